This design comes from an exercise in tuning for small area, a short achievable clock period and few clock cycles on the open sky130 flow, not from production work. RTL that was checked went through simulation tests only; none was proved equivalent to the original. Order is by start time. A run may have started before the one above it ended, and the first run may already hold edits. Some runs may be left out. An edit can pass the tests and still lose a function that they never use. The RTL of runs 2 to 4, 6, 8, 9, 15, 25 to 27 and 29 was laid out without a check of its function. Power figures rest on the tool's default switching activity, not on a simulated workload.

===== flow/run.sh =====
#!/bin/bash
# synth_recipe.tcl (not shown) runs the flow's synth.tcl, then flattens the netlist and writes it again
# the make line also repeats each setting of config.mk as NAME=value (left out here)
make -C /OpenROAD-flow-scripts/flow DESIGN_CONFIG=/design/flow/config.mk WORK_HOME=/design/flow/orfs CLKGATE_MAP_FILE= SYNTH_SCRIPT=/design/flow/synth_recipe.tcl finish

===== flow/design.v =====
package agna_mm2s_pkg;
  localparam int INSTR_VAR_BIT = 63;
  localparam int PTYPE_LSB     = 60;
  localparam int P_IH_LSB      = 47;    
  localparam int P_IW_LSB      = 38;    
  localparam int P_C_LSB       = 18;    
  localparam int P_IWIH_LSB    = 32;    
  localparam int P_EOM_BIT     = 58;
  localparam int V_EOL_BIT     = 60;
  localparam int V_STC_LSB     = 48;    
  localparam int V_STH_LSB     = 29;    
  localparam int V_STW_LSB     = 20;    
  localparam logic [2:0] PT_TILE  = 3'b000;
  localparam logic [2:0] PT_LAYER = 3'b001;
  localparam logic [2:0] PT_IWIH  = 3'b011;
  localparam logic [2:0] PT_BADDR = 3'b111;
  localparam int CMD_BTT_W     = 23;
  localparam int CMD_TYPE_BIT  = 23;
  localparam int CMD_EOF_BIT   = 30;
  localparam int CMD_SADDR_LSB = 32;
  localparam int CMD_TAG_LSB   = 72;
  localparam logic [3:0] TAG_EOM  = 4'b1111;
  localparam logic [3:0] TAG_LAST = 4'b1100;
  localparam logic [3:0] TAG_NONE = 4'b0000;
  localparam logic [1:0] MODE_ROW   = 2'b00;
  localparam logic [1:0] MODE_CHAN  = 2'b01;
  localparam logic [1:0] MODE_WHOLE = 2'b11;
  localparam logic [2:0] S_IDLE = 3'd0;
  localparam logic [2:0] S_C0   = 3'd1;
  localparam logic [2:0] S_C1   = 3'd2;
  localparam logic [2:0] S_C2   = 3'd3;
  localparam logic [2:0] S_GEN  = 3'd4;
endpackage
import agna_mm2s_pkg::*;
module mm2s_tile_geom
(
  input  logic        clk,
  input  logic        c0_en,
  input  logic        c1_en,
  input  logic [8:0]  tile_ih,
  input  logic [8:0]  tile_iw,
  input  logic [9:0]  tile_c,
  input  logic [8:0]  layer_ih,
  input  logic [8:0]  layer_iw,
  input  logic [15:0] layer_c,
  input  logic [17:0] layer_iwih,
  input  logic [31:0] fin_baddr,
  input  logic [8:0]  st_h,
  input  logic [8:0]  st_w,
  input  logic [9:0]  st_c,
  output logic [31:0] base,
  output logic [1:0]  mode,
  output logic [22:0] btt,
  output logic        empty,
  output logic [15:0] r_h,
  output logic [15:0] r_c
);
  logic [15:0] s_w_q, s_w_d, s_h_q, s_h_d, s_c_q, s_c_d;
  logic [15:0] r_w_q, r_w_d, r_h_q, r_h_d, r_c_q, r_c_d;
  logic        empty_q, empty_d;
  logic        w_full;
  function automatic logic [15:0] clip(input logic [15:0] s, input logic [15:0] t,
                                       input logic [15:0] l);
    if (({1'b0, s} + {1'b0, t}) > {1'b0, l}) clip = l - s;
    else clip = t;
  endfunction
  always_comb begin
    s_w_d   = s_w_q;
    s_h_d   = s_h_q;
    s_c_d   = s_c_q;
    r_w_d   = r_w_q;
    r_h_d   = r_h_q;
    r_c_d   = r_c_q;
    empty_d = empty_q;
    if (c0_en) begin
      s_w_d = 16'(tile_iw) * 16'(st_w);
      s_h_d = 16'(tile_ih) * 16'(st_h);
      s_c_d = 16'(tile_c) * 16'(st_c);
    end
    if (c1_en) begin
      r_w_d   = clip(s_w_q, 16'(tile_iw), 16'(layer_iw));
      r_h_d   = clip(s_h_q, 16'(tile_ih), 16'(layer_ih));
      r_c_d   = clip(s_c_q, 16'(tile_c), layer_c);
      empty_d = (s_w_q >= 16'(layer_iw)) || (s_h_q >= 16'(layer_ih)) || (s_c_q >= layer_c);
    end
  end
  always_ff @(posedge clk) begin
    s_w_q   <= s_w_d;
    s_h_q   <= s_h_d;
    s_c_q   <= s_c_d;
    r_w_q   <= r_w_d;
    r_h_q   <= r_h_d;
    r_c_q   <= r_c_d;
    empty_q <= empty_d;
  end
  always_comb begin
    base   = fin_baddr + 32'(s_w_q) + 32'(s_h_q) * 32'(layer_iw)
           + 32'(s_c_q) * 32'(layer_iwih);
    w_full = (s_w_q == '0) && (r_w_q == 16'(layer_iw));
    if (w_full && (s_h_q == '0) && (r_h_q == 16'(layer_ih))) begin
      mode = MODE_WHOLE;
      btt  = 23'(32'(layer_iwih) * 32'(r_c_q));
    end else if (w_full) begin
      mode = MODE_CHAN;
      btt  = 23'(32'(layer_iw) * 32'(r_h_q));
    end else begin
      mode = MODE_ROW;
      btt  = 23'(r_w_q);
    end
  end
  assign empty = empty_q;
  assign r_h   = r_h_q;
  assign r_c   = r_c_q;
endmodule
import agna_mm2s_pkg::*;
module mm2s_cmd_gen
#(
  parameter int CORE_INSTR_WIDTH = 64,
  parameter int CORE_CMD_WIDTH   = 80
) (
  input  logic                        clk,
  input  logic                        rst_n,
  input  logic [CORE_INSTR_WIDTH-1:0] s_axis_mm2s_instr_tdata,
  input  logic                        s_axis_mm2s_instr_tvalid,
  output logic                        s_axis_mm2s_instr_tready,
  output logic [CORE_CMD_WIDTH-1:0]   m_axis_mm2s_cmd_tdata,
  output logic                        m_axis_mm2s_cmd_tvalid,
  input  logic                        m_axis_mm2s_cmd_tready
);
  logic [2:0]  state_q, state_d;
  logic [8:0]  tile_ih_q, tile_ih_d, tile_iw_q, tile_iw_d;
  logic [9:0]  tile_c_q, tile_c_d;
  logic [8:0]  layer_ih_q, layer_ih_d, layer_iw_q, layer_iw_d;
  logic [15:0] layer_c_q, layer_c_d;
  logic [17:0] layer_iwih_q, layer_iwih_d;
  logic [31:0] fin_baddr_q, fin_baddr_d;
  logic        eom_q, eom_d, eol_q, eol_d;
  logic [8:0]  st_h_q, st_h_d, st_w_q, st_w_d;
  logic [9:0]  st_c_q, st_c_d;
  logic [31:0] addr_q, addr_d, chan_base_q, chan_base_d;
  logic [15:0] c_idx_q, c_idx_d, h_idx_q, h_idx_d;
  logic [1:0]  mode_q, mode_d;
  logic [22:0] btt_q, btt_d;
  logic [31:0] g_base;
  logic [1:0]  g_mode;
  logic [22:0] g_btt;
  logic        g_empty;
  logic [15:0] g_r_h, g_r_c;
  logic        instr_hs, last_cmd;
  logic [3:0]  tag;
  logic        unused_instr_bit;
  function automatic logic [79:0] pack_cmd(input logic [22:0] btt, input logic [31:0] saddr,
                                           input logic [3:0] tag);
    logic [79:0] c;
    c = '0;
    c[CMD_BTT_W-1:0]         = btt;
    c[CMD_TYPE_BIT]          = 1'b1;    
    c[CMD_EOF_BIT]           = 1'b1;
    c[CMD_SADDR_LSB +: 32]   = saddr;
    c[CMD_TAG_LSB +: 4]      = tag;
    pack_cmd = c;
  endfunction
  wire [63:0] instr = s_axis_mm2s_instr_tdata;
  assign unused_instr_bit = instr[59];
  assign s_axis_mm2s_instr_tready = (state_q == S_IDLE);
  assign instr_hs = s_axis_mm2s_instr_tvalid && s_axis_mm2s_instr_tready;
  mm2s_tile_geom u_geom (
    .clk        (clk),
    .c0_en      (state_q == S_C0),
    .c1_en      (state_q == S_C1),
    .tile_ih    (tile_ih_q),
    .tile_iw    (tile_iw_q),
    .tile_c     (tile_c_q),
    .layer_ih   (layer_ih_q),
    .layer_iw   (layer_iw_q),
    .layer_c    (layer_c_q),
    .layer_iwih (layer_iwih_q),
    .fin_baddr  (fin_baddr_q),
    .st_h       (st_h_q),
    .st_w       (st_w_q),
    .st_c       (st_c_q),
    .base       (g_base),
    .mode       (g_mode),
    .btt        (g_btt),
    .empty      (g_empty),
    .r_h        (g_r_h),
    .r_c        (g_r_c)
  );
  always_comb begin
    tile_ih_d    = tile_ih_q;
    tile_iw_d    = tile_iw_q;
    tile_c_d     = tile_c_q;
    layer_ih_d   = layer_ih_q;
    layer_iw_d   = layer_iw_q;
    layer_c_d    = layer_c_q;
    layer_iwih_d = layer_iwih_q;
    fin_baddr_d  = fin_baddr_q;
    eom_d        = eom_q;
    eol_d        = eol_q;
    st_h_d       = st_h_q;
    st_w_d       = st_w_q;
    st_c_d       = st_c_q;
    if (instr_hs && instr[INSTR_VAR_BIT]) begin
      eol_d  = instr[V_EOL_BIT];
      st_c_d = instr[V_STC_LSB +: 10];
      st_h_d = instr[V_STH_LSB +: 9];
      st_w_d = instr[V_STW_LSB +: 9];
    end else if (instr_hs) begin
      case (instr[PTYPE_LSB +: 3])
        PT_TILE: begin
          tile_ih_d = instr[P_IH_LSB +: 9];
          tile_iw_d = instr[P_IW_LSB +: 9];
          tile_c_d  = instr[P_C_LSB +: 10];
        end
        PT_LAYER: begin
          layer_ih_d = instr[P_IH_LSB +: 9];
          layer_iw_d = instr[P_IW_LSB +: 9];
          layer_c_d  = instr[P_C_LSB +: 16];
        end
        PT_IWIH:  layer_iwih_d = instr[P_IWIH_LSB +: 18];
        PT_BADDR: begin
          eom_d       = instr[P_EOM_BIT];
          fin_baddr_d = instr[31:0];
        end
        default: ;
      endcase
    end
  end
  assign last_cmd = (mode_q == MODE_WHOLE) ||
                    ((c_idx_q == g_r_c - 16'd1) &&
                     ((mode_q == MODE_CHAN) || (h_idx_q == g_r_h - 16'd1)));
  always_comb begin
    state_d     = state_q;
    addr_d      = addr_q;
    chan_base_d = chan_base_q;
    c_idx_d     = c_idx_q;
    h_idx_d     = h_idx_q;
    mode_d      = mode_q;
    btt_d       = btt_q;
    case (state_q)
      S_IDLE: if (instr_hs && instr[INSTR_VAR_BIT]) state_d = S_C0;
      S_C0:   state_d = S_C1;
      S_C1:   state_d = S_C2;
      S_C2: begin
        if (g_empty) begin
          state_d = S_IDLE;
        end else begin
          state_d     = S_GEN;
          addr_d      = g_base;
          chan_base_d = g_base;
          c_idx_d     = '0;
          h_idx_d     = '0;
          mode_d      = g_mode;
          btt_d       = g_btt;
        end
      end
      S_GEN: begin
        if (m_axis_mm2s_cmd_tready) begin
          if (last_cmd) begin
            state_d = S_IDLE;
          end else if (mode_q == MODE_CHAN) begin
            c_idx_d = c_idx_q + 16'd1;
            addr_d  = addr_q + 32'(layer_iwih_q);
          end else if (h_idx_q == g_r_h - 16'd1) begin
            h_idx_d     = '0;
            c_idx_d     = c_idx_q + 16'd1;
            chan_base_d = chan_base_q + 32'(layer_iwih_q);
            addr_d      = chan_base_q + 32'(layer_iwih_q);
          end else begin
            h_idx_d = h_idx_q + 16'd1;
            addr_d  = addr_q + 32'(layer_iw_q);
          end
        end
      end
      default: state_d = S_IDLE;
    endcase
  end
  always_ff @(posedge clk) begin
    if (!rst_n) state_q <= S_IDLE;
    else        state_q <= state_d;
    tile_ih_q    <= tile_ih_d;
    tile_iw_q    <= tile_iw_d;
    tile_c_q     <= tile_c_d;
    layer_ih_q   <= layer_ih_d;
    layer_iw_q   <= layer_iw_d;
    layer_c_q    <= layer_c_d;
    layer_iwih_q <= layer_iwih_d;
    fin_baddr_q  <= fin_baddr_d;
    eom_q        <= eom_d;
    eol_q        <= eol_d;
    st_h_q       <= st_h_d;
    st_w_q       <= st_w_d;
    st_c_q       <= st_c_d;
    addr_q       <= addr_d;
    chan_base_q  <= chan_base_d;
    c_idx_q      <= c_idx_d;
    h_idx_q      <= h_idx_d;
    mode_q       <= mode_d;
    btt_q        <= btt_d;
  end
  assign tag = !last_cmd ? TAG_NONE : (eol_q && eom_q) ? TAG_EOM : TAG_LAST;
  assign m_axis_mm2s_cmd_tvalid = (state_q == S_GEN);
  assign m_axis_mm2s_cmd_tdata  = pack_cmd(btt_q, addr_q, tag);
endmodule

===== flow/constraint.sdc =====
create_clock -name core_clock -period 11.0 [get_ports {clk}]
set_input_delay 2.2000 -clock core_clock [delete_from_list [all_inputs] [get_ports {clk}]]
set_output_delay 2.2000 -clock core_clock [all_outputs]
set_load 0.01 [all_outputs]

===== flow/config.mk =====
export PLATFORM = sky130hd
export DESIGN_NAME = mm2s_cmd_gen
export DESIGN_NICKNAME = mm2s_cmd_gen
export VERILOG_FILES = /design/flow/design.v
export SDC_FILE = /design/flow/constraint.sdc
export NUM_CORES = 4
export LEC_CHECK = 0
export CAP_MARGIN = 20
export CORE_MARGIN = 2
export CORE_UTILIZATION = 40
export SLEW_MARGIN = 20

==> summary.txt, run 1 <==
STA
  – Tcrit/Tclk final: 95.2%
  – Slew @ Worst Pin: 1.06 ns
  – Max Clock Skew: 0.0250 ns
  – Minimum clock period: 10.47 ns
  – Hold Slack: 0.634 ns
  – Fmax: 95.5 MHz
  – Max-slew violations: 0
  – Fin. Hold Viols: 0
  – TNS Setup: 0 ns
  – Final setup fails: 0
  – Slew HR: 29.2%

Logic synthesis
  – Seq/Total Area, Yosys: 19.5%
  – Yosys top cell area share: 29.6%
  – Synth Warn #: 2
  – Ranking of synthesized cells by area: fa_1 30%, edfxtp_1 19%, ha_1 11%
  – Synth cell types: 100
  – Cells after Synth: 6017
  – Share of synthesized flip-flops with an asynchronous set or reset: 0%
  – Ys flop type: edfxtp_1
  – Cell Area, Synth: 55700 um^2
  – Register bit total from synthesis: 363
  – Avg Cell Area, Syn: 9.26 um^2
  – Largest area contributor in the netlist: fa_1
  – EDFF count, synth: 360

GRT
  – Initial antenna violation count: 8
  – Number of global-route vias before repair: 44100
  – Gr usage total: 24.3%
  – Global-route wire length before repair: 262000 um
  – Grt ovf: 0
  – Largest net degree at the start of global routing: 69

CTS
  – Clk latency of the worst-skew pair: 0.66 ns
  – CTS tree: done
  – CTS clk-pin slew, worst paths: 0.06 ns
  – CTS root buffer: clkbuf_16
  – Clock Sinks: 363
  – Total number of H-tree levels: 2
  – Clock tree buffer depth: 3
  – TritonCTS Buffers: 49

Layout
  – Post-Route Utilization: 44.1%
  – # nets final: 7455
  – Commonest non-fill, non-tap cells in the layout: 1100 x inv_1, 837 x nand2_1, 824 x fa_1, 498 x ha_1, 360 x edfxtp_1
  – Share of cells above drive strength 1: 4.64%
  – Most common cell after layout, fill and taps aside: inv_1
  – # fillers: 13300
  – Area growth from synthesis to final layout: 9.14%
  – Final Non-Filler Cells: 7902

Floorplan
  – CORE AREA: 138000 um^2
  – Die area: 142000 um^2
  – Cell row count: 136
  – Die Y: 377 um
  – Ports: 150
  – Starting density of the core: 40.4%
  – Die W: 377 um

Place
  – GPL Wtd Cong: 0.937
  – Hpwl dp: 133000 um
  – Placed cells: 7803
  – Port-buffer cells: 127

Detailed routing
  – Wirelength per Cell: 21.5 um
  – Met1 wire length: 74900 um
  – Routed vias/inst: 5.40
  – Met3 wire len: 14300 um
  – Iter 0 DRT Violations: 3609
  – Routed vias: 42700
  – Met2 wire len: 75600 um
  – DR pass1 iterations: 5
  – Post-detailed-route DRC marker count: 0
  – Post-Route WL: 170000 um
  – Highest routed metal layer: met4
  – Routed Antenna Nets: 0

Setup path
  – CP Data Required Time: 11.40 ns
  – Critical Path AT: 10.87 ns
  – Worst path slowest cell: fa_1
  – CP startpoint kind: flop
  – Max FO, Critical Path: 10
  – Crit path kind: flop to flop
  – CP peak stage delay: 0.57 ns
  – Most common cell on crit path: fa_1
  – Crit end category: flop

Job
  – Max Cap Violations: 0

Run status
  – Status: no timing/DRC/antenna violations

Min path
  – Worst hold path class: flop to flop
==> stage by stage <==
stage	setup WS [ns]	instance area (um^2)
floorplan	1.22	55800
global placement	0.253	59100
detailed placement	0.201	59100
CTS	0.145	60700
global route	-0.0221	60800
finish	0.530	60800
==> routing by layer <==
metal | track usage [%] | vias to the layer above
met5 | 0 | -
met4 | 7.62 | 0
met3 | 4.38 | 281
met2 | 38.2 | 1641
met1 | 33.8 | 21700
li1 | - | 19100
==> state kept, by name, indices dropped and copies added (netlist names), 10 cells and up <==
register      count
addr_q           32
btt_q            23
c_idx_q          16
chan_base_q      32
fin_baddr_q      32
h_idx_q          16
layer_c_q        16
layer_iwih_q     18
st_c_q           10
tile_c_q         10
u_geom.r_c_q     16
u_geom.r_h_q     16
u_geom.r_w_q     16
u_geom.s_c_q     16
u_geom.s_h_q     16
u_geom.s_w_q     16
==> layout make-up <==
class | instances | area (um^2) | share of cell area, %
Tap cell | 1794 | 2240 | 3.69
Clock buffer | 51 | 1230 | 2.03
Timing Repair Buffer | 247 | 2180 | 3.59
Sequential cell | 363 | 10900 | 17.9
Inverter | 1107 | 4160 | 6.84
Multi-Input combinational cell | 4297 | 39700 | 65.3
Clock inverter | 38 | 378 | 0.622
Antenna cell | 5 | 12.5 | 0.0206
==> synthesized netlist by cell type (37+ instances only) <==
cell type and number:
and3_1 37, o21ai_0 145, and2_1 342, a21oi_1 176
nor3_1 72, inv_1 1102, clkbuf_1 212, nor2_1 322
fa_1 824, nand3_1 72, xor2_1 111, a21o_1 54
xnor2_1 236, ha_1 498, edfxtp_1 360, o21a_1 45
nand2_1 838
==> final timing paths <==
check | startpoint | to | slack (ns) | depth (start not counted)
hold reg to reg | addr_q[21] | addr_q[21] | 0.63 | 1
setup reg to reg | layer_iw_q[3] | chan_base_q[29] | 0.53 | 43
hold / removal | addr_q[21] | addr_q[21] | 0.63 | 1
setup / recovery | layer_iw_q[3] | chan_base_q[29] | 0.53 | 43
==> critical path: cells and delay by family, from the launching register on <==
kind	cells	cell delay (ns)
and+or+nand+nor	8	1.45
xor gates and xnor gates	1	0.15
buffers and inverters	10	1.16
DFF	1	0.36
adders and majority gates	12	4.99
AOI/OAI and AO/OA	12	2.07
==> cells by family after synthesis <==
| group | count (synthesis) | share of synthesized area (%) |
|---|---|---|
| other | 2 | 0.0135 |
| multiplexers | 46 | 0.887 |
| AND/OR/NAND/NOR | 1875 | 15.8 |
| buffers and inverters | 1376 | 9.49 |
| adder cells (fa/ha/maj) | 1322 | 40.8 |
| flip-flops | 363 | 19.5 |
| AO/OA/AOI/OAI | 686 | 8.06 |
| XOR/XNOR | 347 | 5.46 |
==> what timing repair did <==
item	CTS	global route
hold buffers	0	0
setup buffers	0	5
gates resized for setup	0	9
setup endpoints to repair	0	18
hold endpoints to repair	0	0
Testbench counts, summed over its fixed seeds: cycles 16,039.
Power of run 1 is left out: the tool's default activity adds up to more than one toggle a clock period on the data nets, which glitch-free logic cannot reach.
==> run 2: changes to the inputs <==
==> flow/design.v (replaced) <==
package agna_mm2s_pkg;
  localparam int INSTR_VAR_BIT = 63;
  localparam int PTYPE_LSB     = 60;
  localparam int P_IH_LSB      = 47;    
  localparam int P_IW_LSB      = 38;    
  localparam int P_C_LSB       = 18;    
  localparam int P_IWIH_LSB    = 32;    
  localparam int P_EOM_BIT     = 58;
  localparam int V_EOL_BIT     = 60;
  localparam int V_STC_LSB     = 48;    
  localparam int V_STH_LSB     = 29;    
  localparam int V_STW_LSB     = 20;    
  localparam logic [2:0] PT_TILE  = 3'b000;
  localparam logic [2:0] PT_LAYER = 3'b001;
  localparam logic [2:0] PT_IWIH  = 3'b011;
  localparam logic [2:0] PT_BADDR = 3'b111;
  localparam int CMD_BTT_W     = 23;
  localparam int CMD_TYPE_BIT  = 23;
  localparam int CMD_EOF_BIT   = 30;
  localparam int CMD_SADDR_LSB = 32;
  localparam int CMD_TAG_LSB   = 72;
  localparam logic [3:0] TAG_EOM  = 4'b1111;
  localparam logic [3:0] TAG_LAST = 4'b1100;
  localparam logic [3:0] TAG_NONE = 4'b0000;
  localparam logic [1:0] MODE_ROW   = 2'b00;
  localparam logic [1:0] MODE_CHAN  = 2'b01;
  localparam logic [1:0] MODE_WHOLE = 2'b11;
  localparam logic [2:0] S_IDLE = 3'd0;
  localparam logic [2:0] S_C0   = 3'd1;
  localparam logic [2:0] S_C1   = 3'd2;
  localparam logic [2:0] S_C2   = 3'd3;
  localparam logic [2:0] S_GEN  = 3'd4;
endpackage
module mm2s_tile_geom
(
  input  logic [15:0] s,
  input  logic [9:0]  t,
  input  logic [15:0] l,
  output logic        empty,
  output logic [9:0]  r,
  output logic        full
);
  logic [16:0] s_plus_t;
  logic [15:0] l_minus_s;
  assign s_plus_t  = {1'b0, s} + {7'b0, t};
  assign l_minus_s = l - s;
  assign empty     = (s >= l);
  assign r         = (s_plus_t > {1'b0, l}) ? l_minus_s[9:0] : t;
  assign full      = (s == 16'd0) && ({6'b0, t} >= l);
endmodule
import agna_mm2s_pkg::*;
module mm2s_cmd_gen
#(
  parameter int CORE_INSTR_WIDTH = 64,
  parameter int CORE_CMD_WIDTH   = 80
) (
  input  logic                        clk,
  input  logic                        rst_n,
  input  logic [CORE_INSTR_WIDTH-1:0] s_axis_mm2s_instr_tdata,
  input  logic                        s_axis_mm2s_instr_tvalid,
  output logic                        s_axis_mm2s_instr_tready,
  output logic [CORE_CMD_WIDTH-1:0]   m_axis_mm2s_cmd_tdata,
  output logic                        m_axis_mm2s_cmd_tvalid,
  input  logic                        m_axis_mm2s_cmd_tready
);
  localparam logic [2:0] E_IDLE = 3'd0;
  localparam logic [2:0] E_C    = 3'd1;    
  localparam logic [2:0] E_W    = 3'd2;    
  localparam logic [2:0] E_H    = 3'd3;    
  localparam logic [2:0] E_E    = 3'd4;    
  localparam logic [2:0] E_E2   = 3'd5;    
  localparam logic [2:0] E_D    = 3'd6;    
  localparam logic [2:0] E_F    = 3'd7;    
  wire [63:0] instr = s_axis_mm2s_instr_tdata;
  logic [8:0]  tile_ih_q, tile_iw_q, layer_ih_q, layer_iw_q;
  logic [9:0]  tile_c_q;
  logic [15:0] layer_c_q;
  logic [17:0] layer_iwih_q;
  logic [31:0] fin_baddr_q;
  logic        eom_q;
  logic [2:0]  est_q;
  logic [15:0] sc_q;           
  logic [8:0]  sw_q, sh_q;     
  logic [9:0]  rc_q;
  logic [8:0]  rh_q, rw_q;
  logic        eol_q, emp_q, wfull_q, hfull_q, hi_q;
  logic [31:0] acc_q;
  logic        w_valid_q, w_last_q, w_tl_q;
  logic [31:0] w_addr_q, w_cbase_q;
  logic [22:0] w_btt_q;
  logic [8:0]  w_hlen_q, w_hrem_q, w_iw_q;
  logic [9:0]  w_crem_q;
  logic [17:0] w_iwih_q;
  logic        instr_hs, ho, adv, wrap;
  logic [31:0] mac, mac_a1, mac_a2, w_sum;
  logic [17:0] mac_x;
  logic [9:0]  mac_y;
  logic [15:0] cu_l;
  logic [9:0]  cu_t;
  logic        cu_empty, cu_full;
  logic [9:0]  cu_r;
  logic        whole, chan;
  assign whole = wfull_q && hfull_q;
  assign chan  = wfull_q && !hfull_q;
  assign s_axis_mm2s_instr_tready = (est_q == E_IDLE) || ((est_q == E_F) && !w_valid_q);
  assign instr_hs = s_axis_mm2s_instr_tvalid && s_axis_mm2s_instr_tready;
  assign adv = w_valid_q && m_axis_mm2s_cmd_tready;
  assign ho  = (est_q == E_F) && (!w_valid_q || (m_axis_mm2s_cmd_tready && w_last_q));
  always_comb begin
    mac_x  = '0;
    mac_y  = '0;
    mac_a1 = '0;
    mac_a2 = '0;
    case (est_q)
      E_C: begin mac_x = 18'(tile_c_q);  mac_y = sc_q[9:0]; end
      E_W: begin mac_x = 18'(tile_iw_q); mac_y = 10'(sw_q);  end
      E_H: begin mac_x = 18'(tile_ih_q); mac_y = 10'(sh_q);  end
      E_E: begin
        mac_x = layer_iwih_q;
        if (hi_q) mac_y = {4'b0, sc_q[15:10]};
        else begin mac_y = sc_q[9:0]; mac_a2 = fin_baddr_q; end
      end
      E_E2: begin
        mac_x = layer_iwih_q; mac_y = sc_q[9:0];
        mac_a1 = {acc_q[21:0], 10'b0}; mac_a2 = fin_baddr_q;
      end
      E_D: begin
        mac_x = 18'(layer_iw_q); mac_y = 10'(sh_q);
        mac_a1 = acc_q; mac_a2 = 32'(sw_q);
      end
      E_F: begin
        if (whole) begin mac_x = layer_iwih_q; mac_y = rc_q; end
        else if (chan) begin mac_x = 18'(layer_iw_q); mac_y = 10'(rh_q); end
        else mac_a2 = 32'(rw_q);
      end
      default: ;
    endcase
  end
  assign mac = mac_a1 + mac_a2 + 32'(mac_x) * 32'(mac_y);
  always_comb begin
    case (est_q)
      E_W:     begin cu_t = tile_c_q;         cu_l = layer_c_q;         end
      E_H:     begin cu_t = 10'(tile_iw_q);   cu_l = 16'(layer_iw_q);   end
      default: begin cu_t = 10'(tile_ih_q);   cu_l = 16'(layer_ih_q);   end
    endcase
  end
  mm2s_tile_geom u_clip (
    .s     (acc_q[15:0]),
    .t     (cu_t),
    .l     (cu_l),
    .empty (cu_empty),
    .r     (cu_r),
    .full  (cu_full)
  );
  always_ff @(posedge clk) begin
    if (instr_hs && !instr[INSTR_VAR_BIT]) begin
      case (instr[PTYPE_LSB +: 3])
        PT_TILE: begin
          tile_ih_q <= instr[P_IH_LSB +: 9];
          tile_iw_q <= instr[P_IW_LSB +: 9];
          tile_c_q  <= instr[P_C_LSB +: 10];
        end
        PT_LAYER: begin
          layer_ih_q <= instr[P_IH_LSB +: 9];
          layer_iw_q <= instr[P_IW_LSB +: 9];
          layer_c_q  <= instr[P_C_LSB +: 16];
        end
        PT_IWIH:  layer_iwih_q <= instr[P_IWIH_LSB +: 18];
        PT_BADDR: begin
          eom_q       <= instr[P_EOM_BIT];
          fin_baddr_q <= instr[31:0];
        end
        default: ;
      endcase
    end
    if (est_q != E_IDLE && est_q != E_F) acc_q <= mac;
    case (est_q)
      E_W: begin
        sc_q  <= acc_q[15:0];
        rc_q  <= cu_r;
        emp_q <= cu_empty;
      end
      E_H: begin
        sw_q    <= acc_q[8:0];
        rw_q    <= cu_r[8:0];
        wfull_q <= cu_full;
        emp_q   <= emp_q || cu_empty;
        hi_q    <= (sc_q[15:10] != 6'd0);
      end
      E_E: begin
        sh_q    <= acc_q[8:0];
        rh_q    <= cu_r[8:0];
        hfull_q <= cu_full;
      end
      default: ;
    endcase
    if (instr_hs && instr[INSTR_VAR_BIT]) begin
      sc_q  <= {6'b0, instr[V_STC_LSB +: 10]};
      sw_q  <= instr[V_STW_LSB +: 9];
      sh_q  <= instr[V_STH_LSB +: 9];
      eol_q <= instr[V_EOL_BIT];
    end
    if (!rst_n) est_q <= E_IDLE;
    else begin
      case (est_q)
        E_IDLE: ;
        E_C:  est_q <= E_W;
        E_W:  est_q <= E_H;
        E_H:  est_q <= E_E;
        E_E: begin
          if (emp_q || cu_empty) est_q <= E_IDLE;
          else if (hi_q)         est_q <= E_E2;
          else if ((sw_q != 9'd0) || (acc_q[8:0] != 9'd0)) est_q <= E_D;
          else                   est_q <= E_F;
        end
        E_E2: est_q <= ((sw_q != 9'd0) || (sh_q != 9'd0)) ? E_D : E_F;
        E_D:  est_q <= E_F;
        E_F:  if (ho) est_q <= E_IDLE;
        default: est_q <= E_IDLE;
      endcase
      if (instr_hs && instr[INSTR_VAR_BIT]) est_q <= E_C;
    end
  end
  assign wrap  = (w_hrem_q == 9'd1);
  assign w_sum = (wrap ? w_cbase_q : w_addr_q) + (wrap ? 32'(w_iwih_q) : 32'(w_iw_q));
  always_ff @(posedge clk) begin
    if (ho) begin
      w_addr_q  <= acc_q;
      w_cbase_q <= acc_q;
      w_btt_q   <= mac[22:0];
      w_hlen_q  <= (whole || chan) ? 9'd1 : rh_q;
      w_hrem_q  <= (whole || chan) ? 9'd1 : rh_q;
      w_crem_q  <= whole ? 10'd1 : rc_q;
      w_last_q  <= whole || ((rc_q == 10'd1) && (chan || (rh_q == 9'd1)));
      w_tl_q    <= eol_q && eom_q;
      w_iw_q    <= layer_iw_q;
      w_iwih_q  <= layer_iwih_q;
    end else if (adv) begin
      w_addr_q <= w_sum;
      if (wrap) begin
        w_cbase_q <= w_sum;
        w_hrem_q  <= w_hlen_q;
        w_crem_q  <= w_crem_q - 10'd1;
        w_last_q  <= (w_crem_q == 10'd2) && (w_hlen_q == 9'd1);
      end else begin
        w_hrem_q  <= w_hrem_q - 9'd1;
        w_last_q  <= (w_crem_q == 10'd1) && (w_hrem_q == 9'd2);
      end
    end
    if (!rst_n) w_valid_q <= 1'b0;
    else if (ho) w_valid_q <= 1'b1;
    else if (adv && w_last_q) w_valid_q <= 1'b0;
  end
  assign m_axis_mm2s_cmd_tvalid = w_valid_q;
  always_comb begin
    m_axis_mm2s_cmd_tdata = '0;
    m_axis_mm2s_cmd_tdata[CMD_BTT_W-1:0]       = w_btt_q;
    m_axis_mm2s_cmd_tdata[CMD_TYPE_BIT]        = 1'b1;
    m_axis_mm2s_cmd_tdata[CMD_EOF_BIT]         = 1'b1;
    m_axis_mm2s_cmd_tdata[CMD_SADDR_LSB +: 32] = w_addr_q;
    m_axis_mm2s_cmd_tdata[CMD_TAG_LSB +: 4]    = {w_last_q, w_last_q,
                                                  w_last_q && w_tl_q, w_last_q && w_tl_q};
  end
endmodule
==> run 2 against run 1 <==
- still clean
- worst hold slack got worse by 0.15 ns
- clock skew decreased by 0.0063 ns
- final cell count decreased by 57%
- sequential cell count decreased by 3
- global-route usage decreased by 0.60 points
- sequential share of layout area increased by 19 points
- critical path type unchanged
- largest cell class unchanged
==> summary.txt, run 2 <==
Run status
  – Status: no timing/DRC/antenna violations

Layout
  – Share of cells above drive strength 1: 5.17%
  – Commonest non-fill, non-tap cells in the layout: 403 x nand2_1, 350 x edfxtp_1, 283 x inv_1, 185 x fa_1, 169 x ha_1
  – # nets final: 2942
  – # diodes: 0
  – Most common cell after layout, fill and taps aside: nand2_1
  – Post-Route Utilization: 46.0%
  – Area growth from synthesis to final layout: 14.0%

STA
  – Fmax: 116 MHz
  – Fin. Hold Viols: 0
  – Hold Slack: 0.483 ns
  – TNS Setup: 0 ns
  – Tcrit/Tclk final: 78.2%
  – Setup ws final: 2.39 ns
  – Minimum clock period: 8.61 ns
  – RSZ-0062 raised after global routing: false
  – Slew @ Worst Pin: 1.13 ns
  – Max Clock Skew: 0.0187 ns
  – Final setup fails: 0
  – Max-slew violations: 0
  – Slew HR: 24.2%

Logic synthesis
  – XOR/XNOR Fraction of Synth Area: 2.93%
  – Ys flop type: edfxtp_1
  – Synth cell types: 83
  – Synth Warn #: 1
  – Cells after Synth: 2414
  – Most frequent cell after synthesis: nand2_1
  – Cell Area, Synth: 25400 um^2
  – Ranking of synthesized cells by area: edfxtp_1 41%, fa_1 15%, ha_1 8.3%
  – Adder-cell share of the synthesized area: 22.9%
  – EDFF count, synth: 350
  – Seq/Total Area, Yosys: 42.2%
  – Main combinational cell family by area after synthesis: adder cells
  – Largest area contributor in the netlist: edfxtp_1
  – Yosys top cell area share: 41.4%
  – Register bit total from synthesis: 360
  – Most frequent cells after synthesis: 403 x nand2_1, 350 x edfxtp_1, 283 x inv_1
  – Share of synthesized flip-flops with an asynchronous set or reset: 0%
  – Post-synthesis compound-gate area fraction: 10.8%
  – Avg Cell Area, Syn: 10.5 um^2
  – Post-synthesis mux area share: 0.956%
  – Simple-Gate Fraction of Synth Area: 13.8%

CTS
  – CTS clk-pin slew, worst paths: 0.06 ns
  – CTS resizes: 0
  – TritonCTS Buffers: 41
  – Postcts setup bufs: 0
  – Total number of H-tree levels: 2
  – Clock Sinks: 360
  – CTS tree: done
  – CTS root buffer: clkbuf_16
  – Clock tree buffer depth: 3
  – Clk latency of the worst-skew pair: 0.57 ns
  – Post-CTS Hold Buffers: 0

Detailed routing
  – Post-detailed-route DRC marker count: 0
  – Routed Antenna Nets: 0
  – Routed vias: 18600
  – Iter 0 DRT Violations: 1965
  – Post-Route WL: 77300 um
  – Routed vias/inst: 5.48
  – DR pass1 iterations: 8
  – Wirelength per Cell: 22.7 um

Setup path
  – Most common cell on crit path: fa_1
  – CP Data Required Time: 11.32 ns
  – Worst path slowest cell: fa_1
  – Largest delay share family, worst path: adder cells
  – Crit path kind: flop to flop
  – Max FO, Critical Path: 30
  – Crit path buf inv count: 6
  – Crit end category: flop
  – CP startpoint kind: flop
  – Critical Path AT: 8.92 ns
  – CP peak stage delay: 0.57 ns

GRT
  – Grt ovf: 0
  – Initial antenna violation count: 1
  – Global-route wire length before repair: 117000 um
  – Gr usage total: 23.7%
  – Largest net degree at the start of global routing: 85
  – Number of global-route vias before repair: 19300

Floorplan
  – Cell row count: 92
  – Ports: 150
  – Die Y: 256 um
  – Die W: 256 um
  – CORE AREA: 62900 um^2
  – Starting density of the core: 40.4%
  – Die area: 65500 um^2

Place
  – GPL Wtd Cong: 0.922
  – Place WS: 2.56 ns
  – Hpwl dp: 59400 um
  – Port-buffer cells: 127

Job
  – Max Cap Violations: 0

Power and ir drop
  – P per Cell Area: 199 nW/um^2
  – Pleak: 11.9 nW
  – VDD IR max: 107 uV
  – Total power: 0.00576 W

Min path
  – Worst hold path class: flop to flop
## run 2: logic make-up after synthesis
kind of cell / after synthesis
AOI/OAI and AO/OA: 400
buffers and inverters: 397
DFF: 360
muxes: 23
adders and majority gates: 354
and+or+nand+nor: 793
xor gates and xnor gates: 85
other: 2
## run 2: path summary, 6_finish.rpt
path | start | end | slack [ns] | depth (start not counted)
setup / recovery | est_q[1] | acc_q[31] | 2.39 | 27
hold / removal | layer_iwih_q[8] | w_iwih_q[8] | 0.48 | 0
setup reg to reg | est_q[1] | acc_q[31] | 2.39 | 27
hold reg to reg | layer_iwih_q[8] | w_iwih_q[8] | 0.48 | 0
## run 2: routing by layer
| metal | global-route usage [%] | vias up | routed length [um] |
|---|---|---|---|
| li1 | - | 8463 | - |
| met1 | 32.0 | 9252 | 32500 |
| met2 | 38.3 | 755 | 35700 |
| met3 | 3.41 | 142 | 5800 |
| met4 | 9.55 | 0 | 3240 |
| met5 | 0 | - | 0 |
## run 2: report_power, final
group / total, W / switching, W / internal (W) / leakage, nW
clock: 0.00145 / 0.000575 / 0.000876 / 0.676
combinational: 0.00223 / 0.00143 / 0.000803 / 7.92
sequential: 0.00207 / 0.000290 / 0.00178 / 3.29
## run 2: stage by stage
stage               instance area [um^2]  cells
floorplan                          25500   2433
global placement                   27500   3323
detailed placement                 27500   3323
CTS                                28900   3397
global route                       28900   3397
finish                             28900   3397
## run 2: cell type report
cell class	instances	area (um^2)
Inverter	285	1070
Fill cell	5878	33900
Clock buffer	50	1100
Timing Repair Buffer	156	1490
Clock inverter	24	297
Multi-Input combinational cell	1676	13200
Sequential cell	360	10700
Tap cell	846	1060
## run 2: worst register-to-register path, cell delays in order, from the launching register on
cell and delay, ns:
dfxtp_1 0.39, ha_1 0.18, buf_4 0.36, nand2_1 0.33, nor2_1 0.18, buf_4 0.20
or3_1 0.57, buf_4 0.44, and2_0 0.40, nand2_1 0.14, fa_1 0.57, inv_1 0.05
fa_1 0.57, fa_1 0.45, fa_1 0.50, inv_1 0.05, fa_1 0.48, inv_1 0.05
ha_1 0.36, and2_1 0.20, o2111ai_1 0.14, a31oi_1 0.52, o2111ai_1 0.39, nand4b_1 0.27
nand2_1 0.12, o21ai_0 0.23, a21oi_1 0.11, xnor2_1 0.13
==> run 3: changes to the inputs <==
--- a/flow/config.mk
+++ b/flow/config.mk
@@ -5,6 +5,7 @@
 export SDC_FILE = /design/flow/constraint.sdc
 export NUM_CORES = 4
 export LEC_CHECK = 0
+export ABC_CLOCK_PERIOD_IN_PS = 4000
 export CAP_MARGIN = 20
 export CORE_MARGIN = 2
 export CORE_UTILIZATION = 40
==> run 3 against run 2 <==
- global-route usage did not move
- highest routed layer unchanged
- largest cell class unchanged
- critical path type unchanged
- final cell count unchanged
- sequential cell count unchanged
- still clean on timing, DRC and antenna
==> summary.txt, run 3 <==
Detailed routing
  – DR pass1 iterations: 8
  – Post-Route WL: 77300 um
  – Wirelength per Cell: 22.7 um
  – Post-detailed-route DRC marker count: 0
  – Routed Antenna Nets: 0
  – Iter 0 DRT Violations: 1965
  – Routed vias: 18600
  – Routed vias/inst: 5.48

Layout
  – Commonest non-fill, non-tap cells in the layout: 403 x nand2_1, 350 x edfxtp_1, 283 x inv_1, 185 x fa_1, 169 x ha_1
  – Most common cell after layout, fill and taps aside: nand2_1
  – Area growth from synthesis to final layout: 14.0%
  – Post-Route Utilization: 46.0%
  – # diodes: 0
  – # nets final: 2942
  – Share of cells above drive strength 1: 5.17%
  – # fillers: 5878

Power and ir drop
  – Seq pwr share: 36.0%
  – Comb pwr share: 38.8%
  – VDD IR max: 107 uV
  – P per Cell Area: 199 nW/um^2
  – Pleak: 11.9 nW
  – Sw Share: 39.9%
  – Clock power share: 25.2%
  – Internal power: 0.00346 W
  – Switching power: 0.00230 W

STA
  – Fmax: 116 MHz
  – RSZ-0062 raised after global routing: false
  – Minimum clock period: 8.61 ns
  – Max-slew violations: 0
  – Final setup fails: 0
  – Max Clock Skew: 0.0187 ns
  – Slew @ Worst Pin: 1.13 ns
  – Tcrit/Tclk final: 78.2%
  – TNS Setup: 0 ns
  – Fin. Hold Viols: 0
  – Slew HR: 24.2%

Setup path
  – Flop2flop setup slack: 2.39 ns
  – Most common cell on crit path: fa_1
  – Max FO, Critical Path: 30
  – CP peak stage delay: 0.57 ns
  – Worst R2R Start: est_q[1]
  – Crit end category: flop
  – Critical Path AT: 8.92 ns
  – CP startpoint kind: flop
  – Crit path kind: flop to flop
  – CP Data Required Time: 11.32 ns
  – R2r endpoint: acc_q[31]
  – Worst path slowest cell: fa_1
  – Reg2reg path depth: 27

GRT
  – Largest net degree at the start of global routing: 85
  – Number of global-route vias before repair: 19300
  – Global-route wire length before repair: 117000 um
  – Grt ovf: 0
  – Gr usage total: 23.7%
  – Initial antenna violation count: 1

CTS
  – Clock tree buffer depth: 3
  – TritonCTS Buffers: 41
  – CTS root buffer: clkbuf_16
  – Clk latency of the worst-skew pair: 0.57 ns
  – CTS clk-pin slew, worst paths: 0.06 ns
  – Total number of H-tree levels: 2
  – Clock Sinks: 360
  – CTS resizes: 0
  – Postcts setup bufs: 0
  – Post-CTS Hold Buffers: 0
  – CTS tree: done

Logic synthesis
  – Share of synthesized flip-flops with an asynchronous set or reset: 0%
  – EDFF count, synth: 350
  – Main combinational cell family by area after synthesis: adder cells
  – Most frequent cell after synthesis: nand2_1
  – Yosys top cell area share: 41.4%
  – Simple-Gate Fraction of Synth Area: 13.8%
  – Avg Cell Area, Syn: 10.5 um^2
  – Synth Warn #: 1
  – Adder-cell share of the synthesized area: 22.9%
  – Cell Area, Synth: 25400 um^2
  – Ranking of synthesized cells by area: edfxtp_1 41%, fa_1 15%, ha_1 8.3%
  – Most frequent cells after synthesis: 403 x nand2_1, 350 x edfxtp_1, 283 x inv_1
  – Largest area contributor in the netlist: edfxtp_1
  – Seq/Total Area, Yosys: 42.2%
  – Ys flop type: edfxtp_1
  – Synth cell types: 83
  – Post-synthesis compound-gate area fraction: 10.8%
  – Register bit total from synthesis: 360
  – XOR/XNOR Fraction of Synth Area: 2.93%
  – Post-synthesis mux area share: 0.956%
  – Cells after Synth: 2414

Floorplan
  – Starting density of the core: 40.4%
  – Ports: 150
  – Die W: 256 um
  – Cell row count: 92
  – Die area: 65500 um^2
  – CORE AREA: 62900 um^2
  – Die Y: 256 um

Min path
  – Worst hold path class: flop to flop
  – Hold Path Cell Cnt: 0
  – HP Start: layer_iwih_q[8]
  – WHS Endpoint: w_iwih_q[8]

Job
  – Max Cap Violations: 0

Run status
  – Status: no timing/DRC/antenna violations

Place
  – GPL Wtd Cong: 0.922
  – Port-buffer cells: 127
  – Hpwl dp: 59400 um
-- run 3: cell counts after synthesis --
Identical to the previous run, type by type.
-- run 3: worst max-delay path by stage --
stage | slack, ns | cells past startpoint | from | endpoint
after floorplan | 4.05 | 27 | est_q[0] | acc_q[18]
after global placement | 2.66 | 25 | est_q[0] | w_btt_q[18]
after detailed placement | 2.56 | 25 | est_q[0] | w_btt_q[18]
after CTS | 2.52 | 25 | est_q[0] | w_btt_q[18]
after global routing | 2.01 | 27 | est_q[1] | acc_q[31]
final | 2.39 | 27 | est_q[1] | acc_q[31]
-- run 3: kinds of logic (layout without fill, tap and decap cells) --
family,Yosys count,after routing
compound gates,400,400
xor+xnor,85,85
fa+ha+maj,354,354
buf+inv,397,515
flops,360,360
mux,23,23
other cells,2,21
simple gates,793,793
-- run 3: worst max-delay path, delay by kind of cell, from the launching register on --
family,cells,cell delay [ns]
simple gates,8,2.19
flops,1,0.39
xor+xnor,1,0.13
buf+inv,6,1.14
fa+ha+maj,7,3.11
compound gates,5,1.39
-- run 3: metal layers --
layer	track usage, %	vias to the layer above	share of wire, %
met5	0	-	0
li1	-	8463	-
met3	3.41	142	7.5
met4	9.55	0	4.2
met1	32.0	9252	42
met2	38.3	755	46
-- run 3: area by class of cell --
cell class	count	area (um^2)	share of cell area, %
Inverter	285	1070	3.71
Multi-Input combinational cell	1676	13200	45.6
Sequential cell	360	10700	37.0
Tap cell	846	1060	3.66
Clock inverter	24	297	1.03
Timing Repair Buffer	156	1490	5.15
Clock buffer	50	1100	3.81
-- run 3: stage by stage --
stage,area [um^2],hold WS (ns),std cells,setup WS (ns),power (W)
3_3_place_gp,27500,0.455,3323,2.66,0.00424
2_1_floorplan,25500,0.428,2433,4.05,0.00339
6_report,28900,0.483,3397,2.39,0.00576
4_1_cts,28900,0.481,3397,2.52,0.00575
5_1_grt,28900,0.494,3397,2.01,0.00604
3_5_place_dp,27500,0.466,3323,2.56,0.00427
-- run 3: power groups by stage --
stage	sequential, W	clock (W)	combinational, W
after detailed placement	0.00209	0	0.00218
final	0.00207	0.00145	0.00223
after CTS	0.00206	0.00147	0.00221
after floorplan	0.00188	0	0.00152
after global placement	0.00209	0	0.00214
after global routing	0.00207	0.00152	0.00245
==> run 4: changes to the inputs <==
--- a/flow/config.mk
+++ b/flow/config.mk
@@ -9,4 +9,5 @@
 export CAP_MARGIN = 20
 export CORE_MARGIN = 2
 export CORE_UTILIZATION = 40
+export SETUP_SLACK_MARGIN = 5
 export SLEW_MARGIN = 20
==> run 4 against run 3 <==
- still clean on timing, DRC and antenna
- utilization rose by 3.6 points
- sequential share of layout area fell by 2.6 points
- synthesized cell count is the same
- global-route usage grew 1.9 points
- final cell count increased by 3.9%
- count of clock-buffer cells in the layout decreased by 7
- fmax increased by 21%
- synthesized area is the same
- wire length is 9.6% higher
- die area is the same
- clock skew is 0.0047 ns higher
==> summary.txt, run 4 <==
Run status
  – Status: no timing/DRC/antenna violations

STA
  – Fmax: 141 MHz
  – RSZ-0062 raised after global routing: true
  – Max-slew violations: 0
  – Slew @ Worst Pin: 0.886 ns
  – Final setup fails: 0
  – TNS Setup: 0 ns
  – Fin. Hold Viols: 0
  – Minimum clock period: 7.11 ns
  – Max Clock Skew: 0.0234 ns
  – Slew HR: 40.9%
  – Tcrit/Tclk final: 64.7%

Layout
  – Most common cell after layout, fill and taps aside: nand2_1
  – Commonest non-fill, non-tap cells in the layout: 391 x nand2_1, 350 x edfxtp_1, 271 x inv_1, 179 x fa_1, 155 x nor2_1
  – Area growth from synthesis to final layout: 22.9%
  – Post-route cell area: 31200 um^2
  – # nets final: 3071
  – Share of cells above drive strength 1: 15.5%

Place
  – Hpwl dp: 61400 um
  – GPL Wtd Cong: 0.928
  – Post-DP Area: 27700 um^2
  – Port-buffer cells: 127

Setup path
  – Critical Path AT: 7.43 ns
  – CP Data Required Time: 11.32 ns
  – Crit path kind: flop to flop
  – Crit end category: flop
  – CP startpoint kind: flop
  – Max FO, Critical Path: 5

Logic synthesis
  – Synth Warn #: 1
  – EDFF count, synth: 350
  – Register bit total from synthesis: 360
  – Synth cell types: 83
  – Most frequent cell after synthesis: nand2_1
  – Ys flop type: edfxtp_1
  – Share of synthesized flip-flops with an asynchronous set or reset: 0%
  – Avg Cell Area, Syn: 10.5 um^2
  – Cells after Synth: 2414
  – Yosys top cell area share: 41.4%
  – Cell Area, Synth: 25400 um^2
  – Ranking of synthesized cells by area: edfxtp_1 41%, fa_1 15%, ha_1 8.3%
  – Largest area contributor in the netlist: edfxtp_1
  – Seq/Total Area, Yosys: 42.2%
  – Most frequent cells after synthesis: 403 x nand2_1, 350 x edfxtp_1, 283 x inv_1

Min path
  – Worst hold path class: flop to flop

GRT
  – Grt ovf: 0
  – Gr usage total: 25.5%
  – Largest net degree at the start of global routing: 68
  – Number of global-route vias before repair: 19900
  – Global-route wire length before repair: 126000 um
  – Initial antenna violation count: 2

Power and ir drop
  – VDD IR max: 120 uV
  – Pleak: 12.8 nW
  – P per Cell Area: 202 nW/um^2

Floorplan
  – Die Y: 256 um
  – Die area: 65500 um^2
  – Cell row count: 92
  – Starting density of the core: 40.4%
  – Die W: 256 um
  – Ports: 150
  – CORE AREA: 62900 um^2

Detailed routing
  – Routed Antenna Nets: 0
  – Iter 0 DRT Violations: 1876
  – Routed vias: 19400
  – Post-Route WL: 84700 um
  – DR pass1 iterations: 6
  – Routed vias/inst: 5.50
  – Wirelength per Cell: 24.0 um
  – Post-detailed-route DRC marker count: 0

CTS
  – CTS clk-pin slew, worst paths: 0.06 ns
  – Total number of H-tree levels: 2
  – Clk latency of the worst-skew pair: 0.58 ns
  – Clock Sinks: 360
  – Clock tree buffer depth: 3
  – TritonCTS Buffers: 41
  – CTS tree: done
  – CTS root buffer: clkbuf_16

Job
  – Max Cap Violations: 0
[run 4: cell counts after synthesis]
Identical to the previous run, type by type.
[run 4: kinds of logic after synthesis]
logic type,after synthesis,share of synthesized area [%]
adders and majority gates,354,22.9
xor gates and xnor gates,85,2.93
AOI/OAI and AO/OA,400,10.8
DFF,360,42.2
other,2,0.0296
muxes,23,0.956
and+or+nand+nor,793,13.8
buffers and inverters,397,6.31
[run 4: report_power, final]
| group | leakage (nW) | switching [W] | total, W | internal (W) |
|---|---|---|---|---|
| clock network | 0.684 | 0.000608 | 0.00147 | 0.000859 |
| logic | 8.82 | 0.00165 | 0.00277 | 0.00112 |
| registers | 3.29 | 0.000293 | 0.00208 | 0.00178 |
[run 4: worst max-delay path: stages (launching register included)]
cell        delay (ns)
dfxtp_4           0.37
inv_2             0.07
ha_4              0.17
nand2_4           0.08
clkinvlp_4        0.16
buf_6             0.16
or3_4             0.42
buf_4             0.17
buf_6             0.12
a221o_1           0.36
nand2b_1          0.12
fa_1              0.44
fa_1              0.50
inv_1             0.06
fa_1              0.46
fa_1              0.50
inv_1             0.05
fa_1              0.50
inv_2             0.05
ha_4              0.15
or4_4             0.55
o221ai_4          0.26
o211ai_1          0.14
and4b_2           0.29
buf_4             0.14
buf_4             0.15
o31a_1            0.25
xor2_1            0.14
[run 4: repair_timing]
action,CTS,global route
hold buffers,0,0
setup endpoints to repair,75,67
gates cloned,5,2
setup buffers,89,32
pin swaps,55,44
resized for setup,130,77
[run 4: cell type report]
type                    instances  area (um^2)
clock buffers                  43         1030
well taps                     846         1060
diodes                          1         2.50
fillers                      5691        31700
inverters                     285         1080
multi-input cells            1679        14100
repair buffers                282         2740
clock inverters                32          400
flip-flops and latches        360        10700
[run 4: path summary, 6_finish.rpt]
check	start	to	slack, ns	cells past startpoint
hold / removal	sc_q[15]	sc_q[15]	0.52	2
setup / recovery	est_q[1]	acc_q[26]	3.89	27
setup reg to reg	est_q[1]	acc_q[26]	3.89	27
hold reg to reg	sc_q[15]	sc_q[15]	0.52	2
[run 4: stage by stage]
stage               power (W)  hold WS, ns  instances  utilization (%)  setup WS [ns]
finish                0.00631        0.518       3528             49.6           3.89
global placement      0.00431        0.490       3324             44.0           2.57
detailed placement    0.00433        0.497       3324             44.0           2.55
global route          0.00658        0.546       3527             49.6           3.72
floorplan             0.00343        0.428       2433                -           4.30
CTS                   0.00615        0.508       3493             48.6           3.99
[run 4: per-layer routing]
layer,share of wire [%],GRT usage [%],up-vias
met2,47,41.8,846
met4,4.1,9.37,0
li1,-,-,8741
met5,0,0,-
met3,8.0,3.77,161
met1,41,34.5,9644
==> run 5: changes to the inputs <==
--- a/flow/design.v
+++ b/flow/design.v
@@ -40,13 +40,13 @@
   output logic [9:0]  r,
   output logic        full
 );
-  logic [16:0] s_plus_t;
-  logic [15:0] l_minus_s;
-  assign s_plus_t  = {1'b0, s} + {7'b0, t};
-  assign l_minus_s = l - s;
-  assign empty     = (s >= l);
-  assign r         = (s_plus_t > {1'b0, l}) ? l_minus_s[9:0] : t;
-  assign full      = (s == 16'd0) && ({6'b0, t} >= l);
+  logic [16:0] d;
+  logic        t_lt_d;
+  assign d      = {1'b0, l} - {1'b0, s};
+  assign empty  = d[16] || (d[15:0] == 16'd0);
+  assign t_lt_d = (d[15:10] != 6'd0) || (t < d[9:0]);
+  assign r      = t_lt_d ? t : d[9:0];
+  assign full   = (s == 16'd0) && !t_lt_d;
 endmodule
 import agna_mm2s_pkg::*;
 module mm2s_cmd_gen
@@ -78,65 +78,40 @@
   logic [17:0] layer_iwih_q;
   logic [31:0] fin_baddr_q;
   logic        eom_q;
-  logic [2:0]  est_q;
+  logic [2:0]  est_q, est_d;
   logic [15:0] sc_q;           
   logic [8:0]  sw_q, sh_q;     
   logic [9:0]  rc_q;
   logic [8:0]  rh_q, rw_q;
   logic        eol_q, emp_q, wfull_q, hfull_q, hi_q;
   logic [31:0] acc_q;
+  logic [17:0] x_q, x_d;
+  logic [9:0]  y_q, y_d;
+  logic        a1_acc_q, a1_acc10_q, a2_fin_q, a2_sw_q, a2_rw_q;
+  logic        a1_acc_d, a1_acc10_d, a2_fin_d, a2_sw_d, a2_rw_d;
   logic        w_valid_q, w_last_q, w_tl_q;
   logic [31:0] w_addr_q, w_cbase_q;
   logic [22:0] w_btt_q;
   logic [8:0]  w_hlen_q, w_hrem_q, w_iw_q;
   logic [9:0]  w_crem_q;
   logic [17:0] w_iwih_q;
-  logic        instr_hs, ho, adv, wrap;
+  logic        instr_hs, var_hs, ho, adv, wrap;
   logic [31:0] mac, mac_a1, mac_a2, w_sum;
-  logic [17:0] mac_x;
-  logic [9:0]  mac_y;
   logic [15:0] cu_l;
   logic [9:0]  cu_t;
   logic        cu_empty, cu_full;
   logic [9:0]  cu_r;
-  logic        whole, chan;
+  logic        whole, chan, nz_wh;
   assign whole = wfull_q && hfull_q;
   assign chan  = wfull_q && !hfull_q;
   assign s_axis_mm2s_instr_tready = (est_q == E_IDLE) || ((est_q == E_F) && !w_valid_q);
   assign instr_hs = s_axis_mm2s_instr_tvalid && s_axis_mm2s_instr_tready;
+  assign var_hs   = instr_hs && instr[INSTR_VAR_BIT];
   assign adv = w_valid_q && m_axis_mm2s_cmd_tready;
   assign ho  = (est_q == E_F) && (!w_valid_q || (m_axis_mm2s_cmd_tready && w_last_q));
-  always_comb begin
-    mac_x  = '0;
-    mac_y  = '0;
-    mac_a1 = '0;
-    mac_a2 = '0;
-    case (est_q)
-      E_C: begin mac_x = 18'(tile_c_q);  mac_y = sc_q[9:0]; end
-      E_W: begin mac_x = 18'(tile_iw_q); mac_y = 10'(sw_q);  end
-      E_H: begin mac_x = 18'(tile_ih_q); mac_y = 10'(sh_q);  end
-      E_E: begin
-        mac_x = layer_iwih_q;
-        if (hi_q) mac_y = {4'b0, sc_q[15:10]};
-        else begin mac_y = sc_q[9:0]; mac_a2 = fin_baddr_q; end
-      end
-      E_E2: begin
-        mac_x = layer_iwih_q; mac_y = sc_q[9:0];
-        mac_a1 = {acc_q[21:0], 10'b0}; mac_a2 = fin_baddr_q;
-      end
-      E_D: begin
-        mac_x = 18'(layer_iw_q); mac_y = 10'(sh_q);
-        mac_a1 = acc_q; mac_a2 = 32'(sw_q);
-      end
-      E_F: begin
-        if (whole) begin mac_x = layer_iwih_q; mac_y = rc_q; end
-        else if (chan) begin mac_x = 18'(layer_iw_q); mac_y = 10'(rh_q); end
-        else mac_a2 = 32'(rw_q);
-      end
-      default: ;
-    endcase
-  end
-  assign mac = mac_a1 + mac_a2 + 32'(mac_x) * 32'(mac_y);
+  assign mac_a1 = a1_acc_q ? acc_q : a1_acc10_q ? {acc_q[21:0], 10'b0} : 32'd0;
+  assign mac_a2 = a2_fin_q ? fin_baddr_q : a2_sw_q ? 32'(sw_q) : a2_rw_q ? 32'(rw_q) : 32'd0;
+  assign mac    = mac_a1 + mac_a2 + 32'(x_q) * 32'(y_q);
   always_comb begin
     case (est_q)
       E_W:     begin cu_t = tile_c_q;         cu_l = layer_c_q;         end
@@ -152,6 +127,82 @@
     .r     (cu_r),
     .full  (cu_full)
   );
+  assign nz_wh = (sw_q != 9'd0) || ((est_q == E_E) ? (acc_q[8:0] != 9'd0) : (sh_q != 9'd0));
+  always_comb begin
+    est_d      = est_q;
+    x_d        = x_q;
+    y_d        = y_q;
+    a1_acc_d   = 1'b0;
+    a1_acc10_d = 1'b0;
+    a2_fin_d   = 1'b0;
+    a2_sw_d    = 1'b0;
+    a2_rw_d    = 1'b0;
+    case (est_q)
+      E_IDLE: ;
+      E_C: begin
+        est_d = E_W;
+        x_d   = 18'(tile_iw_q);
+        y_d   = 10'(sw_q);
+      end
+      E_W: begin
+        est_d = E_H;
+        x_d   = 18'(tile_ih_q);
+        y_d   = 10'(sh_q);
+      end
+      E_H: begin
+        est_d = E_E;
+        x_d   = layer_iwih_q;
+        if (sc_q[15:10] != 6'd0) y_d = {4'b0, sc_q[15:10]};
+        else begin y_d = sc_q[9:0]; a2_fin_d = 1'b1; end
+      end
+      E_E: begin
+        if (emp_q || cu_empty) est_d = E_IDLE;
+        else if (hi_q) begin
+          est_d = E_E2;
+          x_d = layer_iwih_q; y_d = sc_q[9:0];
+          a1_acc10_d = 1'b1; a2_fin_d = 1'b1;
+        end else if (nz_wh) begin
+          est_d = E_D;
+          x_d = 18'(layer_iw_q); y_d = 10'(acc_q[8:0]);
+          a1_acc_d = 1'b1; a2_sw_d = 1'b1;
+        end else begin
+          est_d = E_F;
+          if (!wfull_q) begin x_d = '0; y_d = '0; a2_rw_d = 1'b1; end
+          else if (cu_full) begin x_d = layer_iwih_q; y_d = rc_q; end
+          else begin x_d = 18'(layer_iw_q); y_d = 10'(cu_r[8:0]); end
+        end
+      end
+      E_E2: begin
+        if (nz_wh) begin
+          est_d = E_D;
+          x_d = 18'(layer_iw_q); y_d = 10'(sh_q);
+          a1_acc_d = 1'b1; a2_sw_d = 1'b1;
+        end else begin
+          est_d = E_F;
+          if (whole) begin x_d = layer_iwih_q; y_d = rc_q; end
+          else if (chan) begin x_d = 18'(layer_iw_q); y_d = 10'(rh_q); end
+          else begin x_d = '0; y_d = '0; a2_rw_d = 1'b1; end
+        end
+      end
+      E_D: begin
+        est_d = E_F;
+        if (whole) begin x_d = layer_iwih_q; y_d = rc_q; end
+        else if (chan) begin x_d = 18'(layer_iw_q); y_d = 10'(rh_q); end
+        else begin x_d = '0; y_d = '0; a2_rw_d = 1'b1; end
+      end
+      E_F: begin
+        if (ho) est_d = E_IDLE;
+        a2_rw_d = a2_rw_q;      
+      end
+      default: est_d = E_IDLE;
+    endcase
+    if (var_hs) begin
+      est_d = E_C;
+      x_d   = 18'(tile_c_q);
+      y_d   = instr[V_STC_LSB +: 10];
+      a2_rw_d = 1'b0;
+    end
+  end
   always_ff @(posedge clk) begin
     if (instr_hs && !instr[INSTR_VAR_BIT]) begin
       case (instr[PTYPE_LSB +: 3])
@@ -174,6 +225,13 @@
       endcase
     end
     if (est_q != E_IDLE && est_q != E_F) acc_q <= mac;
+    x_q        <= x_d;
+    y_q        <= y_d;
+    a1_acc_q   <= a1_acc_d;
+    a1_acc10_q <= a1_acc10_d;
+    a2_fin_q   <= a2_fin_d;
+    a2_sw_q    <= a2_sw_d;
+    a2_rw_q    <= a2_rw_d;
     case (est_q)
       E_W: begin
         sc_q  <= acc_q[15:0];
@@ -194,32 +252,13 @@
       end
       default: ;
     endcase
-    if (instr_hs && instr[INSTR_VAR_BIT]) begin
-      sc_q  <= {6'b0, instr[V_STC_LSB +: 10]};
+    if (var_hs) begin
       sw_q  <= instr[V_STW_LSB +: 9];
       sh_q  <= instr[V_STH_LSB +: 9];
       eol_q <= instr[V_EOL_BIT];
     end
     if (!rst_n) est_q <= E_IDLE;
-    else begin
-      case (est_q)
-        E_IDLE: ;
-        E_C:  est_q <= E_W;
-        E_W:  est_q <= E_H;
-        E_H:  est_q <= E_E;
-        E_E: begin
-          if (emp_q || cu_empty) est_q <= E_IDLE;
-          else if (hi_q)         est_q <= E_E2;
-          else if ((sw_q != 9'd0) || (acc_q[8:0] != 9'd0)) est_q <= E_D;
-          else                   est_q <= E_F;
-        end
-        E_E2: est_q <= ((sw_q != 9'd0) || (sh_q != 9'd0)) ? E_D : E_F;
-        E_D:  est_q <= E_F;
-        E_F:  if (ho) est_q <= E_IDLE;
-        default: est_q <= E_IDLE;
-      endcase
-      if (instr_hs && instr[INSTR_VAR_BIT]) est_q <= E_C;
-    end
+    else        est_q <= est_d;
   end
   assign wrap  = (w_hrem_q == 9'd1);
   assign w_sum = (wrap ? w_cbase_q : w_addr_q) + (wrap ? 32'(w_iwih_q) : 32'(w_iw_q));
--- a/flow/config.mk
+++ b/flow/config.mk
@@ -5,9 +5,7 @@
 export SDC_FILE = /design/flow/constraint.sdc
 export NUM_CORES = 4
 export LEC_CHECK = 0
-export ABC_CLOCK_PERIOD_IN_PS = 4000
 export CAP_MARGIN = 20
 export CORE_MARGIN = 2
 export CORE_UTILIZATION = 40
-export SETUP_SLACK_MARGIN = 5
 export SLEW_MARGIN = 20
==> run 5 against run 4 <==
- still clean on timing, DRC and antenna
- global-route usage down 1.3 points
- die area is 4.7% higher
- critical path depth down 6
- clock skew up 0.0010 ns
- final area fell by 3.0%
- non-clock buffer count down 123
- sequential power increased by 3%
- fmax increased by 4.1%
- wire length shrank 2.4%
- sequential cell count is 32 higher
- critical path type unchanged
- highest routed layer is now met5
==> summary.txt, run 5 <==
CTS
  – CTS root buffer: clkbuf_16
  – Clock Sinks: 392
  – CTS clk-pin slew, worst paths: 0.06 ns
  – Total number of H-tree levels: 2
  – CTS tree: done
  – CTS resizes: 0
  – TritonCTS Buffers: 46
  – Postcts setup bufs: 0
  – Post-CTS Hold Buffers: 0
  – Clk latency of the worst-skew pair: 0.61 ns
  – Clock tree buffer depth: 3

Setup path
  – Largest delay share family, worst path: compound AO/OA/AOI/OAI gates
  – Crit end category: flop
  – Critical Path AT: 7.18 ns
  – R2r endpoint: acc_q[31]
  – Critical path origin: a2_sw_q
  – Reg2reg path depth: 21
  – CP Data Required Time: 11.34 ns
  – Worst-path cell chain: buf_4 -> nor2b_1 -> a22oi_1 -> nor2_1 -> a21oi_1 -> fa_1 -> fa_1 -> inv_1 -> fa_1 -> inv_1 -> fa_1 -> inv_1 -> ha_1 -> o21ai_0 -> a211oi_1 -> o21ai_0 -> a31oi_1 -> a41oi_1 -> o31ai_1 -> a21oi_1 -> xnor2_1
  – Worst R2R Start: a2_sw_q
  – CP startpoint kind: flop
  – Most common cell on crit path: fa_1
  – Worst path slowest cell: a211oi_1
  – Crit path buf inv count: 4
  – Flop2flop setup slack: 4.17 ns
  – Critical path capture point: acc_q[31]
  – CP peak stage delay: 0.56 ns
  – Critical Path Stages: 21
  – Crit path kind: flop to flop
  – Max FO, Critical Path: 44

Logic synthesis
  – Largest area contributor in the netlist: edfxtp_1
  – Cell Area, Synth: 26600 um^2
  – Synth cell types: 74
  – Synth Warn #: 1
  – Ranking of synthesized cells by area: edfxtp_1 42%, fa_1 14%, ha_1 6.0%
  – Register bit total from synthesis: 392
  – Most frequent cells after synthesis: 415 x nand2_1, 376 x edfxtp_1, 234 x inv_1
  – Yosys top cell area share: 42.5%
  – Avg Cell Area, Syn: 10.6 um^2
  – Seq/Total Area, Yosys: 43.7%
  – Share of synthesized flip-flops with an asynchronous set or reset: 0%
  – EDFF count, synth: 376
  – Ys flop type: edfxtp_1
  – Most frequent cell after synthesis: nand2_1
  – Cells after Synth: 2515

Min path
  – Worst hold path class: flop to flop

Layout
  – Share of cells above drive strength 1: 5.05%
  – # nets final: 2978
  – Most common cell after layout, fill and taps aside: nand2_1
  – Commonest non-fill, non-tap cells in the layout: 415 x nand2_1, 376 x edfxtp_1, 233 x inv_1, 184 x fa_1, 128 x ha_1
  – Area growth from synthesis to final layout: 13.7%

GRT
  – Global-route wire length before repair: 123000 um
  – Number of global-route vias before repair: 19500
  – Grt ovf: 0
  – Initial antenna violation count: 8
  – Largest net degree at the start of global routing: 59
  – Gr usage total: 24.3%

Power and ir drop
  – Total power: 0.00614 W
  – VDD IR max: 237 uV
  – P per Cell Area: 203 nW/um^2
  – Pleak: 11.8 nW

Floorplan
  – Die area: 68600 um^2
  – CORE AREA: 65700 um^2
  – Ports: 150
  – Starting density of the core: 40.4%
  – Die W: 262 um
  – Die Y: 262 um
  – Cell row count: 94

Detailed routing
  – Routed Antenna Nets: 0
  – Routed vias/inst: 5.62
  – Post-detailed-route DRC marker count: 0
  – Post-Route WL: 82600 um
  – Routed vias: 19700
  – DR pass1 iterations: 5
  – Iter 0 DRT Violations: 2025
  – Wirelength per Cell: 23.6 um

Job
  – Max Cap Violations: 0

STA
  – Fin. Hold Viols: 0
  – RSZ-0062 raised after global routing: false
  – Fmax: 146 MHz
  – Tcrit/Tclk final: 62.1%
  – Slew @ Worst Pin: 1.05 ns
  – Final setup fails: 0
  – TNS Setup: 0 ns
  – Max Clock Skew: 0.0244 ns
  – Setup ws final: 4.17 ns
  – Max-slew violations: 0
  – Minimum clock period: 6.83 ns
  – Slew HR: 30.0%

Place
  – Place WS: 4.29 ns
  – Port-buffer cells: 127
  – Hpwl dp: 61700 um
  – GPL Wtd Cong: 0.962

Run status
  – Status: no timing/DRC/antenna violations
## run 5: kinds of logic (layout without fill, tap and decap cells)
family	Yosys count	count (layout)	share of synthesized area (%)
AOI/OAI and AO/OA	464	464	11.3
xor gates and xnor gates	80	80	2.63
adders and majority gates	312	312	19.9
buffers and inverters	381	480	5.73
DFF	392	392	43.7
muxes	59	59	2.27
other	2	25	0.0282
and+or+nand+nor	825	825	14.5
## run 5: worst register-to-register path, cell delays in order, from the launching register on
cell and delay [ns]:
dfxtp_1 0.30, buf_4 0.46, nor2b_1 0.30, a22oi_1 0.33
nor2_1 0.09, a21oi_1 0.23, fa_1 0.45, fa_1 0.51
inv_1 0.06, fa_1 0.54, inv_1 0.06, fa_1 0.48
inv_1 0.04, ha_1 0.31, o21ai_0 0.19, a211oi_1 0.56
o21ai_0 0.28, a31oi_1 0.51, a41oi_1 0.31, o31ai_1 0.33
a21oi_1 0.12, xnor2_1 0.13
## run 5: layout make-up
cell class	instances	area, um^2
Fill cell	6106	35500
Inverter	238	896
Sequential cell	392	11600
Clock inverter	31	353
Antenna cell	4	10.0
Clock buffer	52	1170
Timing Repair Buffer	159	1520
Multi-Input combinational cell	1761	13600
Tap cell	864	1080
## run 5: worst min path at each step
stage	from	end	slack (ns)	cells after the start
3_3_place_gp	layer_iwih_q[4]	w_iwih_q[4]	0.46	0
6_report	layer_iwih_q[4]	w_iwih_q[4]	0.47	0
2_1_floorplan	layer_iwih_q[0]	w_iwih_q[0]	0.43	0
5_1_grt	layer_iwih_q[4]	w_iwih_q[4]	0.49	0
3_5_place_dp	layer_iwih_q[4]	w_iwih_q[4]	0.46	0
4_1_cts	layer_iwih_q[4]	w_iwih_q[4]	0.48	0
## run 5: routing by layer
metal  vias to the layer above  routed length, um  track usage, %
met5                         -                 13               0
met4                         2               3090            8.49
met3                       163               6740            4.56
met2                       824              37000            37.9
met1                      9840              35800            33.9
li1                       8864                  -               -
## run 5: power by group
| group | total, W | leakage (nW) | switching, W | internal [W] |
|---|---|---|---|---|
| Sequential | 0.00214 | 3.55 | 0.000219 | 0.00192 |
| Clock | 0.00157 | 0.726 | 0.000673 | 0.000897 |
| Combinational | 0.00243 | 7.50 | 0.00145 | 0.000989 |
| Total | 0.00614 | 11.8 | 0.00234 | 0.00380 |
## run 5: through the flow
step / instances / hold slack (ns) / utilization, % / area [um^2]
6_report: 3501 / 0.475 / 46.0 / 30200
3_5_place_dp: 3413 / 0.464 / 43.6 / 28700
5_1_grt: 3497 / 0.491 / 46.0 / 30200
4_1_cts: 3496 / 0.478 / 45.9 / 30200
2_1_floorplan: 2534 / 0.426 / - / 26700
3_3_place_gp: 3413 / 0.459 / 43.6 / 28700
Testbench counts for the RTL of run 5, summed over its fixed seeds: cycles 13,383.
==> run 6: changes to the inputs <==
--- a/flow/design.v
+++ b/flow/design.v
@@ -87,8 +87,10 @@
   logic [31:0] acc_q;
   logic [17:0] x_q, x_d;
   logic [9:0]  y_q, y_d;
-  logic        a1_acc_q, a1_acc10_q, a2_fin_q, a2_sw_q, a2_rw_q;
+  logic        a1_acc_q, a1_acc10_q, a2_rw_q;
   logic        a1_acc_d, a1_acc10_d, a2_fin_d, a2_sw_d, a2_rw_d;
+  logic [31:0] a2_q, a2_d;
+  logic        tready_q;
   logic        w_valid_q, w_last_q, w_tl_q;
   logic [31:0] w_addr_q, w_cbase_q;
   logic [22:0] w_btt_q;
@@ -96,7 +98,7 @@
   logic [9:0]  w_crem_q;
   logic [17:0] w_iwih_q;
   logic        instr_hs, var_hs, ho, adv, wrap;
-  logic [31:0] mac, mac_a1, mac_a2, w_sum;
+  logic [31:0] mac, mac_a1, w_sum;
   logic [15:0] cu_l;
   logic [9:0]  cu_t;
   logic        cu_empty, cu_full;
@@ -104,14 +106,13 @@
   logic        whole, chan, nz_wh;
   assign whole = wfull_q && hfull_q;
   assign chan  = wfull_q && !hfull_q;
-  assign s_axis_mm2s_instr_tready = (est_q == E_IDLE) || ((est_q == E_F) && !w_valid_q);
+  assign s_axis_mm2s_instr_tready = tready_q;
   assign instr_hs = s_axis_mm2s_instr_tvalid && s_axis_mm2s_instr_tready;
   assign var_hs   = instr_hs && instr[INSTR_VAR_BIT];
   assign adv = w_valid_q && m_axis_mm2s_cmd_tready;
   assign ho  = (est_q == E_F) && (!w_valid_q || (m_axis_mm2s_cmd_tready && w_last_q));
   assign mac_a1 = a1_acc_q ? acc_q : a1_acc10_q ? {acc_q[21:0], 10'b0} : 32'd0;
-  assign mac_a2 = a2_fin_q ? fin_baddr_q : a2_sw_q ? 32'(sw_q) : a2_rw_q ? 32'(rw_q) : 32'd0;
-  assign mac    = mac_a1 + mac_a2 + 32'(x_q) * 32'(y_q);
+  assign mac    = mac_a1 + a2_q + 32'(x_q) * 32'(y_q);
   always_comb begin
     case (est_q)
       E_W:     begin cu_t = tile_c_q;         cu_l = layer_c_q;         end
@@ -201,7 +202,10 @@
       x_d   = 18'(tile_c_q);
       y_d   = instr[V_STC_LSB +: 10];
       a2_rw_d = 1'b0;
+      a2_fin_d = 1'b0;
+      a2_sw_d = 1'b0;
     end
+    a2_d = a2_fin_d ? fin_baddr_q : a2_sw_d ? 32'(sw_q) : a2_rw_d ? 32'(rw_q) : 32'd0;
   end
   always_ff @(posedge clk) begin
     if (instr_hs && !instr[INSTR_VAR_BIT]) begin
@@ -229,9 +233,11 @@
     y_q        <= y_d;
     a1_acc_q   <= a1_acc_d;
     a1_acc10_q <= a1_acc10_d;
-    a2_fin_q   <= a2_fin_d;
-    a2_sw_q    <= a2_sw_d;
     a2_rw_q    <= a2_rw_d;
+    a2_q       <= a2_d;
+    if (!rst_n) tready_q <= 1'b1;
+    else tready_q <= (est_d == E_IDLE) ||
+                     ((est_d == E_F) && !(ho || (w_valid_q && !(adv && w_last_q))));
     case (est_q)
       E_W: begin
         sc_q  <= acc_q[15:0];
--- a/flow/config.mk
+++ b/flow/config.mk
@@ -8,4 +8,5 @@
 export CAP_MARGIN = 20
 export CORE_MARGIN = 2
 export CORE_UTILIZATION = 40
+export SETUP_SLACK_MARGIN = 5
 export SLEW_MARGIN = 20
==> run 6 against run 5 <==
- still clean
- synthesized cell count decreased by 6.8%
- die area is 1.2% lower
- worst hold slack got worse by 0.025 ns
- final area is 2.8% higher
- sequential power up 2%
- count of clock-buffer cells in the layout rose by 10
- fmax is 16% higher
- critical path depth unchanged
- sequential cell count increased by 32
- critical path type unchanged
- highest routed layer is now met4
==> summary.txt, run 6 <==
Power and ir drop
  – Sw Share: 37.1%
  – VDD IR max: 357 uV
  – Total power: 0.00720 W
  – Seq pwr share: 30.3%
  – Switching power: 0.00268 W
  – Clock power share: 24.3%
  – Comb pwr share: 45.4%
  – P per Cell Area: 232 nW/um^2
  – Pleak: 12.3 nW
  – Internal power: 0.00453 W

Logic synthesis
  – Register bit total from synthesis: 424
  – Yosys top cell area share: 43.0%
  – Ranking of synthesized cells by area: edfxtp_1 43%, fa_1 14%, ha_1 6.1%
  – Seq/Total Area, Yosys: 46.6%
  – Synth Warn #: 1
  – Most frequent cell after synthesis: edfxtp_1
  – EDFF count, synth: 376
  – Cell Area, Synth: 26300 um^2
  – Cells after Synth: 2344
  – Ys flop type: edfxtp_1
  – Synth cell types: 81
  – Share of synthesized flip-flops with an asynchronous set or reset: 0%
  – Avg Cell Area, Syn: 11.2 um^2
  – Most frequent cells after synthesis: 376 x edfxtp_1, 349 x nand2_1, 215 x inv_1
  – Largest area contributor in the netlist: edfxtp_1

Setup path
  – Crit path kind: flop to flop
  – Flop2flop setup slack: 5.08 ns
  – CP peak stage delay: 0.56 ns
  – Most common cell on crit path: fa_1
  – Worst path slowest cell: fa_1
  – Worst-path cell chain: and2_4 -> fa_1 -> inv_1 -> fa_1 -> fa_1 -> fa_1 -> inv_1 -> fa_1 -> ha_4 -> a21o_1 -> a21o_1 -> a21oi_4 -> o21a_1 -> a311oi_4 -> buf_6 -> nand2_4 -> a21oi_4 -> a2111o_1 -> a31o_2 -> a21oi_2 -> xnor2_1
  – CP startpoint kind: flop
  – CP Data Required Time: 11.33 ns
  – Critical path origin: y_q[6]
  – Worst R2R Start: y_q[6]
  – Critical Path AT: 6.24 ns
  – Max FO, Critical Path: 5
  – Crit end category: flop

STA
  – Max Clock Skew: 0.0342 ns
  – Max-slew violations: 0
  – Fmax: 169 MHz
  – TNS Setup: 0 ns
  – Final setup fails: 0
  – Fin. Hold Viols: 0
  – RSZ-0062 raised after global routing: true
  – Slew @ Worst Pin: 0.995 ns
  – Minimum clock period: 5.92 ns
  – Tcrit/Tclk final: 53.8%
  – Slew HR: 33.7%

Min path
  – HP Start: fin_baddr_q[13]
  – Worst hold path class: flop to flop

Detailed routing
  – Iter 0 DRT Violations: 1943
  – Post-detailed-route DRC marker count: 0
  – Routed vias/inst: 5.54
  – Routed Antenna Nets: 0
  – DR pass1 iterations: 5
  – Routed vias: 19000
  – Wirelength per Cell: 23.3 um
  – Post-Route WL: 79700 um

CTS
  – Clock tree buffer depth: 3
  – Total number of H-tree levels: 2
  – CTS root buffer: clkbuf_16
  – TritonCTS Buffers: 49
  – Post-CTS Hold Buffers: 0
  – CTS clk-pin slew, worst paths: 0.06 ns
  – Clk latency of the worst-skew pair: 0.61 ns
  – Clock Sinks: 424
  – CTS tree: done

Floorplan
  – Cell row count: 93
  – Die Y: 260 um
  – Die W: 260 um
  – Starting density of the core: 40.6%
  – Ports: 150
  – CORE AREA: 64700 um^2
  – Die area: 67700 um^2

Layout
  – Register area: 12300 um^2
  – Most common cell after layout, fill and taps aside: edfxtp_1
  – Multi-input logic area: 13100 um^2
  – Share of cells above drive strength 1: 10.2%
  – # nets final: 2907
  – Commonest non-fill, non-tap cells in the layout: 376 x edfxtp_1, 347 x nand2_1, 214 x inv_1, 181 x fa_1, 127 x clkdlybuf4s50_1
  – # fillers: 5866
  – Area growth from synthesis to final layout: 18.3%

GRT
  – Grt ovf: 0
  – Number of global-route vias before repair: 18900
  – Initial antenna violation count: 9
  – Global-route wire length before repair: 119000 um
  – Largest net degree at the start of global routing: 61
  – Gr usage total: 23.6%

Run status
  – Status: no timing/DRC/antenna violations

Job
  – Max Cap Violations: 0

Place
  – GPL Wtd Cong: 0.903
  – Port-buffer cells: 127
  – Hpwl dp: 57300 um
==> run 6: metal layers <==
metal  routed length (um)  track usage (%)  share of wire (%)
met1                34300             33.6                 43
met2                36100             36.6                 45
met3                 6500             3.62                8.2
met4                 2800             8.71                3.5
met5                    0                0                  0
==> run 6: stage by stage <==
stage	instances	util (%)	setup slack, ns	hold slack [ns]	cell area (um^2)
floorplan	2363	-	5.01	0.420	26400
global placement	3258	44.0	4.08	0.431	28500
detailed placement	3258	44.0	4.07	0.432	28500
CTS	3392	47.4	4.95	0.455	30700
global route	3420	48.0	4.91	0.469	31100
finish	3422	48.0	5.08	0.450	31100
==> run 6: path summary, 6_finish.rpt <==
check	endpoint	cells after the start
worst max-delay path	acc_q[30]	21
worst min-delay path	a2_q[13]	1
worst max register to register	acc_q[30]	21
worst min register to register	a2_q[13]	1
==> run 6: logic make-up (layout without fill, tap and decap cells) <==
kind of cell / Yosys count / in the layout / synth area share, %
AOI/OAI and AO/OA: 379 / 379 / 9.84
buffers and inverters: 339 / 539 / 5.24
adders and majority gates: 312 / 312 / 20.1
xor gates and xnor gates: 86 / 86 / 2.87
other: 2 / 23 / 0.0286
DFF: 424 / 424 / 46.6
and+or+nand+nor: 772 / 774 / 14.1
muxes: 30 / 30 / 1.15
==> run 6: power by group through the flow <==
stage | combinational [W] | clock [W] | sequential (W)
after floorplan | 0.00186 | 0 | 0.00214
after global placement | 0.00258 | 0 | 0.00226
after detailed placement | 0.00260 | 0 | 0.00226
after CTS | 0.00294 | 0.00177 | 0.00220
after global routing | 0.00361 | 0.00184 | 0.00219
final | 0.00327 | 0.00175 | 0.00218
==> run 6: cell type report <==
type / instances / area share (%)
antenna: 2 / 0.0161
inverter: 218 / 2.66
clock buffer: 62 / 4.14
timing repair buffer: 232 / 6.90
tap: 855 / 3.44
clock inverter: 27 / 1.33
sequential: 424 / 39.4
multi-input combinational: 1602 / 42.1
==> run 6: worst max-delay path: cells and delay by family, from the launching register on <==
| kind | cells | cell delay (ns) |
|---|---|---|
| flops | 1 | 0.50 |
| compound gates | 9 | 1.63 |
| xor+xnor | 1 | 0.09 |
| fa+ha+maj | 6 | 2.89 |
| buf+inv | 3 | 0.26 |
| simple gates | 2 | 0.27 |
==> run 6: repair_timing <==
| item | 4_1_cts | 5_1_grt |
|---|---|---|
| gates resized for setup | 29 | 40 |
| pin swaps | 5 | 32 |
| gates cloned | 1 | 1 |
| setup endpoints to repair | 77 | 55 |
| setup buffers | 44 | 27 |
==> run 7: changes to the inputs <==
--- a/flow/design.v
+++ b/flow/design.v
@@ -87,10 +87,8 @@
   logic [31:0] acc_q;
   logic [17:0] x_q, x_d;
   logic [9:0]  y_q, y_d;
-  logic        a1_acc_q, a1_acc10_q, a2_rw_q;
+  logic        a1_acc_q, a1_acc10_q, a2_fin_q, a2_sw_q, a2_rw_q;
   logic        a1_acc_d, a1_acc10_d, a2_fin_d, a2_sw_d, a2_rw_d;
-  logic [31:0] a2_q, a2_d;
-  logic        tready_q;
   logic        w_valid_q, w_last_q, w_tl_q;
   logic [31:0] w_addr_q, w_cbase_q;
   logic [22:0] w_btt_q;
@@ -98,7 +96,7 @@
   logic [9:0]  w_crem_q;
   logic [17:0] w_iwih_q;
   logic        instr_hs, var_hs, ho, adv, wrap;
-  logic [31:0] mac, mac_a1, w_sum;
+  logic [31:0] mac, mac_a1, mac_a2, w_sum;
   logic [15:0] cu_l;
   logic [9:0]  cu_t;
   logic        cu_empty, cu_full;
@@ -106,13 +104,14 @@
   logic        whole, chan, nz_wh;
   assign whole = wfull_q && hfull_q;
   assign chan  = wfull_q && !hfull_q;
-  assign s_axis_mm2s_instr_tready = tready_q;
+  assign s_axis_mm2s_instr_tready = (est_q == E_IDLE) || ((est_q == E_F) && !w_valid_q);
   assign instr_hs = s_axis_mm2s_instr_tvalid && s_axis_mm2s_instr_tready;
   assign var_hs   = instr_hs && instr[INSTR_VAR_BIT];
   assign adv = w_valid_q && m_axis_mm2s_cmd_tready;
   assign ho  = (est_q == E_F) && (!w_valid_q || (m_axis_mm2s_cmd_tready && w_last_q));
   assign mac_a1 = a1_acc_q ? acc_q : a1_acc10_q ? {acc_q[21:0], 10'b0} : 32'd0;
-  assign mac    = mac_a1 + a2_q + 32'(x_q) * 32'(y_q);
+  assign mac_a2 = a2_fin_q ? fin_baddr_q : a2_sw_q ? 32'(sw_q) : a2_rw_q ? 32'(rw_q) : 32'd0;
+  assign mac    = mac_a1 + mac_a2 + 32'(x_q) * 32'(y_q);
   always_comb begin
     case (est_q)
       E_W:     begin cu_t = tile_c_q;         cu_l = layer_c_q;         end
@@ -202,10 +201,7 @@
       x_d   = 18'(tile_c_q);
       y_d   = instr[V_STC_LSB +: 10];
       a2_rw_d = 1'b0;
-      a2_fin_d = 1'b0;
-      a2_sw_d = 1'b0;
     end
-    a2_d = a2_fin_d ? fin_baddr_q : a2_sw_d ? 32'(sw_q) : a2_rw_d ? 32'(rw_q) : 32'd0;
   end
   always_ff @(posedge clk) begin
     if (instr_hs && !instr[INSTR_VAR_BIT]) begin
@@ -233,11 +229,9 @@
     y_q        <= y_d;
     a1_acc_q   <= a1_acc_d;
     a1_acc10_q <= a1_acc10_d;
+    a2_fin_q   <= a2_fin_d;
+    a2_sw_q    <= a2_sw_d;
     a2_rw_q    <= a2_rw_d;
-    a2_q       <= a2_d;
-    if (!rst_n) tready_q <= 1'b1;
-    else tready_q <= (est_d == E_IDLE) ||
-                     ((est_d == E_F) && !(ho || (w_valid_q && !(adv && w_last_q))));
     case (est_q)
       E_W: begin
         sc_q  <= acc_q[15:0];
==> run 7 against run 6 <==
- utilization fell by 1.4 points
- still clean on timing, DRC and antenna
- count of clock-buffer cells in the layout shrank 10
- power fell by 13%
- sequential power decreased by 4%
==> summary.txt, run 7 <==
Power and ir drop
  – P per Cell Area: 203 nW/um^2
  – Pleak: 12.0 nW
  – VDD IR max: 217 uV

Detailed routing
  – Routed Antenna Nets: 0
  – Post-Route WL: 83100 um
  – Wirelength per Cell: 23.4 um
  – Routed vias: 19800
  – Iter 0 DRT Violations: 1942
  – Routed vias/inst: 5.59
  – Post-detailed-route DRC marker count: 0
  – DR pass1 iterations: 6

Logic synthesis
  – Post-synthesis mux area share: 2.27%
  – Share of synthesized flip-flops with an asynchronous set or reset: 0%
  – Cell Area, Synth: 26600 um^2
  – Post-synthesis compound-gate area fraction: 11.3%
  – Largest area contributor in the netlist: edfxtp_1
  – Most frequent cells after synthesis: 415 x nand2_1, 376 x edfxtp_1, 234 x inv_1
  – Synth cell types: 74
  – Yosys top cell area share: 42.5%
  – Ranking of synthesized cells by area: edfxtp_1 42%, fa_1 14%, ha_1 6.0%
  – Simple-Gate Fraction of Synth Area: 14.5%
  – Adder-cell share of the synthesized area: 19.9%
  – XOR/XNOR Fraction of Synth Area: 2.63%
  – EDFF count, synth: 376
  – Seq/Total Area, Yosys: 43.7%
  – Register bit total from synthesis: 392
  – Cells after Synth: 2515
  – Most frequent cell after synthesis: nand2_1
  – Ys flop type: edfxtp_1
  – Avg Cell Area, Syn: 10.6 um^2
  – Main combinational cell family by area after synthesis: adder cells
  – Synth Warn #: 1

Place
  – Placed cells: 3413
  – GPL Wtd Cong: 0.962
  – Place WS: 4.29 ns
  – Port-buffer cells: 127
  – Hpwl dp: 61700 um

STA
  – Slew HR: 28.4%
  – Fmax: 170 MHz
  – RSZ-0062 raised after global routing: true
  – Max Clock Skew: 0.0223 ns
  – Final setup fails: 0
  – Setup ws final: 5.12 ns
  – Max-slew violations: 0
  – Tcrit/Tclk final: 53.5%
  – Fin. Hold Viols: 0
  – TNS Setup: 0 ns
  – Minimum clock period: 5.88 ns
  – Slew @ Worst Pin: 1.07 ns

CTS
  – Total number of H-tree levels: 2
  – TritonCTS Buffers: 46
  – Clock Sinks: 392
  – CTS clk-pin slew, worst paths: 0.07 ns
  – Clock tree buffer depth: 3
  – CTS tree: done
  – Clk latency of the worst-skew pair: 0.61 ns
  – CTS root buffer: clkbuf_16

Min path
  – Worst hold path class: flop to flop
  – HP Start: layer_iwih_q[4]

Floorplan
  – Starting density of the core: 40.4%
  – Die Y: 262 um
  – Ports: 150
  – Die area: 68600 um^2
  – Cell row count: 94
  – CORE AREA: 65700 um^2
  – Die W: 262 um

Setup path
  – Worst-path cell chain: and2_1 -> fa_1 -> inv_1 -> fa_1 -> fa_1 -> fa_1 -> inv_1 -> fa_1 -> ha_1 -> a21o_1 -> a21oi_2 -> o21ai_1 -> o21ai_2 -> a31oi_4 -> a41oi_1 -> o31ai_1 -> a21oi_1 -> xnor2_1
  – Max FO, Critical Path: 8
  – CP startpoint kind: flop
  – Crit path kind: flop to flop
  – Worst R2R Start: x_q[5]
  – Critical path origin: x_q[5]
  – CP Data Required Time: 11.34 ns
  – Worst path slowest cell: fa_1
  – Crit end category: flop
  – CP peak stage delay: 0.58 ns
  – Critical Path AT: 6.23 ns
  – Most common cell on crit path: fa_1

GRT
  – Grt ovf: 0
  – Number of global-route vias before repair: 19600
  – Gr usage total: 24.4%
  – Initial antenna violation count: 8
  – Largest net degree at the start of global routing: 59
  – Global-route wire length before repair: 123000 um

Job
  – Max Cap Violations: 0

Layout
  – Most common cell after layout, fill and taps aside: nand2_1
  – # nets final: 3018
  – Final Non-Filler Cells: 3542
  – Multi-input logic area: 13700 um^2
  – Register area: 11600 um^2
  – Share of cells above drive strength 1: 7.11%
  – Area growth from synthesis to final layout: 15.2%
  – Commonest non-fill, non-tap cells in the layout: 414 x nand2_1, 376 x edfxtp_1, 233 x inv_1, 184 x fa_1
  – # fillers: 6084

Run status
  – Status: no timing/DRC/antenna violations
==> run 7: logic make-up (layout without fill, tap and decap cells) <==
| family | Yosys count | in the layout |
|---|---|---|
| AND/OR/NAND/NOR | 825 | 825 |
| AO/OA/AOI/OAI | 464 | 464 |
| flip-flops | 392 | 392 |
| buffers and inverters | 381 | 520 |
| adder cells (fa/ha/maj) | 312 | 312 |
| XOR/XNOR | 80 | 80 |
| multiplexers | 59 | 59 |
| other | 2 | 26 |
==> run 7: metrics by stage <==
stage                     total power [W]  hold slack, ns  cell area (um^2)  utilization [%]
final                             0.00623           0.474             30600             46.6
after global routing              0.00662           0.491             30600             46.6
after CTS                         0.00621           0.478             30500             46.4
after detailed placement          0.00454           0.464             28700             43.6
after global placement            0.00454           0.459             28700             43.6
after floorplan                   0.00377           0.426             26700                -
==> run 7: where the power goes <==
part / total (W) / internal (W) / leakage [nW] / switching, W
Clock: 0.00157 / 0.000897 / 0.726 / 0.000671
Combinational: 0.00257 / 0.00104 / 7.71 / 0.00153
Sequential: 0.00210 / 0.00192 / 3.55 / 0.000183
==> run 7: worst max-delay path: cells and delay by family (launching register included) <==
kind	cells	cell delay [ns]
adders and majority gates	6	2.84
AOI/OAI and AO/OA	8	1.79
DFF	1	0.55
and+or+nand+nor	1	0.24
buffers and inverters	2	0.12
xor gates and xnor gates	1	0.08
==> run 7: final timing paths <==
kind	cells past startpoint	slack (ns)	endpoint
hold reg to reg	0	0.47	w_iwih_q[4]
setup / recovery	18	5.12	acc_q[31]
setup reg to reg	18	5.12	acc_q[31]
hold / removal	0	0.47	w_iwih_q[4]
==> run 7: what timing repair did <==
action                                 in CTS  in global routing
pin swaps                                   1                  3
hold buffers                                0                  0
setup endpoints to repair                  13                 65
endpoints found under the hold margin       0                  0
resized for setup                          11                 16
setup buffers                              30                 10
==> run 7: cell type report <==
class,count,area share [%]
Antenna cell,5,0.0408
Clock buffer,52,3.83
Clock inverter,31,1.15
Inverter,238,2.92
Multi-Input combinational cell,1761,44.6
Sequential cell,392,37.9
Tap cell,864,3.53
Timing Repair Buffer,199,6.03
==> run 7: routing by layer <==
| metal | vias to the layer above | global-route usage [%] | wire (um) |
|---|---|---|---|
| li1 | 8951 | - | - |
| met1 | 9841 | 34.0 | 35500 |
| met2 | 839 | 38.2 | 37500 |
| met3 | 153 | 4.55 | 7160 |
| met4 | 2 | 8.35 | 2880 |
| met5 | - | 0 | 13 |
Testbench counts for the RTL of run 7, summed over its fixed seeds: cycles 13,383.
==> run 8: changes to the inputs <==
==> flow/design.v (replaced) <==
package agna_mm2s_pkg;
  localparam int INSTR_VAR_BIT = 63;
  localparam int PTYPE_LSB     = 60;
  localparam int P_IH_LSB      = 47;    
  localparam int P_IW_LSB      = 38;    
  localparam int P_C_LSB       = 18;    
  localparam int P_IWIH_LSB    = 32;    
  localparam int P_EOM_BIT     = 58;
  localparam int V_EOL_BIT     = 60;
  localparam int V_STC_LSB     = 48;    
  localparam int V_STH_LSB     = 29;    
  localparam int V_STW_LSB     = 20;    
  localparam logic [2:0] PT_TILE  = 3'b000;
  localparam logic [2:0] PT_LAYER = 3'b001;
  localparam logic [2:0] PT_IWIH  = 3'b011;
  localparam logic [2:0] PT_BADDR = 3'b111;
  localparam int CMD_BTT_W     = 23;
  localparam int CMD_TYPE_BIT  = 23;
  localparam int CMD_EOF_BIT   = 30;
  localparam int CMD_SADDR_LSB = 32;
  localparam int CMD_TAG_LSB   = 72;
  localparam logic [3:0] TAG_EOM  = 4'b1111;
  localparam logic [3:0] TAG_LAST = 4'b1100;
  localparam logic [3:0] TAG_NONE = 4'b0000;
  localparam logic [1:0] MODE_ROW   = 2'b00;
  localparam logic [1:0] MODE_CHAN  = 2'b01;
  localparam logic [1:0] MODE_WHOLE = 2'b11;
  localparam logic [2:0] S_IDLE = 3'd0;
  localparam logic [2:0] S_C0   = 3'd1;
  localparam logic [2:0] S_C1   = 3'd2;
  localparam logic [2:0] S_C2   = 3'd3;
  localparam logic [2:0] S_GEN  = 3'd4;
endpackage
module mm2s_tile_geom
(
  input  logic [15:0] s,
  input  logic [9:0]  t,
  input  logic [15:0] l,
  output logic        empty,
  output logic [9:0]  r,
  output logic        full
);
  logic [16:0] d;
  logic        t_lt_d;
  assign d      = {1'b0, l} - {1'b0, s};
  assign empty  = d[16] || (d[15:0] == 16'd0);
  assign t_lt_d = (d[15:10] != 6'd0) || (t < d[9:0]);
  assign r      = t_lt_d ? t : d[9:0];
  assign full   = (s == 16'd0) && !t_lt_d;
endmodule
import agna_mm2s_pkg::*;
module mm2s_cmd_gen
#(
  parameter int CORE_INSTR_WIDTH = 64,
  parameter int CORE_CMD_WIDTH   = 80
) (
  input  logic                        clk,
  input  logic                        rst_n,
  input  logic [CORE_INSTR_WIDTH-1:0] s_axis_mm2s_instr_tdata,
  input  logic                        s_axis_mm2s_instr_tvalid,
  output logic                        s_axis_mm2s_instr_tready,
  output logic [CORE_CMD_WIDTH-1:0]   m_axis_mm2s_cmd_tdata,
  output logic                        m_axis_mm2s_cmd_tvalid,
  input  logic                        m_axis_mm2s_cmd_tready
);
  localparam logic [3:0] E_IDLE = 4'd0;
  localparam logic [3:0] E_PC   = 4'd1;    
  localparam logic [3:0] E_PW   = 4'd2;    
  localparam logic [3:0] E_PH   = 4'd3;    
  localparam logic [3:0] E_BUB  = 4'd4;    
  localparam logic [3:0] E_E1   = 4'd5;    
  localparam logic [3:0] E_E2   = 4'd6;    
  localparam logic [3:0] E_D    = 4'd7;    
  localparam logic [3:0] E_WT   = 4'd8;    
  localparam logic [3:0] E_F    = 4'd9;    
  wire [63:0] instr = s_axis_mm2s_instr_tdata;
  logic [8:0]  tile_ih_q, tile_iw_q, layer_ih_q, layer_iw_q;
  logic [9:0]  tile_c_q;
  logic [15:0] layer_c_q;
  logic [17:0] layer_iwih_q;
  logic [31:0] fin_baddr_q;
  logic        eom_q;
  logic [3:0]  est_q, est_d;
  logic [15:0] sc_q;           
  logic [8:0]  sw_q, sh_q;     
  logic [9:0]  rc_q;
  logic [8:0]  rh_q, rw_q;
  logic        eol_q, emp_q, wfull_q, hfull_q;
  logic        need_w_q, need_h_q, prev_c_q, prev_w_q, prev_h_q;
  logic        pend_c_q, pend_w_q, pend_h_q;    
  logic [31:0] acc_q;
  logic [17:0] x_q, x_d;
  logic [9:0]  y_q, y_d;
  logic        a1_acc_q, a1_acc10_q, a2_fin_q, a2_sw_q, a2_niw_q;
  logic        a1_acc_d, a1_acc10_d, a2_fin_d, a2_sw_d, a2_niw_d;
  logic        tready_q;
  logic        w_valid_q, w_last_q, w_tl_q;
  logic [31:0] w_addr_q;
  logic [18:0] w_delta_q;
  logic [22:0] w_btt_q;
  logic [8:0]  w_hlen_q, w_hrem_q, w_iw_q;
  logic [9:0]  w_crem_q;
  logic        instr_hs, var_hs, ho, adv, wrap;
  logic [31:0] mac, mac_a1, mac_a2, w_sum;
  logic        whole, chan;
  logic        cl_c, cl_w, cl_h, cl_zero;
  logic [15:0] cl_s, cl_l;
  logic [9:0]  cl_t, cl_r;
  logic        cl_e, cl_f, pend_left;
  logic [9:0]  rc_cur;
  logic [8:0]  rh_cur, sw_cur, sh_cur;
  logic [15:0] sc_cur;
  logic        wfull_cur, hfull_cur;
  assign whole = wfull_q && hfull_q;
  assign chan  = wfull_q && !hfull_q;
  assign s_axis_mm2s_instr_tready = tready_q;
  assign instr_hs = s_axis_mm2s_instr_tvalid && tready_q;
  assign var_hs   = instr_hs && instr[INSTR_VAR_BIT];
  assign adv = w_valid_q && m_axis_mm2s_cmd_tready;
  assign ho  = (est_q == E_F) && !emp_q &&
               (!w_valid_q || (m_axis_mm2s_cmd_tready && w_last_q));
  assign mac_a1 = a1_acc_q ? acc_q : a1_acc10_q ? {acc_q[21:0], 10'b0} : 32'd0;
  assign mac_a2 = a2_fin_q ? fin_baddr_q : a2_sw_q ? 32'(sw_q) :
                  a2_niw_q ? {14'h3fff, ~layer_iwih_q} : 32'd0;
  assign mac    = mac_a1 + mac_a2 + 32'(x_q) * 32'(y_q);
  assign cl_zero = !(prev_c_q || prev_w_q || prev_h_q);
  assign cl_c = prev_c_q || (cl_zero && pend_c_q);
  assign cl_w = prev_w_q || (cl_zero && !pend_c_q && pend_w_q);
  assign cl_h = prev_h_q || (cl_zero && !pend_c_q && !pend_w_q && pend_h_q);
  assign pend_left = (pend_c_q && !cl_c) || (pend_w_q && !cl_w) || (pend_h_q && !cl_h);
  always_comb begin
    cl_s = cl_zero ? 16'd0 : acc_q[15:0];
    if (cl_c)      begin cl_t = tile_c_q;       cl_l = layer_c_q;       end
    else if (cl_w) begin cl_t = 10'(tile_iw_q); cl_l = 16'(layer_iw_q); end
    else           begin cl_t = 10'(tile_ih_q); cl_l = 16'(layer_ih_q); end
  end
  mm2s_tile_geom u_clip (
    .s (cl_s), .t (cl_t), .l (cl_l), .empty (cl_e), .r (cl_r), .full (cl_f));
  assign rc_cur    = cl_c ? cl_r : rc_q;
  assign rh_cur    = cl_h ? cl_r[8:0] : rh_q;
  assign wfull_cur = cl_w ? cl_f : wfull_q;
  assign hfull_cur = cl_h ? cl_f : hfull_q;
  assign sc_cur    = prev_c_q ? acc_q[15:0] : sc_q;
  assign sw_cur    = prev_w_q ? acc_q[8:0] : sw_q;
  assign sh_cur    = prev_h_q ? acc_q[8:0] : sh_q;
  always_comb begin
    logic to_e, to_f;
    est_d      = est_q;
    x_d        = x_q;
    y_d        = y_q;
    a1_acc_d   = 1'b0;
    a1_acc10_d = 1'b0;
    a2_fin_d   = 1'b0;
    a2_sw_d    = 1'b0;
    a2_niw_d   = 1'b0;
    to_e       = 1'b0;
    to_f       = 1'b0;
    case (est_q)
      E_IDLE: ;
      E_PC: begin
        if (need_w_q)      begin est_d = E_PW; x_d = 18'(tile_iw_q); y_d = 10'(sw_q); end
        else if (need_h_q) begin est_d = E_PH; x_d = 18'(tile_ih_q); y_d = 10'(sh_q); end
        else                     est_d = E_BUB;
      end
      E_PW: begin
        if (need_h_q) begin est_d = E_PH; x_d = 18'(tile_ih_q); y_d = 10'(sh_q); end
        else to_e = 1'b1;
      end
      E_PH:  to_e = 1'b1;
      E_BUB: to_e = 1'b1;
      E_E1: begin
        est_d = E_E2;
        x_d = layer_iwih_q; y_d = sc_q[9:0];
        a1_acc10_d = 1'b1; a2_fin_d = 1'b1;
      end
      E_E2: begin
        if ((sw_cur != 9'd0) || (sh_cur != 9'd0)) begin
          est_d = E_D;
          x_d = 18'(layer_iw_q); y_d = 10'(sh_cur);
          a1_acc_d = 1'b1; a2_sw_d = 1'b1;
        end else to_f = 1'b1;
      end
      E_D:  to_f = 1'b1;
      E_WT: to_f = 1'b1;
      E_F: begin
        if (ho || emp_q) est_d = E_IDLE;
        a2_niw_d = a2_niw_q;      
      end
      default: est_d = E_IDLE;
    endcase
    if (to_e) begin
      x_d = layer_iwih_q;
      if (sc_cur[15:10] != 6'd0) begin
        est_d = E_E1; y_d = {4'b0, sc_cur[15:10]};
      end else begin
        est_d = E_E2; y_d = sc_cur[9:0]; a2_fin_d = 1'b1;
      end
    end
    if (to_f) begin
      if (pend_left) est_d = E_WT;
      else begin
        est_d = E_F;
        if (wfull_cur && hfull_cur) begin x_d = layer_iwih_q; y_d = rc_cur; end
        else if (wfull_cur) begin x_d = 18'(layer_iw_q); y_d = 10'(rh_cur); end
        else begin x_d = 18'(layer_iw_q); y_d = 10'(rh_cur - 9'd1); a2_niw_d = 1'b1; end
      end
    end
    if (var_hs) begin
      a2_niw_d = 1'b0;
      if (instr[V_STC_LSB +: 10] != 10'd0) begin
        est_d = E_PC; x_d = 18'(tile_c_q); y_d = instr[V_STC_LSB +: 10];
      end else if (instr[V_STW_LSB +: 9] != 9'd0) begin
        est_d = E_PW; x_d = 18'(tile_iw_q); y_d = 10'(instr[V_STW_LSB +: 9]);
      end else if (instr[V_STH_LSB +: 9] != 9'd0) begin
        est_d = E_PH; x_d = 18'(tile_ih_q); y_d = 10'(instr[V_STH_LSB +: 9]);
      end else begin
        est_d = E_E2; x_d = layer_iwih_q; y_d = '0; a2_fin_d = 1'b1;
      end
    end
  end
  always_ff @(posedge clk) begin
    if (instr_hs && !instr[INSTR_VAR_BIT]) begin
      case (instr[PTYPE_LSB +: 3])
        PT_TILE: begin
          tile_ih_q <= instr[P_IH_LSB +: 9];
          tile_iw_q <= instr[P_IW_LSB +: 9];
          tile_c_q  <= instr[P_C_LSB +: 10];
        end
        PT_LAYER: begin
          layer_ih_q <= instr[P_IH_LSB +: 9];
          layer_iw_q <= instr[P_IW_LSB +: 9];
          layer_c_q  <= instr[P_C_LSB +: 16];
        end
        PT_IWIH:  layer_iwih_q <= instr[P_IWIH_LSB +: 18];
        PT_BADDR: begin
          eom_q       <= instr[P_EOM_BIT];
          fin_baddr_q <= instr[31:0];
        end
        default: ;
      endcase
    end
    if (est_q != E_IDLE && est_q != E_F && est_q != E_WT) acc_q <= mac;
    x_q        <= x_d;
    y_q        <= y_d;
    a1_acc_q   <= a1_acc_d;
    a1_acc10_q <= a1_acc10_d;
    a2_fin_q   <= a2_fin_d;
    a2_sw_q    <= a2_sw_d;
    a2_niw_q   <= a2_niw_d;
    prev_c_q   <= (est_q == E_PC);
    prev_w_q   <= (est_q == E_PW);
    prev_h_q   <= (est_q == E_PH);
    if (prev_c_q) sc_q <= acc_q[15:0];
    if (prev_w_q) sw_q <= acc_q[8:0];
    if (prev_h_q) sh_q <= acc_q[8:0];
    if (cl_c) rc_q <= cl_r;
    if (cl_w) begin rw_q <= cl_r[8:0]; wfull_q <= cl_f; end
    if (cl_h) begin rh_q <= cl_r[8:0]; hfull_q <= cl_f; end
    emp_q    <= emp_q || ((cl_c || cl_w || cl_h) && cl_e);
    pend_c_q <= pend_c_q && !cl_c;
    pend_w_q <= pend_w_q && !cl_w;
    pend_h_q <= pend_h_q && !cl_h;
    if (var_hs) begin
      sc_q     <= {6'b0, instr[V_STC_LSB +: 10]};
      sw_q     <= instr[V_STW_LSB +: 9];
      sh_q     <= instr[V_STH_LSB +: 9];
      eol_q    <= instr[V_EOL_BIT];
      need_w_q <= (instr[V_STW_LSB +: 9] != 9'd0);
      need_h_q <= (instr[V_STH_LSB +: 9] != 9'd0);
      pend_c_q <= (instr[V_STC_LSB +: 10] == 10'd0);
      pend_w_q <= (instr[V_STW_LSB +: 9] == 9'd0);
      pend_h_q <= (instr[V_STH_LSB +: 9] == 9'd0);
      emp_q    <= 1'b0;
    end
    if (!rst_n) begin
      est_q    <= E_IDLE;
      tready_q <= 1'b1;
    end else begin
      est_q    <= est_d;
      tready_q <= (est_d == E_IDLE) ||
                  ((est_d == E_F) && !emp_q && !(ho || (w_valid_q && !(adv && w_last_q))));
    end
  end
  assign wrap  = (w_hrem_q == 9'd1);
  assign w_sum = w_addr_q + (wrap ? {{13{w_delta_q[18]}}, w_delta_q} : 32'(w_iw_q));
  always_ff @(posedge clk) begin
    if (ho) begin
      w_addr_q  <= acc_q;
      w_btt_q   <= wfull_q ? mac[22:0] : 23'(rw_q);
      w_delta_q <= chan ? 19'(layer_iwih_q) : ~mac[18:0];
      w_hlen_q  <= wfull_q ? 9'd1 : rh_q;
      w_hrem_q  <= wfull_q ? 9'd1 : rh_q;
      w_crem_q  <= whole ? 10'd1 : rc_q;
      w_last_q  <= whole || ((rc_q == 10'd1) && (chan || (rh_q == 9'd1)));
      w_tl_q    <= eol_q && eom_q;
      w_iw_q    <= layer_iw_q;
    end else if (adv) begin
      w_addr_q <= w_sum;
      if (wrap) begin
        w_hrem_q  <= w_hlen_q;
        w_crem_q  <= w_crem_q - 10'd1;
        w_last_q  <= (w_crem_q == 10'd2) && (w_hlen_q == 9'd1);
      end else begin
        w_hrem_q  <= w_hrem_q - 9'd1;
        w_last_q  <= (w_crem_q == 10'd1) && (w_hrem_q == 9'd2);
      end
    end
    if (!rst_n) w_valid_q <= 1'b0;
    else if (ho) w_valid_q <= 1'b1;
    else if (adv && w_last_q) w_valid_q <= 1'b0;
  end
  assign m_axis_mm2s_cmd_tvalid = w_valid_q;
  always_comb begin
    m_axis_mm2s_cmd_tdata = '0;
    m_axis_mm2s_cmd_tdata[CMD_BTT_W-1:0]       = w_btt_q;
    m_axis_mm2s_cmd_tdata[CMD_TYPE_BIT]        = 1'b1;
    m_axis_mm2s_cmd_tdata[CMD_EOF_BIT]         = 1'b1;
    m_axis_mm2s_cmd_tdata[CMD_SADDR_LSB +: 32] = w_addr_q;
    m_axis_mm2s_cmd_tdata[CMD_TAG_LSB +: 4]    = {w_last_q, w_last_q,
                                                  w_last_q && w_tl_q, w_last_q && w_tl_q};
  end
endmodule
==> run 8 against run 7 <==
- synthesized area rose by 1.0%
- die area up 1.0%
- worst hold slack improved by 0.034 ns
- global-route usage is 2.5 points higher
==> summary.txt, run 8 <==
Run status
  – Status: no timing/DRC/antenna violations

Setup path
  – Critical Path AT: 6.36 ns
  – CP startpoint kind: flop
  – Crit end category: flop
  – CP peak stage delay: 0.58 ns
  – Worst path slowest cell: or4_4
  – CP Data Required Time: 11.46 ns
  – Crit path kind: flop to flop
  – Max FO, Critical Path: 24

Detailed routing
  – Routed Antenna Nets: 0
  – Iter 0 DRT Violations: 2629
  – Post-detailed-route DRC marker count: 0
  – Wirelength per Cell: 24.8 um
  – Routed vias: 22000
  – Post-Route WL: 95100 um
  – DR pass1 iterations: 8
  – Routed vias/inst: 5.73

Logic synthesis
  – Most frequent cell after synthesis: nand2_1
  – Synth Warn #: 1
  – Seq/Total Area, Yosys: 37.6%
  – EDFF count, synth: 270
  – Register bit total from synthesis: 370
  – Cell Area, Synth: 26900 um^2
  – Cells after Synth: 2769
  – Largest area contributor in the netlist: edfxtp_1
  – Yosys top cell area share: 30.2%
  – Avg Cell Area, Syn: 9.70 um^2
  – Ys flop type: edfxtp_1
  – Synth cell types: 98
  – Share of synthesized flip-flops with an asynchronous set or reset: 0%
  – Ranking of synthesized cells by area: edfxtp_1 30%, fa_1 14%, dfxtp_1 7.5%
  – Most frequent cells after synthesis: 384 x nand2_1, 270 x edfxtp_1, 240 x inv_1

STA
  – TNS Setup: 0 ns
  – Fmax: 169 MHz
  – Max Clock Skew: 0.0139 ns
  – RSZ-0062 raised after global routing: true
  – Tcrit/Tclk final: 53.6%
  – Slew HR: 21.7%
  – Slew @ Worst Pin: 1.16 ns
  – Max-slew violations: 0
  – Final setup fails: 0
  – Minimum clock period: 5.90 ns
  – Fin. Hold Viols: 0

Floorplan
  – Die Y: 263 um
  – Die W: 263 um
  – Starting density of the core: 40.2%
  – Ports: 150
  – CORE AREA: 66800 um^2
  – Cell row count: 95
  – Die area: 69200 um^2

Layout
  – Largest regs: acc_q (32), fin_baddr_q (32), w_addr_q (32)
  – # nets final: 3312
  – Area growth from synthesis to final layout: 18.5%
  – Most common cell after layout, fill and taps aside: nand2_1
  – Commonest non-fill, non-tap cells in the layout: 377 x nand2_1, 270 x edfxtp_1, 239 x inv_1, 212 x nor2_1, 183 x fa_1
  – Share of cells above drive strength 1: 12.2%

CTS
  – TritonCTS Buffers: 44
  – CTS root buffer: clkbuf_16
  – CTS clk-pin slew, worst paths: 0.06 ns
  – Clock Sinks: 370
  – CTS tree: done
  – Clock tree buffer depth: 3
  – Total number of H-tree levels: 2
  – Clk latency of the worst-skew pair: 0.59 ns

GRT
  – Grt ovf: 0
  – GR Util met2: 41.4%
  – Initial antenna violation count: 7
  – Largest net degree at the start of global routing: 89
  – Gr busiest metal: met2
  – Global-route wire length before repair: 140000 um
  – Number of global-route vias before repair: 21200
  – Gr usage total: 26.9%
  – Grt met3 use: 4.58%
  – Met1 Use GR: 37.3%

Place
  – Port-buffer cells: 127
  – GPL Wtd Cong: 0.988
  – Hpwl dp: 70000 um

Job
  – Max Cap Violations: 0

Min path
  – Worst hold path class: flop to flop
[run 8: worst paths after layout]
check,startpoint,end,slack [ns],cells after the start
min reg2reg,sc_q[9],sc_q[9],0.51,2
min,sc_q[9],sc_q[9],0.51,2
max reg2reg,pend_c_q,y_q[3],5.10,29
max,pend_c_q,y_q[3],5.10,29
[run 8: critical path: cells and delay by family (launching register included)]
family | cells | cell delay [ns]
AND/OR/NAND/NOR | 9 | 1.98
AO/OA/AOI/OAI | 9 | 1.35
buffers and inverters | 6 | 0.82
adder cells (fa/ha/maj) | 2 | 0.61
flip-flops | 1 | 0.46
XOR/XNOR | 2 | 0.28
multiplexers | 1 | 0.23
[run 8: repair_timing]
action,CTS,global route
endpoints found under the setup margin,63,51
gates cloned,3,5
pin swaps,12,51
resized for setup,63,113
hold endpoints to repair,0,0
hold buffers,0,0
setup buffers,16,53
[run 8: cell families (layout without fill, tap and decap cells)]
logic type                 Yosys count  count (layout)  synth area share (%)
xor gates and xnor gates            85              85                  2.80
other                                2              25                0.0280
adders and majority gates          327             327                  20.4
muxes                               68              68                  2.63
DFF                                370             370                  37.6
buffers and inverters              412             574                  6.21
and+or+nand+nor                    918             919                  15.8
AOI/OAI and AO/OA                  587             588                  14.5
[run 8: cell type report]
class                   count  area (um^2)
fillers                  6249        35000
multi-input cells        2008        15800
flip-flops and latches    370        10200
repair buffers            246         2370
clock buffers              55         1160
well taps                 873         1090
inverters                 246          938
clock inverters            26          265
diodes                      4         10.0
repair inverters            1         5.00
[run 8: metrics by stage]
step	cells	utilization, %	area [um^2]	setup slack, ns	hold slack [ns]
after CTS	3767	46.2	30800	5.01	0.502
after detailed placement	3667	43.4	29000	4.00	0.494
after global placement	3667	43.4	29000	4.09	0.481
final	3829	47.6	31800	5.10	0.508
after floorplan	2788	-	26900	5.01	0.447
after global routing	3825	47.6	31800	4.90	0.541
[run 8: routing by layer]
metal	wire, um	share of wire [%]
met3	8270	8.7
met4	4750	5.0
met2	41800	44
met1	40300	42
met5	36	0.038
Power of run 8 is left out: the tool's default activity adds up to more than one toggle a clock period on the data nets, which glitch-free logic cannot reach.
==> run 9: changes to the inputs <==
--- a/flow/design.v
+++ b/flow/design.v
@@ -68,11 +68,12 @@
   localparam logic [3:0] E_PW   = 4'd2;    
   localparam logic [3:0] E_PH   = 4'd3;    
   localparam logic [3:0] E_BUB  = 4'd4;    
-  localparam logic [3:0] E_E1   = 4'd5;    
-  localparam logic [3:0] E_E2   = 4'd6;    
-  localparam logic [3:0] E_D    = 4'd7;    
+  localparam logic [3:0] E_E    = 4'd5;    
+  localparam logic [3:0] E_D    = 4'd6;    
+  localparam logic [3:0] E_D2   = 4'd7;    
   localparam logic [3:0] E_WT   = 4'd8;    
-  localparam logic [3:0] E_F    = 4'd9;    
+  localparam logic [3:0] E_F1   = 4'd9;    
+  localparam logic [3:0] E_F    = 4'd10;   
   wire [63:0] instr = s_axis_mm2s_instr_tdata;
   logic [8:0]  tile_ih_q, tile_iw_q, layer_ih_q, layer_iw_q;
   logic [9:0]  tile_c_q;
@@ -81,6 +82,7 @@
   logic [31:0] fin_baddr_q;
   logic        eom_q;
   logic [3:0]  est_q, est_d;
+  logic [1:0]  dg_q, dg_d;      
   logic [15:0] sc_q;           
   logic [8:0]  sw_q, sh_q;     
   logic [9:0]  rc_q;
@@ -89,10 +91,11 @@
   logic        need_w_q, need_h_q, prev_c_q, prev_w_q, prev_h_q;
   logic        pend_c_q, pend_w_q, pend_h_q;    
   logic [31:0] acc_q;
+  logic [16:0] eb_q;           
   logic [17:0] x_q, x_d;
-  logic [9:0]  y_q, y_d;
-  logic        a1_acc_q, a1_acc10_q, a2_fin_q, a2_sw_q, a2_niw_q;
-  logic        a1_acc_d, a1_acc10_d, a2_fin_d, a2_sw_d, a2_niw_d;
+  logic [5:0]  y_q, y_d;
+  logic        a1_acc_q, a1_acc6_q, a1_eb6_q, a2_fin_q, a2_sw_q, a2_niw_q;
+  logic        a1_acc_d, a1_acc6_d, a1_eb6_d, a2_fin_d, a2_sw_d, a2_niw_d;
   logic        tready_q;
   logic        w_valid_q, w_last_q, w_tl_q;
   logic [31:0] w_addr_q;
@@ -111,6 +114,12 @@
   logic [8:0]  rh_cur, sw_cur, sh_cur;
   logic [15:0] sc_cur;
   logic        wfull_cur, hfull_cur;
+  function automatic logic [1:0] top_dig(input logic [15:0] v);
+    top_dig = (v[15:12] != 4'd0) ? 2'd2 : (v[11:6] != 6'd0) ? 2'd1 : 2'd0;
+  endfunction
+  function automatic logic [5:0] dig(input logic [15:0] v, input logic [1:0] k);
+    dig = (k == 2'd2) ? {2'b0, v[15:12]} : (k == 2'd1) ? v[11:6] : v[5:0];
+  endfunction
   assign whole = wfull_q && hfull_q;
   assign chan  = wfull_q && !hfull_q;
   assign s_axis_mm2s_instr_tready = tready_q;
@@ -119,7 +128,9 @@
   assign adv = w_valid_q && m_axis_mm2s_cmd_tready;
   assign ho  = (est_q == E_F) && !emp_q &&
                (!w_valid_q || (m_axis_mm2s_cmd_tready && w_last_q));
-  assign mac_a1 = a1_acc_q ? acc_q : a1_acc10_q ? {acc_q[21:0], 10'b0} : 32'd0;
+  assign mac_a1 = a1_acc_q  ? acc_q :
+                  a1_acc6_q ? {acc_q[25:0], 6'b0} :
+                  a1_eb6_q  ? 32'({eb_q, 6'b0}) : 32'd0;
   assign mac_a2 = a2_fin_q ? fin_baddr_q : a2_sw_q ? 32'(sw_q) :
                   a2_niw_q ? {14'h3fff, ~layer_iwih_q} : 32'd0;
   assign mac    = mac_a1 + mac_a2 + 32'(x_q) * 32'(y_q);
@@ -144,77 +155,118 @@
   assign sw_cur    = prev_w_q ? acc_q[8:0] : sw_q;
   assign sh_cur    = prev_h_q ? acc_q[8:0] : sh_q;
   always_comb begin
-    logic to_e, to_f;
+    logic        to_e, to_f, to_pw, to_ph;
+    logic [15:0] fv;
     est_d      = est_q;
+    dg_d       = 2'd0;
     x_d        = x_q;
     y_d        = y_q;
     a1_acc_d   = 1'b0;
-    a1_acc10_d = 1'b0;
+    a1_acc6_d  = 1'b0;
+    a1_eb6_d   = 1'b0;
     a2_fin_d   = 1'b0;
     a2_sw_d    = 1'b0;
     a2_niw_d   = 1'b0;
     to_e       = 1'b0;
     to_f       = 1'b0;
+    to_pw      = 1'b0;
+    to_ph      = 1'b0;
+    fv         = '0;
     case (est_q)
       E_IDLE: ;
       E_PC: begin
-        if (need_w_q)      begin est_d = E_PW; x_d = 18'(tile_iw_q); y_d = 10'(sw_q); end
-        else if (need_h_q) begin est_d = E_PH; x_d = 18'(tile_ih_q); y_d = 10'(sh_q); end
-        else                     est_d = E_BUB;
+        if (dg_q != 2'd0) begin
+          dg_d = dg_q - 2'd1; y_d = dig(sc_q, dg_q - 2'd1); a1_acc6_d = 1'b1;
+        end else if (need_w_q) to_pw = 1'b1;
+        else if (need_h_q)     to_ph = 1'b1;
+        else                   est_d = E_BUB;
       end
       E_PW: begin
-        if (need_h_q) begin est_d = E_PH; x_d = 18'(tile_ih_q); y_d = 10'(sh_q); end
-        else to_e = 1'b1;
+        if (dg_q != 2'd0) begin
+          dg_d = dg_q - 2'd1; y_d = dig(16'(sw_q), dg_q - 2'd1); a1_acc6_d = 1'b1;
+        end else if (need_h_q) to_ph = 1'b1;
+        else                   to_e = 1'b1;
+      end
+      E_PH: begin
+        if (dg_q != 2'd0) begin
+          dg_d = dg_q - 2'd1; y_d = dig(16'(sh_q), dg_q - 2'd1); a1_acc6_d = 1'b1;
+        end else to_e = 1'b1;
       end
-      E_PH:  to_e = 1'b1;
       E_BUB: to_e = 1'b1;
-      E_E1: begin
-        est_d = E_E2;
-        x_d = layer_iwih_q; y_d = sc_q[9:0];
-        a1_acc10_d = 1'b1; a2_fin_d = 1'b1;
-      end
-      E_E2: begin
-        if ((sw_cur != 9'd0) || (sh_cur != 9'd0)) begin
+      E_E: begin
+        if (dg_q != 2'd0) begin
+          dg_d = dg_q - 2'd1; y_d = dig(sc_q, dg_q - 2'd1); a1_acc6_d = 1'b1;
+          a2_fin_d = (dg_q == 2'd1);
+        end else if ((sw_cur != 9'd0) || (sh_cur != 9'd0)) begin
           est_d = E_D;
-          x_d = 18'(layer_iw_q); y_d = 10'(sh_cur);
+          x_d = 18'(layer_iw_q); y_d = sh_cur[5:0];
           a1_acc_d = 1'b1; a2_sw_d = 1'b1;
         end else to_f = 1'b1;
       end
-      E_D:  to_f = 1'b1;
+      E_D: begin
+        if (sh_q[8:6] != 3'd0) begin
+          est_d = E_D2;
+          x_d = {3'b0, layer_iw_q, 6'b0}; y_d = {3'b0, sh_q[8:6]};
+          a1_acc_d = 1'b1;
+        end else to_f = 1'b1;
+      end
+      E_D2: to_f = 1'b1;
       E_WT: to_f = 1'b1;
+      E_F1: begin
+        est_d = E_F;
+        fv = whole ? 16'(rc_q) : chan ? 16'(rh_q) : 16'(rh_q - 9'd1);
+        y_d = fv[5:0]; a1_eb6_d = 1'b1; a2_niw_d = !wfull_q;
+      end
       E_F: begin
         if (ho || emp_q) est_d = E_IDLE;
-        a2_niw_d = a2_niw_q;      
+        a1_eb6_d = a1_eb6_q;      
+        a2_niw_d = a2_niw_q;
       end
       default: est_d = E_IDLE;
     endcase
+    if (to_pw) begin
+      est_d = E_PW; x_d = 18'(tile_iw_q);
+      dg_d = top_dig(16'(sw_q)); y_d = dig(16'(sw_q), top_dig(16'(sw_q)));
+    end
+    if (to_ph) begin
+      est_d = E_PH; x_d = 18'(tile_ih_q);
+      dg_d = top_dig(16'(sh_q)); y_d = dig(16'(sh_q), top_dig(16'(sh_q)));
+    end
     if (to_e) begin
-      x_d = layer_iwih_q;
-      if (sc_cur[15:10] != 6'd0) begin
-        est_d = E_E1; y_d = {4'b0, sc_cur[15:10]};
-      end else begin
-        est_d = E_E2; y_d = sc_cur[9:0]; a2_fin_d = 1'b1;
-      end
+      est_d = E_E; x_d = layer_iwih_q;
+      dg_d = top_dig(sc_cur); y_d = dig(sc_cur, top_dig(sc_cur));
+      a2_fin_d = (top_dig(sc_cur) == 2'd0);
     end
     if (to_f) begin
       if (pend_left) est_d = E_WT;
       else begin
-        est_d = E_F;
-        if (wfull_cur && hfull_cur) begin x_d = layer_iwih_q; y_d = rc_cur; end
-        else if (wfull_cur) begin x_d = 18'(layer_iw_q); y_d = 10'(rh_cur); end
-        else begin x_d = 18'(layer_iw_q); y_d = 10'(rh_cur - 9'd1); a2_niw_d = 1'b1; end
+        if (wfull_cur && hfull_cur) begin x_d = layer_iwih_q;     fv = 16'(rc_cur); end
+        else if (wfull_cur)         begin x_d = 18'(layer_iw_q); fv = 16'(rh_cur); end
+        else                        begin x_d = 18'(layer_iw_q); fv = 16'(rh_cur - 9'd1); end
+        if (fv[11:6] != 6'd0) begin
+          est_d = E_F1; y_d = fv[11:6];
+        end else begin
+          est_d = E_F; y_d = fv[5:0]; a2_niw_d = !wfull_cur;
+        end
       end
     end
     if (var_hs) begin
+      a1_eb6_d = 1'b0;
       a2_niw_d = 1'b0;
       if (instr[V_STC_LSB +: 10] != 10'd0) begin
-        est_d = E_PC; x_d = 18'(tile_c_q); y_d = instr[V_STC_LSB +: 10];
+        est_d = E_PC; x_d = 18'(tile_c_q);
+        dg_d = top_dig(16'(instr[V_STC_LSB +: 10]));
+        y_d = dig(16'(instr[V_STC_LSB +: 10]), top_dig(16'(instr[V_STC_LSB +: 10])));
       end else if (instr[V_STW_LSB +: 9] != 9'd0) begin
-        est_d = E_PW; x_d = 18'(tile_iw_q); y_d = 10'(instr[V_STW_LSB +: 9]);
+        est_d = E_PW; x_d = 18'(tile_iw_q);
+        dg_d = top_dig(16'(instr[V_STW_LSB +: 9]));
+        y_d = dig(16'(instr[V_STW_LSB +: 9]), top_dig(16'(instr[V_STW_LSB +: 9])));
       end else if (instr[V_STH_LSB +: 9] != 9'd0) begin
-        est_d = E_PH; x_d = 18'(tile_ih_q); y_d = 10'(instr[V_STH_LSB +: 9]);
+        est_d = E_PH; x_d = 18'(tile_ih_q);
+        dg_d = top_dig(16'(instr[V_STH_LSB +: 9]));
+        y_d = dig(16'(instr[V_STH_LSB +: 9]), top_dig(16'(instr[V_STH_LSB +: 9])));
       end else begin
-        est_d = E_E2; x_d = layer_iwih_q; y_d = '0; a2_fin_d = 1'b1;
+        est_d = E_E; x_d = layer_iwih_q; y_d = '0; dg_d = 2'd0; a2_fin_d = 1'b1;
       end
     end
   end
@@ -239,17 +291,21 @@
         default: ;
       endcase
     end
-    if (est_q != E_IDLE && est_q != E_F && est_q != E_WT) acc_q <= mac;
+    if (est_q == E_PC || est_q == E_PW || est_q == E_PH || est_q == E_E ||
+        est_q == E_D || est_q == E_D2) acc_q <= mac;
+    if (est_q == E_F1) eb_q <= mac[16:0];
+    dg_q       <= dg_d;
     x_q        <= x_d;
     y_q        <= y_d;
     a1_acc_q   <= a1_acc_d;
-    a1_acc10_q <= a1_acc10_d;
+    a1_acc6_q  <= a1_acc6_d;
+    a1_eb6_q   <= a1_eb6_d;
     a2_fin_q   <= a2_fin_d;
     a2_sw_q    <= a2_sw_d;
     a2_niw_q   <= a2_niw_d;
-    prev_c_q   <= (est_q == E_PC);
-    prev_w_q   <= (est_q == E_PW);
-    prev_h_q   <= (est_q == E_PH);
+    prev_c_q   <= (est_q == E_PC) && (dg_q == 2'd0);
+    prev_w_q   <= (est_q == E_PW) && (dg_q == 2'd0);
+    prev_h_q   <= (est_q == E_PH) && (dg_q == 2'd0);
     if (prev_c_q) sc_q <= acc_q[15:0];
     if (prev_w_q) sw_q <= acc_q[8:0];
     if (prev_h_q) sh_q <= acc_q[8:0];
==> run 9 against run 8 <==
- die area is 2.0% lower
- final cell count is 0.37% higher
- final area is 1.8% lower
- non-clock buffer count is 18 higher
- setup slack worse by 0.60 ns
- highest routed layer is now met4
==> summary.txt, run 9 <==
STA
  – Max-slew violations: 0
  – RSZ-0062 raised after global routing: true
  – Fmax: 154 MHz
  – Slew @ Worst Pin: 1.10 ns
  – Final setup fails: 0
  – Setup ws final: 4.50 ns
  – Tcrit/Tclk final: 59.1%
  – Fin. Hold Viols: 0
  – Max Clock Skew: 0.0539 ns
  – Minimum clock period: 6.50 ns
  – Slew HR: 25.8%
  – TNS Setup: 0 ns

Detailed routing
  – Routed vias/inst: 5.87
  – Iter 0 DRT Violations: 2669
  – DR pass1 iterations: 8
  – Post-Route WL: 98100 um
  – Post-detailed-route DRC marker count: 0
  – Wirelength per Cell: 25.5 um
  – Routed vias: 22500
  – Routed Antenna Nets: 0

Setup path
  – CP Data Required Time: 11.50 ns
  – Worst path slowest cell: or4b_4
  – Max FO, Critical Path: 6
  – Critical path origin: prev_c_q
  – Crit path kind: flop to flop
  – Critical Path AT: 7.00 ns
  – Worst R2R Start: prev_c_q
  – CP startpoint kind: flop
  – CP peak stage delay: 0.48 ns
  – Crit end category: flop
  – Most common cell on crit path: buf_12
  – Reg2reg path depth: 30

Layout
  – Share of cells above drive strength 1: 12.1%
  – Register area: 10600 um^2
  – Post-Route Utilization: 47.8%
  – Area growth from synthesis to final layout: 18.8%
  – # nets final: 3251
  – Most common cell after layout, fill and taps aside: nand2_1
  – Commonest non-fill, non-tap cells in the layout: 330 x nand2_1, 287 x edfxtp_1, 244 x nor2_1, 205 x a21oi_1, 170 x o21ai_0
  – Multi-input logic area: 15000 um^2
  – Largest regs: acc_q (32), fin_baddr_q (32), w_addr_q (32)
  – # fillers: 6179
  – Final Non-Filler Cells: 3843

Place
  – Placed cells: 3674
  – GPL Wtd Cong: 0.962
  – Place WS: 2.97 ns
  – Port-buffer cells: 127
  – Hpwl dp: 73100 um

Logic synthesis
  – Avg Cell Area, Syn: 9.48 um^2
  – Cells after Synth: 2775
  – Synth cell types: 94
  – Ys flop type: edfxtp_1
  – Most frequent cell after synthesis: nand2_1
  – Most frequent cells after synthesis: 334 x nand2_1, 287 x edfxtp_1, 248 x nor2_1
  – Ranking of synthesized cells by area: edfxtp_1 33%, fa_1 8.4%, dfxtp_1 7.6%
  – Register bit total from synthesis: 387
  – EDFF count, synth: 287
  – Synth Warn #: 1
  – Yosys top cell area share: 32.7%
  – Cell Area, Synth: 26300 um^2
  – Share of synthesized flip-flops with an asynchronous set or reset: 0%
  – Largest area contributor in the netlist: edfxtp_1
  – Seq/Total Area, Yosys: 40.4%

GRT
  – Largest net degree at the start of global routing: 71
  – Grt ovf: 0
  – Initial antenna violation count: 3
  – Gr usage total: 28.4%
  – Global-route wire length before repair: 142000 um
  – Number of global-route vias before repair: 21400

CTS
  – Post-CTS Hold Buffers: 0
  – CTS root buffer: clkbuf_16
  – CTS clk-pin slew, worst paths: 0.06 ns
  – Clock tree buffer depth: 3
  – Clock Sinks: 387
  – CTS tree: done
  – Clk latency of the worst-skew pair: 0.62 ns
  – Total number of H-tree levels: 2
  – TritonCTS Buffers: 44

Floorplan
  – Die area: 67900 um^2
  – CORE AREA: 65400 um^2
  – Starting density of the core: 40.2%
  – Cell row count: 94
  – Die Y: 261 um
  – Ports: 150
  – Die W: 261 um

Run status
  – Status: no timing/DRC/antenna violations

Min path
  – Hold Path Cell Cnt: 1
  – HP Start: eom_q
  – Worst hold path class: flop to flop

Job
  – Max Cap Violations: 0
[run 9: changes by cell type after synthesis, sizes merged, moves of 21 or more]
| cell | delta |
|---|---|
| o21ai | +74 |
| inv | -81 |
| nand2 | -51 |
| nor2 | +29 |
| a22oi | +22 |
| nor3 | +21 |
| a21oi | +32 |
| mux2i | +23 |
| fa | -73 |
[run 9: layer usage]
metal,vias to the layer above,GRT usage [%],routed length (um)
li1,10200,-,-
met1,11000,39.8,41500
met2,1143,43.9,43400
met3,185,5.19,9120
met4,0,10.8,4160
met5,-,0,0
[run 9: final cells by class]
cell class / count / area share [%]
diodes: 2 / 0.0160
clock buffers: 53 / 3.76
clock inverters: 25 / 0.969
inverters: 164 / 1.98
multi-input cells: 2084 / 48.1
flip-flops and latches: 387 / 34.0
well taps: 864 / 3.46
repair buffers: 264 / 7.68
[run 9: kinds of logic (layout without fill, tap and decap cells)]
logic type | Yosys count | in the layout | share of synthesized area, %
AND/OR/NAND/NOR | 948 | 949 | 16.9
AO/OA/AOI/OAI | 700 | 700 | 16.7
flip-flops | 387 | 387 | 40.4
buffers and inverters | 324 | 506 | 5.05
adder cells (fa/ha/maj) | 238 | 238 | 14.5
multiplexers | 96 | 96 | 3.88
XOR/XNOR | 80 | 80 | 2.66
other | 2 | 23 | 0.0285
[run 9: critical path, delay by kind of cell, from the launching register on]
kind / cells / cell delay (ns)
simple gates: 7 / 1.90
flops: 1 / 0.35
buf+inv: 6 / 0.80
mux: 2 / 0.50
compound gates: 12 / 2.28
fa+ha+maj: 3 / 0.58
[run 9: path summary, 6_finish.rpt]
kind | slack (ns) | end
setup reg to reg | 4.50 | y_q[3]
setup / recovery | 4.50 | y_q[3]
hold reg to reg | 0.52 | w_tl_q
hold / removal | 0.52 | w_tl_q
[run 9: through the flow]
step                cell area [um^2]  hold WS [ns]
detailed placement             28500         0.517
global route                   31300         0.563
floorplan                      26500         0.472
CTS                            30800         0.525
finish                         31300         0.524
global placement               28500         0.497
[run 9: timing repair]
action                                  in CTS  in global routing
endpoints found under the setup margin      85                 36
gates cloned                                 3                  1
resized for setup                           78                 56
setup buffers                               54                 31
pin swaps                                   34                 35
Power of run 9 is not shown: the default activity estimate is doubtful for this run.
==> run 10: changes to the inputs <==
--- a/flow/design.v
+++ b/flow/design.v
@@ -32,20 +32,32 @@
   localparam logic [2:0] S_GEN  = 3'd4;
 endpackage
 module mm2s_tile_geom
-(
-  input  logic [15:0] s,
-  input  logic [9:0]  t,
-  input  logic [15:0] l,
-  output logic        empty,
-  output logic [9:0]  r,
-  output logic        full
+#(
+  parameter int W  = 16,    
+  parameter int TW = 10     
+) (
+  input  logic [15:0]   s,
+  input  logic [TW-1:0] t,
+  input  logic [W-1:0]  l,
+  output logic          empty,
+  output logic [TW-1:0] r,
+  output logic          full
 );
-  logic [16:0] d;
-  logic        t_lt_d;
-  assign d      = {1'b0, l} - {1'b0, s};
-  assign empty  = d[16] || (d[15:0] == 16'd0);
-  assign t_lt_d = (d[15:10] != 6'd0) || (t < d[9:0]);
-  assign r      = t_lt_d ? t : d[9:0];
+  logic [W:0] d;
+  logic       s_hi, t_lt_d;
+  if (W < 16) begin : g_narrow
+    assign s_hi = (s[15:W] != '0);
+  end else begin : g_wide
+    assign s_hi = 1'b0;
+  end
+  assign d      = {1'b0, l} - {1'b0, s[W-1:0]};
+  assign empty  = s_hi || d[W] || (d[W-1:0] == '0);
+  if (W > TW) begin : g_dwide
+    assign t_lt_d = (d[W-1:TW] != '0) || (t < d[TW-1:0]);
+  end else begin : g_dnarrow
+    assign t_lt_d = (t < d[TW-1:0]);
+  end
+  assign r      = t_lt_d ? t : d[TW-1:0];
   assign full   = (s == 16'd0) && !t_lt_d;
 endmodule
 import agna_mm2s_pkg::*;
@@ -89,7 +101,6 @@
   logic [8:0]  rh_q, rw_q;
   logic        eol_q, emp_q, wfull_q, hfull_q;
   logic        need_w_q, need_h_q, prev_c_q, prev_w_q, prev_h_q;
-  logic        pend_c_q, pend_w_q, pend_h_q;    
   logic [31:0] acc_q;
   logic [16:0] eb_q;           
   logic [17:0] x_q, x_d;
@@ -106,14 +117,15 @@
   logic        instr_hs, var_hs, ho, adv, wrap;
   logic [31:0] mac, mac_a1, mac_a2, w_sum;
   logic        whole, chan;
-  logic        cl_c, cl_w, cl_h, cl_zero;
-  logic [15:0] cl_s, cl_l;
+  logic        cl_any;
+  logic [15:0] cl_l;
   logic [9:0]  cl_t, cl_r;
-  logic        cl_e, cl_f, pend_left;
-  logic [9:0]  rc_cur;
-  logic [8:0]  rh_cur, sw_cur, sh_cur;
+  logic        cl_e, cl_f;
+  logic [8:0]  sw_cur, sh_cur;
   logic [15:0] sc_cur;
-  logic        wfull_cur, hfull_cur;
+  logic        zc_e, zw_e, zh_e, zw_f, zh_f, zc_unused;
+  logic [9:0]  zc_r;
+  logic [8:0]  zw_r, zh_r;
   function automatic logic [1:0] top_dig(input logic [15:0] v);
     top_dig = (v[15:12] != 4'd0) ? 2'd2 : (v[11:6] != 6'd0) ? 2'd1 : 2'd0;
   endfunction
@@ -134,23 +146,20 @@
   assign mac_a2 = a2_fin_q ? fin_baddr_q : a2_sw_q ? 32'(sw_q) :
                   a2_niw_q ? {14'h3fff, ~layer_iwih_q} : 32'd0;
   assign mac    = mac_a1 + mac_a2 + 32'(x_q) * 32'(y_q);
-  assign cl_zero = !(prev_c_q || prev_w_q || prev_h_q);
-  assign cl_c = prev_c_q || (cl_zero && pend_c_q);
-  assign cl_w = prev_w_q || (cl_zero && !pend_c_q && pend_w_q);
-  assign cl_h = prev_h_q || (cl_zero && !pend_c_q && !pend_w_q && pend_h_q);
-  assign pend_left = (pend_c_q && !cl_c) || (pend_w_q && !cl_w) || (pend_h_q && !cl_h);
+  assign cl_any = prev_c_q || prev_w_q || prev_h_q;
   always_comb begin
-    cl_s = cl_zero ? 16'd0 : acc_q[15:0];
-    if (cl_c)      begin cl_t = tile_c_q;       cl_l = layer_c_q;       end
-    else if (cl_w) begin cl_t = 10'(tile_iw_q); cl_l = 16'(layer_iw_q); end
-    else           begin cl_t = 10'(tile_ih_q); cl_l = 16'(layer_ih_q); end
+    if (prev_c_q)      begin cl_t = tile_c_q;       cl_l = layer_c_q;       end
+    else if (prev_w_q) begin cl_t = 10'(tile_iw_q); cl_l = 16'(layer_iw_q); end
+    else               begin cl_t = 10'(tile_ih_q); cl_l = 16'(layer_ih_q); end
   end
   mm2s_tile_geom u_clip (
-    .s (cl_s), .t (cl_t), .l (cl_l), .empty (cl_e), .r (cl_r), .full (cl_f));
-  assign rc_cur    = cl_c ? cl_r : rc_q;
-  assign rh_cur    = cl_h ? cl_r[8:0] : rh_q;
-  assign wfull_cur = cl_w ? cl_f : wfull_q;
-  assign hfull_cur = cl_h ? cl_f : hfull_q;
+    .s (acc_q[15:0]), .t (cl_t), .l (cl_l), .empty (cl_e), .r (cl_r), .full (cl_f));
+  mm2s_tile_geom u_zclip_c (
+    .s (16'd0), .t (tile_c_q), .l (layer_c_q), .empty (zc_e), .r (zc_r), .full (zc_unused));
+  mm2s_tile_geom #(.W(9), .TW(9)) u_zclip_w (
+    .s (16'd0), .t (tile_iw_q), .l (layer_iw_q), .empty (zw_e), .r (zw_r), .full (zw_f));
+  mm2s_tile_geom #(.W(9), .TW(9)) u_zclip_h (
+    .s (16'd0), .t (tile_ih_q), .l (layer_ih_q), .empty (zh_e), .r (zh_r), .full (zh_f));
   assign sc_cur    = prev_c_q ? acc_q[15:0] : sc_q;
   assign sw_cur    = prev_w_q ? acc_q[8:0] : sw_q;
   assign sh_cur    = prev_h_q ? acc_q[8:0] : sh_q;
@@ -238,15 +247,15 @@
       a2_fin_d = (top_dig(sc_cur) == 2'd0);
     end
     if (to_f) begin
-      if (pend_left) est_d = E_WT;
+      if (cl_any) est_d = E_WT;
       else begin
-        if (wfull_cur && hfull_cur) begin x_d = layer_iwih_q;     fv = 16'(rc_cur); end
-        else if (wfull_cur)         begin x_d = 18'(layer_iw_q); fv = 16'(rh_cur); end
-        else                        begin x_d = 18'(layer_iw_q); fv = 16'(rh_cur - 9'd1); end
+        if (whole)     begin x_d = layer_iwih_q;     fv = 16'(rc_q); end
+        else if (chan) begin x_d = 18'(layer_iw_q); fv = 16'(rh_q); end
+        else           begin x_d = 18'(layer_iw_q); fv = 16'(rh_q - 9'd1); end
         if (fv[11:6] != 6'd0) begin
           est_d = E_F1; y_d = fv[11:6];
         end else begin
-          est_d = E_F; y_d = fv[5:0]; a2_niw_d = !wfull_cur;
+          est_d = E_F; y_d = fv[5:0]; a2_niw_d = !wfull_q;
         end
       end
     end
@@ -309,13 +318,10 @@
     if (prev_c_q) sc_q <= acc_q[15:0];
     if (prev_w_q) sw_q <= acc_q[8:0];
     if (prev_h_q) sh_q <= acc_q[8:0];
-    if (cl_c) rc_q <= cl_r;
-    if (cl_w) begin rw_q <= cl_r[8:0]; wfull_q <= cl_f; end
-    if (cl_h) begin rh_q <= cl_r[8:0]; hfull_q <= cl_f; end
-    emp_q    <= emp_q || ((cl_c || cl_w || cl_h) && cl_e);
-    pend_c_q <= pend_c_q && !cl_c;
-    pend_w_q <= pend_w_q && !cl_w;
-    pend_h_q <= pend_h_q && !cl_h;
+    if (prev_c_q) rc_q <= cl_r;
+    if (prev_w_q) begin rw_q <= cl_r[8:0]; wfull_q <= cl_f; end
+    if (prev_h_q) begin rh_q <= cl_r[8:0]; hfull_q <= cl_f; end
+    emp_q <= emp_q || (cl_any && cl_e);
     if (var_hs) begin
       sc_q     <= {6'b0, instr[V_STC_LSB +: 10]};
       sw_q     <= instr[V_STW_LSB +: 9];
@@ -323,10 +329,14 @@
       eol_q    <= instr[V_EOL_BIT];
       need_w_q <= (instr[V_STW_LSB +: 9] != 9'd0);
       need_h_q <= (instr[V_STH_LSB +: 9] != 9'd0);
-      pend_c_q <= (instr[V_STC_LSB +: 10] == 10'd0);
-      pend_w_q <= (instr[V_STW_LSB +: 9] == 9'd0);
-      pend_h_q <= (instr[V_STH_LSB +: 9] == 9'd0);
-      emp_q    <= 1'b0;
+      rc_q     <= zc_r;
+      rw_q     <= zw_r;
+      wfull_q  <= zw_f;
+      rh_q     <= zh_r;
+      hfull_q  <= zh_f;
+      emp_q    <= ((instr[V_STC_LSB +: 10] == 10'd0) && zc_e) ||
+                  ((instr[V_STW_LSB +: 9] == 9'd0) && zw_e) ||
+                  ((instr[V_STH_LSB +: 9] == 9'd0) && zh_e);
     end
     if (!rst_n) begin
       est_q    <= E_IDLE;
==> run 10 against run 9 <==
- via count rose by 6.1%
- synthesized area rose by 5.8%
- sequential share of layout area rose by 0.14 points
- largest cell class unchanged
- still clean on timing, DRC and antenna
- fmax rose by 13%
==> summary.txt, run 10 <==
GRT
  – Gr usage total: 29.5%
  – Global-route wire length before repair: 155000 um
  – Met1 Use GR: 40.2%
  – Gr busiest metal: met2
  – Number of global-route vias before repair: 23100
  – Initial antenna violation count: 3
  – GR Util met2: 44.4%
  – Largest net degree at the start of global routing: 72
  – Grt met3 use: 5.87%
  – Grt ovf: 0

STA
  – TNS Setup: 0 ns
  – Slew HR: 17.0%
  – Minimum clock period: 5.75 ns
  – Max-slew violations: 0
  – Slew @ Worst Pin: 1.24 ns
  – Fmax: 174 MHz
  – Final setup fails: 0
  – RSZ-0062 raised after global routing: false
  – Fin. Hold Viols: 0
  – Max Clock Skew: 0.0409 ns
  – Tcrit/Tclk final: 52.3%

Detailed routing
  – Routed Antenna Nets: 0
  – Routed vias/inst: 6.05
  – DR pass1 iterations: 7
  – Post-detailed-route DRC marker count: 0
  – Iter 0 DRT Violations: 2980
  – Wirelength per Cell: 27.0 um
  – Post-Route WL: 107000 um
  – Routed vias: 23900

CTS
  – CTS tree: done
  – Postcts setup bufs: 0
  – Total number of H-tree levels: 2
  – CTS clk-pin slew, worst paths: 0.06 ns
  – TritonCTS Buffers: 45
  – CTS root buffer: clkbuf_16
  – Clk latency of the worst-skew pair: 0.61 ns
  – Clock tree buffer depth: 3
  – Post-CTS Hold Buffers: 0
  – Clock Sinks: 384

Layout
  – Final Non-Filler Cells: 3953
  – # fillers: 6559
  – # nets final: 3314
  – Post-route cell area: 31500 um^2
  – Most common cell after layout, fill and taps aside: edfxtp_1
  – Share of cells above drive strength 1: 5.99%
  – Commonest non-fill, non-tap cells in the layout: 308 x edfxtp_1, 286 x nand2_1, 231 x inv_1, 205 x a21oi_1, 179 x nor2_1
  – Area growth from synthesis to final layout: 13.3%
  – Largest regs: acc_q (32), fin_baddr_q (32), w_addr_q (32)

Logic synthesis
  – Largest area contributor in the netlist: edfxtp_1
  – Seq/Total Area, Yosys: 38.7%
  – Avg Cell Area, Syn: 9.55 um^2
  – EDFF count, synth: 308
  – Register bit total from synthesis: 384
  – Most frequent cell after synthesis: edfxtp_1
  – Cell Area, Synth: 27800 um^2
  – Cells after Synth: 2915
  – Synth cell types: 89
  – Ranking of synthesized cells by area: edfxtp_1 33%, fa_1 8.0%, ha_1 6.8%
  – Ys flop type: edfxtp_1
  – Synth Warn #: 1
  – Share of synthesized flip-flops with an asynchronous set or reset: 0%
  – Most frequent cells after synthesis: 308 x edfxtp_1, 286 x nand2_1, 232 x inv_1
  – Yosys top cell area share: 33.2%

Setup path
  – CP startpoint kind: flop
  – Reg2reg path depth: 16
  – Max FO, Critical Path: 10
  – CP Data Required Time: 11.33 ns
  – Critical Path AT: 6.08 ns
  – Flop2flop setup slack: 5.25 ns
  – Crit path kind: flop to flop
  – Crit end category: flop

Run status
  – Status: no timing/DRC/antenna violations

Place
  – Placed cells: 3867
  – GPL Wtd Cong: 1.02
  – Port-buffer cells: 127
  – Post-DP Area: 30000 um^2
  – Hpwl dp: 82100 um

Min path
  – Worst hold path class: flop to flop
  – Hold Path Cell Cnt: 2

Floorplan
  – CORE AREA: 68700 um^2
  – Die W: 268 um
  – Cell row count: 96
  – Die area: 71700 um^2
  – Die Y: 268 um
  – Ports: 150
  – Starting density of the core: 40.5%

Job
  – Max Cap Violations: 0
==> run 10: cell types whose count changed after synthesis, moves of 21 or more <==
cell	before	now
a211oi_1	40	81
a221oi_1	4	25
dfxtp_1	100	76
edfxtp_1	287	308
ha_1	127	151
inv_1	160	232
mux2i_1	74	109
nand2_1	334	286
nor2_1	248	184
==> run 10: worst max-delay path, cell delays in order, from the launching register on <==
cell and delay, ns:
edfxtp_1 0.84, inv_1 0.35, a21oi_1 0.38, fa_1 0.51, fa_1 0.55, inv_1 0.06, fa_1 0.47, inv_1 0.04
ha_1 0.35, o21ai_0 0.17, o21ai_0 0.53, nand2_1 0.16, nand2_1 0.15, a21o_1 0.15, a21oi_1 0.09, o211ai_1 0.53
a21oi_1 0.13
==> run 10: final cells by class <==
cell class	instances	area (um^2)	area share, %
diodes	1	2.50	0.00794
clock buffers	53	1190	3.77
clock inverters	31	305	0.968
inverters	234	881	2.79
multi-input cells	2147	15600	49.5
flip-flops and latches	384	10800	34.2
well taps	931	1160	3.69
repair buffers	172	1620	5.13
==> run 10: through the flow <==
| stage | hold WS (ns) | util [%] | worst slack (ns) |
|---|---|---|---|
| floorplan | 0.472 | - | 5.42 |
| global placement | 0.497 | 43.6 | 5.19 |
| detailed placement | 0.508 | 43.7 | 5.07 |
| CTS | 0.522 | 45.8 | 5.05 |
| global route | 0.592 | 45.9 | 5.01 |
| finish | 0.528 | 45.9 | 5.25 |
==> run 10: what timing repair did <==
| action | CTS | global route |
|---|---|---|
| endpoints found under the setup margin | 0 | 27 |
| resized for setup | 0 | 11 |
| endpoints found under the hold margin | 0 | 0 |
==> run 10: layer usage <==
layer,up-vias,wire length [um],part of all wire (%)
met3,283,10200,9.5
met1,11600,44100,41
met2,1343,45500,43
li1,10700,-,-
met5,-,13,0.012
met4,2,6900,6.5
==> run 10: kinds of logic after synthesis <==
| group | count (synthesis) | synth area share, % |
|---|---|---|
| AND/OR/NAND/NOR | 890 | 15.8 |
| AO/OA/AOI/OAI | 780 | 18.1 |
| XOR/XNOR | 74 | 2.33 |
| multiplexers | 120 | 4.36 |
| flip-flops | 384 | 38.7 |
| other | 2 | 0.0270 |
| buffers and inverters | 403 | 5.85 |
| adder cells (fa/ha/maj) | 262 | 14.8 |
==> run 10: final timing paths <==
kind / startpoint / endpoint
max: acc_q[6] / w_delta_q[16]
min: a1_eb6_q / a1_eb6_q
max reg2reg: acc_q[6] / w_delta_q[16]
min reg2reg: a1_eb6_q / a1_eb6_q
Testbench counts for the RTL of run 10, summed over its fixed seeds: cycles 12,595.
Power of run 10 is not shown: the default activity estimate is doubtful for this run.
==> run 11: changes to the inputs <==
==> flow/flow/run.sh (new file) <==
#!/bin/bash
# Standard layout, with timing repair aiming at 7 ns below the clock period.
set -euo pipefail
bash standard.sh SETUP_SLACK_MARGIN=7 finish > standard_flow.log 2>&1
==> flow/standard.sh (new file) <==
#!/bin/bash
# synth_recipe.tcl (not shown) runs the flow's synth.tcl, then flattens the netlist and writes it again
# the make line also repeats each setting of config.mk as NAME=value (left out here)
make -C /OpenROAD-flow-scripts/flow DESIGN_CONFIG=/design/flow/config.mk WORK_HOME=/design/flow/orfs CLKGATE_MAP_FILE= SYNTH_SCRIPT=/design/flow/synth_recipe.tcl "${@:-finish}"
--- a/flow/config.mk
+++ b/flow/config.mk
@@ -8,5 +8,4 @@
 export CAP_MARGIN = 20
 export CORE_MARGIN = 2
 export CORE_UTILIZATION = 40
-export SETUP_SLACK_MARGIN = 5
 export SLEW_MARGIN = 20
removed: flow/run.sh
==> run 11 against run 10 <==
- still clean
- largest cell class unchanged
- first-iteration DRC count is 10% higher
- highest routed layer is now met4
- utilization increased by 7.6 points
- final cell count up 6.2%
==> summary.txt, run 11 <==
Floorplan
  – Cell row count: 96
  – Ports: 150
  – Die W: 268 um
  – CORE AREA: 68700 um^2
  – Die Y: 268 um
  – Starting density of the core: 40.5%
  – Die area: 71700 um^2

Layout
  – Area growth from synthesis to final layout: 31.9%
  – Largest regs: acc_q (32), fin_baddr_q (32), w_addr_q (32)
  – Share of cells above drive strength 1: 23.6%
  – Most common cell after layout, fill and taps aside: edfxtp_1
  – Commonest non-fill, non-tap cells in the layout: 308 x edfxtp_1, 247 x nand2_1, 213 x inv_1, 189 x buf_4, 170 x nor2_1
  – # nets final: 3558

Logic synthesis
  – Ranking of synthesized cells by area: edfxtp_1 33%, fa_1 8.0%, ha_1 6.8%
  – Ys flop type: edfxtp_1
  – Most frequent cells after synthesis: 308 x edfxtp_1, 286 x nand2_1, 232 x inv_1
  – Largest area contributor in the netlist: edfxtp_1
  – Cell Area, Synth: 27800 um^2
  – Yosys top cell area share: 33.2%
  – EDFF count, synth: 308
  – Cells after Synth: 2915
  – Register bit total from synthesis: 384
  – Most frequent cell after synthesis: edfxtp_1
  – Seq/Total Area, Yosys: 38.7%
  – Share of synthesized flip-flops with an asynchronous set or reset: 0%
  – Synth Warn #: 1
  – Avg Cell Area, Syn: 9.55 um^2
  – Synth cell types: 89

GRT
  – Initial antenna violation count: 3
  – Largest net degree at the start of global routing: 62
  – Global-route wire length before repair: 167000 um
  – Gr usage total: 31.8%
  – Grt ovf: 0
  – Number of global-route vias before repair: 24900

Place
  – GPL Wtd Cong: 1.03
  – Hpwl dp: 80900 um
  – Port-buffer cells: 127

Setup path
  – Crit path kind: flop to flop
  – Max FO, Critical Path: 6
  – CP Data Required Time: 11.32 ns
  – Worst path slowest cell: fa_1
  – Crit path buf inv count: 6
  – Reg2reg path depth: 20
  – Crit end category: flop
  – Critical Path Stages: 20
  – CP peak stage delay: 0.53 ns
  – CP startpoint kind: flop
  – Worst-path cell chain: buf_12 -> nand2_2 -> fa_1 -> inv_2 -> fa_1 -> fa_1 -> inv_1 -> fa_1 -> inv_2 -> ha_4 -> a2111oi_4 -> nor3_2 -> buf_4 -> nand2_4 -> nand2_4 -> a21o_1 -> a2111o_1 -> o211ai_1 -> buf_4 -> a21oi_1
  – Largest delay share family, worst path: adder cells
  – Most common cell on crit path: fa_1
  – Critical Path AT: 5.29 ns

Detailed routing
  – Routed vias: 25700
  – Routed Antenna Nets: 0
  – DR pass1 iterations: 8
  – Post-detailed-route DRC marker count: 0
  – Post-Route WL: 117000 um
  – Iter 0 DRT Violations: 3292
  – Wirelength per Cell: 27.8 um
  – Routed vias/inst: 6.12

CTS
  – Clock Sinks: 384
  – CTS clk-pin slew, worst paths: 0.06 ns
  – Clock tree buffer depth: 3
  – Post-CTS Hold Buffers: 0
  – TritonCTS Buffers: 47
  – CTS root buffer: clkbuf_16
  – Total number of H-tree levels: 2
  – CTS tree: done
  – Clk latency of the worst-skew pair: 0.61 ns

STA
  – Final setup fails: 0
  – Max-slew violations: 0
  – Slew HR: 23.6%
  – Max Clock Skew: 0.0223 ns
  – TNS Setup: 0 ns
  – Fin. Hold Viols: 0
  – Slew @ Worst Pin: 1.13 ns
  – Fmax: 201 MHz
  – Minimum clock period: 4.97 ns
  – Tcrit/Tclk final: 45.2%
  – RSZ-0062 raised after global routing: true

Min path
  – Hold Path Cell Cnt: 2
  – Worst hold path class: flop to flop

Run status
  – Status: no timing/DRC/antenna violations

Job
  – Max Cap Violations: 0
run 11: cell counts after synthesis:
Identical to the previous run, type by type.
run 11: area by class of cell:
class / instances / area [um^2]
repair inverters: 1 / 6.26
repair buffers: 411 / 4090
diodes: 1 / 2.50
fillers: 5989 / 32000
inverters: 234 / 922
well taps: 931 / 1160
multi-input cells: 2149 / 18100
clock inverters: 28 / 385
flip-flops and latches: 384 / 10800
clock buffers: 60 / 1270
run 11: cells by family after synthesis:
| logic type | Yosys count | synth area share [%] |
|---|---|---|
| muxes | 120 | 4.36 |
| other | 2 | 0.0270 |
| buffers and inverters | 403 | 5.85 |
| AOI/OAI and AO/OA | 780 | 18.1 |
| and+or+nand+nor | 890 | 15.8 |
| adders and majority gates | 262 | 14.8 |
| DFF | 384 | 38.7 |
| xor gates and xnor gates | 74 | 2.33 |
run 11: metrics by stage:
| stage | hold slack, ns | util (%) | worst slack (ns) | cell area [um^2] | instances |
|---|---|---|---|---|---|
| detailed placement | 0.530 | 44.2 | 5.28 | 30300 | 3865 |
| CTS | 0.539 | 51.7 | 6.14 | 35500 | 4133 |
| finish | 0.558 | 53.4 | 6.03 | 36700 | 4199 |
| global route | 0.588 | 53.4 | 5.87 | 36700 | 4198 |
| global placement | 0.523 | 44.1 | 5.38 | 30300 | 3864 |
| floorplan | 0.472 | - | 6.25 | 28500 | 2934 |
run 11: final timing paths:
check	from	to	slack, ns
max reg2reg	y_q[2]	w_delta_q[16]	6.03
min	sc_q[10]	sc_q[10]	0.56
min reg2reg	sc_q[10]	sc_q[10]	0.56
max	y_q[2]	w_delta_q[16]	6.03
run 11: timing repair:
action	in CTS	in global routing
setup buffers	172	64
cloned	8	1
pin swaps	131	112
setup endpoints to repair	227	182
gates resized for setup	435	157
run 11: routing by layer:
metal	global-route usage, %	routed length (um)	vias up
met2	47.9	51200	1517
met4	19.7	8050	0
met3	5.66	10900	336
met1	42.5	46800	12700
li1	-	-	11200
met5	0	0	-
run 11: worst min-delay path, stage by stage, from the launching register on:
cell	delay [ns]
dfxtp_1	0.34
mux2i_1	0.13
nor2_1	0.05
Power of run 11 is not shown: the default activity estimate is doubtful for this run.
==> run 12: changes to the inputs <==
==> flow/flow/run.sh (replaced) <==
#!/bin/bash
# Standard layout, with timing repair aiming at 6 ns below the clock period.
set -euo pipefail
bash standard.sh SETUP_SLACK_MARGIN=6 finish > standard_flow.log 2>&1
==> run 12 against run 11 <==
- still clean on timing, DRC and antenna
- register-to-register slack worse by 0.02 ns
- die area unchanged
- wire length down 8.7%
- via count down 5.8%
- sequential cell count unchanged
- final cell count down 4.5%
==> summary.txt, run 12 <==
Run status
  – Status: no timing/DRC/antenna violations

Detailed routing
  – Iter 0 DRT Violations: 3038
  – DR pass1 iterations: 9
  – Wirelength per Cell: 26.6 um
  – Post-detailed-route DRC marker count: 0
  – Post-Route WL: 107000 um
  – Routed Antenna Nets: 0
  – Routed vias/inst: 6.03
  – Routed vias: 24200

Layout
  – Most common cell after layout, fill and taps aside: edfxtp_1
  – Share of cells above drive strength 1: 10.5%
  – Area growth from synthesis to final layout: 17.2%
  – Post-Route Utilization: 47.5%
  – # nets final: 3376
  – Largest regs: acc_q (32), fin_baddr_q (32), w_addr_q (32)
  – Commonest non-fill, non-tap cells in the layout: 308 x edfxtp_1, 283 x nand2_1, 229 x inv_1, 198 x a21oi_1, 177 x nor2_1

Min path
  – Hold Path Cell Cnt: 2
  – Worst hold path class: flop to flop

STA
  – Tcrit/Tclk final: 45.4%
  – RSZ-0062 raised after global routing: true
  – Slew HR: 26.9%
  – Fmax: 200 MHz
  – Setup ws final: 6.01 ns
  – Minimum clock period: 4.99 ns
  – Max-slew violations: 0
  – Final setup fails: 0
  – Max Clock Skew: 0.0326 ns
  – Fin. Hold Viols: 0
  – TNS Setup: 0 ns
  – Slew @ Worst Pin: 1.08 ns

Logic synthesis
  – Register bit total from synthesis: 384
  – EDFF count, synth: 308
  – Ys flop type: edfxtp_1
  – Seq/Total Area, Yosys: 38.7%
  – Synth cell types: 89
  – Largest area contributor in the netlist: edfxtp_1
  – Cells after Synth: 2915
  – Yosys top cell area share: 33.2%
  – Most frequent cell after synthesis: edfxtp_1
  – Synth Warn #: 1
  – Ranking of synthesized cells by area: edfxtp_1 33%, fa_1 8.0%, ha_1 6.8%
  – Most frequent cells after synthesis: 308 x edfxtp_1, 286 x nand2_1, 232 x inv_1
  – Avg Cell Area, Syn: 9.55 um^2
  – Cell Area, Synth: 27800 um^2
  – Share of synthesized flip-flops with an asynchronous set or reset: 0%

Floorplan
  – Ports: 150
  – Cell row count: 96
  – Die W: 268 um
  – Die Y: 268 um
  – Die area: 71700 um^2
  – Starting density of the core: 40.5%
  – CORE AREA: 68700 um^2

Setup path
  – CP startpoint kind: flop
  – Crit path buf inv count: 4
  – Most common cell on crit path: fa_1
  – Max FO, Critical Path: 6
  – CP Data Required Time: 11.33 ns
  – Crit path kind: flop to flop
  – Worst path slowest cell: fa_1
  – Crit end category: flop
  – Critical Path AT: 5.32 ns
  – Critical Path Stages: 18
  – Reg2reg path depth: 18
  – Largest delay share family, worst path: adder cells
  – CP peak stage delay: 0.56 ns
  – Worst-path cell chain: buf_12 -> buf_4 -> and2_1 -> fa_1 -> fa_1 -> fa_1 -> inv_1 -> fa_1 -> inv_1 -> ha_1 -> nand2_1 -> nor3_1 -> a22oi_1 -> o21ai_2 -> o21ba_2 -> a311o_1 -> o31ai_2 -> xnor2_1

CTS
  – CTS tree: done
  – Clock Sinks: 384
  – CTS root buffer: clkbuf_16
  – CTS clk-pin slew, worst paths: 0.07 ns
  – TritonCTS Buffers: 45
  – Total number of H-tree levels: 2
  – Clock tree buffer depth: 3
  – Clk latency of the worst-skew pair: 0.61 ns

GRT
  – Gr usage total: 29.1%
  – Number of global-route vias before repair: 23200
  – Initial antenna violation count: 8
  – Global-route wire length before repair: 153000 um
  – Largest net degree at the start of global routing: 99
  – Grt ovf: 0

Place
  – Place WS: 4.66 ns
  – Hpwl dp: 79800 um
  – GPL Wtd Cong: 0.994
  – Port-buffer cells: 127

Job
  – Max Cap Violations: 0
[run 12: timing repair]
action                                  4_1_cts  5_1_grt
hold buffers                                  0        0
gates cloned                                  1        2
endpoints found under the setup margin       91       68
gates resized for setup                      85      101
setup buffers                                21       45
pin swaps                                     6       32
[run 12: final cells by class]
type | count | area [um^2]
diodes | 2 | 5.00
fillers | 6457 | 36100
repair buffers | 231 | 2190
multi-input cells | 2150 | 16100
clock inverters | 22 | 214
well taps | 931 | 1160
inverters | 234 | 885
flip-flops and latches | 384 | 10800
clock buffers | 57 | 1220
[run 12: per-stage QoR]
step                cell area, um^2  hold slack, ns  std cells
finish                        32600           0.521       4011
global route                  32600           0.577       4009
detailed placement            30000           0.508       3861
floorplan                     27900           0.472       2934
CTS                           31800           0.520       3962
global placement              30000           0.499       3860
[run 12: per-layer routing]
layer  routed length (um)  up-vias  share of wire [%]  track usage [%]
met2                47000     1244                 44             45.5
met4                 5950        4                5.6             13.8
met1                44000    11900                 41             39.3
met5                   27        -              0.025                0
li1                     -    10800                  -                -
met3                 9790      279                9.2             4.81
[run 12: worst min-delay path: stages (launching register included)]
cell and delay (ns):
dfxtp_1 0.35, a21oi_1 0.07, nor2_1 0.07
[run 12: kinds of logic after synthesis]
family | count (synthesis) | share of synthesized area, %
AND/OR/NAND/NOR | 890 | 15.8
AO/OA/AOI/OAI | 780 | 18.1
buffers and inverters | 403 | 5.85
flip-flops | 384 | 38.7
adder cells (fa/ha/maj) | 262 | 14.8
multiplexers | 120 | 4.36
XOR/XNOR | 74 | 2.33
other | 2 | 0.0270
[run 12: worst paths after layout]
kind	start	endpoint	slack [ns]
worst min-delay path	a1_eb6_q	a1_eb6_q	0.52
worst max-delay path	y_q[3]	acc_q[31]	6.01
worst min register to register	a1_eb6_q	a1_eb6_q	0.52
worst max register to register	y_q[3]	acc_q[31]	6.01
Power of run 12 is not shown: the default activity estimate is doubtful for this run.
==> run 13: changes to the inputs <==
==> flow/flow/run.sh (replaced) <==
#!/bin/bash
# Standard layout, with timing repair aiming at 6.4 ns below the clock period.
set -euo pipefail
bash standard.sh SETUP_SLACK_MARGIN=6.4 finish > standard_flow.log 2>&1
==> run 13 against run 12 <==
- still clean
- global-route usage up 0.97 points
- first-iteration DRC count up 4.9%
- synthesized area unchanged
- critical path depth unchanged
- fmax up 1.9%
- worst hold slack better by 0.023 ns
- final area up 4.6%
- via count up 1.3%
- critical endpoint is now w_delta_q[16]
==> summary.txt, run 13 <==
Run status
  – Status: no timing/DRC/antenna violations

Logic synthesis
  – Most frequent cell after synthesis: edfxtp_1
  – Seq/Total Area, Yosys: 38.7%
  – Avg Cell Area, Syn: 9.55 um^2
  – Cells after Synth: 2915
  – Cell Area, Synth: 27800 um^2
  – Most frequent cells after synthesis: 308 x edfxtp_1, 286 x nand2_1, 232 x inv_1
  – Largest area contributor in the netlist: edfxtp_1
  – Yosys top cell area share: 33.2%
  – Ranking of synthesized cells by area: edfxtp_1 33%, fa_1 8.0%, ha_1 6.8%
  – Ys flop type: edfxtp_1
  – Synth Warn #: 1
  – EDFF count, synth: 308
  – Share of synthesized flip-flops with an asynchronous set or reset: 0%
  – Synth cell types: 89
  – Register bit total from synthesis: 384

Floorplan
  – Starting density of the core: 40.5%
  – Die W: 268 um
  – CORE AREA: 68700 um^2
  – Cell row count: 96
  – Die Y: 268 um
  – Ports: 150
  – Die area: 71700 um^2

STA
  – Slew HR: 23.3%
  – Fmax: 204 MHz
  – Final setup fails: 0
  – Max Clock Skew: 0.0208 ns
  – Fin. Hold Viols: 0
  – Minimum clock period: 4.90 ns
  – Slew @ Worst Pin: 1.14 ns
  – Tcrit/Tclk final: 44.5%
  – RSZ-0062 raised after global routing: true
  – Max-slew violations: 0
  – TNS Setup: 0 ns

Min path
  – Worst hold path class: flop to flop

Layout
  – Commonest non-fill, non-tap cells in the layout: 308 x edfxtp_1, 276 x nand2_1, 225 x inv_1, 187 x a21oi_1, 174 x nor2_1
  – Share of cells above drive strength 1: 15.8%
  – # nets final: 3446
  – Most common cell after layout, fill and taps aside: edfxtp_1
  – Largest regs: acc_q (32), fin_baddr_q (32), w_addr_q (32)
  – Area growth from synthesis to final layout: 22.5%
  – # diodes: 0

CTS
  – TritonCTS Buffers: 48
  – CTS clk-pin slew, worst paths: 0.06 ns
  – CTS tree: done
  – Clock Sinks: 384
  – CTS root buffer: clkbuf_16
  – Clock tree buffer depth: 3
  – Total number of H-tree levels: 2
  – Clk latency of the worst-skew pair: 0.59 ns

GRT
  – Initial antenna violation count: 5
  – Global-route wire length before repair: 158000 um
  – Grt ovf: 0
  – Largest net degree at the start of global routing: 77
  – Number of global-route vias before repair: 23900
  – Gr usage total: 30.0%

Detailed routing
  – Routed Antenna Nets: 0
  – Routed vias: 24500
  – Post-Route WL: 109000 um
  – Routed vias/inst: 6.00
  – Iter 0 DRT Violations: 3188
  – Post-detailed-route DRC marker count: 0
  – DR pass1 iterations: 8
  – Wirelength per Cell: 26.7 um

Setup path
  – CP startpoint kind: flop
  – Crit end category: flop
  – Critical Path AT: 5.21 ns
  – Crit path kind: flop to flop
  – CP Data Required Time: 11.31 ns
  – Max FO, Critical Path: 9

Job
  – Max Cap Violations: 0

Place
  – Hpwl dp: 80500 um
  – Port-buffer cells: 127
  – GPL Wtd Cong: 0.995
run 13: cell counts after synthesis:
No cell type changed its count.
run 13: worst max-delay path, stage by stage, from the launching register on:
cell,delay [ns]
dfxtp_4,0.37
buf_12,0.15
and2_1,0.16
fa_1,0.56
fa_1,0.45
fa_1,0.50
inv_1,0.05
fa_1,0.47
inv_1,0.07
ha_4,0.19
a2111oi_4,0.36
o21ai_2,0.16
nand2_1,0.11
nand2_1,0.08
a21o_1,0.19
a2111o_1,0.41
o211ai_1,0.10
buf_4,0.18
a21oi_1,0.07
run 13: kinds of logic after synthesis:
logic type                 after synthesis  share of synthesized area (%)
AOI/OAI and AO/OA                      780                           18.1
xor gates and xnor gates                74                           2.33
adders and majority gates              262                           14.8
buffers and inverters                  403                           5.85
DFF                                    384                           38.7
muxes                                  120                           4.36
other                                    2                         0.0270
and+or+nand+nor                        890                           15.8
run 13: final timing paths:
path	end	cells after the start	start	slack, ns
min	a1_eb6_q	2	a1_eb6_q	0.54
max	w_delta_q[16]	18	y_q[3]	6.10
max reg2reg	w_delta_q[16]	18	y_q[3]	6.10
min reg2reg	a1_eb6_q	2	a1_eb6_q	0.54
run 13: routing by layer:
metal | up-vias | share of wire, % | GRT usage (%) | wire length, um
met5 | - | 0.021 | 0 | 23
met4 | 4 | 6.9 | 17.6 | 7560
met3 | 299 | 9.4 | 6.36 | 10200
met2 | 1293 | 43 | 45.0 | 46700
met1 | 12000 | 41 | 40.2 | 44700
li1 | 10900 | - | - | -
run 13: cell type report:
cell class	count	area, um^2
repair buffers	298	2810
multi-input cells	2150	16800
clock inverters	30	335
clock buffers	58	1250
fillers	6426	34600
flip-flops and latches	384	10800
well taps	931	1160
inverters	234	891
run 13: timing repair:
action / 4_1_cts / 5_1_grt
setup buffers: 92 / 34
hold buffers: 0 / 0
endpoints found under the setup margin: 174 / 140
cloned: 1 / 2
pin swaps: 48 / 43
resized for setup: 219 / 106
run 13: through the flow:
stage                     instances  hold slack, ns  setup slack [ns]  utilization, %  instance area, um^2
after global placement         3868           0.488              4.84            43.9                30100
after global routing           4085           0.578              5.95            49.7                34100
after floorplan                2934           0.472              6.25               -                28200
after CTS                      4049           0.546              6.17            48.6                33400
after detailed placement       3868           0.523              4.70            43.9                30100
final                          4085           0.545              6.10            49.7                34100
Power of run 13 is not shown: the default activity estimate is doubtful for this run.
==> run 14: changes to the inputs <==
--- a/flow/design.v
+++ b/flow/design.v
@@ -102,7 +102,6 @@
   logic        eol_q, emp_q, wfull_q, hfull_q;
   logic        need_w_q, need_h_q, prev_c_q, prev_w_q, prev_h_q;
   logic [31:0] acc_q;
-  logic [16:0] eb_q;           
   logic [17:0] x_q, x_d;
   logic [5:0]  y_q, y_d;
   logic        a1_acc_q, a1_acc6_q, a1_eb6_q, a2_fin_q, a2_sw_q, a2_niw_q;
@@ -142,7 +141,7 @@
                (!w_valid_q || (m_axis_mm2s_cmd_tready && w_last_q));
   assign mac_a1 = a1_acc_q  ? acc_q :
                   a1_acc6_q ? {acc_q[25:0], 6'b0} :
-                  a1_eb6_q  ? 32'({eb_q, 6'b0}) : 32'd0;
+                  a1_eb6_q  ? 32'({sh_q[0], sc_q, 6'b0}) : 32'd0;
   assign mac_a2 = a2_fin_q ? fin_baddr_q : a2_sw_q ? 32'(sw_q) :
                   a2_niw_q ? {14'h3fff, ~layer_iwih_q} : 32'd0;
   assign mac    = mac_a1 + mac_a2 + 32'(x_q) * 32'(y_q);
@@ -302,7 +301,6 @@
     end
     if (est_q == E_PC || est_q == E_PW || est_q == E_PH || est_q == E_E ||
         est_q == E_D || est_q == E_D2) acc_q <= mac;
-    if (est_q == E_F1) eb_q <= mac[16:0];
     dg_q       <= dg_d;
     x_q        <= x_d;
     y_q        <= y_d;
@@ -316,8 +314,10 @@
     prev_w_q   <= (est_q == E_PW) && (dg_q == 2'd0);
     prev_h_q   <= (est_q == E_PH) && (dg_q == 2'd0);
     if (prev_c_q) sc_q <= acc_q[15:0];
+    if (est_q == E_F1) sc_q <= mac[15:0];
     if (prev_w_q) sw_q <= acc_q[8:0];
     if (prev_h_q) sh_q <= acc_q[8:0];
+    if (est_q == E_F1) sh_q[0] <= mac[16];
     if (prev_c_q) rc_q <= cl_r;
     if (prev_w_q) begin rw_q <= cl_r[8:0]; wfull_q <= cl_f; end
     if (prev_h_q) begin rh_q <= cl_r[8:0]; hfull_q <= cl_f; end
==> flow/flow/run.sh (replaced) <==
#!/bin/bash
# Standard layout, with timing repair aiming at 6 ns below the clock period.
set -euo pipefail
bash standard.sh SETUP_SLACK_MARGIN=6 finish > standard_flow.log 2>&1
==> run 14 against run 13 <==
- still clean on timing, DRC and antenna
- setup slack got worse by 0.20 ns
- register-to-register slack worse by 0.20 ns
- final cell count down 5.5%
- utilization down 1.6 points
- clock skew grew 0.026 ns
- largest cell class unchanged
==> summary.txt, run 14 <==
CTS
  – CTS tree: done
  – Total number of H-tree levels: 2
  – Clk latency of the worst-skew pair: 0.62 ns
  – TritonCTS Buffers: 46
  – Clock Sinks: 367
  – Clock tree buffer depth: 3
  – CTS clk-pin slew, worst paths: 0.06 ns
  – CTS root buffer: clkbuf_16

Layout
  – Area growth from synthesis to final layout: 18.6%
  – Most common cell after layout, fill and taps aside: edfxtp_1
  – # nets final: 3288
  – Share of cells above drive strength 1: 11.6%
  – Commonest non-fill, non-tap cells in the layout: 300 x edfxtp_1, 275 x nand2_1, 221 x inv_1, 197 x nor2_1, 195 x a21oi_1
  – Largest regs: acc_q (32), fin_baddr_q (32), w_addr_q (32)
  – # fillers: 6214

Setup path
  – Critical Path AT: 5.43 ns
  – CP Data Required Time: 11.33 ns
  – Max FO, Critical Path: 8
  – CP startpoint kind: flop
  – Flop2flop setup slack: 5.90 ns
  – Crit path kind: flop to flop
  – R2r endpoint: acc_q[30]
  – Crit end category: flop
  – Worst R2R Start: acc_q[3]
  – Reg2reg path depth: 17

Detailed routing
  – Iter 0 DRT Violations: 2975
  – Post-detailed-route DRC marker count: 0
  – Routed Antenna Nets: 0
  – Wirelength per Cell: 27.0 um
  – DR pass1 iterations: 7
  – Routed vias: 23200
  – Post-Route WL: 104000 um
  – Routed vias/inst: 6.00

GRT
  – Initial antenna violation count: 8
  – Gr busiest metal: met2
  – Global-route wire length before repair: 152000 um
  – Number of global-route vias before repair: 22400
  – Gr usage total: 29.6%
  – Met1 Use GR: 42.0%
  – GR Util met2: 43.9%
  – Largest net degree at the start of global routing: 79
  – Grt ovf: 0
  – Grt met3 use: 6.48%

Logic synthesis
  – Synth Warn #: 1
  – EDFF count, synth: 300
  – Synth cell types: 84
  – Most frequent cell after synthesis: edfxtp_1
  – Register bit total from synthesis: 367
  – Largest area contributor in the netlist: edfxtp_1
  – Yosys top cell area share: 33.6%
  – Cell Area, Synth: 26800 um^2
  – Cells after Synth: 2818
  – Share of synthesized flip-flops with an asynchronous set or reset: 0%
  – Ranking of synthesized cells by area: edfxtp_1 34%, fa_1 8.3%, ha_1 7.0%
  – Ys flop type: edfxtp_1
  – Seq/Total Area, Yosys: 38.6%
  – Avg Cell Area, Syn: 9.51 um^2
  – Most frequent cells after synthesis: 300 x edfxtp_1, 277 x nand2_1, 225 x a21oi_1

Min path
  – HP Start: a1_eb6_q
  – Worst hold path class: flop to flop
  – Hold Path Cell Cnt: 2
  – WHS Endpoint: a1_eb6_q

Floorplan
  – Die W: 263 um
  – Die Y: 263 um
  – Die area: 69100 um^2
  – Cell row count: 94
  – CORE AREA: 66100 um^2
  – Starting density of the core: 40.5%
  – Ports: 150

STA
  – Final setup fails: 0
  – Max Clock Skew: 0.0468 ns
  – Max-slew violations: 0
  – Slew HR: 28.6%
  – Fmax: 196 MHz
  – Tcrit/Tclk final: 46.3%
  – RSZ-0062 raised after global routing: true
  – Minimum clock period: 5.10 ns
  – Slew @ Worst Pin: 1.06 ns
  – Fin. Hold Viols: 0
  – TNS Setup: 0 ns
  – Hold Slack: 0.528 ns

Place
  – GPL Wtd Cong: 1.01
  – Port-buffer cells: 127
  – Hpwl dp: 77800 um

Run status
  – Status: no timing/DRC/antenna violations

Job
  – Max Cap Violations: 0
==> run 14: cell count changes in the layout (fill, tap and decap cells not counted), moves of 11 or more <==
| cell | delta |
|---|---|
| buf_6 | -12 |
| buf_4 | -53 |
| a211oi_1 | -29 |
| o21ai_0 | +39 |
| and3_1 | +11 |
| o21ai_1 | -14 |
| nor3_1 | -11 |
| a21oi_2 | +13 |
| and2_1 | +13 |
| nor2_1 | +23 |
| mux2i_1 | -11 |
==> run 14: area by class of cell <==
type | count | area, um^2 | share of cell area (%)
well taps | 864 | 1080 | 3.40
flip-flops and latches | 367 | 10400 | 32.7
multi-input cells | 2092 | 15700 | 49.5
inverters | 227 | 858 | 2.70
clock inverters | 29 | 355 | 1.12
diodes | 2 | 5.00 | 0.0157
clock buffers | 57 | 1210 | 3.82
repair buffers | 224 | 2160 | 6.79
==> run 14: cells by family after synthesis <==
kind of cell	Yosys count	share of synthesized area, %
AND/OR/NAND/NOR	878	15.9
AO/OA/AOI/OAI	731	16.9
buffers and inverters	379	6.00
other	2	0.0280
flip-flops	367	38.6
XOR/XNOR	80	2.61
adder cells (fa/ha/maj)	262	15.3
multiplexers	119	4.57
==> run 14: through the flow <==
| step | cell area, um^2 | utilization [%] | std cells | setup slack [ns] |
|---|---|---|---|---|
| after floorplan | 26900 | - | 2837 | 6.00 |
| after global placement | 28800 | 43.6 | 3711 | 5.05 |
| after detailed placement | 28800 | 43.6 | 3711 | 4.99 |
| after CTS | 31200 | 47.2 | 3833 | 5.90 |
| after global routing | 31800 | 48.1 | 3860 | 5.74 |
| final | 31800 | 48.1 | 3862 | 5.90 |
==> run 14: critical path: stages (launching register included) <==
cell      delay, ns
edfxtp_1       0.73
a221oi_1       0.18
a21oi_1        0.52
fa_1           0.53
inv_1          0.09
fa_1           0.40
fa_1           0.49
inv_1          0.05
ha_1           0.39
o21a_1         0.18
and3_1         0.21
a21oi_4        0.09
buf_4          0.17
nor3_4         0.19
o21ai_4        0.10
a21oi_2        0.19
mux2i_1        0.21
o211ai_1       0.11
==> run 14: worst max-delay path by stage <==
stage	startpoint	depth (start not counted)	slack (ns)	endpoint
2_1_floorplan	y_q[2]	19	6.00	acc_q[31]
3_3_place_gp	s_axis_mm2s_instr_tdata[50]	7	5.05	y_q[1]
3_5_place_dp	y_q[1]	18	4.99	acc_q[31]
4_1_cts	y_q[0]	18	5.90	acc_q[31]
5_1_grt	y_q[0]	18	5.74	acc_q[31]
6_report	acc_q[3]	17	5.90	acc_q[30]
==> run 14: metal layers <==
metal  share of wire (%)  vias up  routed length (um)
met1                  43    11300               44800
met4                 4.6        4                4750
met5               0.019        -                  20
met2                  42     1270               44100
li1                    -    10300                   -
met3                  10      256               10400
==> run 14: repair_timing <==
action | in CTS | in global routing
gates resized for setup | 127 | 74
setup buffers | 32 | 27
pin swaps | 25 | 17
gates cloned | 4 | 0
setup endpoints to repair | 122 | 86
hold buffers | 0 | 0
Testbench counts for the RTL of run 14, summed over its fixed seeds: cycles 12,595.
Power of run 14 is not shown: the default activity estimate is doubtful for this run.
==> run 15: changes to the inputs <==
--- a/flow/design.v
+++ b/flow/design.v
@@ -114,7 +114,8 @@
   logic [8:0]  w_hlen_q, w_hrem_q, w_iw_q;
   logic [9:0]  w_crem_q;
   logic        instr_hs, var_hs, ho, adv, wrap;
-  logic [31:0] mac, mac_a1, mac_a2, w_sum;
+  logic [31:0] mac, mac_a1, mac_a2, mac_nb, w_sum;
+  logic [31:0] mac_row [4];
   logic        whole, chan;
   logic        cl_any;
   logic [15:0] cl_l;
@@ -144,7 +145,22 @@
                   a1_eb6_q  ? 32'({sh_q[0], sc_q, 6'b0}) : 32'd0;
   assign mac_a2 = a2_fin_q ? fin_baddr_q : a2_sw_q ? 32'(sw_q) :
                   a2_niw_q ? {14'h3fff, ~layer_iwih_q} : 32'd0;
-  assign mac    = mac_a1 + mac_a2 + 32'(x_q) * 32'(y_q);
+  always_comb begin
+    logic [6:0]  ye;
+    logic        one, two;
+    logic [18:0] m;
+    ye    = {y_q, 1'b0};
+    mac_nb = '0;
+    for (int i = 0; i < 3; i++) begin
+      one = ye[2*i+1] ^ ye[2*i];
+      two = (ye[2*i+2] && !ye[2*i+1] && !ye[2*i]) || (!ye[2*i+2] && ye[2*i+1] && ye[2*i]);
+      m   = two ? {x_q, 1'b0} : one ? {1'b0, x_q} : 19'd0;
+      mac_row[i] = ({13'd0, m} ^ {32{ye[2*i+2]}}) << (2*i);
+      mac_nb[2*i] = ye[2*i+2];
+    end
+    mac_row[3] = y_q[5] ? (32'(x_q) << 6) : 32'd0;
+  end
+  assign mac    = mac_a1 + mac_a2 + mac_row[0] + mac_row[1] + mac_row[2] + mac_row[3] + mac_nb;
   assign cl_any = prev_c_q || prev_w_q || prev_h_q;
   always_comb begin
     if (prev_c_q)      begin cl_t = tile_c_q;       cl_l = layer_c_q;       end
==> run 15 against run 14 <==
- non-clock buffer count is 24 higher
- wire length is 6.7% higher
- synthesized cell count increased by 3.5%
- count of clock-buffer cells in the layout grew 2
- clock skew decreased by 0.032 ns
- global-route usage increased by 1.2 points
- sequential share of layout area shrank 1.0 points
- worst hold slack improved by 0.043 ns
- sequential cell count unchanged
- critical endpoint is now acc_q[31]
- largest cell class unchanged
==> summary.txt, run 15 <==
Run status
  – Status: no timing/DRC/antenna violations

STA
  – Fmax: 194 MHz
  – Slew @ Worst Pin: 1.10 ns
  – Max-slew violations: 0
  – Fin. Hold Viols: 0
  – Minimum clock period: 5.16 ns
  – Final setup fails: 0
  – RSZ-0062 raised after global routing: true
  – Max Clock Skew: 0.0146 ns
  – Hold Slack: 0.571 ns
  – Slew HR: 26.5%
  – TNS Setup: 0 ns
  – Tcrit/Tclk final: 46.9%
  – Setup ws final: 5.84 ns

Detailed routing
  – Routed Antenna Nets: 0
  – DR pass1 iterations: 9
  – Post-detailed-route DRC marker count: 0
  – Wirelength per Cell: 28.1 um
  – Routed vias/inst: 6.22
  – Routed vias: 24600
  – Iter 0 DRT Violations: 3340
  – Post-Route WL: 111000 um

Floorplan
  – Starting density of the core: 40.4%
  – CORE AREA: 67300 um^2
  – Die Y: 265 um
  – Ports: 150
  – Cell row count: 95
  – Die area: 70100 um^2
  – Die W: 265 um

Logic synthesis
  – Register bit total from synthesis: 367
  – Seq/Total Area, Yosys: 38.0%
  – Avg Cell Area, Syn: 9.33 um^2
  – Most frequent cell after synthesis: edfxtp_1
  – Ranking of synthesized cells by area: edfxtp_1 33%, fa_1 7.5%, ha_1 6.1%
  – Synth Warn #: 2
  – Synth cell types: 88
  – Share of synthesized flip-flops with an asynchronous set or reset: 0%
  – Ys flop type: edfxtp_1
  – Yosys top cell area share: 33.1%
  – Cell Area, Synth: 27200 um^2
  – Largest area contributor in the netlist: edfxtp_1
  – Cells after Synth: 2916
  – EDFF count, synth: 300
  – Most frequent cells after synthesis: 300 x edfxtp_1, 286 x nand2_1, 276 x a21oi_1

Setup path
  – R2r endpoint: acc_q[31]
  – Worst path slowest cell: fa_1
  – Crit path kind: flop to flop
  – Reg2reg path depth: 19
  – Crit path buf inv count: 3
  – Largest delay share family, worst path: adder cells
  – CP peak stage delay: 0.57 ns
  – Max FO, Critical Path: 8
  – Critical Path AT: 5.50 ns
  – Worst-path cell chain: buf_12 -> xor2_4 -> and2_4 -> buf_12 -> a221oi_1 -> ha_1 -> fa_1 -> fa_1 -> ha_1 -> nor4_2 -> o21ai_2 -> a221oi_2 -> buf_4 -> o2bb2ai_4 -> a311oi_2 -> o311ai_2 -> a21o_1 -> a21oi_2 -> xnor2_1
  – Crit end category: flop
  – Worst R2R Start: y_q[3]
  – CP Data Required Time: 11.35 ns
  – Flop2flop setup slack: 5.84 ns
  – CP startpoint kind: flop

CTS
  – Post-CTS Hold Buffers: 0
  – Clock tree buffer depth: 3
  – CTS tree: done
  – Clk latency of the worst-skew pair: 0.60 ns
  – CTS root buffer: clkbuf_16
  – Total number of H-tree levels: 2
  – Clock Sinks: 367
  – TritonCTS Buffers: 44
  – CTS clk-pin slew, worst paths: 0.06 ns

Layout
  – # fillers: 6265
  – # nets final: 3349
  – Largest regs: acc_q (32), fin_baddr_q (32), w_addr_q (32)
  – Share of cells above drive strength 1: 13.4%
  – Area growth from synthesis to final layout: 20.7%
  – Most common cell after layout, fill and taps aside: edfxtp_1
  – Commonest non-fill, non-tap cells in the layout: 300 x edfxtp_1, 281 x nand2_1, 246 x a21oi_1, 244 x nor2_1, 192 x inv_1

Job
  – Max Cap Violations: 0

GRT
  – Gr busiest metal: met2
  – Grt ovf: 0
  – Gr usage total: 30.8%
  – Initial antenna violation count: 13
  – Number of global-route vias before repair: 23400
  – Largest net degree at the start of global routing: 85
  – Met1 Use GR: 42.9%
  – GR Util met2: 44.9%
  – Grt met3 use: 7.12%
  – Global-route wire length before repair: 158000 um

Place
  – GPL Wtd Cong: 0.997
  – Hpwl dp: 81500 um
  – Place WS: 4.43 ns
  – Port-buffer cells: 127

Min path
  – HP Start: a1_eb6_q
  – Hold Path Cell Cnt: 2
  – WHS Endpoint: a1_eb6_q
  – Worst hold path class: flop to flop
run 15: changes by cell type after synthesis, moves of 26 or more:
cell / delta
a21oi_1: +51
xnor2_1: +26
nor2_1: +49
and2_1: -73
inv_1: -26
a221oi_1: +39
clkbuf_1: +33
run 15: timing repair:
item                       in CTS  in global routing
setup buffers                  46                 27
pin swaps                      44                 53
resized for setup             144                120
setup endpoints to repair     124                 92
cloned                          7                  2
run 15: worst reg2reg max path, cell delays in order, from the launching register on:
cell and delay [ns]:
dfxtp_4 0.36, buf_12 0.15, xor2_4 0.19, and2_4 0.23
buf_12 0.17, a221oi_1 0.29, ha_1 0.31, fa_1 0.57
fa_1 0.45, ha_1 0.31, nor4_2 0.36, o21ai_2 0.15
a221oi_2 0.29, buf_4 0.19, o2bb2ai_4 0.07, a311oi_2 0.27
o311ai_2 0.15, a21o_1 0.20, a21oi_2 0.13, xnor2_1 0.07
run 15: worst max path at each step:
stage / from / cells past startpoint / end / slack [ns]
CTS: y_q[3] / 20 / acc_q[31] / 5.87
floorplan: y_q[3] / 21 / acc_q[31] / 6.01
detailed placement: w_hrem_q[2] / 17 / w_addr_q[30] / 4.43
global placement: w_hrem_q[2] / 17 / w_addr_q[30] / 4.61
global route: a2_niw_q / 19 / acc_q[31] / 5.70
finish: y_q[3] / 19 / acc_q[31] / 5.84
run 15: routing by layer:
metal	share of wire [%]	wire length (um)
met1	42	47200
met2	42	46400
met3	10	11300
met4	5.6	6180
met5	0.056	62
run 15: final cells by class:
type / instances / area, um^2 / share of cell area, %
flip-flops and latches: 367 / 10400 / 31.7
diodes: 2 / 5.00 / 0.0152
inverters: 200 / 759 / 2.31
repair buffers: 248 / 2540 / 7.73
well taps: 873 / 1090 / 3.33
multi-input cells: 2185 / 16600 / 50.6
clock inverters: 21 / 205 / 0.625
clock buffers: 59 / 1220 / 3.72
run 15: cell families after synthesis:
logic type	Yosys count	synth area share, %
and+or+nand+nor	850	14.6
DFF	367	38.0
other	2	0.0276
xor gates and xnor gates	112	3.61
adders and majority gates	235	13.6
buffers and inverters	385	5.72
muxes	119	4.46
AOI/OAI and AO/OA	846	19.9
run 15: through the flow:
| stage | cell area [um^2] | instances | utilization (%) |
|---|---|---|---|
| floorplan | 27500 | 2935 | - |
| global placement | 29300 | 3791 | 43.6 |
| detailed placement | 29300 | 3791 | 43.6 |
| CTS | 32000 | 3924 | 47.5 |
| global route | 32800 | 3953 | 48.8 |
| finish | 32800 | 3955 | 48.8 |
Power of run 15 is not shown: default switching activity piles up to over one toggle a cycle in this logic, so the estimate is an artifact.
==> run 16: changes to the inputs <==
--- a/flow/design.v
+++ b/flow/design.v
@@ -114,8 +114,7 @@
   logic [8:0]  w_hlen_q, w_hrem_q, w_iw_q;
   logic [9:0]  w_crem_q;
   logic        instr_hs, var_hs, ho, adv, wrap;
-  logic [31:0] mac, mac_a1, mac_a2, mac_nb, w_sum;
-  logic [31:0] mac_row [4];
+  logic [31:0] mac, mac_a1, mac_a2, w_sum;
   logic        whole, chan;
   logic        cl_any;
   logic [15:0] cl_l;
@@ -145,22 +144,7 @@
                   a1_eb6_q  ? 32'({sh_q[0], sc_q, 6'b0}) : 32'd0;
   assign mac_a2 = a2_fin_q ? fin_baddr_q : a2_sw_q ? 32'(sw_q) :
                   a2_niw_q ? {14'h3fff, ~layer_iwih_q} : 32'd0;
-  always_comb begin
-    logic [6:0]  ye;
-    logic        one, two;
-    logic [18:0] m;
-    ye    = {y_q, 1'b0};
-    mac_nb = '0;
-    for (int i = 0; i < 3; i++) begin
-      one = ye[2*i+1] ^ ye[2*i];
-      two = (ye[2*i+2] && !ye[2*i+1] && !ye[2*i]) || (!ye[2*i+2] && ye[2*i+1] && ye[2*i]);
-      m   = two ? {x_q, 1'b0} : one ? {1'b0, x_q} : 19'd0;
-      mac_row[i] = ({13'd0, m} ^ {32{ye[2*i+2]}}) << (2*i);
-      mac_nb[2*i] = ye[2*i+2];
-    end
-    mac_row[3] = y_q[5] ? (32'(x_q) << 6) : 32'd0;
-  end
-  assign mac    = mac_a1 + mac_a2 + mac_row[0] + mac_row[1] + mac_row[2] + mac_row[3] + mac_nb;
+  assign mac    = mac_a1 + mac_a2 + 32'(x_q) * 32'(y_q);
   assign cl_any = prev_c_q || prev_w_q || prev_h_q;
   always_comb begin
     if (prev_c_q)      begin cl_t = tile_c_q;       cl_l = layer_c_q;       end
==> flow/flow/run.sh (replaced) <==
#!/bin/bash
# Standard layout, with timing repair aiming at 5.7 ns below the clock period.
set -euo pipefail
bash standard.sh SETUP_SLACK_MARGIN=5.7 finish > standard_flow.log 2>&1
==> run 16 against run 15 <==
- non-clock buffer count fell by 62
- clock skew up 0.020 ns
- highest routed layer unchanged
- largest cell class unchanged
- register-to-register slack got worse by 0.06 ns
- fmax decreased by 1.2%
- first-iteration DRC count is 9.0% lower
- critical path depth fell by 1
- setup slack worse by 0.064 ns
- final area shrank 5.3%
- global-route usage shrank 1.8 points
- via count shrank 5.7%
==> summary.txt, run 16 <==
Detailed routing
  – DR pass1 iterations: 6
  – Post-detailed-route DRC marker count: 0
  – Routed Antenna Nets: 0
  – Routed vias: 23200
  – Routed vias/inst: 6.07
  – Wirelength per Cell: 27.1 um
  – Iter 0 DRT Violations: 3041
  – Post-Route WL: 104000 um

CTS
  – CTS root buffer: clkbuf_16
  – Total number of H-tree levels: 2
  – Clock Sinks: 367
  – CTS clk-pin slew, worst paths: 0.06 ns
  – Clock tree buffer depth: 3
  – CTS tree: done
  – Post-CTS Hold Buffers: 0
  – TritonCTS Buffers: 45
  – Clk latency of the worst-skew pair: 0.62 ns

STA
  – Fin. Hold Viols: 0
  – Tcrit/Tclk final: 47.5%
  – Slew HR: 20.0%
  – Minimum clock period: 5.22 ns
  – RSZ-0062 raised after global routing: true
  – Slew @ Worst Pin: 1.20 ns
  – Final setup fails: 0
  – TNS Setup: 0 ns
  – Max-slew violations: 0
  – Max Clock Skew: 0.0344 ns
  – Fmax: 192 MHz
  – Hold Slack: 0.536 ns

Logic synthesis
  – Post-synthesis mux area share: 4.57%
  – Simple-Gate Fraction of Synth Area: 15.9%
  – Ys flop type: edfxtp_1
  – Adder-cell share of the synthesized area: 15.3%
  – Ranking of synthesized cells by area: edfxtp_1 34%, fa_1 8.3%, ha_1 7.0%
  – Share of synthesized flip-flops with an asynchronous set or reset: 0%
  – Synth cell types: 84
  – XOR/XNOR Fraction of Synth Area: 2.61%
  – Largest area contributor in the netlist: edfxtp_1
  – Register bit total from synthesis: 367
  – Post-synthesis compound-gate area fraction: 16.9%
  – Most frequent cell after synthesis: edfxtp_1
  – Yosys top cell area share: 33.6%
  – Avg Cell Area, Syn: 9.51 um^2
  – EDFF count, synth: 300
  – Seq/Total Area, Yosys: 38.6%
  – Cell Area, Synth: 26800 um^2
  – Synth Warn #: 1
  – Main combinational cell family by area after synthesis: compound AO/OA/AOI/OAI gates
  – Most frequent cells after synthesis: 300 x edfxtp_1, 277 x nand2_1, 225 x a21oi_1
  – Cells after Synth: 2818

Place
  – GPL Wtd Cong: 0.985
  – Hpwl dp: 77700 um
  – Port-buffer cells: 127
  – Placed cells: 3709

Power and ir drop
  – Switching power: 0.00487 W
  – VDD IR max: 283 uV
  – Internal power: 0.00478 W
  – Pleak: 12.4 nW
  – Seq pwr share: 25.1%
  – P per Cell Area: 311 nW/um^2
  – Comb pwr share: 59.1%
  – Sw Share: 50.5%
  – Clock power share: 15.8%

Setup path
  – Crit path kind: flop to flop
  – Critical Path AT: 5.48 ns
  – Crit end category: flop
  – CP startpoint kind: flop
  – CP Data Required Time: 11.26 ns
  – Max FO, Critical Path: 7

Layout
  – Register area: 10400 um^2
  – Final Non-Filler Cells: 3822
  – Multi-input logic area: 15400 um^2
  – Largest regs: acc_q (32), fin_baddr_q (32), w_addr_q (32)
  – # nets final: 3250
  – Commonest non-fill, non-tap cells in the layout: 300 x edfxtp_1, 275 x nand2_1, 223 x inv_1, 202 x a21oi_1, 200 x nor2_1
  – Most common cell after layout, fill and taps aside: edfxtp_1
  – # fillers: 6240
  – Area growth from synthesis to final layout: 15.9%
  – Share of cells above drive strength 1: 9.00%

GRT
  – Grt ovf: 0
  – Global-route wire length before repair: 149000 um
  – Number of global-route vias before repair: 22200
  – Largest net degree at the start of global routing: 79
  – Gr usage total: 29.0%
  – Initial antenna violation count: 12

Floorplan
  – Cell row count: 94
  – Die W: 263 um
  – Die Y: 263 um
  – Ports: 150
  – Die area: 69100 um^2
  – CORE AREA: 66100 um^2
  – Starting density of the core: 40.5%

Min path
  – Worst hold path class: flop to flop

Run status
  – Status: no timing/DRC/antenna violations

Job
  – Max Cap Violations: 0
[run 16: changes by cell type after synthesis, sizes merged, moves of 18 or more]
| cell | delta |
|---|---|
| a221oi | -39 |
| nor2 | -50 |
| and2 | +73 |
| xnor2 | -26 |
| a21oi | -51 |
| o21ai | +23 |
| o22ai | -21 |
| clkbuf | -27 |
| inv | +26 |
| ha | +18 |
[run 16: metal layers]
| metal | share of wire [%] | GRT usage, % | up-vias |
|---|---|---|---|
| li1 | - | - | 10300 |
| met4 | 4.5 | 12.3 | 6 |
| met1 | 43 | 41.2 | 11400 |
| met3 | 10 | 5.56 | 251 |
| met2 | 43 | 43.0 | 1308 |
| met5 | 0.036 | 0 | - |
[run 16: final timing paths]
kind | cells after the start | to | slack (ns) | start
setup / recovery | 18 | rc_q[5] | 5.78 | acc_q[1]
hold / removal | 1 | w_tl_q | 0.54 | eol_q
setup reg to reg | 18 | rc_q[5] | 5.78 | acc_q[1]
hold reg to reg | 1 | w_tl_q | 0.54 | eol_q
[run 16: worst max-delay path, stage by stage, from the launching register on]
cell      delay (ns)
edfxtp_1        0.56
inv_1           0.53
ha_1            0.33
nor2b_1         0.14
o211a_1         0.22
o31ai_1         0.41
a21oi_1         0.26
a21oi_1         0.24
xor2_1          0.30
ha_1            0.22
o21a_1          0.12
o21ai_0         0.07
nand2b_1        0.07
a21oi_1         0.06
a31o_2          0.25
nor4_4          0.31
buf_4           0.26
mux2i_1         0.31
a21oi_1         0.18
[run 16: kinds of logic (layout without fill, tap and decap cells)]
logic type	count (synthesis)	count (layout)
other	2	23
and+or+nand+nor	878	880
muxes	119	119
buffers and inverters	379	496
xor gates and xnor gates	80	80
adders and majority gates	262	262
DFF	367	367
AOI/OAI and AO/OA	731	731
[run 16: area by class of cell]
cell class | instances | area share (%)
Antenna cell | 2 | 0.0161
Clock buffer | 50 | 3.72
Clock inverter | 33 | 1.04
Inverter | 227 | 2.75
Multi-Input combinational cell | 2093 | 49.7
Sequential cell | 367 | 33.4
Tap cell | 864 | 3.48
Timing Repair Buffer | 186 | 5.86
[run 16: repair_timing]
item	4_1_cts	5_1_grt
resized for setup	47	95
setup endpoints to repair	89	69
cloned	2	2
endpoints found under the hold margin	0	0
setup buffers	7	17
pin swaps	3	19
[run 16: power by group through the flow]
stage / logic [W] / registers [W] / clock network [W]
6_report: 0.00570 / 0.00243 / 0.00152
4_1_cts: 0.00519 / 0.00241 / 0.00154
5_1_grt: 0.00610 / 0.00243 / 0.00160
3_3_place_gp: 0.00504 / 0.00246 / 0
2_1_floorplan: 0.00331 / 0.00215 / 0
3_5_place_dp: 0.00506 / 0.00246 / 0
[run 16: through the flow]
stage / area, um^2 / total power, W / util [%] / setup WS, ns
after detailed placement: 28800 / 0.00752 / 43.6 / 4.79
after CTS: 30500 / 0.00914 / 46.1 / 5.71
after floorplan: 26900 / 0.00547 / - / 5.78
after global routing: 31100 / 0.0101 / 47.0 / 5.65
final: 31100 / 0.00965 / 47.0 / 5.78
after global placement: 28800 / 0.00749 / 43.6 / 4.39
Testbench counts for the RTL of run 16, summed over its fixed seeds: cycles 12,595.
==> run 17: changes to the inputs <==
==> flow/flow/run.sh (replaced) <==
#!/bin/bash
# Standard layout, with timing repair aiming at 6 ns below the clock period.
set -euo pipefail
bash standard.sh SETUP_SLACK_MARGIN=6 finish > standard_flow.log 2>&1
--- a/flow/config.mk
+++ b/flow/config.mk
@@ -7,5 +7,5 @@
 export LEC_CHECK = 0
 export CAP_MARGIN = 20
 export CORE_MARGIN = 2
-export CORE_UTILIZATION = 40
+export CORE_UTILIZATION = 60
 export SLEW_MARGIN = 20
==> run 17 against run 16 <==
- final cell count is 6.1% lower
- non-clock buffer count is 49 higher
- via count is 5.2% higher
- fmax is 0.69% lower
- highest routed layer unchanged
- final area is 0.78% higher
- die area is 33% lower
- critical path depth is 3 higher
- setup slack worse by 0.036 ns
- sequential share of layout area is 0.22 points lower
- largest cell class unchanged
- sequential cell count stayed put
- clock skew is 0.00081 ns lower
==> summary.txt, run 17 <==
Setup path
  – CP Data Required Time: 11.32 ns
  – Max FO, Critical Path: 7
  – Critical Path AT: 5.58 ns
  – Crit path kind: flop to flop
  – CP startpoint kind: flop
  – Crit end category: flop

GRT
  – Number of global-route vias before repair: 23100
  – Global-route wire length before repair: 147000 um
  – Grt ovf: 0
  – Largest net degree at the start of global routing: 91
  – Gr usage total: 43.1%
  – Initial antenna violation count: 11

Logic synthesis
  – Ys flop type: edfxtp_1
  – EDFF count, synth: 300
  – Yosys top cell area share: 33.6%
  – Register bit total from synthesis: 367
  – Largest area contributor in the netlist: edfxtp_1
  – Synth cell types: 84
  – Most frequent cells after synthesis: 300 x edfxtp_1, 277 x nand2_1, 225 x a21oi_1
  – Cells after Synth: 2818
  – Seq/Total Area, Yosys: 38.6%
  – Share of synthesized flip-flops with an asynchronous set or reset: 0%
  – Cell Area, Synth: 26800 um^2
  – Synth Warn #: 1
  – Most frequent cell after synthesis: edfxtp_1
  – Ranking of synthesized cells by area: edfxtp_1 34%, fa_1 8.3%, ha_1 7.0%
  – Avg Cell Area, Syn: 9.51 um^2

CTS
  – Total number of H-tree levels: 2
  – Post-CTS Hold Buffers: 0
  – Clock tree buffer depth: 3
  – Clock Sinks: 367
  – TritonCTS Buffers: 41
  – CTS clk-pin slew, worst paths: 0.06 ns
  – CTS tree: done
  – Clk latency of the worst-skew pair: 0.60 ns
  – CTS root buffer: clkbuf_16

Layout
  – Post-Route Utilization: 71.0%
  – Area growth from synthesis to final layout: 16.8%
  – Register area: 10400 um^2
  – # nets final: 3294
  – # fillers: 3313
  – Most common cell after layout, fill and taps aside: edfxtp_1
  – Multi-input logic area: 15700 um^2
  – Largest regs: acc_q (32), fin_baddr_q (32), w_addr_q (32)
  – Commonest non-fill, non-tap cells in the layout: 300 x edfxtp_1, 275 x nand2_1, 217 x inv_1, 200 x nor2_1, 192 x a21oi_1
  – Share of cells above drive strength 1: 12.1%

Floorplan
  – Ports: 150
  – Cell row count: 77
  – Starting density of the core: 60.7%
  – Die W: 215 um
  – Die Y: 215 um
  – Die area: 46400 um^2
  – CORE AREA: 44100 um^2

STA
  – Tcrit/Tclk final: 47.8%
  – Slew HR: 18.9%
  – RSZ-0062 raised after global routing: true
  – Fin. Hold Viols: 0
  – Max Clock Skew: 0.0336 ns
  – Final setup fails: 0
  – Max-slew violations: 0
  – Slew @ Worst Pin: 1.21 ns
  – TNS Setup: 0 ns
  – Fmax: 190 MHz
  – Minimum clock period: 5.26 ns

Place
  – GPL Wtd Cong: 1.00
  – Port-buffer cells: 127
  – Hpwl dp: 73500 um

Detailed routing
  – Routed vias/inst: 6.80
  – Post-detailed-route DRC marker count: 0
  – Post-Route WL: 103000 um
  – DR pass1 iterations: 6
  – Wirelength per Cell: 28.7 um
  – Routed vias: 24400
  – Routed Antenna Nets: 0
  – Iter 0 DRT Violations: 3832

Min path
  – Worst hold path class: flop to flop

Run status
  – Status: no timing/DRC/antenna violations

Job
  – Max Cap Violations: 0
==> run 17: cell counts after synthesis <==
No cell type changed its count.
==> run 17: stage by stage <==
| step | std cells | hold slack [ns] | area [um^2] | setup slack, ns |
|---|---|---|---|---|
| 6_report | 3589 | 0.544 | 31300 | 5.74 |
| 4_1_cts | 3553 | 0.534 | 30500 | 5.84 |
| 3_3_place_gp | 3439 | 0.547 | 28500 | 5.16 |
| 3_5_place_dp | 3439 | 0.547 | 28500 | 5.09 |
| 5_1_grt | 3588 | 0.550 | 31300 | 5.61 |
| 2_1_floorplan | 2837 | 0.462 | 26900 | 6.00 |
==> run 17: kinds of logic (layout without fill, tap and decap cells) <==
logic type | Yosys count | count (layout) | synth area share, %
other cells | 2 | 23 | 0.0280
xor+xnor | 80 | 80 | 2.61
simple gates | 878 | 879 | 15.9
mux | 119 | 119 | 4.57
buf+inv | 379 | 536 | 6.00
fa+ha+maj | 262 | 262 | 15.3
flops | 367 | 367 | 38.6
compound gates | 731 | 731 | 16.9
==> run 17: repair_timing <==
item	CTS	global route
endpoints found under the setup margin	113	99
gates cloned	2	3
resized for setup	125	104
pin swaps	37	43
setup buffers	38	31
==> run 17: per-layer routing <==
| metal | track usage (%) | wire length, um |
|---|---|---|
| met3 | 12.2 | 14700 |
| met1 | 58.7 | 38400 |
| met5 | 0 | 78 |
| met2 | 62.8 | 43200 |
| met4 | 22.4 | 6710 |
==> run 17: cell type report <==
class	instances	share of cell area, %
antenna	2	0.0160
timing repair buffer	235	7.25
sequential	367	33.2
clock buffer	55	3.74
multi-input combinational	2092	50.2
clock inverter	19	0.448
inverter	227	2.74
tap	592	2.37
==> run 17: worst max-delay path, stage by stage (launching register included) <==
cell	delay, ns
dfxtp_4	0.43
buf_4	0.25
nand2_1	0.11
fa_1	0.45
fa_1	0.50
inv_1	0.06
ha_1	0.27
inv_1	0.05
fa_1	0.47
inv_1	0.07
ha_1	0.32
a211oi_2	0.33
o21ai_2	0.14
a41oi_2	0.21
buf_4	0.17
buf_4	0.12
o21ai_2	0.09
a21o_1	0.22
a21oi_2	0.22
o21bai_1	0.13
xor2_2	0.19
and2_1	0.18
==> run 17: worst paths after layout <==
path,start,to,slack (ns),cells after the start
worst max-delay path,y_q[0],w_btt_q[21],5.74,21
worst min-delay path,a1_eb6_q,a1_eb6_q,0.54,2
worst max register to register,y_q[0],w_btt_q[21],5.74,21
worst min register to register,a1_eb6_q,a1_eb6_q,0.54,2
Power of run 17 is not shown: the default activity estimate is doubtful for this run.
==> run 18: changes to the inputs <==
==> flow/config.mk (replaced) <==
export PLATFORM = sky130hd
export DESIGN_NAME = mm2s_cmd_gen
export DESIGN_NICKNAME = mm2s_cmd_gen
export VERILOG_FILES = /design/flow/design.v
export SDC_FILE = /design/flow/constraint.sdc
export NUM_CORES = 4
export LEC_CHECK = 0
export CAP_MARGIN = 5
export CORE_MARGIN = 2
export CORE_UTILIZATION = 40
export CTS_BUF_LIST = sky130_fd_sc_hd__clkbuf_8
export CTS_CLUSTER_DIAMETER = 50
export CTS_CLUSTER_SIZE = 12
export SLEW_MARGIN = 5
==> run 18 against run 17 <==
- setup slack better by 0.15 ns
- synthesized area unchanged
- register-to-register slack better by 0.15 ns
- die area up 49%
- global-route usage down 13 points
- utilization down 23 points
- non-clock buffer count up 3
- critical path depth down 2
- largest cell class unchanged
- critical endpoint is now acc_q[31]
==> summary.txt, run 18 <==
STA
  – Slew @ Worst Pin: 1.03 ns
  – Max Clock Skew: 0.0505 ns
  – TNS Setup: 0 ns
  – RSZ-0062 raised after global routing: true
  – Final setup fails: 0
  – Fin. Hold Viols: 0
  – Tcrit/Tclk final: 46.4%
  – Slew HR: 31.0%
  – Fmax: 196 MHz
  – Minimum clock period: 5.10 ns
  – Max-slew violations: 0

Logic synthesis
  – Avg Cell Area, Syn: 9.51 um^2
  – Main combinational cell family by area after synthesis: compound AO/OA/AOI/OAI gates
  – Synth cell types: 84
  – XOR/XNOR Fraction of Synth Area: 2.61%
  – Post-synthesis mux area share: 4.57%
  – Share of synthesized flip-flops with an asynchronous set or reset: 0%
  – Ys flop type: edfxtp_1
  – Largest area contributor in the netlist: edfxtp_1
  – Cells after Synth: 2818
  – Seq/Total Area, Yosys: 38.6%
  – Synth Warn #: 1
  – EDFF count, synth: 300
  – Register bit total from synthesis: 367
  – Yosys top cell area share: 33.6%
  – Simple-Gate Fraction of Synth Area: 15.9%
  – Cell Area, Synth: 26800 um^2
  – Post-synthesis compound-gate area fraction: 16.9%
  – Ranking of synthesized cells by area: edfxtp_1 34%, fa_1 8.3%, ha_1 7.0%
  – Most frequent cell after synthesis: edfxtp_1
  – Adder-cell share of the synthesized area: 15.3%
  – Most frequent cells after synthesis: 300 x edfxtp_1, 277 x nand2_1, 225 x a21oi_1

GRT
  – Initial antenna violation count: 7
  – Number of global-route vias before repair: 22500
  – Global-route wire length before repair: 152000 um
  – Largest net degree at the start of global routing: 79
  – Grt ovf: 0
  – Gr usage total: 29.7%

Setup path
  – Max FO, Critical Path: 8
  – Reg2reg path depth: 19
  – Worst-path cell chain: clkbuf_16 -> and2_1 -> fa_1 -> fa_1 -> fa_1 -> inv_1 -> fa_1 -> inv_1 -> ha_4 -> o21ai_0 -> a21oi_2 -> a41oi_2 -> buf_6 -> nor3_4 -> o31a_1 -> nor4_4 -> o41ai_2 -> a21oi_1 -> xnor2_1
  – R2r endpoint: acc_q[31]
  – Worst R2R Start: y_q[3]
  – Largest delay share family, worst path: adder cells
  – Critical Path AT: 5.56 ns
  – CP peak stage delay: 0.56 ns
  – CP startpoint kind: flop
  – Crit path kind: flop to flop
  – Most common cell on crit path: fa_1
  – Worst path slowest cell: fa_1
  – Crit end category: flop
  – Crit path buf inv count: 4
  – CP Data Required Time: 11.45 ns
  – Flop2flop setup slack: 5.90 ns

Floorplan
  – Starting density of the core: 40.5%
  – Die Y: 263 um
  – Cell row count: 94
  – Die W: 263 um
  – Die area: 69100 um^2
  – Ports: 150
  – CORE AREA: 66100 um^2

Place
  – Port-buffer cells: 127
  – GPL Wtd Cong: 1.01
  – Hpwl dp: 77800 um
  – Post-DP Area: 28800 um^2

Layout
  – Area growth from synthesis to final layout: 17.7%
  – # nets final: 3309
  – # fillers: 6240
  – Share of cells above drive strength 1: 13.1%
  – Largest regs: acc_q (32), fin_baddr_q (32), w_addr_q (32)
  – Most common cell after layout, fill and taps aside: edfxtp_1
  – Commonest non-fill, non-tap cells in the layout: 300 x edfxtp_1, 275 x nand2_1, 229 x inv_1, 198 x nor2_1, 190 x a21oi_1
  – Post-route cell area: 31500 um^2

Detailed routing
  – Post-detailed-route DRC marker count: 0
  – Routed vias: 23100
  – Post-Route WL: 105000 um
  – Routed vias/inst: 5.93
  – Routed Antenna Nets: 0
  – Wirelength per Cell: 27.0 um
  – Iter 0 DRT Violations: 2822
  – DR pass1 iterations: 8

CTS
  – Clock Sinks: 367
  – CTS root buffer: clkbuf_8
  – Clk latency of the worst-skew pair: 0.72 ns
  – Post-CTS Hold Buffers: 0
  – Total number of H-tree levels: 2
  – CTS tree: done
  – TritonCTS Buffers: 53
  – CTS clk-pin slew, worst paths: 0.09 ns
  – Clock tree buffer depth: 3

Run status
  – Status: no timing/DRC/antenna violations

Min path
  – HP Start: a1_eb6_q
  – Hold Path Cell Cnt: 2
  – WHS Endpoint: a1_eb6_q
  – Worst hold path class: flop to flop

Job
  – Max Cap Violations: 0
## run 18: area by class of cell
class	instances	area [um^2]	area share (%)
Multi-Input combinational cell	2092	15800	50.0
Sequential cell	367	10400	33.0
Timing Repair Buffer	238	2280	7.25
Tap cell	864	1080	3.43
Inverter	227	862	2.73
Clock buffer	54	743	2.36
Clock inverter	46	384	1.22
Antenna cell	5	12.5	0.0397
## run 18: how the worst max path moves through the flow
stage	start	end	slack [ns]	cells after the start
after detailed placement	y_q[1]	acc_q[31]	4.99	18
after floorplan	y_q[2]	acc_q[31]	6.00	19
after CTS	x_q[12]	acc_q[31]	5.85	17
final	y_q[3]	acc_q[31]	5.90	19
after global routing	y_q[0]	acc_q[31]	5.78	18
after global placement	s_axis_mm2s_instr_tdata[50]	y_q[1]	5.05	7
## run 18: cells by family after synthesis
kind of cell    Yosys count
simple gates            878
compound gates          731
buf+inv                 379
flops                   367
fa+ha+maj               262
mux                     119
xor+xnor                 80
other cells               2
## run 18: through the flow
step	std cells	setup slack (ns)	hold WS [ns]	utilization [%]
floorplan	2837	6.00	0.462	-
global placement	3711	5.05	0.526	43.6
detailed placement	3711	4.99	0.526	43.6
CTS	3847	5.85	0.547	46.4
global route	3889	5.78	0.581	47.7
finish	3893	5.90	0.538	47.7
## run 18: layer usage
layer,vias up,share of wire (%),GRT usage (%)
met5,-,0.011,0
met1,11300,43,41.5
li1,10400,-,-
met4,2,4.3,11.8
met2,1162,43,44.2
met3,240,9.7,7.14
## run 18: worst min-delay path: cells and delay by family, from the launching register on
kind | cells | cell delay [ns]
and+or+nand+nor | 1 | 0.08
DFF | 1 | 0.35
AOI/OAI and AO/OA | 1 | 0.07
## run 18: what timing repair did
item / CTS / global route
resized for setup: 119 / 108
setup buffers: 33 / 38
endpoints found under the setup margin: 121 / 90
pin swaps: 23 / 26
cloned: 3 / 3
Power of run 18 is not shown: the default activity estimate is doubtful for this run.
==> run 19: changes to the inputs <==
--- a/flow/config.mk
+++ b/flow/config.mk
@@ -5,10 +5,10 @@
 export SDC_FILE = /design/flow/constraint.sdc
 export NUM_CORES = 4
 export LEC_CHECK = 0
-export CAP_MARGIN = 5
+export CAP_MARGIN = 20
 export CORE_MARGIN = 2
 export CORE_UTILIZATION = 40
 export CTS_BUF_LIST = sky130_fd_sc_hd__clkbuf_8
 export CTS_CLUSTER_DIAMETER = 50
 export CTS_CLUSTER_SIZE = 12
-export SLEW_MARGIN = 5
+export SLEW_MARGIN = 20
==> run 19 against run 18 <==
- first-iteration DRC count is the same
- via count is the same
- fmax is the same
- count of clock-buffer cells in the layout is the same
- non-clock buffer count is the same
- still clean on timing, DRC and antenna
- largest cell class unchanged
- setup slack is the same
==> summary.txt, run 19 <==
GRT
  – Grt ovf: 0
  – Number of global-route vias before repair: 22500
  – Largest net degree at the start of global routing: 79
  – Gr usage total: 29.7%
  – Initial antenna violation count: 7
  – Global-route wire length before repair: 152000 um

Detailed routing
  – Iter 0 DRT Violations: 2822
  – Routed vias: 23100
  – Wirelength per Cell: 27.0 um
  – Routed Antenna Nets: 0
  – DR pass1 iterations: 8
  – Post-detailed-route DRC marker count: 0
  – Post-Route WL: 105000 um
  – Routed vias/inst: 5.93

Layout
  – Commonest non-fill, non-tap cells in the layout: 300 x edfxtp_1, 275 x nand2_1, 229 x inv_1, 198 x nor2_1, 190 x a21oi_1
  – Largest regs: acc_q (32), fin_baddr_q (32), w_addr_q (32)
  – Most common cell after layout, fill and taps aside: edfxtp_1
  – # nets final: 3309
  – Share of cells above drive strength 1: 13.1%
  – Post-route cell area: 31500 um^2
  – # fillers: 6240
  – Area growth from synthesis to final layout: 17.7%

Setup path
  – Worst-path cell chain: clkbuf_16 -> and2_1 -> fa_1 -> fa_1 -> fa_1 -> inv_1 -> fa_1 -> inv_1 -> ha_4 -> o21ai_0 -> a21oi_2 -> a41oi_2 -> buf_6 -> nor3_4 -> o31a_1 -> nor4_4 -> o41ai_2 -> a21oi_1 -> xnor2_1
  – Reg2reg path depth: 19
  – Flop2flop setup slack: 5.90 ns
  – Most common cell on crit path: fa_1
  – Max FO, Critical Path: 8
  – R2r endpoint: acc_q[31]
  – CP Data Required Time: 11.45 ns
  – Largest delay share family, worst path: adder cells
  – Crit path buf inv count: 4
  – CP peak stage delay: 0.56 ns
  – CP startpoint kind: flop
  – Critical Path AT: 5.56 ns
  – Crit end category: flop
  – Crit path kind: flop to flop
  – Worst path slowest cell: fa_1
  – Worst R2R Start: y_q[3]

Logic synthesis
  – Yosys top cell area share: 33.6%
  – Avg Cell Area, Syn: 9.51 um^2
  – Cells after Synth: 2818
  – Most frequent cells after synthesis: 300 x edfxtp_1, 277 x nand2_1, 225 x a21oi_1
  – Most frequent cell after synthesis: edfxtp_1
  – Register bit total from synthesis: 367
  – Largest area contributor in the netlist: edfxtp_1
  – Ys flop type: edfxtp_1
  – Ranking of synthesized cells by area: edfxtp_1 34%, fa_1 8.3%, ha_1 7.0%
  – EDFF count, synth: 300
  – Share of synthesized flip-flops with an asynchronous set or reset: 0%
  – Cell Area, Synth: 26800 um^2
  – Synth cell types: 84
  – Synth Warn #: 1
  – Seq/Total Area, Yosys: 38.6%

CTS
  – CTS clk-pin slew, worst paths: 0.09 ns
  – CTS root buffer: clkbuf_8
  – Clock Sinks: 367
  – Clk latency of the worst-skew pair: 0.72 ns
  – CTS tree: done
  – Post-CTS Hold Buffers: 0
  – Total number of H-tree levels: 2
  – TritonCTS Buffers: 53
  – Clock tree buffer depth: 3

Min path
  – Hold Path Cell Cnt: 2
  – WHS Endpoint: a1_eb6_q
  – Worst hold path class: flop to flop
  – HP Start: a1_eb6_q

STA
  – Slew @ Worst Pin: 1.03 ns
  – TNS Setup: 0 ns
  – RSZ-0062 raised after global routing: true
  – Fmax: 196 MHz
  – Slew HR: 31.0%
  – Setup ws final: 5.90 ns
  – Max-slew violations: 0
  – Tcrit/Tclk final: 46.4%
  – Final setup fails: 0
  – Minimum clock period: 5.10 ns
  – Max Clock Skew: 0.0505 ns
  – Fin. Hold Viols: 0

Place
  – Port-buffer cells: 127
  – Place WS: 4.99 ns
  – Post-DP Area: 28800 um^2
  – Hpwl dp: 77800 um
  – GPL Wtd Cong: 1.01

Floorplan
  – Starting density of the core: 40.5%
  – Die area: 69100 um^2
  – Cell row count: 94
  – CORE AREA: 66100 um^2
  – Ports: 150
  – Die Y: 263 um
  – Die W: 263 um

Job
  – Max Cap Violations: 0

Run status
  – Status: no timing/DRC/antenna violations
==> run 19: kinds of logic after synthesis <==
logic type                 count (synthesis)  share of synthesized area [%]
and+or+nand+nor                          878                           15.9
muxes                                    119                           4.57
adders and majority gates                262                           15.3
AOI/OAI and AO/OA                        731                           16.9
buffers and inverters                    379                           6.00
DFF                                      367                           38.6
xor gates and xnor gates                  80                           2.61
other                                      2                         0.0280
==> run 19: routing by layer <==
| layer | wire, um | part of all wire, % | vias up | track usage, % |
|---|---|---|---|---|
| met1 | 45300 | 43 | 11300 | 41.5 |
| met5 | 12 | 0.011 | - | 0 |
| li1 | - | - | 10400 | - |
| met4 | 4550 | 4.3 | 2 | 11.8 |
| met3 | 10200 | 9.7 | 240 | 7.14 |
| met2 | 44900 | 43 | 1162 | 44.2 |
==> run 19: final cells by class <==
type | instances | area, um^2 | area share, %
diodes | 5 | 12.5 | 0.0397
clock buffers | 54 | 743 | 2.36
clock inverters | 46 | 384 | 1.22
inverters | 227 | 862 | 2.73
multi-input cells | 2092 | 15800 | 50.0
flip-flops and latches | 367 | 10400 | 33.0
well taps | 864 | 1080 | 3.43
repair buffers | 238 | 2280 | 7.25
==> run 19: worst reg2reg max path, stage by stage, from the launching register on <==
cell       delay (ns)
dfxtp_4          0.41
clkbuf_16        0.19
and2_1           0.16
fa_1             0.56
fa_1             0.44
fa_1             0.51
inv_1            0.06
fa_1             0.49
inv_1            0.08
ha_4             0.30
o21ai_0          0.11
a21oi_2          0.18
a41oi_2          0.15
buf_6            0.16
nor3_4           0.20
o31a_1           0.24
nor4_4           0.06
o41ai_2          0.27
a21oi_1          0.14
xnor2_1          0.14
==> run 19: stage by stage <==
| stage | utilization, % | hold slack, ns | std cells |
|---|---|---|---|
| after global routing | 47.7 | 0.581 | 3889 |
| after detailed placement | 43.6 | 0.526 | 3711 |
| after floorplan | - | 0.462 | 2837 |
| final | 47.7 | 0.538 | 3893 |
| after CTS | 46.4 | 0.547 | 3847 |
| after global placement | 43.6 | 0.526 | 3711 |
==> run 19: worst max path at each step <==
stage / startpoint / cells past startpoint / end / slack [ns]
after detailed placement: y_q[1] / 18 / acc_q[31] / 4.99
after global routing: y_q[0] / 18 / acc_q[31] / 5.78
final: y_q[3] / 19 / acc_q[31] / 5.90
after floorplan: y_q[2] / 19 / acc_q[31] / 6.00
after global placement: s_axis_mm2s_instr_tdata[50] / 7 / y_q[1] / 5.05
after CTS: x_q[12] / 17 / acc_q[31] / 5.85
==> run 19: repair_timing <==
action                                  in CTS  in global routing
setup buffers                               33                 38
gates cloned                                 3                  3
pin swaps                                   23                 26
gates resized for setup                    119                108
endpoints found under the setup margin     121                 90
Power of run 19 is not shown: the default activity estimate is doubtful for this run.
==> run 20: changes to the inputs <==
--- a/flow/config.mk
+++ b/flow/config.mk
@@ -5,6 +5,7 @@
 export SDC_FILE = /design/flow/constraint.sdc
 export NUM_CORES = 4
 export LEC_CHECK = 0
+export ABC_AREA = 1
 export CAP_MARGIN = 20
 export CORE_MARGIN = 2
 export CORE_UTILIZATION = 40
==> run 20 against run 19 <==
- highest routed layer unchanged
- critical path type unchanged
- final cell count rose by 16%
- die area grew 3.0%
- sequential share of layout area fell by 0.36 points
- still clean on timing, DRC and antenna
==> summary.txt, run 20 <==
Run status
  – Status: no timing/DRC/antenna violations

Setup path
  – CP Data Required Time: 11.38 ns
  – Flop2flop setup slack: 6.08 ns
  – Reg2reg path depth: 14
  – Critical path origin: acc_q[0]
  – CP startpoint kind: flop
  – Crit end category: flop
  – Worst R2R Start: acc_q[0]
  – Critical Path AT: 5.30 ns
  – Max FO, Critical Path: 5
  – Crit path kind: flop to flop
  – R2r endpoint: w_delta_q[11]

Floorplan
  – Cell row count: 96
  – CORE AREA: 68500 um^2
  – Die Y: 267 um
  – Ports: 150
  – Die area: 71100 um^2
  – Die W: 267 um
  – Starting density of the core: 40.3%

Layout
  – Final Non-Filler Cells: 4509
  – Commonest non-fill, non-tap cells in the layout: 766 x nand2_1, 574 x inv_1, 300 x edfxtp_1, 274 x o21ai_0, 204 x nor2_1
  – # fillers: 6841
  – Share of cells above drive strength 1: 8.50%
  – Post-route cell area: 31800 um^2
  – Largest regs: acc_q (32), fin_baddr_q (32), w_addr_q (32)
  – Most common cell after layout, fill and taps aside: nand2_1
  – Register area: 10400 um^2
  – Multi-input logic area: 14900 um^2
  – # nets final: 3910
  – Area growth from synthesis to final layout: 15.2%

Logic synthesis
  – Yosys top cell area share: 32.6%
  – Largest area contributor in the netlist: edfxtp_1
  – Synth Warn #: 1
  – Most frequent cell after synthesis: nand2_1
  – Seq/Total Area, Yosys: 37.5%
  – Register bit total from synthesis: 367
  – Avg Cell Area, Syn: 8.00 um^2
  – Cell Area, Synth: 27600 um^2
  – EDFF count, synth: 300
  – Synth cell types: 62
  – Cells after Synth: 3452
  – Share of synthesized flip-flops with an asynchronous set or reset: 0%
  – Ranking of synthesized cells by area: edfxtp_1 33%, nand2_1 10%, fa_1 8.0%
  – Ys flop type: edfxtp_1
  – Most frequent cells after synthesis: 771 x nand2_1, 575 x inv_1, 300 x edfxtp_1

Job
  – Max Cap Violations: 0

Min path
  – HP Start: a1_eb6_q
  – Hold Path Cell Cnt: 2
  – WHS Endpoint: a1_eb6_q
  – Worst hold path class: flop to flop

Detailed routing
  – Routed Antenna Nets: 0
  – Iter 0 DRT Violations: 3199
  – DR pass1 iterations: 8
  – Routed vias/inst: 5.62
  – Post-detailed-route DRC marker count: 0
  – Wirelength per Cell: 23.6 um
  – Post-Route WL: 107000 um
  – Routed vias: 25300

Power and ir drop
  – Clock power share: 14.2%
  – Sw Share: 52.8%
  – Internal power: 0.00429 W
  – Seq pwr share: 24.4%
  – Comb pwr share: 61.4%
  – P per Cell Area: 286 nW/um^2
  – Pleak: 14.5 nW
  – Switching power: 0.00480 W
  – VDD IR max: 307 uV

Place
  – Port-buffer cells: 127
  – Hpwl dp: 83200 um
  – Place WS: 4.68 ns
  – Placed cells: 4376
  – GPL Wtd Cong: 1.02
  – Post-DP Area: 29700 um^2

CTS
  – Clk latency of the worst-skew pair: 0.71 ns
  – CTS tree: done
  – Clock Sinks: 367
  – CTS clk-pin slew, worst paths: 0.08 ns
  – Clock tree buffer depth: 3
  – TritonCTS Buffers: 54
  – Total number of H-tree levels: 2
  – CTS root buffer: clkbuf_8

STA
  – Slew HR: 20.5%
  – Slew @ Worst Pin: 1.19 ns
  – Final setup fails: 0
  – TNS Setup: 0 ns
  – Minimum clock period: 4.92 ns
  – Max Clock Skew: 0.0529 ns
  – Setup ws final: 6.08 ns
  – Tcrit/Tclk final: 44.7%
  – Max-slew violations: 0
  – RSZ-0062 raised after global routing: false
  – Fmax: 203 MHz
  – Fin. Hold Viols: 0

GRT
  – Initial antenna violation count: 10
  – Number of global-route vias before repair: 23600
  – Gr usage total: 29.5%
  – Grt ovf: 0
  – Largest net degree at the start of global routing: 63
  – Global-route wire length before repair: 154000 um
[run 20: cell types whose count changed in the layout (fill, tap and decap cells not counted), sizes merged, moves of 29 or more]
cell and delta:
buf -46, nand2b -31, nand3 +139, and3 -33
and2 -120, a21o -30, nand2 +499, inv +359
a211oi -33, o221ai +29, mux2i -104, o21ai +124
[run 20: logic make-up (layout without fill, tap and decap cells)]
family	Yosys count	in the layout	share of synthesized area, %
other	2	25	0.0272
adders and majority gates	262	262	14.9
buffers and inverters	733	885	10.5
DFF	367	367	37.5
xor gates and xnor gates	62	62	1.97
and+or+nand+nor	1289	1289	19.8
AOI/OAI and AO/OA	737	737	15.3
[run 20: cell type report]
class                           count  area share, %
Multi-Input combinational cell   2371           46.9
Clock inverter                     44           1.46
Clock buffer                       55           2.38
Sequential cell                   367           32.6
Timing Repair inverter              1         0.0236
Timing Repair Buffer              189           5.91
Inverter                          596           7.20
Antenna cell                        4         0.0315
Tap cell                          882           3.47
[run 20: timing repair]
action / in CTS / in global routing
pin swaps: 4 / 16
resized for setup: 55 / 84
endpoints found under the setup margin: 111 / 82
hold buffers: 0 / 0
setup buffers: 7 / 18
gates cloned: 1 / 3
[run 20: how the worst max path moves through the flow]
stage | endpoint | slack [ns] | depth (start not counted)
after floorplan | acc_q[26] | 6.06 | 23
after global placement | w_btt_q[19] | 4.73 | 18
after detailed placement | w_btt_q[19] | 4.68 | 18
after CTS | acc_q[31] | 6.00 | 20
after global routing | w_btt_q[20] | 5.97 | 19
final | w_delta_q[11] | 6.08 | 14
[run 20: stage by stage]
stage	hold WS, ns	total power (W)	util (%)
floorplan	0.426	0.00532	-
global placement	0.463	0.00717	43.3
detailed placement	0.475	0.00719	43.3
CTS	0.486	0.00862	45.6
global route	0.501	0.00962	46.4
finish	0.490	0.00910	46.4
[run 20: power groups by stage]
stage          clock [W]  sequential, W  combinational (W)
2_1_floorplan          0        0.00208            0.00324
3_3_place_gp           0        0.00221            0.00496
3_5_place_dp           0        0.00221            0.00498
4_1_cts          0.00131        0.00218            0.00512
5_1_grt          0.00136        0.00223            0.00603
6_report         0.00129        0.00222            0.00558
[run 20: critical path: stages, from the launching register on]
cell,delay [ns]
edfxtp_1,0.65
clkinvlp_4,0.30
o221ai_4,0.27
fa_1,0.48
fa_1,0.54
inv_1,0.05
fa_1,0.47
inv_1,0.04
ha_1,0.35
a21oi_2,0.08
a21boi_2,0.17
o21ai_1,0.23
a21oi_2,0.14
xnor2_1,0.61
o21ai_0,0.21
[run 20: routing by layer]
metal / wire, um / vias up / track usage [%]
met4: 4670 / 6 / 12.0
met2: 44800 / 1290 / 43.3
li1: - / 11700 / -
met1: 45900 / 12100 / 43.1
met5: 38 / - / 0
met3: 11100 / 219 / 4.66
==> run 21: changes to the inputs <==
--- a/flow/config.mk
+++ b/flow/config.mk
@@ -5,11 +5,11 @@
 export SDC_FILE = /design/flow/constraint.sdc
 export NUM_CORES = 4
 export LEC_CHECK = 0
-export ABC_AREA = 1
 export CAP_MARGIN = 20
 export CORE_MARGIN = 2
 export CORE_UTILIZATION = 40
 export CTS_BUF_LIST = sky130_fd_sc_hd__clkbuf_8
 export CTS_CLUSTER_DIAMETER = 50
 export CTS_CLUSTER_SIZE = 12
+export PLACE_DENSITY = 0.9
 export SLEW_MARGIN = 20
==> run 21 against run 20 <==
- sequential cell count unchanged
- final cell count down 14%
- final area down 1.3%
- first-iteration DRC count up 17%
- global-route usage down 2.2 points
- utilization up 1.0 points
- non-clock buffer count up 49
- setup slack worse by 0.28 ns
- critical endpoint is now acc_q[31]
==> summary.txt, run 21 <==
Run status
  – Status: no timing/DRC/antenna violations

Logic synthesis
  – Share of synthesized flip-flops with an asynchronous set or reset: 0%
  – Synth Warn #: 1
  – EDFF count, synth: 300
  – Seq/Total Area, Yosys: 38.6%
  – Ys flop type: edfxtp_1
  – Most frequent cell after synthesis: edfxtp_1
  – Avg Cell Area, Syn: 9.51 um^2
  – Yosys top cell area share: 33.6%
  – Cell Area, Synth: 26800 um^2
  – Most frequent cells after synthesis: 300 x edfxtp_1, 277 x nand2_1, 225 x a21oi_1
  – Largest area contributor in the netlist: edfxtp_1
  – Ranking of synthesized cells by area: edfxtp_1 34%, fa_1 8.3%, ha_1 7.0%
  – Cells after Synth: 2818
  – Synth cell types: 84
  – Register bit total from synthesis: 367

Detailed routing
  – Iter 0 DRT Violations: 3756
  – Post-Route WL: 99700 um
  – Routed vias/inst: 6.22
  – Routed vias: 24100
  – DR pass1 iterations: 8
  – Wirelength per Cell: 25.7 um
  – Post-detailed-route DRC marker count: 0
  – Routed Antenna Nets: 0

Setup path
  – Crit end category: flop
  – CP Data Required Time: 11.41 ns
  – Worst R2R Start: y_q[0]
  – CP startpoint kind: flop
  – Max FO, Critical Path: 8
  – Critical path origin: y_q[0]
  – Critical path capture point: acc_q[31]
  – R2r endpoint: acc_q[31]
  – Crit path kind: flop to flop
  – Flop2flop setup slack: 5.80 ns
  – Critical Path AT: 5.61 ns
  – Reg2reg path depth: 21

Place
  – Post-DP Area: 28800 um^2
  – Port-buffer cells: 127
  – Place WS: 5.16 ns
  – GPL Wtd Cong: 1.07
  – Hpwl dp: 72000 um

GRT
  – Initial antenna violation count: 8
  – Number of global-route vias before repair: 22700
  – Global-route wire length before repair: 143000 um
  – Grt ovf: 0
  – Gr usage total: 27.3%
  – Largest net degree at the start of global routing: 83

Floorplan
  – Starting density of the core: 40.5%
  – Cell row count: 94
  – Die Y: 263 um
  – CORE AREA: 66100 um^2
  – Die W: 263 um
  – Ports: 150
  – Die area: 69100 um^2

STA
  – Fmax: 192 MHz
  – Final setup fails: 0
  – Fin. Hold Viols: 0
  – Setup ws final: 5.80 ns
  – RSZ-0062 raised after global routing: true
  – Slew @ Worst Pin: 1.46 ns
  – Max Clock Skew: 0.0368 ns
  – TNS Setup: 0 ns
  – Tcrit/Tclk final: 47.3%
  – Max-slew violations: 0
  – Slew HR: 2.04%
  – Minimum clock period: 5.20 ns

CTS
  – Clock Sinks: 367
  – Clock tree buffer depth: 3
  – TritonCTS Buffers: 45
  – Total number of H-tree levels: 2
  – CTS root buffer: clkbuf_8
  – Post-CTS Hold Buffers: 0
  – CTS clk-pin slew, worst paths: 0.08 ns
  – CTS tree: done
  – Clk latency of the worst-skew pair: 0.68 ns

Layout
  – # nets final: 3303
  – Most common cell after layout, fill and taps aside: edfxtp_1
  – Share of cells above drive strength 1: 12.3%
  – Commonest non-fill, non-tap cells in the layout: 300 x edfxtp_1, 269 x nand2_1, 229 x inv_1, 200 x nor2_1, 194 x a21oi_1
  – Largest regs: acc_q (32), fin_baddr_q (32), w_addr_q (32)
  – Post-route cell area: 31400 um^2
  – Area growth from synthesis to final layout: 17.1%

Job
  – Max Cap Violations: 0

Min path
  – Worst hold path class: flop to flop
[run 21: cell count changes after synthesis, sizes merged, moves of 33 or more]
cell    before  now
a211oi       9   42
o21ai      332  208
inv        592  225
mux2i        0  104
nand3      176   37
and2         4  124
nand2      777  278
clkbuf      76  109
and3         0   33
[run 21: area by class of cell]
class | count | area [um^2]
timing repair buffer | 238 | 2320
sequential | 367 | 10400
multi-input combinational | 2094 | 15700
inverter | 227 | 858
fill | 5840 | 34700
antenna | 2 | 5.00
tap | 864 | 1080
clock buffer | 46 | 633
clock inverter | 37 | 367
[run 21: how the worst min path moves through the flow]
| stage | start | end | cells after the start |
|---|---|---|---|
| detailed placement | eom_q | w_tl_q | 1 |
| global placement | a1_eb6_q | a1_eb6_q | 2 |
| finish | a1_eb6_q | a1_eb6_q | 2 |
| floorplan | layer_iwih_q[10] | x_q[10] | 2 |
| global route | a1_eb6_q | a1_eb6_q | 2 |
| CTS | a1_eb6_q | a1_eb6_q | 2 |
[run 21: what timing repair did]
item	CTS	global route
cloned	1	6
pin swaps	20	43
setup buffers	26	45
setup endpoints to repair	111	89
gates resized for setup	102	121
hold endpoints to repair	0	0
[run 21: cell families (layout without fill, tap and decap cells)]
family                   after synthesis  after routing  synth area share [%]
AND/OR/NAND/NOR                      878            881                  15.9
other                                  2             23                0.0280
buffers and inverters                379            548                  6.00
multiplexers                         119            119                  4.57
AO/OA/AOI/OAI                        731            731                  16.9
adder cells (fa/ha/maj)              262            262                  15.3
XOR/XNOR                              80             80                  2.61
flip-flops                           367            367                  38.6
[run 21: per-stage QoR]
stage	instances	utilization [%]	hold slack, ns
final	3875	47.5	0.531
after floorplan	2837	-	0.462
after detailed placement	3712	43.6	0.512
after global routing	3874	47.5	0.560
after global placement	3712	43.6	0.490
after CTS	3822	46.0	0.524
[run 21: metal layers]
layer,part of all wire [%],vias to the layer above,global-route usage [%]
li1,-,10300,-
met1,36,11400,35.5
met2,42,1885,40.8
met3,14,485,7.19
met4,7.7,10,16.1
met5,0.062,-,0
[run 21: worst max-delay path: stages (launching register included)]
cell,delay (ns)
dfxtp_4,0.45
buf_12,0.16
buf_4,0.11
nand2_1,0.07
fa_1,0.45
fa_1,0.50
inv_1,0.05
ha_1,0.28
inv_1,0.05
fa_1,0.48
inv_1,0.07
ha_1,0.33
a211oi_2,0.32
o21ai_2,0.14
a41oi_2,0.28
buf_6,0.15
nor3_4,0.04
o31a_1,0.34
nor4_4,0.30
o41ai_2,0.11
a21oi_1,0.17
xnor2_1,0.08
Power of run 21 is not shown: the default activity estimate is doubtful for this run.
==> run 22: changes to the inputs <==
--- a/flow/config.mk
+++ b/flow/config.mk
@@ -5,11 +5,12 @@
 export SDC_FILE = /design/flow/constraint.sdc
 export NUM_CORES = 4
 export LEC_CHECK = 0
+export ABC_AREA = 1
 export CAP_MARGIN = 20
 export CORE_MARGIN = 2
 export CORE_UTILIZATION = 40
 export CTS_BUF_LIST = sky130_fd_sc_hd__clkbuf_8
 export CTS_CLUSTER_DIAMETER = 50
 export CTS_CLUSTER_SIZE = 12
-export PLACE_DENSITY = 0.9
+export PLACE_DENSITY = 0.8
 export SLEW_MARGIN = 20
==> run 22 against run 21 <==
- count of clock-buffer cells in the layout increased by 8
- final area increased by 0.41%
- synthesized area increased by 3.0%
- highest routed layer unchanged
- synthesized cell count increased by 22%
- sequential cell count unchanged
- critical path type unchanged
- wire length increased by 7.1%
- final cell count increased by 16%
- sequential share of layout area decreased by 0.17 points
- global-route usage increased by 1.9 points
==> summary.txt, run 22 <==
Logic synthesis
  – Share of synthesized flip-flops with an asynchronous set or reset: 0%
  – Ys flop type: edfxtp_1
  – Avg Cell Area, Syn: 8.00 um^2
  – Most frequent cell after synthesis: nand2_1
  – Most frequent cells after synthesis: 771 x nand2_1, 575 x inv_1, 300 x edfxtp_1
  – Seq/Total Area, Yosys: 37.5%
  – Largest area contributor in the netlist: edfxtp_1
  – Synth Warn #: 1
  – Yosys top cell area share: 32.6%
  – Synth cell types: 62
  – Register bit total from synthesis: 367
  – EDFF count, synth: 300
  – Cells after Synth: 3452
  – Ranking of synthesized cells by area: edfxtp_1 33%, nand2_1 10%, fa_1 8.0%
  – Cell Area, Synth: 27600 um^2

Detailed routing
  – Routed vias/inst: 5.73
  – Met2 wire len: 45000 um
  – Wirelength per Cell: 23.8 um
  – Highest routed metal layer: met5
  – Post-detailed-route DRC marker count: 0
  – Routed Antenna Nets: 0
  – Met3 wire len: 12400 um
  – Met1 wire length: 42700 um
  – DR pass1 iterations: 7
  – Routed vias: 25700
  – Iter 0 DRT Violations: 3860
  – Post-Route WL: 107000 um

Power and ir drop
  – Pleak: 14.4 nW
  – P per Cell Area: 283 nW/um^2
  – VDD IR max: 249 uV
  – Total power: 0.00892 W

STA
  – TNS Setup: 0 ns
  – Fin. Hold Viols: 0
  – Slew @ Worst Pin: 1.03 ns
  – RSZ-0062 raised after global routing: true
  – Final setup fails: 0
  – Max-slew violations: 0
  – Slew HR: 30.8%
  – Tcrit/Tclk final: 45.2%
  – Fmax: 201 MHz
  – Setup ws final: 6.02 ns
  – Max Clock Skew: 0.0263 ns
  – Minimum clock period: 4.98 ns

Layout
  – Most common cell after layout, fill and taps aside: nand2_1
  – Largest regs: acc_q (32), fin_baddr_q (32), w_addr_q (32)
  – # fillers: 6665
  – Share of cells above drive strength 1: 7.82%
  – Final Non-Filler Cells: 4492
  – Area growth from synthesis to final layout: 14.2%
  – Commonest non-fill, non-tap cells in the layout: 765 x nand2_1, 578 x inv_1, 300 x edfxtp_1, 277 x o21ai_0, 202 x nor2_1
  – # nets final: 3895

CTS
  – CTS clk-pin slew, worst paths: 0.09 ns
  – Clock tree buffer depth: 3
  – CTS root buffer: clkbuf_8
  – Post-CTS Hold Buffers: 0
  – Clk latency of the worst-skew pair: 0.69 ns
  – Clock Sinks: 367
  – Total number of H-tree levels: 2
  – TritonCTS Buffers: 50
  – CTS tree: done

Setup path
  – Critical Path AT: 5.40 ns
  – Flop2flop setup slack: 6.02 ns
  – Crit end category: flop
  – Worst R2R Start: acc_q[1]
  – Max FO, Critical Path: 7
  – R2r endpoint: w_btt_q[20]
  – Crit path kind: flop to flop
  – CP startpoint kind: flop
  – CP Data Required Time: 11.42 ns
  – Reg2reg path depth: 16

GRT
  – Gr usage total: 29.2%
  – Global-route wire length before repair: 153000 um
  – Grt ovf: 0
  – Initial antenna violation count: 13
  – Largest net degree at the start of global routing: 64
  – Number of global-route vias before repair: 24200

Place
  – Placed cells: 4374
  – Port-buffer cells: 127
  – Hpwl dp: 82500 um
  – Place WS: 4.76 ns
  – GPL Wtd Cong: 1.03

Run status
  – Status: no timing/DRC/antenna violations

Floorplan
  – Die W: 267 um
  – Starting density of the core: 40.3%
  – Cell row count: 96
  – Ports: 150
  – Die Y: 267 um
  – Die area: 71100 um^2
  – CORE AREA: 68500 um^2

Min path
  – HP Start: a1_eb6_q
  – Worst hold path class: flop to flop
  – Hold Path Cell Cnt: 2
  – WHS Endpoint: a1_eb6_q

Job
  – Max Cap Violations: 0
==> run 22: changes by cell type after synthesis, moves of 29 or more <==
cell	change
nand2_1	+494
inv_1	+351
nand3_1	+135
and2_1	-120
mux2i_1	-104
o21ai_0	+79
o21ai_1	+46
and3_1	-33
a211oi_1	-32
nand2b_1	-31
a21o_1	-29
o221ai_1	+29
==> run 22: layer usage <==
layer  GRT usage, %  up-vias
met1           39.3    12100
met4           14.1        8
li1               -    11700
met3           6.73      367
met2           44.1     1602
met5              0        -
==> run 22: metrics by stage <==
step           hold WS (ns)  util, %  area (um^2)
2_1_floorplan         0.426        -        27700
3_3_place_gp          0.454     43.3        29700
3_5_place_dp          0.467     43.3        29700
4_1_cts               0.482     45.4        31100
5_1_grt               0.512     46.0        31500
6_report              0.490     46.0        31500
==> run 22: worst max path at each step <==
stage          slack [ns]     endpoint  cells past startpoint     start
2_1_floorplan        6.06    acc_q[26]                     23    y_q[0]
3_3_place_gp         4.84  w_btt_q[19]                     18  a2_niw_q
3_5_place_dp         4.76  w_btt_q[19]                     18  a2_niw_q
4_1_cts              6.01    acc_q[31]                     22  a2_niw_q
5_1_grt              5.91    acc_q[26]                     22    y_q[2]
6_report             6.02  w_btt_q[20]                     16  acc_q[1]
==> run 22: layout make-up <==
type                       instances  area [um^2]  area share, %
multi-input combinational       2371        14900           47.2
sequential                       367        10400           32.9
inverter                         596         2270           7.19
timing repair buffer             176         1780           5.63
tap                              882         1100           3.50
clock buffer                      54          743           2.36
clock inverter                    38          343           1.09
timing repair inverter             3         21.3         0.0675
antenna                            5         12.5         0.0397
==> run 22: kinds of logic (layout without fill, tap and decap cells) <==
kind of cell / after synthesis / in the layout / share of synthesized area (%)
adders and majority gates: 262 / 262 / 14.9
xor gates and xnor gates: 62 / 62 / 1.97
buffers and inverters: 733 / 867 / 10.5
and+or+nand+nor: 1289 / 1289 / 19.8
DFF: 367 / 367 / 37.5
AOI/OAI and AO/OA: 737 / 737 / 15.3
other: 2 / 26 / 0.0272
==> run 22: repair_timing <==
action,in CTS,in global routing
pin swaps,3,11
cloned,2,4
endpoints found under the setup margin,94,71
resized for setup,55,66
setup buffers,5,10
==> run 22: report_power, final <==
group          total [W]  internal, W  switching (W)
Sequential       0.00225      0.00195       0.000292
Combinational    0.00550      0.00163        0.00387
Clock            0.00118     0.000551       0.000625
==> run 22: critical path, cell delays in order, from the launching register on <==
cell and delay (ns):
edfxtp_1 0.49, inv_1 0.52, o221ai_2 0.26, fa_1 0.53, fa_1 0.55, inv_1 0.05
fa_1 0.47, inv_1 0.04, ha_1 0.33, a21o_1 0.21, a21oi_2 0.13, o21ai_1 0.12
a21oi_2 0.35, o21bai_2 0.14, a21oi_2 0.22, xor2_2 0.22, nor2_1 0.07
==> run 23: changes to the inputs <==
--- a/flow/config.mk
+++ b/flow/config.mk
@@ -5,7 +5,6 @@
 export SDC_FILE = /design/flow/constraint.sdc
 export NUM_CORES = 4
 export LEC_CHECK = 0
-export ABC_AREA = 1
 export CAP_MARGIN = 20
 export CORE_MARGIN = 2
 export CORE_UTILIZATION = 40
==> run 23 against run 22 <==
- still clean on timing, DRC and antenna
- final cell count shrank 15%
- synthesized cell count down 18%
- die area shrank 2.9%
- worst hold slack improved by 0.011 ns
- global-route usage decreased by 2.8 points
- non-clock buffer count is 29 higher
- register-to-register slack worse by 0.04 ns
- synthesized area down 2.9%
- count of clock-buffer cells in the layout shrank 6
- setup slack worse by 0.036 ns
- critical endpoint is now acc_q[28]
- largest cell class unchanged
==> summary.txt, run 23 <==
GRT
  – Global-route wire length before repair: 138000 um
  – Gr usage total: 26.4%
  – Number of global-route vias before repair: 22200
  – Grt ovf: 0
  – Largest net degree at the start of global routing: 79
  – Initial antenna violation count: 6

Layout
  – Commonest non-fill, non-tap cells in the layout: 300 x edfxtp_1, 275 x nand2_1, 234 x inv_1, 201 x nor2_1, 197 x a21oi_1
  – Share of cells above drive strength 1: 10.7%
  – Final Non-Filler Cells: 3840
  – Most common cell after layout, fill and taps aside: edfxtp_1
  – Area growth from synthesis to final layout: 15.6%
  – # fillers: 6056
  – Post-route cell area: 31000 um^2
  – Largest regs: acc_q (32), fin_baddr_q (32), w_addr_q (32)
  – # nets final: 3267

Logic synthesis
  – Cell Area, Synth: 26800 um^2
  – Yosys top cell area share: 33.6%
  – Cells after Synth: 2818
  – Most frequent cells after synthesis: 300 x edfxtp_1, 277 x nand2_1, 225 x a21oi_1
  – Avg Cell Area, Syn: 9.51 um^2
  – Synth cell types: 84
  – Ranking of synthesized cells by area: edfxtp_1 34%, fa_1 8.3%, ha_1 7.0%
  – Most frequent cell after synthesis: edfxtp_1
  – Synth Warn #: 1
  – Seq/Total Area, Yosys: 38.6%
  – Ys flop type: edfxtp_1
  – EDFF count, synth: 300
  – Share of synthesized flip-flops with an asynchronous set or reset: 0%
  – Register bit total from synthesis: 367
  – Largest area contributor in the netlist: edfxtp_1

Setup path
  – Most common cell on crit path: fa_1
  – Critical Path Stages: 18
  – Crit path buf inv count: 3
  – Crit end category: flop
  – CP Data Required Time: 11.43 ns
  – R2r endpoint: acc_q[28]
  – Critical Path AT: 5.45 ns
  – Worst path slowest cell: fa_1
  – Largest delay share family, worst path: adder cells
  – Reg2reg path depth: 18
  – Crit path kind: flop to flop
  – CP startpoint kind: flop
  – Flop2flop setup slack: 5.99 ns
  – Worst R2R Start: y_q[1]
  – Critical path origin: y_q[1]
  – Worst-path cell chain: buf_12 -> and2_4 -> fa_1 -> fa_1 -> fa_1 -> inv_1 -> fa_1 -> inv_2 -> ha_4 -> a21o_1 -> a21o_1 -> a21o_1 -> and4_1 -> or4_4 -> o21ai_4 -> nand2b_1 -> a211oi_2 -> nor2_1
  – CP peak stage delay: 0.52 ns
  – Max FO, Critical Path: 10
  – Critical path capture point: acc_q[28]

STA
  – Final setup fails: 0
  – Tcrit/Tclk final: 45.6%
  – Slew @ Worst Pin: 1.05 ns
  – TNS Setup: 0 ns
  – Max Clock Skew: 0.0450 ns
  – Minimum clock period: 5.01 ns
  – Max-slew violations: 0
  – Hold Slack: 0.502 ns
  – RSZ-0062 raised after global routing: true
  – Fmax: 200 MHz
  – Slew HR: 29.9%
  – Fin. Hold Viols: 0

CTS
  – Clock tree buffer depth: 3
  – Clock Sinks: 367
  – CTS root buffer: clkbuf_8
  – CTS clk-pin slew, worst paths: 0.09 ns
  – Post-CTS Hold Buffers: 0
  – CTS tree: done
  – TritonCTS Buffers: 44
  – Clk latency of the worst-skew pair: 0.68 ns
  – Total number of H-tree levels: 2

Place
  – Port-buffer cells: 127
  – Post-DP Area: 28800 um^2
  – Hpwl dp: 70800 um
  – GPL Wtd Cong: 1.03
  – Placed cells: 3707

Floorplan
  – Cell row count: 94
  – Die area: 69100 um^2
  – Starting density of the core: 40.5%
  – CORE AREA: 66100 um^2
  – Die Y: 263 um
  – Ports: 150
  – Die W: 263 um

Detailed routing
  – Routed vias: 23400
  – Iter 0 DRT Violations: 3436
  – Post-detailed-route DRC marker count: 0
  – Wirelength per Cell: 24.9 um
  – Routed vias/inst: 6.10
  – Post-Route WL: 95700 um
  – DR pass1 iterations: 7
  – Routed Antenna Nets: 0

Run status
  – Status: no timing/DRC/antenna violations

Min path
  – Worst hold path class: flop to flop
  – Hold Path Cell Cnt: 2

Job
  – Max Cap Violations: 0
## run 23: cell types whose count changed in the layout (fill, tap and decap cells not counted), sizes merged, moves of 27 or more
cell    previous run  this run
nand2            777       278
inv              611       246
nand3            176        37
o21ai            332       208
and2               4       124
mux2i              0       104
a211oi             9        42
and3               0        33
nand2b             0        31
a21o               8        38
buf               46        75
o221ai            41        12
xnor2             23        50
## run 23: cells by family (layout without fill, tap and decap cells)
group	Yosys count	count (layout)	share of synthesized area (%)
flip-flops	367	367	38.6
buffers and inverters	379	511	6.00
other	2	27	0.0280
adder cells (fa/ha/maj)	262	262	15.3
multiplexers	119	119	4.57
AND/OR/NAND/NOR	878	879	15.9
AO/OA/AOI/OAI	731	731	16.9
XOR/XNOR	80	80	2.61
## run 23: metal layers
metal | wire length, um | part of all wire (%) | global-route usage [%]
met1 | 35800 | 37 | 34.7
met2 | 40300 | 42 | 39.7
met3 | 12200 | 13 | 5.84
met4 | 7360 | 7.7 | 16.1
met5 | 27 | 0.028 | 0
## run 23: how the worst min path moves through the flow
stage | from | to | slack [ns]
5_1_grt | a1_eb6_q | a1_eb6_q | 0.52
3_5_place_dp | a1_eb6_q | a1_eb6_q | 0.50
3_3_place_gp | a1_eb6_q | a1_eb6_q | 0.49
6_report | a1_eb6_q | a1_eb6_q | 0.50
2_1_floorplan | layer_iwih_q[10] | x_q[10] | 0.46
4_1_cts | a1_eb6_q | a1_eb6_q | 0.52
## run 23: cell type report
cell class | instances | area, um^2 | share of cell area (%)
multi-input combinational | 2092 | 15700 | 50.6
sequential | 367 | 10400 | 33.5
timing repair buffer | 205 | 2050 | 6.61
tap | 864 | 1080 | 3.49
inverter | 227 | 855 | 2.76
clock buffer | 48 | 661 | 2.13
clock inverter | 31 | 269 | 0.868
antenna | 6 | 15.0 | 0.0484
## run 23: timing repair
item	CTS	global route
setup buffers	12	30
resized for setup	64	137
gates cloned	2	4
setup endpoints to repair	98	98
pin swaps	6	33
## run 23: worst register-to-register path, stage by stage, from the launching register on
cell and delay, ns:
dfxtp_4 0.37, buf_12 0.15, and2_4 0.15, fa_1 0.50
fa_1 0.52, fa_1 0.50, inv_1 0.05, fa_1 0.49
inv_2 0.05, ha_4 0.23, a21o_1 0.18, a21o_1 0.18
a21o_1 0.20, and4_1 0.22, or4_4 0.44, o21ai_4 0.19
nand2b_1 0.10, a211oi_2 0.22, nor2_1 0.05
## run 23: through the flow
stage / setup WS [ns] / util (%)
after floorplan: 6.00 / -
after global placement: 5.24 / 43.5
after detailed placement: 5.21 / 43.5
after CTS: 5.86 / 45.4
after global routing: 5.83 / 46.9
final: 5.99 / 46.9
Power of run 23 is not shown: the default activity estimate is doubtful for this run.
==> run 24: changes to the inputs <==
==> flow/flow/run.sh (replaced) <==
#!/bin/bash
# Standard layout, with timing repair aiming at 6.2 ns below the clock period.
set -euo pipefail
bash standard.sh SETUP_SLACK_MARGIN=6.2 finish > standard_flow.log 2>&1
==> run 24 against run 23 <==
- fmax decreased by 3.5%
- global-route usage increased by 1.2 points
- via count increased by 2.6%
- non-clock buffer count increased by 40
- final cell count increased by 1.2%
- setup slack got worse by 0.18 ns
- sequential share of layout area decreased by 0.64 points
- final area increased by 1.9%
==> summary.txt, run 24 <==
Setup path
  – Flop2flop setup slack: 5.81 ns
  – CP startpoint kind: flop
  – Max FO, Critical Path: 11
  – R2r endpoint: acc_q[31]
  – Worst-path cell chain: buf_4 -> buf_12 -> nand2_1 -> fa_2 -> fa_1 -> inv_1 -> ha_1 -> inv_1 -> fa_1 -> inv_1 -> ha_1 -> a211oi_2 -> o21ai_2 -> a41oi_4 -> nor3_4 -> o31a_1 -> nor4_4 -> o41ai_2 -> a21oi_1 -> xnor2_1
  – CP Data Required Time: 11.44 ns
  – CP peak stage delay: 0.50 ns
  – Worst R2R Start: y_q[2]
  – Reg2reg path depth: 20
  – Most common cell on crit path: inv_1
  – Crit path kind: flop to flop
  – Worst path slowest cell: fa_1
  – Crit end category: flop
  – Critical Path AT: 5.63 ns
  – Crit path buf inv count: 5
  – Largest delay share family, worst path: adder cells

GRT
  – Grt ovf: 0
  – Global-route wire length before repair: 144000 um
  – Initial antenna violation count: 7
  – Largest net degree at the start of global routing: 75
  – Gr usage total: 27.6%
  – Number of global-route vias before repair: 22700

STA
  – Minimum clock period: 5.19 ns
  – RSZ-0062 raised after global routing: true
  – Tcrit/Tclk final: 47.2%
  – Fin. Hold Viols: 0
  – Max Clock Skew: 0.0388 ns
  – Final setup fails: 0
  – Slew HR: 26.0%
  – Slew @ Worst Pin: 1.10 ns
  – Max-slew violations: 0
  – Fmax: 193 MHz
  – TNS Setup: 0 ns

Floorplan
  – Starting density of the core: 40.5%
  – Die Y: 263 um
  – Ports: 150
  – Die W: 263 um
  – Cell row count: 94
  – CORE AREA: 66100 um^2
  – Die area: 69100 um^2

Layout
  – # fillers: 5971
  – Share of cells above drive strength 1: 13.2%
  – Largest regs: acc_q (32), fin_baddr_q (32), w_addr_q (32)
  – Post-route cell area: 31600 um^2
  – Commonest non-fill, non-tap cells in the layout: 300 x edfxtp_1, 273 x nand2_1, 234 x inv_1, 199 x nor2_1, 194 x a21oi_1
  – Area growth from synthesis to final layout: 17.9%
  – Most common cell after layout, fill and taps aside: edfxtp_1
  – # nets final: 3310

Run status
  – Status: no timing/DRC/antenna violations

Logic synthesis
  – Cell Area, Synth: 26800 um^2
  – Register bit total from synthesis: 367
  – Seq/Total Area, Yosys: 38.6%
  – Most frequent cells after synthesis: 300 x edfxtp_1, 277 x nand2_1, 225 x a21oi_1
  – Most frequent cell after synthesis: edfxtp_1
  – Ranking of synthesized cells by area: edfxtp_1 34%, fa_1 8.3%, ha_1 7.0%
  – Avg Cell Area, Syn: 9.51 um^2
  – Share of synthesized flip-flops with an asynchronous set or reset: 0%
  – Cells after Synth: 2818
  – EDFF count, synth: 300
  – Synth cell types: 84
  – Largest area contributor in the netlist: edfxtp_1
  – Synth Warn #: 1
  – Ys flop type: edfxtp_1
  – Yosys top cell area share: 33.6%

Min path
  – Hold Path Cell Cnt: 2
  – Worst hold path class: flop to flop
  – WHS Endpoint: a1_eb6_q
  – HP Start: a1_eb6_q

Detailed routing
  – Routed vias/inst: 6.18
  – Post-detailed-route DRC marker count: 0
  – Routed vias: 24000
  – Wirelength per Cell: 25.8 um
  – DR pass1 iterations: 8
  – Iter 0 DRT Violations: 3360
  – Routed Antenna Nets: 0
  – Post-Route WL: 100000 um

CTS
  – CTS tree: done
  – Clock tree buffer depth: 3
  – CTS root buffer: clkbuf_8
  – Clk latency of the worst-skew pair: 0.68 ns
  – Clock Sinks: 367
  – TritonCTS Buffers: 46
  – Post-CTS Hold Buffers: 0
  – Total number of H-tree levels: 2
  – CTS clk-pin slew, worst paths: 0.08 ns

Place
  – GPL Wtd Cong: 1.04
  – Hpwl dp: 70700 um
  – Port-buffer cells: 127
  – Post-DP Area: 28800 um^2

Job
  – Max Cap Violations: 0
## run 24: worst max-delay path by stage
stage	start	end	slack (ns)	cells after the start
2_1_floorplan	y_q[5]	acc_q[30]	6.12	19
3_3_place_gp	m_axis_mm2s_cmd_tready	w_addr_q[28]	5.21	7
3_5_place_dp	m_axis_mm2s_cmd_tready	w_addr_q[28]	5.10	7
4_1_cts	y_q[0]	acc_q[30]	5.99	18
5_1_grt	y_q[2]	acc_q[31]	5.71	20
6_report	y_q[2]	acc_q[31]	5.81	20
## run 24: cell type report
class                           count  area (um^2)  area share [%]
Tap cell                          864         1080            3.42
Antenna cell                        3         7.51          0.0238
Timing Repair Buffer              245         2410            7.62
Sequential cell                   367        10400            32.9
Inverter                          227          857            2.71
Clock inverter                     36          279           0.883
Clock buffer                       50          688            2.18
Multi-Input combinational cell   2093        15900            50.3
## run 24: logic make-up after synthesis
logic type	count (synthesis)	share of synthesized area [%]
DFF	367	38.6
and+or+nand+nor	878	15.9
other	2	0.0280
adders and majority gates	262	15.3
buffers and inverters	379	6.00
AOI/OAI and AO/OA	731	16.9
xor gates and xnor gates	80	2.61
muxes	119	4.57
## run 24: timing repair
item                       in CTS  in global routing
pin swaps                      50                 40
gates resized for setup       152                 97
cloned                          5                  3
setup endpoints to repair     138                107
setup buffers                  54                 27
## run 24: metrics by stage
step / worst slack (ns) / hold slack [ns] / std cells / utilization (%)
global placement: 5.21 / 0.502 / 3707 / 43.6
finish: 5.81 / 0.557 / 3885 / 47.8
CTS: 5.99 / 0.548 / 3852 / 46.8
global route: 5.71 / 0.583 / 3883 / 47.8
floorplan: 6.12 / 0.462 / 2837 / -
detailed placement: 5.10 / 0.514 / 3707 / 43.6
## run 24: layer usage
metal	vias up	track usage [%]	wire, um
met4	2	16.6	7930
met5	-	0	13
met1	11400	35.2	36800
met2	1798	41.3	42200
li1	10400	-	-
met3	467	8.32	13300
## run 24: worst register-to-register path: stages, from the launching register on
cell      delay (ns)
dfxtp_4         0.47
buf_4           0.16
buf_12          0.15
nand2_1         0.11
fa_2            0.42
fa_1            0.50
inv_1           0.05
ha_1            0.28
inv_1           0.05
fa_1            0.48
inv_1           0.07
ha_1            0.33
a211oi_2        0.33
o21ai_2         0.12
a41oi_4         0.34
nor3_4          0.07
o31a_1          0.38
nor4_4          0.28
o41ai_2         0.11
a21oi_1         0.18
xnor2_1         0.08
Power of run 24 is not shown: the default activity estimate is doubtful for this run.
==> run 25: changes to the inputs <==
--- a/flow/design.v
+++ b/flow/design.v
@@ -79,7 +79,7 @@
   localparam logic [3:0] E_PC   = 4'd1;    
   localparam logic [3:0] E_PW   = 4'd2;    
   localparam logic [3:0] E_PH   = 4'd3;    
-  localparam logic [3:0] E_BUB  = 4'd4;    
+  localparam logic [3:0] E_ES   = 4'd4;    
   localparam logic [3:0] E_E    = 4'd5;    
   localparam logic [3:0] E_D    = 4'd6;    
   localparam logic [3:0] E_D2   = 4'd7;    
@@ -187,7 +187,9 @@
           dg_d = dg_q - 2'd1; y_d = dig(sc_q, dg_q - 2'd1); a1_acc6_d = 1'b1;
         end else if (need_w_q) to_pw = 1'b1;
         else if (need_h_q)     to_ph = 1'b1;
-        else                   est_d = E_BUB;
+        else begin
+          est_d = E_ES; x_d = layer_iwih_q; y_d = mac[5:0]; a2_fin_d = 1'b1;
+        end
       end
       E_PW: begin
         if (dg_q != 2'd0) begin
@@ -200,7 +202,22 @@
           dg_d = dg_q - 2'd1; y_d = dig(16'(sh_q), dg_q - 2'd1); a1_acc6_d = 1'b1;
         end else to_e = 1'b1;
       end
-      E_BUB: to_e = 1'b1;
+      E_ES: begin
+        if (acc_q[15:6] != 10'd0) to_e = 1'b1;    
+        else begin
+          est_d = E_F;
+          if (whole) begin
+            x_d = layer_iwih_q;
+            if (cl_r[9:6] != 4'd0) begin est_d = E_F1; y_d = {2'b0, cl_r[9:6]}; end
+            else y_d = cl_r[5:0];
+          end else begin
+            x_d = 18'(layer_iw_q);
+            fv  = chan ? 16'(rh_q) : 16'(rh_q - 9'd1);
+            if (fv[11:6] != 6'd0) begin est_d = E_F1; y_d = fv[11:6]; end
+            else begin y_d = fv[5:0]; a2_niw_d = !wfull_q; end
+          end
+        end
+      end
       E_E: begin
         if (dg_q != 2'd0) begin
           dg_d = dg_q - 2'd1; y_d = dig(sc_q, dg_q - 2'd1); a1_acc6_d = 1'b1;
@@ -299,7 +316,7 @@
         default: ;
       endcase
     end
-    if (est_q == E_PC || est_q == E_PW || est_q == E_PH || est_q == E_E ||
+    if (est_q == E_PC || est_q == E_PW || est_q == E_PH || est_q == E_E || est_q == E_ES ||
         est_q == E_D || est_q == E_D2) acc_q <= mac;
     dg_q       <= dg_d;
     x_q        <= x_d;
==> flow/flow/run.sh (replaced) <==
#!/bin/bash
# Standard layout, with timing repair aiming at 6 ns below the clock period.
set -euo pipefail
bash standard.sh SETUP_SLACK_MARGIN=6 finish > standard_flow.log 2>&1
==> run 25 against run 24 <==
- still clean on timing, DRC and antenna
- sequential cell count stayed put
- critical path depth is 3 lower
- final cell count is 1.5% higher
- utilization is 1.1 points lower
- sequential share of layout area is 0.13 points higher
- worst hold slack better by 0.041 ns
- die area is 1.6% higher
==> summary.txt, run 25 <==
Run status
  – Status: no timing/DRC/antenna violations

Place
  – Port-buffer cells: 127
  – Hpwl dp: 75800 um
  – Placed cells: 3802
  – GPL Wtd Cong: 1.03

Job
  – Max Cap Violations: 0

Detailed routing
  – Iter 0 DRT Violations: 3628
  – Post-detailed-route DRC marker count: 0
  – Routed Antenna Nets: 0
  – DR pass1 iterations: 10
  – Post-Route WL: 102000 um
  – Wirelength per Cell: 25.9 um
  – Routed vias/inst: 6.18
  – Routed vias: 24400

STA
  – Max-slew violations: 0
  – Fmax: 193 MHz
  – Tcrit/Tclk final: 47.2%
  – Max Clock Skew: 0.0383 ns
  – Hold Slack: 0.597 ns
  – Minimum clock period: 5.19 ns
  – RSZ-0062 raised after global routing: true
  – Final setup fails: 0
  – Slew @ Worst Pin: 1.17 ns
  – TNS Setup: 0 ns
  – Slew HR: 22.0%
  – Fin. Hold Viols: 0

Logic synthesis
  – Ys flop type: edfxtp_1
  – Most frequent cell after synthesis: nand2_1
  – Avg Cell Area, Syn: 9.37 um^2
  – Share of synthesized flip-flops with an asynchronous set or reset: 0%
  – Yosys top cell area share: 33.1%
  – Cells after Synth: 2907
  – EDFF count, synth: 300
  – Synth Warn #: 1
  – Most frequent cells after synthesis: 348 x nand2_1, 300 x edfxtp_1, 240 x a21oi_1
  – Synth cell types: 92
  – Seq/Total Area, Yosys: 38.0%
  – Largest area contributor in the netlist: edfxtp_1
  – Cell Area, Synth: 27200 um^2
  – Register bit total from synthesis: 367
  – Ranking of synthesized cells by area: edfxtp_1 33%, fa_1 8.2%, ha_1 7.0%

Setup path
  – Worst-path cell chain: nor2_1 -> a22oi_1 -> o21ai_0 -> fa_1 -> fa_1 -> fa_1 -> ha_4 -> a21o_1 -> a21oi_2 -> nor2b_1 -> o21a_1 -> o21ai_4 -> a21oi_4 -> buf_4 -> a22oi_1 -> xnor2_1 -> nor2_1
  – Largest delay share family, worst path: adder cells
  – Max FO, Critical Path: 5
  – Crit path buf inv count: 1
  – Worst path slowest cell: xnor2_1
  – CP startpoint kind: flop
  – Crit path kind: flop to flop
  – CP peak stage delay: 0.59 ns
  – Critical Path AT: 5.55 ns
  – Most common cell on crit path: fa_1
  – CP Data Required Time: 11.36 ns
  – Crit end category: flop

GRT
  – Grt met3 use: 7.29%
  – Number of global-route vias before repair: 23000
  – Gr busiest metal: met2
  – Gr usage total: 27.9%
  – Initial antenna violation count: 4
  – Grt ovf: 0
  – Global-route wire length before repair: 147000 um
  – Largest net degree at the start of global routing: 97
  – Met1 Use GR: 37.1%
  – GR Util met2: 40.5%

CTS
  – Clk latency of the worst-skew pair: 0.67 ns
  – CTS tree: done
  – Clock tree buffer depth: 3
  – CTS clk-pin slew, worst paths: 0.08 ns
  – Clock Sinks: 367
  – Post-CTS Hold Buffers: 0
  – CTS root buffer: clkbuf_8
  – Total number of H-tree levels: 2
  – TritonCTS Buffers: 44

Layout
  – # nets final: 3365
  – Largest regs: acc_q (32), fin_baddr_q (32), w_addr_q (32)
  – Area growth from synthesis to final layout: 15.5%
  – Final Non-Filler Cells: 3942
  – Most common cell after layout, fill and taps aside: nand2_1
  – Commonest non-fill, non-tap cells in the layout: 344 x nand2_1, 300 x edfxtp_1, 230 x nor2_1, 222 x a21oi_1, 196 x o21ai_0
  – Share of cells above drive strength 1: 10.4%

Floorplan
  – Cell row count: 95
  – Starting density of the core: 40.5%
  – Ports: 150
  – CORE AREA: 67300 um^2
  – Die Y: 265 um
  – Die area: 70200 um^2
  – Die W: 265 um

Min path
  – Worst hold path class: flop to flop
run 25: kinds of logic (layout without fill, tap and decap cells):
kind of cell	count (synthesis)	count (layout)	share of synthesized area, %
AND/OR/NAND/NOR	947	950	16.3
AO/OA/AOI/OAI	781	781	18.2
flip-flops	367	367	38.0
buffers and inverters	346	484	5.23
adder cells (fa/ha/maj)	264	264	15.2
multiplexers	115	115	4.31
XOR/XNOR	85	85	2.73
other	2	23	0.0276
run 25: final cells by class:
class                           count  area (um^2)
Antenna cell                        2         5.00
Clock buffer                       46          633
Clock inverter                     34          340
Fill cell                        6223        35800
Inverter                          182          689
Multi-Input combinational cell   2216        16100
Sequential cell                   367        10400
Tap cell                          873         1090
Timing Repair Buffer              222         2210
run 25: metal layers:
layer	share of wire (%)	wire length, um
met1	38	38900
met2	41	42100
met4	7.6	7770
met5	0	0
met3	13	13200
run 25: worst paths after layout:
| kind | from | to | slack (ns) | cells after the start |
|---|---|---|---|---|
| max | layer_iwih_q[4] | w_delta_q[18] | 5.81 | 17 |
| min | a2_niw_q | a2_niw_q | 0.60 | 2 |
| max reg2reg | layer_iwih_q[4] | w_delta_q[18] | 5.81 | 17 |
| min reg2reg | a2_niw_q | a2_niw_q | 0.60 | 2 |
run 25: what timing repair did:
| action | CTS | global route |
|---|---|---|
| setup endpoints to repair | 79 | 64 |
| gates cloned | 2 | 5 |
| resized for setup | 84 | 78 |
| setup buffers | 24 | 27 |
| pin swaps | 22 | 60 |
run 25: worst min-delay path, stage by stage, from the launching register on:
cell	delay [ns]
dfxtp_4	0.42
a2bb2oi_1	0.08
nor2_1	0.07
run 25: through the flow:
stage / setup WS (ns) / util, % / cell area (um^2)
after global placement: 5.08 / 43.5 / 29300
after detailed placement: 4.94 / 43.5 / 29300
after CTS: 5.98 / 45.8 / 30800
after floorplan: 6.00 / - / 27300
final: 5.81 / 46.7 / 31400
after global routing: 5.73 / 46.7 / 31400
Power of run 25 is not shown: the default activity estimate is doubtful for this run.
==> run 26: changes to the inputs <==
--- a/flow/config.mk
+++ b/flow/config.mk
@@ -5,6 +5,7 @@
 export SDC_FILE = /design/flow/constraint.sdc
 export NUM_CORES = 4
 export LEC_CHECK = 0
+export ABC_AREA = 1
 export CAP_MARGIN = 20
 export CORE_MARGIN = 2
 export CORE_UTILIZATION = 40
==> run 26 against run 25 <==
- first-iteration DRC count is 11% higher
- highest routed layer is now met5
- largest cell class unchanged
- final area increased by 1.8%
- clock skew up 0.013 ns
- critical path type unchanged
==> summary.txt, run 26 <==
Detailed routing
  – Routed Antenna Nets: 0
  – Met2 wire len: 43800 um
  – Routed vias/inst: 5.87
  – Post-detailed-route DRC marker count: 0
  – Post-Route WL: 105000 um
  – DR pass1 iterations: 9
  – Routed vias: 26600
  – Iter 0 DRT Violations: 4010
  – Highest routed metal layer: met5
  – Wirelength per Cell: 23.3 um
  – Met1 wire length: 38600 um
  – Met3 wire len: 15300 um

Logic synthesis
  – Adder-cell share of the synthesized area: 14.9%
  – Cells after Synth: 3420
  – EDFF count, synth: 300
  – Ys flop type: edfxtp_1
  – Simple-Gate Fraction of Synth Area: 18.9%
  – Largest area contributor in the netlist: edfxtp_1
  – Most frequent cell after synthesis: nand2_1
  – Yosys top cell area share: 32.4%
  – Cell Area, Synth: 27800 um^2
  – Ranking of synthesized cells by area: edfxtp_1 32%, nand2_1 10%, fa_1 8.0%
  – Avg Cell Area, Syn: 8.13 um^2
  – Synth cell types: 67
  – Synth Warn #: 1
  – Post-synthesis compound-gate area fraction: 16.6%
  – Register bit total from synthesis: 367
  – XOR/XNOR Fraction of Synth Area: 2.05%
  – Seq/Total Area, Yosys: 37.2%
  – Post-synthesis mux area share: 0%
  – Share of synthesized flip-flops with an asynchronous set or reset: 0%
  – Main combinational cell family by area after synthesis: simple AND/OR/NAND/NOR gates
  – Most frequent cells after synthesis: 743 x nand2_1, 535 x inv_1, 338 x o21ai_0

STA
  – Slew HR: 29.7%
  – Fin. Hold Viols: 0
  – Fmax: 198 MHz
  – RSZ-0062 raised after global routing: true
  – Max-slew violations: 0
  – Setup ws final: 5.94 ns
  – Final setup fails: 0
  – TNS Setup: 0 ns
  – Minimum clock period: 5.06 ns
  – Max Clock Skew: 0.0509 ns
  – Slew @ Worst Pin: 1.04 ns
  – Hold Slack: 0.493 ns
  – Tcrit/Tclk final: 46.0%

CTS
  – Clock tree buffer depth: 3
  – Total number of H-tree levels: 2
  – CTS root buffer: clkbuf_8
  – Clock Sinks: 367
  – CTS tree: done
  – TritonCTS Buffers: 46
  – Post-CTS Hold Buffers: 0
  – Clk latency of the worst-skew pair: 0.68 ns
  – CTS clk-pin slew, worst paths: 0.09 ns

GRT
  – Gr usage total: 28.6%
  – Grt ovf: 0
  – Global-route wire length before repair: 152000 um
  – Largest net degree at the start of global routing: 77
  – Initial antenna violation count: 8
  – Number of global-route vias before repair: 24600

Floorplan
  – Cell row count: 96
  – Ports: 150
  – Die W: 268 um
  – Starting density of the core: 40.4%
  – CORE AREA: 68700 um^2
  – Die Y: 268 um
  – Die area: 71600 um^2

Layout
  – Multi-input logic area: 15200 um^2
  – Most common cell after layout, fill and taps aside: nand2_1
  – Largest regs: acc_q (32), fin_baddr_q (32), w_addr_q (32)
  – Area growth from synthesis to final layout: 15.2%
  – Commonest non-fill, non-tap cells in the layout: 730 x nand2_1, 532 x inv_1, 326 x o21ai_0, 300 x edfxtp_1, 208 x nor2_1
  – # nets final: 3898
  – # fillers: 6579
  – Post-route cell area: 32000 um^2
  – Share of cells above drive strength 1: 10.2%
  – Register area: 10400 um^2

Setup path
  – Max FO, Critical Path: 21
  – CP startpoint kind: flop
  – CP peak stage delay: 0.55 ns
  – Worst path slowest cell: fa_1
  – Most common cell on crit path: fa_1
  – Worst-path cell chain: buf_8 -> nand2_1 -> fa_1 -> fa_1 -> inv_1 -> fa_1 -> fa_1 -> ha_4 -> nand2_1 -> nand3_2 -> nand2_2 -> nand2_4 -> a21oi_4 -> o21ai_4 -> a31oi_4 -> o21ai_2 -> a21oi_2 -> inv_1 -> a21oi_2 -> inv_1 -> a21oi_2 -> o21ai_1 -> xor2_1
  – Critical Path AT: 5.49 ns
  – CP Data Required Time: 11.43 ns
  – Crit end category: flop
  – Crit path kind: flop to flop

Power and ir drop
  – Switching power: 0.00516 W
  – Comb pwr share: 64.6%
  – Sw Share: 53.1%
  – Total power: 0.00972 W
  – Pleak: 14.0 nW
  – Seq pwr share: 23.7%
  – Internal power: 0.00456 W
  – VDD IR max: 379 uV
  – Clock power share: 11.7%
  – P per Cell Area: 304 nW/um^2

Place
  – Hpwl dp: 79600 um
  – GPL Wtd Cong: 1.08
  – Post-DP Area: 29800 um^2
  – Port-buffer cells: 127
  – Place WS: 4.67 ns

Job
  – Max Cap Violations: 0

Run status
  – Status: no timing/DRC/antenna violations

Min path
  – Worst hold path class: flop to flop
==> run 26: metrics by stage <==
step / std cells / utilization, %
after floorplan: 3439 / -
after global placement: 4381 / 43.4
after detailed placement: 4381 / 43.4
after CTS: 4491 / 45.7
after global routing: 4535 / 46.6
final: 4535 / 46.6
==> run 26: cell type report <==
| cell class | count | share of cell area (%) |
|---|---|---|
| Timing Repair Buffer | 218 | 6.60 |
| Antenna cell | 2 | 0.0156 |
| Clock inverter | 35 | 1.06 |
| Clock buffer | 49 | 2.11 |
| Sequential cell | 367 | 32.4 |
| Multi-Input combinational cell | 2374 | 47.5 |
| Inverter | 555 | 6.64 |
| Tap cell | 931 | 3.64 |
| Timing Repair inverter | 4 | 0.0782 |
==> run 26: power groups by stage <==
stage | combinational (W) | sequential [W] | clock (W)
2_1_floorplan | 0.00379 | 0.00214 | 0
3_3_place_gp | 0.00531 | 0.00231 | 0
3_5_place_dp | 0.00544 | 0.00231 | 0
4_1_cts | 0.00573 | 0.00229 | 0.00113
5_1_grt | 0.00676 | 0.00231 | 0.00119
6_report | 0.00628 | 0.00231 | 0.00113
==> run 26: logic make-up after synthesis <==
group | after synthesis
other cells | 2
flops | 367
simple gates | 1224
buf+inv | 699
xor+xnor | 65
fa+ha+maj | 264
compound gates | 799
==> run 26: worst paths after layout <==
path            start   endpoint  slack, ns  depth (start not counted)
min reg2reg  a2_niw_q   a2_niw_q       0.49                          2
max reg2reg    y_q[1]  acc_q[26]       5.94                         23
min          a2_niw_q   a2_niw_q       0.49                          2
max            y_q[1]  acc_q[26]       5.94                         23
==> run 26: metal layers <==
layer | track usage [%] | vias up
met2 | 42.4 | 2080
met5 | 0.554 | -
met4 | 17.2 | 4
met1 | 36.8 | 12300
li1 | - | 11700
met3 | 8.45 | 505
==> run 26: what timing repair did <==
item,4_1_cts,5_1_grt
pin swaps,22,40
endpoints found under the setup margin,116,72
setup buffers,21,39
cloned,5,3
resized for setup,79,77
endpoints found under the hold margin,0,0
==> run 26: critical path: cells and delay by family (launching register included) <==
family | cells | cell delay [ns]
compound gates | 8 | 1.17
xor+xnor | 1 | 0.15
fa+ha+maj | 5 | 2.26
buf+inv | 4 | 0.40
flops | 1 | 0.36
simple gates | 5 | 0.42
==> run 27: changes to the inputs <==
==> flow/flow/run.sh (replaced) <==
#!/bin/bash
# Standard layout, with timing repair aiming at 5.8 ns below the clock period.
set -euo pipefail
bash standard.sh SETUP_SLACK_MARGIN=5.8 finish > standard_flow.log 2>&1
--- a/flow/config.mk
+++ b/flow/config.mk
@@ -5,7 +5,6 @@
 export SDC_FILE = /design/flow/constraint.sdc
 export NUM_CORES = 4
 export LEC_CHECK = 0
-export ABC_AREA = 1
 export CAP_MARGIN = 20
 export CORE_MARGIN = 2
 export CORE_UTILIZATION = 40
==> run 27 against run 26 <==
- global-route usage is 0.77 points lower
- count of clock-buffer cells in the layout is 1 lower
- setup slack worse by 0.20 ns
- sequential share of layout area is 1.1 points higher
- die area is 2.0% lower
- utilization is 0.52 points lower
- register-to-register slack worse by 0.20 ns
- fmax is 3.8% lower
- synthesized cell count is 15% lower
- non-clock buffer count is 21 lower
==> summary.txt, run 27 <==
Logic synthesis
  – Synth cell types: 92
  – Yosys top cell area share: 33.1%
  – EDFF count, synth: 300
  – Ys flop type: edfxtp_1
  – Post-synthesis compound-gate area fraction: 18.2%
  – Post-synthesis mux area share: 4.31%
  – XOR/XNOR Fraction of Synth Area: 2.73%
  – Share of synthesized flip-flops with an asynchronous set or reset: 0%
  – Most frequent cell after synthesis: nand2_1
  – Register bit total from synthesis: 367
  – Cell Area, Synth: 27200 um^2
  – Ranking of synthesized cells by area: edfxtp_1 33%, fa_1 8.2%, ha_1 7.0%
  – Cells after Synth: 2907
  – Avg Cell Area, Syn: 9.37 um^2
  – Synth Warn #: 1
  – Largest area contributor in the netlist: edfxtp_1
  – Seq/Total Area, Yosys: 38.0%
  – Main combinational cell family by area after synthesis: compound AO/OA/AOI/OAI gates
  – Most frequent cells after synthesis: 348 x nand2_1, 300 x edfxtp_1, 240 x a21oi_1
  – Adder-cell share of the synthesized area: 15.2%
  – Simple-Gate Fraction of Synth Area: 16.3%

Layout
  – Area growth from synthesis to final layout: 13.9%
  – Share of cells above drive strength 1: 8.87%
  – Most common cell after layout, fill and taps aside: nand2_1
  – # nets final: 3341
  – Largest regs: acc_q (32), fin_baddr_q (32), w_addr_q (32)
  – Commonest non-fill, non-tap cells in the layout: 345 x nand2_1, 300 x edfxtp_1, 233 x nor2_1, 226 x a21oi_1, 195 x o21ai_0
  – # fillers: 6251

GRT
  – Gr usage total: 27.8%
  – Largest net degree at the start of global routing: 83
  – Global-route wire length before repair: 146000 um
  – Number of global-route vias before repair: 22600
  – Initial antenna violation count: 13
  – Grt ovf: 0

CTS
  – TritonCTS Buffers: 45
  – CTS tree: done
  – CTS clk-pin slew, worst paths: 0.08 ns
  – CTS root buffer: clkbuf_8
  – Clock tree buffer depth: 3
  – Total number of H-tree levels: 2
  – Clock Sinks: 367
  – Clk latency of the worst-skew pair: 0.70 ns

Floorplan
  – CORE AREA: 67300 um^2
  – Die area: 70200 um^2
  – Die Y: 265 um
  – Ports: 150
  – Starting density of the core: 40.5%
  – Cell row count: 95
  – Die W: 265 um

Place
  – Port-buffer cells: 127
  – GPL Wtd Cong: 1.06
  – Hpwl dp: 76000 um

STA
  – Tcrit/Tclk final: 47.8%
  – Fin. Hold Viols: 0
  – Final setup fails: 0
  – Max-slew violations: 0
  – Slew @ Worst Pin: 1.09 ns
  – Slew HR: 27.3%
  – Fmax: 190 MHz
  – RSZ-0062 raised after global routing: false
  – Hold Slack: 0.596 ns
  – Max Clock Skew: 0.0461 ns
  – TNS Setup: 0 ns
  – Minimum clock period: 5.26 ns

Setup path
  – Worst R2R Start: y_q[3]
  – Reg2reg path depth: 19
  – CP Data Required Time: 11.42 ns
  – Crit end category: flop
  – Flop2flop setup slack: 5.74 ns
  – Crit path kind: flop to flop
  – Critical Path AT: 5.67 ns
  – Critical path origin: y_q[3]
  – Critical path capture point: acc_q[31]
  – CP startpoint kind: flop
  – R2r endpoint: acc_q[31]
  – Max FO, Critical Path: 18

Detailed routing
  – DR pass1 iterations: 7
  – Wirelength per Cell: 25.9 um
  – Routed vias: 24100
  – Routed Antenna Nets: 0
  – Post-detailed-route DRC marker count: 0
  – Routed vias/inst: 6.14
  – Post-Route WL: 101000 um
  – Iter 0 DRT Violations: 3412

Job
  – Max Cap Violations: 0

Min path
  – Worst hold path class: flop to flop

Run status
  – Status: no timing/DRC/antenna violations
## run 27: cell types whose count changed after synthesis, sizes merged, moves of 43 or more
cell	before	now
nand2	765	349
inv	552	182
o21ai	358	222
mux2i	0	98
and2	3	97
nand3	121	50
a211oi	5	48
## run 27: critical path: stages, from the launching register on
cell      delay [ns]
dfxtp_4         0.38
buf_8           0.16
and2_1          0.17
fa_1            0.54
inv_1           0.05
fa_1            0.51
fa_1            0.44
fa_1            0.49
inv_1           0.05
ha_2            0.37
o21ai_0         0.16
nand2b_1        0.17
a41o_4          0.26
nand3_4         0.12
a311oi_4        0.37
nor2_4          0.09
o211ai_1        0.25
a21o_1          0.18
a21oi_2         0.07
xnor2_1         0.12
## run 27: metrics by stage
stage	util, %	area, um^2	std cells	setup WS (ns)
after CTS	45.2	30400	3885	5.79
after detailed placement	43.5	29300	3797	4.99
after floorplan	-	27300	2926	5.81
after global placement	43.5	29300	3797	5.08
final	46.1	31000	3918	5.74
after global routing	46.1	31000	3918	5.62
## run 27: repair_timing
action                                  in CTS  in global routing
hold buffers                                 0                  0
gates cloned                                 1                  3
setup buffers                                5                 28
pin swaps                                    5                 17
endpoints found under the setup margin      69                 57
gates resized for setup                     41                 76
## run 27: kinds of logic after synthesis
family                   after synthesis
buffers and inverters                346
AND/OR/NAND/NOR                      947
AO/OA/AOI/OAI                        781
XOR/XNOR                              85
multiplexers                         115
adder cells (fa/ha/maj)              264
flip-flops                           367
other                                  2
## run 27: per-layer routing
layer,up-vias,part of all wire (%),global-route usage [%]
met2,1704,41,40.3
met4,18,6.9,16.2
met3,398,14,9.36
li1,10600,-,-
met5,-,0.13,0
met1,11400,38,36.2
## run 27: final cells by class
cell class	instances	area, um^2	area share (%)
well taps	873	1090	3.52
multi-input cells	2216	16000	51.5
repair buffers	197	1930	6.22
flip-flops and latches	367	10400	33.5
inverters	182	693	2.24
clock buffers	48	661	2.13
clock inverters	34	283	0.912
diodes	1	2.50	0.00807
## run 27: worst min path at each step
| stage | from | to | slack [ns] | depth (start not counted) |
|---|---|---|---|---|
| after global routing | rw_q[2] | w_btt_q[2] | 0.66 | 1 |
| final | acc_q[29] | w_addr_q[29] | 0.60 | 2 |
| after detailed placement | acc_q[29] | w_addr_q[29] | 0.58 | 2 |
| after floorplan | a2_niw_q | a2_niw_q | 0.48 | 2 |
| after global placement | acc_q[30] | w_addr_q[30] | 0.58 | 2 |
| after CTS | acc_q[29] | w_addr_q[29] | 0.60 | 2 |
Power of run 27 is not shown: the default activity estimate is doubtful for this run.
==> run 28: changes to the inputs <==
--- a/flow/design.v
+++ b/flow/design.v
@@ -79,7 +79,7 @@
   localparam logic [3:0] E_PC   = 4'd1;    
   localparam logic [3:0] E_PW   = 4'd2;    
   localparam logic [3:0] E_PH   = 4'd3;    
-  localparam logic [3:0] E_ES   = 4'd4;    
+  localparam logic [3:0] E_BUB  = 4'd4;    
   localparam logic [3:0] E_E    = 4'd5;    
   localparam logic [3:0] E_D    = 4'd6;    
   localparam logic [3:0] E_D2   = 4'd7;    
@@ -187,9 +187,7 @@
           dg_d = dg_q - 2'd1; y_d = dig(sc_q, dg_q - 2'd1); a1_acc6_d = 1'b1;
         end else if (need_w_q) to_pw = 1'b1;
         else if (need_h_q)     to_ph = 1'b1;
-        else begin
-          est_d = E_ES; x_d = layer_iwih_q; y_d = mac[5:0]; a2_fin_d = 1'b1;
-        end
+        else                   est_d = E_BUB;
       end
       E_PW: begin
         if (dg_q != 2'd0) begin
@@ -202,22 +200,7 @@
           dg_d = dg_q - 2'd1; y_d = dig(16'(sh_q), dg_q - 2'd1); a1_acc6_d = 1'b1;
         end else to_e = 1'b1;
       end
-      E_ES: begin
-        if (acc_q[15:6] != 10'd0) to_e = 1'b1;    
-        else begin
-          est_d = E_F;
-          if (whole) begin
-            x_d = layer_iwih_q;
-            if (cl_r[9:6] != 4'd0) begin est_d = E_F1; y_d = {2'b0, cl_r[9:6]}; end
-            else y_d = cl_r[5:0];
-          end else begin
-            x_d = 18'(layer_iw_q);
-            fv  = chan ? 16'(rh_q) : 16'(rh_q - 9'd1);
-            if (fv[11:6] != 6'd0) begin est_d = E_F1; y_d = fv[11:6]; end
-            else begin y_d = fv[5:0]; a2_niw_d = !wfull_q; end
-          end
-        end
-      end
+      E_BUB: to_e = 1'b1;
       E_E: begin
         if (dg_q != 2'd0) begin
           dg_d = dg_q - 2'd1; y_d = dig(sc_q, dg_q - 2'd1); a1_acc6_d = 1'b1;
@@ -316,7 +299,7 @@
         default: ;
       endcase
     end
-    if (est_q == E_PC || est_q == E_PW || est_q == E_PH || est_q == E_E || est_q == E_ES ||
+    if (est_q == E_PC || est_q == E_PW || est_q == E_PH || est_q == E_E ||
         est_q == E_D || est_q == E_D2) acc_q <= mac;
     dg_q       <= dg_d;
     x_q        <= x_d;
==> flow/flow/run.sh (replaced) <==
#!/bin/bash
# Standard layout, with timing repair aiming at 6 ns below the clock period.
set -euo pipefail
bash standard.sh SETUP_SLACK_MARGIN=6 finish > standard_flow.log 2>&1
--- a/flow/config.mk
+++ b/flow/config.mk
@@ -13,3 +13,4 @@
 export CTS_CLUSTER_SIZE = 12
 export PLACE_DENSITY = 0.8
 export SLEW_MARGIN = 20
+export TNS_END_PERCENT = 5
==> run 28 against run 27 <==
- synthesized area decreased by 1.6%
- clock skew decreased by 0.013 ns
- highest routed layer unchanged
- via count fell by 4.3%
- largest cell class unchanged
- setup slack better by 0.092 ns
- synthesized cell count decreased by 3.1%
- count of clock-buffer cells in the layout did not move
- worst hold slack worse by 0.048 ns
- fmax rose by 1.8%
- critical endpoint is now w_btt_q[21]
- utilization up 0.19 points
==> summary.txt, run 28 <==
Place
  – Hpwl dp: 71500 um
  – Post-DP Area: 28800 um^2
  – Port-buffer cells: 127
  – Place WS: 5.02 ns
  – GPL Wtd Cong: 1.06
  – Placed cells: 3712

Layout
  – Register area: 10400 um^2
  – Commonest non-fill, non-tap cells in the layout: 300 x edfxtp_1, 275 x nand2_1, 234 x inv_1, 205 x a21oi_1, 201 x nor2_1
  – # fillers: 6147
  – Multi-input logic area: 15300 um^2
  – # nets final: 3271
  – Most common cell after layout, fill and taps aside: edfxtp_1
  – Share of cells above drive strength 1: 9.14%
  – Post-route cell area: 30600 um^2
  – Area growth from synthesis to final layout: 14.1%
  – Final Non-Filler Cells: 3846
  – Largest regs: acc_q (32), fin_baddr_q (32), w_addr_q (32)
  – Post-Route Utilization: 46.3%

STA
  – Fmax: 194 MHz
  – Setup ws final: 5.84 ns
  – Final setup fails: 0
  – RSZ-0062 raised after global routing: true
  – Slew HR: 22.9%
  – Max Clock Skew: 0.0331 ns
  – Max-slew violations: 0
  – Minimum clock period: 5.16 ns
  – Tcrit/Tclk final: 47.0%
  – Slew @ Worst Pin: 1.15 ns
  – Fin. Hold Viols: 0
  – TNS Setup: 0 ns

Setup path
  – Reg2reg path depth: 19
  – Crit end category: flop
  – CP startpoint kind: flop
  – Crit path kind: flop to flop
  – Max FO, Critical Path: 11
  – CP Data Required Time: 11.42 ns
  – Critical Path AT: 5.58 ns

Power and ir drop
  – Seq pwr share: 26.5%
  – P per Cell Area: 296 nW/um^2
  – Pleak: 12.3 nW
  – Switching power: 0.00469 W
  – Sw Share: 51.7%
  – Internal power: 0.00437 W
  – Clock power share: 11.9%
  – Comb pwr share: 61.7%
  – VDD IR max: 431 uV

Logic synthesis
  – Cells after Synth: 2818
  – Cell Area, Synth: 26800 um^2
  – Seq/Total Area, Yosys: 38.6%
  – Ys flop type: edfxtp_1
  – Most frequent cell after synthesis: edfxtp_1
  – Synth Warn #: 1
  – Yosys top cell area share: 33.6%
  – Share of synthesized flip-flops with an asynchronous set or reset: 0%
  – Register bit total from synthesis: 367
  – Largest area contributor in the netlist: edfxtp_1
  – Most frequent cells after synthesis: 300 x edfxtp_1, 277 x nand2_1, 225 x a21oi_1
  – Ranking of synthesized cells by area: edfxtp_1 34%, fa_1 8.3%, ha_1 7.0%
  – Synth cell types: 84
  – EDFF count, synth: 300
  – Avg Cell Area, Syn: 9.51 um^2

GRT
  – Largest net degree at the start of global routing: 79
  – Number of global-route vias before repair: 21600
  – Gr usage total: 26.6%
  – Grt ovf: 0
  – Initial antenna violation count: 7
  – Global-route wire length before repair: 138000 um

Floorplan
  – Die area: 69100 um^2
  – Cell row count: 94
  – Ports: 150
  – Starting density of the core: 40.5%
  – Die W: 263 um
  – Die Y: 263 um
  – CORE AREA: 66100 um^2

CTS
  – Clock tree buffer depth: 3
  – CTS tree: done
  – Post-CTS Hold Buffers: 0
  – Clock Sinks: 367
  – Clk latency of the worst-skew pair: 0.68 ns
  – Total number of H-tree levels: 2
  – CTS root buffer: clkbuf_8
  – TritonCTS Buffers: 46
  – CTS clk-pin slew, worst paths: 0.09 ns

Detailed routing
  – Post-Route WL: 95300 um
  – Post-detailed-route DRC marker count: 0
  – Wirelength per Cell: 24.8 um
  – Routed Antenna Nets: 0
  – Routed vias/inst: 5.99
  – DR pass1 iterations: 6
  – Routed vias: 23000
  – Iter 0 DRT Violations: 3025

Run status
  – Status: no timing/DRC/antenna violations

Min path
  – Worst hold path class: flop to flop
  – Hold Path Cell Cnt: 2

Job
  – Max Cap Violations: 0
run 28: cell count changes after synthesis, sizes merged, moves of 18 or more:
| cell | change |
|---|---|
| buf | -21 |
| inv | +43 |
| nor2 | -38 |
| nand2 | -71 |
| nor3b | +18 |
| and2 | +27 |
run 28: power groups by stage:
stage	logic (W)	clock network (W)	registers, W
3_3_place_gp	0.00499	0	0.00240
4_1_cts	0.00511	0.00109	0.00237
6_report	0.00559	0.00108	0.00240
5_1_grt	0.00593	0.00114	0.00240
2_1_floorplan	0.00331	0	0.00215
3_5_place_dp	0.00500	0	0.00240
run 28: path summary, 6_finish.rpt:
kind / startpoint / end / slack [ns]
setup reg to reg: y_q[0] / w_btt_q[21] / 5.84
hold reg to reg: a1_eb6_q / a1_eb6_q / 0.55
hold / removal: a1_eb6_q / a1_eb6_q / 0.55
setup / recovery: y_q[0] / w_btt_q[21] / 5.84
run 28: final cells by class:
| cell class | instances | share of cell area (%) |
|---|---|---|
| diodes | 5 | 0.0409 |
| repair buffers | 206 | 6.48 |
| clock inverters | 36 | 0.978 |
| multi-input cells | 2093 | 50.0 |
| flip-flops and latches | 367 | 34.0 |
| inverters | 227 | 2.79 |
| well taps | 864 | 3.53 |
| clock buffers | 48 | 2.16 |
run 28: cells by family after synthesis:
group / after synthesis / share of synthesized area, %
AOI/OAI and AO/OA: 731 / 16.9
xor gates and xnor gates: 80 / 2.61
adders and majority gates: 262 / 15.3
buffers and inverters: 379 / 6.00
DFF: 367 / 38.6
muxes: 119 / 4.57
other: 2 / 0.0280
and+or+nand+nor: 878 / 15.9
run 28: worst max-delay path, stage by stage (launching register included):
cell,delay (ns)
dfxtp_4,0.38
clkbuf_16,0.19
and2_1,0.18
fa_1,0.42
inv_1,0.08
fa_1,0.44
fa_1,0.52
fa_1,0.50
inv_1,0.04
ha_1,0.32
o21ai_0,0.26
o21ai_1,0.14
a41oi_2,0.32
buf_4,0.18
o21ai_2,0.07
a21o_1,0.20
a21oi_2,0.19
o21bai_1,0.10
xor2_1,0.18
and2_1,0.18
run 28: metrics by stage:
step	hold WS (ns)	power (W)
floorplan	0.462	0.00547
global placement	0.514	0.00739
detailed placement	0.534	0.00740
CTS	0.553	0.00858
global route	0.569	0.00948
finish	0.548	0.00906
run 28: layer usage:
layer,wire length (um),global-route usage [%],share of wire [%],vias to the layer above
met2,39700,39.7,42,1507
li1,-,-,-,10300
met5,7,0,0.0073,-
met4,6820,14.8,7.2,2
met1,37000,35.7,39,10900
met3,11800,5.98,12,360
run 28: repair_timing:
item | 4_1_cts | 5_1_grt
setup endpoints to repair | 100 | 100
setup buffers | 5 | 35
gates cloned | 2 | 3
pin swaps | 6 | 15
gates resized for setup | 63 | 59
Testbench counts for the RTL of run 28, summed over its fixed seeds: cycles 12,595.
==> run 29: changes to the inputs <==
--- a/flow/design.v
+++ b/flow/design.v
@@ -79,7 +79,7 @@
   localparam logic [3:0] E_PC   = 4'd1;    
   localparam logic [3:0] E_PW   = 4'd2;    
   localparam logic [3:0] E_PH   = 4'd3;    
-  localparam logic [3:0] E_BUB  = 4'd4;    
+  localparam logic [3:0] E_ES   = 4'd4;    
   localparam logic [3:0] E_E    = 4'd5;    
   localparam logic [3:0] E_D    = 4'd6;    
   localparam logic [3:0] E_D2   = 4'd7;    
@@ -187,7 +187,9 @@
           dg_d = dg_q - 2'd1; y_d = dig(sc_q, dg_q - 2'd1); a1_acc6_d = 1'b1;
         end else if (need_w_q) to_pw = 1'b1;
         else if (need_h_q)     to_ph = 1'b1;
-        else                   est_d = E_BUB;
+        else begin
+          est_d = E_ES; x_d = layer_iwih_q; y_d = mac[5:0]; a2_fin_d = 1'b1;
+        end
       end
       E_PW: begin
         if (dg_q != 2'd0) begin
@@ -200,7 +202,22 @@
           dg_d = dg_q - 2'd1; y_d = dig(16'(sh_q), dg_q - 2'd1); a1_acc6_d = 1'b1;
         end else to_e = 1'b1;
       end
-      E_BUB: to_e = 1'b1;
+      E_ES: begin
+        if (acc_q[15:6] != 10'd0) to_e = 1'b1;    
+        else begin
+          est_d = E_F;
+          if (whole) begin
+            x_d = layer_iwih_q;
+            if (cl_r[9:6] != 4'd0) begin est_d = E_F1; y_d = {2'b0, cl_r[9:6]}; end
+            else y_d = cl_r[5:0];
+          end else begin
+            x_d = 18'(layer_iw_q);
+            fv  = chan ? 16'(rh_q) : 16'(rh_q - 9'd1);
+            if (fv[11:6] != 6'd0) begin est_d = E_F1; y_d = fv[11:6]; end
+            else begin y_d = fv[5:0]; a2_niw_d = !wfull_q; end
+          end
+        end
+      end
       E_E: begin
         if (dg_q != 2'd0) begin
           dg_d = dg_q - 2'd1; y_d = dig(sc_q, dg_q - 2'd1); a1_acc6_d = 1'b1;
@@ -299,7 +316,7 @@
         default: ;
       endcase
     end
-    if (est_q == E_PC || est_q == E_PW || est_q == E_PH || est_q == E_E ||
+    if (est_q == E_PC || est_q == E_PW || est_q == E_PH || est_q == E_E || est_q == E_ES ||
         est_q == E_D || est_q == E_D2) acc_q <= mac;
     dg_q       <= dg_d;
     x_q        <= x_d;
==> run 29 against run 28 <==
- still clean
- sequential cell count unchanged
- register-to-register slack about the same
- setup slack better by 0.0023 ns
- clock skew up 0.015 ns
- utilization down 0.12 points
- via count up 4.8%
- die area up 1.6%
- wire length up 4.8%
- final area up 1.5%
- final cell count up 2.0%
- critical endpoint is now acc_q[31]
==> summary.txt, run 29 <==
Place
  – GPL Wtd Cong: 1.07
  – Port-buffer cells: 127
  – Hpwl dp: 74100 um

CTS
  – TritonCTS Buffers: 42
  – Post-CTS Hold Buffers: 0
  – CTS root buffer: clkbuf_8
  – CTS tree: done
  – Clock Sinks: 367
  – Clk latency of the worst-skew pair: 0.67 ns
  – Clock tree buffer depth: 3
  – CTS clk-pin slew, worst paths: 0.09 ns
  – Total number of H-tree levels: 2

GRT
  – Number of global-route vias before repair: 22600
  – Grt ovf: 0
  – Met1 Use GR: 34.7%
  – Initial antenna violation count: 8
  – Largest net degree at the start of global routing: 81
  – Grt met3 use: 9.60%
  – GR Util met2: 39.9%
  – Gr usage total: 27.4%
  – Global-route wire length before repair: 144000 um
  – Gr busiest metal: met2

Setup path
  – Critical path origin: y_q[4]
  – R2r endpoint: acc_q[31]
  – CP Data Required Time: 11.40 ns
  – Flop2flop setup slack: 5.84 ns
  – Max FO, Critical Path: 23
  – Worst R2R Start: y_q[4]
  – Crit path kind: flop to flop
  – Reg2reg path depth: 19
  – Critical path capture point: acc_q[31]
  – CP startpoint kind: flop
  – Critical Path AT: 5.56 ns
  – Crit end category: flop

Layout
  – Most common cell after layout, fill and taps aside: nand2_1
  – Commonest non-fill, non-tap cells in the layout: 346 x nand2_1, 300 x edfxtp_1, 232 x nor2_1, 223 x a21oi_1, 197 x o21ai_0
  – Multi-input logic area: 16000 um^2
  – # fillers: 6173
  – Share of cells above drive strength 1: 9.46%
  – Largest regs: acc_q (32), fin_baddr_q (32), w_addr_q (32)
  – Area growth from synthesis to final layout: 14.0%
  – # nets final: 3343
  – Register area: 10400 um^2

Floorplan
  – Cell row count: 95
  – CORE AREA: 67300 um^2
  – Starting density of the core: 40.5%
  – Die W: 265 um
  – Die Y: 265 um
  – Die area: 70200 um^2
  – Ports: 150

Logic synthesis
  – Seq/Total Area, Yosys: 38.0%
  – Cell Area, Synth: 27200 um^2
  – Avg Cell Area, Syn: 9.37 um^2
  – EDFF count, synth: 300
  – Share of synthesized flip-flops with an asynchronous set or reset: 0%
  – Ys flop type: edfxtp_1
  – Yosys top cell area share: 33.1%
  – Most frequent cell after synthesis: nand2_1
  – Register bit total from synthesis: 367
  – Ranking of synthesized cells by area: edfxtp_1 33%, fa_1 8.2%, ha_1 7.0%
  – Synth cell types: 92
  – Largest area contributor in the netlist: edfxtp_1
  – Synth Warn #: 1
  – Cells after Synth: 2907
  – Most frequent cells after synthesis: 348 x nand2_1, 300 x edfxtp_1, 240 x a21oi_1

STA
  – Max Clock Skew: 0.0482 ns
  – Fmax: 194 MHz
  – Minimum clock period: 5.16 ns
  – Tcrit/Tclk final: 46.9%
  – Slew @ Worst Pin: 1.17 ns
  – Max-slew violations: 0
  – Fin. Hold Viols: 0
  – RSZ-0062 raised after global routing: true
  – TNS Setup: 0 ns
  – Final setup fails: 0
  – Slew HR: 21.7%

Run status
  – Status: no timing/DRC/antenna violations

Detailed routing
  – Post-Route WL: 99800 um
  – Post-detailed-route DRC marker count: 0
  – Wirelength per Cell: 25.4 um
  – Iter 0 DRT Violations: 3838
  – DR pass1 iterations: 9
  – Routed vias/inst: 6.16
  – Routed vias: 24200
  – Routed Antenna Nets: 0

Job
  – Max Cap Violations: 0

Min path
  – Worst hold path class: flop to flop
## run 29: cell types whose count changed after synthesis, sizes merged, moves of 15 or more
cell	before	now
nand2	278	349
inv	225	182
nor2	203	241
and2	124	97
buf	43	64
nor3b	21	3
a21boi	5	22
a21oi	226	242
and3	33	18
## run 29: timing repair
| action | 4_1_cts | 5_1_grt |
|---|---|---|
| cloned | 2 | 3 |
| endpoints found under the setup margin | 79 | 51 |
| setup buffers | 15 | 22 |
| pin swaps | 17 | 41 |
| gates resized for setup | 74 | 68 |
## run 29: how the worst min path moves through the flow
stage              from       end  cells after the start
2_1_floorplan  a2_niw_q  a2_niw_q                      2
3_3_place_gp      eom_q    w_tl_q                      1
3_5_place_dp      eom_q    w_tl_q                      1
4_1_cts           eom_q    w_tl_q                      1
5_1_grt           eom_q    w_tl_q                      1
6_report          eom_q    w_tl_q                      1
## run 29: layout make-up
cell class	count	area share, %
flip-flops and latches	367	33.4
clock buffers	47	2.08
well taps	873	3.52
clock inverters	30	0.673
repair buffers	203	6.37
diodes	6	0.0484
inverters	182	2.23
multi-input cells	2215	51.6
## run 29: critical path, cell delays in order, from the launching register on
cell	delay [ns]
dfxtp_1	0.35
buf_6	0.24
nand2_1	0.11
fa_1	0.49
fa_1	0.53
fa_1	0.53
inv_1	0.06
fa_1	0.56
ha_4	0.23
a21o_1	0.21
a21o_1	0.19
a21oi_2	0.18
o21ai_2	0.09
a21oi_2	0.25
a311oi_4	0.13
nor2_2	0.18
o211ai_1	0.16
a21o_1	0.20
a21oi_2	0.13
xnor2_1	0.07
## run 29: kinds of logic (layout without fill, tap and decap cells)
| logic type | Yosys count | in the layout | synth area share [%] |
|---|---|---|---|
| AND/OR/NAND/NOR | 947 | 949 | 16.3 |
| AO/OA/AOI/OAI | 781 | 781 | 18.2 |
| flip-flops | 367 | 367 | 38.0 |
| buffers and inverters | 346 | 462 | 5.23 |
| adder cells (fa/ha/maj) | 264 | 264 | 15.2 |
| multiplexers | 115 | 115 | 4.31 |
| XOR/XNOR | 85 | 85 | 2.73 |
| other | 2 | 27 | 0.0276 |
## run 29: layer usage
layer | routed length, um | up-vias | share of wire, %
li1 | - | 10600 | -
met1 | 36300 | 11400 | 36
met2 | 40700 | 1728 | 41
met3 | 14200 | 464 | 14
met4 | 8480 | 8 | 8.5
met5 | 51 | - | 0.051
## run 29: through the flow
step / setup slack (ns) / hold slack [ns] / std cells / utilization, % / area (um^2)
after global placement: 5.08 / 0.539 / 3798 / 43.5 / 29200
final: 5.84 / 0.551 / 3923 / 46.1 / 31000
after CTS: 5.94 / 0.563 / 3892 / 45.4 / 30500
after global routing: 5.71 / 0.586 / 3920 / 46.1 / 31000
after floorplan: 5.42 / 0.479 / 2926 / - / 27300
after detailed placement: 4.95 / 0.545 / 3798 / 43.5 / 29200
Power of run 29 is not shown: the default activity estimate is doubtful for this run.

## afterwards: timing with drivers on the ports
No port has a modelled driver above. Below, the same layouts with a new extraction and two added sets of constraints. Step 1 sets driving cells, clkbuf_16 on the clock port and buf_2 on the other inputs (assumed; they add their load-dependent delay and slew). Step 2 times the ports against the registers' clock, not the clock port: input delays grow and output delays shrink by t, the midpoint of the rising clock arrivals with the driver on. a / b / c = no drivers / after step 1 / after step 2; a / b = the first two.
run | t, ns | setup WS [ns] | clock arrival spread, ns
run 1 | 0.727 | 0.530 / 0.530 / 0.530 | 0.025 / 0.026
run 2 | 0.627 | 2.393 / 2.393 / 2.393 | 0.020 / 0.020
run 3 | 0.627 | 2.393 / 2.393 / 2.393 | 0.020 / 0.020
run 4 | 0.631 | 3.888 / 3.888 / 3.888 | 0.024 / 0.023
run 5 | 0.655 | 4.168 / 4.168 / 4.168 | 0.025 / 0.025
run 6 | 0.649 | 5.085 / 5.085 / 5.085 | 0.034 / 0.034
run 7 | 0.654 | 5.117 / 5.117 / 5.117 | 0.023 / 0.022
run 8 | 0.641 | 5.099 / 5.099 / 5.099 | 0.014 / 0.014
run 9 | 0.659 | 4.497 / 4.497 / 4.497 | 0.055 / 0.055
run 10 | 0.663 | 5.251 / 5.251 / 5.251 | 0.041 / 0.041
run 11 | 0.659 | 6.033 / 6.033 / 6.033 | 0.027 / 0.027
run 12 | 0.661 | 6.010 / 6.010 / 5.580 | 0.034 / 0.034
run 13 | 0.642 | 6.103 / 6.103 / 5.890 | 0.023 / 0.022
run 14 | 0.661 | 5.903 / 5.903 / 5.547 | 0.047 / 0.047
run 15 | 0.658 | 5.844 / 5.844 / 5.524 | 0.016 / 0.016
run 16 | 0.664 | 5.779 / 5.779 / 5.185 | 0.035 / 0.036
run 17 | 0.640 | 5.743 / 5.743 / 5.544 | 0.033 / 0.034
run 18 | 0.757 | 5.897 / 5.897 / 5.448 | 0.052 / 0.052
run 19 | 0.757 | 5.897 / 5.897 / 5.448 | 0.052 / 0.052
run 20 | 0.749 | 6.079 / 6.079 / 5.485 | 0.056 / 0.056
run 21 | 0.720 | 5.798 / 5.798 / 5.371 | 0.038 / 0.039
run 22 | 0.744 | 6.024 / 6.024 / 5.361 | 0.028 / 0.027
run 23 | 0.718 | 5.988 / 5.988 / 5.409 | 0.045 / 0.045
run 24 | 0.726 | 5.809 / 5.809 / 5.595 | 0.040 / 0.041
run 25 | 0.715 | 5.808 / 5.808 / 5.472 | 0.040 / 0.040
run 26 | 0.720 | 5.941 / 5.941 / 5.447 | 0.052 / 0.052
run 27 | 0.740 | 5.743 / 5.743 / 5.214 | 0.048 / 0.047
run 28 | 0.718 | 5.835 / 5.835 / 5.350 | 0.037 / 0.037
run 29 | 0.702 | 5.837 / 5.837 / 5.230 | 0.048 / 0.048
After both steps setup and hold are still met in every run listed. For run 22, which loses most, drivers alone change the setup slack by 0.000 ns; drivers and shift together by -0.663 ns.
